Background: an optimization exercise with open tools, aiming at small area. Do not read the settings as production practice. Only simulation tests tie the RTL to the original design; equivalence was not proved. The runs stand in the order in which they began. Some may have run side by side, so a run need not build on the results above it, and the first need not be the original design. Some runs may be left out. An edit can pass the tests and still lose a function that they never use.

===== flow/design.v =====
`default_nettype none
package ds_pkg;
    localparam int ACT_W = 16;
    localparam int WGT_W = 8;
    localparam int ACC_W = 32;
    localparam int NCH = 2;
    localparam int NOUT = 4;
    localparam int KER = 3;
    localparam int FRAC_BITS = 6;
    typedef logic signed [ACT_W-1:0] act_t;
    typedef logic signed [ACC_W-1:0] acc_t;
    typedef enum logic [1:0] {
        WB_IDLE,
        WB_RUN,
        WB_DRAIN
    } wb_state_t;
    function automatic logic signed [WGT_W-1:0] dw_weight(input int c, input int k);
        dw_weight = WGT_W'(((c * KER * KER + k) * 37) % 15 - 7);
    endfunction
    function automatic logic signed [WGT_W-1:0] pw_weight(input int o, input int c);
        pw_weight = WGT_W'(((o * NCH + c) * 23) % 13 - 6);
    endfunction
    function automatic act_t round_clip(input acc_t acc);
        acc_t shifted;
        shifted = acc >>> FRAC_BITS;
        if (shifted < 0) begin
            round_clip = '0;
        end else if (shifted > 32767) begin
            round_clip = 16'sd32767;
        end else begin
            round_clip = act_t'(shifted);
        end
    endfunction
endpackage
`default_nettype wire
`timescale 1ns/1ps
`default_nettype none
module window_buffer #(
    parameter int IMG_W  = 6,
    parameter int IMG_H  = 5,
    parameter int STRIDE = 1
) (
    input  wire                                                   clk,
    input  wire                                                   rstn,
    input  wire                                                   pix_valid,
    input  wire  [ds_pkg::NCH*ds_pkg::ACT_W-1:0]                  pix,
    output logic                                                  win_valid,
    output logic [ds_pkg::NCH*ds_pkg::KER*ds_pkg::KER*ds_pkg::ACT_W-1:0] win
);
    localparam int ACT_W = ds_pkg::ACT_W;
    localparam int PIX_W = ds_pkg::NCH * ACT_W;
    localparam int KER   = ds_pkg::KER;
    localparam int WIN_W = ds_pkg::NCH * KER * KER * ACT_W;
    localparam int CW    = $clog2(IMG_W + 1);
    localparam int RW    = $clog2(IMG_H + 2);
    ds_pkg::wb_state_t state;
    logic [CW-1:0]     wr_col;
    logic [RW-1:0]     wr_row;
    logic [PIX_W-1:0]  line0 [IMG_W];
    logic [PIX_W-1:0]  line1 [IMG_W];
    logic [PIX_W-1:0]  sw [KER][KER];
    logic [PIX_W-1:0]  nxt [KER][KER];
    logic [PIX_W-1:0]  wr_pix;
    logic              wr_en;
    logic              last_real;
    logic              last_drain;
    logic [RW-1:0]     cen_row;
    logic [CW-1:0]     cen_col;
    logic              row_ok;
    logic              stride_ok;
    logic              emit;
    logic              top_pad;
    logic              left_pad;
    logic              right_pad;
    logic [WIN_W-1:0]  win_d;
    assign wr_en  = (state == ds_pkg::WB_DRAIN) || pix_valid;
    assign wr_pix = (state == ds_pkg::WB_DRAIN) ? '0 : pix;
    assign last_real  = (wr_row == RW'(IMG_H - 1)) && (wr_col == CW'(IMG_W - 1));
    assign last_drain = (wr_row == RW'(IMG_H + 1)) && (wr_col == '0);
    assign cen_row = (wr_col == '0) ? wr_row - RW'(2) : wr_row - RW'(1);
    assign cen_col = (wr_col == '0) ? CW'(IMG_W - 1) : wr_col - CW'(1);
    assign row_ok  = (wr_col == '0) ? (wr_row >= RW'(2)) : (wr_row != '0);
    assign stride_ok = ((int'(cen_row) % STRIDE) == 0) && ((int'(cen_col) % STRIDE) == 0);
    assign emit      = wr_en && row_ok && stride_ok;
    assign top_pad   = (cen_row == '0);
    assign left_pad  = (wr_col == CW'(1));
    assign right_pad = (wr_col == '0);
    always_comb begin
        for (int r = 0; r < KER; r++) begin
            nxt[r][0] = sw[r][1];
            nxt[r][1] = sw[r][2];
        end
        nxt[0][2] = line1[wr_col];
        nxt[1][2] = line0[wr_col];
        nxt[2][2] = wr_pix;
    end
    always_comb begin
        for (int ch = 0; ch < ds_pkg::NCH; ch++) begin
            for (int r = 0; r < KER; r++) begin
                for (int c = 0; c < KER; c++) begin
                    if ((r == 0 && top_pad) || (c == 0 && left_pad) ||
                        (c == KER - 1 && right_pad)) begin
                        win_d[((ch * KER + r) * KER + c) * ACT_W +: ACT_W] = '0;
                    end else begin
                        win_d[((ch * KER + r) * KER + c) * ACT_W +: ACT_W] =
                            nxt[r][c][ch * ACT_W +: ACT_W];
                    end
                end
            end
        end
    end
    always_ff @(posedge clk or negedge rstn) begin
        if (!rstn) begin
            state  <= ds_pkg::WB_IDLE;
            wr_col <= '0;
            wr_row <= '0;
        end else begin
            case (state)
                ds_pkg::WB_IDLE: begin
                    if (pix_valid) begin
                        state <= ds_pkg::WB_RUN;
                    end
                end
                ds_pkg::WB_RUN: begin
                    if (pix_valid && last_real) begin
                        state <= ds_pkg::WB_DRAIN;
                    end
                end
                default: begin
                    if (last_drain) begin
                        state <= ds_pkg::WB_IDLE;
                    end
                end
            endcase
            if (wr_en) begin
                if (state == ds_pkg::WB_DRAIN && last_drain) begin
                    wr_col <= '0;
                    wr_row <= '0;
                end else if (wr_col == CW'(IMG_W - 1)) begin
                    wr_col <= '0;
                    wr_row <= wr_row + RW'(1);
                end else begin
                    wr_col <= wr_col + CW'(1);
                end
            end
        end
    end
    always_ff @(posedge clk) begin
        if (wr_en) begin
            line1[wr_col] <= line0[wr_col];
            line0[wr_col] <= wr_pix;
        end
    end
    always_ff @(posedge clk or negedge rstn) begin
        if (!rstn) begin
            for (int r = 0; r < KER; r++) begin
                for (int c = 0; c < KER; c++) begin
                    sw[r][c] <= '0;
                end
            end
            win_valid <= 1'b0;
            win       <= '0;
        end else begin
            if (wr_en) begin
                for (int r = 0; r < KER; r++) begin
                    for (int c = 0; c < KER; c++) begin
                        sw[r][c] <= nxt[r][c];
                    end
                end
            end
            win_valid <= emit;
            if (emit) begin
                win <= win_d;
            end
        end
    end
endmodule
`default_nettype wire
`timescale 1ns/1ps
`default_nettype none
module dw_conv (
    input  wire                                                   clk,
    input  wire                                                   rstn,
    input  wire                                                   win_valid,
    input  wire  [ds_pkg::NCH*ds_pkg::KER*ds_pkg::KER*ds_pkg::ACT_W-1:0] win,
    output logic                                                  dw_valid,
    output logic [ds_pkg::NCH*ds_pkg::ACT_W-1:0]                  dw_act
);
    localparam int ACT_W = ds_pkg::ACT_W;
    localparam int NCH   = ds_pkg::NCH;
    localparam int NTAP  = ds_pkg::KER * ds_pkg::KER;
    logic         prod_valid;
    ds_pkg::acc_t prod [NCH][NTAP];
    ds_pkg::acc_t sum [NCH];
    always_ff @(posedge clk or negedge rstn) begin
        if (!rstn) begin
            prod_valid <= 1'b0;
            for (int c = 0; c < NCH; c++) begin
                for (int k = 0; k < NTAP; k++) begin
                    prod[c][k] <= '0;
                end
            end
        end else begin
            prod_valid <= win_valid;
            for (int c = 0; c < NCH; c++) begin
                for (int k = 0; k < NTAP; k++) begin
                    prod[c][k] <= ds_pkg::acc_t'($signed(win[(c * NTAP + k) * ACT_W +: ACT_W]))
                                * ds_pkg::acc_t'(ds_pkg::dw_weight(c, k));
                end
            end
        end
    end
    always_comb begin
        for (int c = 0; c < NCH; c++) begin
            sum[c] = '0;
            for (int k = 0; k < NTAP; k++) begin
                sum[c] = sum[c] + prod[c][k];
            end
        end
    end
    always_ff @(posedge clk or negedge rstn) begin
        if (!rstn) begin
            dw_valid <= 1'b0;
            dw_act   <= '0;
        end else begin
            dw_valid <= prod_valid;
            for (int c = 0; c < NCH; c++) begin
                dw_act[c * ACT_W +: ACT_W] <= ds_pkg::round_clip(sum[c]);
            end
        end
    end
endmodule
`default_nettype wire
`timescale 1ns/1ps
`default_nettype none
module pw_conv (
    input  wire                                    clk,
    input  wire                                    rstn,
    input  wire                                    dw_valid,
    input  wire  [ds_pkg::NCH*ds_pkg::ACT_W-1:0]   dw_act,
    output logic                                   pw_valid,
    output logic [ds_pkg::NOUT*ds_pkg::ACT_W-1:0]  pw_act
);
    localparam int ACT_W = ds_pkg::ACT_W;
    localparam int NCH   = ds_pkg::NCH;
    localparam int NOUT  = ds_pkg::NOUT;
    logic         prod_valid;
    ds_pkg::acc_t prod [NOUT][NCH];
    ds_pkg::acc_t sum [NOUT];
    always_ff @(posedge clk or negedge rstn) begin
        if (!rstn) begin
            prod_valid <= 1'b0;
            for (int o = 0; o < NOUT; o++) begin
                for (int c = 0; c < NCH; c++) begin
                    prod[o][c] <= '0;
                end
            end
        end else begin
            prod_valid <= dw_valid;
            for (int o = 0; o < NOUT; o++) begin
                for (int c = 0; c < NCH; c++) begin
                    prod[o][c] <= ds_pkg::acc_t'($signed(dw_act[c * ACT_W +: ACT_W]))
                                * ds_pkg::acc_t'(ds_pkg::pw_weight(o, c));
                end
            end
        end
    end
    always_comb begin
        for (int o = 0; o < NOUT; o++) begin
            sum[o] = '0;
            for (int c = 0; c < NCH; c++) begin
                sum[o] = sum[o] + prod[o][c];
            end
        end
    end
    always_ff @(posedge clk or negedge rstn) begin
        if (!rstn) begin
            pw_valid <= 1'b0;
            pw_act   <= '0;
        end else begin
            pw_valid <= prod_valid;
            for (int o = 0; o < NOUT; o++) begin
                pw_act[o * ACT_W +: ACT_W] <= ds_pkg::round_clip(sum[o]);
            end
        end
    end
endmodule
`default_nettype wire
`timescale 1ns/1ps
`default_nettype none
module ds_block_top #(
    parameter int IMG_W  = 6,
    parameter int IMG_H  = 5,
    parameter int STRIDE = 1
) (
    input  wire                                    clk,
    input  wire                                    rstn,
    input  wire                                    in_valid,
    input  wire  [ds_pkg::NCH*ds_pkg::ACT_W-1:0]   in_pix,
    output logic                                   out_valid,
    output logic [ds_pkg::NOUT*ds_pkg::ACT_W-1:0]  out_pix
);
    localparam int PIX_W = ds_pkg::NCH * ds_pkg::ACT_W;
    localparam int WIN_W = PIX_W * ds_pkg::KER * ds_pkg::KER;
    localparam int OUT_W = ds_pkg::NOUT * ds_pkg::ACT_W;
    logic             pix_valid;
    logic [PIX_W-1:0] pix;
    logic             win_valid;
    logic [WIN_W-1:0] win;
    logic             dw_valid;
    logic [PIX_W-1:0] dw_act;
    logic             pw_valid;
    logic [OUT_W-1:0] pw_act;
    always_ff @(posedge clk or negedge rstn) begin
        if (!rstn) begin
            pix_valid <= 1'b0;
            pix       <= '0;
        end else begin
            pix_valid <= in_valid;
            pix       <= in_pix;
        end
    end
    window_buffer #(
        .IMG_W  (IMG_W),
        .IMG_H  (IMG_H),
        .STRIDE (STRIDE)
    ) u_window_buffer (
        .clk       (clk),
        .rstn      (rstn),
        .pix_valid (pix_valid),
        .pix       (pix),
        .win_valid (win_valid),
        .win       (win)
    );
    dw_conv u_dw_conv (
        .clk       (clk),
        .rstn      (rstn),
        .win_valid (win_valid),
        .win       (win),
        .dw_valid  (dw_valid),
        .dw_act    (dw_act)
    );
    pw_conv u_pw_conv (
        .clk      (clk),
        .rstn     (rstn),
        .dw_valid (dw_valid),
        .dw_act   (dw_act),
        .pw_valid (pw_valid),
        .pw_act   (pw_act)
    );
    always_ff @(posedge clk or negedge rstn) begin
        if (!rstn) begin
            out_valid <= 1'b0;
            out_pix   <= '0;
        end else begin
            out_valid <= pw_valid;
            out_pix   <= pw_act;
        end
    end
endmodule
`default_nettype wire

===== flow/run.sh =====
#!/bin/bash
# synth_recipe.tcl (not shown) runs the flow's synth.tcl, then flattens the netlist and writes it again
# the make line also repeats each setting of config.mk as NAME=value (left out here)
make -C /OpenROAD-flow-scripts/flow DESIGN_CONFIG=/design/flow/config.mk WORK_HOME=/design/flow/orfs CLKGATE_MAP_FILE= SYNTH_SCRIPT=/design/flow/synth_recipe.tcl finish

===== flow/config.mk =====
export PLATFORM = sky130hd
export DESIGN_NAME = ds_block_top
export DESIGN_NICKNAME = ds_block_top
export VERILOG_FILES = /design/flow/design.v
export SDC_FILE = /design/flow/constraint.sdc
export NUM_CORES = 4
export LEC_CHECK = 0
export CAP_MARGIN = 20
export CORE_MARGIN = 2
export CORE_UTILIZATION = 40
export SLEW_MARGIN = 20

===== flow/constraint.sdc =====
create_clock -name core_clock -period 8.0 [get_ports {clk}]
set_input_delay 1.6000 -clock core_clock [delete_from_list [all_inputs] [get_ports {clk}]]
set_output_delay 1.6000 -clock core_clock [all_outputs]
set_load 0.01 [all_outputs]

==> results.py, run 1 <==
metrics = {
    "cells_and_area": {
        "layout.nets": 8059,
        "drive_above_1_share": 0.0625,
        "syn2layout_area_growth_pct": 12.3,
    },
    "critical_path": {
        "cp_max_fo": 15,
        "path_buf_inv": 4,
        "worstSetupEndpointType": "flop",
        "start_kind": "flop",
        "critPathKind": "reg2reg",
        "critPathSlowestCell": "a2111oi_4",
        "rrSetupSlack_ns": 1.55,
        "slowest_delay_ns": 0.80,
        "critical_path_arrival_ns": 7.07,
        "path_cells": "fa_1 > inv_1 > fa_1 > inv_1 > fa_1 > inv_1 > fa_1 > inv_1 > ha_1 > a21o_1 > a21o_1 > a21oi_1 > o21ai_0 > a21o_1 > a31oi_1 > mux2i_1 > nand3b_1 > a2111oi_4 > a21oi_1",
        "path_delay_family": "adder cells",
        "cp.required_ns": 8.63,
    },
    "placement": {
        "hpwl_um": 126000,
        "place_congestion": 0.851,
        "io_buffers": 99,
    },
    "detailed_routing": {
        "final_antenna_net_count": 0,
        "drt-pass1-iter-count": 5,
        "vias": 47900,
        "drt_iter0_markers": 2764,
        "drt-total-wl_um": 174000,
        "avgRoutedWirePerCell_um": 17.8,
        "via_per_inst": 4.91,
        "route.detailed.drc": 0,
    },
    "sta": {
        "worst_pin_slew_ns": 1.24,
        "drv_slew": 0,
        "hold_viol_final": 0,
        "period_share": 0.806,
        "fmax_mhz": 155,
        "slew_headroom": 0.162,
        "period_needed_ns": 6.45,
        "finClkSkew_ns": 0.0432,
        "final.setup.tns_ns": 0,
        "rsz0062_at_grt": "false",
        "setup_viol": 0,
    },
    "clock_network": {
        "cts_resized": 0,
        "cts_tree": "built",
        "root_buffer": "clkbuf_16",
        "cts-hold-fix-buffers": 0,
        "cts.sinks": 1493,
        "cts_buffers": 161,
        "post_cts_buffers": 0,
        "clk_path_buf_depth": 3,
        "clock_latency_ns": 0.81,
        "htree_levels": 4,
        "cts.clk_slew.worst_paths_ns": 0.06,
    },
    "yosys": {
        "yosys.cell_types.count": 82,
        "yosysSeqAreaShare": 0.500,
        "yosys_register_bits": 1493,
        "synth_top_area_frac": 0.353,
        "netlist_area_sq_mm": 0.0785,
        "synth_area_leaders": "dfrtp_1 35%, edfxtp_1 15%, ha_1 10%",
        "syn_area_per_cell_sq_um": 11.4,
        "yosys-top-cells-count": "1109 x dfrtp_1, 1104 x inv_1, 776 x nand2_1",
        "synth-main-ff-cell": "dfrtp_1",
        "async_flop_share": 0.743,
        "synth_warnings": 10,
        "yosysMostFrequentCell": "dfrtp_1",
        "netlist_instances": 6863,
        "synth-edff-count": 384,
        "yosysTopAreaCell": "dfrtp_1",
    },
    "global_route": {
        "grt_start_max_net_pins": 177,
        "grt_pass1_vias": 49700,
        "grt_antenna_before_repair": 2,
        "grt_usage": 0.179,
        "overflow": 0,
        "grt_pass1_wl_um": 280000,
    },
    "run_status": {
        "outcome": "no timing/DRC/antenna violations",
    },
    "floorplan": {
        "ios": 100,
        "die_w_um": 447,
        "rows": 162,
        "start_util": 0.403,
        "die_h_um": 447,
        "coreArea_sq_mm": 0.195,
        "die_area_sq_mm": 0.200,
    },
    "hold_path": {
        "hold_path_class": "reg2reg",
    },
    "run": {
        "maxCapViolCount": 0,
    },
}
-- worst register-to-register path, stage by stage (launching register included) --
cell	delay, ns
dfrtp_1	0.38
fa_1	0.60
inv_1	0.08
fa_1	0.74
inv_1	0.34
fa_1	0.63
inv_1	0.06
fa_1	0.54
inv_1	0.05
ha_1	0.36
a21o_1	0.21
a21o_1	0.19
a21oi_1	0.20
o21ai_0	0.13
a21o_1	0.19
a31oi_1	0.26
mux2i_1	0.23
nand3b_1	0.13
a2111oi_4	0.80
a21oi_1	0.17
-- metrics by stage --
stage          hold slack, ns  setup slack, ns  std cells  utilization  instance area, sq um
2_1_floorplan           0.331             1.78       6870            -                 78600
3_3_place_gp            0.333             1.65       9463        0.424                 82700
3_5_place_dp            0.335             1.52       9464        0.424                 82700
4_1_cts                 0.347             1.49       9763        0.452                 88200
5_1_grt                 0.347             1.04       9764        0.452                 88200
6_report                0.341             1.55       9768        0.452                 88200
-- per-layer routing --
layer  track usage  vias up  share of wire
met4        0.0418        0          0.019
li1              -    23000              -
met2         0.287      711           0.46
met5             0        -              0
met3        0.0226      210          0.036
met1         0.258    24000           0.48
-- flip-flops by register name, summed over array words and instances (netlist names), 2 cells and up --
register	flops
u_dw_conv.prod	337
u_window_buffer.win	256
u_window_buffer.line0	192
u_window_buffer.line1	192
u_window_buffer.sw	192
u_pw_conv.prod	117
out_pix	64
u_pw_conv.pw_act	64
pix	32
u_dw_conv.dw_act	32
u_window_buffer.wr_col	3
u_window_buffer.wr_row	3
u_window_buffer.state	2
-- cell families (layout without fill, tap and decap cells) --
logic type / count (synthesis) / count (layout) / share of synthesized area
compound gates: 1059 / 1059 / 0.0840
xor+xnor: 350 / 350 / 0.0390
fa+ha+maj: 1020 / 1020 / 0.199
buf+inv: 1296 / 1566 / 0.0624
flops: 1493 / 1493 / 0.500
mux: 171 / 171 / 0.0321
other cells: 1 / 12 / 0.0000477
simple gates: 1473 / 1473 / 0.0834
-- cell type report --
cell class / count / area, sq um
Antenna cell: 4 / 10.0
Fill cell: 17900 / 107000
Tap cell: 2624 / 3280
Clock inverter: 70 / 823
Sequential cell: 1493 / 39300
Inverter: 1106 / 4160
Timing Repair Buffer: 161 / 1520
Multi-Input combinational cell: 4081 / 34500
Clock buffer: 229 / 4600
-- layout by cell type (no fill, tap or decap), types with 61 or more instances in the layout --
| master | count |
|---|---|
| a21oi_1 | 268 |
| o21ai_0 | 337 |
| inv_1 | 1104 |
| fa_1 | 381 |
| a21o_1 | 87 |
| edfxtp_1 | 384 |
| xnor2_1 | 235 |
| mux2i_1 | 102 |
| dfrtp_1 | 1105 |
| clkbuf_16 | 164 |
| ha_1 | 639 |
| nor3_1 | 89 |
| nor2_1 | 215 |
| clkdlybuf4s50_1 | 98 |
| nand2_1 | 774 |
| mux4_2 | 64 |
| xor2_1 | 115 |
| and2_1 | 61 |
| nand3_1 | 119 |
-- final timing paths --
check / cells after the start / from / end
setup / recovery: 19 / u_dw_conv.prod[17][30] / u_dw_conv.dw_act[23]
hold / removal: 0 / u_pw_conv.prod_valid / u_pw_conv.pw_valid
setup reg to reg: 19 / u_dw_conv.prod[17][30] / u_dw_conv.dw_act[23]
hold reg to reg: 0 / u_pw_conv.prod_valid / u_pw_conv.pw_valid
max in group asynchronous: 3 / rstn / u_window_buffer.win[88]
min in group asynchronous: 1 / rstn / u_dw_conv.prod[9][29]
Power of run 1 is not shown: default switching activity piles up to over one toggle a cycle in this logic, so the estimate is an artifact.
==> run 2, diff against run 1 <==
==> flow/design.v (replaced) <==
`default_nettype none
package ds_pkg;
    localparam int ACT_W = 16;
    localparam int NCH   = 2;
    localparam int NOUT  = 4;
    localparam int IMG_W = 6;
    localparam int IMG_H = 5;
endpackage
`default_nettype wire
`timescale 1ns/1ps
`default_nettype none
module dw_conv (
    input  wire signed [15:0] a14, a13, a12, a8, a7, a6, a2, a1, a0,
    input  wire signed [15:0] b14, b13, b12, b8, b7, b6, b2, b1, b0,
    output logic       [14:0] d0,
    output logic       [14:0] d1
);
    logic signed [21:0] s0;
    logic signed [21:0] s1;
    assign s0 = 22'sd7 * (a12 - a14) - a8 + 22'sd6 * a7 - 22'sd2 * a6
              + 22'sd5 * a2 - 22'sd3 * a1 + 22'sd4 * a0;
    assign s1 = -22'sd4 * b14 + 22'sd3 * b13 - 22'sd5 * b12 + 22'sd2 * b8
              - 22'sd6 * b7 + b6 + 22'sd7 * (b0 - b2);
    assign d0 = s0[21] ? 15'd0 : s0[20:6];
    assign d1 = s1[21] ? 15'd0 : s1[20:6];
endmodule
`default_nettype wire
`timescale 1ns/1ps
`default_nettype none
module pw_conv (
    input  wire [14:0] d0,
    input  wire [14:0] d1,
    output logic [63:0] act
);
    logic signed [16:0] t;       
    logic signed [18:0] s0;
    logic signed [17:0] s1;
    logic signed [18:0] s2;
    logic signed [17:0] s3;
    assign t  = $signed({2'b00, d1}) - $signed({2'b00, d0});
    assign s0 = 19'sd4 * t - $signed({3'b000, d0, 1'b0});
    assign s1 = -t - $signed({3'b000, d1});
    assign s2 = 19'sd5 * t;
    assign s3 = $signed({3'b000, d0}) - t;
    always_comb begin
        act = '0;
        act[10:0]  = s0[18] ? 11'd0 : s0[16:6];
        act[24:16] = s1[17] ? 9'd0  : s1[14:6];
        act[42:32] = s2[18] ? 11'd0 : s2[16:6];
        act[57:48] = s3[17] ? 10'd0 : s3[15:6];
    end
endmodule
`default_nettype wire
`timescale 1ns/1ps
`default_nettype none
module ds_block_top #(
    parameter int IMG_W  = 6,
    parameter int IMG_H  = 5,
    parameter int STRIDE = 1
) (
    input  wire                                    clk,
    input  wire                                    rstn,
    input  wire                                    in_valid,
    input  wire  [ds_pkg::NCH*ds_pkg::ACT_W-1:0]   in_pix,
    output logic                                   out_valid,
    output logic [ds_pkg::NOUT*ds_pkg::ACT_W-1:0]  out_pix
);
    logic [2:0]  col;
    logic [2:0]  row;
    logic        drain;
    logic        adv;
    logic        last;
    logic        emit;
    logic        pad_l, pad_r, pad_t, pad_b;
    logic [31:0] sr [1:14];
    logic [31:0] p0;
    logic [14:0] d0_q, d1_q;
    logic [14:0] d0, d1;
    assign drain = (row == 3'd5) || (row == 3'd6);
    assign adv   = in_valid || drain;
    assign last  = (row == 3'd6);
    assign emit  = adv && (row != 3'd0) && !(row == 3'd1 && col == 3'd0);
    assign pad_l = (col == 3'd1);
    assign pad_r = (col == 3'd0);
    assign pad_t = (col == 3'd0) ? (row == 3'd2) : (row == 3'd1);
    assign pad_b = (col == 3'd0) ? (row == 3'd6) : (row == 3'd5);
    always_ff @(posedge clk or negedge rstn) begin
        if (!rstn) begin
            col <= '0;
            row <= '0;
        end else if (adv) begin
            if (last) begin
                col <= '0;
                row <= '0;
            end else if (col == 3'd5) begin
                col <= '0;
                row <= row + 3'd1;
            end else begin
                col <= col + 3'd1;
            end
        end
    end
    always_ff @(posedge clk) begin
        if (adv) begin
            sr[1] <= in_pix;
            for (int i = 2; i <= 14; i++) sr[i] <= sr[i-1];
        end
    end
    assign p0 = in_pix;
    dw_conv u_dw (
        .a14 ((pad_t || pad_l) ? 16'sd0 : $signed(sr[14][15:0])),
        .a13 (16'sd0),
        .a12 ((pad_t || pad_r) ? 16'sd0 : $signed(sr[12][15:0])),
        .a8  (pad_l ? 16'sd0 : $signed(sr[8][15:0])),
        .a7  ($signed(sr[7][15:0])),
        .a6  (pad_r ? 16'sd0 : $signed(sr[6][15:0])),
        .a2  ((pad_b || pad_l) ? 16'sd0 : $signed(sr[2][15:0])),
        .a1  (pad_b ? 16'sd0 : $signed(sr[1][15:0])),
        .a0  ((pad_b || pad_r) ? 16'sd0 : $signed(p0[15:0])),
        .b14 ((pad_t || pad_l) ? 16'sd0 : $signed(sr[14][31:16])),
        .b13 (pad_t ? 16'sd0 : $signed(sr[13][31:16])),
        .b12 ((pad_t || pad_r) ? 16'sd0 : $signed(sr[12][31:16])),
        .b8  (pad_l ? 16'sd0 : $signed(sr[8][31:16])),
        .b7  ($signed(sr[7][31:16])),
        .b6  (pad_r ? 16'sd0 : $signed(sr[6][31:16])),
        .b2  ((pad_b || pad_l) ? 16'sd0 : $signed(sr[2][31:16])),
        .b1  (16'sd0),
        .b0  ((pad_b || pad_r) ? 16'sd0 : $signed(p0[31:16])),
        .d0  (d0),
        .d1  (d1)
    );
    always_ff @(posedge clk) begin
        d0_q <= d0;
        d1_q <= d1;
    end
    always_ff @(posedge clk or negedge rstn) begin
        if (!rstn) out_valid <= 1'b0;
        else       out_valid <= emit;
    end
    pw_conv u_pw (
        .d0  (d0_q),
        .d1  (d1_q),
        .act (out_pix)
    );
endmodule
`default_nettype wire
==> run 2 against run 1 <==
The layout now fails its checks (setup timing). Clock skew shrank 0.028 ns. Worst hold slack gained 0.072 ns. Flip-flop and latch count shrank 1008. Wire length shrank 57%. Area after synthesis shrank 56%. Count of clock-buffer cells in the layout shrank 164. Setup slack lost 1.8 ns. Non-clock buffer count grew 315. Die area shrank 56%. Maximum frequency shrank 22%. Global-route usage shrank 0.68 points. Critical endpoint is now d1_q[11]. Highest routed layer unchanged.
==> results.py, run 2 <==
metrics = {
    "sta": {
        "hold_viol_final": 0,
        "worst_pin_slew_ns": 0.998,
        "fin_ws_ns": -0.244,
        "drv_slew": 0,
        "rsz0062_at_grt": "true",
        "period_share": 1.03,
        "slew_headroom": 0.335,
        "period_needed_ns": 8.24,
        "setup_viol": 15,
        "finClkSkew_ns": 0.0156,
        "fmax_mhz": 121,
    },
    "yosys": {
        "synth-main-ff-cell": "edfxtp_1",
        "yosysSeqAreaShare": 0.415,
        "yosys-top-cells-count": "448 x edfxtp_1, 392 x ha_1, 392 x inv_1",
        "netlist_instances": 2922,
        "async_flop_share": 0.0144,
        "syn_area_per_cell_sq_um": 11.7,
        "synth_top_area_frac": 0.392,
        "netlist_area_sq_mm": 0.0343,
        "yosysMostFrequentCell": "edfxtp_1",
        "synth-edff-count": 448,
        "yosys.cell_types.count": 76,
        "synth_area_leaders": "edfxtp_1 39%, fa_1 15%, ha_1 14%",
        "yosys_register_bits": 485,
        "yosysTopAreaCell": "edfxtp_1",
        "synth_warnings": 3,
    },
    "cells_and_area": {
        "fin_util": 0.503,
        "syn2layout_area_growth_pct": 24.7,
        "reg_top3": "sr x448, d0_q x15, d1_q x15",
        "layout.nets": 4103,
        "final_common_cell": "edfxtp_1",
        "largest_register_ffs": 448,
        "num-fill-cells": 7646,
        "top_register": "sr",
        "drive_above_1_share": 0.213,
        "mostFrequentLayoutCells": "448 x edfxtp_1, 377 x buf_4, 372 x inv_1",
        "postLayoutCellArea_sq_mm": 0.0428,
    },
    "run": {
        "maxCapViolCount": 0,
    },
    "clock_network": {
        "htree_levels": 2,
        "clk_path_buf_depth": 3,
        "cts-hold-fix-buffers": 0,
        "cts.clk_slew.worst_paths_ns": 0.06,
        "root_buffer": "clkbuf_16",
        "clock_latency_ns": 0.62,
        "cts_tree": "built",
        "cts.sinks": 485,
        "cts_buffers": 55,
    },
    "critical_path": {
        "slowest_delay_ns": 0.55,
        "critPathSlowestCell": "fa_1",
        "cp.required_ns": 8.49,
        "critPathKind": "reg2reg",
        "critical_path_arrival_ns": 8.73,
        "cp_max_fo": 7,
        "worstSetupEndpointType": "flop",
        "start_kind": "flop",
    },
    "floorplan": {
        "rows": 107,
        "die_area_sq_mm": 0.0882,
        "start_util": 0.403,
        "ios": 100,
        "die_w_um": 297,
        "die_h_um": 297,
        "coreArea_sq_mm": 0.0851,
    },
    "detailed_routing": {
        "route.detailed.drc": 0,
        "drt-total-wl_um": 75600,
        "vias": 22400,
        "final_antenna_net_count": 0,
        "via_per_inst": 4.86,
        "avgRoutedWirePerCell_um": 16.4,
        "drt_iter0_markers": 1129,
        "drt-pass1-iter-count": 5,
    },
    "global_route": {
        "overflow": 0,
        "grt_usage": 0.172,
        "grt_pass1_wl_um": 121000,
        "grt_antenna_before_repair": 2,
        "grt_start_max_net_pins": 174,
        "grt_pass1_vias": 23600,
    },
    "placement": {
        "placed_area_sq_mm": 0.0391,
        "place_congestion": 0.859,
        "hpwl_um": 58600,
        "io_buffers": 76,
    },
    "run_status": {
        "outcome": "complete, but fails checks",
        "so.violations": "setup timing",
    },
    "hold_path": {
        "hold_path_class": "reg2reg",
    },
}
[run 2: through the flow]
stage	setup slack (ns)	hold WS [ns]	setup TNS, ns	std cells
2_1_floorplan	0.00372	0.400	0	2944
3_3_place_gp	-0.809	0.400	-20.05	4455
3_5_place_dp	-0.953	0.405	-22.61	4455
4_1_cts	-0.160	0.416	-3.10	4584
5_1_grt	-0.566	0.418	-12.89	4609
6_report	-0.244	0.413	-3.29	4609
[run 2: critical path: cells and delay by family, from the launching register on]
family                   cells  cell delay, ns
XOR/XNOR                     4            0.93
AND/OR/NAND/NOR              8            1.17
adder cells (fa/ha/maj)      9            3.49
AO/OA/AOI/OAI                8            1.41
flip-flops                   1            0.41
buffers and inverters        6            0.69
[run 2: per-layer routing]
layer / part of all wire / GRT usage / routed length, um
met4: 0.021 / 0.0410 / 1580
met3: 0.032 / 0.0203 / 2390
met1: 0.46 / 0.230 / 34600
met5: 0 / 0 / 0
met2: 0.49 / 0.298 / 36900
[run 2: kinds of logic after synthesis]
group | after synthesis | synth area share
mux | 3 | 0.000875
compound gates | 395 | 0.0767
simple gates | 714 | 0.104
xor+xnor | 218 | 0.0566
other cells | 1 | 0.000109
fa+ha+maj | 654 | 0.295
flops | 485 | 0.415
buf+inv | 452 | 0.0524
[run 2: layout make-up]
type,instances,area [sq um],area share
diodes,1,2.50,0.0000585
clock buffers,65,1460,0.0340
clock inverters,39,458,0.0107
inverters,392,1470,0.0344
multi-input cells,2007,19800,0.463
flip-flops and latches,485,14200,0.332
well taps,1144,1430,0.0334
repair buffers,476,3940,0.0920
[run 2: timing repair]
action	CTS	global route
setup endpoints to repair	30	50
setup buffers	27	28
pin swaps	81	156
gates resized for setup	113	166
gates cloned	0	1
[run 2: worst paths after layout]
| path | endpoint | slack [ns] | startpoint | cells past startpoint |
|---|---|---|---|---|
| min in group asynchronous | out_valid | 1.26 | rstn | 1 |
| worst max-delay path | d1_q[11] | -0.24 | col[2] | 35 |
| worst max register to register | d1_q[11] | -0.24 | col[2] | 35 |
| max in group asynchronous | col[2] | 6.49 | rstn | 1 |
| worst min register to register | sr[4][1] | 0.41 | sr[3][1] | 0 |
| worst min-delay path | sr[4][1] | 0.41 | sr[3][1] | 0 |
Power of run 2 is left out for the same reason.
==> run 3, diff against run 2 <==
==> flow/design.v (replaced) <==
`default_nettype none
package ds_pkg;
    localparam int ACT_W = 16;
    localparam int NCH   = 2;
    localparam int NOUT  = 4;
    localparam int IMG_W = 6;
    localparam int IMG_H = 5;
endpackage
`default_nettype wire
`timescale 1ns/1ps
`default_nettype none
module fa (
    input  wire a,
    input  wire b,
    input  wire c,
    output wire s,
    output wire co
);
    assign s  = a ^ b ^ c;
    assign co = (a & b) | (a & c) | (b & c);
endmodule
`default_nettype wire
`timescale 1ns/1ps
`default_nettype none
module pw_conv (
    input  wire [14:0] d0,
    input  wire [14:0] d1,
    output logic [63:0] act
);
    logic signed [16:0] t;       
    logic signed [18:0] s0;
    logic signed [17:0] s1;
    logic signed [18:0] s2;
    logic signed [17:0] s3;
    assign t  = $signed({2'b00, d1}) - $signed({2'b00, d0});
    assign s0 = 19'sd4 * t - $signed({3'b000, d0, 1'b0});
    assign s1 = -t - $signed({3'b000, d1});
    assign s2 = 19'sd5 * t;
    assign s3 = $signed({3'b000, d0}) - t;
    always_comb begin
        act = '0;
        act[10:0]  = s0[18] ? 11'd0 : s0[16:6];
        act[24:16] = s1[17] ? 9'd0  : s1[14:6];
        act[42:32] = s2[18] ? 11'd0 : s2[16:6];
        act[57:48] = s3[17] ? 10'd0 : s3[15:6];
    end
endmodule
`default_nettype wire
`timescale 1ns/1ps
`default_nettype none
module ds_block_top #(
    parameter int IMG_W  = 6,
    parameter int IMG_H  = 5,
    parameter int STRIDE = 1
) (
    input  wire                                    clk,
    input  wire                                    rstn,
    input  wire                                    in_valid,
    input  wire  [ds_pkg::NCH*ds_pkg::ACT_W-1:0]   in_pix,
    output logic                                   out_valid,
    output logic [ds_pkg::NOUT*ds_pkg::ACT_W-1:0]  out_pix
);
    logic [2:0]  col, row;
    logic [2:0]  ncol, nrow;
    logic        drain, adv, emit;
    logic        pad_l, pad_r, pad_t, pad_b;
    assign drain = (row == 3'd5) || (row == 3'd6);
    assign adv   = in_valid || drain;
    assign emit  = adv && (row != 3'd0) && !(row == 3'd1 && col == 3'd0);
    always_comb begin
        if (row == 3'd6) begin
            ncol = 3'd0;
            nrow = 3'd0;
        end else if (col == 3'd5) begin
            ncol = 3'd0;
            nrow = row + 3'd1;
        end else begin
            ncol = col + 3'd1;
            nrow = row;
        end
    end
    always_ff @(posedge clk or negedge rstn) begin
        if (!rstn) begin
            col   <= '0;
            row   <= '0;
            pad_l <= 1'b0;
            pad_r <= 1'b1;
            pad_t <= 1'b0;
            pad_b <= 1'b0;
        end else if (adv) begin
            col   <= ncol;
            row   <= nrow;
            pad_l <= (ncol == 3'd1);
            pad_r <= (ncol == 3'd0);
            pad_t <= (ncol == 3'd0) ? (nrow == 3'd2) : (nrow == 3'd1);
            pad_b <= (ncol == 3'd0) ? (nrow == 3'd6) : (nrow == 3'd5);
        end
    end
    logic [31:0] sr [1:14];
    always_ff @(posedge clk) begin
        if (adv) begin
            sr[1] <= in_pix;
            for (int i = 2; i <= 14; i++) sr[i] <= sr[i-1];
        end
    end
    wire [15:0] a14 = (pad_t || pad_l) ? 16'd0 : sr[14][15:0];
    wire [15:0] a12 = (pad_t || pad_r) ? 16'd0 : sr[12][15:0];
    wire [15:0] a8 = (pad_l) ? 16'd0 : sr[8][15:0];
    wire [15:0] a7 = sr[7][15:0];
    wire [15:0] a6 = (pad_r) ? 16'd0 : sr[6][15:0];
    wire [15:0] a2 = (pad_b || pad_l) ? 16'd0 : sr[2][15:0];
    wire [15:0] a1 = (pad_b) ? 16'd0 : sr[1][15:0];
    wire [15:0] a0 = (pad_b || pad_r) ? 16'd0 : in_pix[15:0];
    wire [15:0] b14 = (pad_t || pad_l) ? 16'd0 : sr[14][31:16];
    wire [15:0] b13 = (pad_t) ? 16'd0 : sr[13][31:16];
    wire [15:0] b12 = (pad_t || pad_r) ? 16'd0 : sr[12][31:16];
    wire [15:0] b8 = (pad_l) ? 16'd0 : sr[8][31:16];
    wire [15:0] b7 = sr[7][31:16];
    wire [15:0] b6 = (pad_r) ? 16'd0 : sr[6][31:16];
    wire [15:0] b2 = (pad_b || pad_l) ? 16'd0 : sr[2][31:16];
    wire [15:0] b0 = (pad_b || pad_r) ? 16'd0 : in_pix[31:16];
    logic [21:0] sa, sb;
    logic [14:0] d0, d1;
    logic a_n1;
    logic a_n2;
    logic a_n3;
    logic a_n4;
    logic a_n5;
    logic a_n6;
    logic a_n7;
    logic a_n8;
    logic a_n9;
    logic a_n10;
    logic a_n11;
    logic a_n12;
    logic a_n13;
    logic a_n14;
    logic a_n15;
    logic a_n16;
    logic a_n17;
    logic a_n18;
    logic a_n19;
    logic a_n20;
    logic a_n21;
    logic a_n22;
    logic a_n23;
    logic a_n24;
    logic a_n25;
    logic a_n26;
    logic a_n27;
    logic a_n28;
    logic a_n29;
    logic a_n30;
    logic a_n31;
    logic a_n32;
    logic a_n33;
    logic a_n34;
    logic a_n35;
    logic a_n36;
    logic a_n37;
    logic a_n38;
    logic a_n39;
    logic a_n40;
    logic a_n41;
    logic a_n42;
    logic a_n43;
    logic a_n44;
    logic a_n45;
    logic a_n46;
    logic a_n47;
    logic a_n48;
    logic a_n49;
    logic a_n50;
    logic a_n51;
    logic a_n52;
    logic a_n53;
    logic a_n54;
    logic a_n55;
    logic a_n56;
    logic a_n57;
    logic a_n58;
    logic a_n59;
    logic a_n60;
    logic a_n61;
    logic a_n62;
    logic a_n63;
    logic a_n64;
    logic a_n65;
    logic a_n66;
    logic a_n67;
    logic a_n68;
    logic a_n69;
    logic a_n70;
    logic a_n71;
    logic a_n72;
    logic a_n73;
    logic a_n74;
    logic a_n75;
    logic a_n76;
    logic a_n77;
    logic a_n78;
    logic a_n79;
    logic a_n80;
    logic a_n81;
    logic a_n82;
    logic a_n83;
    logic a_n84;
    logic a_n85;
    logic a_n86;
    logic a_n87;
    logic a_n88;
    logic a_n89;
    logic a_n90;
    logic a_n91;
    logic a_n92;
    logic a_n93;
    logic a_n94;
    logic a_n95;
    logic a_n96;
    logic a_n97;
    logic a_n98;
    logic a_n99;
    logic a_n100;
    logic a_n101;
    logic a_n102;
    logic a_n103;
    logic a_n104;
    logic a_n105;
    logic a_n106;
    logic a_n107;
    logic a_n108;
    logic a_n109;
    logic a_n110;
    logic a_n111;
    logic a_n112;
    logic a_n113;
    logic a_n114;
    logic a_n115;
    logic a_n116;
    logic a_n117;
    logic a_n118;
    logic a_n119;
    logic a_n120;
    logic a_n121;
    logic a_n122;
    logic a_n123;
    logic a_n124;
    logic a_n125;
    logic a_n126;
    logic a_n127;
    logic a_n128;
    logic a_n129;
    logic a_n130;
    logic a_n131;
    logic a_n132;
    logic a_n133;
    logic a_n134;
    logic a_n135;
    logic a_n136;
    logic a_n137;
    logic a_n138;
    logic a_n139;
    logic a_n140;
    logic a_n141;
    logic a_n142;
    logic a_n143;
    logic a_n144;
    logic a_n145;
    logic a_n146;
    logic a_n147;
    logic a_n148;
    logic a_n149;
    logic a_n150;
    logic a_n151;
    logic a_n152;
    logic a_n153;
    logic a_n154;
    logic a_n155;
    logic a_n156;
    logic a_n157;
    logic a_n158;
    logic a_n159;
    logic a_n160;
    logic a_n161;
    logic a_n162;
    logic a_n163;
    logic a_n164;
    logic a_n165;
    logic a_n166;
    logic a_n167;
    logic a_n168;
    logic a_n169;
    logic a_n170;
    logic a_n171;
    logic a_n172;
    logic a_n173;
    logic a_n174;
    logic a_n175;
    logic a_n176;
    logic a_n177;
    logic a_n178;
    logic a_n179;
    logic a_n180;
    logic a_n181;
    logic a_n182;
    logic a_n183;
    logic a_n184;
    logic a_n185;
    logic a_n186;
    logic a_n187;
    logic a_n188;
    logic a_n189;
    logic a_n190;
    logic a_n191;
    logic a_n192;
    logic a_n193;
    logic a_n194;
    logic a_n195;
    logic a_n196;
    logic a_n197;
    logic a_n198;
    logic a_n199;
    logic a_n200;
    logic a_n201;
    logic a_n202;
    logic a_n203;
    logic a_n204;
    logic a_n205;
    logic a_n206;
    logic a_n207;
    logic a_n208;
    logic a_n209;
    logic a_n210;
    logic a_n211;
    logic a_n212;
    logic a_n213;
    logic a_n214;
    logic a_n215;
    logic a_n216;
    logic a_n217;
    logic a_n218;
    logic a_n219;
    logic a_n220;
    logic a_n221;
    logic a_n222;
    logic a_n223;
    logic a_n224;
    logic a_n225;
    logic a_n226;
    logic a_n227;
    logic a_n228;
    logic a_n229;
    logic a_n230;
    logic a_n231;
    logic a_n232;
    logic a_n233;
    logic a_n234;
    logic a_n235;
    logic a_n236;
    logic a_n237;
    logic a_n238;
    logic a_n239;
    logic a_n240;
    logic a_n241;
    logic a_n242;
    logic a_n243;
    logic a_n244;
    logic a_n245;
    logic a_n246;
    logic a_n247;
    logic a_n248;
    logic a_n249;
    logic a_n250;
    logic a_n251;
    logic a_n252;
    logic a_n253;
    logic a_n254;
    logic a_n255;
    logic a_n256;
    logic a_n257;
    logic a_n258;
    logic a_n259;
    logic a_n260;
    logic a_n261;
    logic a_n262;
    logic a_n263;
    logic a_n264;
    logic a_n265;
    logic a_n266;
    logic a_n267;
    logic a_n268;
    logic a_n269;
    logic a_n270;
    logic a_n271;
    logic a_n272;
    logic a_n273;
    logic a_n274;
    logic a_n275;
    logic a_n276;
    logic a_n277;
    logic a_n278;
    logic a_n279;
    logic a_n280;
    logic a_n281;
    logic a_n282;
    logic a_n283;
    logic a_n284;
    logic a_n285;
    logic a_n286;
    logic a_n287;
    logic a_n288;
    logic a_n289;
    logic a_n290;
    logic a_n291;
    logic a_n292;
    logic a_n293;
    logic a_n294;
    logic a_n295;
    logic a_n296;
    logic a_n297;
    logic a_n298;
    logic a_n299;
    logic a_n300;
    logic a_n301;
    logic a_n302;
    logic a_n303;
    logic a_n304;
    logic a_n305;
    logic a_n306;
    logic a_n307;
    logic a_n308;
    logic a_n309;
    logic a_n310;
    logic a_n311;
    logic a_n312;
    logic a_n313;
    logic a_n314;
    logic a_n315;
    logic a_n316;
    logic a_n317;
    logic a_n318;
    logic a_n319;
    logic a_n320;
    logic a_n321;
    logic a_n322;
    logic a_n323;
    logic a_n324;
    logic a_n325;
    logic a_n326;
    logic a_n327;
    logic a_n328;
    logic a_n329;
    logic a_n330;
    logic a_n331;
    logic a_n332;
    logic a_n333;
    logic a_n334;
    logic a_n335;
    logic a_n336;
    logic a_n337;
    logic a_n338;
    logic a_n339;
    logic a_n340;
    logic a_n341;
    logic a_n342;
    logic a_n343;
    logic a_n344;
    logic a_n345;
    logic a_n346;
    logic a_n347;
    logic a_n348;
    logic a_n349;
    logic a_n350;
    logic b_n1;
    logic b_n2;
    logic b_n3;
    logic b_n4;
    logic b_n5;
    logic b_n6;
    logic b_n7;
    logic b_n8;
    logic b_n9;
    logic b_n10;
    logic b_n11;
    logic b_n12;
    logic b_n13;
    logic b_n14;
    logic b_n15;
    logic b_n16;
    logic b_n17;
    logic b_n18;
    logic b_n19;
    logic b_n20;
    logic b_n21;
    logic b_n22;
    logic b_n23;
    logic b_n24;
    logic b_n25;
    logic b_n26;
    logic b_n27;
    logic b_n28;
    logic b_n29;
    logic b_n30;
    logic b_n31;
    logic b_n32;
    logic b_n33;
    logic b_n34;
    logic b_n35;
    logic b_n36;
    logic b_n37;
    logic b_n38;
    logic b_n39;
    logic b_n40;
    logic b_n41;
    logic b_n42;
    logic b_n43;
    logic b_n44;
    logic b_n45;
    logic b_n46;
    logic b_n47;
    logic b_n48;
    logic b_n49;
    logic b_n50;
    logic b_n51;
    logic b_n52;
    logic b_n53;
    logic b_n54;
    logic b_n55;
    logic b_n56;
    logic b_n57;
    logic b_n58;
    logic b_n59;
    logic b_n60;
    logic b_n61;
    logic b_n62;
    logic b_n63;
    logic b_n64;
    logic b_n65;
    logic b_n66;
    logic b_n67;
    logic b_n68;
    logic b_n69;
    logic b_n70;
    logic b_n71;
    logic b_n72;
    logic b_n73;
    logic b_n74;
    logic b_n75;
    logic b_n76;
    logic b_n77;
    logic b_n78;
    logic b_n79;
    logic b_n80;
    logic b_n81;
    logic b_n82;
    logic b_n83;
    logic b_n84;
    logic b_n85;
    logic b_n86;
    logic b_n87;
    logic b_n88;
    logic b_n89;
    logic b_n90;
    logic b_n91;
    logic b_n92;
    logic b_n93;
    logic b_n94;
    logic b_n95;
    logic b_n96;
    logic b_n97;
    logic b_n98;
    logic b_n99;
    logic b_n100;
    logic b_n101;
    logic b_n102;
    logic b_n103;
    logic b_n104;
    logic b_n105;
    logic b_n106;
    logic b_n107;
    logic b_n108;
    logic b_n109;
    logic b_n110;
    logic b_n111;
    logic b_n112;
    logic b_n113;
    logic b_n114;
    logic b_n115;
    logic b_n116;
    logic b_n117;
    logic b_n118;
    logic b_n119;
    logic b_n120;
    logic b_n121;
    logic b_n122;
    logic b_n123;
    logic b_n124;
    logic b_n125;
    logic b_n126;
    logic b_n127;
    logic b_n128;
    logic b_n129;
    logic b_n130;
    logic b_n131;
    logic b_n132;
    logic b_n133;
    logic b_n134;
    logic b_n135;
    logic b_n136;
    logic b_n137;
    logic b_n138;
    logic b_n139;
    logic b_n140;
    logic b_n141;
    logic b_n142;
    logic b_n143;
    logic b_n144;
    logic b_n145;
    logic b_n146;
    logic b_n147;
    logic b_n148;
    logic b_n149;
    logic b_n150;
    logic b_n151;
    logic b_n152;
    logic b_n153;
    logic b_n154;
    logic b_n155;
    logic b_n156;
    logic b_n157;
    logic b_n158;
    logic b_n159;
    logic b_n160;
    logic b_n161;
    logic b_n162;
    logic b_n163;
    logic b_n164;
    logic b_n165;
    logic b_n166;
    logic b_n167;
    logic b_n168;
    logic b_n169;
    logic b_n170;
    logic b_n171;
    logic b_n172;
    logic b_n173;
    logic b_n174;
    logic b_n175;
    logic b_n176;
    logic b_n177;
    logic b_n178;
    logic b_n179;
    logic b_n180;
    logic b_n181;
    logic b_n182;
    logic b_n183;
    logic b_n184;
    logic b_n185;
    logic b_n186;
    logic b_n187;
    logic b_n188;
    logic b_n189;
    logic b_n190;
    logic b_n191;
    logic b_n192;
    logic b_n193;
    logic b_n194;
    logic b_n195;
    logic b_n196;
    logic b_n197;
    logic b_n198;
    logic b_n199;
    logic b_n200;
    logic b_n201;
    logic b_n202;
    logic b_n203;
    logic b_n204;
    logic b_n205;
    logic b_n206;
    logic b_n207;
    logic b_n208;
    logic b_n209;
    logic b_n210;
    logic b_n211;
    logic b_n212;
    logic b_n213;
    logic b_n214;
    logic b_n215;
    logic b_n216;
    logic b_n217;
    logic b_n218;
    logic b_n219;
    logic b_n220;
    logic b_n221;
    logic b_n222;
    logic b_n223;
    logic b_n224;
    logic b_n225;
    logic b_n226;
    logic b_n227;
    logic b_n228;
    logic b_n229;
    logic b_n230;
    logic b_n231;
    logic b_n232;
    logic b_n233;
    logic b_n234;
    logic b_n235;
    logic b_n236;
    logic b_n237;
    logic b_n238;
    logic b_n239;
    logic b_n240;
    logic b_n241;
    logic b_n242;
    logic b_n243;
    logic b_n244;
    logic b_n245;
    logic b_n246;
    logic b_n247;
    logic b_n248;
    logic b_n249;
    logic b_n250;
    logic b_n251;
    logic b_n252;
    logic b_n253;
    logic b_n254;
    logic b_n255;
    logic b_n256;
    logic b_n257;
    logic b_n258;
    logic b_n259;
    logic b_n260;
    logic b_n261;
    logic b_n262;
    logic b_n263;
    logic b_n264;
    logic b_n265;
    logic b_n266;
    logic b_n267;
    logic b_n268;
    logic b_n269;
    logic b_n270;
    logic b_n271;
    logic b_n272;
    logic b_n273;
    logic b_n274;
    logic b_n275;
    logic b_n276;
    logic b_n277;
    logic b_n278;
    logic b_n279;
    logic b_n280;
    logic b_n281;
    logic b_n282;
    logic b_n283;
    logic b_n284;
    logic b_n285;
    logic b_n286;
    logic b_n287;
    logic b_n288;
    logic b_n289;
    logic b_n290;
    logic b_n291;
    logic b_n292;
    logic b_n293;
    logic b_n294;
    logic b_n295;
    logic b_n296;
    logic b_n297;
    logic b_n298;
    logic b_n299;
    logic b_n300;
    logic b_n301;
    logic b_n302;
    logic b_n303;
    logic b_n304;
    logic b_n305;
    logic b_n306;
    logic b_n307;
    logic b_n308;
    logic b_n309;
    logic b_n310;
    logic b_n311;
    logic b_n312;
    logic b_n313;
    logic b_n314;
    logic b_n315;
    logic b_n316;
    logic b_n317;
    logic b_n318;
    logic b_n319;
    logic b_n320;
    logic b_n321;
    logic b_n322;
    logic b_n323;
    logic b_n324;
    logic b_n325;
    logic b_n326;
    logic b_n327;
    logic b_n328;
    logic b_n329;
    logic b_n330;
    logic b_n331;
    logic b_n332;
    logic b_n333;
    logic b_n334;
    logic b_n335;
    logic b_n336;
    logic b_n337;
    logic b_n338;
    logic b_n339;
    logic b_n340;
    logic b_n341;
    logic b_n342;
    logic b_n343;
    logic b_n344;
    logic b_n345;
    logic b_n346;
    logic b_n347;
    logic b_n348;
    logic b_n349;
    logic b_n350;
    logic b_n351;
    logic b_n352;
    logic b_n353;
    logic b_n354;
    logic b_n355;
    logic b_n356;
    logic b_n357;
    logic b_n358;
    logic b_n359;
    logic b_n360;
    logic b_n361;
    logic b_n362;
    logic b_n363;
    logic b_n364;
    logic b_n365;
    logic b_n366;
    logic b_n367;
    logic b_n368;
    logic b_n369;
    logic b_n370;
    logic b_n371;
    logic b_n372;
    logic b_n373;
    logic b_n374;
    logic b_n375;
    logic b_n376;
    logic b_n377;
    logic b_n378;
    fa u_a_n1 (.a(a14[0]), .b(a2[0]), .c(a1[0]), .s(a_n1), .co(a_n2));
    assign a_n3 = ~a12[0] ^ ~a8[0];
    assign a_n4 = ~a12[0] & ~a8[0];
    fa u_a_n5 (.a(a12[1]), .b(a8[1]), .c(a6[0]), .s(a_n5), .co(a_n6));
    fa u_a_n7 (.a(a14[1]), .b(a7[0]), .c(a2[1]), .s(a_n7), .co(a_n8));
    fa u_a_n9 (.a(a1[1]), .b(a_n4), .c(a_n2), .s(a_n9), .co(a_n10));
    assign a_n11 = ~a_n5 ^ a_n7;
    assign a_n12 = ~a_n5 & a_n7;
    fa u_a_n13 (.a(a14[2]), .b(a7[0]), .c(a7[1]), .s(a_n13), .co(a_n14));
    fa u_a_n15 (.a(a12[2]), .b(a8[2]), .c(a6[1]), .s(a_n15), .co(a_n16));
    fa u_a_n17 (.a(a2[0]), .b(a2[2]), .c(a1[2]), .s(a_n17), .co(a_n18));
    fa u_a_n19 (.a(a1[0]), .b(a_n6), .c(a_n15), .s(a_n19), .co(a_n20));
    fa u_a_n21 (.a(a_n8), .b(a_n13), .c(a_n17), .s(a_n21), .co(a_n22));
    fa u_a_n23 (.a(a_n12), .b(a_n10), .c(a_n21), .s(a_n23), .co(a_n24));
    fa u_a_n25 (.a(~a_n19), .b(a0[0]), .c(a_n23), .s(a_n25), .co(a_n26));
    fa u_a_n27 (.a(a14[0]), .b(a12[3]), .c(a8[3]), .s(a_n27), .co(a_n28));
    fa u_a_n29 (.a(a14[3]), .b(a12[0]), .c(a7[1]), .s(a_n29), .co(a_n30));
    fa u_a_n31 (.a(a7[2]), .b(a2[1]), .c(a2[3]), .s(a_n31), .co(a_n32));
    fa u_a_n33 (.a(a6[2]), .b(a1[1]), .c(a_n16), .s(a_n33), .co(a_n34));
    fa u_a_n35 (.a(a1[3]), .b(a_n14), .c(a_n18), .s(a_n35), .co(a_n36));
    fa u_a_n37 (.a(a_n29), .b(a_n31), .c(a_n22), .s(a_n37), .co(a_n38));
    fa u_a_n39 (.a(a_n27), .b(a_n20), .c(a_n33), .s(a_n39), .co(a_n40));
    fa u_a_n41 (.a(a_n35), .b(a0[1]), .c(a_n24), .s(a_n41), .co(a_n42));
    fa u_a_n43 (.a(a_n37), .b(a_n26), .c(a_n41), .s(a_n43), .co(a_n44));
    fa u_a_n45 (.a(a14[4]), .b(a12[1]), .c(a7[2]), .s(a_n45), .co(a_n46));
    fa u_a_n47 (.a(a12[4]), .b(a8[4]), .c(a6[3]), .s(a_n47), .co(a_n48));
    fa u_a_n49 (.a(a7[3]), .b(a2[2]), .c(a2[4]), .s(a_n49), .co(a_n50));
    fa u_a_n51 (.a(a1[4]), .b(a14[1]), .c(a_n30), .s(a_n51), .co(a_n52));
    fa u_a_n53 (.a(a1[2]), .b(a_n28), .c(a_n47), .s(a_n53), .co(a_n54));
    fa u_a_n55 (.a(a_n32), .b(a_n45), .c(a_n49), .s(a_n55), .co(a_n56));
    fa u_a_n57 (.a(a_n36), .b(a_n51), .c(a_n55), .s(a_n57), .co(a_n58));
    fa u_a_n59 (.a(a_n34), .b(a_n53), .c(a_n40), .s(a_n59), .co(a_n60));
    fa u_a_n61 (.a(a_n38), .b(a0[2]), .c(a_n57), .s(a_n61), .co(a_n62));
    fa u_a_n63 (.a(a_n42), .b(a_n61), .c(a_n44), .s(a_n63), .co(a_n64));
    fa u_a_n65 (.a(a14[2]), .b(a12[5]), .c(a8[5]), .s(a_n65), .co(a_n66));
    fa u_a_n67 (.a(a14[5]), .b(a12[2]), .c(a7[3]), .s(a_n67), .co(a_n68));
    fa u_a_n69 (.a(a7[4]), .b(a2[3]), .c(a2[5]), .s(a_n69), .co(a_n70));
    fa u_a_n71 (.a(a6[4]), .b(a1[3]), .c(a14[1]), .s(a_n71), .co(a_n72));
    fa u_a_n73 (.a(a1[5]), .b(a_n46), .c(a_n50), .s(a_n73), .co(a_n74));
    fa u_a_n75 (.a(a_n48), .b(a_n65), .c(a_n71), .s(a_n75), .co(a_n76));
    fa u_a_n77 (.a(a_n67), .b(a_n69), .c(a_n52), .s(a_n77), .co(a_n78));
    fa u_a_n79 (.a(a_n56), .b(a_n73), .c(a_n77), .s(a_n79), .co(a_n80));
    fa u_a_n81 (.a(a_n54), .b(a_n75), .c(~a0[3]), .s(a_n81), .co(a_n82));
    fa u_a_n83 (.a(a_n58), .b(a_n79), .c(a_n62), .s(a_n83), .co(a_n84));
    fa u_a_n85 (.a(a_n60), .b(a_n81), .c(~a_n83), .s(a_n85), .co(a_n86));
    fa u_a_n87 (.a(a14[3]), .b(a12[6]), .c(a8[6]), .s(a_n87), .co(a_n88));
    fa u_a_n89 (.a(a14[6]), .b(a12[3]), .c(a7[4]), .s(a_n89), .co(a_n90));
    fa u_a_n91 (.a(a7[5]), .b(a2[4]), .c(a2[6]), .s(a_n91), .co(a_n92));
    fa u_a_n93 (.a(a6[5]), .b(a1[4]), .c(a_n66), .s(a_n93), .co(a_n94));
    fa u_a_n95 (.a(a1[6]), .b(a_n68), .c(a_n70), .s(a_n95), .co(a_n96));
    fa u_a_n97 (.a(a_n89), .b(a_n91), .c(a_n74), .s(a_n97), .co(a_n98));
    fa u_a_n99 (.a(a_n72), .b(a_n87), .c(a_n76), .s(a_n99), .co(a_n100));
    fa u_a_n101 (.a(a_n95), .b(a_n78), .c(a_n97), .s(a_n101), .co(a_n102));
    fa u_a_n103 (.a(a_n93), .b(~a0[4]), .c(a_n99), .s(a_n103), .co(a_n104));
    fa u_a_n105 (.a(a_n80), .b(a_n101), .c(a_n84), .s(a_n105), .co(a_n106));
    fa u_a_n107 (.a(a_n82), .b(a_n103), .c(a_n86), .s(a_n107), .co(a_n108));
    fa u_a_n109 (.a(a14[4]), .b(a12[7]), .c(a8[7]), .s(a_n109), .co(a_n110));
    fa u_a_n111 (.a(a14[7]), .b(a12[4]), .c(a7[5]), .s(a_n111), .co(a_n112));
    fa u_a_n113 (.a(a7[6]), .b(a2[5]), .c(a2[7]), .s(a_n113), .co(a_n114));
    fa u_a_n115 (.a(a6[6]), .b(a1[5]), .c(a_n88), .s(a_n115), .co(a_n116));
    fa u_a_n117 (.a(a1[7]), .b(a_n90), .c(a_n92), .s(a_n117), .co(a_n118));
    fa u_a_n119 (.a(a_n111), .b(a_n113), .c(a_n96), .s(a_n119), .co(a_n120));
    fa u_a_n121 (.a(a_n109), .b(a_n94), .c(a_n115), .s(a_n121), .co(a_n122));
    fa u_a_n123 (.a(a_n117), .b(a_n98), .c(a_n119), .s(a_n123), .co(a_n124));
    fa u_a_n125 (.a(a_n100), .b(a_n121), .c(a_n104), .s(a_n125), .co(a_n126));
    fa u_a_n127 (.a(a0[5]), .b(a_n102), .c(a_n123), .s(a_n127), .co(a_n128));
    fa u_a_n129 (.a(~a_n125), .b(a_n127), .c(a_n106), .s(a_n129), .co(a_n130));
    fa u_a_n131 (.a(a14[5]), .b(a12[8]), .c(a8[8]), .s(a_n131), .co(a_n132));
    fa u_a_n133 (.a(a14[8]), .b(a12[5]), .c(a7[6]), .s(a_n133), .co(a_n134));
    fa u_a_n135 (.a(a7[7]), .b(a2[6]), .c(a2[8]), .s(a_n135), .co(a_n136));
    fa u_a_n137 (.a(a6[7]), .b(a1[6]), .c(a_n110), .s(a_n137), .co(a_n138));
    fa u_a_n139 (.a(a1[8]), .b(a_n112), .c(a_n114), .s(a_n139), .co(a_n140));
    fa u_a_n141 (.a(a_n133), .b(a_n135), .c(a_n118), .s(a_n141), .co(a_n142));
    fa u_a_n143 (.a(a_n131), .b(a_n116), .c(a_n137), .s(a_n143), .co(a_n144));
    fa u_a_n145 (.a(a_n139), .b(a_n120), .c(a_n141), .s(a_n145), .co(a_n146));
    fa u_a_n147 (.a(a0[6]), .b(a_n124), .c(a_n145), .s(a_n147), .co(a_n148));
    fa u_a_n149 (.a(a_n122), .b(a_n143), .c(a_n126), .s(a_n149), .co(a_n150));
    fa u_a_n151 (.a(a_n128), .b(a_n147), .c(~a_n149), .s(a_n151), .co(a_n152));
    fa u_a_n153 (.a(a14[6]), .b(a12[9]), .c(a8[9]), .s(a_n153), .co(a_n154));
    fa u_a_n155 (.a(a14[9]), .b(a12[6]), .c(a7[7]), .s(a_n155), .co(a_n156));
    fa u_a_n157 (.a(a7[8]), .b(a2[7]), .c(a2[9]), .s(a_n157), .co(a_n158));
    fa u_a_n159 (.a(a6[8]), .b(a1[7]), .c(a_n132), .s(a_n159), .co(a_n160));
    fa u_a_n161 (.a(a1[9]), .b(a_n134), .c(a_n136), .s(a_n161), .co(a_n162));
    fa u_a_n163 (.a(a_n155), .b(a_n157), .c(a_n140), .s(a_n163), .co(a_n164));
    fa u_a_n165 (.a(a_n153), .b(a_n138), .c(a_n159), .s(a_n165), .co(a_n166));
    fa u_a_n167 (.a(a_n161), .b(a_n142), .c(a_n163), .s(a_n167), .co(a_n168));
    fa u_a_n169 (.a(a0[7]), .b(a_n146), .c(a_n167), .s(a_n169), .co(a_n170));
    fa u_a_n171 (.a(a_n144), .b(a_n165), .c(~a_n148), .s(a_n171), .co(a_n172));
    fa u_a_n173 (.a(~a_n169), .b(a_n150), .c(a_n171), .s(a_n173), .co(a_n174));
    fa u_a_n175 (.a(a14[7]), .b(a12[10]), .c(a8[10]), .s(a_n175), .co(a_n176));
    fa u_a_n177 (.a(a14[10]), .b(a12[7]), .c(a7[8]), .s(a_n177), .co(a_n178));
    fa u_a_n179 (.a(a7[9]), .b(a2[8]), .c(a2[10]), .s(a_n179), .co(a_n180));
    fa u_a_n181 (.a(a6[9]), .b(a1[8]), .c(a_n154), .s(a_n181), .co(a_n182));
    fa u_a_n183 (.a(a1[10]), .b(a_n156), .c(a_n158), .s(a_n183), .co(a_n184));
    fa u_a_n185 (.a(a_n177), .b(a_n179), .c(a_n162), .s(a_n185), .co(a_n186));
    fa u_a_n187 (.a(a_n175), .b(a_n160), .c(a_n181), .s(a_n187), .co(a_n188));
    fa u_a_n189 (.a(a_n183), .b(a_n164), .c(a_n185), .s(a_n189), .co(a_n190));
    fa u_a_n191 (.a(a0[8]), .b(a_n168), .c(a_n189), .s(a_n191), .co(a_n192));
    fa u_a_n193 (.a(a_n166), .b(a_n187), .c(~a_n170), .s(a_n193), .co(a_n194));
    fa u_a_n195 (.a(~a_n191), .b(a_n172), .c(a_n193), .s(a_n195), .co(a_n196));
    fa u_a_n197 (.a(a14[8]), .b(a12[11]), .c(a8[11]), .s(a_n197), .co(a_n198));
    fa u_a_n199 (.a(a14[11]), .b(a12[8]), .c(a7[9]), .s(a_n199), .co(a_n200));
    fa u_a_n201 (.a(a7[10]), .b(a2[9]), .c(a2[11]), .s(a_n201), .co(a_n202));
    fa u_a_n203 (.a(a6[10]), .b(a1[9]), .c(a_n176), .s(a_n203), .co(a_n204));
    fa u_a_n205 (.a(a1[11]), .b(a_n178), .c(a_n180), .s(a_n205), .co(a_n206));
    fa u_a_n207 (.a(a_n199), .b(a_n201), .c(a_n184), .s(a_n207), .co(a_n208));
    fa u_a_n209 (.a(a_n197), .b(a_n182), .c(a_n203), .s(a_n209), .co(a_n210));
    fa u_a_n211 (.a(a_n205), .b(a_n186), .c(a_n207), .s(a_n211), .co(a_n212));
    fa u_a_n213 (.a(a0[9]), .b(a_n190), .c(a_n211), .s(a_n213), .co(a_n214));
    fa u_a_n215 (.a(a_n188), .b(a_n209), .c(~a_n192), .s(a_n215), .co(a_n216));
    fa u_a_n217 (.a(~a_n213), .b(a_n194), .c(a_n215), .s(a_n217), .co(a_n218));
    fa u_a_n219 (.a(a14[9]), .b(a12[12]), .c(a8[12]), .s(a_n219), .co(a_n220));
    fa u_a_n221 (.a(a14[12]), .b(a12[9]), .c(a7[10]), .s(a_n221), .co(a_n222));
    fa u_a_n223 (.a(a7[11]), .b(a2[10]), .c(a2[12]), .s(a_n223), .co(a_n224));
    fa u_a_n225 (.a(a6[11]), .b(a1[10]), .c(a_n198), .s(a_n225), .co(a_n226));
    fa u_a_n227 (.a(a1[12]), .b(a_n200), .c(a_n202), .s(a_n227), .co(a_n228));
    fa u_a_n229 (.a(a_n221), .b(a_n223), .c(a_n206), .s(a_n229), .co(a_n230));
    fa u_a_n231 (.a(a_n219), .b(a_n204), .c(a_n225), .s(a_n231), .co(a_n232));
    fa u_a_n233 (.a(a_n227), .b(a_n208), .c(a_n229), .s(a_n233), .co(a_n234));
    fa u_a_n235 (.a(a0[10]), .b(a_n212), .c(a_n233), .s(a_n235), .co(a_n236));
    fa u_a_n237 (.a(a_n210), .b(a_n231), .c(~a_n214), .s(a_n237), .co(a_n238));
    fa u_a_n239 (.a(~a_n235), .b(a_n216), .c(a_n237), .s(a_n239), .co(a_n240));
    fa u_a_n241 (.a(a14[10]), .b(a12[13]), .c(a8[13]), .s(a_n241), .co(a_n242));
    fa u_a_n243 (.a(a14[13]), .b(a12[10]), .c(a7[11]), .s(a_n243), .co(a_n244));
    fa u_a_n245 (.a(a7[12]), .b(a2[11]), .c(a2[13]), .s(a_n245), .co(a_n246));
    fa u_a_n247 (.a(a6[12]), .b(a1[11]), .c(a_n220), .s(a_n247), .co(a_n248));
    fa u_a_n249 (.a(a1[13]), .b(a_n222), .c(a_n224), .s(a_n249), .co(a_n250));
    fa u_a_n251 (.a(a_n243), .b(a_n245), .c(a_n228), .s(a_n251), .co(a_n252));
    fa u_a_n253 (.a(a_n241), .b(a_n226), .c(a_n247), .s(a_n253), .co(a_n254));
    fa u_a_n255 (.a(a_n249), .b(a_n230), .c(a_n251), .s(a_n255), .co(a_n256));
    fa u_a_n257 (.a(a0[11]), .b(a_n234), .c(a_n255), .s(a_n257), .co(a_n258));
    fa u_a_n259 (.a(a_n232), .b(a_n253), .c(~a_n236), .s(a_n259), .co(a_n260));
    fa u_a_n261 (.a(~a_n257), .b(a_n238), .c(a_n259), .s(a_n261), .co(a_n262));
    fa u_a_n263 (.a(a14[11]), .b(a12[14]), .c(a8[14]), .s(a_n263), .co(a_n264));
    fa u_a_n265 (.a(a14[14]), .b(a12[11]), .c(a7[12]), .s(a_n265), .co(a_n266));
    fa u_a_n267 (.a(a7[13]), .b(a2[12]), .c(a2[14]), .s(a_n267), .co(a_n268));
    fa u_a_n269 (.a(a6[13]), .b(a1[12]), .c(a_n242), .s(a_n269), .co(a_n270));
    fa u_a_n271 (.a(a1[14]), .b(a_n244), .c(a_n246), .s(a_n271), .co(a_n272));
    fa u_a_n273 (.a(a_n265), .b(a_n267), .c(a_n250), .s(a_n273), .co(a_n274));
    fa u_a_n275 (.a(a_n263), .b(a_n248), .c(a_n269), .s(a_n275), .co(a_n276));
    fa u_a_n277 (.a(a_n271), .b(a_n252), .c(a_n273), .s(a_n277), .co(a_n278));
    fa u_a_n279 (.a(a0[12]), .b(a_n256), .c(a_n277), .s(a_n279), .co(a_n280));
    fa u_a_n281 (.a(a_n254), .b(a_n275), .c(~a_n258), .s(a_n281), .co(a_n282));
    fa u_a_n283 (.a(~a_n279), .b(a_n260), .c(a_n281), .s(a_n283), .co(a_n284));
    fa u_a_n285 (.a(a12[12]), .b(a12[15]), .c(a8[15]), .s(a_n285), .co(a_n286));
    fa u_a_n287 (.a(a7[13]), .b(a7[14]), .c(a2[13]), .s(a_n287), .co(a_n288));
    fa u_a_n289 (.a(a14[15]), .b(a6[14]), .c(a2[15]), .s(a_n289), .co(a_n290));
    fa u_a_n291 (.a(a1[13]), .b(a1[15]), .c(a_n264), .s(a_n291), .co(a_n292));
    fa u_a_n293 (.a(a14[12]), .b(a_n266), .c(a_n268), .s(a_n293), .co(a_n294));
    fa u_a_n295 (.a(a_n285), .b(a_n287), .c(a_n272), .s(a_n295), .co(a_n296));
    fa u_a_n297 (.a(a_n289), .b(a_n270), .c(a_n291), .s(a_n297), .co(a_n298));
    fa u_a_n299 (.a(a_n293), .b(a_n274), .c(a_n295), .s(a_n299), .co(a_n300));
    fa u_a_n301 (.a(a0[13]), .b(a_n278), .c(a_n299), .s(a_n301), .co(a_n302));
    fa u_a_n303 (.a(a_n276), .b(a_n297), .c(~a_n280), .s(a_n303), .co(a_n304));
    fa u_a_n305 (.a(~a_n301), .b(a_n282), .c(a_n303), .s(a_n305), .co(a_n306));
    fa u_a_n307 (.a(a12[13]), .b(a7[14]), .c(a6[15]), .s(a_n307), .co(a_n308));
    fa u_a_n309 (.a(a7[15]), .b(a1[14]), .c(a14[12]), .s(a_n309), .co(a_n310));
    fa u_a_n311 (.a(a2[14]), .b(a14[13]), .c(a_n286), .s(a_n311), .co(a_n312));
    fa u_a_n313 (.a(a_n288), .b(a_n307), .c(a_n294), .s(a_n313), .co(a_n314));
    fa u_a_n315 (.a(a_n290), .b(a_n309), .c(a_n292), .s(a_n315), .co(a_n316));
    fa u_a_n317 (.a(a_n311), .b(a_n296), .c(a_n313), .s(a_n317), .co(a_n318));
    fa u_a_n319 (.a(a0[14]), .b(a_n300), .c(a_n317), .s(a_n319), .co(a_n320));
    fa u_a_n321 (.a(a_n298), .b(a_n315), .c(~a_n302), .s(a_n321), .co(a_n322));
    fa u_a_n323 (.a(~a_n319), .b(a_n304), .c(a_n321), .s(a_n323), .co(a_n324));
    fa u_a_n325 (.a(a7[15]), .b(a2[15]), .c(a14[13]), .s(a_n325), .co(a_n326));
    fa u_a_n327 (.a(a12[14]), .b(a1[15]), .c(a14[14]), .s(a_n327), .co(a_n328));
    fa u_a_n329 (.a(a_n308), .b(a_n327), .c(a_n312), .s(a_n329), .co(a_n330));
    fa u_a_n331 (.a(a_n310), .b(a_n325), .c(a_n316), .s(a_n331), .co(a_n332));
    fa u_a_n333 (.a(a_n314), .b(a_n329), .c(a_n318), .s(a_n333), .co(a_n334));
    fa u_a_n335 (.a(a0[15]), .b(a_n331), .c(~a_n320), .s(a_n335), .co(a_n336));
    fa u_a_n337 (.a(~a_n333), .b(a_n322), .c(a_n335), .s(a_n337), .co(a_n338));
    fa u_a_n339 (.a(a12[15]), .b(a14[14]), .c(a_n326), .s(a_n339), .co(a_n340));
    fa u_a_n341 (.a(a14[15]), .b(a_n328), .c(~a_n339), .s(a_n341), .co(a_n342));
    fa u_a_n343 (.a(a_n330), .b(a_n341), .c(~a_n332), .s(a_n343), .co(a_n344));
    fa u_a_n345 (.a(a_n334), .b(a_n343), .c(~a_n336), .s(a_n345), .co(a_n346));
    fa u_a_n347 (.a(1'b1), .b(~a_n340), .c(a_n342), .s(a_n347), .co(a_n348));
    assign a_n349 = a_n347 ^ a_n344;
    assign a_n350 = a_n347 & a_n344;
    assign sa = {1'b1, a_n348, a_n349, ~a_n338, ~a_n324, ~a_n306, ~a_n284, ~a_n262, ~a_n240, ~a_n218, ~a_n196, ~a_n174, a_n152, a_n130, ~a_n108, a_n105, a_n64, ~a_n59, ~a_n39, a_n25, a_n11, a_n3} + {1'b0, a_n350, a_n346, a_n345, ~a_n337, ~a_n323, ~a_n305, ~a_n283, ~a_n261, ~a_n239, ~a_n217, ~a_n195, ~a_n173, a_n151, a_n129, ~a_n107, ~a_n85, a_n63, a_n43, 1'b0, a_n9, a_n1};
    fa u_b_n1 (.a(b13[0]), .b(b6[0]), .c(b2[0]), .s(b_n1), .co(b_n2));
    assign b_n3 = ~b12[0] ^ b_n1;
    assign b_n4 = ~b12[0] & b_n1;
    fa u_b_n5 (.a(b13[0]), .b(b13[1]), .c(b8[0]), .s(b_n5), .co(b_n6));
    fa u_b_n7 (.a(b6[1]), .b(b2[1]), .c(b_n2), .s(b_n7), .co(b_n8));
    fa u_b_n9 (.a(b12[1]), .b(b7[0]), .c(~b_n5), .s(b_n9), .co(b_n10));
    fa u_b_n11 (.a(b_n4), .b(b_n7), .c(~b_n9), .s(b_n11), .co(b_n12));
    fa u_b_n13 (.a(b14[0]), .b(b12[0]), .c(b12[2]), .s(b_n13), .co(b_n14));
    fa u_b_n15 (.a(b13[1]), .b(b13[2]), .c(b8[1]), .s(b_n15), .co(b_n16));
    fa u_b_n17 (.a(b6[2]), .b(b2[2]), .c(b_n6), .s(b_n17), .co(b_n18));
    fa u_b_n19 (.a(b7[0]), .b(b7[1]), .c(b_n13), .s(b_n19), .co(b_n20));
    fa u_b_n21 (.a(b_n15), .b(b_n8), .c(b_n17), .s(b_n21), .co(b_n22));
    fa u_b_n23 (.a(b_n10), .b(b_n19), .c(b0[2]), .s(b_n23), .co(b_n24));
    assign b_n25 = b_n12 ^ b_n21;
    assign b_n26 = b_n12 & b_n21;
    fa u_b_n27 (.a(b13[2]), .b(b13[3]), .c(b8[2]), .s(b_n27), .co(b_n28));
    fa u_b_n29 (.a(b12[1]), .b(b12[3]), .c(b7[1]), .s(b_n29), .co(b_n30));
    fa u_b_n31 (.a(b6[3]), .b(b2[3]), .c(b14[1]), .s(b_n31), .co(b_n32));
    fa u_b_n33 (.a(b7[2]), .b(b2[0]), .c(b_n14), .s(b_n33), .co(b_n34));
    fa u_b_n35 (.a(b_n16), .b(b_n27), .c(b_n31), .s(b_n35), .co(b_n36));
    fa u_b_n37 (.a(b_n29), .b(b_n20), .c(b_n33), .s(b_n37), .co(b_n38));
    fa u_b_n39 (.a(b_n18), .b(b_n35), .c(b_n22), .s(b_n39), .co(b_n40));
    fa u_b_n41 (.a(b0[3]), .b(b_n37), .c(b_n24), .s(b_n41), .co(b_n42));
    fa u_b_n43 (.a(b0[0]), .b(b_n26), .c(b_n39), .s(b_n43), .co(b_n44));
    fa u_b_n45 (.a(b13[3]), .b(b13[4]), .c(b8[3]), .s(b_n45), .co(b_n46));
    fa u_b_n47 (.a(b12[2]), .b(b12[4]), .c(b7[2]), .s(b_n47), .co(b_n48));
    fa u_b_n49 (.a(b7[3]), .b(b2[1]), .c(b14[1]), .s(b_n49), .co(b_n50));
    fa u_b_n51 (.a(b6[4]), .b(b2[4]), .c(b14[2]), .s(b_n51), .co(b_n52));
    fa u_b_n53 (.a(b_n28), .b(b_n32), .c(b_n45), .s(b_n53), .co(b_n54));
    fa u_b_n55 (.a(b_n30), .b(b_n47), .c(b_n49), .s(b_n55), .co(b_n56));
    fa u_b_n57 (.a(b_n51), .b(b_n36), .c(b_n53), .s(b_n57), .co(b_n58));
    fa u_b_n59 (.a(b_n34), .b(b_n55), .c(b_n38), .s(b_n59), .co(b_n60));
    fa u_b_n61 (.a(b0[1]), .b(b_n57), .c(b_n40), .s(b_n61), .co(b_n62));
    fa u_b_n63 (.a(b0[4]), .b(b_n59), .c(b_n42), .s(b_n63), .co(b_n64));
    assign b_n65 = b_n44 ^ b_n61;
    assign b_n66 = b_n44 & b_n61;
    fa u_b_n67 (.a(b14[3]), .b(b12[3]), .c(b12[5]), .s(b_n67), .co(b_n68));
    fa u_b_n69 (.a(b13[4]), .b(b13[5]), .c(b8[4]), .s(b_n69), .co(b_n70));
    fa u_b_n71 (.a(b7[3]), .b(b7[4]), .c(b2[2]), .s(b_n71), .co(b_n72));
    fa u_b_n73 (.a(b6[5]), .b(b2[5]), .c(b_n46), .s(b_n73), .co(b_n74));
    fa u_b_n75 (.a(b14[2]), .b(b_n48), .c(b_n50), .s(b_n75), .co(b_n76));
    fa u_b_n77 (.a(b_n52), .b(b_n69), .c(b_n54), .s(b_n77), .co(b_n78));
    fa u_b_n79 (.a(b_n67), .b(b_n71), .c(b_n56), .s(b_n79), .co(b_n80));
    fa u_b_n81 (.a(b_n73), .b(b0[2]), .c(b_n58), .s(b_n81), .co(b_n82));
    fa u_b_n83 (.a(b_n75), .b(b0[5]), .c(b_n79), .s(b_n83), .co(b_n84));
    fa u_b_n85 (.a(b_n77), .b(~b_n60), .c(b_n81), .s(b_n85), .co(b_n86));
    fa u_b_n87 (.a(~b_n83), .b(b_n62), .c(b_n85), .s(b_n87), .co(b_n88));
    fa u_b_n89 (.a(b_n66), .b(~b_n64), .c(b_n87), .s(b_n89), .co(b_n90));
    fa u_b_n91 (.a(b14[4]), .b(b12[4]), .c(b12[6]), .s(b_n91), .co(b_n92));
    fa u_b_n93 (.a(b13[5]), .b(b13[6]), .c(b8[5]), .s(b_n93), .co(b_n94));
    fa u_b_n95 (.a(b7[4]), .b(b7[5]), .c(b2[3]), .s(b_n95), .co(b_n96));
    fa u_b_n97 (.a(b6[6]), .b(b2[6]), .c(b_n70), .s(b_n97), .co(b_n98));
    fa u_b_n99 (.a(b_n68), .b(b_n72), .c(b_n91), .s(b_n99), .co(b_n100));
    fa u_b_n101 (.a(b_n93), .b(b_n74), .c(b_n97), .s(b_n101), .co(b_n102));
    fa u_b_n103 (.a(b_n95), .b(b_n76), .c(b_n99), .s(b_n103), .co(b_n104));
    fa u_b_n105 (.a(b_n78), .b(b0[3]), .c(b_n101), .s(b_n105), .co(b_n106));
    fa u_b_n107 (.a(b_n80), .b(b0[6]), .c(b_n103), .s(b_n107), .co(b_n108));
    fa u_b_n109 (.a(b_n82), .b(b_n105), .c(b_n86), .s(b_n109), .co(b_n110));
    fa u_b_n111 (.a(b_n84), .b(b_n107), .c(~b_n88), .s(b_n111), .co(b_n112));
    fa u_b_n113 (.a(b_n109), .b(b_n90), .c(~b_n111), .s(b_n113), .co(b_n114));
    fa u_b_n115 (.a(b14[5]), .b(b12[5]), .c(b12[7]), .s(b_n115), .co(b_n116));
    fa u_b_n117 (.a(b13[6]), .b(b13[7]), .c(b8[6]), .s(b_n117), .co(b_n118));
    fa u_b_n119 (.a(b7[5]), .b(b7[6]), .c(b2[4]), .s(b_n119), .co(b_n120));
    fa u_b_n121 (.a(b6[7]), .b(b2[7]), .c(b_n94), .s(b_n121), .co(b_n122));
    fa u_b_n123 (.a(b_n92), .b(b_n96), .c(b_n115), .s(b_n123), .co(b_n124));
    fa u_b_n125 (.a(b_n117), .b(b_n98), .c(b_n121), .s(b_n125), .co(b_n126));
    fa u_b_n127 (.a(b_n119), .b(b_n100), .c(b_n123), .s(b_n127), .co(b_n128));
    fa u_b_n129 (.a(b_n102), .b(b0[4]), .c(b_n125), .s(b_n129), .co(b_n130));
    fa u_b_n131 (.a(b0[7]), .b(b_n104), .c(b_n127), .s(b_n131), .co(b_n132));
    fa u_b_n133 (.a(b_n106), .b(~b_n108), .c(b_n129), .s(b_n133), .co(b_n134));
    fa u_b_n135 (.a(~b_n131), .b(b_n133), .c(b_n110), .s(b_n135), .co(b_n136));
    assign b_n137 = ~b_n112 ^ b_n135;
    assign b_n138 = ~b_n112 & b_n135;
    fa u_b_n139 (.a(b14[6]), .b(b12[6]), .c(b12[8]), .s(b_n139), .co(b_n140));
    fa u_b_n141 (.a(b13[7]), .b(b13[8]), .c(b8[7]), .s(b_n141), .co(b_n142));
    fa u_b_n143 (.a(b7[6]), .b(b7[7]), .c(b2[5]), .s(b_n143), .co(b_n144));
    fa u_b_n145 (.a(b6[8]), .b(b2[8]), .c(b_n118), .s(b_n145), .co(b_n146));
    fa u_b_n147 (.a(b_n116), .b(b_n120), .c(b_n139), .s(b_n147), .co(b_n148));
    fa u_b_n149 (.a(b_n141), .b(b_n122), .c(b_n145), .s(b_n149), .co(b_n150));
    fa u_b_n151 (.a(b_n143), .b(b_n124), .c(b_n147), .s(b_n151), .co(b_n152));
    fa u_b_n153 (.a(b_n126), .b(b0[5]), .c(b_n149), .s(b_n153), .co(b_n154));
    fa u_b_n155 (.a(b0[8]), .b(b_n128), .c(b_n151), .s(b_n155), .co(b_n156));
    fa u_b_n157 (.a(b_n130), .b(b_n153), .c(b_n134), .s(b_n157), .co(b_n158));
    fa u_b_n159 (.a(b_n132), .b(b_n155), .c(~b_n157), .s(b_n159), .co(b_n160));
    fa u_b_n161 (.a(b_n136), .b(~b_n159), .c(b_n138), .s(b_n161), .co(b_n162));
    fa u_b_n163 (.a(b14[7]), .b(b12[7]), .c(b12[9]), .s(b_n163), .co(b_n164));
    fa u_b_n165 (.a(b13[8]), .b(b13[9]), .c(b8[8]), .s(b_n165), .co(b_n166));
    fa u_b_n167 (.a(b7[7]), .b(b7[8]), .c(b2[6]), .s(b_n167), .co(b_n168));
    fa u_b_n169 (.a(b6[9]), .b(b2[9]), .c(b_n142), .s(b_n169), .co(b_n170));
    fa u_b_n171 (.a(b_n140), .b(b_n144), .c(b_n163), .s(b_n171), .co(b_n172));
    fa u_b_n173 (.a(b_n165), .b(b_n146), .c(b_n169), .s(b_n173), .co(b_n174));
    fa u_b_n175 (.a(b_n167), .b(b_n148), .c(b_n171), .s(b_n175), .co(b_n176));
    fa u_b_n177 (.a(b_n150), .b(b0[6]), .c(b_n173), .s(b_n177), .co(b_n178));
    fa u_b_n179 (.a(b0[9]), .b(b_n152), .c(b_n175), .s(b_n179), .co(b_n180));
    fa u_b_n181 (.a(b_n154), .b(~b_n156), .c(b_n177), .s(b_n181), .co(b_n182));
    fa u_b_n183 (.a(~b_n179), .b(b_n181), .c(b_n158), .s(b_n183), .co(b_n184));
    assign b_n185 = ~b_n160 ^ b_n183;
    assign b_n186 = ~b_n160 & b_n183;
    fa u_b_n187 (.a(b14[8]), .b(b12[8]), .c(b12[10]), .s(b_n187), .co(b_n188));
    fa u_b_n189 (.a(b13[9]), .b(b13[10]), .c(b8[9]), .s(b_n189), .co(b_n190));
    fa u_b_n191 (.a(b7[8]), .b(b7[9]), .c(b2[7]), .s(b_n191), .co(b_n192));
    fa u_b_n193 (.a(b6[10]), .b(b2[10]), .c(b_n166), .s(b_n193), .co(b_n194));
    fa u_b_n195 (.a(b_n164), .b(b_n168), .c(b_n187), .s(b_n195), .co(b_n196));
    fa u_b_n197 (.a(b_n189), .b(b_n170), .c(b_n193), .s(b_n197), .co(b_n198));
    fa u_b_n199 (.a(b_n191), .b(b_n172), .c(b_n195), .s(b_n199), .co(b_n200));
    fa u_b_n201 (.a(b_n174), .b(b0[7]), .c(b_n197), .s(b_n201), .co(b_n202));
    fa u_b_n203 (.a(b0[10]), .b(b_n176), .c(b_n199), .s(b_n203), .co(b_n204));
    fa u_b_n205 (.a(b_n178), .b(b_n201), .c(b_n182), .s(b_n205), .co(b_n206));
    fa u_b_n207 (.a(b_n180), .b(b_n203), .c(~b_n205), .s(b_n207), .co(b_n208));
    fa u_b_n209 (.a(b_n184), .b(~b_n207), .c(b_n186), .s(b_n209), .co(b_n210));
    fa u_b_n211 (.a(b14[9]), .b(b12[9]), .c(b12[11]), .s(b_n211), .co(b_n212));
    fa u_b_n213 (.a(b13[10]), .b(b13[11]), .c(b8[10]), .s(b_n213), .co(b_n214));
    fa u_b_n215 (.a(b7[9]), .b(b7[10]), .c(b2[8]), .s(b_n215), .co(b_n216));
    fa u_b_n217 (.a(b6[11]), .b(b2[11]), .c(b_n190), .s(b_n217), .co(b_n218));
    fa u_b_n219 (.a(b_n188), .b(b_n192), .c(b_n211), .s(b_n219), .co(b_n220));
    fa u_b_n221 (.a(b_n213), .b(b_n194), .c(b_n217), .s(b_n221), .co(b_n222));
    fa u_b_n223 (.a(b_n215), .b(b_n196), .c(b_n219), .s(b_n223), .co(b_n224));
    fa u_b_n225 (.a(b_n198), .b(b0[8]), .c(b_n221), .s(b_n225), .co(b_n226));
    fa u_b_n227 (.a(b0[11]), .b(b_n200), .c(b_n223), .s(b_n227), .co(b_n228));
    fa u_b_n229 (.a(b_n202), .b(~b_n204), .c(b_n225), .s(b_n229), .co(b_n230));
    fa u_b_n231 (.a(~b_n227), .b(b_n229), .c(b_n206), .s(b_n231), .co(b_n232));
    assign b_n233 = ~b_n208 ^ b_n231;
    assign b_n234 = ~b_n208 & b_n231;
    fa u_b_n235 (.a(b14[10]), .b(b12[10]), .c(b12[12]), .s(b_n235), .co(b_n236));
    fa u_b_n237 (.a(b13[11]), .b(b13[12]), .c(b8[11]), .s(b_n237), .co(b_n238));
    fa u_b_n239 (.a(b7[10]), .b(b7[11]), .c(b2[9]), .s(b_n239), .co(b_n240));
    fa u_b_n241 (.a(b6[12]), .b(b2[12]), .c(b_n214), .s(b_n241), .co(b_n242));
    fa u_b_n243 (.a(b_n212), .b(b_n216), .c(b_n235), .s(b_n243), .co(b_n244));
    fa u_b_n245 (.a(b_n237), .b(b_n218), .c(b_n241), .s(b_n245), .co(b_n246));
    fa u_b_n247 (.a(b_n239), .b(b_n220), .c(b_n243), .s(b_n247), .co(b_n248));
    fa u_b_n249 (.a(b_n222), .b(b0[9]), .c(b_n245), .s(b_n249), .co(b_n250));
    fa u_b_n251 (.a(b0[12]), .b(b_n224), .c(b_n247), .s(b_n251), .co(b_n252));
    fa u_b_n253 (.a(b_n226), .b(b_n249), .c(b_n230), .s(b_n253), .co(b_n254));
    fa u_b_n255 (.a(b_n228), .b(b_n251), .c(~b_n253), .s(b_n255), .co(b_n256));
    fa u_b_n257 (.a(b_n232), .b(~b_n255), .c(b_n234), .s(b_n257), .co(b_n258));
    fa u_b_n259 (.a(b14[11]), .b(b12[11]), .c(b12[13]), .s(b_n259), .co(b_n260));
    fa u_b_n261 (.a(b13[12]), .b(b13[13]), .c(b8[12]), .s(b_n261), .co(b_n262));
    fa u_b_n263 (.a(b7[11]), .b(b7[12]), .c(b2[10]), .s(b_n263), .co(b_n264));
    fa u_b_n265 (.a(b6[13]), .b(b2[13]), .c(b_n238), .s(b_n265), .co(b_n266));
    fa u_b_n267 (.a(b_n236), .b(b_n240), .c(b_n259), .s(b_n267), .co(b_n268));
    fa u_b_n269 (.a(b_n261), .b(b_n242), .c(b_n265), .s(b_n269), .co(b_n270));
    fa u_b_n271 (.a(b_n263), .b(b_n244), .c(b_n267), .s(b_n271), .co(b_n272));
    fa u_b_n273 (.a(b_n246), .b(b0[10]), .c(b_n269), .s(b_n273), .co(b_n274));
    fa u_b_n275 (.a(b0[13]), .b(b_n248), .c(b_n271), .s(b_n275), .co(b_n276));
    fa u_b_n277 (.a(b_n250), .b(~b_n252), .c(b_n273), .s(b_n277), .co(b_n278));
    fa u_b_n279 (.a(~b_n275), .b(b_n277), .c(b_n254), .s(b_n279), .co(b_n280));
    assign b_n281 = ~b_n256 ^ b_n279;
    assign b_n282 = ~b_n256 & b_n279;
    fa u_b_n283 (.a(b14[12]), .b(b12[12]), .c(b12[14]), .s(b_n283), .co(b_n284));
    fa u_b_n285 (.a(b13[13]), .b(b13[14]), .c(b8[13]), .s(b_n285), .co(b_n286));
    fa u_b_n287 (.a(b7[12]), .b(b7[13]), .c(b2[11]), .s(b_n287), .co(b_n288));
    fa u_b_n289 (.a(b6[14]), .b(b2[14]), .c(b_n262), .s(b_n289), .co(b_n290));
    fa u_b_n291 (.a(b_n260), .b(b_n264), .c(b_n283), .s(b_n291), .co(b_n292));
    fa u_b_n293 (.a(b_n285), .b(b_n266), .c(b_n289), .s(b_n293), .co(b_n294));
    fa u_b_n295 (.a(b_n287), .b(b_n268), .c(b_n291), .s(b_n295), .co(b_n296));
    fa u_b_n297 (.a(b_n270), .b(b0[11]), .c(b_n293), .s(b_n297), .co(b_n298));
    fa u_b_n299 (.a(b0[14]), .b(b_n272), .c(b_n295), .s(b_n299), .co(b_n300));
    fa u_b_n301 (.a(b_n274), .b(b_n297), .c(b_n278), .s(b_n301), .co(b_n302));
    fa u_b_n303 (.a(b_n276), .b(b_n299), .c(~b_n301), .s(b_n303), .co(b_n304));
    fa u_b_n305 (.a(b_n280), .b(~b_n303), .c(b_n282), .s(b_n305), .co(b_n306));
    fa u_b_n307 (.a(b13[14]), .b(b12[15]), .c(b8[14]), .s(b_n307), .co(b_n308));
    fa u_b_n309 (.a(b13[15]), .b(b12[13]), .c(b7[13]), .s(b_n309), .co(b_n310));
    fa u_b_n311 (.a(b7[14]), .b(b6[15]), .c(b2[12]), .s(b_n311), .co(b_n312));
    fa u_b_n313 (.a(b2[15]), .b(b_n284), .c(b_n288), .s(b_n313), .co(b_n314));
    fa u_b_n315 (.a(b14[13]), .b(b_n286), .c(b_n307), .s(b_n315), .co(b_n316));
    fa u_b_n317 (.a(b_n309), .b(b_n311), .c(b_n292), .s(b_n317), .co(b_n318));
    fa u_b_n319 (.a(b_n290), .b(b_n315), .c(b_n294), .s(b_n319), .co(b_n320));
    fa u_b_n321 (.a(b_n313), .b(b_n296), .c(b_n317), .s(b_n321), .co(b_n322));
    fa u_b_n323 (.a(b0[12]), .b(b0[15]), .c(b_n298), .s(b_n323), .co(b_n324));
    fa u_b_n325 (.a(~b_n319), .b(b_n300), .c(b_n321), .s(b_n325), .co(b_n326));
    fa u_b_n327 (.a(b_n323), .b(~b_n325), .c(b_n302), .s(b_n327), .co(b_n328));
    assign b_n329 = ~b_n304 ^ b_n327;
    assign b_n330 = ~b_n304 & b_n327;
    fa u_b_n331 (.a(b14[14]), .b(b13[15]), .c(b12[14]), .s(b_n331), .co(b_n332));
    fa u_b_n333 (.a(b8[15]), .b(b7[14]), .c(b2[13]), .s(b_n333), .co(b_n334));
    fa u_b_n335 (.a(b14[13]), .b(b_n310), .c(b_n312), .s(b_n335), .co(b_n336));
    fa u_b_n337 (.a(b7[15]), .b(b_n308), .c(~b_n331), .s(b_n337), .co(b_n338));
    fa u_b_n339 (.a(b_n333), .b(b_n314), .c(b_n335), .s(b_n339), .co(b_n340));
    fa u_b_n341 (.a(b_n316), .b(b_n337), .c(b0[13]), .s(b_n341), .co(b_n342));
    fa u_b_n343 (.a(b_n318), .b(b_n339), .c(b_n322), .s(b_n343), .co(b_n344));
    fa u_b_n345 (.a(b_n320), .b(b_n341), .c(b_n324), .s(b_n345), .co(b_n346));
    fa u_b_n347 (.a(b_n326), .b(b_n343), .c(~b_n345), .s(b_n347), .co(b_n348));
    fa u_b_n349 (.a(b_n328), .b(~b_n347), .c(b_n330), .s(b_n349), .co(b_n350));
    fa u_b_n351 (.a(b14[15]), .b(b12[15]), .c(b7[15]), .s(b_n351), .co(b_n352));
    fa u_b_n353 (.a(b2[14]), .b(b_n332), .c(b_n334), .s(b_n353), .co(b_n354));
    fa u_b_n355 (.a(b_n351), .b(~b_n336), .c(b_n338), .s(b_n355), .co(b_n356));
    fa u_b_n357 (.a(b_n353), .b(b_n340), .c(~b0[14]), .s(b_n357), .co(b_n358));
    fa u_b_n359 (.a(b_n355), .b(b_n342), .c(~b_n357), .s(b_n359), .co(b_n360));
    fa u_b_n361 (.a(~b_n344), .b(b_n359), .c(b_n346), .s(b_n361), .co(b_n362));
    assign b_n363 = ~b_n348 ^ b_n361;
    assign b_n364 = ~b_n348 & b_n361;
    fa u_b_n365 (.a(b2[15]), .b(~b_n352), .c(b_n354), .s(b_n365), .co(b_n366));
    fa u_b_n367 (.a(b_n365), .b(b0[15]), .c(b_n358), .s(b_n367), .co(b_n368));
    fa u_b_n369 (.a(b_n356), .b(b_n360), .c(~b_n367), .s(b_n369), .co(b_n370));
    fa u_b_n371 (.a(b_n369), .b(b_n362), .c(b_n364), .s(b_n371), .co(b_n372));
    fa u_b_n373 (.a(b2[15]), .b(b_n366), .c(b_n368), .s(b_n373), .co(b_n374));
    assign b_n375 = b_n370 ^ ~b_n373;
    assign b_n376 = b_n370 & ~b_n373;
    assign b_n377 = b2[15] ^ ~b_n374;
    assign b_n378 = b2[15] & ~b_n374;
    assign sb = {1'b1, b_n377, b_n375, b_n371, b_n363, b_n349, b_n329, b_n305, b_n281, b_n257, b_n233, b_n209, b_n185, b_n161, b_n137, b_n113, b_n89, b_n65, ~b_n41, b_n25, ~b0[1], b_n3} + {b_n378, b_n376, b_n372, 1'b0, b_n350, 1'b0, b_n306, 1'b0, b_n258, 1'b0, b_n210, 1'b0, b_n162, 1'b0, b_n114, 1'b0, 1'b0, ~b_n63, b_n43, ~b_n23, b_n11, ~b0[0]};
    always_ff @(posedge clk) begin
        d0 <= sa[21] ? 15'd0 : sa[20:6];
        d1 <= sb[21] ? 15'd0 : sb[20:6];
    end
    always_ff @(posedge clk or negedge rstn) begin
        if (!rstn) out_valid <= 1'b0;
        else       out_valid <= emit;
    end
    pw_conv u_pw (
        .d0  (d0),
        .d1  (d1),
        .act (out_pix)
    );
endmodule
`default_nettype wire
--- a/flow/config.mk
+++ b/flow/config.mk
@@ -11 +11,3 @@
 export SLEW_MARGIN = 20
+export SYNTH_HIERARCHICAL = 1
+export SYNTH_MINIMUM_KEEP_SIZE = 0
==> run 3 against run 2 <==
Non-clock buffer count shrank 381. Worst hold slack got worse by 0.040 ns. Setup slack improved by 0.75 ns. Cell count shrank 34%. Wire length decreased by 23%. Now clean on timing, DRC and antenna. Critical endpoint is now out_pix[32].
==> results.py, run 3 <==
metrics = {
    "yosys": {
        "synth_area_leaders": "edfxtp_1 47%, fa_1 25%, ha_1 5.9%",
        "yosys.cell_types.count": 76,
        "yosysSeqAreaShare": 0.500,
        "async_flop_share": 0.0225,
        "yosys_register_bits": 489,
        "synth-main-ff-cell": "edfxtp_1",
        "netlist_area_sq_mm": 0.0286,
        "syn_area_per_cell_sq_um": 14.8,
        "synth-edff-count": 448,
        "yosysTopAreaCell": "edfxtp_1",
        "netlist_instances": 1937,
        "yosys-top-cells-count": "448 x edfxtp_1, 351 x fa_1, 154 x inv_1",
        "synth_warnings": 9,
        "synth_top_area_frac": 0.470,
        "yosysMostFrequentCell": "edfxtp_1",
    },
    "clock_network": {
        "htree_levels": 2,
        "cts-hold-fix-buffers": 0,
        "clock_latency_ns": 0.62,
        "post_cts_buffers": 0,
        "cts_buffers": 54,
        "cts.clk_slew.worst_paths_ns": 0.06,
        "cts.sinks": 489,
        "clk_path_buf_depth": 3,
        "root_buffer": "clkbuf_16",
        "cts_tree": "built",
    },
    "cells_and_area": {
        "antenna_cells": 0,
        "drive_above_1_share": 0.0637,
        "top_register": "sr",
        "syn2layout_area_growth_pct": 13.5,
        "final_common_cell": "edfxtp_1",
        "layout.nets": 2578,
        "reg_top3": "sr x448, d0 x15, d1 x15",
        "largest_register_ffs": 448,
        "mostFrequentLayoutCells": "448 x edfxtp_1, 351 x fa_1, 154 x inv_1",
    },
    "placement": {
        "hpwl_um": 44900,
        "place_congestion": 0.886,
        "io_buffers": 76,
    },
    "critical_path": {
        "path_cells": "inv_1 > ha_1 > inv_1 > fa_1 > a211oi_1 > o21bai_1 > a21oi_1 > xor2_2 > inv_1 > ha_1 > ha_1 > a21o_1 > a21oi_1 > o21ai_0 > o311ai_1 > a31oi_1 > a41oi_1 > xor2_1 > buf_4 > and2_1 > clkdlybuf4s50_1",
        "critical_path_arrival_ns": 5.89,
        "slowest_delay_ns": 0.55,
        "cp.required_ns": 6.40,
        "critPathSlowestCell": "clkdlybuf4s50_1",
        "worstSetupEndpointType": "primary output",
        "critPathKind": "reg2out",
        "start_kind": "flop",
        "cp_max_fo": 11,
    },
    "detailed_routing": {
        "drt-total-wl_um": 58100,
        "drt_iter0_markers": 1065,
        "route.detailed.drc": 0,
        "drt-pass1-iter-count": 5,
        "avgRoutedWirePerCell_um": 19.0,
        "via_per_inst": 4.87,
        "vias": 14900,
        "final_antenna_net_count": 0,
    },
    "floorplan": {
        "die_area_sq_mm": 0.0737,
        "rows": 98,
        "die_w_um": 272,
        "die_h_um": 272,
        "start_util": 0.402,
        "ios": 100,
        "coreArea_sq_mm": 0.0712,
    },
    "sta": {
        "fmax_mhz": 133,
        "finClkSkew_ns": 0.0499,
        "final.setup.tns_ns": 0,
        "drv_slew": 0,
        "slew_headroom": 0.363,
        "hold_viol_final": 0,
        "period_needed_ns": 7.49,
        "period_share": 0.936,
        "worst_pin_slew_ns": 0.955,
        "setup_viol": 0,
        "rsz0062_at_grt": "false",
    },
    "global_route": {
        "grt_start_max_net_pins": 206,
        "grt_antenna_before_repair": 0,
        "overflow": 0,
        "grt_pass1_vias": 16300,
        "grt_pass1_wl_um": 92600,
        "grt_usage": 0.162,
    },
    "hold_path": {
        "hold_path_class": "reg2reg",
    },
    "run": {
        "maxCapViolCount": 0,
    },
    "run_status": {
        "outcome": "no timing/DRC/antenna violations",
    },
}
## run 3: cell types whose count changed in the layout (fill, tap and decap cells not counted), sizes merged, moves of 37 or more
cell,previous run,this run
buf,399,19
a21oi,113,54
ha,392,134
o21ai,64,25
nor3,59,22
nor2b,46,105
xnor2,147,52
nor2,149,87
nand2,179,57
inv,395,162
fa,259,351
## run 3: cell type report
class,count,area [sq um]
timing repair buffer,95,948
sequential,489,14300
clock buffer,64,1450
tap,950,1190
inverter,156,586
multi-input combinational,1262,13600
clock inverter,38,434
fill,6282,38700
## run 3: stage by stage
stage          hold slack [ns]  cells  instance area, sq um  utilization  worst slack (ns)
2_1_floorplan            0.400   1959                 28700            -             0.107
3_3_place_gp             0.401   2951                 30600        0.429             0.789
3_5_place_dp             0.405   2951                 30600        0.429             0.655
4_1_cts                  0.366   3053                 32400        0.455            0.0745
5_1_grt                  0.387   3054                 32500        0.456           0.00909
6_report                 0.373   3054                 32500        0.456             0.508
## run 3: critical path, delay by kind of cell, from the launching register on
family | cells | cell delay (ns)
compound gates | 9 | 2.05
xor+xnor | 2 | 0.51
flops | 1 | 0.35
buf+inv | 5 | 0.98
fa+ha+maj | 4 | 1.17
simple gates | 1 | 0.20
## run 3: per-module statistics from Yosys (local to each module, per instance)
module	cells	flops+latches	copies in the design	cell area, sq um
pw_conv	510	0	1	3660
ds_block_top	1077	489	1	18000
fa	1	0	350	20.0
## run 3: worst paths after layout
kind | from | endpoint | slack, ns | cells after the start
worst max register to register | pad_r | d1[3] | 0.70 | 21
worst max-delay path | d1[0] | out_pix[32] | 0.51 | 21
max in group asynchronous | rstn | pad_l | 6.23 | 1
min in group asynchronous | rstn | row[1] | 1.38 | 1
worst min register to register | sr[9][16] | sr[10][16] | 0.37 | 0
worst min-delay path | sr[9][16] | sr[10][16] | 0.37 | 0
## run 3: layer usage
metal	global-route usage	vias to the layer above	part of all wire
li1	-	6861	-
met1	0.229	7696	0.47
met2	0.265	243	0.48
met3	0.0228	73	0.032
met4	0.0411	0	0.021
met5	0	-	0
## run 3: cells by family (layout without fill, tap and decap cells)
| group | count (synthesis) | in the layout | share of synthesized area |
|---|---|---|---|
| compound gates | 183 | 183 | 0.0434 |
| buf+inv | 208 | 353 | 0.0306 |
| mux | 5 | 5 | 0.00179 |
| other cells | 2 | 24 | 0.000262 |
| simple gates | 473 | 473 | 0.0910 |
| flops | 489 | 489 | 0.500 |
| fa+ha+maj | 488 | 488 | 0.305 |
| xor+xnor | 89 | 89 | 0.0275 |
## run 3: repair_timing
action                                  CTS  global route
endpoints found under the setup margin    0            30
hold endpoints to repair                  0             0
resized for setup                         0             5
Power of run 3 is left out for the same reason.
==> run 4, diff against run 3 <==
--- a/flow/config.mk
+++ b/flow/config.mk
@@ -10,2 +10,3 @@
 export CORE_UTILIZATION = 40
+export CTS_BUF_LIST = sky130_fd_sc_hd__clkbuf_4
 export SLEW_MARGIN = 20
==> run 4 against run 3 <==
Still clean. Via count grew 3.6%. Critical path depth unchanged. Cell count rose by 3.9%. Wire length rose by 1.6%. Die area is the same. Setup slack got worse by 0.17 ns. Non-clock buffer count is 2 higher. Core utilization down 0.30 points. Critical path type unchanged. Critical endpoint unchanged. Largest cell class unchanged. Highest routed layer unchanged.
==> results.py, run 4 <==
metrics = {
    "hold_path": {
        "hp-start": "sr[11][9]",
        "holdPathEnd": "sr[12][9]",
        "hold_path_depth": 0,
        "hold_path_class": "reg2reg",
    },
    "cells_and_area": {
        "drive_above_1_share": 0.110,
        "fin_util": 0.453,
        "top_register": "sr",
        "final_common_cell": "edfxtp_1",
        "mostFrequentLayoutCells": "448 x edfxtp_1, 351 x fa_1, 176 x clkbuf_4",
        "syn2layout_area_growth_pct": 12.7,
        "reg_top3": "sr x448, d0 x15, d1 x15",
        "layout.nets": 2657,
        "largest_register_ffs": 448,
    },
    "clock_network": {
        "cts-hold-fix-buffers": 0,
        "htree_levels": 4,
        "cts_tree": "built",
        "root_buffer": "clkbuf_4",
        "cts_buffers": 131,
        "cts.clk_slew.worst_paths_ns": 0.06,
        "clock_latency_ns": 0.95,
        "clk_path_buf_depth": 3,
        "cts.sinks": 489,
    },
    "yosys": {
        "yosysSeqAreaShare": 0.500,
        "yosysMostFrequentCell": "edfxtp_1",
        "yosys.cell_types.count": 76,
        "netlist_instances": 1937,
        "synth_area_leaders": "edfxtp_1 47%, fa_1 25%, ha_1 5.9%",
        "yosysTopAreaCell": "edfxtp_1",
        "synth_top_area_frac": 0.470,
        "synth_warnings": 9,
        "yosys_register_bits": 489,
        "syn_area_per_cell_sq_um": 14.8,
        "yosys-top-cells-count": "448 x edfxtp_1, 351 x fa_1, 154 x inv_1",
        "synth-edff-count": 448,
        "netlist_area_sq_mm": 0.0286,
        "async_flop_share": 0.0225,
        "synth-main-ff-cell": "edfxtp_1",
    },
    "detailed_routing": {
        "avgRoutedWirePerCell_um": 18.6,
        "route.detailed.drc": 0,
        "drt-pass1-iter-count": 5,
        "drt-total-wl_um": 59100,
        "drt_iter0_markers": 972,
        "via_per_inst": 4.85,
        "vias": 15400,
        "final_antenna_net_count": 0,
    },
    "global_route": {
        "gr-max-usage-layer": "met2",
        "gr-usage-met2": 0.265,
        "met1_usage": 0.227,
        "grt_pass1_vias": 16900,
        "grt_antenna_before_repair": 2,
        "grt_start_max_net_pins": 206,
        "met3_usage": 0.0357,
        "grt_usage": 0.167,
        "grt_pass1_wl_um": 94000,
        "overflow": 0,
    },
    "sta": {
        "hold_viol_final": 0,
        "period_needed_ns": 7.66,
        "finClkSkew_ns": 0.0758,
        "fmax_mhz": 131,
        "worst_pin_slew_ns": 0.971,
        "drv_slew": 0,
        "slew_headroom": 0.353,
        "setup_viol": 0,
        "rsz0062_at_grt": "true",
        "period_share": 0.958,
    },
    "floorplan": {
        "die_h_um": 272,
        "start_util": 0.402,
        "coreArea_sq_mm": 0.0712,
        "die_area_sq_mm": 0.0737,
        "die_w_um": 272,
        "ios": 100,
        "rows": 98,
    },
    "critical_path": {
        "path_delay_family": "compound AO/OA/AOI/OAI gates",
        "reg2reg_from": "pad_r",
        "start_kind": "flop",
        "rrSetupSlack_ns": 0.70,
        "ff2ff_path_depth": 21,
        "r2r_end": "d1[3]",
        "slowest_delay_ns": 0.55,
        "cp_common_cell": "ha_1",
        "critPathSlowestCell": "clkdlybuf4s50_1",
        "path_cells": "inv_1 > ha_1 > inv_1 > fa_1 > a211oi_1 > o21a_1 > o31ai_1 > o22a_1 > a21o_1 > a21oi_1 > xnor2_1 > ha_1 > ha_1 > or3_1 > o21ai_0 > a31oi_2 > a41oi_1 > xor2_1 > buf_4 > and2_1 > clkdlybuf4s50_1",
        "cp.required_ns": 6.40,
        "worstSetupEndpointType": "primary output",
        "critical_path_arrival_ns": 6.06,
        "cp_max_fo": 11,
        "critPathKind": "reg2out",
        "path_buf_inv": 4,
        "cp_num_cells": 21,
    },
    "run_status": {
        "outcome": "no timing/DRC/antenna violations",
    },
    "run": {
        "maxCapViolCount": 0,
    },
    "placement": {
        "io_buffers": 76,
        "place_congestion": 0.886,
        "hpwl_um": 44900,
    },
}
==> run 4: layout make-up <==
type	count	area, sq um
Antenna cell	5	12.5
Inverter	156	586
Multi-Input combinational cell	1262	13600
Timing Repair Buffer	97	963
Clock buffer	176	1320
Clock inverter	38	273
Fill cell	6391	39000
Sequential cell	489	14300
Tap cell	950	1190
==> run 4: worst max-delay path by stage <==
stage / end / slack, ns / start
floorplan: pad_t / 0.11 / in_valid
global placement: d1[12] / 0.79 / pad_r
detailed placement: d1[3] / 0.65 / pad_l
CTS: out_pix[32] / -0.0004 / d1[0]
global route: out_pix[32] / -0.04 / d0[1]
finish: out_pix[32] / 0.34 / d1[0]
==> run 4: cells by family after synthesis <==
| family | count (synthesis) | share of synthesized area |
|---|---|---|
| buffers and inverters | 208 | 0.0306 |
| multiplexers | 5 | 0.00179 |
| flip-flops | 489 | 0.500 |
| AND/OR/NAND/NOR | 473 | 0.0910 |
| AO/OA/AOI/OAI | 183 | 0.0434 |
| XOR/XNOR | 89 | 0.0275 |
| adder cells (fa/ha/maj) | 488 | 0.305 |
| other | 2 | 0.000262 |
==> run 4: stage by stage <==
| step | std cells | setup WS (ns) | hold WS, ns | TNS [ns] | area, sq um |
|---|---|---|---|---|---|
| after floorplan | 1959 | 0.107 | 0.400 | 0 | 28700 |
| after global placement | 2951 | 0.789 | 0.401 | 0 | 30600 |
| after detailed placement | 2951 | 0.655 | 0.405 | 0 | 30600 |
| after CTS | 3165 | -0.000389 | 0.381 | -0.000389 | 32200 |
| after global routing | 3170 | -0.0370 | 0.379 | -0.284 | 32300 |
| final | 3173 | 0.339 | 0.386 | 0 | 32300 |
==> run 4: repair_timing <==
action / 4_1_cts / 5_1_grt
pin swaps: 0 / 4
endpoints found under the setup margin: 29 / 38
gates resized for setup: 4 / 11
setup buffers: 0 / 2
==> run 4: routing by layer <==
layer / vias up / wire (um)
met5: - / 0
met4: 0 / 1400
met3: 107 / 2310
met2: 343 / 28000
met1: 7847 / 27400
li1: 7106 / -
==> run 4: modules after synthesis (local to each module, per instance) <==
| module | times used | cells inside |
|---|---|---|
| ds_block_top | 1 | 1077 |
| fa | 350 | 1 |
| pw_conv | 1 | 510 |
Power of run 4 is left out for the same reason.
--- run 5: outline of the changes from run 4 ---
flow/design.v: 1246 -> 1246 lines; modules unchanged: 1
  pw_conv: edited, 23 -> 23 lines
  ds_block_top: edited, 1195 -> 1195 lines, shown in part
==> module pw_conv, changes in run 5 <==
@@ -11,6 +11,6 @@
     assign t  = $signed({2'b00, d1}) - $signed({2'b00, d0});
-    assign s0 = 19'sd4 * t - $signed({3'b000, d0, 1'b0});
-    assign s1 = -t - $signed({3'b000, d1});
+    assign s0 = $signed({2'b00, d1, 2'b00}) - $signed({2'b00, d0, 2'b00}) - $signed({3'b000, d0, 1'b0});
+    assign s1 = $signed({3'b000, d0}) - $signed({2'b000, d1, 1'b0});
     assign s2 = 19'sd5 * t;
-    assign s3 = $signed({3'b000, d0}) - t;
+    assign s3 = $signed({2'b00, d0, 1'b0}) - $signed({3'b000, d1});
     always_comb begin
==> module ds_block_top, changes in run 5, first 26 of 809 lines <==
@@ -15,3 +15,3 @@
     logic        drain, adv, emit;
-    logic        pad_l, pad_r, pad_t, pad_b;
+    logic        ok_l, ok_r, ok_t, ok_b;
     assign drain = (row == 3'd5) || (row == 3'd6);
@@ -35,6 +35,6 @@
             row   <= '0;
-            pad_l <= 1'b0;
-            pad_r <= 1'b1;
-            pad_t <= 1'b0;
-            pad_b <= 1'b0;
+            ok_l  <= 1'b1;
+            ok_r  <= 1'b0;
+            ok_t  <= 1'b1;
+            ok_b  <= 1'b1;
         end else if (adv) begin
@@ -42,6 +42,6 @@
             row   <= nrow;
-            pad_l <= (ncol == 3'd1);
-            pad_r <= (ncol == 3'd0);
-            pad_t <= (ncol == 3'd0) ? (nrow == 3'd2) : (nrow == 3'd1);
-            pad_b <= (ncol == 3'd0) ? (nrow == 3'd6) : (nrow == 3'd5);
+            ok_l  <= (ncol != 3'd1);
+            ok_r  <= (ncol != 3'd0);
+            ok_t  <= (ncol == 3'd0) ? (nrow != 3'd2) : (nrow != 3'd1);
+            ok_b  <= (ncol == 3'd0) ? (nrow != 3'd6) : (nrow != 3'd5);
--- a/flow/config.mk
+++ b/flow/config.mk
@@ -10,3 +10,5 @@
 export CORE_UTILIZATION = 40
-export CTS_BUF_LIST = sky130_fd_sc_hd__clkbuf_4
+export CTS_BUF_LIST = sky130_fd_sc_hd__clkbuf_16
+export CTS_CLUSTER_DIAMETER = 120
+export CTS_CLUSTER_SIZE = 24
 export SLEW_MARGIN = 20
==> run 5 against run 4 <==
Still clean on timing, DRC and antenna. Critical path depth fell by 1. Via count fell by 0.16%. Worst hold slack better by 0.026 ns. Count of clock-buffer cells in the layout decreased by 151. Non-clock buffer count fell by 3. Register-to-register slack gained 0.40 ns. Sequential share of layout area rose by 2.0 points. Synthesized cell count up 1.4%. Die area shrank 1.1%. Global-route usage down 0.40 points. First-iteration DRC count grew 27%. Maximum frequency increased by 1.9%.
==> results.py, run 5 <==
metrics = {
    "run_status": {
        "outcome": "no timing/DRC/antenna violations",
    },
    "critical_path": {
        "start_kind": "flop",
        "rrSetupSlack_ns": 1.10,
        "critPathKind": "reg2out",
        "r2r_end": "d0[8]",
        "cp.required_ns": 6.40,
        "worstSetupEndpointType": "primary output",
        "slowest_delay_ns": 0.60,
        "ff2ff_path_depth": 19,
        "path_cells": "inv_1 > ha_1 > nor2b_1 > o21a_1 > o21ai_1 > nand2b_1 > a21oi_1 > xnor2_1 > ha_1 > or3_1 > o31ai_2 > a21oi_1 > a2111oi_4 > a2111oi_1 > o31ai_1 > nand3b_1 > xnor2_1 > buf_4 > nor3b_2 > clkdlybuf4s50_1",
        "reg2reg_from": "ok_t",
        "critPathSlowestCell": "clkdlybuf4s50_1",
        "cp_max_fo": 10,
        "critical_path_arrival_ns": 5.92,
    },
    "clock_network": {
        "cts-hold-fix-buffers": 0,
        "cts.clk_slew.worst_paths_ns": 0.10,
        "cts_tree": "built",
        "post_cts_buffers": 0,
        "cts_buffers": 25,
        "clock_latency_ns": 0.59,
        "htree_levels": 1,
        "root_buffer": "clkbuf_16",
        "clk_path_buf_depth": 3,
        "cts_resized": 0,
        "cts.sinks": 489,
    },
    "sta": {
        "drv_slew": 0,
        "worst_pin_slew_ns": 0.829,
        "setup_viol": 0,
        "finClkSkew_ns": 0.0340,
        "period_needed_ns": 7.52,
        "rsz0062_at_grt": "false",
        "slew_headroom": 0.447,
        "period_share": 0.940,
        "hold_viol_final": 0,
        "final.setup.tns_ns": 0,
        "fmax_mhz": 133,
    },
    "detailed_routing": {
        "via_per_inst": 5.12,
        "final_antenna_net_count": 0,
        "drt_iter0_markers": 1238,
        "avgRoutedWirePerCell_um": 19.4,
        "drt-pass1-iter-count": 5,
        "drt-total-wl_um": 58200,
        "route.detailed.drc": 0,
        "vias": 15400,
    },
    "floorplan": {
        "die_area_sq_mm": 0.0729,
        "ios": 100,
        "rows": 97,
        "start_util": 0.404,
        "die_w_um": 270,
        "coreArea_sq_mm": 0.0700,
        "die_h_um": 270,
    },
    "global_route": {
        "grt_antenna_before_repair": 0,
        "grt_pass1_wl_um": 93600,
        "overflow": 0,
        "grt_pass1_vias": 16700,
        "grt_start_max_net_pins": 201,
        "grt_usage": 0.163,
    },
    "yosys": {
        "yosysSeqAreaShare": 0.506,
        "synth_top_area_frac": 0.475,
        "async_flop_share": 0.0225,
        "synth-edff-count": 448,
        "syn_area_per_cell_sq_um": 14.4,
        "yosys-top-cells-count": "448 x edfxtp_1, 351 x fa_1, 261 x nand2_1",
        "synth_warnings": 9,
        "yosys.cell_types.count": 90,
        "synth-main-ff-cell": "edfxtp_1",
        "synth_area_leaders": "edfxtp_1 48%, fa_1 25%, ha_1 5.7%",
        "yosys_register_bits": 489,
        "yosysTopAreaCell": "edfxtp_1",
        "netlist_area_sq_mm": 0.0283,
        "yosysMostFrequentCell": "edfxtp_1",
        "netlist_instances": 1965,
    },
    "placement": {
        "io_buffers": 76,
        "hpwl_um": 44900,
        "placed_area_sq_mm": 0.0301,
        "place_congestion": 0.885,
    },
    "hold_path": {
        "hp-start": "sr[3][12]",
        "hold_path_depth": 0,
        "hold_path_class": "reg2reg",
        "holdPathEnd": "sr[4][12]",
    },
    "cells_and_area": {
        "layout.nets": 2557,
        "multi_input_area_sq_mm": 0.0132,
        "top_register": "sr",
        "postLayoutCellArea_sq_mm": 0.0309,
        "antenna_cells": 0,
        "ff_latch_area_sq_mm": 0.0143,
        "reg_top3": "sr x448, d0 x15, d1 x15",
        "final_common_cell": "edfxtp_1",
        "largest_register_ffs": 448,
        "syn2layout_area_growth_pct": 9.10,
        "drive_above_1_share": 0.0398,
        "mostFrequentLayoutCells": "448 x edfxtp_1, 351 x fa_1, 260 x nand2_1",
        "num-fill-cells": 6255,
    },
    "run": {
        "maxCapViolCount": 0,
    },
}
## run 5: cell types whose count changed after synthesis, moves of 15 or more
cell     delta
nor3_1     +15
and2_1    -111
nor2_1     -21
xor2_1     -19
nand2_1   +204
nor2b_1    -94
## run 5: worst max-delay path by stage
| stage | start | to | depth (start not counted) |
|---|---|---|---|
| after CTS | d0[1] | out_pix[32] | 20 |
| after detailed placement | d0[1] | out_pix[32] | 20 |
| after global placement | ok_t | d0[8] | 19 |
| after global routing | d0[1] | out_pix[5] | 20 |
| after floorplan | in_valid | sr[10][0] | 2 |
| final | d0[1] | out_pix[5] | 20 |
## run 5: stage by stage
step	setup slack (ns)	hold slack, ns	util	instances
4_1_cts	0.285	0.411	0.441	3000
3_5_place_dp	0.986	0.405	0.430	2955
6_report	0.479	0.412	0.441	3001
2_1_floorplan	0.235	0.400	-	1987
3_3_place_gp	1.08	0.400	0.430	2955
5_1_grt	0.0360	0.416	0.441	3001
## run 5: layer usage
metal	global-route usage	wire [um]	part of all wire
met4	0.0332	1010	0.017
met1	0.239	27500	0.47
met5	0	0	0
met2	0.263	27200	0.47
met3	0.0182	2450	0.042
## run 5: final cells by class
class                      count  area share
timing repair buffer          94      0.0305
tap                          940      0.0381
clock inverter                20     0.00332
sequential                   489       0.464
clock buffer                  25      0.0202
multi-input combinational   1289       0.427
inverter                     144      0.0175
## run 5: Yosys stat by module, one instance, submodules excluded
module        times used  flops+latches  area (sq um)
pw_conv                1              0          3340
ds_block_top           1            489         18000
fa                   350              0          20.0
## run 5: logic make-up (layout without fill, tap and decap cells)
kind of cell	Yosys count	count (layout)	share of synthesized area
AOI/OAI and AO/OA	237	237	0.0579
muxes	4	4	0.00146
DFF	489	489	0.506
xor gates and xnor gates	56	56	0.0173
adders and majority gates	479	479	0.305
other	2	24	0.000265
and+or+nand+nor	489	489	0.0800
buffers and inverters	209	283	0.0323
## run 5: critical path, delay by kind of cell (launching register included)
family          cells  cell delay, ns
xor+xnor            2            0.35
simple gates        5            1.04
buf+inv             3            0.90
fa+ha+maj           2            0.55
flops               1            0.44
compound gates      8            2.04
Power of run 5 is left out for the same reason.
==> run 6, diff against run 5 <==
--- a/flow/config.mk
+++ b/flow/config.mk
@@ -10,5 +10,5 @@
 export CORE_UTILIZATION = 40
-export CTS_BUF_LIST = sky130_fd_sc_hd__clkbuf_16
-export CTS_CLUSTER_DIAMETER = 120
-export CTS_CLUSTER_SIZE = 24
+export CTS_BUF_LIST = sky130_fd_sc_hd__clkbuf_8
+export CTS_CLUSTER_DIAMETER = 80
+export CTS_CLUSTER_SIZE = 14
 export SLEW_MARGIN = 20
==> run 6 against run 5 <==
Largest cell class unchanged. Critical path type unchanged. Cell count rose by 1.1%. Via count rose by 1.2%. Highest routed layer unchanged. Flip-flop and latch count did not move.
==> results.py, run 6 <==
metrics = {
    "run_status": {
        "outcome": "no timing/DRC/antenna violations",
    },
    "cells_and_area": {
        "drive_above_1_share": 0.0478,
        "num-fill-cells": 6291,
        "mostFrequentLayoutCells": "448 x edfxtp_1, 351 x fa_1, 260 x nand2_1",
        "top_register": "sr",
        "ff_latch_area_sq_mm": 0.0143,
        "syn2layout_area_growth_pct": 9.23,
        "reg_top3": "sr x448, d0 x15, d1 x15",
        "layout.nets": 2573,
        "largest_register_ffs": 448,
        "multi_input_area_sq_mm": 0.0132,
        "final_common_cell": "edfxtp_1",
    },
    "critical_path": {
        "rrSetupSlack_ns": 1.11,
        "cp_max_fo": 10,
        "ff2ff_path_depth": 20,
        "reg2reg_from": "ok_l",
        "cp.required_ns": 6.40,
        "critical_path_arrival_ns": 5.88,
        "start_kind": "flop",
        "r2r_end": "d1[4]",
        "worstSetupEndpointType": "primary output",
        "critPathKind": "reg2out",
    },
    "sta": {
        "final.setup.tns_ns": 0,
        "period_share": 0.935,
        "drv_slew": 0,
        "rsz0062_at_grt": "false",
        "hold_viol_final": 0,
        "worst_pin_slew_ns": 1.12,
        "finClkSkew_ns": 0.0486,
        "slew_headroom": 0.251,
        "period_needed_ns": 7.48,
        "fmax_mhz": 134,
        "setup_viol": 0,
    },
    "global_route": {
        "overflow": 0,
        "grt_pass1_vias": 16900,
        "grt_start_max_net_pins": 201,
        "grt_usage": 0.166,
        "grt_pass1_wl_um": 94500,
        "grt_antenna_before_repair": 1,
    },
    "detailed_routing": {
        "avgRoutedWirePerCell_um": 19.4,
        "final_antenna_net_count": 0,
        "drt-pass1-iter-count": 5,
        "drt-total-wl_um": 58800,
        "drt_iter0_markers": 1318,
        "vias": 15600,
        "route.detailed.drc": 0,
        "via_per_inst": 5.13,
    },
    "yosys": {
        "netlist_area_sq_mm": 0.0283,
        "synth-edff-count": 448,
        "syn_area_per_cell_sq_um": 14.4,
        "yosysTopAreaCell": "edfxtp_1",
        "async_flop_share": 0.0225,
        "synth-main-ff-cell": "edfxtp_1",
        "synth_area_leaders": "edfxtp_1 48%, fa_1 25%, ha_1 5.7%",
        "yosysSeqAreaShare": 0.506,
        "synth_top_area_frac": 0.475,
        "yosys.cell_types.count": 90,
        "yosysMostFrequentCell": "edfxtp_1",
        "netlist_instances": 1965,
        "yosys_register_bits": 489,
        "synth_warnings": 9,
        "yosys-top-cells-count": "448 x edfxtp_1, 351 x fa_1, 261 x nand2_1",
    },
    "floorplan": {
        "die_h_um": 270,
        "coreArea_sq_mm": 0.0700,
        "start_util": 0.404,
        "ios": 100,
        "die_area_sq_mm": 0.0729,
        "rows": 97,
        "die_w_um": 270,
    },
    "hold_path": {
        "hold_path_depth": 0,
        "hp-start": "sr[11][15]",
        "hold_path_class": "reg2reg",
        "holdPathEnd": "sr[12][15]",
    },
    "placement": {
        "io_buffers": 76,
        "place_congestion": 0.885,
        "hpwl_um": 44900,
    },
    "clock_network": {
        "cts.clk_slew.worst_paths_ns": 0.10,
        "cts-hold-fix-buffers": 0,
        "root_buffer": "clkbuf_8",
        "cts.sinks": 489,
        "cts_buffers": 42,
        "cts_tree": "built",
        "clk_path_buf_depth": 3,
        "htree_levels": 2,
        "clock_latency_ns": 0.66,
    },
    "run": {
        "maxCapViolCount": 0,
    },
}
-- run 6: cell types whose count changed in the layout (fill, tap and decap cells not counted), moves of 2 or more --
cell       previous run  this run
inv_4                 2         0
clkbuf_16            25         0
inv_1               159       173
clkbuf_8              0        42
inv_8                 0         2
-- run 6: layout make-up --
type | instances | area share
diodes | 1 | 0.0000809
clock buffers | 42 | 0.0187
clock inverters | 36 | 0.00655
inverters | 144 | 0.0175
multi-input cells | 1289 | 0.426
flip-flops and latches | 489 | 0.463
well taps | 940 | 0.0380
repair buffers | 93 | 0.0295
-- run 6: timing repair --
action	CTS	global route
resized for setup	0	3
endpoints found under the setup margin	0	22
setup buffers	0	0
-- run 6: worst max path at each step --
stage / slack [ns] / start / cells past startpoint / to
after global routing: 0.04 / d0[1] / 20 / out_pix[5]
after detailed placement: 0.99 / d0[1] / 20 / out_pix[32]
final: 0.52 / d0[1] / 20 / out_pix[5]
after CTS: 0.21 / d0[1] / 20 / out_pix[32]
after global placement: 1.08 / ok_t / 19 / d0[8]
after floorplan: 0.24 / in_valid / 2 / sr[10][0]
-- run 6: worst max-delay path, stage by stage (launching register included) --
cell	delay, ns
dfxtp_1	0.44
inv_1	0.10
ha_1	0.29
nor2b_1	0.13
o21a_1	0.18
o21ai_1	0.23
nand2b_1	0.09
a21oi_1	0.18
xnor2_1	0.16
ha_1	0.26
or3_1	0.46
o31ai_4	0.26
a21oi_1	0.14
a2111oi_4	0.49
a2111oi_1	0.14
o31ai_1	0.31
nand3b_1	0.13
xnor2_1	0.19
buf_4	0.20
nor3b_2	0.25
clkdlybuf4s50_1	0.60
-- run 6: logic make-up (layout without fill, tap and decap cells) --
kind of cell	count (synthesis)	after routing	share of synthesized area
AND/OR/NAND/NOR	489	489	0.0800
XOR/XNOR	56	56	0.0173
other	2	25	0.000265
buffers and inverters	209	315	0.0323
flip-flops	489	489	0.506
AO/OA/AOI/OAI	237	237	0.0579
multiplexers	4	4	0.00146
adder cells (fa/ha/maj)	479	479	0.305
-- run 6: metal layers --
metal  part of all wire  routed length (um)  track usage  vias to the layer above
met5                  0                   0            0                        -
met3              0.047                2780       0.0242                       93
met4              0.023                1370       0.0453                        0
li1                   -                   -            -                     6991
met1               0.47               27500        0.238                     8100
met2               0.46               27200        0.264                      380
-- run 6: through the flow --
stage                     hold WS, ns  utilization  worst slack [ns]  cells  instance area (sq um)
after CTS                       0.387        0.441             0.207   3033                  30900
final                           0.405        0.442             0.517   3034                  30900
after global routing            0.416        0.442            0.0435   3034                  30900
after floorplan                 0.400            -             0.235   1987                  28400
after global placement          0.400        0.430              1.08   2955                  30100
after detailed placement        0.405        0.430             0.986   2955                  30100
-- run 6: per-module statistics from Yosys (local to each module, per instance) --
module / flip-flops and latches / area, sq um / times used / cells
fa: 0 / 20.0 / 350 / 1
pw_conv: 0 / 3340 / 1 / 455
ds_block_top: 489 / 18000 / 1 / 1160
Power of run 6 is left out for the same reason.
==> run 7, diff against run 6 <==
==> flow/flow/run.sh (new file) <==
#!/bin/bash
# The standard layout, except that the port buffers are the smallest buffer
# (sky130_fd_sc_hd__buf_1) rather than the one buffer_ports picks by default.
set -euo pipefail
export BUFFER_PORTS_ARGS="-buffer_cell sky130_fd_sc_hd__buf_1"
bash standard.sh > standard.log 2>&1
==> flow/standard.sh (new file) <==
#!/bin/bash
# synth_recipe.tcl (not shown) runs the flow's synth.tcl, then flattens the netlist and writes it again
# the make line also repeats each setting of config.mk as NAME=value (left out here)
make -C /OpenROAD-flow-scripts/flow DESIGN_CONFIG=/design/flow/config.mk WORK_HOME=/design/flow/orfs CLKGATE_MAP_FILE= SYNTH_SCRIPT=/design/flow/synth_recipe.tcl "${@:-finish}"
--- a/flow/config.mk
+++ b/flow/config.mk
@@ -10,5 +10,5 @@
 export CORE_UTILIZATION = 40
-export CTS_BUF_LIST = sky130_fd_sc_hd__clkbuf_8
-export CTS_CLUSTER_DIAMETER = 80
-export CTS_CLUSTER_SIZE = 14
+export CTS_BUF_LIST = sky130_fd_sc_hd__clkbuf_16
+export CTS_CLUSTER_DIAMETER = 120
+export CTS_CLUSTER_SIZE = 24
 export SLEW_MARGIN = 20
removed: flow/run.sh
==> run 7 against run 6 <==
Count of clock-buffer cells in the layout decreased by 17. Synthesized cell count unchanged. First-iteration DRC count decreased by 2.0%. Still clean on timing, DRC and antenna. Flip-flop and latch count unchanged.
==> results.py, run 7 <==
metrics = {
    "run_status": {
        "outcome": "no timing/DRC/antenna violations",
    },
    "placement": {
        "io_buffers": 76,
        "place_congestion": 0.901,
        "hpwl_um": 45200,
    },
    "floorplan": {
        "die_h_um": 270,
        "rows": 97,
        "start_util": 0.404,
        "die_area_sq_mm": 0.0729,
        "die_w_um": 270,
        "coreArea_sq_mm": 0.0700,
        "ios": 100,
    },
    "global_route": {
        "met1_usage": 0.232,
        "grt_pass1_vias": 16400,
        "grt_usage": 0.162,
        "grt_antenna_before_repair": 0,
        "grt_pass1_wl_um": 92800,
        "gr-max-usage-layer": "met2",
        "gr-usage-met2": 0.265,
        "overflow": 0,
        "grt_start_max_net_pins": 205,
        "met3_usage": 0.0212,
    },
    "clock_network": {
        "clock_latency_ns": 0.60,
        "cts_tree": "built",
        "cts.clk_slew.worst_paths_ns": 0.09,
        "cts_buffers": 24,
        "htree_levels": 1,
        "clk_path_buf_depth": 3,
        "cts-hold-fix-buffers": 0,
        "root_buffer": "clkbuf_16",
        "cts.sinks": 489,
    },
    "cells_and_area": {
        "reg_top3": "sr x448, d0 x15, d1 x15",
        "syn2layout_area_growth_pct": 7.30,
        "final_common_cell": "edfxtp_1",
        "largest_register_ffs": 448,
        "top_register": "sr",
        "antenna_cells": 0,
        "layout.nets": 2556,
        "drive_above_1_share": 0.0388,
        "mostFrequentLayoutCells": "448 x edfxtp_1, 351 x fa_1, 260 x nand2_1",
    },
    "detailed_routing": {
        "final_antenna_net_count": 0,
        "via_per_inst": 5.08,
        "route.detailed.drc": 0,
        "drt-pass1-iter-count": 7,
        "drt-total-wl_um": 57900,
        "avgRoutedWirePerCell_um": 19.3,
        "drt_iter0_markers": 1291,
        "vias": 15200,
    },
    "critical_path": {
        "start_kind": "flop",
        "slowest_delay_ns": 0.49,
        "cp.required_ns": 6.40,
        "path_cells": "inv_1 > ha_1 > nor2b_1 > o21a_1 > o21ai_0 > nand2b_1 > a21oi_1 > xnor2_1 > ha_1 > or3_1 > o31ai_2 > a21oi_1 > a2111oi_4 > a2111oi_1 > o31ai_1 > nand3b_1 > xnor2_2 > nor4b_2 > buf_1",
        "critPathKind": "reg2out",
        "crit_start": "d0[1]",
        "cp_max_fo": 11,
        "critical_path_arrival_ns": 5.71,
        "critPathSlowestCell": "a2111oi_4",
        "reg2reg_from": "ok_t",
        "worstSetupEndpointType": "primary output",
    },
    "sta": {
        "setup_viol": 0,
        "slew_headroom": 0.330,
        "fmax_mhz": 137,
        "period_share": 0.914,
        "drv_slew": 0,
        "worst_pin_slew_ns": 1.01,
        "finClkSkew_ns": 0.0367,
        "final.setup.tns_ns": 0,
        "rsz0062_at_grt": "false",
        "hold_viol_final": 0,
        "period_needed_ns": 7.31,
    },
    "yosys": {
        "synth-main-ff-cell": "edfxtp_1",
        "async_flop_share": 0.0225,
        "netlist_area_sq_mm": 0.0283,
        "synth_warnings": 9,
        "synth_area_leaders": "edfxtp_1 48%, fa_1 25%, ha_1 5.7%",
        "synth_top_area_frac": 0.475,
        "yosysSeqAreaShare": 0.506,
        "netlist_instances": 1965,
        "yosys_register_bits": 489,
        "yosysMostFrequentCell": "edfxtp_1",
        "synth-edff-count": 448,
        "syn_area_per_cell_sq_um": 14.4,
        "yosysTopAreaCell": "edfxtp_1",
        "yosys.cell_types.count": 90,
        "yosys-top-cells-count": "448 x edfxtp_1, 351 x fa_1, 261 x nand2_1",
    },
    "run": {
        "maxCapViolCount": 0,
    },
    "hold_path": {
        "hp-start": "sr[4][17]",
        "hold_path_class": "reg2reg",
    },
}
## run 7: worst paths after layout
check | slack (ns) | end | cells after the start
worst max-delay path | 0.69 | out_pix[7] | 19
worst min-delay path | 0.41 | sr[5][17] | 0
worst max register to register | 0.98 | d1[4] | 21
worst min register to register | 0.41 | sr[5][17] | 0
max in group asynchronous | 6.54 | col[1] | 1
min in group asynchronous | 1.01 | out_valid | 1
## run 7: per-module statistics from Yosys, one instance, submodules excluded
module | cells | times used | area, sq um | flops+latches
fa | 1 | 350 | 20.0 | 0
ds_block_top | 1160 | 1 | 18000 | 489
pw_conv | 455 | 1 | 3340 | 0
## run 7: cells by family after synthesis
kind of cell    share of synthesized area
compound gates                     0.0579
buf+inv                            0.0323
xor+xnor                           0.0173
other cells                      0.000265
flops                               0.506
simple gates                       0.0800
fa+ha+maj                           0.305
mux                               0.00146
## run 7: cell type report
cell class	instances	area, sq um
inverter	144	541
tap	940	1180
multi-input combinational	1289	13200
fill	6320	39600
clock buffer	25	626
sequential	489	14300
timing repair buffer	94	453
clock inverter	19	82.6
## run 7: layer usage
layer / part of all wire / up-vias
met3: 0.045 / 75
met2: 0.47 / 335
met5: 0 / -
li1: - / 6949
met4: 0.023 / 0
met1: 0.46 / 7867
## run 7: timing repair
action / in CTS / in global routing
endpoints found under the hold margin: 0 / 0
endpoints found under the setup margin: 0 / 4
gates resized for setup: 0 / 1
setup buffers: 0 / 0
## run 7: worst max-delay path: cells and delay by family (launching register included)
family	cells	cell delay, ns
AND/OR/NAND/NOR	5	1.21
buffers and inverters	2	0.30
AO/OA/AOI/OAI	8	2.10
XOR/XNOR	2	0.53
adder cells (fa/ha/maj)	2	0.55
flip-flops	1	0.44
## run 7: metrics by stage
stage	instance area [sq um]	cells	utilization	setup slack (ns)	hold slack, ns
finish	30400	3000	0.434	0.687	0.407
global route	30400	3000	0.434	0.128	0.413
detailed placement	29600	2955	0.423	1.01	0.405
CTS	30400	2999	0.433	0.348	0.406
global placement	29600	2955	0.423	1.12	0.401
floorplan	28400	1987	-	0.235	0.400
Power of run 7 is left out for the same reason.
--- run 8: outline of the changes from run 7 ---
flow/design.v: 1246 -> 1249 lines; modules unchanged: 2
  ds_block_top: edited, 1195 -> 1198 lines, not shown
removed: flow/flow/run.sh
removed: flow/standard.sh
==> flow/run.sh (new file) <==
#!/bin/bash
# synth_recipe.tcl (not shown) runs the flow's synth.tcl, then flattens the netlist and writes it again
# the make line also repeats each setting of config.mk as NAME=value (left out here)
make -C /OpenROAD-flow-scripts/flow DESIGN_CONFIG=/design/flow/config.mk WORK_HOME=/design/flow/orfs CLKGATE_MAP_FILE= SYNTH_SCRIPT=/design/flow/synth_recipe.tcl finish
==> run 8 against run 7 <==
Maximum frequency shrank 3.5%. Synthesized cell count down 3.3%. Global-route usage grew 0.39 points. Register-to-register slack better by 0.02 ns. Count of clock-buffer cells in the layout stayed put. Core utilization rose by 1.1 points. Highest routed layer unchanged. Largest cell class unchanged. Setup slack got worse by 0.27 ns. Sequential share of layout area decreased by 0.32 points. Via count shrank 3.0%. Wire length barely moved. Still clean. Cell count down 2.0%. First-iteration DRC count shrank 12%.
==> results.py, run 8 <==
metrics = {
    "yosys": {
        "yosysSeqAreaShare": 0.513,
        "synth_top_area_frac": 0.482,
        "synth-main-ff-cell": "edfxtp_1",
        "async_flop_share": 0.0225,
        "syn_area_per_cell_sq_um": 14.7,
        "yosysMostFrequentCell": "edfxtp_1",
        "yosys-top-cells-count": "448 x edfxtp_1, 352 x fa_1, 256 x nand2_1",
        "synth_warnings": 9,
        "netlist_area_sq_mm": 0.0279,
        "netlist_instances": 1901,
        "synth_area_leaders": "edfxtp_1 48%, fa_1 25%, ha_1 5.8%",
        "yosysTopAreaCell": "edfxtp_1",
        "yosys.cell_types.count": 77,
        "synth-edff-count": 448,
        "yosys_register_bits": 489,
    },
    "sta": {
        "worst_pin_slew_ns": 0.946,
        "slew_headroom": 0.370,
        "period_share": 0.948,
        "finClkSkew_ns": 0.0261,
        "rsz0062_at_grt": "false",
        "setup_viol": 0,
        "drv_slew": 0,
        "fmax_mhz": 132,
        "final.setup.tns_ns": 0,
        "period_needed_ns": 7.58,
        "hold_viol_final": 0,
    },
    "critical_path": {
        "cp_max_fo": 8,
        "start_kind": "flop",
        "path_delay_family": "compound AO/OA/AOI/OAI gates",
        "cp.required_ns": 6.40,
        "path_buf_inv": 3,
        "slowest_delay_ns": 0.55,
        "critical_path_arrival_ns": 5.98,
        "critPathKind": "reg2out",
        "critPathSlowestCell": "clkdlybuf4s50_1",
        "path_cells": "inv_1 > ha_1 > nor2b_1 > o21a_1 > o21ai_1 > nand2b_1 > a21oi_1 > xnor2_1 > ha_1 > or3_1 > o31ai_2 > a21oi_1 > a2111oi_4 > a2111oi_1 > o31ai_1 > nand3b_1 > xnor2_4 > buf_4 > and2_1 > clkdlybuf4s50_1",
        "worstSetupEndpointType": "primary output",
    },
    "global_route": {
        "grt_start_max_net_pins": 158,
        "grt_usage": 0.166,
        "met3_usage": 0.0217,
        "overflow": 0,
        "grt_pass1_vias": 15900,
        "grt_pass1_wl_um": 91400,
        "gr-max-usage-layer": "met2",
        "gr-usage-met2": 0.273,
        "met1_usage": 0.238,
        "grt_antenna_before_repair": 0,
    },
    "clock_network": {
        "root_buffer": "clkbuf_16",
        "clk_path_buf_depth": 3,
        "htree_levels": 1,
        "cts_buffers": 25,
        "cts_tree": "built",
        "clock_latency_ns": 0.60,
        "cts.sinks": 489,
        "cts.clk_slew.worst_paths_ns": 0.10,
    },
    "floorplan": {
        "ios": 100,
        "die_area_sq_mm": 0.0720,
        "start_util": 0.406,
        "rows": 96,
        "die_h_um": 268,
        "coreArea_sq_mm": 0.0688,
        "die_w_um": 268,
    },
    "cells_and_area": {
        "syn2layout_area_growth_pct": 9.51,
        "layout.nets": 2505,
        "reg_top3": "sr x448, d0 x15, d1 x15",
        "top_register": "sr",
        "mostFrequentLayoutCells": "448 x edfxtp_1, 352 x fa_1, 255 x nand2_1",
        "drive_above_1_share": 0.0393,
        "postLayoutCellArea_sq_mm": 0.0306,
        "largest_register_ffs": 448,
        "antenna_cells": 0,
        "final_common_cell": "edfxtp_1",
    },
    "detailed_routing": {
        "route.detailed.drc": 0,
        "drt-total-wl_um": 57900,
        "final_antenna_net_count": 0,
        "via_per_inst": 5.03,
        "drt_iter0_markers": 1133,
        "drt-pass1-iter-count": 5,
        "avgRoutedWirePerCell_um": 19.7,
        "vias": 14800,
    },
    "placement": {
        "io_buffers": 76,
        "place_congestion": 0.905,
        "hpwl_um": 45400,
        "placed_area_sq_mm": 0.0298,
    },
    "hold_path": {
        "hold_path_class": "reg2reg",
    },
    "run_status": {
        "outcome": "no timing/DRC/antenna violations",
    },
    "run": {
        "maxCapViolCount": 0,
    },
}
## run 8: changes by cell type after synthesis, moves of 3 or more
cell | previous run | this run
a21oi_1 | 65 | 69
a31o_2 | 5 | 1
buf_2 | 4 | 1
inv_1 | 144 | 129
nand2_1 | 261 | 256
nor2_1 | 66 | 73
nor3_1 | 37 | 29
o211ai_1 | 9 | 6
o21a_1 | 26 | 17
o21ai_0 | 32 | 25
xor2_1 | 17 | 28
## run 8: kinds of logic after synthesis
kind of cell               count (synthesis)  share of synthesized area
AOI/OAI and AO/OA                        206                     0.0507
buffers and inverters                    186                     0.0289
other                                      1                   0.000134
muxes                                      3                    0.00112
adders and majority gates                481                      0.310
and+or+nand+nor                          468                     0.0749
DFF                                      489                      0.513
xor gates and xnor gates                  67                     0.0213
## run 8: final cells by class
cell class	instances	area, sq um
fillers	6147	38200
flip-flops and latches	489	14300
multi-input cells	1248	12900
well taps	931	1160
repair buffers	96	936
clock buffers	25	626
inverters	129	484
clock inverters	21	130
## run 8: repair_timing
action                                  CTS  global route
setup buffers                             0             2
resized for setup                         1             3
endpoints found under the setup margin    2            22
pin swaps                                 0             1
endpoints found under the hold margin     0             0
cloned                                    0             0
hold buffers                              0             0
## run 8: layer usage
metal | vias to the layer above | routed length (um)
met4 | 0 | 1020
met2 | 316 | 27600
met5 | - | 0
li1 | 6710 | -
met3 | 64 | 2490
met1 | 7686 | 26800
## run 8: modules after synthesis (local to each module, per instance)
module | cell area (sq um) | times used | cells inside | flops+latches
fa | 20.0 | 351 | 1 | 0
ds_block_top | 17600 | 1 | 1095 | 489
pw_conv | 3340 | 1 | 455 | 0
## run 8: path summary, 6_finish.rpt
kind / start / end / slack, ns / cells after the start
max: d0[1] / out_pix[0] / 0.42 / 20
min: sr[5][21] / sr[6][21] / 0.41 / 0
max reg2reg: ok_t / d1[1] / 1.00 / 20
min reg2reg: sr[5][21] / sr[6][21] / 0.41 / 0
max in group asynchronous: rstn / col[0] / 6.19 / 1
min in group asynchronous: rstn / ok_r / 1.39 / 1
## run 8: per-stage QoR
step / std cells / setup slack (ns) / hold slack (ns) / util
global route: 2939 / 0.00683 / 0.425 / 0.445
floorplan: 1923 / 0.242 / 0.400 / -
detailed placement: 2891 / 0.605 / 0.405 / 0.433
CTS: 2937 / 0.189 / 0.414 / 0.444
global placement: 2891 / 0.724 / 0.400 / 0.433
finish: 2939 / 0.419 / 0.413 / 0.445
Power of run 8 is left out for the same reason.
==> run 9, diff against run 8 <==
==> flow/flow/run.sh (new file) <==
#!/bin/bash
# The standard layout, except that the port buffers are the smallest buffer
# (sky130_fd_sc_hd__buf_1) rather than the one buffer_ports picks by default.
set -euo pipefail
export BUFFER_PORTS_ARGS="-buffer_cell sky130_fd_sc_hd__buf_1"
bash standard.sh > standard.log 2>&1
==> flow/standard.sh (new file) <==
#!/bin/bash
# synth_recipe.tcl (not shown) runs the flow's synth.tcl, then flattens the netlist and writes it again
# the make line also repeats each setting of config.mk as NAME=value (left out here)
make -C /OpenROAD-flow-scripts/flow DESIGN_CONFIG=/design/flow/config.mk WORK_HOME=/design/flow/orfs CLKGATE_MAP_FILE= SYNTH_SCRIPT=/design/flow/synth_recipe.tcl "${@:-finish}"
removed: flow/run.sh
==> run 9 against run 8 <==
Synthesized cell count did not move. Largest cell class unchanged. Cell area fell by 1.8%. Clock skew grew 0.0025 ns. Register-to-register slack got worse by 0.03 ns. Count of clock-buffer cells in the layout stayed put. Worst hold slack gained 0.0036 ns. Setup slack better by 0.18 ns.
==> results.py, run 9 <==
metrics = {
    "yosys": {
        "yosys-top-cells-count": "448 x edfxtp_1, 352 x fa_1, 256 x nand2_1",
        "yosysSeqAreaShare": 0.513,
        "yosys.cell_types.count": 77,
        "syn_area_per_cell_sq_um": 14.7,
        "synth_top_area_frac": 0.482,
        "synth-edff-count": 448,
        "async_flop_share": 0.0225,
        "yosysMostFrequentCell": "edfxtp_1",
        "netlist_instances": 1901,
        "synth_area_leaders": "edfxtp_1 48%, fa_1 25%, ha_1 5.8%",
        "yosysTopAreaCell": "edfxtp_1",
        "netlist_area_sq_mm": 0.0279,
        "synth_warnings": 9,
        "synth-main-ff-cell": "edfxtp_1",
        "yosys_register_bits": 489,
    },
    "critical_path": {
        "cp_max_fo": 11,
        "critical_path_arrival_ns": 5.80,
        "reg2reg_from": "ok_t",
        "critPathKind": "reg2out",
        "worstSetupEndpointType": "primary output",
        "crit_start": "d0[1]",
        "cp.required_ns": 6.40,
        "start_kind": "flop",
    },
    "cells_and_area": {
        "ff_latch_area_sq_mm": 0.0143,
        "syn2layout_area_growth_pct": 7.56,
        "final_common_cell": "edfxtp_1",
        "antenna_cells": 0,
        "reg_top3": "sr x448, d0 x15, d1 x15",
        "top_register": "sr",
        "largest_register_ffs": 448,
        "num-fill-cells": 6172,
        "multi_input_area_sq_mm": 0.0129,
        "layout.nets": 2500,
        "drive_above_1_share": 0.0369,
        "mostFrequentLayoutCells": "448 x edfxtp_1, 352 x fa_1, 255 x nand2_1",
        "fin_util": 0.437,
        "postLayoutCellArea_sq_mm": 0.0301,
    },
    "sta": {
        "fmax_mhz": 135,
        "rsz0062_at_grt": "false",
        "period_share": 0.925,
        "setup_viol": 0,
        "worst_pin_slew_ns": 1.05,
        "period_needed_ns": 7.40,
        "hold_viol_final": 0,
        "final.setup.tns_ns": 0,
        "finClkSkew_ns": 0.0286,
        "drv_slew": 0,
        "slew_headroom": 0.302,
    },
    "clock_network": {
        "root_buffer": "clkbuf_16",
        "cts-hold-fix-buffers": 0,
        "clock_latency_ns": 0.59,
        "clk_path_buf_depth": 3,
        "cts_tree": "built",
        "cts.clk_slew.worst_paths_ns": 0.11,
        "cts_buffers": 25,
        "cts.sinks": 489,
        "htree_levels": 1,
    },
    "global_route": {
        "met1_usage": 0.240,
        "grt_antenna_before_repair": 0,
        "grt_usage": 0.164,
        "grt_pass1_vias": 15800,
        "gr-max-usage-layer": "met2",
        "gr-usage-met2": 0.267,
        "overflow": 0,
        "met3_usage": 0.0178,
        "grt_pass1_wl_um": 90200,
        "grt_start_max_net_pins": 163,
    },
    "detailed_routing": {
        "route.detailed.drc": 0,
        "drt-pass1-iter-count": 5,
        "via_per_inst": 5.01,
        "vias": 14700,
        "drt_iter0_markers": 1183,
        "avgRoutedWirePerCell_um": 19.5,
        "final_antenna_net_count": 0,
        "drt-total-wl_um": 57200,
    },
    "placement": {
        "hpwl_um": 44900,
        "placed_area_sq_mm": 0.0293,
        "io_buffers": 76,
        "place_congestion": 0.932,
    },
    "hold_path": {
        "hp-start": "sr[9][17]",
        "hold_path_class": "reg2reg",
    },
    "run_status": {
        "outcome": "no timing/DRC/antenna violations",
    },
    "floorplan": {
        "die_area_sq_mm": 0.0720,
        "die_w_um": 268,
        "start_util": 0.406,
        "rows": 96,
        "ios": 100,
        "die_h_um": 268,
        "coreArea_sq_mm": 0.0688,
    },
    "run": {
        "maxCapViolCount": 0,
    },
}
-- run 9: cell counts after synthesis --
Identical to the previous run, type by type.
-- run 9: path summary, 6_finish.rpt --
kind	to	slack, ns	cells after the start
setup / recovery	out_pix[7]	0.60	19
max in group asynchronous	row[0]	6.57	1
hold / removal	sr[10][17]	0.42	0
setup reg to reg	d0[7]	0.97	19
hold reg to reg	sr[10][17]	0.42	0
min in group asynchronous	row[2]	1.01	1
-- run 9: kinds of logic (layout without fill, tap and decap cells) --
logic type	Yosys count	in the layout	share of synthesized area
adder cells (fa/ha/maj)	481	481	0.310
AO/OA/AOI/OAI	206	206	0.0507
buffers and inverters	186	266	0.0289
other	1	23	0.000134
XOR/XNOR	67	67	0.0213
AND/OR/NAND/NOR	468	468	0.0749
multiplexers	3	3	0.00112
flip-flops	489	489	0.513
-- run 9: worst max-delay path: stages, from the launching register on --
cell,delay [ns]
dfxtp_1,0.46
inv_1,0.10
ha_1,0.29
nor2b_1,0.13
o21a_1,0.18
o21ai_0,0.34
nand2b_1,0.10
a21oi_1,0.18
xnor2_1,0.21
ha_1,0.29
or3_1,0.43
o31ai_2,0.30
a21oi_1,0.16
a2111oi_4,0.49
a2111oi_1,0.14
o31ai_1,0.31
nand3b_1,0.16
xnor2_2,0.40
nor4b_2,0.35
buf_1,0.20
-- run 9: routing by layer --
metal	vias to the layer above	share of wire
met5	-	0
met4	0	0.017
met3	53	0.035
met2	261	0.47
met1	7675	0.48
li1	6706	-
-- run 9: what timing repair did --
item,in CTS,in global routing
endpoints found under the setup margin,0,5
setup buffers,0,0
resized for setup,0,1
-- run 9: metrics by stage --
stage / instances / setup WS, ns / hold slack, ns
after floorplan: 1923 / 0.242 / 0.400
after global placement: 2888 / 1.01 / 0.400
after detailed placement: 2888 / 0.928 / 0.405
after CTS: 2934 / 0.268 / 0.409
after global routing: 2934 / 0.0982 / 0.422
final: 2934 / 0.603 / 0.417
-- run 9: Yosys stat by module (local to each module, per instance) --
module        times used  flops+latches  cells inside  area, sq um
ds_block_top           1            489          1095        17600
pw_conv                1              0           455         3340
fa                   351              0             1         20.0
-- run 9: cell type report --
type / instances / share of cell area
clock buffer: 25 / 0.0208
multi-input combinational: 1248 / 0.429
tap: 931 / 0.0388
sequential: 489 / 0.477
inverter: 129 / 0.0161
timing repair buffer: 91 / 0.0137
clock inverter: 21 / 0.00433
Power of run 9 is left out for the same reason.
==> run 10, diff against run 9 <==
--- a/flow/design.v
+++ b/flow/design.v
@@ -30,4 +30,6 @@
     logic signed [16:0] t;       
-    logic signed [18:0] s0;
-    logic signed [17:0] s1;
+    logic               tp;      
+    logic signed [18:0] xa;
+    logic        [14:0] xm;
+    logic signed [18:0] x;       
     logic signed [18:0] s2;
@@ -35,4 +37,6 @@
     assign t  = $signed({2'b00, d1}) - $signed({2'b00, d0});
-    assign s0 = $signed({2'b00, d1, 2'b00}) - $signed({2'b00, d0, 2'b00}) - $signed({3'b000, d0, 1'b0});
-    assign s1 = $signed({3'b000, d0}) - $signed({2'b000, d1, 1'b0});
+    assign tp = !t[16];
+    assign xa = tp ? {t, 2'b00} : $signed({4'b0000, d0});
+    assign xm = tp ? d0 : d1;
+    assign x  = xa - $signed({3'b000, xm, 1'b0});
     assign s2 = 19'sd5 * t;
@@ -41,4 +45,4 @@
         act = '0;
-        act[10:0]  = s0[18] ? 11'd0 : s0[16:6];
-        act[24:16] = s1[17] ? 9'd0  : s1[14:6];
+        act[10:0]  = (tp && !x[18]) ? x[16:6] : 11'd0;
+        act[24:16] = (!tp && !x[18]) ? x[14:6] : 9'd0;
         act[42:32] = s2[18] ? 11'd0 : s2[16:6];
==> run 10 against run 9 <==
Cell area shrank 0.41%. Count of clock-buffer cells in the layout increased by 1. Area after synthesis down 0.48%. Cell count rose by 0.44%. Critical path type unchanged.
==> results.py, run 10 <==
metrics = {
    "critical_path": {
        "start_kind": "flop",
        "worstSetupEndpointType": "primary output",
        "path_cells": "ha_1 > inv_1 > fa_1 > a21o_1 > a21oi_1 > nand2b_1 > a21oi_1 > o31a_1 > o41ai_1 > xnor2_1 > ha_1 > ha_1 > a41oi_1 > o21ai_0 > a31oi_1 > nor2b_1 > o211a_1 > o21ai_1 > xnor2_2 > nor3_1 > buf_1",
        "slowest_delay_ns": 0.51,
        "critPathKind": "reg2out",
        "cp.required_ns": 6.40,
        "cp_max_fo": 10,
        "critical_path_arrival_ns": 5.83,
        "cp_common_cell": "ha_1",
        "critPathSlowestCell": "o41ai_1",
    },
    "detailed_routing": {
        "final_antenna_net_count": 0,
        "via_per_inst": 4.95,
        "drt_iter0_markers": 1082,
        "vias": 14600,
        "route.detailed.drc": 0,
        "avgRoutedWirePerCell_um": 18.9,
        "drt-total-wl_um": 55800,
        "drt-pass1-iter-count": 5,
    },
    "yosys": {
        "synth-main-ff-cell": "edfxtp_1",
        "yosys.cell_types.count": 70,
        "netlist_instances": 1918,
        "yosys-top-cells-count": "448 x edfxtp_1, 352 x fa_1, 269 x nand2_1",
        "synth_warnings": 9,
        "yosysTopAreaCell": "edfxtp_1",
        "yosysSeqAreaShare": 0.515,
        "synth_area_leaders": "edfxtp_1 48%, fa_1 25%, ha_1 5.4%",
        "yosys_register_bits": 489,
        "synth-edff-count": 448,
        "syn_area_per_cell_sq_um": 14.5,
        "async_flop_share": 0.0225,
        "netlist_area_sq_mm": 0.0278,
        "yosysMostFrequentCell": "edfxtp_1",
        "synth_top_area_frac": 0.484,
    },
    "global_route": {
        "grt_antenna_before_repair": 0,
        "overflow": 0,
        "grt_pass1_vias": 15600,
        "grt_start_max_net_pins": 134,
        "grt_usage": 0.161,
        "grt_pass1_wl_um": 88800,
    },
    "sta": {
        "hold_viol_final": 0,
        "setup_viol": 0,
        "period_share": 0.928,
        "finClkSkew_ns": 0.0254,
        "slew_headroom": 0.368,
        "period_needed_ns": 7.43,
        "rsz0062_at_grt": "false",
        "drv_slew": 0,
        "worst_pin_slew_ns": 0.946,
        "final.setup.tns_ns": 0,
        "fmax_mhz": 135,
    },
    "cells_and_area": {
        "reg_top3": "sr x448, d0 x15, d1 x15",
        "largest_register_ffs": 448,
        "antenna_cells": 0,
        "syn2layout_area_growth_pct": 7.64,
        "mostFrequentLayoutCells": "448 x edfxtp_1, 352 x fa_1, 268 x nand2_1",
        "top_register": "sr",
        "final_common_cell": "edfxtp_1",
        "drive_above_1_share": 0.0347,
        "layout.nets": 2506,
    },
    "placement": {
        "place_congestion": 0.904,
        "hpwl_um": 43400,
        "io_buffers": 76,
    },
    "clock_network": {
        "clk_path_buf_depth": 3,
        "cts_tree": "built",
        "cts.clk_slew.worst_paths_ns": 0.10,
        "clock_latency_ns": 0.58,
        "cts_buffers": 25,
        "cts.sinks": 489,
        "cts-hold-fix-buffers": 0,
        "root_buffer": "clkbuf_16",
        "htree_levels": 1,
    },
    "run": {
        "maxCapViolCount": 0,
    },
    "floorplan": {
        "die_h_um": 268,
        "ios": 100,
        "die_area_sq_mm": 0.0716,
        "coreArea_sq_mm": 0.0687,
        "die_w_um": 268,
        "rows": 96,
        "start_util": 0.405,
    },
    "run_status": {
        "outcome": "no timing/DRC/antenna violations",
    },
    "hold_path": {
        "hold_path_class": "reg2reg",
    },
}
==> run 10: timing repair <==
item                                    4_1_cts  5_1_grt
setup buffers                                 0        0
gates resized for setup                       0        1
endpoints found under the setup margin        0       10
==> run 10: metrics by stage <==
| step | instances | hold WS (ns) | setup slack [ns] | util | cell area (sq um) |
|---|---|---|---|---|---|
| 2_1_floorplan | 1940 | 0.400 | 0.242 | - | 27900 |
| 3_3_place_gp | 2902 | 0.400 | 0.908 | 0.424 | 29200 |
| 3_5_place_dp | 2902 | 0.405 | 0.761 | 0.424 | 29200 |
| 4_1_cts | 2947 | 0.412 | 0.373 | 0.435 | 29900 |
| 5_1_grt | 2947 | 0.411 | 0.120 | 0.436 | 29900 |
| 6_report | 2947 | 0.415 | 0.575 | 0.436 | 29900 |
==> run 10: per-layer routing <==
metal / up-vias / wire length, um / GRT usage
met1: 7482 / 26100 / 0.237
met4: 0 / 835 / 0.0270
met5: - / 0 / 0
met2: 354 / 26100 / 0.260
met3: 57 / 2790 / 0.0220
li1: 6701 / - / -
==> run 10: Yosys stat by module (local to each module, per instance) <==
module,flip-flops and latches,times used
pw_conv,0,1
fa,0,351
ds_block_top,489,1
==> run 10: final timing paths <==
| path | startpoint | slack, ns | endpoint | depth (start not counted) |
|---|---|---|---|---|
| worst max-delay path | d0[0] | 0.57 | out_pix[39] | 21 |
| worst min-delay path | sr[13][12] | 0.41 | sr[14][12] | 0 |
| worst max register to register | ok_l | 0.78 | d1[7] | 19 |
| worst min register to register | sr[13][12] | 0.41 | sr[14][12] | 0 |
| max in group asynchronous | rstn | 6.51 | out_valid | 1 |
| min in group asynchronous | rstn | 1.04 | row[2] | 1 |
==> run 10: layout make-up <==
class	count	area (sq um)
Multi-Input combinational cell	1261	12800
Clock inverter	19	105
Timing Repair Buffer	94	445
Sequential cell	489	14300
Clock buffer	26	651
Tap cell	931	1160
Inverter	127	477
Fill cell	6268	38800
==> run 10: kinds of logic (layout without fill, tap and decap cells) <==
logic type	after synthesis	after routing	share of synthesized area
other	1	23	0.000135
AOI/OAI and AO/OA	223	223	0.0531
DFF	489	489	0.515
muxes	4	4	0.00180
buffers and inverters	190	266	0.0297
adders and majority gates	473	473	0.308
xor gates and xnor gates	62	62	0.0198
and+or+nand+nor	476	476	0.0721
==> run 10: worst max-delay path, delay by kind of cell, from the launching register on <==
family,cells,cell delay (ns)
adder cells (fa/ha/maj),4,1.26
AND/OR/NAND/NOR,3,0.61
buffers and inverters,2,0.25
AO/OA/AOI/OAI,10,2.27
flip-flops,1,0.41
XOR/XNOR,2,0.45
Power of run 10 is left out for the same reason.
==> run 11, diff against run 10 <==
--- a/flow/config.mk
+++ b/flow/config.mk
@@ -11,4 +11,4 @@
 export CTS_BUF_LIST = sky130_fd_sc_hd__clkbuf_16
-export CTS_CLUSTER_DIAMETER = 120
-export CTS_CLUSTER_SIZE = 24
+export CTS_CLUSTER_DIAMETER = 140
+export CTS_CLUSTER_SIZE = 28
 export SLEW_MARGIN = 20
==> run 11 against run 10 <==
Area after synthesis did not move. Sequential share of layout area rose by 0.25 points. Count of clock-buffer cells in the layout fell by 5. Setup slack improved by 0.017 ns. Worst hold slack improved by 0.0034 ns. Die area did not move. Non-clock buffer count did not move. Via count fell by 0.37%. Global-route usage barely moved.
==> results.py, run 11 <==
metrics = {
    "run_status": {
        "outcome": "no timing/DRC/antenna violations",
    },
    "yosys": {
        "synth_top_area_frac": 0.484,
        "synth-main-ff-cell": "edfxtp_1",
        "yosys_register_bits": 489,
        "yosys.cell_types.count": 70,
        "synth-edff-count": 448,
        "synth_warnings": 9,
        "netlist_instances": 1918,
        "yosys-top-cells-count": "448 x edfxtp_1, 352 x fa_1, 269 x nand2_1",
        "yosysSeqAreaShare": 0.515,
        "netlist_area_sq_mm": 0.0278,
        "yosysMostFrequentCell": "edfxtp_1",
        "syn_area_per_cell_sq_um": 14.5,
        "yosysTopAreaCell": "edfxtp_1",
        "synth_area_leaders": "edfxtp_1 48%, fa_1 25%, ha_1 5.4%",
        "async_flop_share": 0.0225,
    },
    "floorplan": {
        "coreArea_sq_mm": 0.0687,
        "die_w_um": 268,
        "ios": 100,
        "start_util": 0.405,
        "die_area_sq_mm": 0.0716,
        "die_h_um": 268,
        "rows": 96,
    },
    "detailed_routing": {
        "drt_iter0_markers": 1040,
        "final_antenna_net_count": 0,
        "via_per_inst": 4.95,
        "avgRoutedWirePerCell_um": 19.0,
        "vias": 14500,
        "drt-total-wl_um": 56000,
        "route.detailed.drc": 0,
        "drt-pass1-iter-count": 5,
    },
    "placement": {
        "hpwl_um": 43400,
        "io_buffers": 76,
        "place_congestion": 0.904,
        "dp.cells": 2902,
    },
    "clock_network": {
        "clk_path_buf_depth": 3,
        "cts_buffers": 21,
        "clock_latency_ns": 0.56,
        "post_cts_buffers": 0,
        "root_buffer": "clkbuf_16",
        "cts.sinks": 489,
        "htree_levels": 1,
        "cts.clk_slew.worst_paths_ns": 0.10,
        "cts_tree": "built",
        "cts-hold-fix-buffers": 0,
    },
    "cells_and_area": {
        "antenna_cells": 0,
        "layout.nets": 2502,
        "reg_top3": "sr x448, d0 x15, d1 x15",
        "drive_above_1_share": 0.0319,
        "mostFrequentLayoutCells": "448 x edfxtp_1, 352 x fa_1, 268 x nand2_1",
        "largest_register_ffs": 448,
        "syn2layout_area_growth_pct": 7.07,
        "num-fill-cells": 6265,
        "ff_latch_area_sq_mm": 0.0143,
        "top_register": "sr",
        "final_common_cell": "edfxtp_1",
        "stdcell_count": 2939,
        "multi_input_area_sq_mm": 0.0128,
    },
    "sta": {
        "slew_headroom": 0.350,
        "hold_viol_final": 0,
        "period_share": 0.926,
        "finClkSkew_ns": 0.0171,
        "fmax_mhz": 135,
        "worst_pin_slew_ns": 0.974,
        "drv_slew": 0,
        "final.setup.tns_ns": 0,
        "rsz0062_at_grt": "false",
        "period_needed_ns": 7.41,
        "setup_viol": 0,
    },
    "critical_path": {
        "cp.required_ns": 6.40,
        "r2r_end": "d0[7]",
        "critical_path_arrival_ns": 5.81,
        "cp-endpoint": "out_pix[39]",
        "reg2reg_from": "ok_l",
        "slowest_delay_ns": 0.50,
        "worstSetupEndpointType": "primary output",
        "crit_start": "d0[0]",
        "critPathKind": "reg2out",
        "start_kind": "flop",
        "rrSetupSlack_ns": 0.73,
        "ff2ff_path_depth": 20,
        "path_cells": "ha_1 > inv_1 > fa_1 > a21o_1 > a21oi_1 > nand2b_1 > a21oi_1 > o31a_1 > o41ai_1 > xnor2_1 > ha_1 > ha_1 > a41oi_1 > o21ai_0 > a31oi_1 > nor2b_1 > o211a_1 > o21ai_1 > xnor2_2 > nor3_1 > buf_1",
        "cp_max_fo": 10,
        "cp_common_cell": "ha_1",
        "critPathSlowestCell": "o41ai_1",
    },
    "global_route": {
        "grt_start_max_net_pins": 134,
        "overflow": 0,
        "grt_usage": 0.161,
        "grt_antenna_before_repair": 0,
        "grt_pass1_vias": 15600,
        "grt_pass1_wl_um": 88700,
    },
    "run": {
        "maxCapViolCount": 0,
    },
    "hold_path": {
        "hold_path_class": "reg2reg",
    },
}
[run 11: worst min path at each step]
stage | start | endpoint | cells after the start
3_3_place_gp | sr[1][31] | sr[2][31] | 0
6_report | sr[4][14] | sr[5][14] | 0
2_1_floorplan | sr[9][0] | sr[10][0] | 0
3_5_place_dp | sr[9][2] | sr[10][2] | 0
4_1_cts | sr[4][14] | sr[5][14] | 0
5_1_grt | sr[4][14] | sr[5][14] | 0
[run 11: worst max-delay path, delay by kind of cell (launching register included)]
kind                       cells  cell delay [ns]
AOI/OAI and AO/OA             10             2.26
xor gates and xnor gates       2             0.45
adders and majority gates      4             1.26
buffers and inverters          2             0.25
DFF                            1             0.42
and+or+nand+nor                3             0.61
[run 11: Yosys stat by module (local to each module, per instance)]
module / area [sq um] / flip-flops and latches / cells inside
ds_block_top: 17600 / 489 / 1095
fa: 20.0 / 0 / 1
pw_conv: 3210 / 0 / 472
[run 11: per-layer routing]
metal | track usage | part of all wire | wire (um)
met1 | 0.237 | 0.47 | 26400
met2 | 0.260 | 0.47 | 26100
met3 | 0.0223 | 0.046 | 2600
met4 | 0.0266 | 0.015 | 827
met5 | 0 | 0 | 0
[run 11: layout make-up]
cell class / count / share of cell area
inverters: 127 / 0.0160
clock inverters: 16 / 0.00244
multi-input cells: 1261 / 0.428
repair buffers: 94 / 0.0150
clock buffers: 21 / 0.0177
flip-flops and latches: 489 / 0.481
well taps: 931 / 0.0391
[run 11: what timing repair did]
item	4_1_cts	5_1_grt
resized for setup	0	1
hold endpoints to repair	0	0
setup endpoints to repair	0	9
[run 11: kinds of logic after synthesis]
logic type	share of synthesized area
adder cells (fa/ha/maj)	0.308
AO/OA/AOI/OAI	0.0531
multiplexers	0.00180
XOR/XNOR	0.0198
buffers and inverters	0.0297
AND/OR/NAND/NOR	0.0721
flip-flops	0.515
other	0.000135
[run 11: per-stage QoR]
stage	setup WS [ns]	hold WS [ns]	instance area, sq um	util
after global placement	0.908	0.400	29200	0.424
after detailed placement	0.761	0.405	29200	0.424
after global routing	0.131	0.410	29800	0.433
after CTS	0.394	0.409	29800	0.433
final	0.592	0.418	29800	0.433
after floorplan	0.242	0.400	27900	-
Power of run 11 is left out for the same reason.
==> run 12, diff against run 11 <==
==> flow/flow/run.sh (replaced) <==
#!/bin/bash
# The standard layout with two changes: the port buffers are the smallest
# buffer (sky130_fd_sc_hd__buf_1) rather than the one buffer_ports picks by
# default, and clock tree synthesis adds no dummy loads. The clustering
# settings repeat config.mk's.
set -euo pipefail
export BUFFER_PORTS_ARGS="-buffer_cell sky130_fd_sc_hd__buf_1"
export CTS_ARGS="-sink_clustering_enable -repair_clock_nets -sink_clustering_size 28 -sink_clustering_max_diameter 140 -buf_list sky130_fd_sc_hd__clkbuf_16 -dont_use_dummy_load"
bash standard.sh > standard.log 2>&1
==> run 12 against run 11 <==
Still clean. Worst hold slack worse by 0.029 ns. Synthesized cell count stayed put. Global-route usage hardly changed. First-iteration DRC count is 0.48% lower. Non-clock buffer count stayed put. Maximum frequency hardly changed. Die area stayed put. Highest routed layer unchanged.
==> results.py, run 12 <==
metrics = {
    "run_status": {
        "outcome": "no timing/DRC/antenna violations",
    },
    "floorplan": {
        "die_w_um": 268,
        "rows": 96,
        "coreArea_sq_mm": 0.0687,
        "die_h_um": 268,
        "start_util": 0.405,
        "die_area_sq_mm": 0.0716,
        "ios": 100,
    },
    "sta": {
        "drv_slew": 0,
        "finClkSkew_ns": 0.0390,
        "final.setup.tns_ns": 0,
        "setup_viol": 0,
        "slew_headroom": 0.348,
        "worst_pin_slew_ns": 0.978,
        "hold_viol_final": 0,
        "fmax_mhz": 135,
        "period_share": 0.926,
        "rsz0062_at_grt": "false",
        "period_needed_ns": 7.41,
    },
    "yosys": {
        "yosysTopAreaCell": "edfxtp_1",
        "yosysMostFrequentCell": "edfxtp_1",
        "synth-edff-count": 448,
        "syn_area_per_cell_sq_um": 14.5,
        "netlist_instances": 1918,
        "async_flop_share": 0.0225,
        "synth-main-ff-cell": "edfxtp_1",
        "synth_warnings": 9,
        "synth_area_leaders": "edfxtp_1 48%, fa_1 25%, ha_1 5.4%",
        "yosysSeqAreaShare": 0.515,
        "yosys-top-cells-count": "448 x edfxtp_1, 352 x fa_1, 269 x nand2_1",
        "synth_top_area_frac": 0.484,
        "netlist_area_sq_mm": 0.0278,
        "yosys_register_bits": 489,
        "yosys.cell_types.count": 70,
    },
    "cells_and_area": {
        "mostFrequentLayoutCells": "448 x edfxtp_1, 352 x fa_1, 268 x nand2_1",
        "syn2layout_area_growth_pct": 6.81,
        "antenna_cells": 0,
        "layout.nets": 2502,
        "num-fill-cells": 6274,
        "reg_top3": "sr x448, d0 x15, d1 x15",
        "top_register": "sr",
        "drive_above_1_share": 0.0311,
        "final_common_cell": "edfxtp_1",
        "largest_register_ffs": 448,
    },
    "clock_network": {
        "clock_latency_ns": 0.57,
        "cts.sinks": 489,
        "cts_tree": "built",
        "root_buffer": "clkbuf_16",
        "htree_levels": 1,
        "clk_path_buf_depth": 3,
        "cts_buffers": 21,
        "cts.clk_slew.worst_paths_ns": 0.10,
    },
    "critical_path": {
        "cp.required_ns": 6.40,
        "critical_path_arrival_ns": 5.81,
        "start_kind": "flop",
        "critPathKind": "reg2out",
        "cp_max_fo": 10,
        "worstSetupEndpointType": "primary output",
    },
    "detailed_routing": {
        "route.detailed.drc": 0,
        "final_antenna_net_count": 0,
        "drt_iter0_markers": 1035,
        "via_per_inst": 4.94,
        "drt-pass1-iter-count": 5,
        "vias": 14400,
        "drt-total-wl_um": 55700,
        "avgRoutedWirePerCell_um": 19.0,
    },
    "global_route": {
        "grt_usage": 0.161,
        "grt_antenna_before_repair": 0,
        "overflow": 0,
        "grt_pass1_wl_um": 88500,
        "grt_start_max_net_pins": 134,
        "grt_pass1_vias": 15600,
    },
    "run": {
        "maxCapViolCount": 0,
    },
    "placement": {
        "hpwl_um": 43400,
        "place_congestion": 0.904,
        "io_buffers": 76,
    },
    "hold_path": {
        "hold_path_class": "reg2reg",
    },
}
## run 12: cell count changes in the layout (fill, tap and decap cells not counted), sizes merged
| cell | delta |
|---|---|
| inv | -15 |
| clkinv | -1 |
## run 12: layer usage
layer  global-route usage  wire [um]  up-vias
met4               0.0272        826        0
met2                0.260      26000      308
met1                0.235      26300     7407
met5                    0          0        -
li1                     -          -     6675
met3               0.0232       2570       56
## run 12: worst paths after layout
| path | from | end | slack [ns] | cells after the start |
|---|---|---|---|---|
| min in group asynchronous | rstn | col[1] | 1.04 | 1 |
| max | d0[0] | out_pix[39] | 0.59 | 21 |
| min | sr[4][14] | sr[5][14] | 0.39 | 0 |
| min reg2reg | sr[4][14] | sr[5][14] | 0.39 | 0 |
| max reg2reg | ok_l | d1[7] | 0.75 | 19 |
| max in group asynchronous | rstn | row[1] | 6.48 | 1 |
## run 12: per-module statistics from Yosys, one instance, submodules excluded
| module | cell area (sq um) | copies in the design |
|---|---|---|
| pw_conv | 3210 | 1 |
| ds_block_top | 17600 | 1 |
| fa | 20.0 | 351 |
## run 12: kinds of logic (layout without fill, tap and decap cells)
logic type | after synthesis | after routing | share of synthesized area
and+or+nand+nor | 476 | 476 | 0.0721
xor gates and xnor gates | 62 | 62 | 0.0198
muxes | 4 | 4 | 0.00180
buffers and inverters | 190 | 242 | 0.0297
other | 1 | 23 | 0.000135
AOI/OAI and AO/OA | 223 | 223 | 0.0531
adders and majority gates | 473 | 473 | 0.308
DFF | 489 | 489 | 0.515
## run 12: layout make-up
type,instances,area (sq um),area share
flip-flops and latches,489,14300,0.483
clock buffers,21,526,0.0177
repair buffers,94,445,0.0150
well taps,931,1160,0.0392
inverters,127,477,0.0161
multi-input cells,1261,12800,0.429
## run 12: repair_timing
item,4_1_cts,5_1_grt
setup buffers,0,0
endpoints found under the setup margin,0,9
hold buffers,0,0
gates resized for setup,0,1
## run 12: stage by stage
stage               setup WS [ns]  hold WS (ns)  utilization  std cells  instance area (sq um)
floorplan                   0.242         0.400            -       1940                  27900
global placement            0.908         0.400        0.424       2902                  29200
detailed placement          0.761         0.405        0.424       2902                  29200
CTS                         0.394         0.384        0.432       2923                  29700
global route                0.131         0.389        0.432       2923                  29700
finish                      0.589         0.389        0.432       2923                  29700
## run 12: critical path, cell delays in order, from the launching register on
cell	delay, ns
dfxtp_1	0.41
ha_1	0.21
inv_1	0.06
fa_1	0.41
a21o_1	0.18
a21oi_1	0.20
nand2b_1	0.17
a21oi_1	0.11
o31a_1	0.28
o41ai_1	0.51
xnor2_1	0.26
ha_1	0.30
ha_1	0.34
a41oi_1	0.21
o21ai_0	0.11
a31oi_1	0.23
nor2b_1	0.14
o211a_1	0.24
o21ai_1	0.20
xnor2_2	0.19
nor3_1	0.30
buf_1	0.19
Power of run 12 is left out for the same reason.
==> run 13, diff against run 12 <==
--- a/flow/config.mk
+++ b/flow/config.mk
@@ -9,3 +9,3 @@
 export CORE_MARGIN = 2
-export CORE_UTILIZATION = 40
+export CORE_UTILIZATION = 70
 export CTS_BUF_LIST = sky130_fd_sc_hd__clkbuf_16
==> run 13 against run 12 <==
Worst hold slack gained 0.0067 ns. Sequential share of layout area grew 0.86 points. Setup slack gained 0.037 ns. Flip-flop and latch count is the same. Non-clock buffer count grew 1. Global-route usage grew 11 points. Cell area shrank 1.8%. Core utilization grew 31 points. Critical endpoint is now out_pix[37]. Via count grew 3.2%. Die area shrank 42%. Synthesized cell count is the same. First-iteration DRC count grew 20%.
==> results.py, run 13 <==
metrics = {
    "critical_path": {
        "r2r_end": "d1[7]",
        "crit_start": "d0[0]",
        "path_buf_inv": 2,
        "path_cells": "ha_1 > inv_1 > fa_1 > a21o_1 > a21oi_1 > nand2b_1 > a21oi_1 > o31a_1 > o41ai_1 > xnor2_1 > ha_1 > ha_1 > and4_1 > a31oi_1 > nor2b_1 > o211a_1 > o21ai_1 > xnor2_1 > nor2_1 > buf_1",
        "reg2reg_from": "ok_t",
        "path_delay_family": "compound AO/OA/AOI/OAI gates",
        "critPathKind": "reg2out",
        "worstSetupEndpointType": "primary output",
        "cp_max_fo": 10,
        "critical_path_arrival_ns": 5.77,
        "ff2ff_path_depth": 20,
        "cp_common_cell": "ha_1",
        "cp.required_ns": 6.40,
        "rrSetupSlack_ns": 0.96,
        "slowest_delay_ns": 0.58,
        "critPathSlowestCell": "xnor2_1",
        "start_kind": "flop",
    },
    "global_route": {
        "grt_antenna_before_repair": 0,
        "grt_pass1_vias": 15300,
        "grt_pass1_wl_um": 84600,
        "overflow": 0,
        "grt_start_max_net_pins": 157,
        "grt_usage": 0.271,
    },
    "clock_network": {
        "root_buffer": "clkbuf_16",
        "htree_levels": 1,
        "clk_path_buf_depth": 3,
        "cts_tree": "built",
        "post_cts_buffers": 0,
        "cts.sinks": 489,
        "cts.clk_slew.worst_paths_ns": 0.10,
        "cts-hold-fix-buffers": 0,
        "cts_resized": 0,
        "clock_latency_ns": 0.57,
        "cts_buffers": 21,
    },
    "cells_and_area": {
        "postLayoutCellArea_sq_mm": 0.0292,
        "num-fill-cells": 2553,
        "drive_above_1_share": 0.0311,
        "reg_top3": "sr x448, d0 x15, d1 x15",
        "layout.nets": 2503,
        "antenna_cells": 0,
        "final_common_cell": "edfxtp_1",
        "ff_latch_area_sq_mm": 0.0143,
        "largest_register_ffs": 448,
        "syn2layout_area_growth_pct": 4.94,
        "stdcell_count": 2518,
        "multi_input_area_sq_mm": 0.0127,
        "mostFrequentLayoutCells": "448 x edfxtp_1, 352 x fa_1, 268 x nand2_1",
        "top_register": "sr",
    },
    "detailed_routing": {
        "drt_iter0_markers": 1247,
        "route.detailed.drc": 0,
        "avgRoutedWirePerCell_um": 21.3,
        "final_antenna_net_count": 0,
        "drt-total-wl_um": 53600,
        "vias": 14900,
        "via_per_inst": 5.92,
        "drt-pass1-iter-count": 5,
    },
    "yosys": {
        "synth_area_leaders": "edfxtp_1 48%, fa_1 25%, ha_1 5.4%",
        "yosys-top-cells-count": "448 x edfxtp_1, 352 x fa_1, 269 x nand2_1",
        "yosysTopAreaCell": "edfxtp_1",
        "yosysSeqAreaShare": 0.515,
        "async_flop_share": 0.0225,
        "syn_area_per_cell_sq_um": 14.5,
        "yosys_register_bits": 489,
        "synth_top_area_frac": 0.484,
        "netlist_area_sq_mm": 0.0278,
        "synth-edff-count": 448,
        "yosysMostFrequentCell": "edfxtp_1",
        "netlist_instances": 1918,
        "synth-main-ff-cell": "edfxtp_1",
        "yosys.cell_types.count": 70,
        "synth_warnings": 9,
    },
    "sta": {
        "setup_viol": 0,
        "slew_headroom": 0.328,
        "drv_slew": 0,
        "fmax_mhz": 136,
        "period_share": 0.922,
        "finalHoldWorstSlack_ns": 0.396,
        "worst_pin_slew_ns": 1.01,
        "finClkSkew_ns": 0.0490,
        "final.setup.tns_ns": 0,
        "rsz0062_at_grt": "false",
        "period_needed_ns": 7.37,
        "hold_viol_final": 0,
    },
    "floorplan": {
        "ios": 100,
        "start_util": 0.705,
        "die_h_um": 203,
        "die_area_sq_mm": 0.0413,
        "die_w_um": 203,
        "rows": 73,
        "coreArea_sq_mm": 0.0395,
    },
    "run": {
        "maxCapViolCount": 0,
    },
    "run_status": {
        "outcome": "no timing/DRC/antenna violations",
    },
    "hold_path": {
        "hold_path_class": "reg2reg",
        "hp-start": "sr[5][11]",
        "holdPathEnd": "sr[6][11]",
        "hold_path_depth": 0,
    },
    "placement": {
        "placed_area_sq_mm": 0.0287,
        "hpwl_um": 41600,
        "io_buffers": 76,
        "dp.cells": 2497,
        "place_congestion": 0.926,
    },
}
[run 13: cell counts after synthesis]
Identical to the previous run, type by type.
[run 13: cell type report]
type	instances	area share
clock buffers	21	0.0180
flip-flops and latches	489	0.491
well taps	525	0.0225
inverters	127	0.0163
repair buffers	95	0.0151
multi-input cells	1261	0.437
[run 13: worst max path at each step]
stage / endpoint / cells past startpoint
6_report: out_pix[37] / 20
5_1_grt: out_pix[38] / 21
4_1_cts: out_pix[37] / 20
3_5_place_dp: d0[7] / 19
3_3_place_gp: d1[1] / 20
2_1_floorplan: sr[10][0] / 2
[run 13: routing by layer]
metal  vias up  part of all wire  GRT usage
li1       6679                 -          -
met1      7603              0.44      0.415
met2       556              0.47      0.425
met3        72             0.072     0.0415
met4         0             0.018     0.0600
met5         -                 0          0
[run 13: cell families after synthesis]
group,Yosys count,synth area share
other cells,1,0.000135
fa+ha+maj,473,0.308
flops,489,0.515
compound gates,223,0.0531
xor+xnor,62,0.0198
mux,4,0.00180
buf+inv,190,0.0297
simple gates,476,0.0721
[run 13: Yosys stat by module, one instance, submodules excluded]
| module | area (sq um) | cells | times used |
|---|---|---|---|
| fa | 20.0 | 1 | 351 |
| ds_block_top | 17600 | 1095 | 1 |
| pw_conv | 3210 | 472 | 1 |
[run 13: worst register-to-register path, delay by kind of cell, from the launching register on]
family          cells  cell delay [ns]
fa+ha+maj          11             4.48
compound gates      4             0.70
flops               1             0.66
xor+xnor            1             0.49
buf+inv             2             0.32
simple gates        2             0.28
[run 13: stage by stage]
| stage | setup slack [ns] | util |
|---|---|---|
| 3_3_place_gp | 1.16 | 0.726 |
| 2_1_floorplan | 0.242 | - |
| 4_1_cts | 0.642 | 0.739 |
| 3_5_place_dp | 1.01 | 0.726 |
| 5_1_grt | 0.0916 | 0.739 |
| 6_report | 0.626 | 0.739 |
Power of run 13 is left out for the same reason.
==> run 14, diff against run 13 <==
--- a/flow/config.mk
+++ b/flow/config.mk
@@ -9,3 +9,3 @@
 export CORE_MARGIN = 2
-export CORE_UTILIZATION = 70
+export CORE_UTILIZATION = 55
 export CTS_BUF_LIST = sky130_fd_sc_hd__clkbuf_16
==> run 14 against run 13 <==
Clock skew is 0.013 ns higher. Critical path depth is the same. Core utilization fell by 15 points. Highest routed layer unchanged. Setup slack improved by 0.020 ns. Non-clock buffer count fell by 1. Cell area is 0.66% higher. Register-to-register slack got worse by 0.17 ns. Critical path type unchanged. First-iteration DRC count decreased by 7.4%. Die area grew 27%. Maximum frequency is 0.27% higher. Worst hold slack lost 0.0076 ns.
==> results.py, run 14 <==
metrics = {
    "run_status": {
        "outcome": "no timing/DRC/antenna violations",
    },
    "critical_path": {
        "path_buf_inv": 2,
        "critical_path_arrival_ns": 5.75,
        "cp.required_ns": 6.40,
        "ff2ff_path_depth": 19,
        "slowest_delay_ns": 0.59,
        "path_delay_family": "compound AO/OA/AOI/OAI gates",
        "cp_max_fo": 10,
        "worstSetupEndpointType": "primary output",
        "critPathSlowestCell": "xnor2_1",
        "start_kind": "flop",
        "path_cells": "ha_1 > inv_1 > fa_1 > a21o_1 > a21oi_1 > nand2b_1 > a21oi_1 > o31a_1 > o41ai_1 > xnor2_1 > ha_1 > ha_1 > and4_1 > a31oi_1 > nor2b_1 > o211a_1 > o21ai_1 > xnor2_1 > nor2_1 > buf_1",
        "cp_common_cell": "ha_1",
        "critPathKind": "reg2out",
        "cp_num_cells": 20,
    },
    "sta": {
        "slew_headroom": 0.298,
        "period_needed_ns": 7.35,
        "finClkSkew_ns": 0.0616,
        "drv_slew": 0,
        "fin_ws_ns": 0.646,
        "fmax_mhz": 136,
        "period_share": 0.919,
        "final.setup.tns_ns": 0,
        "rsz0062_at_grt": "false",
        "hold_viol_final": 0,
        "worst_pin_slew_ns": 1.05,
        "setup_viol": 0,
    },
    "placement": {
        "io_buffers": 76,
        "hpwl_um": 43500,
        "placed_area_sq_mm": 0.0288,
        "dp.cells": 2643,
        "place_ws_ns": 0.807,
        "place_congestion": 0.880,
    },
    "yosys": {
        "netlist_instances": 1918,
        "yosysMostFrequentCell": "edfxtp_1",
        "yosysTopAreaCell": "edfxtp_1",
        "yosys.cell_types.count": 70,
        "synth-main-ff-cell": "edfxtp_1",
        "synth_warnings": 9,
        "netlist_area_sq_mm": 0.0278,
        "async_flop_share": 0.0225,
        "yosys_register_bits": 489,
        "syn_area_per_cell_sq_um": 14.5,
        "yosysSeqAreaShare": 0.515,
        "synth_area_leaders": "edfxtp_1 48%, fa_1 25%, ha_1 5.4%",
        "synth-edff-count": 448,
        "yosys-top-cells-count": "448 x edfxtp_1, 352 x fa_1, 269 x nand2_1",
        "synth_top_area_frac": 0.484,
    },
    "cells_and_area": {
        "largest_register_ffs": 448,
        "drive_above_1_share": 0.0306,
        "reg_top3": "sr x448, d0 x15, d1 x15",
        "syn2layout_area_growth_pct": 5.62,
        "postLayoutCellArea_sq_mm": 0.0294,
        "num-fill-cells": 4015,
        "final_common_cell": "edfxtp_1",
        "stdcell_count": 2665,
        "layout.nets": 2502,
        "top_register": "sr",
        "mostFrequentLayoutCells": "448 x edfxtp_1, 352 x fa_1, 268 x nand2_1",
    },
    "clock_network": {
        "htree_levels": 1,
        "cts-hold-fix-buffers": 0,
        "cts.clk_slew.worst_paths_ns": 0.11,
        "cts_buffers": 21,
        "clk_path_buf_depth": 3,
        "post_cts_buffers": 0,
        "clock_latency_ns": 0.58,
        "root_buffer": "clkbuf_16",
        "cts_resized": 0,
        "cts.sinks": 489,
        "cts_tree": "built",
    },
    "floorplan": {
        "start_util": 0.555,
        "rows": 82,
        "die_area_sq_mm": 0.0524,
        "ios": 100,
        "die_w_um": 229,
        "coreArea_sq_mm": 0.0501,
        "die_h_um": 229,
    },
    "hold_path": {
        "hold_path_depth": 0,
        "hold_path_class": "reg2reg",
    },
    "detailed_routing": {
        "drt-total-wl_um": 55300,
        "avgRoutedWirePerCell_um": 20.8,
        "route.detailed.drc": 0,
        "drt-pass1-iter-count": 6,
        "drt_iter0_markers": 1155,
        "vias": 14500,
        "via_per_inst": 5.46,
        "final_antenna_net_count": 0,
    },
    "global_route": {
        "grt_start_max_net_pins": 196,
        "grt_pass1_vias": 15300,
        "grt_usage": 0.219,
        "grt_pass1_wl_um": 87100,
        "grt_antenna_before_repair": 0,
        "overflow": 0,
    },
    "run": {
        "maxCapViolCount": 0,
    },
}
run 14: worst reg2reg max path: cells and delay by family, from the launching register on:
family	cells	cell delay, ns
AOI/OAI and AO/OA	4	0.69
buffers and inverters	2	0.43
and+or+nand+nor	3	0.82
xor gates and xnor gates	1	0.51
adders and majority gates	9	3.90
DFF	1	0.73
run 14: worst paths after layout:
path	startpoint	end	slack, ns
max reg2reg	ok_t	d1[7]	0.79
max	d0[0]	out_pix[35]	0.65
min reg2reg	sr[5][12]	sr[6][12]	0.39
min in group asynchronous	rstn	row[1]	1.02
min	sr[5][12]	sr[6][12]	0.39
max in group asynchronous	rstn	ok_r	6.52
run 14: Yosys stat by module (local to each module, per instance):
module	copies in the design	area (sq um)
ds_block_top	1	17600
fa	351	20.0
pw_conv	1	3210
run 14: through the flow:
step	util	hold WS, ns
after floorplan	-	0.400
after detailed placement	0.576	0.405
after global routing	0.587	0.386
after global placement	0.576	0.400
final	0.587	0.388
after CTS	0.587	0.374
run 14: kinds of logic after synthesis:
logic type | share of synthesized area
flops | 0.515
fa+ha+maj | 0.308
compound gates | 0.0531
simple gates | 0.0721
xor+xnor | 0.0198
other cells | 0.000135
mux | 0.00180
buf+inv | 0.0297
run 14: final cells by class:
cell class                      instances  area (sq um)  area share
Inverter                              127           477      0.0162
Antenna cell                            1          2.50   0.0000852
Timing Repair Buffer                   94           445      0.0152
Sequential cell                       489         14300       0.488
Tap cell                              672           841      0.0286
Clock buffer                           21           526      0.0179
Multi-Input combinational cell       1261         12700       0.434
run 14: metal layers:
layer,GRT usage,vias up,share of wire
met3,0.0312,55,0.056
met4,0.0448,0,0.019
li1,-,6670,-
met1,0.346,7483,0.48
met2,0.329,333,0.44
met5,0,-,0
Power of run 14 is left out for the same reason.
==> run 15, diff against run 14 <==
--- a/flow/design.v
+++ b/flow/design.v
@@ -1071,3 +1071,4 @@
     fa u_b_n63 (.a(b_n57), .b(b_n42), .c(b_n59), .s(b_n63), .co(b_n64));
-    fa u_b_n65 (.a(b_n44), .b(b_n61), .c(~b_n63), .s(b_n65), .co(b_n66));
+    assign b_n65 = b_n44 ^ b_n61;
+    assign b_n66 = b_n44 & b_n61;
     fa u_b_n67 (.a(nb14[3]), .b(nb12[3]), .c(nb12[5]), .s(b_n67), .co(b_n68));
@@ -1083,3 +1084,4 @@
     fa u_b_n87 (.a(b_n81), .b(b_n64), .c(b_n83), .s(b_n87), .co(b_n88));
-    fa u_b_n89 (.a(b_n85), .b(b_n66), .c(~b_n87), .s(b_n89), .co(b_n90));
+    assign b_n89 = b_n66 ^ b_n85;
+    assign b_n90 = b_n66 & b_n85;
     fa u_b_n91 (.a(nb14[4]), .b(nb12[4]), .c(nb12[6]), .s(b_n91), .co(b_n92));
@@ -1108,3 +1110,4 @@
     fa u_b_n135 (.a(b_n108), .b(b_n131), .c(~b_n114), .s(b_n135), .co(b_n136));
-    fa u_b_n137 (.a(b_n133), .b(~b_n135), .c(b_n112), .s(b_n137), .co(b_n138));
+    assign b_n137 = b_n133 ^ b_n112;
+    assign b_n138 = b_n133 & b_n112;
     fa u_b_n139 (.a(nb14[6]), .b(nb12[6]), .c(nb12[8]), .s(b_n139), .co(b_n140));
@@ -1133,3 +1136,4 @@
     fa u_b_n183 (.a(b_n156), .b(b_n179), .c(~b_n181), .s(b_n183), .co(b_n184));
-    fa u_b_n185 (.a(b_n160), .b(~b_n183), .c(b_n162), .s(b_n185), .co(b_n186));
+    assign b_n185 = b_n160 ^ ~b_n183;
+    assign b_n186 = b_n160 & ~b_n183;
     fa u_b_n187 (.a(nb14[8]), .b(nb12[8]), .c(nb12[10]), .s(b_n187), .co(b_n188));
@@ -1158,3 +1162,4 @@
     fa u_b_n231 (.a(b_n204), .b(b_n227), .c(~b_n229), .s(b_n231), .co(b_n232));
-    fa u_b_n233 (.a(b_n208), .b(~b_n231), .c(b_n210), .s(b_n233), .co(b_n234));
+    assign b_n233 = b_n208 ^ ~b_n231;
+    assign b_n234 = b_n208 & ~b_n231;
     fa u_b_n235 (.a(nb14[10]), .b(nb12[10]), .c(nb12[12]), .s(b_n235), .co(b_n236));
@@ -1183,3 +1188,4 @@
     fa u_b_n279 (.a(b_n252), .b(b_n275), .c(~b_n277), .s(b_n279), .co(b_n280));
-    fa u_b_n281 (.a(b_n256), .b(~b_n279), .c(b_n258), .s(b_n281), .co(b_n282));
+    assign b_n281 = b_n256 ^ ~b_n279;
+    assign b_n282 = b_n256 & ~b_n279;
     fa u_b_n283 (.a(nb14[12]), .b(nb12[12]), .c(nb12[14]), .s(b_n283), .co(b_n284));
@@ -1219,3 +1225,4 @@
     fa u_b_n347 (.a(b_n326), .b(b_n345), .c(b_n328), .s(b_n347), .co(b_n348));
-    fa u_b_n349 (.a(~b_n343), .b(b_n347), .c(b_n330), .s(b_n349), .co(b_n350));
+    assign b_n349 = ~b_n343 ^ b_n347;
+    assign b_n350 = ~b_n343 & b_n347;
     fa u_b_n351 (.a(b7[15]), .b(nb2[14]), .c(b_n332), .s(b_n351), .co(b_n352));
@@ -1231,3 +1238,4 @@
     fa u_b_n369 (.a(b_n367), .b(b_n360), .c(b_n362), .s(b_n369), .co(b_n370));
-    fa u_b_n371 (.a(~b_n358), .b(b_n369), .c(b_n364), .s(b_n371), .co(b_n372));
+    assign b_n371 = ~b_n358 ^ b_n369;
+    assign b_n372 = ~b_n358 & b_n369;
     fa u_b_n373 (.a(nb2[15]), .b(b_n366), .c(b_n368), .s(b_n373), .co(b_n374));
@@ -1237,3 +1245,3 @@
     assign b_n378 = ~nb2[15] & b_n374;
-    assign sb = {1'b1, b_n377, b_n375, b_n371, b_n363, b_n349, b_n329, b_n305, b_n281, b_n257, b_n233, b_n209, b_n185, b_n161, b_n137, b_n113, b_n89, b_n65, ~b_n41, b_n25, nb0[1], b_n3} + {b_n378, b_n376, b_n372, 1'b0, b_n350, 1'b0, b_n306, b_n282, 1'b0, b_n234, 1'b0, b_n186, 1'b0, b_n138, 1'b0, b_n111, 1'b0, 1'b0, b_n43, b_n23, b_n11, nb0[0]};
+    assign sb = {1'b1, b_n377, b_n372, b_n364, b_n350, b_n330, b_n329, b_n282, b_n258, b_n234, b_n210, b_n186, b_n162, b_n138, ~b_n135, b_n113, ~b_n87, ~b_n63, ~b_n41, b_n25, nb0[1], b_n3} + {b_n378, b_n376, b_n375, b_n371, b_n363, b_n349, b_n306, b_n305, b_n281, b_n257, b_n233, b_n209, b_n185, b_n161, b_n137, b_n111, b_n89, b_n65, b_n43, b_n23, b_n11, nb0[0]};
     always_ff @(posedge clk) begin
--- a/flow/config.mk
+++ b/flow/config.mk
@@ -9,3 +9,3 @@
 export CORE_MARGIN = 2
-export CORE_UTILIZATION = 55
+export CORE_UTILIZATION = 40
 export CTS_BUF_LIST = sky130_fd_sc_hd__clkbuf_16
==> run 15 against run 14 <==
Cell count rose by 10%. Clock skew fell by 0.0026 ns. Via count rose by 1.8%. Area after synthesis rose by 0.21%. Register-to-register slack got worse by 0.14 ns. Cell area rose by 1.4%. Highest routed layer unchanged. Flip-flop and latch count did not move. Sequential share of layout area fell by 0.67 points. Critical path depth fell by 1.
==> results.py, run 15 <==
metrics = {
    "run_status": {
        "outcome": "no timing/DRC/antenna violations",
    },
    "floorplan": {
        "ios": 100,
        "die_w_um": 268,
        "coreArea_sq_mm": 0.0688,
        "rows": 96,
        "start_util": 0.405,
        "die_h_um": 268,
        "die_area_sq_mm": 0.0718,
    },
    "sta": {
        "fin_ws_ns": 0.651,
        "drv_slew": 0,
        "period_needed_ns": 7.35,
        "period_share": 0.919,
        "rsz0062_at_grt": "false",
        "finClkSkew_ns": 0.0589,
        "final.setup.tns_ns": 0,
        "fmax_mhz": 136,
        "worst_pin_slew_ns": 1.14,
        "slew_headroom": 0.243,
        "setup_viol": 0,
        "finalHoldWorstSlack_ns": 0.365,
        "hold_viol_final": 0,
    },
    "placement": {
        "hpwl_um": 44800,
        "place_congestion": 0.899,
        "io_buffers": 76,
        "place_ws_ns": 0.736,
    },
    "yosys": {
        "yosys-top-cells-count": "448 x edfxtp_1, 344 x fa_1, 264 x nand2_1",
        "synth-edff-count": 448,
        "yosysTopAreaCell": "edfxtp_1",
        "synthAdderAreaFrac": 0.309,
        "synth-main-ff-cell": "edfxtp_1",
        "synth-xor-area-share": 0.0195,
        "async_flop_share": 0.0225,
        "synth_compound_area_frac": 0.0527,
        "synth_top_area_frac": 0.483,
        "yosysMostFrequentCell": "edfxtp_1",
        "synthMuxAreaShare": 0.00180,
        "synth_warnings": 9,
        "yosysSeqAreaShare": 0.514,
        "syn_area_per_cell_sq_um": 14.5,
        "netlist_area_sq_mm": 0.0279,
        "synth-simple-area-share": 0.0730,
        "synth_area_leaders": "edfxtp_1 48%, fa_1 25%, ha_1 6.2%",
        "synth_comb_area_leader": "adder cells",
        "yosys_register_bits": 489,
        "yosys.cell_types.count": 71,
        "netlist_instances": 1926,
    },
    "global_route": {
        "grt_usage": 0.164,
        "grt_pass1_vias": 15800,
        "overflow": 0,
        "grt_antenna_before_repair": 0,
        "grt_start_max_net_pins": 198,
        "grt_pass1_wl_um": 90400,
    },
    "detailed_routing": {
        "drt-total-wl_um": 57200,
        "vias": 14800,
        "route.detailed.drc": 0,
        "met1Wirelength_um": 27300,
        "via_per_inst": 5.05,
        "drt-pass1-iter-count": 8,
        "highest_layer": "met4",
        "final_antenna_net_count": 0,
        "wl_met2_um": 26100,
        "drt_iter0_markers": 1093,
        "wl_met3_um": 2630,
        "avgRoutedWirePerCell_um": 19.5,
    },
    "clock_network": {
        "cts.clk_slew.worst_paths_ns": 0.12,
        "root_buffer": "clkbuf_16",
        "cts.sinks": 489,
        "clock_latency_ns": 0.60,
        "cts_tree": "built",
        "htree_levels": 1,
        "clk_path_buf_depth": 3,
        "cts_buffers": 21,
    },
    "run": {
        "maxCapViolCount": 0,
    },
    "cells_and_area": {
        "fin_util": 0.433,
        "layout.nets": 2520,
        "syn2layout_area_growth_pct": 6.87,
        "drive_above_1_share": 0.0310,
        "mostFrequentLayoutCells": "448 x edfxtp_1, 344 x fa_1, 263 x nand2_1",
        "antenna_cells": 0,
        "reg_top3": "sr x448, d0 x15, d1 x15",
        "largest_register_ffs": 448,
        "top_register": "sr",
        "final_common_cell": "edfxtp_1",
    },
    "critical_path": {
        "critPathKind": "reg2reg",
        "reg2reg_from": "ok_t",
        "ff2ff_path_depth": 19,
        "worstSetupEndpointType": "flop",
        "start_kind": "flop",
        "cp.required_ns": 8.41,
        "r2r_end": "d1[6]",
        "rrSetupSlack_ns": 0.65,
        "critical_path_arrival_ns": 7.75,
        "cp_max_fo": 28,
    },
    "hold_path": {
        "hold_path_depth": 0,
        "hp-start": "sr[5][13]",
        "holdPathEnd": "sr[6][13]",
        "hold_path_class": "reg2reg",
    },
}
run 15: cell types whose count changed in the layout (fill, tap and decap cells not counted), sizes merged, moves of 4 or more:
cell | before | now
fa | 352 | 344
ha | 121 | 137
inv | 127 | 131
nand2 | 269 | 264
nor2 | 115 | 105
nor3 | 24 | 35
run 15: layout make-up:
class                      count  area (sq um)
tap                          931          1160
sequential                   489         14300
clock buffer                  21           526
fill                        6188         39000
timing repair buffer          96           460
multi-input combinational   1265         12800
inverter                     131           492
run 15: worst max path at each step:
stage / end / startpoint / depth (start not counted)
after floorplan: sr[10][0] / in_valid / 2
after global placement: d0[5] / ok_t / 18
after detailed placement: d0[5] / ok_t / 18
after CTS: out_pix[33] / d0[0] / 20
after global routing: out_pix[39] / d0[0] / 21
final: d1[6] / ok_t / 19
run 15: metal layers:
| metal | track usage | up-vias |
|---|---|---|
| met5 | 0 | - |
| met4 | 0.0376 | 0 |
| met3 | 0.0205 | 57 |
| met2 | 0.259 | 353 |
| met1 | 0.245 | 7664 |
| li1 | - | 6725 |
run 15: what timing repair did:
action | 4_1_cts | 5_1_grt
resized for setup | 0 | 1
endpoints found under the hold margin | 0 | 0
endpoints found under the setup margin | 0 | 10
setup buffers | 0 | 0
hold buffers | 0 | 0
run 15: cells by family after synthesis:
logic type,Yosys count
buffers and inverters,194
DFF,489
xor gates and xnor gates,62
other,1
AOI/OAI and AO/OA,219
adders and majority gates,481
and+or+nand+nor,476
muxes,4
run 15: Yosys stat by module (local to each module, per instance):
module        flip-flops and latches  cell area [sq um]  copies in the design
fa                                 0               20.0                   343
ds_block_top                     489              17800                     1
pw_conv                            0               3210                     1
run 15: worst max-delay path, stage by stage, from the launching register on:
cell	delay (ns)
dfstp_2	0.81
and2_1	0.41
buf_12	0.26
nand2_1	0.14
fa_1	0.54
fa_1	0.44
fa_1	0.49
fa_1	0.55
inv_1	0.06
fa_1	0.43
fa_1	0.50
ha_1	0.31
ha_1	0.37
a21oi_1	0.16
o21ai_0	0.17
nand3_1	0.15
o21ai_0	0.13
a2111o_1	0.48
a311oi_4	0.63
a2111oi_0	0.16
run 15: metrics by stage:
| stage | area (sq um) | cells |
|---|---|---|
| after floorplan | 27900 | 1948 |
| after detailed placement | 29200 | 2912 |
| after global routing | 29800 | 2933 |
| after global placement | 29200 | 2912 |
| after CTS | 29800 | 2933 |
| final | 29800 | 2933 |
Power of run 15 is left out for the same reason.
==> run 16, diff against run 15 <==
==> flow/design.v: back to that of run 10 <==
--- a/flow/flow/run.sh
+++ b/flow/flow/run.sh
@@ -4,5 +4,6 @@
 # default, and clock tree synthesis adds no dummy loads. The clustering
-# settings repeat config.mk's.
+# settings repeat config.mk's. The constant outputs share one tie cell.
 set -euo pipefail
 export BUFFER_PORTS_ARGS="-buffer_cell sky130_fd_sc_hd__buf_1"
+export SKIP_REPAIR_TIE_FANOUT=1
 export CTS_ARGS="-sink_clustering_enable -repair_clock_nets -sink_clustering_size 28 -sink_clustering_max_diameter 140 -buf_list sky130_fd_sc_hd__clkbuf_16 -dont_use_dummy_load"
==> run 16 against run 15 <==
Still clean. Synthesized cell count shrank 0.42%. Sequential share of layout area grew 0.27 points. Wire length shrank 2.1%. Worst hold slack gained 0.033 ns. Non-clock buffer count shrank 2. Count of clock-buffer cells in the layout is the same. Via count shrank 2.0%. Critical path depth grew 2. Register-to-register slack gained 0.06 ns. Maximum frequency shrank 0.81%. First-iteration DRC count shrank 0.55%. Critical endpoint is now out_pix[39]. Highest routed layer unchanged.
==> results.py, run 16 <==
metrics = {
    "critical_path": {
        "crit_start": "d0[0]",
        "cp.required_ns": 6.40,
        "start_kind": "flop",
        "worstSetupEndpointType": "primary output",
        "reg2reg_from": "ok_l",
        "critPathKind": "reg2out",
        "ff2ff_path_depth": 19,
        "r2r_end": "d1[8]",
        "rrSetupSlack_ns": 0.71,
        "cp_max_fo": 10,
        "critical_path_arrival_ns": 5.81,
        "cp-endpoint": "out_pix[39]",
    },
    "yosys": {
        "async_flop_share": 0.0225,
        "synth_area_leaders": "edfxtp_1 48%, fa_1 25%, ha_1 5.4%",
        "yosys.cell_types.count": 70,
        "synth-edff-count": 448,
        "synth-main-ff-cell": "edfxtp_1",
        "synth_top_area_frac": 0.484,
        "yosys-top-cells-count": "448 x edfxtp_1, 352 x fa_1, 269 x nand2_1",
        "yosysSeqAreaShare": 0.515,
        "netlist_area_sq_mm": 0.0278,
        "yosysTopAreaCell": "edfxtp_1",
        "yosysMostFrequentCell": "edfxtp_1",
        "syn_area_per_cell_sq_um": 14.5,
        "netlist_instances": 1918,
        "synth_warnings": 9,
        "yosys_register_bits": 489,
    },
    "cells_and_area": {
        "multi_input_area_sq_mm": 0.0127,
        "drive_above_1_share": 0.0315,
        "largest_register_ffs": 448,
        "layout.nets": 2480,
        "top_register": "sr",
        "antenna_cells": 0,
        "final_common_cell": "edfxtp_1",
        "syn2layout_area_growth_pct": 6.51,
        "ff_latch_area_sq_mm": 0.0143,
        "num-fill-cells": 6214,
        "reg_top3": "sr x448, d0 x15, d1 x15",
        "mostFrequentLayoutCells": "448 x edfxtp_1, 352 x fa_1, 268 x nand2_1",
    },
    "sta": {
        "worst_pin_slew_ns": 0.981,
        "slew_headroom": 0.346,
        "finClkSkew_ns": 0.0248,
        "final.setup.tns_ns": 0,
        "rsz0062_at_grt": "false",
        "period_share": 0.926,
        "period_needed_ns": 7.41,
        "drv_slew": 0,
        "hold_viol_final": 0,
        "fmax_mhz": 135,
        "setup_viol": 0,
    },
    "global_route": {
        "grt_usage": 0.161,
        "overflow": 0,
        "grt_pass1_wl_um": 88500,
        "grt_start_max_net_pins": 131,
        "grt_pass1_vias": 15500,
        "grt_antenna_before_repair": 0,
    },
    "floorplan": {
        "rows": 96,
        "coreArea_sq_mm": 0.0687,
        "die_w_um": 268,
        "start_util": 0.405,
        "die_area_sq_mm": 0.0716,
        "ios": 100,
        "die_h_um": 268,
    },
    "clock_network": {
        "cts_tree": "built",
        "clk_path_buf_depth": 3,
        "cts.clk_slew.worst_paths_ns": 0.11,
        "cts.sinks": 489,
        "htree_levels": 1,
        "root_buffer": "clkbuf_16",
        "clock_latency_ns": 0.58,
        "cts_buffers": 21,
        "cts-hold-fix-buffers": 0,
    },
    "run_status": {
        "outcome": "no timing/DRC/antenna violations",
    },
    "detailed_routing": {
        "via_per_inst": 5.00,
        "drt-total-wl_um": 56000,
        "avgRoutedWirePerCell_um": 19.3,
        "final_antenna_net_count": 0,
        "vias": 14500,
        "route.detailed.drc": 0,
        "drt-pass1-iter-count": 7,
        "drt_iter0_markers": 1087,
    },
    "placement": {
        "place_congestion": 0.900,
        "io_buffers": 76,
        "hpwl_um": 43400,
    },
    "run": {
        "maxCapViolCount": 0,
    },
    "hold_path": {
        "hold_path_class": "reg2reg",
    },
}
[run 16: cell types whose count changed in the layout (fill, tap and decap cells not counted), sizes merged, moves of 4 or more]
cell	delta
conb	-22
fa	+8
ha	-16
inv	-4
nand2	+5
nor2	+10
nor3	-11
[run 16: worst min-delay path by stage]
stage | depth (start not counted) | to | slack (ns) | from
floorplan | 0 | sr[10][0] | 0.40 | sr[9][0]
global placement | 0 | sr[4][6] | 0.40 | sr[3][6]
CTS | 0 | sr[11][14] | 0.41 | sr[10][14]
detailed placement | 0 | sr[10][5] | 0.40 | sr[9][5]
global route | 0 | sr[5][17] | 0.40 | sr[4][17]
finish | 0 | sr[11][14] | 0.40 | sr[10][14]
[run 16: metal layers]
layer | part of all wire | global-route usage | vias up
met3 | 0.042 | 0.0189 | 62
met1 | 0.47 | 0.233 | 7487
met2 | 0.47 | 0.263 | 292
met4 | 0.020 | 0.0341 | 0
li1 | - | - | 6657
met5 | 0 | 0 | -
[run 16: final cells by class]
cell class                      instances  share of cell area
Sequential cell                       489               0.484
Multi-Input combinational cell       1239               0.428
Tap cell                              931              0.0393
Clock buffer                           21              0.0177
Inverter                              127              0.0161
Timing Repair Buffer                   94              0.0150
[run 16: per-module statistics from Yosys (local to each module, per instance)]
module	cells	area [sq um]	copies in the design
fa	1	20.0	351
pw_conv	472	3210	1
ds_block_top	1095	17600	1
[run 16: kinds of logic after synthesis]
group	synth area share
xor+xnor	0.0198
buf+inv	0.0297
mux	0.00180
other cells	0.000135
simple gates	0.0721
flops	0.515
fa+ha+maj	0.308
compound gates	0.0531
[run 16: repair_timing]
item | 4_1_cts | 5_1_grt
endpoints found under the setup margin | 0 | 10
setup buffers | 0 | 0
resized for setup | 0 | 1
[run 16: metrics by stage]
step	util	area, sq um	hold WS (ns)	instances	setup slack (ns)
final	0.431	29600	0.398	2901	0.591
after global routing	0.431	29600	0.400	2901	0.00917
after CTS	0.431	29600	0.407	2901	0.418
after detailed placement	0.423	29100	0.405	2880	0.694
after global placement	0.423	29100	0.400	2880	0.917
after floorplan	-	27800	0.400	1918	0.242
[run 16: worst max-delay path, cell delays in order (launching register included)]
cell,delay [ns]
dfxtp_1,0.41
ha_1,0.21
inv_1,0.06
fa_1,0.40
a21o_1,0.18
a21oi_1,0.19
nand2b_1,0.16
a21oi_1,0.11
o31a_1,0.28
o41ai_1,0.44
xnor2_1,0.29
ha_1,0.32
ha_1,0.34
a41oi_1,0.19
o21ai_0,0.11
a31oi_1,0.23
nor2b_1,0.14
o211a_1,0.24
o21ai_1,0.20
xnor2_2,0.20
nor3_1,0.34
buf_1,0.20
Power of run 16 is left out for the same reason.
==> run 17, diff against run 16 <==
--- a/flow/flow/run.sh
+++ b/flow/flow/run.sh
@@ -8,3 +8,3 @@
 export SKIP_REPAIR_TIE_FANOUT=1
-export CTS_ARGS="-sink_clustering_enable -repair_clock_nets -sink_clustering_size 28 -sink_clustering_max_diameter 140 -buf_list sky130_fd_sc_hd__clkbuf_16 -dont_use_dummy_load"
+export CTS_ARGS="-sink_clustering_enable -repair_clock_nets -sink_clustering_size 24 -sink_clustering_max_diameter 120 -buf_list sky130_fd_sc_hd__clkbuf_16 -dont_use_dummy_load"
 bash standard.sh > standard.log 2>&1
--- a/flow/config.mk
+++ b/flow/config.mk
@@ -11,4 +11,4 @@
 export CTS_BUF_LIST = sky130_fd_sc_hd__clkbuf_16
-export CTS_CLUSTER_DIAMETER = 140
-export CTS_CLUSTER_SIZE = 28
+export CTS_CLUSTER_DIAMETER = 120
+export CTS_CLUSTER_SIZE = 24
 export SLEW_MARGIN = 20
==> run 17 against run 16 <==
Still clean. Synthesized cell count is the same. Clock skew grew 0.059 ns. Area after synthesis unchanged. Setup slack better by 0.023 ns. Global-route usage is essentially flat. Cell count is 0.10% higher. Cell area is 0.25% higher. Register-to-register slack lost 0.096 ns. Highest routed layer unchanged.
==> results.py, run 17 <==
metrics = {
    "sta": {
        "drv_slew": 0,
        "period_share": 0.923,
        "fmax_mhz": 135,
        "worst_pin_slew_ns": 0.985,
        "finClkSkew_ns": 0.0842,
        "fin_ws_ns": 0.614,
        "hold_viol_final": 0,
        "slew_headroom": 0.343,
        "final.setup.tns_ns": 0,
        "rsz0062_at_grt": "false",
        "setup_viol": 0,
        "period_needed_ns": 7.39,
    },
    "hold_path": {
        "holdPathEnd": "sr[12][22]",
        "hp-start": "sr[11][22]",
        "hold_path_class": "reg2reg",
        "hold_path_depth": 0,
    },
    "yosys": {
        "netlist_area_sq_mm": 0.0278,
        "synth-main-ff-cell": "edfxtp_1",
        "netlist_instances": 1918,
        "yosysMostFrequentCell": "edfxtp_1",
        "syn_area_per_cell_sq_um": 14.5,
        "synth_warnings": 9,
        "synth-edff-count": 448,
        "synth_top_area_frac": 0.484,
        "yosys.cell_types.count": 70,
        "yosysTopAreaCell": "edfxtp_1",
        "synth_area_leaders": "edfxtp_1 48%, fa_1 25%, ha_1 5.4%",
        "yosys-top-cells-count": "448 x edfxtp_1, 352 x fa_1, 269 x nand2_1",
        "yosysSeqAreaShare": 0.515,
        "async_flop_share": 0.0225,
        "yosys_register_bits": 489,
    },
    "floorplan": {
        "coreArea_sq_mm": 0.0687,
        "rows": 96,
        "start_util": 0.405,
        "die_area_sq_mm": 0.0716,
        "die_h_um": 268,
        "ios": 100,
        "die_w_um": 268,
    },
    "global_route": {
        "grt_start_max_net_pins": 131,
        "grt_antenna_before_repair": 0,
        "grt_usage": 0.162,
        "overflow": 0,
        "grt_pass1_wl_um": 88800,
        "grt_pass1_vias": 15600,
    },
    "detailed_routing": {
        "vias": 14500,
        "drt-pass1-iter-count": 7,
        "final_antenna_net_count": 0,
        "drt-total-wl_um": 56000,
        "via_per_inst": 5.00,
        "drt_iter0_markers": 1164,
        "route.detailed.drc": 0,
        "avgRoutedWirePerCell_um": 19.3,
    },
    "critical_path": {
        "start_kind": "flop",
        "cp_max_fo": 15,
        "r2r_end": "d1[8]",
        "ff2ff_path_depth": 19,
        "worstSetupEndpointType": "flop",
        "cp.required_ns": 8.39,
        "reg2reg_from": "ok_l",
        "critPathKind": "reg2reg",
        "critical_path_arrival_ns": 7.78,
        "rrSetupSlack_ns": 0.61,
    },
    "placement": {
        "dp.cells": 2880,
        "place_congestion": 0.900,
        "io_buffers": 76,
        "place_ws_ns": 0.694,
        "hpwl_um": 43400,
        "placed_area_sq_mm": 0.0291,
    },
    "run_status": {
        "outcome": "no timing/DRC/antenna violations",
    },
    "cells_and_area": {
        "drive_above_1_share": 0.0329,
        "antenna_cells": 0,
        "stdcell_count": 2904,
        "top_register": "sr",
        "final_common_cell": "edfxtp_1",
        "multi_input_area_sq_mm": 0.0127,
        "reg_top3": "sr x448, d0 x15, d1 x15",
        "postLayoutCellArea_sq_mm": 0.0297,
        "largest_register_ffs": 448,
        "layout.nets": 2483,
        "syn2layout_area_growth_pct": 6.78,
        "num-fill-cells": 6209,
        "mostFrequentLayoutCells": "448 x edfxtp_1, 352 x fa_1, 268 x nand2_1",
        "ff_latch_area_sq_mm": 0.0143,
    },
    "clock_network": {
        "clk_path_buf_depth": 3,
        "root_buffer": "clkbuf_16",
        "cts.clk_slew.worst_paths_ns": 0.10,
        "cts_tree": "built",
        "post_cts_buffers": 0,
        "clock_latency_ns": 0.61,
        "cts_buffers": 24,
        "cts.sinks": 489,
        "htree_levels": 1,
    },
    "run": {
        "maxCapViolCount": 0,
    },
}
==> run 17: critical path, cell delays in order (launching register included) <==
cell	delay, ns
dfstp_2	0.57
and2_1	0.67
nand2_1	0.25
fa_1	0.47
fa_1	0.47
fa_1	0.42
fa_1	0.45
fa_1	0.52
inv_1	0.05
fa_1	0.38
fa_1	0.42
fa_1	0.40
fa_1	0.38
ha_1	0.22
or3_1	0.39
a31oi_4	0.23
nor2_4	0.08
a31oi_4	0.18
xor2_2	0.49
nor2_1	0.13
==> run 17: logic make-up (layout without fill, tap and decap cells) <==
kind of cell / Yosys count / count (layout) / synth area share
XOR/XNOR: 62 / 62 / 0.0198
AND/OR/NAND/NOR: 476 / 476 / 0.0721
other: 1 / 1 / 0.000135
flip-flops: 489 / 489 / 0.515
adder cells (fa/ha/maj): 473 / 473 / 0.308
AO/OA/AOI/OAI: 223 / 223 / 0.0531
buffers and inverters: 190 / 245 / 0.0297
multiplexers: 4 / 4 / 0.00180
==> run 17: repair_timing <==
action                     in CTS  in global routing
resized for setup               0                  1
hold buffers                    0                  0
setup endpoints to repair       0                 10
==> run 17: how the worst max path moves through the flow <==
stage	startpoint	end	slack, ns	cells after the start
after floorplan	in_valid	sr[10][0]	0.24	2
after global placement	ok_l	d1[1]	0.92	19
after detailed placement	ok_l	d1[8]	0.69	19
after CTS	d0[0]	out_pix[39]	0.44	20
after global routing	d0[0]	out_pix[39]	0.03	21
final	ok_l	d1[8]	0.61	19
==> run 17: Yosys stat by module, one instance, submodules excluded <==
module / cells inside / flip-flops and latches
ds_block_top: 1095 / 489
fa: 1 / 0
pw_conv: 472 / 0
==> run 17: through the flow <==
stage | util | hold WS (ns)
floorplan | - | 0.400
global placement | 0.423 | 0.400
detailed placement | 0.423 | 0.405
CTS | 0.432 | 0.338
global route | 0.432 | 0.335
finish | 0.432 | 0.345
==> run 17: final cells by class <==
class / count / share of cell area
Tap cell: 931 / 0.0392
Multi-Input combinational cell: 1239 / 0.427
Inverter: 127 / 0.0161
Sequential cell: 489 / 0.483
Clock buffer: 24 / 0.0202
Timing Repair Buffer: 94 / 0.0150
==> run 17: routing by layer <==
layer	GRT usage	up-vias	wire (um)	share of wire
li1	-	6662	-	-
met2	0.262	293	26100	0.47
met3	0.0197	61	2370	0.042
met5	0	-	0	0
met1	0.234	7494	26300	0.47
met4	0.0367	0	1240	0.022
Power of run 17 is left out for the same reason.
==> run 18, diff against run 17 <==
--- a/flow/design.v
+++ b/flow/design.v
@@ -70,2 +70,6 @@
     logic        ok_l, ok_r, ok_t, ok_b;
+    assign ok_l = (col != 3'd1);
+    assign ok_r = (col != 3'd0);
+    assign ok_t = (col == 3'd0) ? (row != 3'd2) : (row != 3'd1);
+    assign ok_b = (col == 3'd0) ? (row != 3'd6) : (row != 3'd5);
     assign drain = (row == 3'd5) || (row == 3'd6);
@@ -89,6 +93,2 @@
             row   <= '0;
-            ok_l  <= 1'b1;
-            ok_r  <= 1'b0;
-            ok_t  <= 1'b1;
-            ok_b  <= 1'b1;
         end else if (adv) begin
@@ -96,6 +96,2 @@
             row   <= nrow;
-            ok_l  <= (ncol != 3'd1);
-            ok_r  <= (ncol != 3'd0);
-            ok_t  <= (ncol == 3'd0) ? (nrow != 3'd2) : (nrow != 3'd1);
-            ok_b  <= (ncol == 3'd0) ? (nrow != 3'd6) : (nrow != 3'd5);
         end
==> run 18 against run 17 <==
Die area is 0.63% lower. Register-to-register slack worse by 0.30 ns. First-iteration DRC count is 17% lower. Still clean on timing, DRC and antenna. Flip-flop and latch count is 4 lower. Highest routed layer unchanged. Critical endpoint is now d1[10]. Cell area fell by 0.41%. Cell count decreased by 2.2%.
==> results.py, run 18 <==
metrics = {
    "run_status": {
        "outcome": "no timing/DRC/antenna violations",
    },
    "detailed_routing": {
        "route.detailed.drc": 0,
        "drt_iter0_markers": 966,
        "drt-pass1-iter-count": 5,
        "via_per_inst": 5.11,
        "avgRoutedWirePerCell_um": 19.9,
        "final_antenna_net_count": 0,
        "drt-total-wl_um": 56600,
        "vias": 14500,
    },
    "cells_and_area": {
        "reg_top3": "sr x448, d0 x15, d1 x15",
        "drive_above_1_share": 0.0419,
        "largest_register_ffs": 448,
        "mostFrequentLayoutCells": "448 x edfxtp_1, 350 x fa_1, 261 x nand2_1",
        "syn2layout_area_growth_pct": 7.02,
        "layout.nets": 2463,
        "top_register": "sr",
        "num-fill-cells": 6158,
        "multi_input_area_sq_mm": 0.0127,
        "ff_latch_area_sq_mm": 0.0142,
        "stdcell_count": 2840,
        "final_common_cell": "edfxtp_1",
    },
    "yosys": {
        "synth_warnings": 9,
        "yosys.cell_types.count": 68,
        "yosysTopAreaCell": "edfxtp_1",
        "netlist_instances": 1899,
        "yosysMostFrequentCell": "edfxtp_1",
        "synth_top_area_frac": 0.487,
        "synth_area_leaders": "edfxtp_1 49%, fa_1 26%, ha_1 5.3%",
        "yosysSeqAreaShare": 0.515,
        "async_flop_share": 0.0144,
        "yosys-top-cells-count": "448 x edfxtp_1, 352 x fa_1, 267 x nand2_1",
        "synth-main-ff-cell": "edfxtp_1",
        "synth-edff-count": 448,
        "yosys_register_bits": 485,
        "syn_area_per_cell_sq_um": 14.5,
        "netlist_area_sq_mm": 0.0276,
    },
    "placement": {
        "dp.cells": 2813,
        "hpwl_um": 43900,
        "place_congestion": 0.923,
        "io_buffers": 76,
    },
    "clock_network": {
        "htree_levels": 1,
        "clk_path_buf_depth": 3,
        "cts_tree": "built",
        "clock_latency_ns": 0.61,
        "root_buffer": "clkbuf_16",
        "cts.sinks": 485,
        "cts.clk_slew.worst_paths_ns": 0.11,
        "cts_buffers": 24,
    },
    "floorplan": {
        "start_util": 0.404,
        "die_h_um": 267,
        "ios": 100,
        "rows": 96,
        "die_area_sq_mm": 0.0712,
        "coreArea_sq_mm": 0.0685,
        "die_w_um": 267,
    },
    "hold_path": {
        "hold_path_class": "reg2reg",
        "hold_path_depth": 0,
        "holdPathEnd": "sr[14][10]",
        "hp-start": "sr[13][10]",
    },
    "critical_path": {
        "start_kind": "flop",
        "r2r_end": "d1[10]",
        "reg2reg_from": "col[2]",
        "worstSetupEndpointType": "flop",
        "cp_max_fo": 13,
        "rrSetupSlack_ns": 0.32,
        "critPathKind": "reg2reg",
        "ff2ff_path_depth": 25,
        "cp.required_ns": 8.51,
        "critical_path_arrival_ns": 8.20,
    },
    "global_route": {
        "grt_antenna_before_repair": 1,
        "grt_start_max_net_pins": 192,
        "grt_pass1_wl_um": 90600,
        "grt_usage": 0.165,
        "overflow": 0,
        "grt_pass1_vias": 16000,
    },
    "sta": {
        "hold_viol_final": 0,
        "period_needed_ns": 7.68,
        "worst_pin_slew_ns": 1.09,
        "slew_headroom": 0.254,
        "drv_slew": 0,
        "setup_viol": 0,
        "period_share": 0.961,
        "fmax_mhz": 130,
        "finClkSkew_ns": 0.0760,
    },
    "run": {
        "maxCapViolCount": 0,
    },
}
run 18: changes by cell type after synthesis, sizes merged, moves of 3 or more:
cell,delta
o21ai,-3
and3,+17
nand2b,+3
or3,+4
nor2,-18
a31o,+3
dfstp,-3
a21o,-3
o2111ai,+3
ha,-4
nor3,-12
a21oi,-11
inv,+4
run 18: kinds of logic (layout without fill, tap and decap cells):
group / Yosys count / after routing / synth area share
compound gates: 211 / 211 / 0.0507
xor+xnor: 62 / 62 / 0.0197
mux: 3 / 3 / 0.00149
fa+ha+maj: 469 / 469 / 0.308
simple gates: 475 / 476 / 0.0748
buf+inv: 193 / 250 / 0.0302
flops: 485 / 485 / 0.515
other cells: 1 / 2 / 0.000136
run 18: area by class of cell:
| type | instances | share of cell area |
|---|---|---|
| diodes | 1 | 0.0000846 |
| clock buffers | 24 | 0.0203 |
| inverters | 131 | 0.0168 |
| multi-input cells | 1222 | 0.428 |
| flip-flops and latches | 485 | 0.481 |
| well taps | 882 | 0.0373 |
| repair buffers | 95 | 0.0162 |
run 18: modules after synthesis (local to each module, per instance):
module        flops+latches  cell area [sq um]  cells  copies in the design
ds_block_top            485              17400   1076                     1
pw_conv                   0               3210    472                     1
fa                        0               20.0      1                   351
run 18: how the worst max path moves through the flow:
stage                         from         to  cells past startpoint
after floorplan           in_valid  sr[10][0]                      2
after global placement      col[2]     d1[10]                     27
after detailed placement    col[2]     d1[10]                     27
after CTS                   col[2]     d1[10]                     27
after global routing        col[2]     d1[10]                     25
final                       col[2]     d1[10]                     25
run 18: worst max-delay path, cell delays in order, from the launching register on:
cell and delay (ns):
dfrtp_1 0.44, or3_4 0.41, nand2_1 0.09, nor2_1 0.05, a21oi_2 0.19, or2_4 0.20, buf_4 0.13, nand2_1 0.11
fa_1 0.51, fa_1 0.43, fa_1 0.41, fa_1 0.46, fa_1 0.44, fa_1 0.51, inv_1 0.05, fa_1 0.39
fa_1 0.39, fa_1 0.38, ha_1 0.23, a31o_2 0.25, a31oi_2 0.22, a21oi_2 0.08, o311a_1 0.36, o2111a_1 0.26
or3_4 0.39, and4b_1 0.20
run 18: repair_timing:
action	in CTS	in global routing
endpoints found under the setup margin	0	29
setup buffers	0	1
hold buffers	0	0
gates resized for setup	0	24
run 18: stage by stage:
stage | util | setup TNS [ns] | worst slack (ns) | hold slack [ns] | instance area (sq um)
after detailed placement | 0.422 | 0 | 0.116 | 0.405 | 28900
after global placement | 0.422 | 0 | 0.243 | 0.400 | 28900
after floorplan | - | -419.76 | -0.934 | 0.400 | 27600
after CTS | 0.430 | 0 | 0.0899 | 0.407 | 29500
after global routing | 0.432 | -0.0441 | -0.0287 | 0.423 | 29600
final | 0.432 | 0 | 0.315 | 0.404 | 29600
run 18: layer usage:
layer,track usage,part of all wire,vias up
li1,-,-,6631
met1,0.236,0.47,7579
met2,0.273,0.47,244
met3,0.0187,0.033,66
met4,0.0370,0.021,0
met5,0,0,-
Power of run 18 is left out for the same reason.
==> run 19, diff against run 18 <==
--- a/flow/design.v
+++ b/flow/design.v
@@ -34,6 +34,6 @@
     logic signed [18:0] x;       
-    logic signed [18:0] s2;
-    logic signed [17:0] s3;
+    logic signed [18:0] s2;      
+    logic signed [17:0] s3;      
     assign t  = $signed({2'b00, d1}) - $signed({2'b00, d0});
-    assign tp = !t[16];
+    assign tp = (d1 >= d0);
     assign xa = tp ? {t, 2'b00} : $signed({4'b0000, d0});
@@ -41,3 +41,3 @@
     assign x  = xa - $signed({3'b000, xm, 1'b0});
-    assign s2 = 19'sd5 * t;
+    assign s2 = $signed({t, 2'b00}) + t;
     assign s3 = $signed({2'b00, d0, 1'b0}) - $signed({3'b000, d1});
==> run 19 against run 18 <==
Cell count decreased by 1.5%. Sequential share of layout area increased by 0.60 points. Non-clock buffer count increased by 7. Via count decreased by 2.1%. Critical path depth increased by 1. Count of clock-buffer cells in the layout unchanged. Core utilization increased by 0.15 points. Wire length about the same. Maximum frequency decreased by 0.32%. Flip-flop and latch count unchanged. Critical endpoint is now d1[12]. Largest cell class unchanged.
==> results.py, run 19 <==
metrics = {
    "run_status": {
        "outcome": "no timing/DRC/antenna violations",
    },
    "clock_network": {
        "htree_levels": 1,
        "cts.sinks": 485,
        "root_buffer": "clkbuf_16",
        "clock_latency_ns": 0.58,
        "cts-hold-fix-buffers": 0,
        "cts_buffers": 24,
        "cts.clk_slew.worst_paths_ns": 0.09,
        "cts_tree": "built",
        "clk_path_buf_depth": 3,
    },
    "yosys": {
        "synth-xor-area-share": 0.0193,
        "yosysTopAreaCell": "edfxtp_1",
        "synth-main-ff-cell": "edfxtp_1",
        "netlist_instances": 1858,
        "yosysMostFrequentCell": "edfxtp_1",
        "syn_area_per_cell_sq_um": 14.7,
        "synth-simple-area-share": 0.0773,
        "netlist_area_sq_mm": 0.0273,
        "yosys_register_bits": 485,
        "yosys.cell_types.count": 67,
        "synth-edff-count": 448,
        "synth_top_area_frac": 0.493,
        "synth_area_leaders": "edfxtp_1 49%, fa_1 26%, ha_1 4.7%",
        "yosys-top-cells-count": "448 x edfxtp_1, 352 x fa_1, 268 x nand2_1",
        "synth_comb_area_leader": "adder cells",
        "yosysSeqAreaShare": 0.522,
        "synth_warnings": 9,
        "async_flop_share": 0.0144,
        "synth_compound_area_frac": 0.0464,
        "synthMuxAreaShare": 0.000826,
        "synthAdderAreaFrac": 0.305,
    },
    "sta": {
        "rsz0062_at_grt": "true",
        "fmax_mhz": 130,
        "finClkSkew_ns": 0.0679,
        "period_share": 0.964,
        "final.setup.tns_ns": 0,
        "slew_headroom": 0.300,
        "drv_slew": 0,
        "setup_viol": 0,
        "hold_viol_final": 0,
        "worst_pin_slew_ns": 1.05,
        "period_needed_ns": 7.71,
    },
    "cells_and_area": {
        "largest_register_ffs": 448,
        "antenna_cells": 0,
        "top_register": "sr",
        "num-fill-cells": 6040,
        "mostFrequentLayoutCells": "448 x edfxtp_1, 352 x fa_1, 265 x nand2_1",
        "drive_above_1_share": 0.0442,
        "reg_top3": "sr x448, d0 x15, d1 x15",
        "fin_util": 0.433,
        "final_common_cell": "edfxtp_1",
        "layout.nets": 2414,
        "syn2layout_area_growth_pct": 7.06,
    },
    "floorplan": {
        "coreArea_sq_mm": 0.0674,
        "die_h_um": 265,
        "ios": 100,
        "die_w_um": 265,
        "rows": 95,
        "start_util": 0.405,
        "die_area_sq_mm": 0.0703,
    },
    "global_route": {
        "grt_pass1_wl_um": 89200,
        "grt_start_max_net_pins": 193,
        "overflow": 0,
        "grt_antenna_before_repair": 1,
        "grt_usage": 0.165,
        "grt_pass1_vias": 15400,
    },
    "critical_path": {
        "reg2reg_from": "col[1]",
        "crit_start": "col[1]",
        "start_kind": "flop",
        "cp_max_fo": 13,
        "worstSetupEndpointType": "flop",
        "ff2ff_path_depth": 26,
        "rrSetupSlack_ns": 0.29,
        "critPathKind": "reg2reg",
        "critPathSlowestCell": "fa_1",
        "cp.required_ns": 8.44,
        "critical_path_arrival_ns": 8.15,
        "cp_common_cell": "fa_1",
        "slowest_delay_ns": 0.51,
        "r2r_end": "d1[12]",
        "cp-endpoint": "d1[12]",
    },
    "detailed_routing": {
        "drt-total-wl_um": 56600,
        "via_per_inst": 5.08,
        "final_antenna_net_count": 0,
        "drt-pass1-iter-count": 7,
        "drt_iter0_markers": 1108,
        "vias": 14200,
        "route.detailed.drc": 0,
        "avgRoutedWirePerCell_um": 20.2,
    },
    "hold_path": {
        "hold_path_class": "reg2reg",
    },
    "placement": {
        "io_buffers": 76,
        "place_congestion": 0.917,
        "hpwl_um": 44300,
    },
    "run": {
        "maxCapViolCount": 0,
    },
}
-- run 19: changes by cell type after synthesis, sizes merged, moves of 6 or more --
| cell | before | now |
|---|---|---|
| ha | 117 | 102 |
| a21o | 26 | 15 |
| xor2 | 31 | 24 |
| a21oi | 59 | 67 |
| o21a | 17 | 11 |
-- run 19: worst max-delay path: cells and delay by family (launching register included) --
family,cells,cell delay [ns]
AO/OA/AOI/OAI,6,1.31
buffers and inverters,3,0.15
adder cells (fa/ha/maj),10,4.17
flip-flops,1,0.43
AND/OR/NAND/NOR,7,1.49
-- run 19: logic make-up after synthesis --
family,after synthesis
fa+ha+maj,454
other cells,1
flops,485
mux,2
buf+inv,187
compound gates,188
simple gates,481
xor+xnor,60
-- run 19: how the worst min path moves through the flow --
stage	from	endpoint	cells after the start
floorplan	sr[9][0]	sr[10][0]	0
global placement	sr[5][9]	sr[6][9]	0
detailed placement	sr[10][25]	sr[11][25]	0
CTS	sr[11][18]	sr[12][18]	0
global route	sr[9][23]	sr[10][23]	0
finish	sr[11][18]	sr[12][18]	0
-- run 19: stage by stage --
| step | setup slack (ns) | cells | hold slack, ns | area [sq um] |
|---|---|---|---|---|
| finish | 0.291 | 2796 | 0.390 | 29200 |
| global route | -0.0555 | 2796 | 0.395 | 29200 |
| CTS | 0.0843 | 2795 | 0.377 | 29200 |
| detailed placement | 0.0739 | 2771 | 0.405 | 28600 |
| global placement | 0.221 | 2771 | 0.400 | 28600 |
| floorplan | -0.934 | 1858 | 0.400 | 27300 |
-- run 19: routing by layer --
metal	track usage	routed length, um	vias up
met2	0.268	26400	216
met1	0.244	27500	7485
met4	0.0311	882	0
li1	-	-	6470
met5	0	0	-
met3	0.0186	1830	46
-- run 19: layout make-up --
class	count	area (sq um)	area share
Multi-Input combinational cell	1186	12300	0.421
Tap cell	873	1090	0.0374
Inverter	126	477	0.0163
Sequential cell	485	14200	0.487
Timing Repair Buffer	102	509	0.0174
Clock buffer	24	601	0.0206
-- run 19: timing repair --
item | 4_1_cts | 5_1_grt
resized for setup | 1 | 10
pin swaps | 0 | 1
setup buffers | 0 | 1
gates cloned | 0 | 0
endpoints found under the setup margin | 1 | 29
-- run 19: Yosys stat by module, one instance, submodules excluded --
module | cells inside | copies in the design
ds_block_top | 1076 | 1
fa | 1 | 351
pw_conv | 431 | 1
Power of run 19 is left out for the same reason.
==> run 20, diff against run 19 <==
--- a/flow/flow/run.sh
+++ b/flow/flow/run.sh
@@ -8,3 +8,3 @@
 export SKIP_REPAIR_TIE_FANOUT=1
-export CTS_ARGS="-sink_clustering_enable -repair_clock_nets -sink_clustering_size 24 -sink_clustering_max_diameter 120 -buf_list sky130_fd_sc_hd__clkbuf_16 -dont_use_dummy_load"
+export CTS_ARGS="-sink_clustering_enable -repair_clock_nets -sink_clustering_size 16 -sink_clustering_max_diameter 100 -buf_list sky130_fd_sc_hd__clkbuf_8 -dont_use_dummy_load"
 bash standard.sh > standard.log 2>&1
--- a/flow/config.mk
+++ b/flow/config.mk
@@ -10,5 +10,5 @@
 export CORE_UTILIZATION = 40
-export CTS_BUF_LIST = sky130_fd_sc_hd__clkbuf_16
-export CTS_CLUSTER_DIAMETER = 120
-export CTS_CLUSTER_SIZE = 24
+export CTS_BUF_LIST = sky130_fd_sc_hd__clkbuf_8
+export CTS_CLUSTER_DIAMETER = 100
+export CTS_CLUSTER_SIZE = 16
 export SLEW_MARGIN = 20
==> run 20 against run 19 <==
Via count up 0.54%. Area after synthesis is the same. Cell area fell by 0.24%. Sequential share of layout area increased by 0.12 points. Cell count grew 0.57%. Worst hold slack worse by 0.018 ns. Critical path type unchanged.
==> results.py, run 20 <==
metrics = {
    "run_status": {
        "outcome": "no timing/DRC/antenna violations",
    },
    "clock_network": {
        "clock_latency_ns": 0.62,
        "root_buffer": "clkbuf_8",
        "cts_buffers": 37,
        "cts.sinks": 485,
        "clk_path_buf_depth": 3,
        "htree_levels": 2,
        "cts.clk_slew.worst_paths_ns": 0.10,
        "cts_tree": "built",
    },
    "yosys": {
        "async_flop_share": 0.0144,
        "synth_area_leaders": "edfxtp_1 49%, fa_1 26%, ha_1 4.7%",
        "synth-edff-count": 448,
        "netlist_area_sq_mm": 0.0273,
        "yosysTopAreaCell": "edfxtp_1",
        "syn_area_per_cell_sq_um": 14.7,
        "synth_top_area_frac": 0.493,
        "yosys.cell_types.count": 67,
        "netlist_instances": 1858,
        "yosysSeqAreaShare": 0.522,
        "yosys_register_bits": 485,
        "yosys-top-cells-count": "448 x edfxtp_1, 352 x fa_1, 268 x nand2_1",
        "synth-main-ff-cell": "edfxtp_1",
        "yosysMostFrequentCell": "edfxtp_1",
        "synth_warnings": 9,
    },
    "floorplan": {
        "coreArea_sq_mm": 0.0674,
        "rows": 95,
        "die_area_sq_mm": 0.0703,
        "start_util": 0.405,
        "die_h_um": 265,
        "ios": 100,
        "die_w_um": 265,
    },
    "cells_and_area": {
        "reg_top3": "sr x448, d0 x15, d1 x15",
        "layout.nets": 2427,
        "postLayoutCellArea_sq_mm": 0.0291,
        "largest_register_ffs": 448,
        "mostFrequentLayoutCells": "448 x edfxtp_1, 352 x fa_1, 264 x nand2_1",
        "top_register": "sr",
        "syn2layout_area_growth_pct": 6.81,
        "final_common_cell": "edfxtp_1",
        "drive_above_1_share": 0.0511,
    },
    "detailed_routing": {
        "drt-total-wl_um": 56800,
        "final_antenna_net_count": 0,
        "avgRoutedWirePerCell_um": 20.2,
        "vias": 14300,
        "via_per_inst": 5.08,
        "drt-pass1-iter-count": 7,
        "route.detailed.drc": 0,
        "drt_iter0_markers": 1183,
    },
    "critical_path": {
        "cp_max_fo": 13,
        "cp.required_ns": 8.44,
        "worstSetupEndpointType": "flop",
        "start_kind": "flop",
        "cp_common_cell": "fa_1",
        "path_delay_family": "adder cells",
        "path_buf_inv": 3,
        "critPathKind": "reg2reg",
        "critPathSlowestCell": "fa_1",
        "critical_path_arrival_ns": 8.14,
        "slowest_delay_ns": 0.52,
    },
    "sta": {
        "worst_pin_slew_ns": 1.10,
        "finalHoldWorstSlack_ns": 0.372,
        "fmax_mhz": 130,
        "finClkSkew_ns": 0.115,
        "period_needed_ns": 7.70,
        "slew_headroom": 0.269,
        "setup_viol": 0,
        "drv_slew": 0,
        "period_share": 0.962,
        "hold_viol_final": 0,
    },
    "global_route": {
        "grt_start_max_net_pins": 193,
        "grt_pass1_vias": 15500,
        "grt_pass1_wl_um": 89700,
        "overflow": 0,
        "grt_usage": 0.167,
        "grt_antenna_before_repair": 2,
    },
    "placement": {
        "placed_area_sq_mm": 0.0286,
        "io_buffers": 76,
        "hpwl_um": 44300,
        "place_congestion": 0.917,
    },
    "hold_path": {
        "hold_path_class": "reg2reg",
    },
    "run": {
        "maxCapViolCount": 0,
    },
}
## run 20: changes by cell type in the layout (fill, tap and decap cells not counted), sizes merged
cell and delta:
clkbuf +13, diode +3
## run 20: timing repair
| action | 4_1_cts | 5_1_grt |
|---|---|---|
| endpoints found under the setup margin | 3 | 25 |
| pin swaps | 0 | 1 |
| hold buffers | 0 | 0 |
| resized for setup | 1 | 13 |
| setup buffers | 0 | 1 |
## run 20: area by class of cell
class	count	area (sq um)
multi-input cells	1186	12300
fillers	6050	38300
clock buffers	37	509
inverters	126	477
repair buffers	102	513
well taps	873	1090
diodes	3	7.51
flip-flops and latches	485	14200
## run 20: path summary, 6_finish.rpt
path | startpoint | end | depth (start not counted) | slack [ns]
hold / removal | sr[5][26] | sr[6][26] | 0 | 0.37
max in group asynchronous | rstn | out_valid | 1 | 6.76
min in group asynchronous | rstn | row[1] | 1 | 0.91
setup / recovery | col[1] | d1[12] | 26 | 0.30
hold reg to reg | sr[5][26] | sr[6][26] | 0 | 0.37
setup reg to reg | col[1] | d1[12] | 26 | 0.30
## run 20: metal layers
layer,vias to the layer above,track usage,wire length [um]
met1,7488,0.244,27300
met3,61,0.0224,2010
li1,6498,-,-
met5,-,0,0
met2,247,0.268,26500
met4,0,0.0365,1080
## run 20: per-module statistics from Yosys (local to each module, per instance)
module | flip-flops and latches | area (sq um) | cells inside
ds_block_top | 485 | 17400 | 1076
fa | 0 | 20.0 | 1
pw_conv | 0 | 2860 | 431
## run 20: kinds of logic after synthesis
group | count (synthesis) | synth area share
buffers and inverters | 187 | 0.0295
multiplexers | 2 | 0.000825
XOR/XNOR | 60 | 0.0193
adder cells (fa/ha/maj) | 454 | 0.305
AND/OR/NAND/NOR | 481 | 0.0773
other | 1 | 0.000137
AO/OA/AOI/OAI | 188 | 0.0464
flip-flops | 485 | 0.522
## run 20: metrics by stage
step / setup slack [ns] / cells / utilization / setup TNS [ns]
2_1_floorplan: -0.934 / 1858 / - / -419.76
3_5_place_dp: 0.0739 / 2771 / 0.424 / 0
6_report: 0.301 / 2812 / 0.432 / 0
5_1_grt: -0.0140 / 2812 / 0.432 / -0.0302
4_1_cts: 0.0718 / 2808 / 0.431 / 0
3_3_place_gp: 0.221 / 2771 / 0.424 / 0
## run 20: worst register-to-register path, cell delays in order (launching register included)
cell	delay, ns
dfrtp_1	0.43
or3_1	0.39
nand2_1	0.10
nor2_1	0.05
a21oi_2	0.13
or2_4	0.20
nand2_1	0.16
fa_1	0.48
fa_1	0.45
fa_1	0.47
fa_1	0.52
fa_1	0.17
inv_1	0.05
fa_1	0.38
fa_1	0.49
inv_1	0.05
fa_1	0.47
inv_1	0.05
fa_1	0.39
ha_1	0.36
a31o_2	0.29
a31oi_4	0.20
a21oi_2	0.08
o311a_1	0.34
o2111a_1	0.26
or3_4	0.39
and3_1	0.20
Power of run 20 is left out for the same reason.
==> run 21, diff against run 20 <==
==> flow/flow/run.sh (replaced) <==
#!/bin/bash
# The standard synthesis, then its pointwise stage mapped again for area
# (flow/remap.tcl: every other cell untouched; flow/equiv.tcl
# proves the result equivalent to the standard netlist), then the
# standard layout from floorplan on, with these changes: the port buffers are
# the smallest buffer (sky130_fd_sc_hd__buf_1), clock tree synthesis adds no
# dummy loads (its clustering settings repeat config.mk's), and the constant
# outputs share one tie cell.
set -euo pipefail
export BUFFER_PORTS_ARGS="-buffer_cell sky130_fd_sc_hd__buf_1"
export SKIP_REPAIR_TIE_FANOUT=1
export CTS_ARGS="-sink_clustering_enable -repair_clock_nets -sink_clustering_size 16 -sink_clustering_max_diameter 100 -buf_list sky130_fd_sc_hd__clkbuf_8 -dont_use_dummy_load"
bash standard.sh synth > standard_synth.log 2>&1
R=orfs/results/sky130hd/ds_block_top/base
cp $R/1_2_yosys.v $R/1_2_yosys_standard.v
YOSYS="$FLOW_HOME/../tools/install/yosys/bin/yosys"
REMAP_RESULTS=$R REMAP_ABC=flow/remap.abc "$YOSYS" -c flow/remap.tcl > remap.log 2>&1
REMAP_RESULTS=$R "$YOSYS" -c flow/equiv.tcl > equiv.log 2>&1
rm -f $R/1_synth.odb $R/1_synth.sdc
bash standard.sh > standard.log 2>&1
==> flow/flow/equiv.tcl (new file) <==
# Proves that the remapped netlist does what the standard synthesis's does:
# flip-flops are cut points (same instances in both), every other cell is
# read as its function.
yosys -import
set lib $::env(FLOW_HOME)/platforms/sky130hd/lib/sky130_fd_sc_hd__tt_025C_1v80.lib
set res $::env(REMAP_RESULTS)
read_liberty -ignore_miss_func $lib
blackbox sky130_fd_sc_hd__df* sky130_fd_sc_hd__edf* sky130_fd_sc_hd__sdf* sky130_fd_sc_hd__dl* sky130_fd_sc_hd__conb_*
read_verilog $res/1_2_yosys_standard.v
yosys rename ds_block_top gold
read_verilog $res/1_2_yosys.v
yosys rename ds_block_top gate
flatten gold gate
opt_clean -purge gold gate
equiv_make gold gate equiv
equiv_simple -seq 0 equiv
equiv_status -assert equiv
==> flow/flow/remap.abc (new file) <==
strash
dc2
&get -n
&dch -f
&nf -a -R 1000
&put
topo
==> flow/flow/remap.tcl (new file) <==
# Maps the pointwise stage again for area: the cells in the fan-in cone of
# out_pix back to the depthwise result flip-flops. Every other cell (all
# flip-flops, the full adders, the tie cell and the logic before the
# depthwise result register) stays exactly as the standard synthesis made it.
yosys -import
set lib $::env(FLOW_HOME)/platforms/sky130hd/lib/sky130_fd_sc_hd__tt_025C_1v80.lib
set res $::env(REMAP_RESULTS)
# Each library cell as its function, for techmap
read_liberty -ignore_miss_func $lib
blackbox sky130_fd_sc_hd__df* sky130_fd_sc_hd__edf* sky130_fd_sc_hd__sdf* sky130_fd_sc_hd__dl* sky130_fd_sc_hd__fa_* sky130_fd_sc_hd__conb_*
write_verilog -noattr $res/remap_cells.v
design -reset
read_liberty -lib $lib
read_verilog $res/1_2_yosys_standard.v
hierarchy -top ds_block_top
select -set pw o:out_pix %ci*:-sky130_fd_sc_hd__dfxtp_1,sky130_fd_sc_hd__conb_1,sky130_fd_sc_hd__fa_1 t:* %i
tee -o $res/remap_cone.txt select -list @pw
techmap -map $res/remap_cells.v @pw
techmap
opt -fast
abc -liberty $lib -dont_use sky130_fd_sc_hd__lpflow_bleeder_1 -dont_use sky130_fd_sc_hd__lpflow_clkbufkapwr_1 -dont_use sky130_fd_sc_hd__lpflow_clkbufkapwr_16 -dont_use sky130_fd_sc_hd__lpflow_clkbufkapwr_2 -dont_use sky130_fd_sc_hd__lpflow_clkbufkapwr_4 -dont_use sky130_fd_sc_hd__lpflow_clkbufkapwr_8 -dont_use sky130_fd_sc_hd__lpflow_clkinvkapwr_1 -dont_use sky130_fd_sc_hd__lpflow_clkinvkapwr_16 -dont_use sky130_fd_sc_hd__lpflow_clkinvkapwr_2 -dont_use sky130_fd_sc_hd__lpflow_clkinvkapwr_4 -dont_use sky130_fd_sc_hd__lpflow_clkinvkapwr_8 -dont_use sky130_fd_sc_hd__lpflow_decapkapwr_12 -dont_use sky130_fd_sc_hd__lpflow_decapkapwr_3 -dont_use sky130_fd_sc_hd__lpflow_decapkapwr_4 -dont_use sky130_fd_sc_hd__lpflow_decapkapwr_6 -dont_use sky130_fd_sc_hd__lpflow_decapkapwr_8 -dont_use sky130_fd_sc_hd__lpflow_inputiso0n_1 -dont_use sky130_fd_sc_hd__lpflow_inputiso0p_1 -dont_use sky130_fd_sc_hd__lpflow_inputiso1n_1 -dont_use sky130_fd_sc_hd__lpflow_inputiso1p_1 -dont_use sky130_fd_sc_hd__lpflow_inputisolatch_1 -dont_use sky130_fd_sc_hd__lpflow_isobufsrc_1 -dont_use sky130_fd_sc_hd__lpflow_isobufsrc_16 -dont_use sky130_fd_sc_hd__lpflow_isobufsrc_2 -dont_use sky130_fd_sc_hd__lpflow_isobufsrc_4 -dont_use sky130_fd_sc_hd__lpflow_isobufsrc_8 -dont_use sky130_fd_sc_hd__lpflow_isobufsrckapwr_16 -dont_use sky130_fd_sc_hd__lpflow_lsbuf_lh_hl_isowell_tap_1 -dont_use sky130_fd_sc_hd__lpflow_lsbuf_lh_hl_isowell_tap_2 -dont_use sky130_fd_sc_hd__lpflow_lsbuf_lh_hl_isowell_tap_4 -dont_use sky130_fd_sc_hd__lpflow_lsbuf_lh_isowell_4 -dont_use sky130_fd_sc_hd__lpflow_lsbuf_lh_isowell_tap_1 -dont_use sky130_fd_sc_hd__lpflow_lsbuf_lh_isowell_tap_2 -dont_use sky130_fd_sc_hd__lpflow_lsbuf_lh_isowell_tap_4 -dont_use sky130_fd_sc_hd__probe_p_8 -dont_use sky130_fd_sc_hd__probec_p_8  -script $::env(REMAP_ABC) t:\$_*
opt_clean -purge
splitnets
opt_clean -purge
insbuf -buf sky130_fd_sc_hd__buf_4 A X
tee -o $res/remap_stat.txt stat -liberty $lib
write_verilog -noattr -nohex -nodec $res/1_2_yosys.v
==> run 21 against run 20 <==
Largest cell class unchanged. First-iteration DRC count is 13% lower. Cell area is 0.44% higher. Still clean. Non-clock buffer count is 28 higher. Area after synthesis is 0.76% lower.
==> results.py, run 21 <==
metrics = {
    "run_status": {
        "outcome": "no timing/DRC/antenna violations",
    },
    "detailed_routing": {
        "via_per_inst": 5.03,
        "avgRoutedWirePerCell_um": 20.0,
        "route.detailed.drc": 0,
        "vias": 14100,
        "drt_iter0_markers": 1029,
        "drt-total-wl_um": 56300,
        "final_antenna_net_count": 0,
        "drt-pass1-iter-count": 5,
    },
    "critical_path": {
        "worstSetupEndpointType": "primary output",
        "cp.required_ns": 6.40,
        "reg2reg_from": "col[2]",
        "cp_max_fo": 5,
        "critPathKind": "reg2out",
        "path_delay_family": "compound AO/OA/AOI/OAI gates",
        "critical_path_arrival_ns": 6.22,
        "path_buf_inv": 7,
        "critPathSlowestCell": "fa_2",
        "slowest_delay_ns": 0.40,
        "ff2ff_path_depth": 27,
        "cp_common_cell": "maj3_2",
        "r2r_end": "d1[12]",
        "rrSetupSlack_ns": 0.24,
        "start_kind": "flop",
    },
    "sta": {
        "period_share": 0.977,
        "final.setup.tns_ns": 0,
        "worst_pin_slew_ns": 1.07,
        "setup_viol": 0,
        "finalHoldWorstSlack_ns": 0.331,
        "slew_headroom": 0.285,
        "hold_viol_final": 0,
        "rsz0062_at_grt": "true",
        "finClkSkew_ns": 0.125,
        "period_needed_ns": 7.82,
        "drv_slew": 0,
        "fmax_mhz": 128,
    },
    "clock_network": {
        "root_buffer": "clkbuf_8",
        "cts.sinks": 485,
        "cts_tree": "built",
        "clock_latency_ns": 0.64,
        "cts_buffers": 38,
        "clk_path_buf_depth": 3,
        "htree_levels": 2,
        "cts.clk_slew.worst_paths_ns": 0.10,
        "cts-hold-fix-buffers": 0,
    },
    "floorplan": {
        "die_h_um": 264,
        "rows": 95,
        "coreArea_sq_mm": 0.0670,
        "die_area_sq_mm": 0.0698,
        "die_w_um": 264,
        "ios": 100,
        "start_util": 0.404,
    },
    "global_route": {
        "grt_pass1_wl_um": 88400,
        "grt_start_max_net_pins": 201,
        "grt_usage": 0.165,
        "grt_pass1_vias": 15400,
        "overflow": 0,
        "grt_antenna_before_repair": 2,
    },
    "cells_and_area": {
        "ff_latch_area_sq_mm": 0.0142,
        "final_common_cell": "edfxtp_1",
        "mostFrequentLayoutCells": "448 x edfxtp_1, 346 x fa_1, 266 x nand2_1",
        "num-fill-cells": 6005,
        "top_register": "sr",
        "largest_register_ffs": 448,
        "multi_input_area_sq_mm": 0.0121,
        "layout.nets": 2372,
        "syn2layout_area_growth_pct": 8.10,
        "postLayoutCellArea_sq_mm": 0.0293,
        "reg_top3": "sr x448, d0 x15, d1 x15",
        "drive_above_1_share": 0.113,
    },
    "placement": {
        "io_buffers": 76,
        "placed_area_sq_mm": 0.0281,
        "place_congestion": 0.859,
        "hpwl_um": 42300,
    },
    "hold_path": {
        "holdPathEnd": "sr[2][22]",
        "hold_path_depth": 0,
        "hold_path_class": "reg2reg",
        "hp-start": "sr[1][22]",
    },
    "run": {
        "maxCapViolCount": 0,
    },
    "yosys": {
        "synth_warnings": 9,
        "netlist_instances": 1862,
        "netlist_area_sq_mm": 0.0271,
        "syn_area_per_cell_sq_um": 14.5,
    },
}
## run 21: area by class of cell
type	instances	area share
flip-flops and latches	485	0.486
clock buffers	38	0.0179
multi-input cells	1165	0.415
inverters	119	0.0156
repair buffers	130	0.0277
diodes	1	0.0000855
well taps	873	0.0373
## run 21: repair_timing
item | CTS | global route
setup buffers | 13 | 16
endpoints found under the setup margin | 35 | 53
pin swaps | 12 | 35
gates resized for setup | 55 | 104
cloned | 0 | 2
## run 21: stage by stage
stage	worst slack, ns	std cells	utilization
detailed placement	-0.156	2741	0.419
CTS	0.00928	2792	0.430
floorplan	-0.934	1862	-
finish	0.185	2811	0.437
global route	-0.211	2811	0.437
global placement	-0.0210	2741	0.419
## run 21: how the worst max path moves through the flow
stage              from          end  slack (ns)  depth (start not counted)
2_1_floorplan  in_valid    sr[10][0]       -0.93                          2
3_3_place_gp      d0[0]   out_pix[9]       -0.02                         33
3_5_place_dp      d0[0]  out_pix[18]       -0.16                         33
4_1_cts           d0[0]  out_pix[42]       0.009                         25
5_1_grt           d0[0]   out_pix[2]       -0.21                         36
6_report          d0[0]   out_pix[2]        0.18                         36
## run 21: routing by layer
layer | share of wire | up-vias | global-route usage
met5 | 0 | - | 0
met4 | 0.022 | 0 | 0.0421
met3 | 0.043 | 83 | 0.0248
met2 | 0.47 | 315 | 0.265
met1 | 0.46 | 7348 | 0.236
li1 | - | 6389 | -
Power of run 21 is left out for the same reason.
==> run 22, diff against run 21 <==
--- a/flow/design.v
+++ b/flow/design.v
@@ -1067,3 +1067,4 @@
     fa u_b_n63 (.a(b_n57), .b(b_n42), .c(b_n59), .s(b_n63), .co(b_n64));
-    fa u_b_n65 (.a(b_n44), .b(b_n61), .c(~b_n63), .s(b_n65), .co(b_n66));
+    assign b_n65 = b_n44 ^ b_n61;
+    assign b_n66 = b_n44 & b_n61;
     fa u_b_n67 (.a(nb14[3]), .b(nb12[3]), .c(nb12[5]), .s(b_n67), .co(b_n68));
@@ -1079,3 +1080,4 @@
     fa u_b_n87 (.a(b_n81), .b(b_n64), .c(b_n83), .s(b_n87), .co(b_n88));
-    fa u_b_n89 (.a(b_n85), .b(b_n66), .c(~b_n87), .s(b_n89), .co(b_n90));
+    assign b_n89 = b_n66 ^ b_n85;
+    assign b_n90 = b_n66 & b_n85;
     fa u_b_n91 (.a(nb14[4]), .b(nb12[4]), .c(nb12[6]), .s(b_n91), .co(b_n92));
@@ -1104,3 +1106,4 @@
     fa u_b_n135 (.a(b_n108), .b(b_n131), .c(~b_n114), .s(b_n135), .co(b_n136));
-    fa u_b_n137 (.a(b_n133), .b(~b_n135), .c(b_n112), .s(b_n137), .co(b_n138));
+    assign b_n137 = b_n133 ^ b_n112;
+    assign b_n138 = b_n133 & b_n112;
     fa u_b_n139 (.a(nb14[6]), .b(nb12[6]), .c(nb12[8]), .s(b_n139), .co(b_n140));
@@ -1129,3 +1132,4 @@
     fa u_b_n183 (.a(b_n156), .b(b_n179), .c(~b_n181), .s(b_n183), .co(b_n184));
-    fa u_b_n185 (.a(b_n160), .b(~b_n183), .c(b_n162), .s(b_n185), .co(b_n186));
+    assign b_n185 = b_n160 ^ ~b_n183;
+    assign b_n186 = b_n160 & ~b_n183;
     fa u_b_n187 (.a(nb14[8]), .b(nb12[8]), .c(nb12[10]), .s(b_n187), .co(b_n188));
@@ -1154,3 +1158,4 @@
     fa u_b_n231 (.a(b_n204), .b(b_n227), .c(~b_n229), .s(b_n231), .co(b_n232));
-    fa u_b_n233 (.a(b_n208), .b(~b_n231), .c(b_n210), .s(b_n233), .co(b_n234));
+    assign b_n233 = b_n208 ^ ~b_n231;
+    assign b_n234 = b_n208 & ~b_n231;
     fa u_b_n235 (.a(nb14[10]), .b(nb12[10]), .c(nb12[12]), .s(b_n235), .co(b_n236));
@@ -1179,3 +1184,4 @@
     fa u_b_n279 (.a(b_n252), .b(b_n275), .c(~b_n277), .s(b_n279), .co(b_n280));
-    fa u_b_n281 (.a(b_n256), .b(~b_n279), .c(b_n258), .s(b_n281), .co(b_n282));
+    assign b_n281 = b_n256 ^ ~b_n279;
+    assign b_n282 = b_n256 & ~b_n279;
     fa u_b_n283 (.a(nb14[12]), .b(nb12[12]), .c(nb12[14]), .s(b_n283), .co(b_n284));
@@ -1215,3 +1221,4 @@
     fa u_b_n347 (.a(b_n326), .b(b_n345), .c(b_n328), .s(b_n347), .co(b_n348));
-    fa u_b_n349 (.a(~b_n343), .b(b_n347), .c(b_n330), .s(b_n349), .co(b_n350));
+    assign b_n349 = ~b_n343 ^ b_n347;
+    assign b_n350 = ~b_n343 & b_n347;
     fa u_b_n351 (.a(b7[15]), .b(nb2[14]), .c(b_n332), .s(b_n351), .co(b_n352));
@@ -1227,3 +1234,4 @@
     fa u_b_n369 (.a(b_n367), .b(b_n360), .c(b_n362), .s(b_n369), .co(b_n370));
-    fa u_b_n371 (.a(~b_n358), .b(b_n369), .c(b_n364), .s(b_n371), .co(b_n372));
+    assign b_n371 = ~b_n358 ^ b_n369;
+    assign b_n372 = ~b_n358 & b_n369;
     fa u_b_n373 (.a(nb2[15]), .b(b_n366), .c(b_n368), .s(b_n373), .co(b_n374));
@@ -1233,3 +1241,3 @@
     assign b_n378 = ~nb2[15] & b_n374;
-    assign sb = {1'b1, b_n377, b_n375, b_n371, b_n363, b_n349, b_n329, b_n305, b_n281, b_n257, b_n233, b_n209, b_n185, b_n161, b_n137, b_n113, b_n89, b_n65, ~b_n41, b_n25, nb0[1], b_n3} + {b_n378, b_n376, b_n372, 1'b0, b_n350, 1'b0, b_n306, b_n282, 1'b0, b_n234, 1'b0, b_n186, 1'b0, b_n138, 1'b0, b_n111, 1'b0, 1'b0, b_n43, b_n23, b_n11, nb0[0]};
+    assign sb = {1'b1, b_n377, b_n372, b_n364, b_n350, b_n330, b_n329, b_n282, b_n258, b_n234, b_n210, b_n186, b_n162, b_n138, ~b_n135, b_n113, ~b_n87, ~b_n63, ~b_n41, b_n25, nb0[1], b_n3} + {b_n378, b_n376, b_n375, b_n371, b_n363, b_n349, b_n306, b_n305, b_n281, b_n257, b_n233, b_n209, b_n185, b_n161, b_n137, b_n111, b_n89, b_n65, b_n43, b_n23, b_n11, nb0[0]};
     always_ff @(posedge clk) begin
==> flow/flow/run.sh (replaced) <==
#!/bin/bash
# The standard layout with two changes: the port buffers are the smallest
# buffer (sky130_fd_sc_hd__buf_1) rather than the one buffer_ports picks by
# default, and clock tree synthesis adds no dummy loads. The clustering
# settings repeat config.mk's. The constant outputs share one tie cell.
set -euo pipefail
export BUFFER_PORTS_ARGS="-buffer_cell sky130_fd_sc_hd__buf_1"
export SKIP_REPAIR_TIE_FANOUT=1
export CTS_ARGS="-sink_clustering_enable -repair_clock_nets -sink_clustering_size 16 -sink_clustering_max_diameter 100 -buf_list sky130_fd_sc_hd__clkbuf_8 -dont_use_dummy_load"
bash standard.sh > standard.log 2>&1
removed: flow/flow/equiv.tcl
removed: flow/flow/remap.abc
removed: flow/flow/remap.tcl
==> run 22 against run 21 <==
Still clean on timing, DRC and antenna. Maximum frequency is 1.8% higher. Critical path depth shrank 9. Clock skew down 0.047 ns. Area after synthesis is 1.3% higher. Via count up 2.6%.
==> results.py, run 22 <==
metrics = {
    "run_status": {
        "outcome": "no timing/DRC/antenna violations",
    },
    "yosys": {
        "yosys-top-cells-count": "448 x edfxtp_1, 344 x fa_1, 269 x nand2_1",
        "synth-simple-area-share": 0.0737,
        "synth-edff-count": 448,
        "synth-main-ff-cell": "edfxtp_1",
        "netlist_instances": 1882,
        "synth_warnings": 9,
        "async_flop_share": 0.0144,
        "synth-xor-area-share": 0.0198,
        "synthAdderAreaFrac": 0.305,
        "synth_comb_area_leader": "adder cells",
        "yosys_register_bits": 485,
        "netlist_area_sq_mm": 0.0274,
        "synth_top_area_frac": 0.490,
        "synthMuxAreaShare": 0.000775,
        "yosysMostFrequentCell": "edfxtp_1",
        "syn_area_per_cell_sq_um": 14.6,
        "synth_compound_area_frac": 0.0527,
        "synth_area_leaders": "edfxtp_1 49%, fa_1 25%, ha_1 5.4%",
        "yosysTopAreaCell": "edfxtp_1",
        "yosys.cell_types.count": 68,
        "yosysSeqAreaShare": 0.519,
    },
    "cells_and_area": {
        "multi_input_area_sq_mm": 0.0125,
        "top_register": "sr",
        "ff_latch_area_sq_mm": 0.0142,
        "stdcell_count": 2838,
        "reg_top3": "sr x448, d0 x15, d1 x15",
        "syn2layout_area_growth_pct": 6.85,
        "mostFrequentLayoutCells": "448 x edfxtp_1, 343 x fa_1, 269 x nand2_1",
        "drive_above_1_share": 0.0430,
        "largest_register_ffs": 448,
        "layout.nets": 2454,
        "final_common_cell": "edfxtp_1",
        "num-fill-cells": 6175,
    },
    "floorplan": {
        "rows": 96,
        "start_util": 0.402,
        "coreArea_sq_mm": 0.0682,
        "die_h_um": 266,
        "ios": 100,
        "die_area_sq_mm": 0.0707,
        "die_w_um": 266,
    },
    "global_route": {
        "overflow": 0,
        "grt_pass1_wl_um": 90600,
        "grt_pass1_vias": 15700,
        "grt_start_max_net_pins": 204,
        "grt_antenna_before_repair": 2,
        "grt_usage": 0.167,
    },
    "critical_path": {
        "slowest_delay_ns": 0.52,
        "path_buf_inv": 4,
        "cp.required_ns": 8.55,
        "critical_path_arrival_ns": 8.22,
        "cp_max_fo": 16,
        "cp_common_cell": "fa_1",
        "critPathSlowestCell": "fa_1",
        "start_kind": "flop",
        "critPathKind": "reg2reg",
        "path_delay_family": "adder cells",
        "worstSetupEndpointType": "flop",
    },
    "detailed_routing": {
        "drt-total-wl_um": 57600,
        "avgRoutedWirePerCell_um": 20.3,
        "vias": 14500,
        "drt-pass1-iter-count": 5,
        "via_per_inst": 5.11,
        "drt_iter0_markers": 1068,
        "final_antenna_net_count": 0,
        "route.detailed.drc": 0,
    },
    "placement": {
        "hpwl_um": 44400,
        "io_buffers": 76,
        "dp.cells": 2797,
        "place_congestion": 0.922,
    },
    "sta": {
        "setup_viol": 0,
        "hold_viol_final": 0,
        "fmax_mhz": 130,
        "finClkSkew_ns": 0.0775,
        "drv_slew": 0,
        "rsz0062_at_grt": "false",
        "period_share": 0.959,
        "period_needed_ns": 7.68,
        "slew_headroom": 0.382,
        "worst_pin_slew_ns": 0.926,
    },
    "run": {
        "maxCapViolCount": 0,
    },
    "clock_network": {
        "post_cts_buffers": 0,
        "clock_latency_ns": 0.64,
        "cts.clk_slew.worst_paths_ns": 0.10,
        "htree_levels": 2,
        "clk_path_buf_depth": 3,
        "cts.sinks": 485,
        "cts_tree": "built",
        "cts-hold-fix-buffers": 0,
        "cts_buffers": 38,
        "root_buffer": "clkbuf_8",
    },
    "hold_path": {
        "hold_path_class": "reg2reg",
    },
}
## run 22: repair_timing
item | in CTS | in global routing
gates cloned | 0 | 1
gates resized for setup | 1 | 7
pin swaps | 0 | 2
setup endpoints to repair | 2 | 27
## run 22: cell families after synthesis
logic type / count (synthesis)
and+or+nand+nor: 467
DFF: 485
buffers and inverters: 189
adders and majority gates: 462
muxes: 2
AOI/OAI and AO/OA: 214
xor gates and xnor gates: 62
other: 1
## run 22: per-layer routing
metal,track usage,vias to the layer above,part of all wire
li1,-,6589,-
met1,0.243,7548,0.48
met2,0.267,309,0.46
met3,0.0262,52,0.046
met4,0.0345,0,0.015
met5,0,-,0
## run 22: layout make-up
type | count | area share
timing repair buffer | 93 | 0.0172
inverter | 130 | 0.0166
sequential | 485 | 0.485
tap | 882 | 0.0377
clock buffer | 38 | 0.0178
antenna | 1 | 0.0000854
multi-input combinational | 1209 | 0.425
## run 22: path summary, 6_finish.rpt
check                      startpoint         end  slack, ns  cells past startpoint
hold / removal             sr[10][24]  sr[11][24]       0.41                      0
setup / recovery               col[2]      d1[13]       0.32                     27
max in group asynchronous        rstn      col[0]       6.80                      1
setup reg to reg               col[2]      d1[13]       0.32                     27
min in group asynchronous        rstn      row[0]       0.89                      1
hold reg to reg            sr[10][24]  sr[11][24]       0.41                      0
## run 22: per-stage QoR
step	area, sq um	TNS, ns	util	setup WS [ns]	hold WS (ns)
final	29300	0	0.430	0.324	0.408
after global routing	29300	0	0.430	0.00425	0.413
after CTS	29200	0	0.429	0.0932	0.406
after detailed placement	28700	-0.0309	0.421	-0.0155	0.405
after global placement	28700	0	0.421	0.137	0.400
after floorplan	27400	0	-	0.299	0.400
## run 22: modules after synthesis, one instance, submodules excluded
module / flip-flops and latches / area (sq um) / cells inside / times used
pw_conv: 0 / 2860 / 431 / 1
fa: 0 / 20.0 / 1 / 343
ds_block_top: 485 / 17700 / 1108 / 1
Power of run 22 is left out for the same reason.
## Run 23: large edit since run 22, in outline
flow/design.v: 1257 -> 1246 lines; modules unchanged: 2
  ds_block_top: edited, 1202 -> 1191 lines, shown in part
==> module ds_block_top as of run 23, first 52 of 1191 lines <==
module ds_block_top #(
    parameter int IMG_W  = 6,
    parameter int IMG_H  = 5,
    parameter int STRIDE = 1
) (
    input  wire                                    clk,
    input  wire                                    rstn,
    input  wire                                    in_valid,
    input  wire  [ds_pkg::NCH*ds_pkg::ACT_W-1:0]   in_pix,
    output logic                                   out_valid,
    output logic [ds_pkg::NOUT*ds_pkg::ACT_W-1:0]  out_pix
);
    logic [2:0]  col, row;
    logic [2:0]  ncol, nrow;
    logic        drain, adv, emit;
    logic        ok_l, ok_r, ok_t, ok_b;
    assign ok_l = (col != 3'd1);
    assign ok_r = (col != 3'd0);
    assign ok_t = (col == 3'd0) ? (row != 3'd2) : (row != 3'd1);
    assign ok_b = (col == 3'd0) ? (row != 3'd6) : (row != 3'd5);
    assign drain = (row == 3'd5) || (row == 3'd6);
    assign adv   = in_valid || drain;
    assign emit  = adv && (row != 3'd0) && !(row == 3'd1 && col == 3'd0);
    always_comb begin
        if (row == 3'd6) begin
            ncol = 3'd0;
            nrow = 3'd0;
        end else if (col == 3'd5) begin
            ncol = 3'd0;
            nrow = row + 3'd1;
        end else begin
            ncol = col + 3'd1;
            nrow = row;
        end
    end
    always_ff @(posedge clk or negedge rstn) begin
        if (!rstn) begin
            col   <= '0;
            row   <= '0;
        end else if (adv) begin
            col   <= ncol;
            row   <= nrow;
        end
    end
    logic [31:0] sr [1:14];
    always_ff @(posedge clk) begin
        if (adv) begin
            sr[1] <= in_pix;
            for (int i = 2; i <= 14; i++) sr[i] <= sr[i-1];
        end
    end
    wire [15:0] na14 = ~(sr[14][15:0] & {16{ok_t && ok_l}});
==> run 23 against run 22 <==
Worst hold slack lost 0.073 ns. Critical path depth unchanged. Critical path type unchanged. Synthesized cell count decreased by 1.2%.
==> results.py, run 23 <==
metrics = {
    "run_status": {
        "outcome": "no timing/DRC/antenna violations",
    },
    "sta": {
        "period_needed_ns": 7.61,
        "rsz0062_at_grt": "false",
        "fmax_mhz": 131,
        "drv_slew": 0,
        "hold_viol_final": 0,
        "period_share": 0.951,
        "worst_pin_slew_ns": 0.991,
        "finClkSkew_ns": 0.123,
        "finalHoldWorstSlack_ns": 0.335,
        "setup_viol": 0,
        "slew_headroom": 0.339,
    },
    "placement": {
        "dp.cells": 2764,
        "hpwl_um": 42400,
        "io_buffers": 76,
        "place_congestion": 0.885,
    },
    "yosys": {
        "netlist_area_sq_mm": 0.0273,
        "synth_top_area_frac": 0.493,
        "yosysSeqAreaShare": 0.522,
        "yosysMostFrequentCell": "edfxtp_1",
        "synth_area_leaders": "edfxtp_1 49%, fa_1 26%, ha_1 4.6%",
        "synth-main-ff-cell": "edfxtp_1",
        "yosys-top-cells-count": "448 x edfxtp_1, 351 x fa_1, 275 x nand2_1",
        "synth-edff-count": 448,
        "synth_warnings": 9,
        "yosys_register_bits": 485,
        "syn_area_per_cell_sq_um": 14.7,
        "yosysTopAreaCell": "edfxtp_1",
        "async_flop_share": 0.0144,
        "yosys.cell_types.count": 73,
        "netlist_instances": 1859,
    },
    "global_route": {
        "grt_antenna_before_repair": 1,
        "grt_pass1_vias": 15500,
        "grt_usage": 0.163,
        "grt_pass1_wl_um": 88200,
        "grt_start_max_net_pins": 207,
        "overflow": 0,
    },
    "cells_and_area": {
        "mostFrequentLayoutCells": "448 x edfxtp_1, 351 x fa_1, 272 x nand2_1",
        "reg_top3": "sr x448, d0 x15, d1 x15",
        "fin_util": 0.432,
        "syn2layout_area_growth_pct": 6.80,
        "largest_register_ffs": 448,
        "top_register": "sr",
        "stdcell_count": 2807,
        "layout.nets": 2422,
        "final_common_cell": "edfxtp_1",
        "num-fill-cells": 6022,
        "drive_above_1_share": 0.0512,
    },
    "floorplan": {
        "die_h_um": 265,
        "rows": 95,
        "die_area_sq_mm": 0.0703,
        "ios": 100,
        "die_w_um": 265,
        "start_util": 0.405,
        "coreArea_sq_mm": 0.0674,
    },
    "critical_path": {
        "r2r_end": "d1[14]",
        "critPathSlowestCell": "fa_1",
        "path_delay_family": "adder cells",
        "path_buf_inv": 3,
        "critical_path_arrival_ns": 8.09,
        "crit_start": "col[2]",
        "cp_num_cells": 27,
        "slowest_delay_ns": 0.53,
        "critPathKind": "reg2reg",
        "cp_common_cell": "fa_1",
        "reg2reg_from": "col[2]",
        "worstSetupEndpointType": "flop",
        "cp_max_fo": 16,
        "ff2ff_path_depth": 27,
        "cp.required_ns": 8.49,
        "start_kind": "flop",
        "cp-endpoint": "d1[14]",
        "rrSetupSlack_ns": 0.39,
    },
    "hold_path": {
        "hold_path_depth": 0,
        "hold_path_class": "reg2reg",
        "hp-start": "sr[11][9]",
    },
    "clock_network": {
        "cts.clk_slew.worst_paths_ns": 0.11,
        "clk_path_buf_depth": 3,
        "cts.sinks": 485,
        "cts_tree": "built",
        "root_buffer": "clkbuf_8",
        "clock_latency_ns": 0.65,
        "htree_levels": 2,
        "cts_buffers": 38,
    },
    "detailed_routing": {
        "drt-pass1-iter-count": 5,
        "drt-total-wl_um": 55200,
        "route.detailed.drc": 0,
        "final_antenna_net_count": 0,
        "vias": 14200,
        "avgRoutedWirePerCell_um": 19.7,
        "via_per_inst": 5.07,
        "drt_iter0_markers": 1125,
    },
    "run": {
        "maxCapViolCount": 0,
    },
}
run 23: cell types whose count changed in the layout (fill, tap and decap cells not counted), sizes merged, moves of 6 or more:
| cell | previous run | this run |
|---|---|---|
| nor3 | 15 | 21 |
| and2 | 17 | 9 |
| fa | 344 | 351 |
| nand2 | 269 | 275 |
| nor2 | 95 | 107 |
| ha | 118 | 101 |
| inv | 130 | 117 |
run 23: cells by family (layout without fill, tap and decap cells):
| logic type | Yosys count | after routing | synth area share |
|---|---|---|---|
| multiplexers | 2 | 2 | 0.000826 |
| AND/OR/NAND/NOR | 482 | 482 | 0.0754 |
| flip-flops | 485 | 485 | 0.522 |
| XOR/XNOR | 58 | 58 | 0.0189 |
| adder cells (fa/ha/maj) | 452 | 452 | 0.304 |
| other | 2 | 3 | 0.000275 |
| buffers and inverters | 179 | 253 | 0.0284 |
| AO/OA/AOI/OAI | 199 | 199 | 0.0506 |
run 23: per-stage QoR:
stage                     TNS [ns]  area [sq um]  worst slack, ns
after floorplan            -419.76         27300           -0.934
after CTS                        0         29000            0.120
after detailed placement         0         28500            0.169
after global routing             0         29100           0.0259
final                            0         29100            0.395
after global placement           0         28500            0.382
run 23: worst min-delay path by stage:
stage,end,slack (ns)
CTS,sr[12][9],0.33
global placement,sr[6][25],0.40
finish,sr[12][9],0.33
floorplan,sr[10][0],0.40
detailed placement,sr[10][15],0.40
global route,sr[12][9],0.35
run 23: layout make-up:
type                    count  area, sq um  area share
clock buffers              38          523      0.0180
flip-flops and latches    485        14200       0.488
multi-input cells        1195        12300       0.423
well taps                 873         1090      0.0375
diodes                      1         2.50   0.0000859
repair buffers             97          520      0.0179
inverters                 118          447      0.0153
run 23: Yosys stat by module, one instance, submodules excluded:
| module | area, sq um | flops+latches | copies in the design | cells inside |
|---|---|---|---|---|
| ds_block_top | 17400 | 485 | 1 | 1078 |
| fa | 20.0 | 0 | 350 | 1 |
| pw_conv | 2860 | 0 | 1 | 431 |
run 23: layer usage:
metal,wire length [um],GRT usage,up-vias
met2,24700,0.247,319
met4,1270,0.0429,0
li1,-,-,6490
met5,0,0,-
met3,2480,0.0278,82
met1,26700,0.243,7350
run 23: timing repair:
| action | in CTS | in global routing |
|---|---|---|
| hold buffers | 0 | 0 |
| endpoints found under the setup margin | 0 | 15 |
| gates resized for setup | 0 | 11 |
| setup buffers | 0 | 3 |
Power of run 23 is left out for the same reason.
==> run 24, diff against run 23 <==
--- a/flow/flow/run.sh
+++ b/flow/flow/run.sh
@@ -8,3 +8,3 @@
 export SKIP_REPAIR_TIE_FANOUT=1
-export CTS_ARGS="-sink_clustering_enable -repair_clock_nets -sink_clustering_size 16 -sink_clustering_max_diameter 100 -buf_list sky130_fd_sc_hd__clkbuf_8 -dont_use_dummy_load"
+export CTS_ARGS="-sink_clustering_enable -repair_clock_nets -sink_clustering_size 10 -sink_clustering_max_diameter 80 -buf_list sky130_fd_sc_hd__clkbuf_4 -dont_use_dummy_load"
 bash standard.sh > standard.log 2>&1
--- a/flow/config.mk
+++ b/flow/config.mk
@@ -10,5 +10,5 @@
 export CORE_UTILIZATION = 40
-export CTS_BUF_LIST = sky130_fd_sc_hd__clkbuf_8
-export CTS_CLUSTER_DIAMETER = 100
-export CTS_CLUSTER_SIZE = 16
+export CTS_BUF_LIST = sky130_fd_sc_hd__clkbuf_4
+export CTS_CLUSTER_DIAMETER = 80
+export CTS_CLUSTER_SIZE = 10
 export SLEW_MARGIN = 20
==> run 24 against run 23 <==
Still clean on timing, DRC and antenna. Via count increased by 0.70%. Setup slack got worse by 0.030 ns. Die area unchanged. First-iteration DRC count up 7.9%. Clock skew down 0.025 ns. Critical path type unchanged. Largest cell class unchanged.
==> results.py, run 24 <==
metrics = {
    "global_route": {
        "overflow": 0,
        "grt_start_max_net_pins": 207,
        "grt_pass1_wl_um": 88700,
        "grt_pass1_vias": 15600,
        "grt_antenna_before_repair": 2,
        "grt_usage": 0.163,
    },
    "cells_and_area": {
        "layout.nets": 2439,
        "stdcell_count": 2826,
        "multi_input_area_sq_mm": 0.0123,
        "reg_top3": "sr x448, d0 x15, d1 x15",
        "fin_util": 0.431,
        "syn2layout_area_growth_pct": 6.41,
        "mostFrequentLayoutCells": "448 x edfxtp_1, 351 x fa_1, 273 x nand2_1",
        "top_register": "sr",
        "drive_above_1_share": 0.0585,
        "largest_register_ffs": 448,
        "final_common_cell": "edfxtp_1",
        "num-fill-cells": 6046,
        "ff_latch_area_sq_mm": 0.0142,
    },
    "clock_network": {
        "cts.sinks": 485,
        "clk_path_buf_depth": 3,
        "cts.clk_slew.worst_paths_ns": 0.10,
        "cts_buffers": 55,
        "cts-hold-fix-buffers": 0,
        "clock_latency_ns": 0.84,
        "cts_tree": "built",
        "root_buffer": "clkbuf_4",
        "htree_levels": 2,
    },
    "yosys": {
        "synth_area_leaders": "edfxtp_1 49%, fa_1 26%, ha_1 4.6%",
        "synth-xor-area-share": 0.0189,
        "netlist_area_sq_mm": 0.0273,
        "synth_warnings": 9,
        "yosysMostFrequentCell": "edfxtp_1",
        "synthMuxAreaShare": 0.000826,
        "yosys.cell_types.count": 73,
        "async_flop_share": 0.0144,
        "synth_comb_area_leader": "adder cells",
        "synth-simple-area-share": 0.0754,
        "synth_compound_area_frac": 0.0506,
        "yosys_register_bits": 485,
        "syn_area_per_cell_sq_um": 14.7,
        "yosys-top-cells-count": "448 x edfxtp_1, 351 x fa_1, 275 x nand2_1",
        "synth_top_area_frac": 0.493,
        "synthAdderAreaFrac": 0.304,
        "synth-edff-count": 448,
        "yosysTopAreaCell": "edfxtp_1",
        "synth-main-ff-cell": "edfxtp_1",
        "yosysSeqAreaShare": 0.522,
        "netlist_instances": 1859,
    },
    "sta": {
        "fmax_mhz": 131,
        "hold_viol_final": 0,
        "finalHoldWorstSlack_ns": 0.377,
        "finClkSkew_ns": 0.0982,
        "worst_pin_slew_ns": 0.972,
        "drv_slew": 0,
        "period_needed_ns": 7.64,
        "slew_headroom": 0.352,
        "period_share": 0.954,
        "setup_viol": 0,
    },
    "detailed_routing": {
        "wl_met3_um": 2670,
        "avgRoutedWirePerCell_um": 19.6,
        "drt-total-wl_um": 55500,
        "drt_iter0_markers": 1214,
        "final_antenna_net_count": 0,
        "wl_met2_um": 24700,
        "highest_layer": "met4",
        "via_per_inst": 5.07,
        "route.detailed.drc": 0,
        "vias": 14300,
        "met1Wirelength_um": 26900,
        "drt-pass1-iter-count": 5,
    },
    "hold_path": {
        "hold_path_class": "reg2reg",
        "hold_path_depth": 0,
    },
    "placement": {
        "dp.cells": 2764,
        "hpwl_um": 42400,
        "io_buffers": 76,
        "place_congestion": 0.885,
    },
    "run_status": {
        "outcome": "no timing/DRC/antenna violations",
    },
    "critical_path": {
        "cp_max_fo": 16,
        "rrSetupSlack_ns": 0.36,
        "worstSetupEndpointType": "flop",
        "start_kind": "flop",
        "crit_start": "col[2]",
        "cp-endpoint": "d1[14]",
        "cp.required_ns": 8.72,
        "ff2ff_path_depth": 27,
        "r2r_end": "d1[14]",
        "critical_path_arrival_ns": 8.36,
        "critPathKind": "reg2reg",
        "reg2reg_from": "col[2]",
    },
    "floorplan": {
        "die_area_sq_mm": 0.0703,
        "coreArea_sq_mm": 0.0674,
        "start_util": 0.405,
        "die_w_um": 265,
        "die_h_um": 265,
        "rows": 95,
        "ios": 100,
    },
    "run": {
        "maxCapViolCount": 0,
    },
}
==> run 24: worst min-delay path by stage <==
stage	from	end	slack (ns)
global placement	sr[5][25]	sr[6][25]	0.40
CTS	sr[10][14]	sr[11][14]	0.39
detailed placement	sr[9][15]	sr[10][15]	0.40
global route	sr[10][14]	sr[11][14]	0.37
floorplan	sr[9][0]	sr[10][0]	0.40
finish	sr[10][14]	sr[11][14]	0.38
==> run 24: worst max-delay path, cell delays in order (launching register included) <==
cell and delay [ns]:
dfrtp_1 0.43, or3_1 0.45, nand2_1 0.11, nor2_1 0.04, a21oi_1 0.14, or2_2 0.15
buf_6 0.19, nand2_1 0.15, fa_1 0.48, fa_1 0.45, fa_1 0.48, fa_1 0.42
fa_1 0.43, inv_1 0.08, fa_1 0.42, fa_1 0.41, fa_1 0.38, ha_1 0.21
fa_1 0.36, ha_1 0.35, and4_1 0.21, nor2b_1 0.15, o21a_1 0.18, nor2_1 0.16
o31ai_4 0.13, xnor2_4 0.17, buf_4 0.16, nor4_2 0.25
==> run 24: stage by stage <==
step	setup WS, ns	TNS, ns	instance area, sq um
4_1_cts	0.181	0	28900
3_5_place_dp	0.169	0	28500
5_1_grt	-0.00771	-0.00771	29000
2_1_floorplan	-0.934	-419.76	27300
3_3_place_gp	0.382	0	28500
6_report	0.365	0	29000
==> run 24: kinds of logic (layout without fill, tap and decap cells) <==
kind of cell / count (synthesis) / count (layout)
adders and majority gates: 452 / 452
and+or+nand+nor: 482 / 482
xor gates and xnor gates: 58 / 58
other: 2 / 5
buffers and inverters: 179 / 270
AOI/OAI and AO/OA: 199 / 199
muxes: 2 / 2
DFF: 485 / 485
==> run 24: Yosys stat by module, one instance, submodules excluded <==
module	flip-flops and latches	cell area [sq um]
pw_conv	0	2860
fa	0	20.0
ds_block_top	485	17400
==> run 24: final cells by class <==
type | count | area share
timing repair buffer | 97 | 0.0178
tap | 873 | 0.0376
antenna | 3 | 0.000259
inverter | 118 | 0.0154
sequential | 485 | 0.490
multi-input combinational | 1195 | 0.424
clock buffer | 55 | 0.0142
==> run 24: metal layers <==
metal,vias up,global-route usage
met4,0,0.0434
met2,338,0.247
met1,7366,0.245
met5,-,0
li1,6554,-
met3,83,0.0272
==> run 24: timing repair <==
item / 4_1_cts / 5_1_grt
gates resized for setup: 0 / 9
endpoints found under the setup margin: 0 / 25
setup buffers: 0 / 3
hold endpoints to repair: 0 / 0
Power of run 24 is left out for the same reason.
==> run 25, diff against run 24 <==
--- a/flow/flow/run.sh
+++ b/flow/flow/run.sh
@@ -8,3 +8,3 @@
 export SKIP_REPAIR_TIE_FANOUT=1
-export CTS_ARGS="-sink_clustering_enable -repair_clock_nets -sink_clustering_size 10 -sink_clustering_max_diameter 80 -buf_list sky130_fd_sc_hd__clkbuf_4 -dont_use_dummy_load"
+export CTS_ARGS="-sink_clustering_enable -repair_clock_nets -sink_clustering_size 8 -sink_clustering_max_diameter 60 -buf_list sky130_fd_sc_hd__clkbuf_4 -dont_use_dummy_load"
 bash standard.sh > standard.log 2>&1
--- a/flow/config.mk
+++ b/flow/config.mk
@@ -11,4 +11,4 @@
 export CTS_BUF_LIST = sky130_fd_sc_hd__clkbuf_4
-export CTS_CLUSTER_DIAMETER = 80
-export CTS_CLUSTER_SIZE = 10
+export CTS_CLUSTER_DIAMETER = 60
+export CTS_CLUSTER_SIZE = 8
 export SLEW_MARGIN = 20
==> run 25 against run 24 <==
Wire length up 0.41%. Setup slack got worse by 0.0017 ns. Largest cell class unchanged. Maximum frequency about the same. Worst hold slack about the same. Via count is 1.1% higher. Critical endpoint unchanged.
==> results.py, run 25 <==
metrics = {
    "run_status": {
        "outcome": "no timing/DRC/antenna violations",
    },
    "yosys": {
        "netlist_instances": 1859,
        "netlist_area_sq_mm": 0.0273,
        "yosysMostFrequentCell": "edfxtp_1",
        "synth_area_leaders": "edfxtp_1 49%, fa_1 26%, ha_1 4.6%",
        "synth_warnings": 9,
        "synth-main-ff-cell": "edfxtp_1",
        "yosysTopAreaCell": "edfxtp_1",
        "yosys.cell_types.count": 73,
        "synth-edff-count": 448,
        "yosysSeqAreaShare": 0.522,
        "yosys_register_bits": 485,
        "syn_area_per_cell_sq_um": 14.7,
        "yosys-top-cells-count": "448 x edfxtp_1, 351 x fa_1, 275 x nand2_1",
        "synth_top_area_frac": 0.493,
        "async_flop_share": 0.0144,
    },
    "global_route": {
        "grt_usage": 0.165,
        "overflow": 0,
        "grt_pass1_wl_um": 89100,
        "grt_start_max_net_pins": 207,
        "grt_antenna_before_repair": 2,
        "grt_pass1_vias": 15900,
    },
    "floorplan": {
        "coreArea_sq_mm": 0.0674,
        "start_util": 0.405,
        "rows": 95,
        "die_w_um": 265,
        "die_area_sq_mm": 0.0703,
        "die_h_um": 265,
        "ios": 100,
    },
    "critical_path": {
        "ff2ff_path_depth": 27,
        "slowest_delay_ns": 0.53,
        "reg2reg_from": "col[2]",
        "path_buf_inv": 3,
        "rrSetupSlack_ns": 0.36,
        "r2r_end": "d1[14]",
        "worstSetupEndpointType": "flop",
        "critPathKind": "reg2reg",
        "critical_path_arrival_ns": 8.29,
        "start_kind": "flop",
        "cp_max_fo": 16,
        "cp.required_ns": 8.65,
        "critPathSlowestCell": "fa_1",
        "cp_common_cell": "fa_1",
        "path_delay_family": "adder cells",
    },
    "cells_and_area": {
        "reg_top3": "sr x448, d0 x15, d1 x15",
        "drive_above_1_share": 0.0686,
        "final_common_cell": "edfxtp_1",
        "layout.nets": 2457,
        "stdcell_count": 2846,
        "syn2layout_area_growth_pct": 6.96,
        "largest_register_ffs": 448,
        "top_register": "sr",
        "mostFrequentLayoutCells": "448 x edfxtp_1, 351 x fa_1, 272 x nand2_1",
        "num-fill-cells": 6049,
    },
    "sta": {
        "hold_viol_final": 0,
        "drv_slew": 0,
        "period_needed_ns": 7.64,
        "slew_headroom": 0.351,
        "period_share": 0.955,
        "setup_viol": 0,
        "finClkSkew_ns": 0.107,
        "fmax_mhz": 131,
        "worst_pin_slew_ns": 0.973,
    },
    "hold_path": {
        "hp-start": "sr[10][3]",
        "hold_path_depth": 0,
        "hold_path_class": "reg2reg",
        "holdPathEnd": "sr[11][3]",
    },
    "clock_network": {
        "root_buffer": "clkbuf_4",
        "cts_buffers": 73,
        "clk_path_buf_depth": 3,
        "cts_tree": "built",
        "clock_latency_ns": 0.83,
        "htree_levels": 3,
        "cts.clk_slew.worst_paths_ns": 0.09,
        "cts.sinks": 485,
    },
    "placement": {
        "io_buffers": 76,
        "hpwl_um": 42400,
        "place_congestion": 0.885,
        "dp.cells": 2764,
    },
    "detailed_routing": {
        "via_per_inst": 5.09,
        "avgRoutedWirePerCell_um": 19.6,
        "drt-pass1-iter-count": 5,
        "drt-total-wl_um": 55700,
        "route.detailed.drc": 0,
        "vias": 14500,
        "drt_iter0_markers": 1180,
        "final_antenna_net_count": 0,
    },
    "run": {
        "maxCapViolCount": 0,
    },
}
run 25: cell types whose count changed in the layout (fill, tap and decap cells not counted), sizes merged:
| cell | delta |
|---|---|
| clkbuf | +18 |
| diode | +2 |
run 25: layout make-up:
cell class | instances | area, sq um | area share
sequential | 485 | 14200 | 0.488
multi-input combinational | 1195 | 12300 | 0.422
tap | 873 | 1090 | 0.0374
clock buffer | 73 | 548 | 0.0188
timing repair buffer | 97 | 520 | 0.0178
inverter | 118 | 447 | 0.0153
antenna | 5 | 12.5 | 0.000429
run 25: worst register-to-register path, stage by stage (launching register included):
cell and delay, ns:
dfrtp_2 0.44, or3_4 0.41, nand2_1 0.10, nor2_1 0.04, a21oi_1 0.14, or2_2 0.16, buf_8 0.18, nand2_2 0.12
fa_1 0.46, fa_1 0.45, fa_1 0.53, fa_1 0.43, fa_1 0.41, inv_1 0.08, fa_1 0.42, fa_1 0.42
fa_1 0.38, ha_1 0.22, fa_1 0.36, ha_1 0.35, and4_1 0.21, nor2b_1 0.15, o21a_1 0.18, nor2_1 0.16
o31ai_4 0.13, xnor2_4 0.17, buf_4 0.16, nor4_2 0.25
run 25: per-module statistics from Yosys, one instance, submodules excluded:
module	times used	flops+latches	cell area, sq um
ds_block_top	1	485	17400
fa	350	0	20.0
pw_conv	1	0	2860
run 25: through the flow:
stage          setup slack (ns)  utilization  hold WS (ns)   TNS, ns  instance area [sq um]
2_1_floorplan            -0.934            -         0.400   -419.76                  27300
3_3_place_gp              0.382        0.423         0.400         0                  28500
3_5_place_dp              0.169        0.423         0.405         0                  28500
4_1_cts                  0.0482        0.431         0.380         0                  29100
5_1_grt                -0.00184        0.433         0.383  -0.00184                  29200
6_report                  0.363        0.433         0.377         0                  29200
run 25: repair_timing:
action | CTS | global route
setup buffers | 0 | 3
resized for setup | 0 | 13
setup endpoints to repair | 0 | 20
hold buffers | 0 | 0
run 25: how the worst max path moves through the flow:
stage,startpoint,to,slack (ns),cells after the start
2_1_floorplan,in_valid,sr[10][0],-0.93,2
3_3_place_gp,col[2],d1[7],0.38,27
4_1_cts,col[2],d1[7],0.05,27
6_report,col[2],d1[14],0.36,27
3_5_place_dp,col[2],d1[7],0.17,27
5_1_grt,col[2],d1[14],-0.002,27
run 25: cell families (layout without fill, tap and decap cells):
group,after synthesis,in the layout,synth area share
xor+xnor,58,58,0.0189
fa+ha+maj,452,452,0.304
buf+inv,179,288,0.0284
other cells,2,7,0.000275
flops,485,485,0.522
mux,2,2,0.000826
compound gates,199,199,0.0506
simple gates,482,482,0.0754
run 25: per-layer routing:
layer / GRT usage / vias to the layer above / part of all wire
li1: - / 6593 / -
met1: 0.242 / 7442 / 0.48
met2: 0.247 / 366 / 0.44
met3: 0.0330 / 91 / 0.055
met4: 0.0537 / 0 / 0.023
met5: 0 / - / 0
Power of run 25 is left out for the same reason.
--- run 26: outline of the changes from run 25 ---
flow/design.v: 1246 -> 1245 lines; modules unchanged: 2
  ds_block_top: edited, 1191 -> 1190 lines, not shown
--- a/flow/flow/run.sh
+++ b/flow/flow/run.sh
@@ -8,3 +8,3 @@
 export SKIP_REPAIR_TIE_FANOUT=1
-export CTS_ARGS="-sink_clustering_enable -repair_clock_nets -sink_clustering_size 8 -sink_clustering_max_diameter 60 -buf_list sky130_fd_sc_hd__clkbuf_4 -dont_use_dummy_load"
+export CTS_ARGS="-sink_clustering_enable -repair_clock_nets -sink_clustering_size 16 -sink_clustering_max_diameter 100 -buf_list sky130_fd_sc_hd__clkbuf_8 -dont_use_dummy_load"
 bash standard.sh > standard.log 2>&1
--- a/flow/config.mk
+++ b/flow/config.mk
@@ -10,5 +10,5 @@
 export CORE_UTILIZATION = 40
-export CTS_BUF_LIST = sky130_fd_sc_hd__clkbuf_4
-export CTS_CLUSTER_DIAMETER = 60
-export CTS_CLUSTER_SIZE = 8
+export CTS_BUF_LIST = sky130_fd_sc_hd__clkbuf_8
+export CTS_CLUSTER_DIAMETER = 100
+export CTS_CLUSTER_SIZE = 16
 export SLEW_MARGIN = 20
==> run 26 against run 25 <==
Still clean. Die area increased by 0.20%. Maximum frequency up 1.4%. Critical path depth decreased by 1. Critical path type unchanged. Largest cell class unchanged.
==> results.py, run 26 <==
metrics = {
    "critical_path": {
        "critical_path_arrival_ns": 8.05,
        "start_kind": "flop",
        "critPathSlowestCell": "fa_1",
        "r2r_end": "d1[10]",
        "cp_common_cell": "fa_1",
        "cp.required_ns": 8.51,
        "ff2ff_path_depth": 26,
        "worstSetupEndpointType": "flop",
        "rrSetupSlack_ns": 0.47,
        "critPathKind": "reg2reg",
        "crit_start": "col[2]",
        "cp-endpoint": "d1[10]",
        "reg2reg_from": "col[2]",
        "cp_max_fo": 15,
        "slowest_delay_ns": 0.53,
    },
    "global_route": {
        "grt_usage": 0.164,
        "grt_pass1_vias": 15600,
        "overflow": 0,
        "grt_antenna_before_repair": 1,
        "grt_pass1_wl_um": 88700,
        "grt_start_max_net_pins": 193,
    },
    "clock_network": {
        "cts_buffers": 38,
        "root_buffer": "clkbuf_8",
        "clock_latency_ns": 0.63,
        "htree_levels": 2,
        "clk_path_buf_depth": 3,
        "cts_resized": 0,
        "cts_tree": "built",
        "cts-hold-fix-buffers": 0,
        "cts.sinks": 485,
        "cts.clk_slew.worst_paths_ns": 0.10,
        "post_cts_buffers": 0,
    },
    "sta": {
        "drv_slew": 0,
        "final.setup.tns_ns": 0,
        "rsz0062_at_grt": "false",
        "worst_pin_slew_ns": 1.14,
        "finClkSkew_ns": 0.0605,
        "slew_headroom": 0.238,
        "period_share": 0.942,
        "fmax_mhz": 133,
        "hold_viol_final": 0,
        "setup_viol": 0,
        "period_needed_ns": 7.53,
    },
    "detailed_routing": {
        "drt-pass1-iter-count": 5,
        "route.detailed.drc": 0,
        "avgRoutedWirePerCell_um": 19.9,
        "vias": 14400,
        "final_antenna_net_count": 0,
        "drt_iter0_markers": 1104,
        "via_per_inst": 5.13,
        "drt-total-wl_um": 55900,
    },
    "yosys": {
        "synthMuxAreaShare": 0.000824,
        "yosysSeqAreaShare": 0.521,
        "async_flop_share": 0.0144,
        "synth-main-ff-cell": "edfxtp_1",
        "synth-edff-count": 448,
        "netlist_instances": 1867,
        "synth-simple-area-share": 0.0775,
        "synthAdderAreaFrac": 0.303,
        "synth_warnings": 9,
        "syn_area_per_cell_sq_um": 14.6,
        "synth_comb_area_leader": "adder cells",
        "synth-xor-area-share": 0.0179,
        "synth_area_leaders": "edfxtp_1 49%, fa_1 26%, ha_1 4.5%",
        "yosys-top-cells-count": "448 x edfxtp_1, 352 x fa_1, 274 x nand2_1",
        "synth_top_area_frac": 0.492,
        "yosysTopAreaCell": "edfxtp_1",
        "yosysMostFrequentCell": "edfxtp_1",
        "netlist_area_sq_mm": 0.0273,
        "yosys_register_bits": 485,
        "synth_compound_area_frac": 0.0496,
        "yosys.cell_types.count": 74,
    },
    "cells_and_area": {
        "layout.nets": 2427,
        "postLayoutCellArea_sq_mm": 0.0291,
        "top_register": "sr",
        "fin_util": 0.432,
        "drive_above_1_share": 0.0521,
        "largest_register_ffs": 448,
        "final_common_cell": "edfxtp_1",
        "multi_input_area_sq_mm": 0.0123,
        "mostFrequentLayoutCells": "448 x edfxtp_1, 352 x fa_1, 274 x nand2_1",
        "syn2layout_area_growth_pct": 6.42,
        "num-fill-cells": 5979,
        "reg_top3": "sr x448, d0 x15, d1 x15",
        "ff_latch_area_sq_mm": 0.0142,
    },
    "floorplan": {
        "ios": 100,
        "coreArea_sq_mm": 0.0674,
        "start_util": 0.406,
        "die_h_um": 265,
        "die_area_sq_mm": 0.0704,
        "rows": 95,
        "die_w_um": 265,
    },
    "run_status": {
        "outcome": "no timing/DRC/antenna violations",
    },
    "placement": {
        "hpwl_um": 43200,
        "placed_area_sq_mm": 0.0285,
        "place_congestion": 0.907,
        "io_buffers": 76,
    },
    "run": {
        "maxCapViolCount": 0,
    },
    "hold_path": {
        "hold_path_class": "reg2reg",
    },
}
## run 26: changes by cell type after synthesis, sizes merged, moves of 4 or more
cell	previous run	this run
inv	118	124
a211oi	5	11
clkbuf	33	24
a21oi	72	68
a21o	19	14
and2	9	14
buf	28	39
o31ai	7	3
## run 26: per-module statistics from Yosys (local to each module, per instance)
module        times used  flip-flops and latches
ds_block_top           1                     485
pw_conv                1                       0
fa                   351                       0
## run 26: area by class of cell
class,instances,area share
well taps,873,0.0376
flip-flops and latches,485,0.489
inverters,124,0.0161
repair buffers,97,0.0162
clock buffers,38,0.0180
diodes,1,0.0000860
multi-input cells,1195,0.423
## run 26: cells by family after synthesis
logic type / count (synthesis)
and+or+nand+nor: 488
muxes: 2
adders and majority gates: 451
other: 2
DFF: 485
xor gates and xnor gates: 55
AOI/OAI and AO/OA: 197
buffers and inverters: 187
## run 26: worst max-delay path: cells and delay by family (launching register included)
family          cells  cell delay, ns
compound gates      5            1.02
xor+xnor            1            0.15
fa+ha+maj          10            4.30
buf+inv             3            0.48
flops               1            0.44
simple gates        7            1.03
## run 26: worst min-delay path by stage
stage	from	endpoint	slack [ns]	depth (start not counted)
6_report	sr[11][30]	sr[12][30]	0.37	0
5_1_grt	sr[11][30]	sr[12][30]	0.39	0
4_1_cts	sr[11][30]	sr[12][30]	0.38	0
3_5_place_dp	sr[9][22]	sr[10][22]	0.40	0
3_3_place_gp	sr[13][15]	sr[14][15]	0.40	0
2_1_floorplan	sr[9][0]	sr[10][0]	0.40	0
## run 26: stage by stage
step	std cells	hold slack, ns	setup WS (ns)
after floorplan	1867	0.400	-0.934
after global placement	2774	0.401	0.237
after detailed placement	2774	0.405	0.0579
after CTS	2812	0.382	0.0529
after global routing	2813	0.392	0.0363
final	2813	0.375	0.467
## run 26: per-layer routing
layer / global-route usage / vias up / part of all wire
met5: 0 / - / 0
met2: 0.258 / 309 / 0.46
met1: 0.243 / 7547 / 0.48
met3: 0.0213 / 64 / 0.044
met4: 0.0385 / 0 / 0.019
li1: - / 6497 / -
Power of run 26 is left out for the same reason.
==> run 27, diff against run 26 <==
--- a/flow/design.v
+++ b/flow/design.v
@@ -905,4 +905,4 @@
     fa u_a_51 (.a(ta0[4]), .b(a_38c), .c(a_49s), .s(a_51s), .co(a_51c));
-    fa u_a_52 (.a(a_39c), .b(~a_40c), .c(a_50s), .s(a_52s), .co(a_52c));
-    fa u_a_53 (.a(~a_51s), .b(a_52s), .c(a_41c), .s(a_53s), .co(a_53c));
+    fa u_a_52 (.a(a_39c), .b(a_50s), .c(a_41c), .s(a_52s), .co(a_52c));
+    fa u_a_53 (.a(a_40c), .b(a_51s), .c(a_42c), .s(a_53s), .co(a_53c));
     fa u_a_54 (.a(ta14[4]), .b(ta12[7]), .c(ta8[7]), .s(a_54s), .co(a_54c));
@@ -917,3 +917,3 @@
     fa u_a_63 (.a(a_50c), .b(a_61s), .c(a_52c), .s(a_63s), .co(a_63c));
-    fa u_a_64 (.a(a_51c), .b(a_62s), .c(~a_63s), .s(a_64s), .co(a_64c));
+    fa u_a_64 (.a(a_51c), .b(a_62s), .c(a_53c), .s(a_64s), .co(a_64c));
     fa u_a_65 (.a(ta14[5]), .b(ta12[8]), .c(ta8[8]), .s(a_65s), .co(a_65c));
@@ -971,4 +971,4 @@
     fa u_a_117 (.a(ta0[10]), .b(a_104c), .c(a_115s), .s(a_117s), .co(a_117c));
-    fa u_a_118 (.a(a_105c), .b(a_116s), .c(~a_106c), .s(a_118s), .co(a_118c));
-    fa u_a_119 (.a(~a_117s), .b(a_118s), .c(a_107c), .s(a_119s), .co(a_119c));
+    fa u_a_118 (.a(a_105c), .b(a_116s), .c(a_107c), .s(a_118s), .co(a_118c));
+    fa u_a_119 (.a(a_106c), .b(a_117s), .c(a_108c), .s(a_119s), .co(a_119c));
     fa u_a_120 (.a(ta14[10]), .b(ta12[13]), .c(ta8[13]), .s(a_120s), .co(a_120c));
@@ -983,3 +983,3 @@
     fa u_a_129 (.a(a_116c), .b(a_127s), .c(a_118c), .s(a_129s), .co(a_129c));
-    fa u_a_130 (.a(a_117c), .b(a_128s), .c(~a_129s), .s(a_130s), .co(a_130c));
+    fa u_a_130 (.a(a_117c), .b(a_128s), .c(a_119c), .s(a_130s), .co(a_130c));
     fa u_a_131 (.a(ta14[11]), .b(ta12[14]), .c(ta8[14]), .s(a_131s), .co(a_131c));
@@ -993,4 +993,4 @@
     fa u_a_139 (.a(ta0[12]), .b(a_126c), .c(a_137s), .s(a_139s), .co(a_139c));
-    fa u_a_140 (.a(a_127c), .b(a_138s), .c(a_129c), .s(a_140s), .co(a_140c));
-    fa u_a_141 (.a(a_128c), .b(a_139s), .c(a_130c), .s(a_141s), .co(a_141c));
+    fa u_a_140 (.a(a_127c), .b(a_138s), .c(~a_128c), .s(a_140s), .co(a_140c));
+    fa u_a_141 (.a(~a_139s), .b(a_140s), .c(a_129c), .s(a_141s), .co(a_141c));
     fa u_a_142 (.a(ta12[12]), .b(ta12[15]), .c(ta8[15]), .s(a_142s), .co(a_142c));
@@ -1004,4 +1004,4 @@
     fa u_a_150 (.a(ta0[13]), .b(a_137c), .c(a_148s), .s(a_150s), .co(a_150c));
-    fa u_a_151 (.a(a_138c), .b(a_149s), .c(~a_139c), .s(a_151s), .co(a_151c));
-    fa u_a_152 (.a(~a_150s), .b(a_151s), .c(a_140c), .s(a_152s), .co(a_152c));
+    fa u_a_151 (.a(a_138c), .b(a_149s), .c(a_140c), .s(a_151s), .co(a_151c));
+    fa u_a_152 (.a(a_139c), .b(a_150s), .c(~a_151s), .s(a_152s), .co(a_152c));
     fa u_a_153 (.a(ta12[13]), .b(ta7[15]), .c(ta6[15]), .s(a_153s), .co(a_153c));
@@ -1014,3 +1014,3 @@
     fa u_a_160 (.a(a_149c), .b(a_158s), .c(a_151c), .s(a_160s), .co(a_160c));
-    fa u_a_161 (.a(~a_150c), .b(~a_159s), .c(a_160s), .s(a_161s), .co(a_161c));
+    fa u_a_161 (.a(a_150c), .b(a_159s), .c(a_152c), .s(a_161s), .co(a_161c));
     fa u_a_162 (.a(ta12[14]), .b(ta7[15]), .c(ta1[15]), .s(a_162s), .co(a_162c));
@@ -1020,8 +1020,8 @@
     fa u_a_166 (.a(a_155c), .b(a_164s), .c(a_157c), .s(a_166s), .co(a_166c));
-    fa u_a_167 (.a(a_158c), .b(a_165s), .c(~a_159c), .s(a_167s), .co(a_167c));
-    fa u_a_168 (.a(~a_166s), .b(a_167s), .c(a_160c), .s(a_168s), .co(a_168c));
+    fa u_a_167 (.a(a_158c), .b(a_165s), .c(a_160c), .s(a_167s), .co(a_167c));
+    fa u_a_168 (.a(a_159c), .b(a_166s), .c(a_161c), .s(a_168s), .co(a_168c));
     fa u_a_169 (.a(ta12[15]), .b(ta14[14]), .c(a_163c), .s(a_169s), .co(a_169c));
     fa u_a_170 (.a(ta14[15]), .b(a_162c), .c(a_164c), .s(a_170s), .co(a_170c));
-    fa u_a_171 (.a(a_169s), .b(a_165c), .c(a_167c), .s(a_171s), .co(a_171c));
-    fa u_a_172 (.a(~a_170s), .b(~a_166c), .c(a_171s), .s(a_172s), .co(a_172c));
+    fa u_a_171 (.a(a_169s), .b(~a_170s), .c(a_165c), .s(a_171s), .co(a_171c));
+    fa u_a_172 (.a(~a_166c), .b(a_171s), .c(a_167c), .s(a_172s), .co(a_172c));
     fa u_a_173 (.a(1'b1), .b(a_169c), .c(~a_170c), .s(a_173s), .co(a_173c));
@@ -1029,3 +1029,3 @@
     assign a_174c = a_173s & a_171c;
-    assign sa = {1'b1, a_173c, a_174s, a_168c, a_161c, a_161s, ~a_141c, a_140s, ~a_130s, ~a_108c, a_107s, ~a_97s, ~a_75c, a_74s, a_53c, ~a_42c, a_41s, a_30s, a_20s, ~a_12s, a_5s, a_1s} + {1'b0, a_174c, a_172c, a_172s, a_168s, a_152c, a_152s, ~a_141s, a_119c, a_119s, ~a_108s, a_86c, a_86s, ~a_75s, ~a_64s, a_53s, ~a_42s, ~a_31s, ~a_21s, 1'b0, a_4s, ~a_0s};
+    assign sa = {1'b1, a_173c, a_174s, ~a_168c, a_167s, a_160s, ~a_152s, ~a_130c, a_129s, a_118s, a_107s, ~a_97s, ~a_75c, a_74s, a_63s, a_52s, a_41s, a_30s, a_20s, ~a_12s, a_5s, a_1s} + {1'b0, a_174c, a_172c, a_172s, ~a_168s, ~a_161s, a_141c, a_141s, ~a_130s, ~a_119s, ~a_108s, a_86c, a_86s, ~a_75s, ~a_64s, ~a_53s, ~a_42s, ~a_31s, ~a_21s, 1'b0, a_4s, ~a_0s};
     fa u_b_0 (.a(tb13[0]), .b(tb6[0]), .c(tb2[0]), .s(b_0s), .co(b_0c));
@@ -1036,3 +1036,3 @@
     fa u_b_4 (.a(b_0c), .b(b_2s), .c(b_3s), .s(b_4s), .co(b_4c));
-    fa u_b_5 (.a(tb12[1]), .b(b_1c), .c(~b_4s), .s(b_5s), .co(b_5c));
+    fa u_b_5 (.a(tb12[1]), .b(b_1c), .c(tb0[1]), .s(b_5s), .co(b_5c));
     fa u_b_6 (.a(tb14[0]), .b(tb12[0]), .c(tb12[2]), .s(b_6s), .co(b_6c));
@@ -1064,3 +1064,3 @@
     fa u_b_31 (.a(b_28s), .b(b_20c), .c(b_29s), .s(b_31s), .co(b_31c));
-    fa u_b_32 (.a(b_30s), .b(b_21c), .c(~b_31s), .s(b_32s), .co(b_32c));
+    fa u_b_32 (.a(b_30s), .b(~b_31s), .c(b_21c), .s(b_32s), .co(b_32c));
     fa u_b_33 (.a(tb14[3]), .b(tb12[3]), .c(tb12[5]), .s(b_33s), .co(b_33c));
@@ -1076,3 +1076,3 @@
     fa u_b_43 (.a(b_29c), .b(b_41s), .c(b_31c), .s(b_43s), .co(b_43c));
-    fa u_b_44 (.a(b_42s), .b(b_32c), .c(~b_43s), .s(b_44s), .co(b_44c));
+    fa u_b_44 (.a(b_42s), .b(~b_43s), .c(b_32c), .s(b_44s), .co(b_44c));
     fa u_b_45 (.a(tb14[4]), .b(tb12[4]), .c(tb12[6]), .s(b_45s), .co(b_45c));
@@ -1086,6 +1086,5 @@
     fa u_b_53 (.a(b_50s), .b(b_40c), .c(b_52s), .s(b_53s), .co(b_53c));
-    fa u_b_54 (.a(b_39c), .b(b_51s), .c(~b_41c), .s(b_54s), .co(b_54c));
-    fa u_b_55 (.a(b_42c), .b(b_54s), .c(b_44c), .s(b_55s), .co(b_55c));
-    assign b_56s = ~b_53s ^ ~b_43c;
-    assign b_56c = ~b_53s & ~b_43c;
+    fa u_b_54 (.a(b_39c), .b(b_51s), .c(b_42c), .s(b_54s), .co(b_54c));
+    fa u_b_55 (.a(b_41c), .b(b_53s), .c(b_43c), .s(b_55s), .co(b_55c));
+    fa u_b_56 (.a(b_54s), .b(~b_55s), .c(b_44c), .s(b_56s), .co(b_56c));
     fa u_b_57 (.a(tb14[5]), .b(tb12[5]), .c(tb12[7]), .s(b_57s), .co(b_57c));
@@ -1100,4 +1099,4 @@
     fa u_b_66 (.a(b_51c), .b(b_63s), .c(b_54c), .s(b_66s), .co(b_66c));
-    fa u_b_67 (.a(b_53c), .b(b_65s), .c(~b_56c), .s(b_67s), .co(b_67c));
-    fa u_b_68 (.a(b_66s), .b(~b_67s), .c(b_55c), .s(b_68s), .co(b_68c));
+    fa u_b_67 (.a(b_53c), .b(b_65s), .c(b_55c), .s(b_67s), .co(b_67c));
+    fa u_b_68 (.a(b_66s), .b(~b_67s), .c(b_56c), .s(b_68s), .co(b_68c));
     fa u_b_69 (.a(tb14[6]), .b(tb12[6]), .c(tb12[8]), .s(b_69s), .co(b_69c));
@@ -1111,6 +1110,5 @@
     fa u_b_77 (.a(b_74s), .b(b_64c), .c(b_76s), .s(b_77s), .co(b_77c));
-    fa u_b_78 (.a(b_63c), .b(b_75s), .c(~b_65c), .s(b_78s), .co(b_78c));
-    fa u_b_79 (.a(~b_77s), .b(b_78s), .c(b_66c), .s(b_79s), .co(b_79c));
-    assign b_80s = ~b_67c ^ b_79s;
-    assign b_80c = ~b_67c & b_79s;
+    fa u_b_78 (.a(b_63c), .b(b_75s), .c(b_66c), .s(b_78s), .co(b_78c));
+    fa u_b_79 (.a(b_65c), .b(b_77s), .c(b_67c), .s(b_79s), .co(b_79c));
+    fa u_b_80 (.a(b_78s), .b(~b_79s), .c(b_68c), .s(b_80s), .co(b_80c));
     fa u_b_81 (.a(tb14[7]), .b(tb12[7]), .c(tb12[9]), .s(b_81s), .co(b_81c));
@@ -1124,5 +1122,6 @@
     fa u_b_89 (.a(b_86s), .b(b_76c), .c(b_88s), .s(b_89s), .co(b_89c));
-    fa u_b_90 (.a(b_75c), .b(b_87s), .c(b_78c), .s(b_90s), .co(b_90c));
-    fa u_b_91 (.a(b_77c), .b(b_89s), .c(~b_90s), .s(b_91s), .co(b_91c));
-    fa u_b_92 (.a(b_79c), .b(~b_91s), .c(b_80c), .s(b_92s), .co(b_92c));
+    fa u_b_90 (.a(b_75c), .b(b_87s), .c(~b_77c), .s(b_90s), .co(b_90c));
+    fa u_b_91 (.a(~b_89s), .b(b_90s), .c(b_78c), .s(b_91s), .co(b_91c));
+    assign b_92s = ~b_79c ^ b_91s;
+    assign b_92c = ~b_79c & b_91s;
     fa u_b_93 (.a(tb14[8]), .b(tb12[8]), .c(tb12[10]), .s(b_93s), .co(b_93c));
@@ -1136,6 +1135,5 @@
     fa u_b_101 (.a(b_98s), .b(b_88c), .c(b_100s), .s(b_101s), .co(b_101c));
-    fa u_b_102 (.a(b_87c), .b(b_99s), .c(~b_89c), .s(b_102s), .co(b_102c));
-    fa u_b_103 (.a(~b_101s), .b(b_102s), .c(b_90c), .s(b_103s), .co(b_103c));
-    assign b_104s = ~b_91c ^ b_103s;
-    assign b_104c = ~b_91c & b_103s;
+    fa u_b_102 (.a(b_87c), .b(b_99s), .c(b_90c), .s(b_102s), .co(b_102c));
+    fa u_b_103 (.a(b_89c), .b(b_101s), .c(~b_102s), .s(b_103s), .co(b_103c));
+    fa u_b_104 (.a(~b_103s), .b(b_91c), .c(b_92c), .s(b_104s), .co(b_104c));
     fa u_b_105 (.a(tb14[9]), .b(tb12[9]), .c(tb12[11]), .s(b_105s), .co(b_105c));
@@ -1150,4 +1148,5 @@
     fa u_b_114 (.a(b_99c), .b(b_111s), .c(b_102c), .s(b_114s), .co(b_114c));
-    fa u_b_115 (.a(b_101c), .b(b_113s), .c(~b_114s), .s(b_115s), .co(b_115c));
-    fa u_b_116 (.a(b_103c), .b(~b_115s), .c(b_104c), .s(b_116s), .co(b_116c));
+    fa u_b_115 (.a(b_101c), .b(b_113s), .c(b_103c), .s(b_115s), .co(b_115c));
+    assign b_116s = b_114s ^ ~b_115s;
+    assign b_116c = b_114s & ~b_115s;
     fa u_b_117 (.a(tb14[10]), .b(tb12[10]), .c(tb12[12]), .s(b_117s), .co(b_117c));
@@ -1161,6 +1160,5 @@
     fa u_b_125 (.a(b_122s), .b(b_112c), .c(b_124s), .s(b_125s), .co(b_125c));
-    fa u_b_126 (.a(b_111c), .b(b_123s), .c(~b_113c), .s(b_126s), .co(b_126c));
-    fa u_b_127 (.a(~b_125s), .b(b_126s), .c(b_114c), .s(b_127s), .co(b_127c));
-    assign b_128s = ~b_115c ^ b_127s;
-    assign b_128c = ~b_115c & b_127s;
+    fa u_b_126 (.a(b_111c), .b(b_123s), .c(b_114c), .s(b_126s), .co(b_126c));
+    fa u_b_127 (.a(b_113c), .b(b_125s), .c(b_115c), .s(b_127s), .co(b_127c));
+    fa u_b_128 (.a(b_126s), .b(b_116c), .c(~b_127s), .s(b_128s), .co(b_128c));
     fa u_b_129 (.a(tb14[11]), .b(tb12[11]), .c(tb12[13]), .s(b_129s), .co(b_129c));
@@ -1174,5 +1172,6 @@
     fa u_b_137 (.a(b_134s), .b(b_124c), .c(b_136s), .s(b_137s), .co(b_137c));
-    fa u_b_138 (.a(b_123c), .b(b_135s), .c(b_126c), .s(b_138s), .co(b_138c));
-    fa u_b_139 (.a(b_125c), .b(b_137s), .c(~b_138s), .s(b_139s), .co(b_139c));
-    fa u_b_140 (.a(b_127c), .b(~b_139s), .c(b_128c), .s(b_140s), .co(b_140c));
+    fa u_b_138 (.a(b_123c), .b(b_135s), .c(~b_125c), .s(b_138s), .co(b_138c));
+    fa u_b_139 (.a(~b_137s), .b(b_138s), .c(b_126c), .s(b_139s), .co(b_139c));
+    assign b_140s = ~b_127c ^ b_139s;
+    assign b_140c = ~b_127c & b_139s;
     fa u_b_141 (.a(tb14[12]), .b(tb12[12]), .c(tb12[14]), .s(b_141s), .co(b_141c));
@@ -1186,6 +1185,5 @@
     fa u_b_149 (.a(b_146s), .b(b_136c), .c(b_148s), .s(b_149s), .co(b_149c));
-    fa u_b_150 (.a(b_135c), .b(b_147s), .c(~b_137c), .s(b_150s), .co(b_150c));
-    fa u_b_151 (.a(~b_149s), .b(b_150s), .c(b_138c), .s(b_151s), .co(b_151c));
-    assign b_152s = ~b_139c ^ b_151s;
-    assign b_152c = ~b_139c & b_151s;
+    fa u_b_150 (.a(b_135c), .b(b_147s), .c(b_138c), .s(b_150s), .co(b_150c));
+    fa u_b_151 (.a(b_137c), .b(b_149s), .c(~b_150s), .s(b_151s), .co(b_151c));
+    fa u_b_152 (.a(~b_151s), .b(b_139c), .c(b_140c), .s(b_152s), .co(b_152c));
     fa u_b_153 (.a(tb13[14]), .b(tb12[15]), .c(tb8[14]), .s(b_153s), .co(b_153c));
@@ -1199,5 +1197,6 @@
     fa u_b_161 (.a(b_159s), .b(b_148c), .c(b_160s), .s(b_161s), .co(b_161c));
-    fa u_b_162 (.a(b_158s), .b(b_147c), .c(~b_149c), .s(b_162s), .co(b_162c));
-    fa u_b_163 (.a(~b_161s), .b(b_150c), .c(b_162s), .s(b_163s), .co(b_163c));
-    fa u_b_164 (.a(b_163s), .b(b_151c), .c(b_152c), .s(b_164s), .co(b_164c));
+    fa u_b_162 (.a(b_158s), .b(b_147c), .c(b_150c), .s(b_162s), .co(b_162c));
+    fa u_b_163 (.a(b_149c), .b(b_161s), .c(b_151c), .s(b_163s), .co(b_163c));
+    assign b_164s = b_162s ^ ~b_163s;
+    assign b_164c = b_162s & ~b_163s;
     fa u_b_165 (.a(tb14[14]), .b(tb13[15]), .c(tb12[14]), .s(b_165s), .co(b_165c));
@@ -1210,5 +1209,4 @@
     fa u_b_172 (.a(b_158c), .b(b_169s), .c(~b_161c), .s(b_172s), .co(b_172c));
-    fa u_b_173 (.a(b_162c), .b(b_172s), .c(b_163c), .s(b_173s), .co(b_173c));
-    assign b_174s = ~b_171s ^ b_173s;
-    assign b_174c = ~b_171s & b_173s;
+    fa u_b_173 (.a(~b_171s), .b(b_172s), .c(b_162c), .s(b_173s), .co(b_173c));
+    fa u_b_174 (.a(~b_163c), .b(b_173s), .c(b_164c), .s(b_174s), .co(b_174c));
     fa u_b_175 (.a(tb7[15]), .b(tb2[14]), .c(b_165c), .s(b_175s), .co(b_175c));
@@ -1217,15 +1215,15 @@
     fa u_b_178 (.a(tb0[14]), .b(b_176s), .c(b_170c), .s(b_178s), .co(b_178c));
-    fa u_b_179 (.a(b_169c), .b(b_177s), .c(~b_171c), .s(b_179s), .co(b_179c));
-    fa u_b_180 (.a(~b_178s), .b(b_172c), .c(b_179s), .s(b_180s), .co(b_180c));
-    fa u_b_181 (.a(b_180s), .b(b_173c), .c(b_174c), .s(b_181s), .co(b_181c));
+    fa u_b_179 (.a(b_169c), .b(b_177s), .c(b_172c), .s(b_179s), .co(b_179c));
+    fa u_b_180 (.a(b_171c), .b(b_178s), .c(~b_179s), .s(b_180s), .co(b_180c));
+    assign b_181s = ~b_180s ^ b_173c;
+    assign b_181c = ~b_180s & b_173c;
     fa u_b_182 (.a(tb2[15]), .b(b_175c), .c(tb0[15]), .s(b_182s), .co(b_182c));
-    fa u_b_183 (.a(~b_176c), .b(b_177c), .c(b_182s), .s(b_183s), .co(b_183c));
-    fa u_b_184 (.a(b_183s), .b(b_179c), .c(b_180c), .s(b_184s), .co(b_184c));
-    assign b_185s = ~b_178c ^ b_184s;
-    assign b_185c = ~b_178c & b_184s;
+    fa u_b_183 (.a(b_177c), .b(b_182s), .c(b_179c), .s(b_183s), .co(b_183c));
+    fa u_b_184 (.a(b_176c), .b(b_178c), .c(b_180c), .s(b_184s), .co(b_184c));
+    fa u_b_185 (.a(b_183s), .b(~b_184s), .c(b_181c), .s(b_185s), .co(b_185c));
     fa u_b_186 (.a(tb2[15]), .b(b_182c), .c(b_183c), .s(b_186s), .co(b_186c));
-    fa u_b_187 (.a(b_186s), .b(b_184c), .c(b_185c), .s(b_187s), .co(b_187c));
-    assign b_188s = ~tb2[15] ^ b_186c;
-    assign b_188c = ~tb2[15] & b_186c;
-    assign sb = {1'b1, b_188s, b_187s, b_185s, b_181s, b_174s, b_164s, b_152s, b_140s, b_128s, b_116s, b_104s, b_92s, b_80s, b_68s, b_56s, b_44s, b_32s, ~b_20s, b_12s, tb0[1], b_1s} + {b_188c, b_187c, 1'b0, b_181c, 1'b0, b_164c, 1'b0, b_140c, 1'b0, b_116c, 1'b0, b_92c, 1'b0, b_68c, 1'b0, b_55s, 1'b0, 1'b0, b_21s, b_11s, b_5s, tb0[0]};
+    assign b_187s = ~b_184c ^ b_186s;
+    assign b_187c = ~b_184c & b_186s;
+    fa u_b_188 (.a(~tb2[15]), .b(b_186c), .c(b_187c), .s(b_188s), .co(b_188c));
+    assign sb = {1'b1, b_188s, b_187s, b_185s, b_181s, b_174s, b_164s, b_152s, b_140s, b_128s, b_116s, b_104s, b_92s, b_80s, b_68s, b_56s, b_44s, b_32s, ~b_20s, b_12s, ~b_4s, b_1s} + {b_188c, 1'b0, b_185c, 1'b0, b_174c, 1'b0, b_152c, 1'b0, b_128c, 1'b0, b_104c, 1'b0, b_80c, 1'b0, 1'b0, 1'b0, 1'b0, 1'b0, b_21s, b_11s, b_5s, tb0[0]};
     always_ff @(posedge clk) begin
==> run 27 against run 26 <==
First-iteration DRC count increased by 0.36%. Clock skew increased by 0.019 ns. Count of clock-buffer cells in the layout is the same. Die area decreased by 0.11%. Critical path type unchanged.
==> results.py, run 27 <==
metrics = {
    "run_status": {
        "outcome": "no timing/DRC/antenna violations",
    },
    "sta": {
        "drv_slew": 0,
        "fin_ws_ns": 0.228,
        "worst_pin_slew_ns": 1.17,
        "hold_viol_final": 0,
        "period_share": 0.971,
        "fmax_mhz": 129,
        "finClkSkew_ns": 0.0797,
        "slew_headroom": 0.218,
        "period_needed_ns": 7.77,
        "setup_viol": 0,
    },
    "yosys": {
        "yosysMostFrequentCell": "edfxtp_1",
        "yosys.cell_types.count": 77,
        "async_flop_share": 0.0144,
        "synth-main-ff-cell": "edfxtp_1",
        "yosysTopAreaCell": "edfxtp_1",
        "netlist_area_sq_mm": 0.0273,
        "yosys_register_bits": 485,
        "syn_area_per_cell_sq_um": 14.7,
        "netlist_instances": 1860,
        "synth_area_leaders": "edfxtp_1 49%, fa_1 26%, ha_1 4.4%",
        "synth_warnings": 9,
        "yosysSeqAreaShare": 0.521,
        "yosys-top-cells-count": "448 x edfxtp_1, 354 x fa_1, 280 x nand2_1",
        "synth_top_area_frac": 0.493,
        "synth-edff-count": 448,
    },
    "detailed_routing": {
        "vias": 14500,
        "via_per_inst": 5.15,
        "final_antenna_net_count": 0,
        "drt_iter0_markers": 1108,
        "route.detailed.drc": 0,
        "drt-pass1-iter-count": 5,
        "drt-total-wl_um": 56100,
        "avgRoutedWirePerCell_um": 19.9,
    },
    "global_route": {
        "grt_usage": 0.164,
        "grt_pass1_wl_um": 88200,
        "grt_antenna_before_repair": 1,
        "grt_start_max_net_pins": 191,
        "grt_pass1_vias": 15800,
        "overflow": 0,
    },
    "cells_and_area": {
        "stdcell_count": 2817,
        "syn2layout_area_growth_pct": 7.39,
        "postLayoutCellArea_sq_mm": 0.0293,
        "num-fill-cells": 6018,
        "drive_above_1_share": 0.0628,
        "largest_register_ffs": 448,
        "fin_util": 0.435,
        "layout.nets": 2429,
        "top_register": "sr",
        "final_common_cell": "edfxtp_1",
        "mostFrequentLayoutCells": "448 x edfxtp_1, 349 x fa_1, 271 x nand2_1",
        "reg_top3": "sr x448, d0 x15, d1 x15",
    },
    "critical_path": {
        "worstSetupEndpointType": "flop",
        "ff2ff_path_depth": 26,
        "critical_path_arrival_ns": 8.23,
        "start_kind": "flop",
        "rrSetupSlack_ns": 0.23,
        "cp.required_ns": 8.46,
        "cp_max_fo": 10,
        "critPathKind": "reg2reg",
    },
    "floorplan": {
        "coreArea_sq_mm": 0.0674,
        "ios": 100,
        "rows": 95,
        "die_w_um": 265,
        "start_util": 0.405,
        "die_h_um": 265,
        "die_area_sq_mm": 0.0704,
    },
    "placement": {
        "hpwl_um": 43600,
        "placed_area_sq_mm": 0.0286,
        "place_congestion": 0.907,
        "io_buffers": 76,
        "dp.cells": 2772,
        "place_ws_ns": 0.0319,
    },
    "clock_network": {
        "cts-hold-fix-buffers": 0,
        "clock_latency_ns": 0.62,
        "cts_tree": "built",
        "clk_path_buf_depth": 3,
        "cts.clk_slew.worst_paths_ns": 0.10,
        "cts.sinks": 485,
        "root_buffer": "clkbuf_8",
        "htree_levels": 2,
        "cts_buffers": 38,
    },
    "hold_path": {
        "hold_path_depth": 0,
        "hold_path_class": "reg2reg",
    },
    "run": {
        "maxCapViolCount": 0,
    },
}
==> run 27: cell count changes in the layout (fill, tap and decap cells not counted), sizes merged, moves of 4 or more <==
| cell | previous run | this run |
|---|---|---|
| ha | 99 | 95 |
| o21ai | 35 | 43 |
| buf | 97 | 104 |
| inv | 123 | 108 |
| a211oi | 11 | 6 |
| nand2 | 274 | 280 |
| a21oi | 68 | 73 |
| nor3 | 24 | 20 |
| xnor2 | 36 | 41 |
| and2 | 14 | 10 |
| o21a | 13 | 8 |
| nor2 | 104 | 110 |
==> run 27: timing repair <==
item | CTS | global route
setup buffers | 0 | 5
gates resized for setup | 1 | 34
pin swaps | 0 | 6
setup endpoints to repair | 1 | 30
cloned | 0 | 1
==> run 27: per-layer routing <==
| metal | wire length, um | global-route usage |
|---|---|---|
| met1 | 26300 | 0.236 |
| met2 | 25900 | 0.260 |
| met3 | 2780 | 0.0265 |
| met4 | 1170 | 0.0409 |
| met5 | 0 | 0 |
==> run 27: through the flow <==
step	hold slack, ns	setup TNS (ns)
2_1_floorplan	0.400	0
3_3_place_gp	0.400	0
3_5_place_dp	0.405	0
4_1_cts	0.367	0
5_1_grt	0.385	-0.329
6_report	0.381	0
==> run 27: modules after synthesis, one instance, submodules excluded <==
| module | cells | flip-flops and latches | cell area (sq um) | times used |
|---|---|---|---|---|
| pw_conv | 431 | 0 | 2860 | 1 |
| fa | 1 | 0 | 20.0 | 353 |
| ds_block_top | 1076 | 485 | 17400 | 1 |
==> run 27: path summary, 6_finish.rpt <==
check                                from         to
worst max register to register     col[2]     d0[13]
worst min register to register  sr[10][8]  sr[11][8]
worst min-delay path            sr[10][8]  sr[11][8]
max in group asynchronous            rstn  out_valid
min in group asynchronous            rstn     row[2]
worst max-delay path               col[2]     d0[13]
==> run 27: worst max-delay path: stages, from the launching register on <==
cell      delay [ns]
dfrtp_1         0.44
or3_1           0.41
nand3_1         0.14
o21ai_4         0.10
a21oi_4         0.18
buf_12          0.16
nand2_2         0.09
fa_1            0.57
fa_1            0.43
fa_1            0.51
inv_1           0.05
fa_1            0.37
fa_1            0.40
fa_1            0.39
fa_1            0.40
fa_2            0.36
fa_1            0.39
fa_1            0.53
inv_1           0.06
ha_1            0.30
a211oi_2        0.24
o21ai_0         0.12
o211ai_1        0.17
o211a_4         0.24
o21bai_1        0.09
a21oi_1         0.15
mux2_1          0.33
==> run 27: layout make-up <==
class / instances / area [sq um] / area share
Antenna cell: 1 / 2.50 / 0.0000854
Clock buffer: 38 / 523 / 0.0178
Inverter: 108 / 405 / 0.0138
Multi-Input combinational cell: 1207 / 12500 / 0.425
Sequential cell: 485 / 14200 / 0.485
Tap cell: 873 / 1090 / 0.0373
Timing Repair Buffer: 105 / 602 / 0.0205
==> run 27: logic make-up (layout without fill, tap and decap cells) <==
| family | after synthesis | in the layout | synth area share |
|---|---|---|---|
| flops | 485 | 485 | 0.521 |
| xor+xnor | 59 | 59 | 0.0192 |
| other cells | 2 | 3 | 0.000275 |
| mux | 2 | 2 | 0.000825 |
| simple gates | 493 | 493 | 0.0776 |
| compound gates | 202 | 202 | 0.0508 |
| buf+inv | 168 | 251 | 0.0269 |
| fa+ha+maj | 449 | 449 | 0.303 |
Power of run 27 is left out for the same reason.
==> run 28, diff against run 27 <==
--- a/flow/design.v
+++ b/flow/design.v
@@ -905,4 +905,4 @@
     fa u_a_51 (.a(ta0[4]), .b(a_38c), .c(a_49s), .s(a_51s), .co(a_51c));
-    fa u_a_52 (.a(a_39c), .b(a_50s), .c(a_41c), .s(a_52s), .co(a_52c));
-    fa u_a_53 (.a(a_40c), .b(a_51s), .c(a_42c), .s(a_53s), .co(a_53c));
+    fa u_a_52 (.a(a_39c), .b(~a_40c), .c(a_50s), .s(a_52s), .co(a_52c));
+    fa u_a_53 (.a(~a_51s), .b(a_52s), .c(a_41c), .s(a_53s), .co(a_53c));
     fa u_a_54 (.a(ta14[4]), .b(ta12[7]), .c(ta8[7]), .s(a_54s), .co(a_54c));
@@ -917,3 +917,3 @@
     fa u_a_63 (.a(a_50c), .b(a_61s), .c(a_52c), .s(a_63s), .co(a_63c));
-    fa u_a_64 (.a(a_51c), .b(a_62s), .c(a_53c), .s(a_64s), .co(a_64c));
+    fa u_a_64 (.a(a_51c), .b(a_62s), .c(~a_63s), .s(a_64s), .co(a_64c));
     fa u_a_65 (.a(ta14[5]), .b(ta12[8]), .c(ta8[8]), .s(a_65s), .co(a_65c));
@@ -971,4 +971,4 @@
     fa u_a_117 (.a(ta0[10]), .b(a_104c), .c(a_115s), .s(a_117s), .co(a_117c));
-    fa u_a_118 (.a(a_105c), .b(a_116s), .c(a_107c), .s(a_118s), .co(a_118c));
-    fa u_a_119 (.a(a_106c), .b(a_117s), .c(a_108c), .s(a_119s), .co(a_119c));
+    fa u_a_118 (.a(a_105c), .b(a_116s), .c(~a_106c), .s(a_118s), .co(a_118c));
+    fa u_a_119 (.a(~a_117s), .b(a_118s), .c(a_107c), .s(a_119s), .co(a_119c));
     fa u_a_120 (.a(ta14[10]), .b(ta12[13]), .c(ta8[13]), .s(a_120s), .co(a_120c));
@@ -983,3 +983,3 @@
     fa u_a_129 (.a(a_116c), .b(a_127s), .c(a_118c), .s(a_129s), .co(a_129c));
-    fa u_a_130 (.a(a_117c), .b(a_128s), .c(a_119c), .s(a_130s), .co(a_130c));
+    fa u_a_130 (.a(a_117c), .b(a_128s), .c(~a_129s), .s(a_130s), .co(a_130c));
     fa u_a_131 (.a(ta14[11]), .b(ta12[14]), .c(ta8[14]), .s(a_131s), .co(a_131c));
@@ -993,4 +993,4 @@
     fa u_a_139 (.a(ta0[12]), .b(a_126c), .c(a_137s), .s(a_139s), .co(a_139c));
-    fa u_a_140 (.a(a_127c), .b(a_138s), .c(~a_128c), .s(a_140s), .co(a_140c));
-    fa u_a_141 (.a(~a_139s), .b(a_140s), .c(a_129c), .s(a_141s), .co(a_141c));
+    fa u_a_140 (.a(a_127c), .b(a_138s), .c(a_129c), .s(a_140s), .co(a_140c));
+    fa u_a_141 (.a(a_128c), .b(a_139s), .c(a_130c), .s(a_141s), .co(a_141c));
     fa u_a_142 (.a(ta12[12]), .b(ta12[15]), .c(ta8[15]), .s(a_142s), .co(a_142c));
@@ -1004,4 +1004,4 @@
     fa u_a_150 (.a(ta0[13]), .b(a_137c), .c(a_148s), .s(a_150s), .co(a_150c));
-    fa u_a_151 (.a(a_138c), .b(a_149s), .c(a_140c), .s(a_151s), .co(a_151c));
-    fa u_a_152 (.a(a_139c), .b(a_150s), .c(~a_151s), .s(a_152s), .co(a_152c));
+    fa u_a_151 (.a(a_138c), .b(a_149s), .c(~a_139c), .s(a_151s), .co(a_151c));
+    fa u_a_152 (.a(~a_150s), .b(a_151s), .c(a_140c), .s(a_152s), .co(a_152c));
     fa u_a_153 (.a(ta12[13]), .b(ta7[15]), .c(ta6[15]), .s(a_153s), .co(a_153c));
@@ -1014,3 +1014,3 @@
     fa u_a_160 (.a(a_149c), .b(a_158s), .c(a_151c), .s(a_160s), .co(a_160c));
-    fa u_a_161 (.a(a_150c), .b(a_159s), .c(a_152c), .s(a_161s), .co(a_161c));
+    fa u_a_161 (.a(a_150c), .b(a_159s), .c(~a_160s), .s(a_161s), .co(a_161c));
     fa u_a_162 (.a(ta12[14]), .b(ta7[15]), .c(ta1[15]), .s(a_162s), .co(a_162c));
@@ -1029,3 +1029,3 @@
     assign a_174c = a_173s & a_171c;
-    assign sa = {1'b1, a_173c, a_174s, ~a_168c, a_167s, a_160s, ~a_152s, ~a_130c, a_129s, a_118s, a_107s, ~a_97s, ~a_75c, a_74s, a_63s, a_52s, a_41s, a_30s, a_20s, ~a_12s, a_5s, a_1s} + {1'b0, a_174c, a_172c, a_172s, ~a_168s, ~a_161s, a_141c, a_141s, ~a_130s, ~a_119s, ~a_108s, a_86c, a_86s, ~a_75s, ~a_64s, ~a_53s, ~a_42s, ~a_31s, ~a_21s, 1'b0, a_4s, ~a_0s};
+    assign sa = {1'b1, a_173c, a_174s, ~a_168c, a_167s, ~a_161s, ~a_141c, a_140s, ~a_130s, ~a_108c, a_107s, ~a_97s, ~a_75c, a_74s, a_53c, ~a_42c, a_41s, a_30s, a_20s, ~a_12s, a_5s, a_1s} + {1'b0, a_174c, a_172c, a_172s, ~a_168s, a_152c, a_152s, ~a_141s, a_119c, a_119s, ~a_108s, a_86c, a_86s, ~a_75s, ~a_64s, a_53s, ~a_42s, ~a_31s, ~a_21s, 1'b0, a_4s, ~a_0s};
     fa u_b_0 (.a(tb13[0]), .b(tb6[0]), .c(tb2[0]), .s(b_0s), .co(b_0c));
@@ -1036,3 +1036,3 @@
     fa u_b_4 (.a(b_0c), .b(b_2s), .c(b_3s), .s(b_4s), .co(b_4c));
-    fa u_b_5 (.a(tb12[1]), .b(b_1c), .c(tb0[1]), .s(b_5s), .co(b_5c));
+    fa u_b_5 (.a(tb12[1]), .b(b_1c), .c(~b_4s), .s(b_5s), .co(b_5c));
     fa u_b_6 (.a(tb14[0]), .b(tb12[0]), .c(tb12[2]), .s(b_6s), .co(b_6c));
@@ -1064,3 +1064,3 @@
     fa u_b_31 (.a(b_28s), .b(b_20c), .c(b_29s), .s(b_31s), .co(b_31c));
-    fa u_b_32 (.a(b_30s), .b(~b_31s), .c(b_21c), .s(b_32s), .co(b_32c));
+    fa u_b_32 (.a(b_30s), .b(b_21c), .c(~b_31s), .s(b_32s), .co(b_32c));
     fa u_b_33 (.a(tb14[3]), .b(tb12[3]), .c(tb12[5]), .s(b_33s), .co(b_33c));
@@ -1076,3 +1076,3 @@
     fa u_b_43 (.a(b_29c), .b(b_41s), .c(b_31c), .s(b_43s), .co(b_43c));
-    fa u_b_44 (.a(b_42s), .b(~b_43s), .c(b_32c), .s(b_44s), .co(b_44c));
+    fa u_b_44 (.a(b_42s), .b(b_32c), .c(~b_43s), .s(b_44s), .co(b_44c));
     fa u_b_45 (.a(tb14[4]), .b(tb12[4]), .c(tb12[6]), .s(b_45s), .co(b_45c));
@@ -1086,5 +1086,6 @@
     fa u_b_53 (.a(b_50s), .b(b_40c), .c(b_52s), .s(b_53s), .co(b_53c));
-    fa u_b_54 (.a(b_39c), .b(b_51s), .c(b_42c), .s(b_54s), .co(b_54c));
-    fa u_b_55 (.a(b_41c), .b(b_53s), .c(b_43c), .s(b_55s), .co(b_55c));
-    fa u_b_56 (.a(b_54s), .b(~b_55s), .c(b_44c), .s(b_56s), .co(b_56c));
+    fa u_b_54 (.a(b_39c), .b(b_51s), .c(~b_41c), .s(b_54s), .co(b_54c));
+    fa u_b_55 (.a(b_42c), .b(b_54s), .c(b_44c), .s(b_55s), .co(b_55c));
+    assign b_56s = ~b_53s ^ ~b_43c;
+    assign b_56c = ~b_53s & ~b_43c;
     fa u_b_57 (.a(tb14[5]), .b(tb12[5]), .c(tb12[7]), .s(b_57s), .co(b_57c));
@@ -1099,4 +1100,4 @@
     fa u_b_66 (.a(b_51c), .b(b_63s), .c(b_54c), .s(b_66s), .co(b_66c));
-    fa u_b_67 (.a(b_53c), .b(b_65s), .c(b_55c), .s(b_67s), .co(b_67c));
-    fa u_b_68 (.a(b_66s), .b(~b_67s), .c(b_56c), .s(b_68s), .co(b_68c));
+    fa u_b_67 (.a(b_53c), .b(b_65s), .c(~b_56c), .s(b_67s), .co(b_67c));
+    fa u_b_68 (.a(b_66s), .b(~b_67s), .c(b_55c), .s(b_68s), .co(b_68c));
     fa u_b_69 (.a(tb14[6]), .b(tb12[6]), .c(tb12[8]), .s(b_69s), .co(b_69c));
@@ -1110,5 +1111,6 @@
     fa u_b_77 (.a(b_74s), .b(b_64c), .c(b_76s), .s(b_77s), .co(b_77c));
-    fa u_b_78 (.a(b_63c), .b(b_75s), .c(b_66c), .s(b_78s), .co(b_78c));
-    fa u_b_79 (.a(b_65c), .b(b_77s), .c(b_67c), .s(b_79s), .co(b_79c));
-    fa u_b_80 (.a(b_78s), .b(~b_79s), .c(b_68c), .s(b_80s), .co(b_80c));
+    fa u_b_78 (.a(b_63c), .b(b_75s), .c(~b_65c), .s(b_78s), .co(b_78c));
+    fa u_b_79 (.a(~b_77s), .b(b_78s), .c(b_66c), .s(b_79s), .co(b_79c));
+    assign b_80s = ~b_67c ^ b_79s;
+    assign b_80c = ~b_67c & b_79s;
     fa u_b_81 (.a(tb14[7]), .b(tb12[7]), .c(tb12[9]), .s(b_81s), .co(b_81c));
@@ -1122,6 +1124,5 @@
     fa u_b_89 (.a(b_86s), .b(b_76c), .c(b_88s), .s(b_89s), .co(b_89c));
-    fa u_b_90 (.a(b_75c), .b(b_87s), .c(~b_77c), .s(b_90s), .co(b_90c));
-    fa u_b_91 (.a(~b_89s), .b(b_90s), .c(b_78c), .s(b_91s), .co(b_91c));
-    assign b_92s = ~b_79c ^ b_91s;
-    assign b_92c = ~b_79c & b_91s;
+    fa u_b_90 (.a(b_75c), .b(b_87s), .c(b_78c), .s(b_90s), .co(b_90c));
+    fa u_b_91 (.a(b_77c), .b(b_89s), .c(~b_90s), .s(b_91s), .co(b_91c));
+    fa u_b_92 (.a(b_79c), .b(~b_91s), .c(b_80c), .s(b_92s), .co(b_92c));
     fa u_b_93 (.a(tb14[8]), .b(tb12[8]), .c(tb12[10]), .s(b_93s), .co(b_93c));
@@ -1135,5 +1136,6 @@
     fa u_b_101 (.a(b_98s), .b(b_88c), .c(b_100s), .s(b_101s), .co(b_101c));
-    fa u_b_102 (.a(b_87c), .b(b_99s), .c(b_90c), .s(b_102s), .co(b_102c));
-    fa u_b_103 (.a(b_89c), .b(b_101s), .c(~b_102s), .s(b_103s), .co(b_103c));
-    fa u_b_104 (.a(~b_103s), .b(b_91c), .c(b_92c), .s(b_104s), .co(b_104c));
+    fa u_b_102 (.a(b_87c), .b(b_99s), .c(~b_89c), .s(b_102s), .co(b_102c));
+    fa u_b_103 (.a(~b_101s), .b(b_102s), .c(b_90c), .s(b_103s), .co(b_103c));
+    assign b_104s = ~b_91c ^ b_103s;
+    assign b_104c = ~b_91c & b_103s;
     fa u_b_105 (.a(tb14[9]), .b(tb12[9]), .c(tb12[11]), .s(b_105s), .co(b_105c));
@@ -1148,5 +1150,4 @@
     fa u_b_114 (.a(b_99c), .b(b_111s), .c(b_102c), .s(b_114s), .co(b_114c));
-    fa u_b_115 (.a(b_101c), .b(b_113s), .c(b_103c), .s(b_115s), .co(b_115c));
-    assign b_116s = b_114s ^ ~b_115s;
-    assign b_116c = b_114s & ~b_115s;
+    fa u_b_115 (.a(b_101c), .b(b_113s), .c(~b_114s), .s(b_115s), .co(b_115c));
+    fa u_b_116 (.a(b_103c), .b(~b_115s), .c(b_104c), .s(b_116s), .co(b_116c));
     fa u_b_117 (.a(tb14[10]), .b(tb12[10]), .c(tb12[12]), .s(b_117s), .co(b_117c));
@@ -1160,5 +1161,6 @@
     fa u_b_125 (.a(b_122s), .b(b_112c), .c(b_124s), .s(b_125s), .co(b_125c));
-    fa u_b_126 (.a(b_111c), .b(b_123s), .c(b_114c), .s(b_126s), .co(b_126c));
-    fa u_b_127 (.a(b_113c), .b(b_125s), .c(b_115c), .s(b_127s), .co(b_127c));
-    fa u_b_128 (.a(b_126s), .b(b_116c), .c(~b_127s), .s(b_128s), .co(b_128c));
+    fa u_b_126 (.a(b_111c), .b(b_123s), .c(~b_113c), .s(b_126s), .co(b_126c));
+    fa u_b_127 (.a(~b_125s), .b(b_126s), .c(b_114c), .s(b_127s), .co(b_127c));
+    assign b_128s = ~b_115c ^ b_127s;
+    assign b_128c = ~b_115c & b_127s;
     fa u_b_129 (.a(tb14[11]), .b(tb12[11]), .c(tb12[13]), .s(b_129s), .co(b_129c));
@@ -1172,6 +1174,5 @@
     fa u_b_137 (.a(b_134s), .b(b_124c), .c(b_136s), .s(b_137s), .co(b_137c));
-    fa u_b_138 (.a(b_123c), .b(b_135s), .c(~b_125c), .s(b_138s), .co(b_138c));
-    fa u_b_139 (.a(~b_137s), .b(b_138s), .c(b_126c), .s(b_139s), .co(b_139c));
-    assign b_140s = ~b_127c ^ b_139s;
-    assign b_140c = ~b_127c & b_139s;
+    fa u_b_138 (.a(b_123c), .b(b_135s), .c(b_126c), .s(b_138s), .co(b_138c));
+    fa u_b_139 (.a(b_125c), .b(b_137s), .c(~b_138s), .s(b_139s), .co(b_139c));
+    fa u_b_140 (.a(b_127c), .b(~b_139s), .c(b_128c), .s(b_140s), .co(b_140c));
     fa u_b_141 (.a(tb14[12]), .b(tb12[12]), .c(tb12[14]), .s(b_141s), .co(b_141c));
@@ -1185,5 +1186,6 @@
     fa u_b_149 (.a(b_146s), .b(b_136c), .c(b_148s), .s(b_149s), .co(b_149c));
-    fa u_b_150 (.a(b_135c), .b(b_147s), .c(b_138c), .s(b_150s), .co(b_150c));
-    fa u_b_151 (.a(b_137c), .b(b_149s), .c(~b_150s), .s(b_151s), .co(b_151c));
-    fa u_b_152 (.a(~b_151s), .b(b_139c), .c(b_140c), .s(b_152s), .co(b_152c));
+    fa u_b_150 (.a(b_135c), .b(b_147s), .c(~b_137c), .s(b_150s), .co(b_150c));
+    fa u_b_151 (.a(~b_149s), .b(b_150s), .c(b_138c), .s(b_151s), .co(b_151c));
+    assign b_152s = ~b_139c ^ b_151s;
+    assign b_152c = ~b_139c & b_151s;
     fa u_b_153 (.a(tb13[14]), .b(tb12[15]), .c(tb8[14]), .s(b_153s), .co(b_153c));
@@ -1197,6 +1199,5 @@
     fa u_b_161 (.a(b_159s), .b(b_148c), .c(b_160s), .s(b_161s), .co(b_161c));
-    fa u_b_162 (.a(b_158s), .b(b_147c), .c(b_150c), .s(b_162s), .co(b_162c));
-    fa u_b_163 (.a(b_149c), .b(b_161s), .c(b_151c), .s(b_163s), .co(b_163c));
-    assign b_164s = b_162s ^ ~b_163s;
-    assign b_164c = b_162s & ~b_163s;
+    fa u_b_162 (.a(b_158s), .b(b_147c), .c(~b_149c), .s(b_162s), .co(b_162c));
+    fa u_b_163 (.a(~b_161s), .b(b_150c), .c(b_162s), .s(b_163s), .co(b_163c));
+    fa u_b_164 (.a(b_163s), .b(b_151c), .c(b_152c), .s(b_164s), .co(b_164c));
     fa u_b_165 (.a(tb14[14]), .b(tb13[15]), .c(tb12[14]), .s(b_165s), .co(b_165c));
@@ -1209,4 +1210,5 @@
     fa u_b_172 (.a(b_158c), .b(b_169s), .c(~b_161c), .s(b_172s), .co(b_172c));
-    fa u_b_173 (.a(~b_171s), .b(b_172s), .c(b_162c), .s(b_173s), .co(b_173c));
-    fa u_b_174 (.a(~b_163c), .b(b_173s), .c(b_164c), .s(b_174s), .co(b_174c));
+    fa u_b_173 (.a(b_162c), .b(b_172s), .c(b_163c), .s(b_173s), .co(b_173c));
+    assign b_174s = ~b_171s ^ b_173s;
+    assign b_174c = ~b_171s & b_173s;
     fa u_b_175 (.a(tb7[15]), .b(tb2[14]), .c(b_165c), .s(b_175s), .co(b_175c));
@@ -1215,15 +1217,15 @@
     fa u_b_178 (.a(tb0[14]), .b(b_176s), .c(b_170c), .s(b_178s), .co(b_178c));
-    fa u_b_179 (.a(b_169c), .b(b_177s), .c(b_172c), .s(b_179s), .co(b_179c));
-    fa u_b_180 (.a(b_171c), .b(b_178s), .c(~b_179s), .s(b_180s), .co(b_180c));
-    assign b_181s = ~b_180s ^ b_173c;
-    assign b_181c = ~b_180s & b_173c;
+    fa u_b_179 (.a(b_169c), .b(b_177s), .c(~b_171c), .s(b_179s), .co(b_179c));
+    fa u_b_180 (.a(~b_178s), .b(b_172c), .c(b_179s), .s(b_180s), .co(b_180c));
+    fa u_b_181 (.a(b_180s), .b(b_173c), .c(b_174c), .s(b_181s), .co(b_181c));
     fa u_b_182 (.a(tb2[15]), .b(b_175c), .c(tb0[15]), .s(b_182s), .co(b_182c));
-    fa u_b_183 (.a(b_177c), .b(b_182s), .c(b_179c), .s(b_183s), .co(b_183c));
-    fa u_b_184 (.a(b_176c), .b(b_178c), .c(b_180c), .s(b_184s), .co(b_184c));
-    fa u_b_185 (.a(b_183s), .b(~b_184s), .c(b_181c), .s(b_185s), .co(b_185c));
+    fa u_b_183 (.a(~b_176c), .b(b_177c), .c(b_182s), .s(b_183s), .co(b_183c));
+    fa u_b_184 (.a(b_183s), .b(b_179c), .c(b_180c), .s(b_184s), .co(b_184c));
+    assign b_185s = ~b_178c ^ b_184s;
+    assign b_185c = ~b_178c & b_184s;
     fa u_b_186 (.a(tb2[15]), .b(b_182c), .c(b_183c), .s(b_186s), .co(b_186c));
-    assign b_187s = ~b_184c ^ b_186s;
-    assign b_187c = ~b_184c & b_186s;
-    fa u_b_188 (.a(~tb2[15]), .b(b_186c), .c(b_187c), .s(b_188s), .co(b_188c));
-    assign sb = {1'b1, b_188s, b_187s, b_185s, b_181s, b_174s, b_164s, b_152s, b_140s, b_128s, b_116s, b_104s, b_92s, b_80s, b_68s, b_56s, b_44s, b_32s, ~b_20s, b_12s, ~b_4s, b_1s} + {b_188c, 1'b0, b_185c, 1'b0, b_174c, 1'b0, b_152c, 1'b0, b_128c, 1'b0, b_104c, 1'b0, b_80c, 1'b0, 1'b0, 1'b0, 1'b0, 1'b0, b_21s, b_11s, b_5s, tb0[0]};
+    fa u_b_187 (.a(b_186s), .b(b_184c), .c(b_185c), .s(b_187s), .co(b_187c));
+    assign b_188s = ~tb2[15] ^ b_186c;
+    assign b_188c = ~tb2[15] & b_186c;
+    assign sb = {1'b1, b_188s, b_187s, b_185s, b_181s, b_174s, b_164s, b_152s, b_140s, b_128s, b_116s, b_104s, b_92s, b_80s, b_68s, b_56s, b_44s, b_32s, ~b_20s, b_12s, tb0[1], b_1s} + {b_188c, b_187c, 1'b0, b_181c, 1'b0, b_164c, 1'b0, b_140c, 1'b0, b_116c, 1'b0, b_92c, 1'b0, b_68c, 1'b0, b_55s, 1'b0, 1'b0, b_21s, b_11s, b_5s, tb0[0]};
     always_ff @(posedge clk) begin
==> run 28 against run 27 <==
Critical path type unchanged. Non-clock buffer count shrank 8. Core utilization fell by 0.30 points. First-iteration DRC count increased by 6.9%.
==> results.py, run 28 <==
metrics = {
    "placement": {
        "dp.cells": 2767,
        "hpwl_um": 43100,
        "place_congestion": 0.884,
        "io_buffers": 76,
    },
    "floorplan": {
        "ios": 100,
        "die_w_um": 265,
        "coreArea_sq_mm": 0.0673,
        "start_util": 0.405,
        "die_h_um": 265,
        "die_area_sq_mm": 0.0702,
        "rows": 95,
    },
    "yosys": {
        "yosysSeqAreaShare": 0.522,
        "synth-edff-count": 448,
        "synth_warnings": 9,
        "synth_top_area_frac": 0.494,
        "netlist_area_sq_mm": 0.0273,
        "netlist_instances": 1860,
        "yosysMostFrequentCell": "edfxtp_1",
        "yosys.cell_types.count": 72,
        "yosys_register_bits": 485,
        "async_flop_share": 0.0144,
        "synth-main-ff-cell": "edfxtp_1",
        "synth_area_leaders": "edfxtp_1 49%, fa_1 26%, ha_1 4.5%",
        "yosys-top-cells-count": "448 x edfxtp_1, 352 x fa_1, 274 x nand2_1",
        "yosysTopAreaCell": "edfxtp_1",
        "syn_area_per_cell_sq_um": 14.7,
    },
    "critical_path": {
        "path_buf_inv": 4,
        "r2r_end": "d0[14]",
        "critPathKind": "reg2reg",
        "cp_common_cell": "fa_1",
        "cp_max_fo": 9,
        "rrSetupSlack_ns": 0.39,
        "cp.required_ns": 8.45,
        "reg2reg_from": "col[2]",
        "critPathSlowestCell": "fa_1",
        "start_kind": "flop",
        "worstSetupEndpointType": "flop",
        "critical_path_arrival_ns": 8.06,
        "path_delay_family": "adder cells",
        "slowest_delay_ns": 0.52,
        "ff2ff_path_depth": 26,
    },
    "clock_network": {
        "cts_resized": 0,
        "root_buffer": "clkbuf_8",
        "cts_tree": "built",
        "cts.sinks": 485,
        "cts.clk_slew.worst_paths_ns": 0.09,
        "post_cts_buffers": 0,
        "cts_buffers": 38,
        "clk_path_buf_depth": 3,
        "clock_latency_ns": 0.64,
        "cts-hold-fix-buffers": 0,
        "htree_levels": 2,
    },
    "hold_path": {
        "hp-start": "sr[9][22]",
        "hold_path_depth": 0,
        "holdPathEnd": "sr[10][22]",
        "hold_path_class": "reg2reg",
    },
    "global_route": {
        "overflow": 0,
        "grt_pass1_wl_um": 87800,
        "grt_pass1_vias": 15300,
        "grt_usage": 0.162,
        "grt_start_max_net_pins": 191,
        "grt_antenna_before_repair": 1,
    },
    "sta": {
        "final.setup.tns_ns": 0,
        "fmax_mhz": 131,
        "hold_viol_final": 0,
        "rsz0062_at_grt": "true",
        "worst_pin_slew_ns": 1.12,
        "drv_slew": 0,
        "setup_viol": 0,
        "period_needed_ns": 7.61,
        "period_share": 0.951,
        "finClkSkew_ns": 0.105,
        "slew_headroom": 0.255,
    },
    "cells_and_area": {
        "mostFrequentLayoutCells": "448 x edfxtp_1, 352 x fa_1, 274 x nand2_1",
        "num-fill-cells": 6050,
        "stdcell_count": 2807,
        "reg_top3": "sr x448, d0 x15, d1 x15",
        "largest_register_ffs": 448,
        "layout.nets": 2421,
        "final_common_cell": "edfxtp_1",
        "syn2layout_area_growth_pct": 6.62,
        "top_register": "sr",
        "drive_above_1_share": 0.0491,
    },
    "detailed_routing": {
        "via_per_inst": 5.08,
        "drt_iter0_markers": 1185,
        "final_antenna_net_count": 0,
        "drt-pass1-iter-count": 5,
        "drt-total-wl_um": 55700,
        "avgRoutedWirePerCell_um": 19.8,
        "vias": 14300,
        "route.detailed.drc": 0,
    },
    "run_status": {
        "outcome": "no timing/DRC/antenna violations",
    },
    "run": {
        "maxCapViolCount": 0,
    },
}
## run 28: cells by family (layout without fill, tap and decap cells)
logic type,Yosys count,in the layout,synth area share
buf+inv,180,253,0.0291
simple gates,491,491,0.0770
xor+xnor,58,58,0.0186
flops,485,485,0.522
mux,3,3,0.00119
fa+ha+maj,451,451,0.304
compound gates,190,190,0.0478
other cells,2,3,0.000276
## run 28: stage by stage
step | hold slack [ns] | utilization | instance area (sq um) | setup slack, ns
after global routing | 0.342 | 0.432 | 29100 | -0.0540
after global placement | 0.400 | 0.423 | 28500 | 0.392
final | 0.341 | 0.432 | 29100 | 0.391
after CTS | 0.326 | 0.431 | 29000 | 0.166
after floorplan | 0.400 | - | 27300 | -0.934
after detailed placement | 0.405 | 0.423 | 28500 | 0.279
## run 28: worst max-delay path by stage
stage	start	endpoint	slack (ns)	cells after the start
floorplan	in_valid	sr[10][0]	-0.93	2
detailed placement	col[2]	d0[14]	0.28	26
finish	col[2]	d0[14]	0.39	26
global route	col[2]	d0[14]	-0.05	26
global placement	col[2]	d1[5]	0.39	24
CTS	col[2]	d0[14]	0.17	26
## run 28: final cells by class
class,count,area [sq um],share of cell area
inverters,118,447,0.0154
flip-flops and latches,485,14200,0.490
diodes,1,2.50,0.0000861
well taps,873,1090,0.0376
multi-input cells,1195,12300,0.423
repair buffers,97,480,0.0165
clock buffers,38,523,0.0180
## run 28: modules after synthesis, one instance, submodules excluded
module        copies in the design  cells inside  flops+latches
pw_conv                          1           431              0
ds_block_top                     1          1078            485
fa                             351             1              0
## run 28: layer usage
metal	vias to the layer above	routed length [um]	GRT usage
met2	319	25500	0.255
met4	0	1130	0.0397
met3	70	2740	0.0278
met5	-	0	0
met1	7384	26300	0.237
li1	6478	-	-
Power of run 28 is left out for the same reason.
==> run 29, diff against run 28 <==
==> flow/flow/run.sh (replaced) <==
#!/bin/bash
# The standard layout (standard.sh, synthesis included) with three changes:
# the port buffers are the smallest buffer (sky130_fd_sc_hd__buf_1) rather
# than the one buffer_ports picks by default; clock tree synthesis adds no
# dummy loads (its clustering settings repeat config.mk's); and the constant
# outputs share one tie cell instead of one each.
set -euo pipefail
export BUFFER_PORTS_ARGS="-buffer_cell sky130_fd_sc_hd__buf_1"
export SKIP_REPAIR_TIE_FANOUT=1
export CTS_ARGS="-sink_clustering_enable -repair_clock_nets -sink_clustering_size 16 -sink_clustering_max_diameter 100 -buf_list sky130_fd_sc_hd__clkbuf_8 -dont_use_dummy_load"
bash standard.sh > standard.log 2>&1
==> run 29 against run 28 <==
Critical path depth stayed put. Flip-flop and latch count stayed put. Setup slack stayed put. Non-clock buffer count stayed put. First-iteration DRC count stayed put. Sequential share of layout area stayed put. Clock skew stayed put. Wire length stayed put. Cell area stayed put. Maximum frequency stayed put.
==> results.py, run 29 <==
metrics = {
    "placement": {
        "placed_area_sq_mm": 0.0285,
        "place_congestion": 0.884,
        "hpwl_um": 43100,
        "place_ws_ns": 0.279,
        "io_buffers": 76,
    },
    "cells_and_area": {
        "reg_top3": "sr x448, d0 x15, d1 x15",
        "top_register": "sr",
        "final_common_cell": "edfxtp_1",
        "postLayoutCellArea_sq_mm": 0.0291,
        "largest_register_ffs": 448,
        "drive_above_1_share": 0.0491,
        "syn2layout_area_growth_pct": 6.62,
        "mostFrequentLayoutCells": "448 x edfxtp_1, 352 x fa_1, 274 x nand2_1",
        "layout.nets": 2421,
    },
    "detailed_routing": {
        "vias": 14300,
        "final_antenna_net_count": 0,
        "via_per_inst": 5.08,
        "route.detailed.drc": 0,
        "drt-pass1-iter-count": 5,
        "drt-total-wl_um": 55700,
        "drt_iter0_markers": 1185,
        "avgRoutedWirePerCell_um": 19.8,
    },
    "sta": {
        "slew_headroom": 0.255,
        "fin_ws_ns": 0.391,
        "period_needed_ns": 7.61,
        "finClkSkew_ns": 0.105,
        "fmax_mhz": 131,
        "hold_viol_final": 0,
        "finalHoldWorstSlack_ns": 0.341,
        "setup_viol": 0,
        "rsz0062_at_grt": "true",
        "drv_slew": 0,
        "period_share": 0.951,
        "worst_pin_slew_ns": 1.12,
    },
    "clock_network": {
        "clk_path_buf_depth": 3,
        "cts_buffers": 38,
        "root_buffer": "clkbuf_8",
        "clock_latency_ns": 0.64,
        "cts-hold-fix-buffers": 0,
        "htree_levels": 2,
        "cts_tree": "built",
        "cts.sinks": 485,
        "cts.clk_slew.worst_paths_ns": 0.09,
        "post_cts_buffers": 0,
        "cts_resized": 0,
    },
    "yosys": {
        "yosysSeqAreaShare": 0.522,
        "async_flop_share": 0.0144,
        "synth_top_area_frac": 0.494,
        "yosys-top-cells-count": "448 x edfxtp_1, 352 x fa_1, 274 x nand2_1",
        "synth-main-ff-cell": "edfxtp_1",
        "syn_area_per_cell_sq_um": 14.7,
        "yosys.cell_types.count": 72,
        "yosys_register_bits": 485,
        "yosysMostFrequentCell": "edfxtp_1",
        "netlist_area_sq_mm": 0.0273,
        "yosysTopAreaCell": "edfxtp_1",
        "synth_warnings": 9,
        "netlist_instances": 1860,
        "synth_area_leaders": "edfxtp_1 49%, fa_1 26%, ha_1 4.5%",
        "synth-edff-count": 448,
    },
    "critical_path": {
        "start_kind": "flop",
        "critPathKind": "reg2reg",
        "critPathSlowestCell": "fa_1",
        "cp_max_fo": 9,
        "cp_common_cell": "fa_1",
        "critical_path_arrival_ns": 8.06,
        "slowest_delay_ns": 0.52,
        "path_buf_inv": 4,
        "worstSetupEndpointType": "flop",
        "path_delay_family": "adder cells",
        "cp.required_ns": 8.45,
    },
    "global_route": {
        "grt_start_max_net_pins": 191,
        "grt_usage": 0.162,
        "grt_pass1_wl_um": 87800,
        "overflow": 0,
        "grt_antenna_before_repair": 1,
        "grt_pass1_vias": 15300,
    },
    "hold_path": {
        "hold_path_class": "reg2reg",
    },
    "run": {
        "maxCapViolCount": 0,
    },
    "run_status": {
        "outcome": "no timing/DRC/antenna violations",
    },
    "floorplan": {
        "ios": 100,
        "coreArea_sq_mm": 0.0673,
        "die_h_um": 265,
        "start_util": 0.405,
        "rows": 95,
        "die_w_um": 265,
        "die_area_sq_mm": 0.0702,
    },
}
## run 29: cell counts after synthesis
Identical to the previous run, type by type.
## run 29: logic make-up (layout without fill, tap and decap cells)
logic type | count (synthesis) | count (layout) | synth area share
xor+xnor | 58 | 58 | 0.0186
flops | 485 | 485 | 0.522
fa+ha+maj | 451 | 451 | 0.304
buf+inv | 180 | 253 | 0.0291
simple gates | 491 | 491 | 0.0770
other cells | 2 | 3 | 0.000276
mux | 3 | 3 | 0.00119
compound gates | 190 | 190 | 0.0478
## run 29: worst reg2reg max path, cell delays in order, from the launching register on
cell and delay (ns):
dfrtp_1 0.44, or3_1 0.42, nand2_1 0.10, nor2_1 0.04
a21oi_1 0.14, or2_1 0.19, and2_4 0.23, buf_4 0.21
nand2_1 0.21, fa_1 0.48, fa_1 0.40, fa_1 0.52
fa_1 0.43, fa_1 0.40, fa_1 0.49, inv_1 0.05
fa_1 0.37, fa_1 0.48, inv_1 0.04, ha_1 0.34
nand2_1 0.10, o21ai_0 0.33, o211ai_1 0.19, a21oi_2 0.22
a31oi_2 0.13, buf_4 0.19, a2111oi_1 0.26
## run 29: per-stage QoR
step | std cells | util | TNS (ns)
after CTS | 2805 | 0.431 | 0
after global routing | 2807 | 0.432 | -0.0614
after detailed placement | 2767 | 0.423 | 0
after floorplan | 1860 | - | -419.76
final | 2807 | 0.432 | 0
after global placement | 2767 | 0.423 | 0
## run 29: per-module statistics from Yosys (local to each module, per instance)
module	cells	flip-flops and latches	copies in the design
pw_conv	431	0	1
fa	1	0	351
ds_block_top	1078	485	1
## run 29: layout make-up
type	instances	area (sq um)
clock buffer	38	523
antenna	1	2.50
multi-input combinational	1195	12300
tap	873	1090
inverter	118	447
timing repair buffer	97	480
sequential	485	14200
fill	6050	38200
## run 29: worst paths after layout
path                       startpoint    endpoint  slack (ns)  depth (start not counted)
max                            col[2]      d0[14]        0.39                         26
min reg2reg                 sr[9][22]  sr[10][22]        0.34                          0
min                         sr[9][22]  sr[10][22]        0.34                          0
max in group asynchronous        rstn      col[0]        6.84                          1
min in group asynchronous        rstn   out_valid        0.86                          1
max reg2reg                    col[2]      d0[14]        0.39                         26
## run 29: per-layer routing
metal / up-vias / track usage / wire, um
met5: - / 0 / 0
met4: 0 / 0.0397 / 1130
met3: 70 / 0.0278 / 2740
met2: 319 / 0.255 / 25500
met1: 7384 / 0.237 / 26300
li1: 6478 / - / -
Power of run 29 is left out for the same reason.
==> run 30, diff against run 29 <==
--- a/flow/design.v
+++ b/flow/design.v
@@ -70,6 +70,2 @@
     logic        ok_l, ok_r, ok_t, ok_b;
-    assign ok_l = (col != 3'd1);
-    assign ok_r = (col != 3'd0);
-    assign ok_t = (col == 3'd0) ? (row != 3'd2) : (row != 3'd1);
-    assign ok_b = (col == 3'd0) ? (row != 3'd6) : (row != 3'd5);
     assign drain = (row == 3'd5) || (row == 3'd6);
@@ -93,2 +89,6 @@
             row   <= '0;
+            ok_l  <= 1'b1;
+            ok_r  <= 1'b0;
+            ok_t  <= 1'b1;
+            ok_b  <= 1'b1;
         end else if (adv) begin
@@ -96,2 +96,6 @@
             row   <= nrow;
+            ok_l  <= (ncol != 3'd1);
+            ok_r  <= (ncol != 3'd0);
+            ok_t  <= (ncol == 3'd0) ? (nrow != 3'd2) : (nrow != 3'd1);
+            ok_b  <= (ncol == 3'd0) ? (nrow != 3'd6) : (nrow != 3'd5);
         end
==> flow/flow/run.sh (replaced) <==
#!/bin/bash
# The standard synthesis; then the logic before the depthwise result register
# (all combinational cells except the full adders and the pointwise stage's
# cone) mapped again for area by flow/remap.tcl, every other cell untouched,
# and flow/equiv.tcl proving the result equivalent to the standard netlist;
# then the standard layout from floorplan on, with three changes: the port
# buffers are the smallest buffer (sky130_fd_sc_hd__buf_1); clock tree
# synthesis adds no dummy loads (its clustering settings repeat config.mk's);
# and the constant outputs share one tie cell instead of one each.
set -euo pipefail
export BUFFER_PORTS_ARGS="-buffer_cell sky130_fd_sc_hd__buf_1"
export SKIP_REPAIR_TIE_FANOUT=1
export CTS_ARGS="-sink_clustering_enable -repair_clock_nets -sink_clustering_size 16 -sink_clustering_max_diameter 100 -buf_list sky130_fd_sc_hd__clkbuf_8 -dont_use_dummy_load"
bash standard.sh synth > standard_synth.log 2>&1
R=orfs/results/sky130hd/ds_block_top/base
cp $R/1_2_yosys.v $R/1_2_yosys_standard.v
YOSYS="$FLOW_HOME/../tools/install/yosys/bin/yosys"
REMAP_RESULTS=$R REMAP_ABC=flow/remap.abc "$YOSYS" -c flow/remap.tcl > remap.log 2>&1
REMAP_RESULTS=$R "$YOSYS" -c flow/equiv.tcl > equiv.log 2>&1
rm -f $R/1_synth.odb $R/1_synth.sdc
bash standard.sh > standard.log 2>&1
==> flow/flow/equiv.tcl (new file) <==
# Proves that the remapped netlist does what the standard synthesis's does:
# flip-flops are cut points (same instances in both), every other cell is
# read as its function.
yosys -import
set lib $::env(FLOW_HOME)/platforms/sky130hd/lib/sky130_fd_sc_hd__tt_025C_1v80.lib
set res $::env(REMAP_RESULTS)
read_liberty -ignore_miss_func $lib
blackbox sky130_fd_sc_hd__df* sky130_fd_sc_hd__edf* sky130_fd_sc_hd__sdf* sky130_fd_sc_hd__dl* sky130_fd_sc_hd__conb_*
read_verilog $res/1_2_yosys_standard.v
yosys rename ds_block_top gold
read_verilog $res/1_2_yosys.v
yosys rename ds_block_top gate
flatten gold gate
opt_clean -purge gold gate
equiv_make gold gate equiv
equiv_simple -seq 0 equiv
equiv_status -assert equiv
==> flow/flow/remap.abc (new file) <==
strash
dc2
&get -n
&dch -f
&nf -a -R 1000
&put
topo
==> flow/flow/remap.tcl (new file) <==
# Maps the logic before the depthwise result register again for area: every
# combinational cell except the full adders and the fan-in cone of out_pix.
# Every other cell (all flip-flops, the full adders, the tie cell and the
# pointwise stage) stays exactly as the standard synthesis made it.
yosys -import
set lib $::env(FLOW_HOME)/platforms/sky130hd/lib/sky130_fd_sc_hd__tt_025C_1v80.lib
set res $::env(REMAP_RESULTS)
# Each library cell as its function, for techmap
read_liberty -ignore_miss_func $lib
blackbox sky130_fd_sc_hd__df* sky130_fd_sc_hd__edf* sky130_fd_sc_hd__sdf* sky130_fd_sc_hd__dl* sky130_fd_sc_hd__fa_* sky130_fd_sc_hd__conb_*
write_verilog -noattr $res/remap_cells.v
design -reset
read_liberty -lib $lib
read_verilog $res/1_2_yosys_standard.v
hierarchy -top ds_block_top
select -set pw o:out_pix %ci*:-sky130_fd_sc_hd__dfxtp_1,sky130_fd_sc_hd__conb_1,sky130_fd_sc_hd__fa_1 t:* %i
select -set s1 t:* t:sky130_fd_sc_hd__df* t:sky130_fd_sc_hd__edf* t:sky130_fd_sc_hd__fa_* t:sky130_fd_sc_hd__conb_* %u %u %u %d @pw %d
tee -o $res/remap_cone.txt select -list @s1
techmap -map $res/remap_cells.v @s1
techmap
opt -fast
abc -liberty $lib -dont_use sky130_fd_sc_hd__lpflow_bleeder_1 -dont_use sky130_fd_sc_hd__lpflow_clkbufkapwr_1 -dont_use sky130_fd_sc_hd__lpflow_clkbufkapwr_16 -dont_use sky130_fd_sc_hd__lpflow_clkbufkapwr_2 -dont_use sky130_fd_sc_hd__lpflow_clkbufkapwr_4 -dont_use sky130_fd_sc_hd__lpflow_clkbufkapwr_8 -dont_use sky130_fd_sc_hd__lpflow_clkinvkapwr_1 -dont_use sky130_fd_sc_hd__lpflow_clkinvkapwr_16 -dont_use sky130_fd_sc_hd__lpflow_clkinvkapwr_2 -dont_use sky130_fd_sc_hd__lpflow_clkinvkapwr_4 -dont_use sky130_fd_sc_hd__lpflow_clkinvkapwr_8 -dont_use sky130_fd_sc_hd__lpflow_decapkapwr_12 -dont_use sky130_fd_sc_hd__lpflow_decapkapwr_3 -dont_use sky130_fd_sc_hd__lpflow_decapkapwr_4 -dont_use sky130_fd_sc_hd__lpflow_decapkapwr_6 -dont_use sky130_fd_sc_hd__lpflow_decapkapwr_8 -dont_use sky130_fd_sc_hd__lpflow_inputiso0n_1 -dont_use sky130_fd_sc_hd__lpflow_inputiso0p_1 -dont_use sky130_fd_sc_hd__lpflow_inputiso1n_1 -dont_use sky130_fd_sc_hd__lpflow_inputiso1p_1 -dont_use sky130_fd_sc_hd__lpflow_inputisolatch_1 -dont_use sky130_fd_sc_hd__lpflow_isobufsrc_1 -dont_use sky130_fd_sc_hd__lpflow_isobufsrc_16 -dont_use sky130_fd_sc_hd__lpflow_isobufsrc_2 -dont_use sky130_fd_sc_hd__lpflow_isobufsrc_4 -dont_use sky130_fd_sc_hd__lpflow_isobufsrc_8 -dont_use sky130_fd_sc_hd__lpflow_isobufsrckapwr_16 -dont_use sky130_fd_sc_hd__lpflow_lsbuf_lh_hl_isowell_tap_1 -dont_use sky130_fd_sc_hd__lpflow_lsbuf_lh_hl_isowell_tap_2 -dont_use sky130_fd_sc_hd__lpflow_lsbuf_lh_hl_isowell_tap_4 -dont_use sky130_fd_sc_hd__lpflow_lsbuf_lh_isowell_4 -dont_use sky130_fd_sc_hd__lpflow_lsbuf_lh_isowell_tap_1 -dont_use sky130_fd_sc_hd__lpflow_lsbuf_lh_isowell_tap_2 -dont_use sky130_fd_sc_hd__lpflow_lsbuf_lh_isowell_tap_4 -dont_use sky130_fd_sc_hd__probe_p_8 -dont_use sky130_fd_sc_hd__probec_p_8  -script $::env(REMAP_ABC) t:\$_*
opt_clean -purge
splitnets
opt_clean -purge
insbuf -buf sky130_fd_sc_hd__buf_4 A X
tee -o $res/remap_stat.txt stat -liberty $lib
write_verilog -noattr -nohex -nodec $res/1_2_yosys.v
==> run 30 against run 29 <==
Register-to-register slack improved by 0.11 ns. Setup slack improved by 0.11 ns. Via count fell by 0.41%. Wire length rose by 2.1%. Largest cell class unchanged. Global-route usage rose by 0.47 points. Core utilization fell by 0.13 points. Critical endpoint is now d0[4]. Worst hold slack improved by 0.062 ns.
==> results.py, run 30 <==
metrics = {
    "detailed_routing": {
        "drt-total-wl_um": 56800,
        "avgRoutedWirePerCell_um": 20.3,
        "wl_met3_um": 2140,
        "highest_layer": "met4",
        "drt_iter0_markers": 1183,
        "route.detailed.drc": 0,
        "vias": 14200,
        "via_per_inst": 5.07,
        "drt-pass1-iter-count": 4,
        "wl_met2_um": 26000,
        "met1Wirelength_um": 27800,
        "final_antenna_net_count": 0,
    },
    "clock_network": {
        "cts_buffers": 36,
        "cts_tree": "built",
        "htree_levels": 2,
        "cts.clk_slew.worst_paths_ns": 0.11,
        "clk_path_buf_depth": 3,
        "root_buffer": "clkbuf_8",
        "cts.sinks": 489,
        "clock_latency_ns": 0.64,
    },
    "placement": {
        "hpwl_um": 43300,
        "place_congestion": 0.900,
        "io_buffers": 76,
    },
    "floorplan": {
        "start_util": 0.402,
        "coreArea_sq_mm": 0.0669,
        "ios": 100,
        "rows": 95,
        "die_h_um": 263,
        "die_area_sq_mm": 0.0694,
        "die_w_um": 263,
    },
    "global_route": {
        "grt_usage": 0.167,
        "grt_pass1_wl_um": 88500,
        "overflow": 0,
        "grt_antenna_before_repair": 3,
        "grt_pass1_vias": 15200,
        "grt_start_max_net_pins": 190,
    },
    "hold_path": {
        "hp-start": "sr[10][13]",
        "holdPathEnd": "sr[11][13]",
        "hold_path_class": "reg2reg",
        "hold_path_depth": 0,
    },
    "critical_path": {
        "worstSetupEndpointType": "flop",
        "path_cells": "buf_4 > and2_1 > buf_12 > nand2_1 > fa_1 > fa_1 > fa_1 > fa_1 > fa_1 > fa_1 > clkinv_1 > fa_1 > fa_1 > nor2b_1 > nor4_1 > o21ai_0 > and3_1 > o21ai_0 > a21oi_1 > o21a_1 > o31a_1 > nor2_1",
        "ff2ff_path_depth": 22,
        "critPathKind": "reg2reg",
        "critPathSlowestCell": "dfrtp_1",
        "reg2reg_from": "ok_r",
        "rrSetupSlack_ns": 0.50,
        "slowest_delay_ns": 0.72,
        "start_kind": "flop",
        "critical_path_arrival_ns": 8.05,
        "cp_common_cell": "fa_1",
        "cp_max_fo": 33,
        "cp.required_ns": 8.55,
        "r2r_end": "d0[4]",
    },
    "cells_and_area": {
        "largest_register_ffs": 448,
        "top_register": "sr",
        "drive_above_1_share": 0.0400,
        "num-fill-cells": 6021,
        "mostFrequentLayoutCells": "448 x edfxtp_1, 352 x fa_1, 276 x nand2_1",
        "layout.nets": 2370,
        "reg_top3": "sr x448, d0 x15, d1 x15",
        "syn2layout_area_growth_pct": 7.06,
        "final_common_cell": "edfxtp_1",
    },
    "sta": {
        "fmax_mhz": 133,
        "finClkSkew_ns": 0.0495,
        "rsz0062_at_grt": "false",
        "worst_pin_slew_ns": 1.12,
        "final.setup.tns_ns": 0,
        "slew_headroom": 0.253,
        "period_share": 0.937,
        "period_needed_ns": 7.50,
        "hold_viol_final": 0,
        "setup_viol": 0,
        "drv_slew": 0,
    },
    "yosys": {
        "netlist_area_sq_mm": 0.0269,
        "synth_warnings": 9,
        "syn_area_per_cell_sq_um": 14.8,
        "netlist_instances": 1825,
    },
    "run_status": {
        "outcome": "no timing/DRC/antenna violations",
    },
    "run": {
        "maxCapViolCount": 0,
    },
}
[run 30: stage by stage]
stage | worst slack, ns | cell area [sq um] | std cells | utilization | hold WS [ns]
after CTS | 0.0785 | 28800 | 2794 | 0.430 | 0.415
final | 0.503 | 28800 | 2800 | 0.431 | 0.403
after floorplan | 0.0637 | 26900 | 1825 | - | 0.400
after global placement | 0.247 | 28300 | 2758 | 0.422 | 0.400
after detailed placement | 0.125 | 28300 | 2758 | 0.422 | 0.405
after global routing | 0.00245 | 28800 | 2800 | 0.431 | 0.424
[run 30: area by class of cell]
type / count / area, sq um / area share
Multi-Input combinational cell: 1214 / 12100 / 0.419
Timing Repair Buffer: 95 / 478 / 0.0166
Sequential cell: 489 / 14300 / 0.497
Clock buffer: 36 / 495 / 0.0172
Inverter: 91 / 342 / 0.0119
Antenna cell: 2 / 5.00 / 0.000174
Tap cell: 873 / 1090 / 0.0379
[run 30: critical path, delay by kind of cell (launching register included)]
family          cells  cell delay, ns
simple gates        6            1.29
compound gates      5            1.29
flops               1            0.72
fa+ha+maj           8            3.53
buf+inv             3            0.55
[run 30: how the worst max path moves through the flow]
stage | cells after the start | slack [ns] | end | startpoint
after floorplan | 24 | 0.06 | d1[8] | ok_l
after global placement | 24 | 0.25 | d1[8] | ok_t
after detailed placement | 24 | 0.12 | d1[8] | ok_t
after CTS | 24 | 0.08 | d1[3] | ok_t
after global routing | 24 | 0.002 | d1[1] | ok_t
final | 22 | 0.50 | d0[4] | ok_r
[run 30: layer usage]
metal | vias up | track usage
met5 | - | 0
met2 | 256 | 0.261
met1 | 7451 | 0.250
li1 | 6428 | -
met3 | 57 | 0.0249
met4 | 0 | 0.0344
[run 30: repair_timing]
item	4_1_cts	5_1_grt
setup endpoints to repair	0	47
resized for setup	0	6
hold buffers	0	0
setup buffers	0	4
Power of run 30 is left out for the same reason.
==> run 31, diff against run 30 <==
--- a/flow/flow/run.sh
+++ b/flow/flow/run.sh
@@ -12,3 +12,3 @@
 export SKIP_REPAIR_TIE_FANOUT=1
-export CTS_ARGS="-sink_clustering_enable -repair_clock_nets -sink_clustering_size 16 -sink_clustering_max_diameter 100 -buf_list sky130_fd_sc_hd__clkbuf_8 -dont_use_dummy_load"
+export CTS_ARGS="-sink_clustering_enable -repair_clock_nets -sink_clustering_size 14 -sink_clustering_max_diameter 90 -buf_list sky130_fd_sc_hd__clkbuf_8 -dont_use_dummy_load"
 bash standard.sh synth > standard_synth.log 2>&1
--- a/flow/config.mk
+++ b/flow/config.mk
@@ -11,4 +11,4 @@
 export CTS_BUF_LIST = sky130_fd_sc_hd__clkbuf_8
-export CTS_CLUSTER_DIAMETER = 100
-export CTS_CLUSTER_SIZE = 16
+export CTS_CLUSTER_DIAMETER = 90
+export CTS_CLUSTER_SIZE = 14
 export SLEW_MARGIN = 20
==> run 31 against run 30 <==
Worst hold slack better by 0.0031 ns. Area after synthesis stayed put. Critical path depth shrank 2. Maximum frequency decreased by 0.20%. Setup slack lost 0.015 ns.
==> results.py, run 31 <==
metrics = {
    "sta": {
        "rsz0062_at_grt": "false",
        "period_share": 0.939,
        "finClkSkew_ns": 0.0282,
        "final.setup.tns_ns": 0,
        "worst_pin_slew_ns": 1.11,
        "fin_ws_ns": 0.488,
        "finalHoldWorstSlack_ns": 0.406,
        "setup_viol": 0,
        "drv_slew": 0,
        "fmax_mhz": 133,
        "period_needed_ns": 7.51,
        "slew_headroom": 0.261,
        "hold_viol_final": 0,
    },
    "detailed_routing": {
        "route.detailed.drc": 0,
        "drt-total-wl_um": 57100,
        "drt_iter0_markers": 1184,
        "final_antenna_net_count": 0,
        "via_per_inst": 5.07,
        "drt-pass1-iter-count": 5,
        "vias": 14200,
        "avgRoutedWirePerCell_um": 20.4,
    },
    "hold_path": {
        "hold_path_class": "reg2reg",
        "hp-start": "sr[4][19]",
        "hold_path_depth": 0,
        "holdPathEnd": "sr[5][19]",
    },
    "floorplan": {
        "start_util": 0.402,
        "ios": 100,
        "coreArea_sq_mm": 0.0669,
        "rows": 95,
        "die_area_sq_mm": 0.0694,
        "die_w_um": 263,
        "die_h_um": 263,
    },
    "clock_network": {
        "cts_buffers": 42,
        "cts.sinks": 489,
        "clock_latency_ns": 0.63,
        "cts_tree": "built",
        "htree_levels": 2,
        "root_buffer": "clkbuf_8",
        "cts.clk_slew.worst_paths_ns": 0.09,
        "clk_path_buf_depth": 3,
    },
    "placement": {
        "place_ws_ns": 0.125,
        "io_buffers": 76,
        "hpwl_um": 43300,
        "place_congestion": 0.900,
        "placed_area_sq_mm": 0.0283,
    },
    "run_status": {
        "outcome": "no timing/DRC/antenna violations",
    },
    "critical_path": {
        "critPathKind": "reg2out",
        "reg2reg_from": "ok_t",
        "cp_max_fo": 37,
        "cp.required_ns": 6.40,
        "rrSetupSlack_ns": 0.55,
        "start_kind": "flop",
        "critical_path_arrival_ns": 5.91,
        "worstSetupEndpointType": "primary output",
        "r2r_end": "d1[1]",
        "ff2ff_path_depth": 24,
    },
    "global_route": {
        "grt_start_max_net_pins": 190,
        "grt_pass1_vias": 15200,
        "overflow": 0,
        "grt_pass1_wl_um": 88600,
        "grt_antenna_before_repair": 3,
        "grt_usage": 0.167,
    },
    "cells_and_area": {
        "drive_above_1_share": 0.0430,
        "largest_register_ffs": 448,
        "mostFrequentLayoutCells": "448 x edfxtp_1, 352 x fa_1, 276 x nand2_1",
        "final_common_cell": "edfxtp_1",
        "syn2layout_area_growth_pct": 7.34,
        "reg_top3": "sr x448, d0 x15, d1 x15",
        "layout.nets": 2375,
        "postLayoutCellArea_sq_mm": 0.0289,
        "top_register": "sr",
        "num-fill-cells": 6020,
    },
    "run": {
        "maxCapViolCount": 0,
    },
    "yosys": {
        "netlist_area_sq_mm": 0.0269,
        "netlist_instances": 1825,
        "synth_warnings": 9,
        "syn_area_per_cell_sq_um": 14.8,
    },
}
[run 31: cell count changes in the layout (fill, tap and decap cells not counted)]
cell,previous run,this run
dfrtp_2,0,1
buf_4,15,14
and2_1,7,8
diode_2,2,1
clkbuf_8,36,42
and2_0,8,7
dfrtp_1,8,7
[run 31: stage by stage]
stage	instances	utilization
floorplan	1825	-
global placement	2758	0.422
detailed placement	2758	0.422
CTS	2800	0.431
global route	2804	0.432
finish	2804	0.432
[run 31: how the worst max path moves through the flow]
stage / cells after the start / from / slack (ns) / end
after floorplan: 24 / ok_l / 0.06 / d1[8]
after global placement: 24 / ok_t / 0.25 / d1[8]
after detailed placement: 24 / ok_t / 0.12 / d1[8]
after CTS: 24 / ok_t / 0.07 / d1[3]
after global routing: 24 / ok_t / 0.05 / d1[1]
final: 20 / d0[2] / 0.49 / out_pix[21]
[run 31: final cells by class]
class / count / area (sq um) / share of cell area
Sequential cell: 489 / 14300 / 0.496
Multi-Input combinational cell: 1214 / 12100 / 0.418
Tap cell: 873 / 1090 / 0.0378
Clock buffer: 42 / 578 / 0.0200
Timing Repair Buffer: 94 / 470 / 0.0163
Inverter: 91 / 342 / 0.0118
Antenna cell: 1 / 2.50 / 0.0000866
[run 31: worst max-delay path, cell delays in order (launching register included)]
cell,delay (ns)
dfxtp_1,0.46
inv_1,0.08
ha_1,0.36
a21o_1,0.13
a21oi_1,0.12
a311o_1,0.38
a2111oi_2,0.53
or2_4,0.43
buf_4,0.29
nor2_1,0.06
a21oi_1,0.18
ha_1,0.30
and4_1,0.23
a21oi_1,0.14
nand2_1,0.07
a21oi_1,0.33
o21a_1,0.22
a311oi_2,0.10
o21bai_2,0.58
nor2_1,0.12
buf_1,0.16
[run 31: repair_timing]
item / 4_1_cts / 5_1_grt
hold buffers: 0 / 0
setup endpoints to repair: 0 / 47
gates resized for setup: 0 / 8
setup buffers: 0 / 3
[run 31: metal layers]
metal	routed length [um]	GRT usage
met1	27700	0.251
met2	26000	0.260
met3	2480	0.0258
met4	897	0.0351
met5	0	0
Power of run 31 is left out for the same reason.
==> run 32, diff against run 31 <==
--- a/flow/design.v
+++ b/flow/design.v
@@ -70,2 +70,6 @@
     logic        ok_l, ok_r, ok_t, ok_b;
+    assign ok_l = (col != 3'd1);
+    assign ok_r = (col != 3'd0);
+    assign ok_t = (col == 3'd0) ? (row != 3'd2) : (row != 3'd1);
+    assign ok_b = (col == 3'd0) ? (row != 3'd6) : (row != 3'd5);
     assign drain = (row == 3'd5) || (row == 3'd6);
@@ -89,6 +93,2 @@
             row   <= '0;
-            ok_l  <= 1'b1;
-            ok_r  <= 1'b0;
-            ok_t  <= 1'b1;
-            ok_b  <= 1'b1;
         end else if (adv) begin
@@ -96,6 +96,2 @@
             row   <= nrow;
-            ok_l  <= (ncol != 3'd1);
-            ok_r  <= (ncol != 3'd0);
-            ok_t  <= (ncol == 3'd0) ? (nrow != 3'd2) : (nrow != 3'd1);
-            ok_b  <= (ncol == 3'd0) ? (nrow != 3'd6) : (nrow != 3'd5);
         end
==> run 32 against run 31 <==
Now fails the layout checks on setup timing. Non-clock buffer count grew 68. First-iteration DRC count shrank 27%. Sequential share of layout area shrank 0.94 points. Clock skew is 0.0051 ns higher. Area after synthesis down 1.3%. Flip-flop and latch count is 4 lower. Synthesized cell count shrank 2.4%. Cell area rose by 1.2%. Global-route usage rose by 0.21 points. Maximum frequency down 8.3%. Die area fell by 1.3%. Setup slack worse by 0.68 ns. Critical path type is now reg2reg.
==> results.py, run 32 <==
metrics = {
    "clock_network": {
        "htree_levels": 2,
        "cts_tree": "built",
        "cts-hold-fix-buffers": 0,
        "clock_latency_ns": 0.62,
        "clk_path_buf_depth": 3,
        "cts.clk_slew.worst_paths_ns": 0.10,
        "cts_buffers": 41,
        "cts.sinks": 485,
        "root_buffer": "clkbuf_8",
    },
    "detailed_routing": {
        "vias": 14200,
        "drt_iter0_markers": 866,
        "avgRoutedWirePerCell_um": 19.8,
        "route.detailed.drc": 0,
        "final_antenna_net_count": 0,
        "via_per_inst": 5.04,
        "drt-pass1-iter-count": 5,
        "drt-total-wl_um": 55900,
    },
    "yosys": {
        "synth_warnings": 9,
        "syn_area_per_cell_sq_um": 14.9,
        "netlist_instances": 1781,
        "netlist_area_sq_mm": 0.0266,
    },
    "sta": {
        "slew_headroom": 0.305,
        "fmax_mhz": 122,
        "drv_slew": 0,
        "hold_viol_final": 0,
        "setup_viol": 15,
        "fin_ws_ns": -0.194,
        "rsz0062_at_grt": "true",
        "finClkSkew_ns": 0.0333,
        "period_needed_ns": 8.19,
        "period_share": 1.02,
        "finalHoldWorstSlack_ns": 0.393,
        "worst_pin_slew_ns": 1.04,
    },
    "global_route": {
        "grt_antenna_before_repair": 1,
        "grt_pass1_wl_um": 87400,
        "overflow": 0,
        "grt_start_max_net_pins": 180,
        "grt_usage": 0.170,
        "grt_pass1_vias": 15100,
    },
    "cells_and_area": {
        "mostFrequentLayoutCells": "448 x edfxtp_1, 345 x fa_1, 282 x nand2_1",
        "top_register": "sr",
        "drive_above_1_share": 0.0937,
        "layout.nets": 2398,
        "final_common_cell": "edfxtp_1",
        "largest_register_ffs": 448,
        "stdcell_count": 2818,
        "multi_input_area_sq_mm": 0.0120,
        "fin_util": 0.445,
        "ff_latch_area_sq_mm": 0.0142,
        "reg_top3": "sr x448, d0 x15, d1 x15",
        "syn2layout_area_growth_pct": 10.0,
        "num-fill-cells": 5851,
    },
    "placement": {
        "place_congestion": 0.910,
        "dp.cells": 2764,
        "io_buffers": 76,
        "hpwl_um": 43400,
        "place_ws_ns": -0.224,
    },
    "run_status": {
        "so.violations": "setup timing",
        "outcome": "complete, but fails checks",
    },
    "critical_path": {
        "critPathSlowestCell": "or4b_4",
        "cp.required_ns": 8.55,
        "cp_max_fo": 13,
        "start_kind": "flop",
        "critical_path_arrival_ns": 8.75,
        "critPathKind": "reg2reg",
        "cp_common_cell": "maj3_2",
        "worstSetupEndpointType": "flop",
        "slowest_delay_ns": 0.55,
    },
    "run": {
        "maxCapViolCount": 0,
    },
    "floorplan": {
        "rows": 94,
        "ios": 100,
        "coreArea_sq_mm": 0.0657,
        "die_w_um": 262,
        "die_h_um": 262,
        "start_util": 0.404,
        "die_area_sq_mm": 0.0685,
    },
    "hold_path": {
        "hold_path_class": "reg2reg",
    },
}
## run 32: final cells by class
class,instances,share of cell area
timing repair buffer,162,0.0354
inverter,95,0.0123
clock buffer,41,0.0193
antenna,1,0.0000856
multi-input combinational,1170,0.409
tap,864,0.0370
sequential,485,0.487
## run 32: through the flow
step | setup TNS [ns] | instance area, sq um
finish | -2.26 | 29200
global route | -6.13 | 29200
CTS | -2.06 | 29100
detailed placement | -2.51 | 28500
global placement | -1.02 | 28500
floorplan | -4.03 | 26700
## run 32: per-layer routing
metal | track usage | routed length [um] | up-vias
met5 | 0 | 0 | -
met4 | 0.0489 | 1350 | 0
met3 | 0.0280 | 2620 | 71
met2 | 0.255 | 24900 | 293
met1 | 0.255 | 27000 | 7408
li1 | - | - | 6420
## run 32: critical path, delay by kind of cell (launching register included)
family / cells / cell delay [ns]
fa+ha+maj: 12 / 4.47
simple gates: 13 / 2.45
flops: 1 / 0.39
mux: 1 / 0.37
compound gates: 3 / 0.30
buf+inv: 2 / 0.13
## run 32: worst paths after layout
| check | startpoint | to | slack [ns] | depth (start not counted) |
|---|---|---|---|---|
| setup / recovery | col[2] | d0[6] | -0.19 | 31 |
| hold / removal | sr[1][29] | sr[2][29] | 0.39 | 0 |
| setup reg to reg | col[2] | d0[6] | -0.19 | 31 |
| hold reg to reg | sr[1][29] | sr[2][29] | 0.39 | 0 |
| max in group asynchronous | rstn | col[0] | 6.78 | 1 |
| min in group asynchronous | rstn | row[1] | 0.89 | 1 |
## run 32: timing repair
| item | 4_1_cts | 5_1_grt |
|---|---|---|
| endpoints found under the setup margin | 29 | 31 |
| resized for setup | 13 | 10 |
| pin swaps | 7 | 9 |
| hold endpoints to repair | 0 | 0 |
| setup buffers | 6 | 7 |
Power of run 32 is left out for the same reason.
==> run 33, diff against run 32 <==
--- a/flow/design.v
+++ b/flow/design.v
@@ -70,6 +70,2 @@
     logic        ok_l, ok_r, ok_t, ok_b;
-    assign ok_l = (col != 3'd1);
-    assign ok_r = (col != 3'd0);
-    assign ok_t = (col == 3'd0) ? (row != 3'd2) : (row != 3'd1);
-    assign ok_b = (col == 3'd0) ? (row != 3'd6) : (row != 3'd5);
     assign drain = (row == 3'd5) || (row == 3'd6);
@@ -93,2 +89,6 @@
             row   <= '0;
+            ok_l  <= 1'b1;
+            ok_r  <= 1'b0;
+            ok_t  <= 1'b1;
+            ok_b  <= 1'b1;
         end else if (adv) begin
@@ -96,2 +96,6 @@
             row   <= nrow;
+            ok_l  <= (ncol != 3'd1);
+            ok_r  <= (ncol != 3'd0);
+            ok_t  <= (ncol == 3'd0) ? (nrow != 3'd2) : (nrow != 3'd1);
+            ok_b  <= (ncol == 3'd0) ? (nrow != 3'd6) : (nrow != 3'd5);
         end
--- a/flow/flow/run.sh
+++ b/flow/flow/run.sh
@@ -1,5 +1,5 @@
 #!/bin/bash
-# The standard synthesis; then the logic before the depthwise result register
-# (all combinational cells except the full adders and the pointwise stage's
-# cone) mapped again for area by flow/remap.tcl, every other cell untouched,
+# The standard synthesis; then its combinational logic except the full adders
+# mapped again by flow/remap.tcl (the logic before the depthwise result
+# register for area, the pointwise stage with a delay target),
 # and flow/equiv.tcl proving the result equivalent to the standard netlist;
@@ -17,3 +17,3 @@
 YOSYS="$FLOW_HOME/../tools/install/yosys/bin/yosys"
-REMAP_RESULTS=$R REMAP_ABC=flow/remap.abc "$YOSYS" -c flow/remap.tcl > remap.log 2>&1
+REMAP_RESULTS=$R REMAP_ABC=flow/remap.abc REMAP_ABC_PW=flow/remap_pw.abc "$YOSYS" -c flow/remap.tcl > remap.log 2>&1
 REMAP_RESULTS=$R "$YOSYS" -c flow/equiv.tcl > equiv.log 2>&1
--- a/flow/flow/remap.tcl
+++ b/flow/flow/remap.tcl
@@ -1,5 +1,6 @@
-# Maps the logic before the depthwise result register again for area: every
-# combinational cell except the full adders and the fan-in cone of out_pix.
-# Every other cell (all flip-flops, the full adders, the tie cell and the
-# pointwise stage) stays exactly as the standard synthesis made it.
+# Maps the combinational logic again: first the logic before the depthwise
+# result register for area (every combinational cell except the full adders
+# and the fan-in cone of out_pix), then the pointwise stage (that cone) with a
+# delay target. All flip-flops, the full adders and the tie cell stay exactly
+# as the standard synthesis made them.
 yosys -import
@@ -23,2 +24,10 @@
 opt_clean -purge
+# The pointwise stage (its cone was selected before the first mapping, and
+# its cells are untouched so far) is mapped again with a delay target.
+select -set pw2 o:out_pix %ci*:-sky130_fd_sc_hd__dfxtp_1,sky130_fd_sc_hd__conb_1,sky130_fd_sc_hd__fa_1 t:sky130_fd_sc_hd__* %i
+techmap -map $res/remap_cells.v @pw2
+techmap
+opt -fast
+abc -liberty $lib -dont_use sky130_fd_sc_hd__lpflow_bleeder_1 -dont_use sky130_fd_sc_hd__lpflow_clkbufkapwr_1 -dont_use sky130_fd_sc_hd__lpflow_clkbufkapwr_16 -dont_use sky130_fd_sc_hd__lpflow_clkbufkapwr_2 -dont_use sky130_fd_sc_hd__lpflow_clkbufkapwr_4 -dont_use sky130_fd_sc_hd__lpflow_clkbufkapwr_8 -dont_use sky130_fd_sc_hd__lpflow_clkinvkapwr_1 -dont_use sky130_fd_sc_hd__lpflow_clkinvkapwr_16 -dont_use sky130_fd_sc_hd__lpflow_clkinvkapwr_2 -dont_use sky130_fd_sc_hd__lpflow_clkinvkapwr_4 -dont_use sky130_fd_sc_hd__lpflow_clkinvkapwr_8 -dont_use sky130_fd_sc_hd__lpflow_decapkapwr_12 -dont_use sky130_fd_sc_hd__lpflow_decapkapwr_3 -dont_use sky130_fd_sc_hd__lpflow_decapkapwr_4 -dont_use sky130_fd_sc_hd__lpflow_decapkapwr_6 -dont_use sky130_fd_sc_hd__lpflow_decapkapwr_8 -dont_use sky130_fd_sc_hd__lpflow_inputiso0n_1 -dont_use sky130_fd_sc_hd__lpflow_inputiso0p_1 -dont_use sky130_fd_sc_hd__lpflow_inputiso1n_1 -dont_use sky130_fd_sc_hd__lpflow_inputiso1p_1 -dont_use sky130_fd_sc_hd__lpflow_inputisolatch_1 -dont_use sky130_fd_sc_hd__lpflow_isobufsrc_1 -dont_use sky130_fd_sc_hd__lpflow_isobufsrc_16 -dont_use sky130_fd_sc_hd__lpflow_isobufsrc_2 -dont_use sky130_fd_sc_hd__lpflow_isobufsrc_4 -dont_use sky130_fd_sc_hd__lpflow_isobufsrc_8 -dont_use sky130_fd_sc_hd__lpflow_isobufsrckapwr_16 -dont_use sky130_fd_sc_hd__lpflow_lsbuf_lh_hl_isowell_tap_1 -dont_use sky130_fd_sc_hd__lpflow_lsbuf_lh_hl_isowell_tap_2 -dont_use sky130_fd_sc_hd__lpflow_lsbuf_lh_hl_isowell_tap_4 -dont_use sky130_fd_sc_hd__lpflow_lsbuf_lh_isowell_4 -dont_use sky130_fd_sc_hd__lpflow_lsbuf_lh_isowell_tap_1 -dont_use sky130_fd_sc_hd__lpflow_lsbuf_lh_isowell_tap_2 -dont_use sky130_fd_sc_hd__lpflow_lsbuf_lh_isowell_tap_4 -dont_use sky130_fd_sc_hd__probe_p_8 -dont_use sky130_fd_sc_hd__probec_p_8  -script $::env(REMAP_ABC_PW) t:\$_*
+opt_clean -purge
 splitnets
==> flow/flow/remap_pw.abc (new file) <==
strash
dc2
dch -f
map -D 4400
topo
==> run 33 against run 32 <==
Now clean on timing, DRC and antenna. Worst hold slack got worse by 0.013 ns. Core utilization fell by 1.0 points. Wire length rose by 2.6%. Cell area fell by 1.8%. Non-clock buffer count fell by 57. Sequential share of layout area rose by 1.3 points.
==> results.py, run 33 <==
metrics = {
    "floorplan": {
        "die_h_um": 263,
        "ios": 100,
        "die_area_sq_mm": 0.0691,
        "rows": 94,
        "die_w_um": 263,
        "coreArea_sq_mm": 0.0661,
        "start_util": 0.406,
    },
    "clock_network": {
        "cts.sinks": 489,
        "clock_latency_ns": 0.65,
        "cts-hold-fix-buffers": 0,
        "cts.clk_slew.worst_paths_ns": 0.09,
        "cts_tree": "built",
        "clk_path_buf_depth": 3,
        "cts_buffers": 43,
        "root_buffer": "clkbuf_8",
        "htree_levels": 2,
    },
    "critical_path": {
        "reg2reg_from": "ok_t",
        "ff2ff_path_depth": 24,
        "critical_path_arrival_ns": 5.91,
        "cp_max_fo": 18,
        "r2r_end": "d1[11]",
        "critPathKind": "reg2out",
        "slowest_delay_ns": 0.39,
        "rrSetupSlack_ns": 0.51,
        "critPathSlowestCell": "dfxtp_4",
        "cp.required_ns": 6.40,
        "start_kind": "flop",
        "cp_common_cell": "nand2_1",
        "worstSetupEndpointType": "primary output",
    },
    "cells_and_area": {
        "multi_input_area_sq_mm": 0.0115,
        "reg_top3": "sr x448, d0 x15, d1 x15",
        "mostFrequentLayoutCells": "448 x edfxtp_1, 368 x nand2_1, 352 x fa_1",
        "syn2layout_area_growth_pct": 7.04,
        "fin_util": 0.434,
        "stdcell_count": 2912,
        "num-fill-cells": 6050,
        "final_common_cell": "edfxtp_1",
        "layout.nets": 2435,
        "ff_latch_area_sq_mm": 0.0143,
        "drive_above_1_share": 0.0494,
        "largest_register_ffs": 448,
        "top_register": "sr",
    },
    "detailed_routing": {
        "drt-total-wl_um": 57400,
        "final_antenna_net_count": 0,
        "drt-pass1-iter-count": 5,
        "avgRoutedWirePerCell_um": 19.7,
        "vias": 14600,
        "via_per_inst": 5.02,
        "route.detailed.drc": 0,
        "drt_iter0_markers": 1167,
    },
    "sta": {
        "period_needed_ns": 7.51,
        "fin_ws_ns": 0.488,
        "slew_headroom": 0.261,
        "hold_viol_final": 0,
        "period_share": 0.939,
        "finClkSkew_ns": 0.0853,
        "drv_slew": 0,
        "setup_viol": 0,
        "fmax_mhz": 133,
        "finalHoldWorstSlack_ns": 0.381,
        "worst_pin_slew_ns": 1.11,
    },
    "global_route": {
        "overflow": 0,
        "grt_start_max_net_pins": 200,
        "grt_antenna_before_repair": 4,
        "grt_pass1_wl_um": 90600,
        "grt_pass1_vias": 15600,
        "grt_usage": 0.171,
    },
    "placement": {
        "hpwl_um": 43600,
        "io_buffers": 76,
        "dp.cells": 2860,
        "place_congestion": 0.888,
        "place_ws_ns": 0.000442,
    },
    "run": {
        "maxCapViolCount": 0,
    },
    "hold_path": {
        "hold_path_depth": 0,
        "hp-start": "sr[4][31]",
        "hold_path_class": "reg2reg",
        "holdPathEnd": "sr[5][31]",
    },
    "run_status": {
        "outcome": "no timing/DRC/antenna violations",
    },
    "yosys": {
        "synth_warnings": 9,
        "netlist_instances": 1962,
        "syn_area_per_cell_sq_um": 13.7,
        "netlist_area_sq_mm": 0.0268,
    },
}
-- run 33: timing repair --
action                     CTS  global route
hold endpoints to repair     0             0
setup buffers                2             4
setup endpoints to repair   20            35
gates resized for setup     11            22
pin swaps                    1             4
gates cloned                 0             1
-- run 33: how the worst max path moves through the flow --
stage | from | endpoint | slack, ns | cells past startpoint
final | d0[0] | out_pix[5] | 0.49 | 36
after global placement | d0[0] | out_pix[9] | -0.05 | 35
after global routing | d0[0] | out_pix[1] | -0.005 | 37
after floorplan | ok_l | d1[8] | 0.06 | 24
after CTS | d0[0] | out_pix[9] | 0.04 | 36
after detailed placement | d0[0] | out_pix[9] | 0.0004 | 36
-- run 33: through the flow --
stage	TNS, ns	cell area, sq um
2_1_floorplan	0	26800
3_3_place_gp	-0.0469	27900
3_5_place_dp	0	27900
4_1_cts	0	28600
5_1_grt	-0.00524	28700
6_report	0	28700
-- run 33: routing by layer --
layer	share of wire	vias up	track usage
li1	-	6633	-
met1	0.48	7529	0.255
met2	0.44	361	0.258
met3	0.057	83	0.0319
met4	0.024	0	0.0459
met5	0	-	0
-- run 33: final cells by class --
| cell class | instances | share of cell area |
|---|---|---|
| tap | 864 | 0.0377 |
| timing repair buffer | 105 | 0.0210 |
| clock buffer | 43 | 0.0206 |
| inverter | 152 | 0.0199 |
| multi-input combinational | 1257 | 0.401 |
| antenna | 2 | 0.000174 |
| sequential | 489 | 0.500 |
-- run 33: critical path, delay by kind of cell, from the launching register on --
family | cells | cell delay [ns]
fa+ha+maj | 2 | 0.72
simple gates | 14 | 1.39
compound gates | 11 | 1.65
flops | 1 | 0.39
buf+inv | 9 | 1.15
Power of run 33 is left out for the same reason.
==> run 34, diff against run 33 <==
==> flow/flow/remap.abc (replaced) <==
strash
&get -n
&dch -f
&nf -a -R 1000
&put
strash
&get -n
&dch -f
&nf -a -R 1000
&put
topo
==> run 34 against run 33 <==
Core utilization grew 0.064 points. Worst hold slack gained 0.0088 ns. Global-route usage shrank 0.18 points. Clock skew shrank 0.018 ns. Die area shrank 0.19%. Sequential share of layout area is essentially flat. First-iteration DRC count shrank 1.2%. Synthesized cell count is the same.
==> results.py, run 34 <==
metrics = {
    "cells_and_area": {
        "syn2layout_area_growth_pct": 7.22,
        "mostFrequentLayoutCells": "448 x edfxtp_1, 373 x nand2_1, 351 x fa_1",
        "drive_above_1_share": 0.0556,
        "top_register": "sr",
        "final_common_cell": "edfxtp_1",
        "largest_register_ffs": 448,
        "reg_top3": "sr x448, d0 x15, d1 x15",
        "layout.nets": 2438,
        "fin_util": 0.435,
        "stdcell_count": 2914,
    },
    "critical_path": {
        "worstSetupEndpointType": "primary output",
        "critPathKind": "reg2out",
        "cp_common_cell": "nand2_1",
        "cp_max_fo": 17,
        "critical_path_arrival_ns": 6.03,
        "critPathSlowestCell": "o211ai_1",
        "start_kind": "flop",
        "cp.required_ns": 6.40,
        "slowest_delay_ns": 0.44,
    },
    "clock_network": {
        "htree_levels": 2,
        "cts.clk_slew.worst_paths_ns": 0.09,
        "root_buffer": "clkbuf_8",
        "cts-hold-fix-buffers": 0,
        "clk_path_buf_depth": 3,
        "clock_latency_ns": 0.64,
        "cts_buffers": 42,
        "cts_tree": "built",
        "cts.sinks": 489,
    },
    "detailed_routing": {
        "avgRoutedWirePerCell_um": 19.6,
        "drt_iter0_markers": 1153,
        "final_antenna_net_count": 0,
        "vias": 14600,
        "drt-total-wl_um": 57200,
        "via_per_inst": 5.00,
        "drt-pass1-iter-count": 5,
        "route.detailed.drc": 0,
    },
    "placement": {
        "dp.cells": 2863,
        "place_congestion": 0.857,
        "io_buffers": 76,
        "hpwl_um": 43200,
    },
    "floorplan": {
        "die_area_sq_mm": 0.0690,
        "coreArea_sq_mm": 0.0660,
        "die_w_um": 263,
        "rows": 94,
        "start_util": 0.405,
        "ios": 100,
        "die_h_um": 263,
    },
    "global_route": {
        "overflow": 0,
        "grt_usage": 0.169,
        "grt_start_max_net_pins": 191,
        "grt_antenna_before_repair": 2,
        "grt_pass1_wl_um": 89400,
        "grt_pass1_vias": 15600,
    },
    "sta": {
        "drv_slew": 0,
        "slew_headroom": 0.249,
        "setup_viol": 0,
        "finClkSkew_ns": 0.0677,
        "period_share": 0.954,
        "fmax_mhz": 131,
        "hold_viol_final": 0,
        "worst_pin_slew_ns": 1.13,
        "period_needed_ns": 7.63,
    },
    "yosys": {
        "netlist_area_sq_mm": 0.0268,
        "netlist_instances": 1962,
        "synth_warnings": 9,
        "syn_area_per_cell_sq_um": 13.6,
    },
    "run": {
        "maxCapViolCount": 0,
    },
    "hold_path": {
        "hold_path_class": "reg2reg",
    },
    "run_status": {
        "outcome": "no timing/DRC/antenna violations",
    },
}
-- run 34: layout make-up --
| class | instances | area [sq um] |
|---|---|---|
| Clock buffer | 42 | 578 |
| Sequential cell | 489 | 14300 |
| Tap cell | 864 | 1080 |
| Antenna cell | 1 | 2.50 |
| Fill cell | 5934 | 37300 |
| Inverter | 154 | 578 |
| Multi-Input combinational cell | 1255 | 11500 |
| Timing Repair Buffer | 109 | 612 |
-- run 34: worst paths after layout --
path,start,depth (start not counted),endpoint,slack (ns)
worst min register to register,sr[11][30],0,sr[12][30],0.39
min in group asynchronous,rstn,1,ok_r,1.05
worst min-delay path,sr[11][30],0,sr[12][30],0.39
worst max register to register,ok_l,27,d1[4],0.48
max in group asynchronous,rstn,1,row[2],6.34
worst max-delay path,d0[0],36,out_pix[6],0.37
-- run 34: per-stage QoR --
stage	setup TNS (ns)	area (sq um)	hold slack, ns	worst slack (ns)
floorplan	0	26800	0.400	0.0305
global placement	0	27900	0.400	0.249
detailed placement	0	27900	0.405	0.0777
CTS	0	28500	0.392	0.00454
global route	-0.276	28700	0.400	-0.0565
finish	0	28700	0.389	0.370
-- run 34: routing by layer --
layer | vias up | part of all wire | GRT usage
met2 | 363 | 0.45 | 0.258
met5 | - | 0 | 0
li1 | 6626 | - | -
met3 | 96 | 0.050 | 0.0283
met1 | 7487 | 0.47 | 0.249
met4 | 0 | 0.032 | 0.0519
-- run 34: timing repair --
| item | CTS | global route |
|---|---|---|
| resized for setup | 5 | 39 |
| setup buffers | 0 | 6 |
| gates cloned | 0 | 2 |
| endpoints found under the setup margin | 20 | 45 |
| pin swaps | 0 | 8 |
-- run 34: critical path, delay by kind of cell (launching register included) --
family	cells	cell delay, ns
flip-flops	1	0.38
AO/OA/AOI/OAI	11	1.92
adder cells (fa/ha/maj)	2	0.58
AND/OR/NAND/NOR	14	1.44
buffers and inverters	9	1.08
Power of run 34 is left out for the same reason.
==> run 35, diff against run 34 <==
--- a/flow/design.v
+++ b/flow/design.v
@@ -869,3 +869,4 @@
     fa u_a_11 (.a(a_5c), .b(a_4c), .c(a_10s), .s(a_11s), .co(a_11c));
-    fa u_a_12 (.a(a_9s), .b(ta0[0]), .c(~a_11s), .s(a_12s), .co(a_12c));
+    assign a_12s = ~a_9s ^ ~ta0[0];
+    assign a_12c = ~a_9s & ~ta0[0];
     fa u_a_13 (.a(ta14[0]), .b(ta12[3]), .c(ta8[3]), .s(a_13s), .co(a_13c));
@@ -878,3 +879,3 @@
     fa u_a_20 (.a(a_17s), .b(a_18s), .c(a_11c), .s(a_20s), .co(a_20c));
-    fa u_a_21 (.a(ta0[1]), .b(a_19s), .c(a_12c), .s(a_21s), .co(a_21c));
+    fa u_a_21 (.a(ta0[1]), .b(a_19s), .c(~a_12c), .s(a_21s), .co(a_21c));
     fa u_a_22 (.a(ta14[4]), .b(ta12[1]), .c(ta2[2]), .s(a_22s), .co(a_22c));
@@ -1033,3 +1034,3 @@
     assign a_174c = a_173s & a_171c;
-    assign sa = {1'b1, a_173c, a_174s, ~a_168c, a_167s, ~a_161s, ~a_141c, a_140s, ~a_130s, ~a_108c, a_107s, ~a_97s, ~a_75c, a_74s, a_53c, ~a_42c, a_41s, a_30s, a_20s, ~a_12s, a_5s, a_1s} + {1'b0, a_174c, a_172c, a_172s, ~a_168s, a_152c, a_152s, ~a_141s, a_119c, a_119s, ~a_108s, a_86c, a_86s, ~a_75s, ~a_64s, a_53s, ~a_42s, ~a_31s, ~a_21s, 1'b0, a_4s, ~a_0s};
+    assign sa = {1'b1, a_173c, a_174s, ~a_168c, a_167s, ~a_161s, ~a_141c, a_140s, ~a_130s, ~a_108c, a_107s, ~a_97s, ~a_75c, a_74s, a_53c, ~a_42c, a_41s, a_30s, a_20s, a_11s, a_5s, a_1s} + {1'b0, a_174c, a_172c, a_172s, ~a_168s, a_152c, a_152s, ~a_141s, a_119c, a_119s, ~a_108s, a_86c, a_86s, ~a_75s, ~a_64s, a_53s, ~a_42s, ~a_31s, ~a_21s, a_12s, a_4s, ~a_0s};
     fa u_b_0 (.a(tb13[0]), .b(tb6[0]), .c(tb2[0]), .s(b_0s), .co(b_0c));
@@ -1068,3 +1069,4 @@
     fa u_b_31 (.a(b_28s), .b(b_20c), .c(b_29s), .s(b_31s), .co(b_31c));
-    fa u_b_32 (.a(b_30s), .b(b_21c), .c(~b_31s), .s(b_32s), .co(b_32c));
+    assign b_32s = b_30s ^ b_21c;
+    assign b_32c = b_30s & b_21c;
     fa u_b_33 (.a(tb14[3]), .b(tb12[3]), .c(tb12[5]), .s(b_33s), .co(b_33c));
@@ -1080,3 +1082,4 @@
     fa u_b_43 (.a(b_29c), .b(b_41s), .c(b_31c), .s(b_43s), .co(b_43c));
-    fa u_b_44 (.a(b_42s), .b(b_32c), .c(~b_43s), .s(b_44s), .co(b_44c));
+    assign b_44s = b_32c ^ b_42s;
+    assign b_44c = b_32c & b_42s;
     fa u_b_45 (.a(tb14[4]), .b(tb12[4]), .c(tb12[6]), .s(b_45s), .co(b_45c));
@@ -1104,4 +1107,5 @@
     fa u_b_66 (.a(b_51c), .b(b_63s), .c(b_54c), .s(b_66s), .co(b_66c));
-    fa u_b_67 (.a(b_53c), .b(b_65s), .c(~b_56c), .s(b_67s), .co(b_67c));
-    fa u_b_68 (.a(b_66s), .b(~b_67s), .c(b_55c), .s(b_68s), .co(b_68c));
+    fa u_b_67 (.a(b_56c), .b(b_66s), .c(b_55c), .s(b_67s), .co(b_67c));
+    assign b_68s = ~b_53c ^ ~b_65s;
+    assign b_68c = ~b_53c & ~b_65s;
     fa u_b_69 (.a(tb14[6]), .b(tb12[6]), .c(tb12[8]), .s(b_69s), .co(b_69c));
@@ -1115,6 +1119,6 @@
     fa u_b_77 (.a(b_74s), .b(b_64c), .c(b_76s), .s(b_77s), .co(b_77c));
-    fa u_b_78 (.a(b_63c), .b(b_75s), .c(~b_65c), .s(b_78s), .co(b_78c));
-    fa u_b_79 (.a(~b_77s), .b(b_78s), .c(b_66c), .s(b_79s), .co(b_79c));
-    assign b_80s = ~b_67c ^ b_79s;
-    assign b_80c = ~b_67c & b_79s;
+    fa u_b_78 (.a(b_63c), .b(b_75s), .c(b_68c), .s(b_78s), .co(b_78c));
+    fa u_b_79 (.a(b_65c), .b(b_77s), .c(~b_78s), .s(b_79s), .co(b_79c));
+    assign b_80s = b_66c ^ ~b_79s;
+    assign b_80c = b_66c & ~b_79s;
     fa u_b_81 (.a(tb14[7]), .b(tb12[7]), .c(tb12[9]), .s(b_81s), .co(b_81c));
@@ -1128,5 +1132,6 @@
     fa u_b_89 (.a(b_86s), .b(b_76c), .c(b_88s), .s(b_89s), .co(b_89c));
-    fa u_b_90 (.a(b_75c), .b(b_87s), .c(b_78c), .s(b_90s), .co(b_90c));
-    fa u_b_91 (.a(b_77c), .b(b_89s), .c(~b_90s), .s(b_91s), .co(b_91c));
-    fa u_b_92 (.a(b_79c), .b(~b_91s), .c(b_80c), .s(b_92s), .co(b_92c));
+    fa u_b_90 (.a(b_75c), .b(b_87s), .c(~b_77c), .s(b_90s), .co(b_90c));
+    fa u_b_91 (.a(~b_89s), .b(b_90s), .c(b_78c), .s(b_91s), .co(b_91c));
+    assign b_92s = ~b_79c ^ b_91s;
+    assign b_92c = ~b_79c & b_91s;
     fa u_b_93 (.a(tb14[8]), .b(tb12[8]), .c(tb12[10]), .s(b_93s), .co(b_93c));
@@ -1140,6 +1145,6 @@
     fa u_b_101 (.a(b_98s), .b(b_88c), .c(b_100s), .s(b_101s), .co(b_101c));
-    fa u_b_102 (.a(b_87c), .b(b_99s), .c(~b_89c), .s(b_102s), .co(b_102c));
-    fa u_b_103 (.a(~b_101s), .b(b_102s), .c(b_90c), .s(b_103s), .co(b_103c));
-    assign b_104s = ~b_91c ^ b_103s;
-    assign b_104c = ~b_91c & b_103s;
+    fa u_b_102 (.a(b_87c), .b(b_99s), .c(b_90c), .s(b_102s), .co(b_102c));
+    fa u_b_103 (.a(b_89c), .b(b_101s), .c(~b_102s), .s(b_103s), .co(b_103c));
+    assign b_104s = b_91c ^ ~b_103s;
+    assign b_104c = b_91c & ~b_103s;
     fa u_b_105 (.a(tb14[9]), .b(tb12[9]), .c(tb12[11]), .s(b_105s), .co(b_105c));
@@ -1153,5 +1158,6 @@
     fa u_b_113 (.a(b_110s), .b(b_100c), .c(b_112s), .s(b_113s), .co(b_113c));
-    fa u_b_114 (.a(b_99c), .b(b_111s), .c(b_102c), .s(b_114s), .co(b_114c));
-    fa u_b_115 (.a(b_101c), .b(b_113s), .c(~b_114s), .s(b_115s), .co(b_115c));
-    fa u_b_116 (.a(b_103c), .b(~b_115s), .c(b_104c), .s(b_116s), .co(b_116c));
+    fa u_b_114 (.a(b_99c), .b(b_111s), .c(~b_101c), .s(b_114s), .co(b_114c));
+    fa u_b_115 (.a(~b_113s), .b(b_114s), .c(b_102c), .s(b_115s), .co(b_115c));
+    assign b_116s = ~b_103c ^ b_115s;
+    assign b_116c = ~b_103c & b_115s;
     fa u_b_117 (.a(tb14[10]), .b(tb12[10]), .c(tb12[12]), .s(b_117s), .co(b_117c));
@@ -1165,6 +1171,6 @@
     fa u_b_125 (.a(b_122s), .b(b_112c), .c(b_124s), .s(b_125s), .co(b_125c));
-    fa u_b_126 (.a(b_111c), .b(b_123s), .c(~b_113c), .s(b_126s), .co(b_126c));
-    fa u_b_127 (.a(~b_125s), .b(b_126s), .c(b_114c), .s(b_127s), .co(b_127c));
-    assign b_128s = ~b_115c ^ b_127s;
-    assign b_128c = ~b_115c & b_127s;
+    fa u_b_126 (.a(b_111c), .b(b_123s), .c(b_114c), .s(b_126s), .co(b_126c));
+    fa u_b_127 (.a(b_113c), .b(b_125s), .c(~b_126s), .s(b_127s), .co(b_127c));
+    assign b_128s = b_115c ^ ~b_127s;
+    assign b_128c = b_115c & ~b_127s;
     fa u_b_129 (.a(tb14[11]), .b(tb12[11]), .c(tb12[13]), .s(b_129s), .co(b_129c));
@@ -1178,5 +1184,6 @@
     fa u_b_137 (.a(b_134s), .b(b_124c), .c(b_136s), .s(b_137s), .co(b_137c));
-    fa u_b_138 (.a(b_123c), .b(b_135s), .c(b_126c), .s(b_138s), .co(b_138c));
-    fa u_b_139 (.a(b_125c), .b(b_137s), .c(~b_138s), .s(b_139s), .co(b_139c));
-    fa u_b_140 (.a(b_127c), .b(~b_139s), .c(b_128c), .s(b_140s), .co(b_140c));
+    fa u_b_138 (.a(b_123c), .b(b_135s), .c(~b_125c), .s(b_138s), .co(b_138c));
+    fa u_b_139 (.a(~b_137s), .b(b_138s), .c(b_126c), .s(b_139s), .co(b_139c));
+    assign b_140s = ~b_127c ^ b_139s;
+    assign b_140c = ~b_127c & b_139s;
     fa u_b_141 (.a(tb14[12]), .b(tb12[12]), .c(tb12[14]), .s(b_141s), .co(b_141c));
@@ -1190,6 +1197,6 @@
     fa u_b_149 (.a(b_146s), .b(b_136c), .c(b_148s), .s(b_149s), .co(b_149c));
-    fa u_b_150 (.a(b_135c), .b(b_147s), .c(~b_137c), .s(b_150s), .co(b_150c));
-    fa u_b_151 (.a(~b_149s), .b(b_150s), .c(b_138c), .s(b_151s), .co(b_151c));
-    assign b_152s = ~b_139c ^ b_151s;
-    assign b_152c = ~b_139c & b_151s;
+    fa u_b_150 (.a(b_135c), .b(b_147s), .c(b_138c), .s(b_150s), .co(b_150c));
+    fa u_b_151 (.a(b_137c), .b(b_149s), .c(~b_150s), .s(b_151s), .co(b_151c));
+    assign b_152s = b_139c ^ ~b_151s;
+    assign b_152c = b_139c & ~b_151s;
     fa u_b_153 (.a(tb13[14]), .b(tb12[15]), .c(tb8[14]), .s(b_153s), .co(b_153c));
@@ -1204,4 +1211,5 @@
     fa u_b_162 (.a(b_158s), .b(b_147c), .c(~b_149c), .s(b_162s), .co(b_162c));
-    fa u_b_163 (.a(~b_161s), .b(b_150c), .c(b_162s), .s(b_163s), .co(b_163c));
-    fa u_b_164 (.a(b_163s), .b(b_151c), .c(b_152c), .s(b_164s), .co(b_164c));
+    fa u_b_163 (.a(~b_161s), .b(b_162s), .c(b_150c), .s(b_163s), .co(b_163c));
+    assign b_164s = ~b_151c ^ b_163s;
+    assign b_164c = ~b_151c & b_163s;
     fa u_b_165 (.a(tb14[14]), .b(tb13[15]), .c(tb12[14]), .s(b_165s), .co(b_165c));
@@ -1214,5 +1222,5 @@
     fa u_b_172 (.a(b_158c), .b(b_169s), .c(~b_161c), .s(b_172s), .co(b_172c));
-    fa u_b_173 (.a(b_162c), .b(b_172s), .c(b_163c), .s(b_173s), .co(b_173c));
-    assign b_174s = ~b_171s ^ b_173s;
-    assign b_174c = ~b_171s & b_173s;
+    fa u_b_173 (.a(~b_171s), .b(b_162c), .c(b_172s), .s(b_173s), .co(b_173c));
+    assign b_174s = b_173s ^ b_163c;
+    assign b_174c = b_173s & b_163c;
     fa u_b_175 (.a(tb7[15]), .b(tb2[14]), .c(b_165c), .s(b_175s), .co(b_175c));
@@ -1222,14 +1230,16 @@
     fa u_b_179 (.a(b_169c), .b(b_177s), .c(~b_171c), .s(b_179s), .co(b_179c));
-    fa u_b_180 (.a(~b_178s), .b(b_172c), .c(b_179s), .s(b_180s), .co(b_180c));
-    fa u_b_181 (.a(b_180s), .b(b_173c), .c(b_174c), .s(b_181s), .co(b_181c));
+    fa u_b_180 (.a(b_172c), .b(b_179s), .c(b_173c), .s(b_180s), .co(b_180c));
+    assign b_181s = ~b_178s ^ b_180s;
+    assign b_181c = ~b_178s & b_180s;
     fa u_b_182 (.a(tb2[15]), .b(b_175c), .c(tb0[15]), .s(b_182s), .co(b_182c));
     fa u_b_183 (.a(~b_176c), .b(b_177c), .c(b_182s), .s(b_183s), .co(b_183c));
-    fa u_b_184 (.a(b_183s), .b(b_179c), .c(b_180c), .s(b_184s), .co(b_184c));
-    assign b_185s = ~b_178c ^ b_184s;
-    assign b_185c = ~b_178c & b_184s;
+    fa u_b_184 (.a(~b_178c), .b(b_183s), .c(b_179c), .s(b_184s), .co(b_184c));
+    assign b_185s = b_184s ^ b_180c;
+    assign b_185c = b_184s & b_180c;
     fa u_b_186 (.a(tb2[15]), .b(b_182c), .c(b_183c), .s(b_186s), .co(b_186c));
-    fa u_b_187 (.a(b_186s), .b(b_184c), .c(b_185c), .s(b_187s), .co(b_187c));
+    assign b_187s = b_186s ^ b_184c;
+    assign b_187c = b_186s & b_184c;
     assign b_188s = ~tb2[15] ^ b_186c;
     assign b_188c = ~tb2[15] & b_186c;
-    assign sb = {1'b1, b_188s, b_187s, b_185s, b_181s, b_174s, b_164s, b_152s, b_140s, b_128s, b_116s, b_104s, b_92s, b_80s, b_68s, b_56s, b_44s, b_32s, ~b_20s, b_12s, tb0[1], b_1s} + {b_188c, b_187c, 1'b0, b_181c, 1'b0, b_164c, 1'b0, b_140c, 1'b0, b_116c, 1'b0, b_92c, 1'b0, b_68c, 1'b0, b_55s, 1'b0, 1'b0, b_21s, b_11s, b_5s, tb0[0]};
+    assign sb = {1'b1, b_188s, b_187s, b_181c, b_174c, b_164c, b_152c, b_140c, b_128c, b_116c, b_104c, b_92c, b_80c, b_67c, b_68s, b_56s, ~b_43s, ~b_31s, ~b_20s, b_12s, tb0[1], b_1s} + {b_188c, b_187c, b_185c, b_185s, b_181s, b_174s, b_164s, b_152s, b_140s, b_128s, b_116s, b_104s, b_92s, b_80s, b_67s, b_55s, b_44s, b_32s, b_21s, b_11s, b_5s, tb0[0]};
     always_ff @(posedge clk) begin
==> flow/flow/remap.abc (replaced) <==
strash
dc2
&get -n
&dch -f
&nf -a -R 1000
&put
topo
==> run 35 against run 34 <==
Worst hold slack got worse by 0.0080 ns. Die area is 0.90% higher. Register-to-register slack gained 0.10 ns. Core utilization shrank 0.57 points. Critical path type is now reg2reg. Setup slack improved by 0.21 ns. Still clean.
==> results.py, run 35 <==
metrics = {
    "clock_network": {
        "cts.clk_slew.worst_paths_ns": 0.10,
        "clk_path_buf_depth": 3,
        "cts_tree": "built",
        "root_buffer": "clkbuf_8",
        "htree_levels": 2,
        "cts_buffers": 42,
        "clock_latency_ns": 0.66,
        "cts-hold-fix-buffers": 0,
        "cts.sinks": 489,
    },
    "detailed_routing": {
        "drt_iter0_markers": 1022,
        "vias": 14800,
        "drt-pass1-iter-count": 5,
        "route.detailed.drc": 0,
        "via_per_inst": 4.98,
        "avgRoutedWirePerCell_um": 18.6,
        "drt-total-wl_um": 55400,
        "final_antenna_net_count": 0,
    },
    "critical_path": {
        "cp_common_cell": "fa_1",
        "start_kind": "flop",
        "critical_path_arrival_ns": 7.95,
        "worstSetupEndpointType": "flop",
        "path_delay_family": "adder cells",
        "critPathKind": "reg2reg",
        "cp_max_fo": 34,
        "reg2reg_from": "ok_l",
        "slowest_delay_ns": 0.54,
        "crit_start": "ok_l",
        "cp.required_ns": 8.54,
        "critPathSlowestCell": "dfstp_2",
        "path_buf_inv": 4,
    },
    "cells_and_area": {
        "syn2layout_area_growth_pct": 6.52,
        "largest_register_ffs": 448,
        "mostFrequentLayoutCells": "448 x edfxtp_1, 385 x nand2_1, 342 x fa_1",
        "layout.nets": 2480,
        "final_common_cell": "edfxtp_1",
        "drive_above_1_share": 0.0414,
        "top_register": "sr",
        "reg_top3": "sr x448, d0 x15, d1 x15",
        "num-fill-cells": 6209,
    },
    "yosys": {
        "synth_warnings": 9,
        "netlist_area_sq_mm": 0.0270,
        "syn_area_per_cell_sq_um": 13.4,
        "netlist_instances": 2022,
    },
    "floorplan": {
        "die_area_sq_mm": 0.0696,
        "coreArea_sq_mm": 0.0670,
        "start_util": 0.403,
        "die_w_um": 264,
        "ios": 100,
        "rows": 95,
        "die_h_um": 264,
    },
    "run_status": {
        "outcome": "no timing/DRC/antenna violations",
    },
    "global_route": {
        "grt_start_max_net_pins": 185,
        "grt_pass1_wl_um": 88200,
        "overflow": 0,
        "grt_antenna_before_repair": 2,
        "grt_pass1_vias": 16000,
        "grt_usage": 0.163,
    },
    "run": {
        "maxCapViolCount": 0,
    },
    "sta": {
        "drv_slew": 0,
        "fin_ws_ns": 0.584,
        "slew_headroom": 0.299,
        "fmax_mhz": 135,
        "finClkSkew_ns": 0.0857,
        "setup_viol": 0,
        "worst_pin_slew_ns": 1.05,
        "period_needed_ns": 7.42,
        "final.setup.tns_ns": 0,
        "rsz0062_at_grt": "true",
        "hold_viol_final": 0,
        "period_share": 0.927,
    },
    "placement": {
        "io_buffers": 76,
        "hpwl_um": 42000,
        "place_ws_ns": 0.337,
        "place_congestion": 0.858,
    },
    "hold_path": {
        "hold_path_class": "reg2reg",
        "hp-start": "sr[11][2]",
    },
}
==> run 35: cell types whose count changed in the layout (fill, tap and decap cells not counted), sizes merged, moves of 6 or more <==
cell	previous run	this run
nor2	177	191
xnor2	28	39
fa	352	342
o21ai	64	74
nand2	376	385
nand2b	11	19
buf	108	101
nor2b	25	18
nor3	24	18
==> run 35: layout make-up <==
cell class,instances,area [sq um],area share
Antenna cell,1,2.50,0.0000870
Clock buffer,42,578,0.0201
Inverter,147,552,0.0192
Multi-Input combinational cell,1322,11700,0.406
Sequential cell,489,14300,0.498
Tap cell,873,1090,0.0380
Timing Repair Buffer,101,523,0.0182
==> run 35: layer usage <==
layer,share of wire,vias up,GRT usage
met5,0.00036,-,0
met4,0.027,2,0.0493
met3,0.045,90,0.0274
met2,0.46,317,0.257
met1,0.47,7572,0.232
li1,-,6845,-
==> run 35: what timing repair did <==
item | CTS | global route
gates resized for setup | 1 | 12
pin swaps | 2 | 1
cloned | 0 | 0
endpoints found under the setup margin | 20 | 28
setup buffers | 3 | 1
==> run 35: path summary, 6_finish.rpt <==
kind | endpoint | slack, ns | cells after the start
max | d1[4] | 0.58 | 27
max reg2reg | d1[4] | 0.58 | 27
max in group asynchronous | row[0] | 6.60 | 1
min | sr[12][2] | 0.38 | 0
min reg2reg | sr[12][2] | 0.38 | 0
min in group asynchronous | row[2] | 0.93 | 1
==> run 35: through the flow <==
step                hold WS (ns)  utilization  instances  cell area [sq um]
floorplan                  0.400            -       2022              27000
global placement           0.400        0.419       2928              28100
detailed placement         0.405        0.419       2928              28100
CTS                        0.385        0.428       2973              28700
global route               0.387        0.429       2975              28800
finish                     0.381        0.429       2975              28800
Power of run 35 is left out for the same reason.
==> run 36, diff against run 35 <==
--- a/flow/design.v
+++ b/flow/design.v
@@ -1019,3 +1019,3 @@
     fa u_a_160 (.a(a_149c), .b(a_158s), .c(a_151c), .s(a_160s), .co(a_160c));
-    fa u_a_161 (.a(a_150c), .b(a_159s), .c(~a_160s), .s(a_161s), .co(a_161c));
+    fa u_a_161 (.a(~a_150c), .b(~a_159s), .c(a_160s), .s(a_161s), .co(a_161c));
     fa u_a_162 (.a(ta12[14]), .b(ta7[15]), .c(ta1[15]), .s(a_162s), .co(a_162c));
@@ -1025,8 +1025,8 @@
     fa u_a_166 (.a(a_155c), .b(a_164s), .c(a_157c), .s(a_166s), .co(a_166c));
-    fa u_a_167 (.a(a_158c), .b(a_165s), .c(a_160c), .s(a_167s), .co(a_167c));
-    fa u_a_168 (.a(a_159c), .b(a_166s), .c(a_161c), .s(a_168s), .co(a_168c));
+    fa u_a_167 (.a(a_158c), .b(a_165s), .c(~a_159c), .s(a_167s), .co(a_167c));
+    fa u_a_168 (.a(~a_166s), .b(a_167s), .c(a_160c), .s(a_168s), .co(a_168c));
     fa u_a_169 (.a(ta12[15]), .b(ta14[14]), .c(a_163c), .s(a_169s), .co(a_169c));
     fa u_a_170 (.a(ta14[15]), .b(a_162c), .c(a_164c), .s(a_170s), .co(a_170c));
-    fa u_a_171 (.a(a_169s), .b(~a_170s), .c(a_165c), .s(a_171s), .co(a_171c));
-    fa u_a_172 (.a(~a_166c), .b(a_171s), .c(a_167c), .s(a_172s), .co(a_172c));
+    fa u_a_171 (.a(a_169s), .b(a_165c), .c(a_167c), .s(a_171s), .co(a_171c));
+    fa u_a_172 (.a(~a_170s), .b(~a_166c), .c(a_171s), .s(a_172s), .co(a_172c));
     fa u_a_173 (.a(1'b1), .b(a_169c), .c(~a_170c), .s(a_173s), .co(a_173c));
@@ -1034,3 +1034,3 @@
     assign a_174c = a_173s & a_171c;
-    assign sa = {1'b1, a_173c, a_174s, ~a_168c, a_167s, ~a_161s, ~a_141c, a_140s, ~a_130s, ~a_108c, a_107s, ~a_97s, ~a_75c, a_74s, a_53c, ~a_42c, a_41s, a_30s, a_20s, a_11s, a_5s, a_1s} + {1'b0, a_174c, a_172c, a_172s, ~a_168s, a_152c, a_152s, ~a_141s, a_119c, a_119s, ~a_108s, a_86c, a_86s, ~a_75s, ~a_64s, a_53s, ~a_42s, ~a_31s, ~a_21s, a_12s, a_4s, ~a_0s};
+    assign sa = {1'b1, a_173c, a_174s, a_168c, a_161c, a_161s, ~a_141c, a_140s, ~a_130s, ~a_108c, a_107s, ~a_97s, ~a_75c, a_74s, a_53c, ~a_42c, a_41s, a_30s, a_20s, a_11s, a_5s, a_1s} + {1'b0, a_174c, a_172c, a_172s, a_168s, a_152c, a_152s, ~a_141s, a_119c, a_119s, ~a_108s, a_86c, a_86s, ~a_75s, ~a_64s, a_53s, ~a_42s, ~a_31s, ~a_21s, a_12s, a_4s, ~a_0s};
     fa u_b_0 (.a(tb13[0]), .b(tb6[0]), .c(tb2[0]), .s(b_0s), .co(b_0c));
@@ -1107,5 +1107,5 @@
     fa u_b_66 (.a(b_51c), .b(b_63s), .c(b_54c), .s(b_66s), .co(b_66c));
-    fa u_b_67 (.a(b_56c), .b(b_66s), .c(b_55c), .s(b_67s), .co(b_67c));
-    assign b_68s = ~b_53c ^ ~b_65s;
-    assign b_68c = ~b_53c & ~b_65s;
+    fa u_b_67 (.a(~b_53c), .b(~b_65s), .c(b_56c), .s(b_67s), .co(b_67c));
+    assign b_68s = b_66s ^ b_55c;
+    assign b_68c = b_66s & b_55c;
     fa u_b_69 (.a(tb14[6]), .b(tb12[6]), .c(tb12[8]), .s(b_69s), .co(b_69c));
@@ -1119,6 +1119,5 @@
     fa u_b_77 (.a(b_74s), .b(b_64c), .c(b_76s), .s(b_77s), .co(b_77c));
-    fa u_b_78 (.a(b_63c), .b(b_75s), .c(b_68c), .s(b_78s), .co(b_78c));
-    fa u_b_79 (.a(b_65c), .b(b_77s), .c(~b_78s), .s(b_79s), .co(b_79c));
-    assign b_80s = b_66c ^ ~b_79s;
-    assign b_80c = b_66c & ~b_79s;
+    fa u_b_78 (.a(b_63c), .b(b_75s), .c(~b_65c), .s(b_78s), .co(b_78c));
+    fa u_b_79 (.a(~b_77s), .b(b_78s), .c(b_66c), .s(b_79s), .co(b_79c));
+    fa u_b_80 (.a(b_67c), .b(b_68c), .c(b_79s), .s(b_80s), .co(b_80c));
     fa u_b_81 (.a(tb14[7]), .b(tb12[7]), .c(tb12[9]), .s(b_81s), .co(b_81c));
@@ -1132,6 +1131,6 @@
     fa u_b_89 (.a(b_86s), .b(b_76c), .c(b_88s), .s(b_89s), .co(b_89c));
-    fa u_b_90 (.a(b_75c), .b(b_87s), .c(~b_77c), .s(b_90s), .co(b_90c));
-    fa u_b_91 (.a(~b_89s), .b(b_90s), .c(b_78c), .s(b_91s), .co(b_91c));
-    assign b_92s = ~b_79c ^ b_91s;
-    assign b_92c = ~b_79c & b_91s;
+    fa u_b_90 (.a(b_75c), .b(b_87s), .c(b_78c), .s(b_90s), .co(b_90c));
+    fa u_b_91 (.a(b_77c), .b(b_89s), .c(~b_90s), .s(b_91s), .co(b_91c));
+    assign b_92s = b_79c ^ ~b_91s;
+    assign b_92c = b_79c & ~b_91s;
     fa u_b_93 (.a(tb14[8]), .b(tb12[8]), .c(tb12[10]), .s(b_93s), .co(b_93c));
@@ -1145,6 +1144,6 @@
     fa u_b_101 (.a(b_98s), .b(b_88c), .c(b_100s), .s(b_101s), .co(b_101c));
-    fa u_b_102 (.a(b_87c), .b(b_99s), .c(b_90c), .s(b_102s), .co(b_102c));
-    fa u_b_103 (.a(b_89c), .b(b_101s), .c(~b_102s), .s(b_103s), .co(b_103c));
-    assign b_104s = b_91c ^ ~b_103s;
-    assign b_104c = b_91c & ~b_103s;
+    fa u_b_102 (.a(b_87c), .b(b_99s), .c(~b_89c), .s(b_102s), .co(b_102c));
+    fa u_b_103 (.a(~b_101s), .b(b_102s), .c(b_90c), .s(b_103s), .co(b_103c));
+    assign b_104s = ~b_91c ^ b_103s;
+    assign b_104c = ~b_91c & b_103s;
     fa u_b_105 (.a(tb14[9]), .b(tb12[9]), .c(tb12[11]), .s(b_105s), .co(b_105c));
@@ -1158,6 +1157,6 @@
     fa u_b_113 (.a(b_110s), .b(b_100c), .c(b_112s), .s(b_113s), .co(b_113c));
-    fa u_b_114 (.a(b_99c), .b(b_111s), .c(~b_101c), .s(b_114s), .co(b_114c));
-    fa u_b_115 (.a(~b_113s), .b(b_114s), .c(b_102c), .s(b_115s), .co(b_115c));
-    assign b_116s = ~b_103c ^ b_115s;
-    assign b_116c = ~b_103c & b_115s;
+    fa u_b_114 (.a(b_99c), .b(b_111s), .c(b_102c), .s(b_114s), .co(b_114c));
+    fa u_b_115 (.a(b_101c), .b(b_113s), .c(~b_114s), .s(b_115s), .co(b_115c));
+    assign b_116s = b_103c ^ ~b_115s;
+    assign b_116c = b_103c & ~b_115s;
     fa u_b_117 (.a(tb14[10]), .b(tb12[10]), .c(tb12[12]), .s(b_117s), .co(b_117c));
@@ -1171,6 +1170,6 @@
     fa u_b_125 (.a(b_122s), .b(b_112c), .c(b_124s), .s(b_125s), .co(b_125c));
-    fa u_b_126 (.a(b_111c), .b(b_123s), .c(b_114c), .s(b_126s), .co(b_126c));
-    fa u_b_127 (.a(b_113c), .b(b_125s), .c(~b_126s), .s(b_127s), .co(b_127c));
-    assign b_128s = b_115c ^ ~b_127s;
-    assign b_128c = b_115c & ~b_127s;
+    fa u_b_126 (.a(b_111c), .b(b_123s), .c(~b_113c), .s(b_126s), .co(b_126c));
+    fa u_b_127 (.a(~b_125s), .b(b_126s), .c(b_114c), .s(b_127s), .co(b_127c));
+    assign b_128s = ~b_115c ^ b_127s;
+    assign b_128c = ~b_115c & b_127s;
     fa u_b_129 (.a(tb14[11]), .b(tb12[11]), .c(tb12[13]), .s(b_129s), .co(b_129c));
@@ -1184,6 +1183,6 @@
     fa u_b_137 (.a(b_134s), .b(b_124c), .c(b_136s), .s(b_137s), .co(b_137c));
-    fa u_b_138 (.a(b_123c), .b(b_135s), .c(~b_125c), .s(b_138s), .co(b_138c));
-    fa u_b_139 (.a(~b_137s), .b(b_138s), .c(b_126c), .s(b_139s), .co(b_139c));
-    assign b_140s = ~b_127c ^ b_139s;
-    assign b_140c = ~b_127c & b_139s;
+    fa u_b_138 (.a(b_123c), .b(b_135s), .c(b_126c), .s(b_138s), .co(b_138c));
+    fa u_b_139 (.a(b_125c), .b(b_137s), .c(~b_138s), .s(b_139s), .co(b_139c));
+    assign b_140s = b_127c ^ ~b_139s;
+    assign b_140c = b_127c & ~b_139s;
     fa u_b_141 (.a(tb14[12]), .b(tb12[12]), .c(tb12[14]), .s(b_141s), .co(b_141c));
@@ -1197,6 +1196,6 @@
     fa u_b_149 (.a(b_146s), .b(b_136c), .c(b_148s), .s(b_149s), .co(b_149c));
-    fa u_b_150 (.a(b_135c), .b(b_147s), .c(b_138c), .s(b_150s), .co(b_150c));
-    fa u_b_151 (.a(b_137c), .b(b_149s), .c(~b_150s), .s(b_151s), .co(b_151c));
-    assign b_152s = b_139c ^ ~b_151s;
-    assign b_152c = b_139c & ~b_151s;
+    fa u_b_150 (.a(b_135c), .b(b_147s), .c(~b_137c), .s(b_150s), .co(b_150c));
+    fa u_b_151 (.a(~b_149s), .b(b_150s), .c(b_138c), .s(b_151s), .co(b_151c));
+    assign b_152s = ~b_139c ^ b_151s;
+    assign b_152c = ~b_139c & b_151s;
     fa u_b_153 (.a(tb13[14]), .b(tb12[15]), .c(tb8[14]), .s(b_153s), .co(b_153c));
@@ -1211,5 +1210,5 @@
     fa u_b_162 (.a(b_158s), .b(b_147c), .c(~b_149c), .s(b_162s), .co(b_162c));
-    fa u_b_163 (.a(~b_161s), .b(b_162s), .c(b_150c), .s(b_163s), .co(b_163c));
-    assign b_164s = ~b_151c ^ b_163s;
-    assign b_164c = ~b_151c & b_163s;
+    fa u_b_163 (.a(~b_161s), .b(b_150c), .c(b_162s), .s(b_163s), .co(b_163c));
+    assign b_164s = b_163s ^ b_151c;
+    assign b_164c = b_163s & b_151c;
     fa u_b_165 (.a(tb14[14]), .b(tb13[15]), .c(tb12[14]), .s(b_165s), .co(b_165c));
@@ -1222,5 +1221,5 @@
     fa u_b_172 (.a(b_158c), .b(b_169s), .c(~b_161c), .s(b_172s), .co(b_172c));
-    fa u_b_173 (.a(~b_171s), .b(b_162c), .c(b_172s), .s(b_173s), .co(b_173c));
-    assign b_174s = b_173s ^ b_163c;
-    assign b_174c = b_173s & b_163c;
+    fa u_b_173 (.a(b_162c), .b(b_172s), .c(b_163c), .s(b_173s), .co(b_173c));
+    assign b_174s = ~b_171s ^ b_173s;
+    assign b_174c = ~b_171s & b_173s;
     fa u_b_175 (.a(tb7[15]), .b(tb2[14]), .c(b_165c), .s(b_175s), .co(b_175c));
@@ -1230,10 +1229,10 @@
     fa u_b_179 (.a(b_169c), .b(b_177s), .c(~b_171c), .s(b_179s), .co(b_179c));
-    fa u_b_180 (.a(b_172c), .b(b_179s), .c(b_173c), .s(b_180s), .co(b_180c));
-    assign b_181s = ~b_178s ^ b_180s;
-    assign b_181c = ~b_178s & b_180s;
+    fa u_b_180 (.a(~b_178s), .b(b_172c), .c(b_179s), .s(b_180s), .co(b_180c));
+    assign b_181s = b_180s ^ b_173c;
+    assign b_181c = b_180s & b_173c;
     fa u_b_182 (.a(tb2[15]), .b(b_175c), .c(tb0[15]), .s(b_182s), .co(b_182c));
     fa u_b_183 (.a(~b_176c), .b(b_177c), .c(b_182s), .s(b_183s), .co(b_183c));
-    fa u_b_184 (.a(~b_178c), .b(b_183s), .c(b_179c), .s(b_184s), .co(b_184c));
-    assign b_185s = b_184s ^ b_180c;
-    assign b_185c = b_184s & b_180c;
+    fa u_b_184 (.a(b_183s), .b(b_179c), .c(b_180c), .s(b_184s), .co(b_184c));
+    assign b_185s = ~b_178c ^ b_184s;
+    assign b_185c = ~b_178c & b_184s;
     fa u_b_186 (.a(tb2[15]), .b(b_182c), .c(b_183c), .s(b_186s), .co(b_186c));
@@ -1243,3 +1242,3 @@
     assign b_188c = ~tb2[15] & b_186c;
-    assign sb = {1'b1, b_188s, b_187s, b_181c, b_174c, b_164c, b_152c, b_140c, b_128c, b_116c, b_104c, b_92c, b_80c, b_67c, b_68s, b_56s, ~b_43s, ~b_31s, ~b_20s, b_12s, tb0[1], b_1s} + {b_188c, b_187c, b_185c, b_185s, b_181s, b_174s, b_164s, b_152s, b_140s, b_128s, b_116s, b_104s, b_92s, b_80s, b_67s, b_55s, b_44s, b_32s, b_21s, b_11s, b_5s, tb0[0]};
+    assign sb = {1'b1, b_188s, b_185c, b_181c, b_174c, b_164c, b_152c, b_140c, b_128c, b_116c, b_104c, b_92c, b_92s, b_80s, b_67s, b_56s, ~b_43s, ~b_31s, ~b_20s, b_12s, tb0[1], b_1s} + {b_188c, b_187c, b_187s, b_185s, b_181s, b_174s, b_164s, b_152s, b_140s, b_128s, b_116s, b_104s, b_80c, 1'b0, b_68s, b_55s, b_44s, b_32s, b_21s, b_11s, b_5s, tb0[0]};
     always_ff @(posedge clk) begin
==> run 36 against run 35 <==
Via count decreased by 0.68%. Worst hold slack gained 0.0025 ns. Count of clock-buffer cells in the layout grew 1. Setup slack worse by 0.066 ns. Non-clock buffer count up 12. Wire length grew 1.0%. Cell area is 0.32% lower. Area after synthesis fell by 0.81%. Critical path depth up 3. First-iteration DRC count is 7.9% higher. Flip-flop and latch count unchanged. Maximum frequency decreased by 0.88%. Largest cell class unchanged.
==> results.py, run 36 <==
metrics = {
    "run_status": {
        "outcome": "no timing/DRC/antenna violations",
    },
    "clock_network": {
        "cts_tree": "built",
        "htree_levels": 2,
        "cts-hold-fix-buffers": 0,
        "clock_latency_ns": 0.66,
        "cts.clk_slew.worst_paths_ns": 0.09,
        "clk_path_buf_depth": 3,
        "cts.sinks": 489,
        "cts_buffers": 43,
        "root_buffer": "clkbuf_8",
    },
    "placement": {
        "io_buffers": 76,
        "place_congestion": 0.873,
        "hpwl_um": 43100,
        "dp.cells": 2887,
    },
    "floorplan": {
        "die_h_um": 263,
        "coreArea_sq_mm": 0.0660,
        "die_area_sq_mm": 0.0690,
        "ios": 100,
        "die_w_um": 263,
        "start_util": 0.406,
        "rows": 94,
    },
    "sta": {
        "period_needed_ns": 7.48,
        "period_share": 0.935,
        "setup_viol": 0,
        "finClkSkew_ns": 0.111,
        "rsz0062_at_grt": "false",
        "drv_slew": 0,
        "slew_headroom": 0.257,
        "fmax_mhz": 134,
        "final.setup.tns_ns": 0,
        "hold_viol_final": 0,
        "worst_pin_slew_ns": 1.11,
    },
    "cells_and_area": {
        "fin_util": 0.435,
        "reg_top3": "sr x448, d0 x15, d1 x15",
        "layout.nets": 2456,
        "ff_latch_area_sq_mm": 0.0143,
        "mostFrequentLayoutCells": "448 x edfxtp_1, 378 x nand2_1, 343 x fa_1",
        "num-fill-cells": 5916,
        "top_register": "sr",
        "multi_input_area_sq_mm": 0.0115,
        "syn2layout_area_growth_pct": 7.05,
        "largest_register_ffs": 448,
        "drive_above_1_share": 0.0564,
        "stdcell_count": 2941,
        "final_common_cell": "edfxtp_1",
    },
    "critical_path": {
        "crit_start": "ok_l",
        "critical_path_arrival_ns": 7.97,
        "r2r_end": "d1[12]",
        "worstSetupEndpointType": "flop",
        "reg2reg_from": "ok_l",
        "cp_common_cell": "fa_1",
        "critPathKind": "reg2reg",
        "ff2ff_path_depth": 30,
        "start_kind": "flop",
        "cp_max_fo": 14,
        "cp.required_ns": 8.49,
        "critPathSlowestCell": "dfstp_2",
        "slowest_delay_ns": 0.59,
        "rrSetupSlack_ns": 0.52,
    },
    "global_route": {
        "grt_pass1_wl_um": 88200,
        "grt_pass1_vias": 15500,
        "grt_start_max_net_pins": 191,
        "overflow": 0,
        "grt_usage": 0.165,
        "grt_antenna_before_repair": 2,
    },
    "yosys": {
        "netlist_area_sq_mm": 0.0268,
        "synth_warnings": 9,
        "syn_area_per_cell_sq_um": 13.5,
        "netlist_instances": 1984,
    },
    "hold_path": {
        "holdPathEnd": "sr[6][28]",
        "hold_path_class": "reg2reg",
        "hold_path_depth": 0,
        "hp-start": "sr[5][28]",
    },
    "detailed_routing": {
        "drt-pass1-iter-count": 5,
        "avgRoutedWirePerCell_um": 19.0,
        "via_per_inst": 5.01,
        "route.detailed.drc": 0,
        "vias": 14700,
        "final_antenna_net_count": 0,
        "drt_iter0_markers": 1103,
        "drt-total-wl_um": 56000,
    },
    "run": {
        "maxCapViolCount": 0,
    },
}
-- run 36: routing by layer --
| metal | vias up | GRT usage | part of all wire |
|---|---|---|---|
| li1 | 6715 | - | - |
| met1 | 7582 | 0.235 | 0.46 |
| met2 | 351 | 0.265 | 0.47 |
| met3 | 77 | 0.0277 | 0.050 |
| met4 | 0 | 0.0452 | 0.023 |
| met5 | - | 0 | 0 |
-- run 36: worst max path at each step --
stage	endpoint	slack, ns	cells past startpoint
after floorplan	d1[8]	0.17	27
after global placement	d1[9]	0.17	31
after detailed placement	d1[8]	0.02	31
after CTS	out_pix[17]	0.02	35
after global routing	d1[9]	0.0002	31
final	d1[12]	0.52	30
-- run 36: area by class of cell --
class | count | area share
multi-input combinational | 1281 | 0.401
sequential | 489 | 0.500
clock buffer | 43 | 0.0206
timing repair buffer | 113 | 0.0209
tap | 864 | 0.0377
antenna | 1 | 0.0000873
inverter | 150 | 0.0196
-- run 36: critical path, delay by kind of cell, from the launching register on --
| family | cells | cell delay (ns) |
|---|---|---|
| DFF | 1 | 0.59 |
| and+or+nand+nor | 8 | 0.76 |
| AOI/OAI and AO/OA | 9 | 1.44 |
| xor gates and xnor gates | 1 | 0.26 |
| adders and majority gates | 9 | 3.84 |
| buffers and inverters | 3 | 0.45 |
-- run 36: what timing repair did --
| item | 4_1_cts | 5_1_grt |
|---|---|---|
| gates resized for setup | 3 | 33 |
| pin swaps | 1 | 6 |
| endpoints found under the setup margin | 33 | 46 |
| cloned | 0 | 1 |
| setup buffers | 1 | 8 |
-- run 36: per-stage QoR --
| stage | area [sq um] | setup WS [ns] | hold slack, ns |
|---|---|---|---|
| floorplan | 26800 | 0.169 | 0.400 |
| global placement | 27900 | 0.174 | 0.400 |
| detailed placement | 27900 | 0.0245 | 0.405 |
| CTS | 28500 | 0.0169 | 0.381 |
| global route | 28700 | 0.000194 | 0.392 |
| finish | 28700 | 0.518 | 0.384 |
Power of run 36 is left out for the same reason.

-- re-timing with driven ports --
In the flow no input, the clock included, has a driving cell. The finished layouts below were timed again as built, in two steps.
Step 1: set_driving_cell puts a clkbuf_16 on clk and a buf_2 on each other input, an assumption about the parent block.
Step 2 times the ports against the registers' clock, not the clock port: input delays grow and output delays shrink by t, the midpoint of the rising clock arrivals with the driver on.
Three values: no drivers, after step 1, after step 2; two values: the first two.
run	shift t [ns]	setup slack, ns	hold slack, ns	worst setup path at the end	slew at the worst register clock pin (ns)
run 1	0.869	1.553 / 1.553 / 1.553	0.341 / 0.341 / 0.341	register to register	0.07 / 0.07
run 2	0.674	-0.244 / -0.244 / -0.817	0.413 / 0.413 / 0.413	input to register	0.07 / 0.07
run 3	0.651	0.508 / 0.447 / 0.702	0.373 / 0.373 / 0.373	register to register	0.07 / 0.07
run 4	0.977	0.339 / 0.281 / 0.698	0.386 / 0.386 / 0.386	register to register	0.08 / 0.08
run 5	0.637	0.479 / 0.413 / 1.050	0.412 / 0.412 / 0.412	register to output	0.10 / 0.10
run 6	0.693	0.517 / 0.461 / 1.108	0.405 / 0.405 / 0.405	register to register	0.10 / 0.10
run 7	0.647	0.687 / 0.618 / 0.982	0.407 / 0.407 / 0.407	register to register	0.10 / 0.10
run 8	0.647	0.419 / 0.359 / 0.960	0.413 / 0.413 / 0.413	input to register	0.10 / 0.10
run 9	0.636	0.603 / 0.543 / 0.967	0.417 / 0.417 / 0.417	register to register	0.11 / 0.11
run 10	0.625	0.575 / 0.514 / 0.778	0.415 / 0.415 / 0.415	register to register	0.10 / 0.10
run 11	0.619	0.592 / 0.527 / 0.734	0.418 / 0.418 / 0.418	register to register	0.11 / 0.11
run 12	0.614	0.589 / 0.524 / 0.751	0.389 / 0.389 / 0.389	register to register	0.11 / 0.11
run 13	0.602	0.626 / 0.569 / 0.961	0.396 / 0.396 / 0.396	register to register	0.11 / 0.11
run 14	0.617	0.646 / 0.587 / 0.788	0.388 / 0.388 / 0.388	register to register	0.12 / 0.12
run 15	0.622	0.651 / 0.651 / 0.651	0.365 / 0.365 / 0.365	register to register	0.12 / 0.12
run 16	0.625	0.591 / 0.529 / 0.712	0.398 / 0.398 / 0.398	register to register	0.12 / 0.12
run 17	0.632	0.614 / 0.557 / 0.614	0.345 / 0.345 / 0.345	register to register	0.10 / 0.10
run 18	0.628	0.315 / 0.315 / 0.315	0.404 / 0.404 / 0.404	register to register	0.11 / 0.11
run 19	0.615	0.291 / 0.291 / 0.291	0.390 / 0.390 / 0.390	register to register	0.10 / 0.10
run 20	0.627	0.301 / 0.301 / 0.301	0.372 / 0.372 / 0.372	register to register	0.11 / 0.11
run 21	0.646	0.185 / 0.124 / 0.236	0.331 / 0.331 / 0.331	register to register	0.10 / 0.10
run 22	0.664	0.324 / 0.324 / 0.324	0.408 / 0.408 / 0.408	register to register	0.10 / 0.10
run 23	0.654	0.395 / 0.395 / 0.395	0.335 / 0.335 / 0.335	register to register	0.11 / 0.11
run 24	0.837	0.365 / 0.365 / 0.365	0.377 / 0.377 / 0.377	register to register	0.12 / 0.12
run 25	0.826	0.363 / 0.363 / 0.363	0.377 / 0.377 / 0.377	register to register	0.10 / 0.10
run 26	0.653	0.467 / 0.467 / 0.467	0.375 / 0.375 / 0.375	register to register	0.11 / 0.11
run 27	0.644	0.228 / 0.228 / 0.228	0.381 / 0.381 / 0.381	register to register	0.10 / 0.10
run 28	0.641	0.391 / 0.391 / 0.391	0.341 / 0.341 / 0.341	register to register	0.11 / 0.11
run 29	0.641	0.391 / 0.391 / 0.391	0.341 / 0.341 / 0.341	register to register	0.11 / 0.11
run 30	0.664	0.503 / 0.454 / 0.503	0.403 / 0.403 / 0.403	register to register	0.12 / 0.12
run 31	0.669	0.488 / 0.435 / 0.552	0.406 / 0.406 / 0.406	register to register	0.09 / 0.09
run 32	0.661	-0.194 / -0.194 / -0.194	0.393 / 0.393 / 0.393	register to register	0.10 / 0.10
run 33	0.658	0.488 / 0.434 / 0.514	0.381 / 0.381 / 0.381	register to register	0.10 / 0.10
run 34	0.663	0.370 / 0.314 / 0.480	0.389 / 0.389 / 0.389	register to register	0.11 / 0.11
run 35	0.662	0.584 / 0.561 / 0.584	0.381 / 0.381 / 0.381	register to register	0.11 / 0.11
run 36	0.656	0.518 / 0.518 / 0.518	0.384 / 0.384 / 0.384	register to register	0.11 / 0.11
For run 2, which loses most, drivers alone change the setup slack by 0.000 ns; drivers and shift together by -0.573 ns.
